This design comes from an exercise in tuning for small area on the open sky130 flow, not from production work.
RTL that was checked went through simulation tests only; none was proved equivalent to the original.
Runs are listed by start time; runs that overlapped did not see each other's results, and the first one shown may already differ from the original design.
Some runs may be left out. An edit can pass the tests and still lose a function that they never use.
For run 14, only the layout was checked, not whether the RTL still works.
The flow treats the clock pin as an ideal source, which a real chip does not have.

File: design.v
package ask_pkg;
	localparam int DV_W = 18;
	localparam int FRAC_W = DV_W - 1;
	localparam int MAX_LOG2_BLOCK = 8;
	localparam int SQ_W = 2 * DV_W - FRAC_W;
	typedef logic signed [DV_W-1:0] dv_t;
	typedef logic signed [DV_W+MAX_LOG2_BLOCK-1:0] err_sum_t;
	typedef logic [SQ_W+MAX_LOG2_BLOCK-1:0] sq_sum_t;
	typedef enum logic [1:0] {
		SL_M3 = 2'b00,
		SL_M1 = 2'b01,
		SL_P1 = 2'b10,
		SL_P3 = 2'b11
	} slice_t;
endpackage
`timescale 1ns/1ns
module ref_level_est #(
	parameter int LOG2_BLOCK = 4
) (
	input  logic        sys_clk,
	input  logic        rst_n,
	input  logic        sym_clk_en,
	input  ask_pkg::dv_t dec_var,
	output ask_pkg::dv_t ref_lvl,
	output ask_pkg::dv_t mag_avg,
	output logic        last_sym
);
	localparam logic [ask_pkg::MAX_LOG2_BLOCK-1:0] BLOCK_MAX = ask_pkg::MAX_LOG2_BLOCK'((1 << LOG2_BLOCK) - 1);
	logic [ask_pkg::MAX_LOG2_BLOCK-1:0] sym_cnt;
	logic [ask_pkg::DV_W+ask_pkg::MAX_LOG2_BLOCK-1:0] mag_sum;
	logic [ask_pkg::DV_W+ask_pkg::MAX_LOG2_BLOCK-1:0] mag_sum_next;
	logic [ask_pkg::DV_W-1:0] mag;
	ask_pkg::dv_t avg_c;
	assign mag = dec_var[ask_pkg::DV_W-1] ? ask_pkg::DV_W'(-dec_var) : ask_pkg::DV_W'(dec_var);
	assign mag_sum_next = mag_sum + (ask_pkg::DV_W + ask_pkg::MAX_LOG2_BLOCK)'(mag);
	assign avg_c = ask_pkg::dv_t'(mag_sum_next >> LOG2_BLOCK);
	assign last_sym = (sym_cnt == BLOCK_MAX);
	always_ff @(posedge sys_clk or negedge rst_n) begin
		if (!rst_n) begin
			sym_cnt <= '0;
			mag_sum <= '0;
			mag_avg <= '0;
			ref_lvl <= '0;
		end else if (sym_clk_en) begin
			if (last_sym) begin
				sym_cnt <= '0;
				mag_sum <= '0;
				mag_avg <= avg_c;
				ref_lvl <= avg_c >>> 1;
			end else begin
				sym_cnt <= sym_cnt + 1'b1;
				mag_sum <= mag_sum_next;
			end
		end
	end
endmodule
`timescale 1ns/1ns
module slicer_mapper (
	input  logic                     sys_clk,
	input  logic                     rst_n,
	input  logic                     sym_clk_en,
	input  ask_pkg::dv_t             dec_var,
	input  ask_pkg::dv_t             ref_lvl,
	input  ask_pkg::dv_t             mag_avg,
	input  logic                     last_sym,
	output ask_pkg::slice_t          slice,
	output logic                     slice_valid,
	output ask_pkg::dv_t             err,
	output logic [ask_pkg::SQ_W-1:0] err_sq,
	output logic                     err_valid,
	output logic                     err_last
);
	ask_pkg::slice_t slice_c;
	ask_pkg::dv_t neg_thr;
	ask_pkg::dv_t err_c;
	logic signed [ask_pkg::DV_W+1:0] ref_x1;
	logic signed [ask_pkg::DV_W+1:0] ref_x3;
	logic signed [ask_pkg::DV_W+1:0] mapped;
	logic signed [ask_pkg::DV_W+1:0] diff;
	logic signed [2*ask_pkg::DV_W-1:0] sq_full;
	logic valid_q;
	assign neg_thr = -mag_avg;
	always_comb begin
		if (dec_var >= mag_avg)
			slice_c = ask_pkg::SL_P3;
		else if (dec_var >= 0)
			slice_c = ask_pkg::SL_P1;
		else if (dec_var >= neg_thr)
			slice_c = ask_pkg::SL_M1;
		else
			slice_c = ask_pkg::SL_M3;
	end
	assign ref_x1 = (ask_pkg::DV_W + 2)'(ref_lvl);
	assign ref_x3 = (ref_x1 <<< 1) + ref_x1;
	always_comb begin
		case (slice_c)
			ask_pkg::SL_P3:   mapped = ref_x3;
			ask_pkg::SL_P1:   mapped = ref_x1;
			ask_pkg::SL_M1:   mapped = -ref_x1;
			default: mapped = -ref_x3;
		endcase
	end
	assign diff = (ask_pkg::DV_W + 2)'(dec_var) - mapped;
	assign err_c = ask_pkg::dv_t'(diff);
	assign sq_full = err_c * err_c;
	always_ff @(posedge sys_clk or negedge rst_n) begin
		if (!rst_n) begin
			valid_q  <= 1'b0;
			err_last <= 1'b0;
			slice    <= ask_pkg::SL_M3;
			err      <= '0;
			err_sq   <= '0;
		end else begin
			valid_q  <= sym_clk_en;
			err_last <= sym_clk_en & last_sym;
			if (sym_clk_en) begin
				slice  <= slice_c;
				err    <= err_c;
				err_sq <= sq_full[2*ask_pkg::DV_W-1:ask_pkg::FRAC_W];
			end
		end
	end
	assign slice_valid = valid_q;
	assign err_valid   = valid_q;
endmodule
`timescale 1ns/1ns
module block_accum #(
	parameter int LOG2_BLOCK = 4,
	parameter int ACC_W      = 32,
	parameter bit ACC_SIGNED = 1'b1
) (
	input  logic             sys_clk,
	input  logic             rst_n,
	input  logic             sample_valid,
	input  logic             sample_last,
	input  logic [ACC_W-1:0] sample,
	output logic [ACC_W-1:0] avg,
	output logic             avg_valid
);
	logic [ACC_W-1:0] acc_sum;
	logic [ACC_W-1:0] total;
	logic [ACC_W-1:0] total_shr;
	assign total = acc_sum + sample;
	generate
		if (ACC_SIGNED) begin : g_signed
			assign total_shr = ACC_W'($signed(total) >>> LOG2_BLOCK);
		end else begin : g_unsigned
			assign total_shr = total >> LOG2_BLOCK;
		end
	endgenerate
	always_ff @(posedge sys_clk or negedge rst_n) begin
		if (!rst_n) begin
			acc_sum   <= '0;
			avg       <= '0;
			avg_valid <= 1'b0;
		end else begin
			avg_valid <= sample_valid & sample_last;
			if (sample_valid) begin
				if (sample_last) begin
					avg     <= total_shr;
					acc_sum <= '0;
				end else begin
					acc_sum <= total;
				end
			end
		end
	end
endmodule
`timescale 1ns/1ns
module quality_combine (
	input  logic                     sys_clk,
	input  logic                     rst_n,
	input  logic                     avg_valid,
	input  ask_pkg::err_sum_t        err_avg,
	input  ask_pkg::sq_sum_t         sq_avg,
	input  ask_pkg::dv_t             ref_lvl,
	output ask_pkg::dv_t             err_mean,
	output logic [ask_pkg::SQ_W-1:0] err_var,
	output logic [ask_pkg::SQ_W-1:0] sig_pwr,
	output logic                     block_done
);
	ask_pkg::dv_t mean_c;
	logic signed [2*ask_pkg::DV_W-1:0] mean_sq_full;
	logic [ask_pkg::SQ_W-1:0] mean_sq;
	logic [ask_pkg::SQ_W-1:0] var_c;
	logic signed [2*ask_pkg::DV_W+2:0] pwr_full;
	assign mean_c = ask_pkg::dv_t'(err_avg);
	assign mean_sq_full = mean_c * mean_c;
	assign mean_sq = mean_sq_full[2*ask_pkg::DV_W-1:ask_pkg::FRAC_W];
	assign var_c = (sq_avg > ask_pkg::sq_sum_t'(mean_sq)) ? ask_pkg::SQ_W'(sq_avg - ask_pkg::sq_sum_t'(mean_sq)) : '0;
	assign pwr_full = ref_lvl * ref_lvl * 5;
	always_ff @(posedge sys_clk or negedge rst_n) begin
		if (!rst_n) begin
			err_mean   <= '0;
			err_var    <= '0;
			sig_pwr    <= '0;
			block_done <= 1'b0;
		end else begin
			block_done <= avg_valid;
			if (avg_valid) begin
				err_mean <= mean_c;
				err_var  <= var_c;
				sig_pwr  <= pwr_full[2*ask_pkg::DV_W-1:ask_pkg::FRAC_W];
			end
		end
	end
endmodule
`timescale 1ns/1ns
module ask_quality_top #(
	parameter int LOG2_BLOCK = 4
) (
	input  logic                     sys_clk,
	input  logic                     rst_n,
	input  logic                     sym_clk_en,
	input  ask_pkg::dv_t             dec_var,
	output ask_pkg::slice_t          slice,
	output logic                     slice_valid,
	output ask_pkg::dv_t             ref_lvl,
	output ask_pkg::dv_t             err_mean,
	output logic [ask_pkg::SQ_W-1:0] err_var,
	output logic [ask_pkg::SQ_W-1:0] sig_pwr,
	output logic                     block_done
);
	ask_pkg::dv_t mag_avg;
	logic last_sym;
	ask_pkg::dv_t err;
	logic [ask_pkg::SQ_W-1:0] err_sq;
	logic err_valid;
	logic err_last;
	ask_pkg::err_sum_t err_ext;
	ask_pkg::sq_sum_t err_sq_ext;
	ask_pkg::err_sum_t err_avg;
	ask_pkg::sq_sum_t sq_avg;
	logic avg_valid;
	ref_level_est #(
		.LOG2_BLOCK (LOG2_BLOCK)
	) u_ref_level_est (
		.sys_clk    (sys_clk),
		.rst_n      (rst_n),
		.sym_clk_en (sym_clk_en),
		.dec_var    (dec_var),
		.ref_lvl    (ref_lvl),
		.mag_avg    (mag_avg),
		.last_sym   (last_sym)
	);
	slicer_mapper u_slicer_mapper (
		.sys_clk     (sys_clk),
		.rst_n       (rst_n),
		.sym_clk_en  (sym_clk_en),
		.dec_var     (dec_var),
		.ref_lvl     (ref_lvl),
		.mag_avg     (mag_avg),
		.last_sym    (last_sym),
		.slice       (slice),
		.slice_valid (slice_valid),
		.err         (err),
		.err_sq      (err_sq),
		.err_valid   (err_valid),
		.err_last    (err_last)
	);
	assign err_ext    = ask_pkg::err_sum_t'(err);
	assign err_sq_ext = ask_pkg::sq_sum_t'(err_sq);
	block_accum #(
		.LOG2_BLOCK (LOG2_BLOCK),
		.ACC_W      (ask_pkg::DV_W + ask_pkg::MAX_LOG2_BLOCK),
		.ACC_SIGNED (1'b1)
	) u_err_accum (
		.sys_clk      (sys_clk),
		.rst_n        (rst_n),
		.sample_valid (err_valid),
		.sample_last  (err_last),
		.sample       (err_ext),
		.avg          (err_avg),
		.avg_valid    (avg_valid)
	);
	block_accum #(
		.LOG2_BLOCK (LOG2_BLOCK),
		.ACC_W      (ask_pkg::SQ_W + ask_pkg::MAX_LOG2_BLOCK),
		.ACC_SIGNED (1'b0)
	) u_sq_accum (
		.sys_clk      (sys_clk),
		.rst_n        (rst_n),
		.sample_valid (err_valid),
		.sample_last  (err_last),
		.sample       (err_sq_ext),
		.avg          (sq_avg),
		.avg_valid    ()
	);
	quality_combine u_quality_combine (
		.sys_clk    (sys_clk),
		.rst_n      (rst_n),
		.avg_valid  (avg_valid),
		.err_avg    (err_avg),
		.sq_avg     (sq_avg),
		.ref_lvl    (ref_lvl),
		.err_mean   (err_mean),
		.err_var    (err_var),
		.sig_pwr    (sig_pwr),
		.block_done (block_done)
	);
endmodule
File: run.sh
#!/bin/bash
# synth_recipe.tcl (not shown) runs the flow's synth.tcl, then flattens the netlist and writes it again
# the make line also repeats each setting of config.mk as NAME=value (left out here)
make -C /OpenROAD-flow-scripts/flow DESIGN_CONFIG=/design/flow/config.mk WORK_HOME=/design/flow/orfs CLKGATE_MAP_FILE= SYNTH_SCRIPT=/design/flow/synth_recipe.tcl finish
File: config.mk
export PLATFORM = sky130hd
export DESIGN_NAME = ask_quality_top
export DESIGN_NICKNAME = ask_quality_top
export VERILOG_FILES = /design/flow/design.v
export SDC_FILE = /design/flow/constraint.sdc
export NUM_CORES = 4
export LEC_CHECK = 0
export CAP_MARGIN = 20
export CORE_MARGIN = 2
export CORE_UTILIZATION = 40
export SLEW_MARGIN = 20
File: constraint.sdc
create_clock -name core_clock -period 14.0 [get_ports {sys_clk}]
set_input_delay 2.8000 -clock core_clock [delete_from_list [all_inputs] [get_ports {sys_clk}]]
set_output_delay 2.8000 -clock core_clock [all_outputs]
set_load 0.01 [all_outputs]
==> results of run 1 <==
[routing by layer]
metal  global-route usage  vias up  routed length, microns
met5                    0        -                       0
met4               0.0527        0                    3400
met3               0.0260      168                    6750
met2                0.334      829                   55400
met1                0.289    17100                   55300
li1                     -    16200                       -
[registers in the layout, indices dropped and copies added (netlist names), 2 cells and up]
name and count:
u_ref_level_est.mag_avg 18, u_err_accum.avg 18, u_sq_accum.acc_sum 27, u_quality_combine.err_var 19, u_quality_combine.sig_pwr 19, u_err_accum.acc_sum 22
u_slicer_mapper.err_sq 19, u_ref_level_est.sym_cnt 8, u_sq_accum.avg 23, u_slicer_mapper.err 18, u_quality_combine.err_mean 18, u_ref_level_est.mag_sum 22
u_slicer_mapper.slice 2
[worst max-delay path by stage]
| stage | end | startpoint | slack (ns) | cells past startpoint |
|---|---|---|---|---|
| after floorplan | u_slicer_mapper.err_sq[15] | dec_var[3] | 0.84 | 44 |
| after global placement | u_slicer_mapper.err_sq[16] | dec_var[3] | -0.20 | 45 |
| after detailed placement | u_slicer_mapper.err_sq[16] | dec_var[3] | -0.28 | 43 |
| after CTS | u_slicer_mapper.err_sq[16] | dec_var[3] | 0.38 | 45 |
| after global routing | u_slicer_mapper.err_sq[15] | dec_var[3] | 0.04 | 44 |
| final | u_slicer_mapper.err_sq[18] | dec_var[3] | 0.62 | 45 |
[layout make-up]
type	count	area, sq um	share of cell area
multi-input combinational	3556	37100	0.713
sequential	237	5930	0.114
inverter	1110	4170	0.0801
tap	1600	2000	0.0385
timing repair buffer	216	1870	0.0359
clock buffer	41	843	0.0162
clock inverter	11	108	0.00207
[per-stage QoR]
stage	TNS (ns)	cells	setup slack [ns]	area [sq um]	hold WS, ns
after floorplan	0	5070	0.842	47900	0.403
after global placement	-0.605	6718	-0.198	51100	0.461
after detailed placement	-1.14	6718	-0.277	51100	0.472
after CTS	0	6770	0.384	52000	0.483
after global routing	0	6771	0.0351	52000	0.498
final	0	6771	0.617	52000	0.477
[worst reg2reg max path, delay by kind of cell, from the launching register on]
kind                     cells  cell delay (ns)
adder cells (fa/ha/maj)     10             4.14
AO/OA/AOI/OAI               13             3.41
AND/OR/NAND/NOR             13             2.72
buffers and inverters        8             1.22
XOR/XNOR                     3             0.71
flip-flops                   1             0.38
[cell usage after synthesis (59+ instances only)]
master    number  area [sq um]
nand2_1      408          1530
fa_1         872         17500
ha_1         511          6390
a21oi_1      150           751
nor2_1       256           961
mux2_2        69           777
inv_1       1093          4100
a21o_1        87           653
xnor2_1      169          1480
clkbuf_1     134           503
o21ai_0      170           851
xor2_1        88           771
and2_1        74           463
nand3_1       59           295
dfrtp_1      237          5930
[cells by family (layout without fill, tap and decap cells)]
family / count (synthesis) / after routing / synth area share
compound gates: 719 / 719 / 0.0998
buf+inv: 1277 / 1378 / 0.102
flops: 237 / 237 / 0.124
mux: 74 / 74 / 0.0173
xor+xnor: 257 / 257 / 0.0470
fa+ha+maj: 1383 / 1383 / 0.498
simple gates: 1123 / 1123 / 0.112
[what timing repair did]
item / in CTS / in global routing
resized for setup: 0 / 4
hold buffers: 0 / 0
hold endpoints to repair: 0 / 0
endpoints found under the setup margin: 0 / 6
setup buffers: 0 / 1
==> results.sh, run 1 <==
export IMPL_outcome="finished clean"
export IMPL_chipHeight_microns=350
export IMPL_path_delay_family="adder cells"
export IMPL_rsz0062_at_grt="false"
export IMPL_drt_wirelength_per_cell_microns=17.8
export IMPL_hold_path_class="register to register"
export IMPL_netlist_area_sq_mm=0.0479
export IMPL_die_w_microns=350
export IMPL_yosysSeqAreaShare=0.124
export IMPL_ys_seq_elements=237
export IMPL_worst_clock_skew_ns=0.0250
export IMPL_start_kind="input pin"
export IMPL_antenna_cells=0
export IMPL_grtUsageTotal=0.205
export IMPL_synth_async_sr_flop_share=1.00
export IMPL_row_count=126
export IMPL_holdPathEnd="u_sq_accum.avg[22]"
export IMPL_min_period_over_period=0.956
export IMPL_reg2reg_to="u_slicer_mapper.err_sq[18]"
export IMPL_fmax_mhz=74.7
export IMPL_numCtsBuffers=31
export IMPL_setup_worst_path_class="input pin to register"
export IMPL_synth_ff_type="dfrtp_1"
export IMPL_nNetsFinal=6556
export IMPL_grt_max_degree=79
export IMPL_ant_nets=0
export IMPL_crit_required_ns=14.46
export IMPL_ios=99
export IMPL_yosysUniqueCellTypes=86
export IMPL_cap_viol_max_count=0
export IMPL_grt_pass1_vias=36600
export IMPL_critical_path_buf_inv_count=8
export IMPL_cp_arrival_ns=13.84
export IMPL_drc=0
export IMPL_final_cell_mix="inv_1 (1093), fa_1 (872), ha_1 (511), nand2_1 (407), nor2_1 (256)"
export IMPL_viasPerCell=5.07
export IMPL_antenna_found_initial=1
export IMPL_grt_pass1_wl_mm=199
export IMPL_final_core_util=0.440
export IMPL_r2r_start="u_ref_level_est.mag_avg[4]"
export IMPL_wl_mm=121
export IMPL_hold_depth=2
export IMPL_rrSetupSlack_ns=1.23
export IMPL_cpPeakStageDelay_ns=0.53
export IMPL_layout_commonest_cell="inv_1"
export IMPL_setup_viol=0
export IMPL_cp_common_cell="fa_1"
export IMPL_root_buffer="clkbuf_16"
export IMPL_dieArea_sq_mm=0.123
export IMPL_initial_utilization=0.405
export IMPL_ys_warn_count=5
export IMPL_rr_worst_depth=47
export IMPL_cts_reportedPaths_clkPinSlew_ns=0.06
export IMPL_hold_viol=0
export IMPL_hpwl_mm=98.0
export IMPL_htreeDepth=1
export IMPL_nFillCells=11500
export IMPL_synth_edf_count=0
export IMPL_io_buffers=98
export IMPL_crit_path_end_kind="register"
export IMPL_gp_congestion=0.917
export IMPL_slowest_stage="fa_1"
export IMPL_core_sq_mm=0.118
export IMPL_clock_latency_ns=0.64
export IMPL_drive_above_1_share=0.0570
export IMPL_grt_overflow=0
export IMPL_num_vias=34300
export IMPL_area_delta_synth_final_pct=8.66
export IMPL_min_from="u_sq_accum.avg[22]"
export IMPL_max_slew_margin=0.269
export IMPL_cts_max_path_buffers=3
export IMPL_synth_avg_cell_area_sq_um=9.45
export IMPL_cts_tree="built"
export IMPL_synth_cells=5070
export IMPL_maxSlewViolCount=0
export IMPL_cts_sinks=237
export IMPL_tightestPinTransition_ns=1.10
export IMPL_drt_initial_drc_count=1877
export IMPL_min_period_ns=13.38
export IMPL_worstPathMaxFanout=15
export IMPL_drt_first_pass_iters=5
Power of run 1 is not shown: default switching activity piles up to over one toggle a cycle in this logic, so the estimate is an artifact.
==> run 2: changes to the inputs <==
==> design.v (replaced) <==
package ask_pkg;
	localparam int DV_W = 18;
	localparam int FRAC_W = DV_W - 1;
	localparam int MAX_LOG2_BLOCK = 8;
	localparam int SQ_W = 2 * DV_W - FRAC_W;
	typedef logic signed [DV_W-1:0] dv_t;
	typedef logic signed [DV_W+MAX_LOG2_BLOCK-1:0] err_sum_t;
	typedef logic [SQ_W+MAX_LOG2_BLOCK-1:0] sq_sum_t;
	typedef enum logic [1:0] {
		SL_M3 = 2'b00,
		SL_M1 = 2'b01,
		SL_P1 = 2'b10,
		SL_P3 = 2'b11
	} slice_t;
endpackage
module ask_sq_acc (
	input  logic [17:0] x,
	input  logic [21:0] base,
	output logic [21:0] y
);
	logic a0;
	logic a1;
	logic a2;
	logic a3;
	logic a4;
	logic a5;
	logic a6;
	logic a7;
	logic a8;
	logic a9;
	logic a10;
	logic a11;
	logic a12;
	logic a13;
	logic a14;
	logic a15;
	logic a16;
	logic a17;
	logic a18;
	logic a19;
	logic a20;
	logic a21;
	logic a22;
	logic a23;
	logic a24;
	logic a25;
	logic a26;
	logic a27;
	logic a28;
	logic a29;
	logic a30;
	logic a31;
	logic a32;
	logic a33;
	logic a34;
	logic a35;
	logic a36;
	logic a37;
	logic a38;
	logic a39;
	logic a40;
	logic a41;
	logic a42;
	logic a43;
	logic a44;
	logic a45;
	logic a46;
	logic a47;
	logic a48;
	logic a49;
	logic a50;
	logic a51;
	logic a52;
	logic a53;
	logic a54;
	logic a55;
	logic a56;
	logic a57;
	logic a58;
	logic a59;
	logic a60;
	logic a61;
	logic a62;
	logic a63;
	logic a64;
	logic a65;
	logic a66;
	logic a67;
	logic a68;
	logic a69;
	logic a70;
	logic a71;
	logic a72;
	logic a73;
	logic a74;
	logic a75;
	logic a76;
	logic a77;
	logic a78;
	logic a79;
	logic a80;
	logic a81;
	logic a82;
	logic a83;
	logic a84;
	logic a85;
	logic a86;
	logic a87;
	logic a88;
	logic a89;
	logic a90;
	logic a91;
	logic a92;
	logic a93;
	logic a94;
	logic a95;
	logic a96;
	logic a97;
	logic a98;
	logic a99;
	logic a100;
	logic a101;
	logic a102;
	logic a103;
	logic a104;
	logic a105;
	logic a106;
	logic a107;
	logic a108;
	logic a109;
	logic a110;
	logic a111;
	logic a112;
	logic a113;
	logic a114;
	logic a115;
	logic a116;
	logic a117;
	logic a118;
	logic a119;
	logic a120;
	logic a121;
	logic a122;
	logic a123;
	logic a124;
	logic a125;
	logic a126;
	logic a127;
	logic a128;
	logic a129;
	logic a130;
	logic a131;
	logic a132;
	logic a133;
	logic a134;
	logic a135;
	logic a136;
	logic a137;
	logic a138;
	logic a139;
	logic a140;
	logic a141;
	logic a142;
	logic a143;
	logic a144;
	logic a145;
	logic a146;
	logic a147;
	logic a148;
	logic a149;
	logic a150;
	logic a151;
	logic a152;
	logic a153;
	logic a154;
	logic a155;
	logic a156;
	logic a157;
	logic a158;
	logic a159;
	logic a160;
	logic a161;
	logic a162;
	logic a163;
	logic a164;
	logic a165;
	logic a166;
	logic a167;
	logic a168;
	logic a169;
	logic a170;
	logic a171;
	logic a172;
	logic a173;
	logic a174;
	logic a175;
	logic a176;
	logic a177;
	logic a178;
	logic a179;
	logic a180;
	logic a181;
	logic a182;
	logic a183;
	logic a184;
	logic a185;
	logic a186;
	logic a187;
	logic a188;
	logic a189;
	logic a190;
	logic a191;
	logic a192;
	logic a193;
	logic a194;
	logic a195;
	logic a196;
	logic a197;
	logic a198;
	logic a199;
	logic a200;
	logic a201;
	logic a202;
	logic a203;
	logic a204;
	logic a205;
	logic a206;
	logic a207;
	logic a208;
	logic a209;
	logic a210;
	logic a211;
	logic a212;
	logic a213;
	logic a214;
	logic a215;
	logic a216;
	logic a217;
	logic a218;
	logic a219;
	logic a220;
	logic a221;
	logic a222;
	logic a223;
	logic a224;
	logic a225;
	logic a226;
	logic a227;
	logic a228;
	logic a229;
	logic a230;
	logic a231;
	logic a232;
	logic a233;
	logic a234;
	logic a235;
	logic a236;
	logic a237;
	logic a238;
	logic a239;
	logic a240;
	logic a241;
	logic a242;
	logic a243;
	logic a244;
	logic a245;
	logic a246;
	logic a247;
	logic a248;
	logic a249;
	logic a250;
	logic a251;
	logic a252;
	logic a253;
	logic a254;
	logic a255;
	logic a256;
	logic a257;
	logic a258;
	logic a259;
	logic a260;
	logic a261;
	logic a262;
	logic a263;
	logic a264;
	logic a265;
	logic a266;
	logic a267;
	logic a268;
	logic a269;
	logic a270;
	logic a271;
	logic a272;
	logic a273;
	logic a274;
	logic a275;
	logic a276;
	logic a277;
	logic a278;
	logic a279;
	logic a280;
	logic a281;
	logic a282;
	logic a283;
	logic a284;
	logic a285;
	logic a286;
	logic a287;
	logic a288;
	logic a289;
	logic a290;
	logic a291;
	logic a292;
	logic a293;
	logic a294;
	logic a295;
	logic a296;
	logic a297;
	logic a298;
	logic a299;
	logic a300;
	logic a301;
	logic a302;
	logic a303;
	logic a304;
	logic a305;
	logic a306;
	logic a307;
	logic a308;
	logic a309;
	logic a310;
	logic a311;
	logic a312;
	logic a313;
	logic a314;
	logic a315;
	logic a316;
	logic a317;
	logic a318;
	logic a319;
	logic a320;
	logic a321;
	logic a322;
	logic a323;
	logic a324;
	logic a325;
	logic a326;
	logic a327;
	logic a328;
	logic a329;
	logic a330;
	logic a331;
	logic a332;
	logic a333;
	logic a334;
	logic a335;
	logic a336;
	logic a337;
	logic a338;
	logic a339;
	logic a340;
	logic a341;
	logic a342;
	logic a343;
	logic a344;
	logic a345;
	ask_ha u_a0 (.a((x[8] & x[7])), .b((x[0] & x[16])), .s(a0), .co(a1));
	ask_fa u_a2 (.a((x[9] & ~x[8])), .b((x[1] & x[16])), .c((x[2] & x[15])), .s(a2), .co(a3));
	ask_ha u_a4 (.a((x[3] & x[14])), .b((x[4] & x[13])), .s(a4), .co(a5));
	ask_fa u_a6 (.a((x[9] & x[8])), .b((x[2] & x[16])), .c((x[3] & x[15])), .s(a6), .co(a7));
	ask_ha u_a8 (.a((x[4] & x[14])), .b((x[5] & x[13])), .s(a8), .co(a9));
	ask_fa u_a10 (.a((x[10] & ~x[9])), .b((x[3] & x[16])), .c((x[4] & x[15])), .s(a10), .co(a11));
	ask_ha u_a12 (.a((x[10] & x[9])), .b((x[4] & x[16])), .s(a12), .co(a13));
	ask_ha u_a14 (.a((x[6] & x[5])), .b((x[0] & x[12])), .s(a14), .co(a15));
	ask_fa u_a16 (.a((x[7] & ~x[6])), .b((x[0] & x[13])), .c((x[1] & x[12])), .s(a16), .co(a17));
	ask_fa u_a18 (.a((x[7] & x[6])), .b((x[0] & x[14])), .c((x[1] & x[13])), .s(a18), .co(a19));
	ask_ha u_a20 (.a((x[2] & x[12])), .b((x[3] & x[11])), .s(a20), .co(a21));
	ask_fa u_a22 (.a((x[8] & ~x[7])), .b((x[0] & x[15])), .c((x[1] & x[14])), .s(a22), .co(a23));
	ask_fa u_a24 (.a((x[2] & x[13])), .b((x[3] & x[12])), .c((x[4] & x[11])), .s(a24), .co(a25));
	ask_fa u_a26 (.a(a0), .b((x[1] & x[15])), .c((x[2] & x[14])), .s(a26), .co(a27));
	ask_fa u_a28 (.a((x[3] & x[13])), .b((x[4] & x[12])), .c((x[5] & x[11])), .s(a28), .co(a29));
	ask_ha u_a30 (.a((x[6] & x[10])), .b((x[7] & x[9])), .s(a30), .co(a31));
	ask_fa u_a32 (.a(a1), .b(a2), .c(a4), .s(a32), .co(a33));
	ask_fa u_a34 (.a((x[5] & x[12])), .b((x[6] & x[11])), .c((x[7] & x[10])), .s(a34), .co(a35));
	ask_fa u_a36 (.a((x[17] & ~x[0])), .b(x[17]), .c(base[1]), .s(a36), .co(a37));
	ask_fa u_a38 (.a(a3), .b(a5), .c(a6), .s(a38), .co(a39));
	ask_fa u_a40 (.a(a8), .b((x[6] & x[12])), .c((x[7] & x[11])), .s(a40), .co(a41));
	ask_fa u_a42 (.a((x[8] & x[10])), .b((x[17] & ~x[1])), .c(base[2]), .s(a42), .co(a43));
	ask_fa u_a44 (.a(a7), .b(a9), .c(a10), .s(a44), .co(a45));
	ask_fa u_a46 (.a((x[5] & x[14])), .b((x[6] & x[13])), .c((x[7] & x[12])), .s(a46), .co(a47));
	ask_fa u_a48 (.a((x[8] & x[11])), .b((x[17] & ~x[2])), .c(base[3]), .s(a48), .co(a49));
	ask_fa u_a50 (.a(a11), .b(a12), .c((x[5] & x[15])), .s(a50), .co(a51));
	ask_fa u_a52 (.a((x[6] & x[14])), .b((x[7] & x[13])), .c((x[8] & x[12])), .s(a52), .co(a53));
	ask_fa u_a54 (.a((x[9] & x[11])), .b((x[17] & ~x[3])), .c(base[4]), .s(a54), .co(a55));
	ask_fa u_a56 (.a(a13), .b((x[11] & ~x[10])), .c((x[5] & x[16])), .s(a56), .co(a57));
	ask_fa u_a58 (.a((x[6] & x[15])), .b((x[7] & x[14])), .c((x[8] & x[13])), .s(a58), .co(a59));
	ask_fa u_a60 (.a((x[9] & x[12])), .b((x[17] & ~x[4])), .c(base[5]), .s(a60), .co(a61));
	ask_fa u_a62 (.a((x[11] & x[10])), .b((x[6] & x[16])), .c((x[7] & x[15])), .s(a62), .co(a63));
	ask_fa u_a64 (.a((x[8] & x[14])), .b((x[9] & x[13])), .c((x[10] & x[12])), .s(a64), .co(a65));
	ask_ha u_a66 (.a((x[17] & ~x[5])), .b(base[6]), .s(a66), .co(a67));
	ask_fa u_a68 (.a((x[12] & ~x[11])), .b((x[7] & x[16])), .c((x[8] & x[15])), .s(a68), .co(a69));
	ask_fa u_a70 (.a((x[9] & x[14])), .b((x[10] & x[13])), .c((x[17] & ~x[6])), .s(a70), .co(a71));
	ask_fa u_a72 (.a((x[12] & x[11])), .b((x[8] & x[16])), .c((x[9] & x[15])), .s(a72), .co(a73));
	ask_ha u_a74 (.a((x[10] & x[14])), .b((x[11] & x[13])), .s(a74), .co(a75));
	ask_fa u_a76 (.a((x[13] & ~x[12])), .b((x[9] & x[16])), .c((x[10] & x[15])), .s(a76), .co(a77));
	ask_ha u_a78 (.a((x[13] & x[12])), .b((x[10] & x[16])), .s(a78), .co(a79));
	ask_ha u_a80 (.a((x[4] & x[3])), .b((x[0] & x[8])), .s(a80), .co(a81));
	ask_fa u_a82 (.a((x[5] & ~x[4])), .b((x[0] & x[9])), .c((x[1] & x[8])), .s(a82), .co(a83));
	ask_fa u_a84 (.a((x[5] & x[4])), .b((x[0] & x[10])), .c((x[1] & x[9])), .s(a84), .co(a85));
	ask_ha u_a86 (.a((x[2] & x[8])), .b((x[3] & x[7])), .s(a86), .co(a87));
	ask_fa u_a88 (.a((x[6] & ~x[5])), .b((x[0] & x[11])), .c((x[1] & x[10])), .s(a88), .co(a89));
	ask_fa u_a90 (.a((x[2] & x[9])), .b((x[3] & x[8])), .c((x[4] & x[7])), .s(a90), .co(a91));
	ask_fa u_a92 (.a(a14), .b((x[1] & x[11])), .c((x[2] & x[10])), .s(a92), .co(a93));
	ask_fa u_a94 (.a((x[3] & x[9])), .b((x[4] & x[8])), .c((x[5] & x[7])), .s(a94), .co(a95));
	ask_fa u_a96 (.a(a15), .b(a16), .c((x[2] & x[11])), .s(a96), .co(a97));
	ask_fa u_a98 (.a((x[3] & x[10])), .b((x[4] & x[9])), .c((x[5] & x[8])), .s(a98), .co(a99));
	ask_fa u_a100 (.a(a17), .b(a18), .c(a20), .s(a100), .co(a101));
	ask_fa u_a102 (.a((x[4] & x[10])), .b((x[5] & x[9])), .c((x[6] & x[8])), .s(a102), .co(a103));
	ask_fa u_a104 (.a(a19), .b(a21), .c(a22), .s(a104), .co(a105));
	ask_fa u_a106 (.a(a24), .b((x[5] & x[10])), .c((x[6] & x[9])), .s(a106), .co(a107));
	ask_fa u_a108 (.a(a23), .b(a25), .c(a26), .s(a108), .co(a109));
	ask_fa u_a110 (.a(a28), .b(a30), .c(base[0]), .s(a110), .co(a111));
	ask_fa u_a112 (.a(a27), .b(a29), .c(a31), .s(a112), .co(a113));
	ask_fa u_a114 (.a(a32), .b(a34), .c(a36), .s(a114), .co(a115));
	ask_fa u_a116 (.a(a33), .b(a35), .c(a37), .s(a116), .co(a117));
	ask_fa u_a118 (.a(a38), .b(a40), .c(a42), .s(a118), .co(a119));
	ask_fa u_a120 (.a(a39), .b(a41), .c(a43), .s(a120), .co(a121));
	ask_fa u_a122 (.a(a44), .b(a46), .c(a48), .s(a122), .co(a123));
	ask_fa u_a124 (.a(a45), .b(a47), .c(a49), .s(a124), .co(a125));
	ask_fa u_a126 (.a(a50), .b(a52), .c(a54), .s(a126), .co(a127));
	ask_fa u_a128 (.a(a51), .b(a53), .c(a55), .s(a128), .co(a129));
	ask_fa u_a130 (.a(a56), .b(a58), .c(a60), .s(a130), .co(a131));
	ask_fa u_a132 (.a(a57), .b(a59), .c(a61), .s(a132), .co(a133));
	ask_fa u_a134 (.a(a62), .b(a64), .c(a66), .s(a134), .co(a135));
	ask_fa u_a136 (.a(a63), .b(a65), .c(a67), .s(a136), .co(a137));
	ask_fa u_a138 (.a(a68), .b(a70), .c(base[7]), .s(a138), .co(a139));
	ask_fa u_a140 (.a(a69), .b(a71), .c(a72), .s(a140), .co(a141));
	ask_fa u_a142 (.a(a74), .b((x[17] & ~x[7])), .c(base[8]), .s(a142), .co(a143));
	ask_fa u_a144 (.a(a73), .b(a75), .c(a76), .s(a144), .co(a145));
	ask_fa u_a146 (.a((x[11] & x[14])), .b((x[17] & ~x[8])), .c(base[9]), .s(a146), .co(a147));
	ask_fa u_a148 (.a(a77), .b(a78), .c((x[11] & x[15])), .s(a148), .co(a149));
	ask_fa u_a150 (.a((x[12] & x[14])), .b((x[17] & ~x[9])), .c(base[10]), .s(a150), .co(a151));
	ask_fa u_a152 (.a(a79), .b((x[14] & ~x[13])), .c((x[11] & x[16])), .s(a152), .co(a153));
	ask_fa u_a154 (.a((x[12] & x[15])), .b((x[17] & ~x[10])), .c(base[11]), .s(a154), .co(a155));
	ask_fa u_a156 (.a((x[14] & x[13])), .b((x[12] & x[16])), .c((x[13] & x[15])), .s(a156), .co(a157));
	ask_ha u_a158 (.a((x[17] & ~x[11])), .b(base[12]), .s(a158), .co(a159));
	ask_fa u_a160 (.a((x[15] & ~x[14])), .b((x[13] & x[16])), .c((x[17] & ~x[12])), .s(a160), .co(a161));
	ask_ha u_a162 (.a((x[15] & x[14])), .b((x[14] & x[16])), .s(a162), .co(a163));
	ask_ha u_a164 (.a((x[3] & x[2])), .b((x[0] & x[6])), .s(a164), .co(a165));
	ask_fa u_a166 (.a((x[4] & ~x[3])), .b((x[0] & x[7])), .c((x[1] & x[6])), .s(a166), .co(a167));
	ask_fa u_a168 (.a(a80), .b((x[1] & x[7])), .c((x[2] & x[6])), .s(a168), .co(a169));
	ask_fa u_a170 (.a(a81), .b(a82), .c((x[2] & x[7])), .s(a170), .co(a171));
	ask_fa u_a172 (.a(a83), .b(a84), .c(a86), .s(a172), .co(a173));
	ask_fa u_a174 (.a(a85), .b(a87), .c(a88), .s(a174), .co(a175));
	ask_fa u_a176 (.a(a89), .b(a91), .c(a92), .s(a176), .co(a177));
	ask_fa u_a178 (.a(a93), .b(a95), .c(a96), .s(a178), .co(a179));
	ask_fa u_a180 (.a(a97), .b(a99), .c(a100), .s(a180), .co(a181));
	ask_fa u_a182 (.a(a101), .b(a103), .c(a104), .s(a182), .co(a183));
	ask_fa u_a184 (.a(a105), .b(a107), .c(a108), .s(a184), .co(a185));
	ask_fa u_a186 (.a(a109), .b(a111), .c(a112), .s(a186), .co(a187));
	ask_fa u_a188 (.a(a113), .b(a115), .c(a116), .s(a188), .co(a189));
	ask_fa u_a190 (.a(a117), .b(a119), .c(a120), .s(a190), .co(a191));
	ask_fa u_a192 (.a(a121), .b(a123), .c(a124), .s(a192), .co(a193));
	ask_fa u_a194 (.a(a125), .b(a127), .c(a128), .s(a194), .co(a195));
	ask_fa u_a196 (.a(a129), .b(a131), .c(a132), .s(a196), .co(a197));
	ask_fa u_a198 (.a(a133), .b(a135), .c(a136), .s(a198), .co(a199));
	ask_fa u_a200 (.a(a137), .b(a139), .c(a140), .s(a200), .co(a201));
	ask_fa u_a202 (.a(a141), .b(a143), .c(a144), .s(a202), .co(a203));
	ask_fa u_a204 (.a(a145), .b(a147), .c(a148), .s(a204), .co(a205));
	ask_fa u_a206 (.a(a149), .b(a151), .c(a152), .s(a206), .co(a207));
	ask_fa u_a208 (.a(a153), .b(a155), .c(a156), .s(a208), .co(a209));
	ask_fa u_a210 (.a(a157), .b(a159), .c(a160), .s(a210), .co(a211));
	ask_fa u_a212 (.a(a161), .b(a162), .c((x[17] & ~x[13])), .s(a212), .co(a213));
	ask_fa u_a214 (.a(a163), .b((x[16] & ~x[15])), .c((x[17] & ~x[14])), .s(a214), .co(a215));
	ask_ha u_a216 (.a((x[16] & x[15])), .b((x[17] & ~x[15])), .s(a216), .co(a217));
	ask_ha u_a218 (.a((x[17] & ~x[16])), .b(x[17]), .s(a218), .co(a219));
	ask_ha u_a220 (.a((x[2] & x[1])), .b((x[0] & x[4])), .s(a220), .co(a221));
	ask_fa u_a222 (.a((x[3] & ~x[2])), .b((x[0] & x[5])), .c((x[1] & x[4])), .s(a222), .co(a223));
	ask_fa u_a224 (.a(a164), .b((x[1] & x[5])), .c((x[2] & x[4])), .s(a224), .co(a225));
	ask_fa u_a226 (.a(a165), .b(a166), .c((x[2] & x[5])), .s(a226), .co(a227));
	ask_fa u_a228 (.a(a167), .b(a168), .c((x[3] & x[5])), .s(a228), .co(a229));
	ask_fa u_a230 (.a(a169), .b(a170), .c((x[3] & x[6])), .s(a230), .co(a231));
	ask_fa u_a232 (.a(a171), .b(a172), .c((x[4] & x[6])), .s(a232), .co(a233));
	ask_fa u_a234 (.a(a173), .b(a174), .c(a90), .s(a234), .co(a235));
	ask_fa u_a236 (.a(a175), .b(a176), .c(a94), .s(a236), .co(a237));
	ask_fa u_a238 (.a(a177), .b(a178), .c(a98), .s(a238), .co(a239));
	ask_fa u_a240 (.a(a179), .b(a180), .c(a102), .s(a240), .co(a241));
	ask_fa u_a242 (.a(a181), .b(a182), .c(a106), .s(a242), .co(a243));
	ask_fa u_a244 (.a(a183), .b(a184), .c(a110), .s(a244), .co(a245));
	ask_fa u_a246 (.a(a185), .b(a186), .c(a114), .s(a246), .co(a247));
	ask_fa u_a248 (.a(a187), .b(a188), .c(a118), .s(a248), .co(a249));
	ask_fa u_a250 (.a(a189), .b(a190), .c(a122), .s(a250), .co(a251));
	ask_fa u_a252 (.a(a191), .b(a192), .c(a126), .s(a252), .co(a253));
	ask_fa u_a254 (.a(a193), .b(a194), .c(a130), .s(a254), .co(a255));
	ask_fa u_a256 (.a(a195), .b(a196), .c(a134), .s(a256), .co(a257));
	ask_fa u_a258 (.a(a197), .b(a198), .c(a138), .s(a258), .co(a259));
	ask_fa u_a260 (.a(a199), .b(a200), .c(a142), .s(a260), .co(a261));
	ask_fa u_a262 (.a(a201), .b(a202), .c(a146), .s(a262), .co(a263));
	ask_fa u_a264 (.a(a203), .b(a204), .c(a150), .s(a264), .co(a265));
	ask_fa u_a266 (.a(a205), .b(a206), .c(a154), .s(a266), .co(a267));
	ask_fa u_a268 (.a(a207), .b(a208), .c(a158), .s(a268), .co(a269));
	ask_fa u_a270 (.a(a209), .b(a210), .c(base[13]), .s(a270), .co(a271));
	ask_fa u_a272 (.a(a211), .b(a212), .c(base[14]), .s(a272), .co(a273));
	ask_fa u_a274 (.a(a213), .b(a214), .c(base[15]), .s(a274), .co(a275));
	ask_fa u_a276 (.a(a215), .b(a216), .c(base[16]), .s(a276), .co(a277));
	ask_fa u_a278 (.a(a217), .b(a218), .c(base[17]), .s(a278), .co(a279));
	ask_fa u_a280 (.a(a219), .b(x[17]), .c(base[18]), .s(a280), .co(a281));
	ask_ha u_a282 (.a(x[17]), .b(base[19]), .s(a282), .co(a283));
	ask_ha u_a284 (.a(x[17]), .b(base[20]), .s(a284), .co(a285));
	ask_ha u_a286 (.a(x[17]), .b(base[21]), .s(a286), .co(a287));
	assign a288 = (x[1] & x[0]) & (x[0] & x[2]);
	assign a289 = ((x[2] & ~x[1]) & (x[0] & x[3])) | ((x[2] & ~x[1]) & a288) | ((x[0] & x[3]) & a288);
	assign a290 = (a220 & (x[1] & x[3])) | (a220 & a289) | ((x[1] & x[3]) & a289);
	assign a291 = (a221 & a222) | (a221 & a290) | (a222 & a290);
	assign a292 = (a223 & a224) | (a223 & a291) | (a224 & a291);
	assign a293 = (a225 & a226) | (a225 & a292) | (a226 & a292);
	assign a294 = (a227 & a228) | (a227 & a293) | (a228 & a293);
	assign a295 = (a229 & a230) | (a229 & a294) | (a230 & a294);
	assign a296 = (a231 & a232) | (a231 & a295) | (a232 & a295);
	assign a297 = (a233 & a234) | (a233 & a296) | (a234 & a296);
	assign a298 = (a235 & a236) | (a235 & a297) | (a236 & a297);
	assign a299 = (a237 & a238) | (a237 & a298) | (a238 & a298);
	assign a300 = (a239 & a240) | (a239 & a299) | (a240 & a299);
	assign a301 = (a241 & a242) | (a241 & a300) | (a242 & a300);
	ask_fa u_a302 (.a(a243), .b(a244), .c(a301), .s(a302), .co(a303));
	ask_fa u_a304 (.a(a245), .b(a246), .c(a303), .s(a304), .co(a305));
	ask_fa u_a306 (.a(a247), .b(a248), .c(a305), .s(a306), .co(a307));
	ask_fa u_a308 (.a(a249), .b(a250), .c(a307), .s(a308), .co(a309));
	ask_fa u_a310 (.a(a251), .b(a252), .c(a309), .s(a310), .co(a311));
	ask_fa u_a312 (.a(a253), .b(a254), .c(a311), .s(a312), .co(a313));
	ask_fa u_a314 (.a(a255), .b(a256), .c(a313), .s(a314), .co(a315));
	ask_fa u_a316 (.a(a257), .b(a258), .c(a315), .s(a316), .co(a317));
	ask_fa u_a318 (.a(a259), .b(a260), .c(a317), .s(a318), .co(a319));
	ask_fa u_a320 (.a(a261), .b(a262), .c(a319), .s(a320), .co(a321));
	ask_fa u_a322 (.a(a263), .b(a264), .c(a321), .s(a322), .co(a323));
	ask_fa u_a324 (.a(a265), .b(a266), .c(a323), .s(a324), .co(a325));
	ask_fa u_a326 (.a(a267), .b(a268), .c(a325), .s(a326), .co(a327));
	ask_fa u_a328 (.a(a269), .b(a270), .c(a327), .s(a328), .co(a329));
	ask_fa u_a330 (.a(a271), .b(a272), .c(a329), .s(a330), .co(a331));
	ask_fa u_a332 (.a(a273), .b(a274), .c(a331), .s(a332), .co(a333));
	ask_fa u_a334 (.a(a275), .b(a276), .c(a333), .s(a334), .co(a335));
	ask_fa u_a336 (.a(a277), .b(a278), .c(a335), .s(a336), .co(a337));
	ask_fa u_a338 (.a(a279), .b(a280), .c(a337), .s(a338), .co(a339));
	ask_fa u_a340 (.a(a281), .b(a282), .c(a339), .s(a340), .co(a341));
	ask_fa u_a342 (.a(a283), .b(a284), .c(a341), .s(a342), .co(a343));
	ask_fa u_a344 (.a(a285), .b(a286), .c(a343), .s(a344), .co(a345));
	assign y = {a344, a342, a340, a338, a336, a334, a332, a330, a328, a326, a324, a322, a320, a318, a316, a314, a312, a310, a308, a306, a304, a302};
endmodule
module ask_sq (
	input  logic [17:0] x,
	input  logic v,
	input  logic [17:0] sq,
	output logic [36:0] y
);
	logic b0;
	logic b1;
	logic b2;
	logic b3;
	logic b4;
	logic b5;
	logic b6;
	logic b7;
	logic b8;
	logic b9;
	logic b10;
	logic b11;
	logic b12;
	logic b13;
	logic b14;
	logic b15;
	logic b16;
	logic b17;
	logic b18;
	logic b19;
	logic b20;
	logic b21;
	logic b22;
	logic b23;
	logic b24;
	logic b25;
	logic b26;
	logic b27;
	logic b28;
	logic b29;
	logic b30;
	logic b31;
	logic b32;
	logic b33;
	logic b34;
	logic b35;
	logic b36;
	logic b37;
	logic b38;
	logic b39;
	logic b40;
	logic b41;
	logic b42;
	logic b43;
	logic b44;
	logic b45;
	logic b46;
	logic b47;
	logic b48;
	logic b49;
	logic b50;
	logic b51;
	logic b52;
	logic b53;
	logic b54;
	logic b55;
	logic b56;
	logic b57;
	logic b58;
	logic b59;
	logic b60;
	logic b61;
	logic b62;
	logic b63;
	logic b64;
	logic b65;
	logic b66;
	logic b67;
	logic b68;
	logic b69;
	logic b70;
	logic b71;
	logic b72;
	logic b73;
	logic b74;
	logic b75;
	logic b76;
	logic b77;
	logic b78;
	logic b79;
	logic b80;
	logic b81;
	logic b82;
	logic b83;
	logic b84;
	logic b85;
	logic b86;
	logic b87;
	logic b88;
	logic b89;
	logic b90;
	logic b91;
	logic b92;
	logic b93;
	logic b94;
	logic b95;
	logic b96;
	logic b97;
	logic b98;
	logic b99;
	logic b100;
	logic b101;
	logic b102;
	logic b103;
	logic b104;
	logic b105;
	logic b106;
	logic b107;
	logic b108;
	logic b109;
	logic b110;
	logic b111;
	logic b112;
	logic b113;
	logic b114;
	logic b115;
	logic b116;
	logic b117;
	logic b118;
	logic b119;
	logic b120;
	logic b121;
	logic b122;
	logic b123;
	logic b124;
	logic b125;
	logic b126;
	logic b127;
	logic b128;
	logic b129;
	logic b130;
	logic b131;
	logic b132;
	logic b133;
	logic b134;
	logic b135;
	logic b136;
	logic b137;
	logic b138;
	logic b139;
	logic b140;
	logic b141;
	logic b142;
	logic b143;
	logic b144;
	logic b145;
	logic b146;
	logic b147;
	logic b148;
	logic b149;
	logic b150;
	logic b151;
	logic b152;
	logic b153;
	logic b154;
	logic b155;
	logic b156;
	logic b157;
	logic b158;
	logic b159;
	logic b160;
	logic b161;
	logic b162;
	logic b163;
	logic b164;
	logic b165;
	logic b166;
	logic b167;
	logic b168;
	logic b169;
	logic b170;
	logic b171;
	logic b172;
	logic b173;
	logic b174;
	logic b175;
	logic b176;
	logic b177;
	logic b178;
	logic b179;
	logic b180;
	logic b181;
	logic b182;
	logic b183;
	logic b184;
	logic b185;
	logic b186;
	logic b187;
	logic b188;
	logic b189;
	logic b190;
	logic b191;
	logic b192;
	logic b193;
	logic b194;
	logic b195;
	logic b196;
	logic b197;
	logic b198;
	logic b199;
	logic b200;
	logic b201;
	logic b202;
	logic b203;
	logic b204;
	logic b205;
	logic b206;
	logic b207;
	logic b208;
	logic b209;
	logic b210;
	logic b211;
	logic b212;
	logic b213;
	logic b214;
	logic b215;
	logic b216;
	logic b217;
	logic b218;
	logic b219;
	logic b220;
	logic b221;
	logic b222;
	logic b223;
	logic b224;
	logic b225;
	logic b226;
	logic b227;
	logic b228;
	logic b229;
	logic b230;
	logic b231;
	logic b232;
	logic b233;
	logic b234;
	logic b235;
	logic b236;
	logic b237;
	logic b238;
	logic b239;
	logic b240;
	logic b241;
	logic b242;
	logic b243;
	logic b244;
	logic b245;
	logic b246;
	logic b247;
	logic b248;
	logic b249;
	logic b250;
	logic b251;
	logic b252;
	logic b253;
	logic b254;
	logic b255;
	logic b256;
	logic b257;
	logic b258;
	logic b259;
	logic b260;
	logic b261;
	logic b262;
	logic b263;
	logic b264;
	logic b265;
	logic b266;
	logic b267;
	logic b268;
	logic b269;
	logic b270;
	logic b271;
	logic b272;
	logic b273;
	logic b274;
	logic b275;
	logic b276;
	logic b277;
	logic b278;
	logic b279;
	logic b280;
	logic b281;
	logic b282;
	logic b283;
	logic b284;
	logic b285;
	logic b286;
	logic b287;
	logic b288;
	logic b289;
	logic b290;
	logic b291;
	logic b292;
	logic b293;
	logic b294;
	logic b295;
	logic b296;
	logic b297;
	logic b298;
	logic b299;
	logic b300;
	logic b301;
	logic b302;
	logic b303;
	logic b304;
	logic b305;
	logic b306;
	logic b307;
	logic b308;
	logic b309;
	logic b310;
	logic b311;
	logic b312;
	logic b313;
	logic b314;
	logic b315;
	logic b316;
	logic b317;
	logic b318;
	logic b319;
	logic b320;
	logic b321;
	logic b322;
	logic b323;
	logic b324;
	logic b325;
	logic b326;
	logic b327;
	logic b328;
	logic b329;
	logic b330;
	logic b331;
	logic b332;
	logic b333;
	logic b334;
	logic b335;
	logic b336;
	logic b337;
	logic b338;
	logic b339;
	logic b340;
	logic b341;
	logic b342;
	logic b343;
	logic b344;
	logic b345;
	logic b346;
	logic b347;
	logic b348;
	logic b349;
	logic b350;
	logic b351;
	logic b352;
	logic b353;
	logic b354;
	logic b355;
	logic b356;
	logic b357;
	logic b358;
	logic b359;
	logic b360;
	logic b361;
	logic b362;
	logic b363;
	logic b364;
	logic b365;
	logic b366;
	logic b367;
	logic b368;
	logic b369;
	logic b370;
	logic b371;
	logic b372;
	logic b373;
	logic b374;
	logic b375;
	logic b376;
	logic b377;
	logic b378;
	logic b379;
	logic b380;
	logic b381;
	logic b382;
	logic b383;
	logic b384;
	logic b385;
	logic b386;
	logic b387;
	logic b388;
	logic b389;
	logic b390;
	logic b391;
	logic b392;
	logic b393;
	logic b394;
	logic b395;
	logic b396;
	logic b397;
	logic b398;
	logic b399;
	logic b400;
	logic b401;
	logic b402;
	logic b403;
	logic b404;
	logic b405;
	logic b406;
	logic b407;
	logic b408;
	logic b409;
	logic b410;
	logic b411;
	ask_ha u_b0 (.a((x[8] & x[7])), .b((x[0] & x[16])), .s(b0), .co(b1));
	ask_fa u_b2 (.a((x[9] & ~x[8])), .b((x[1] & x[16])), .c((x[2] & x[15])), .s(b2), .co(b3));
	ask_ha u_b4 (.a((x[3] & x[14])), .b((x[4] & x[13])), .s(b4), .co(b5));
	ask_fa u_b6 (.a((x[9] & x[8])), .b((x[2] & x[16])), .c((x[3] & x[15])), .s(b6), .co(b7));
	ask_ha u_b8 (.a((x[4] & x[14])), .b((x[5] & x[13])), .s(b8), .co(b9));
	ask_fa u_b10 (.a((x[10] & ~x[9])), .b((x[3] & x[16])), .c((x[4] & x[15])), .s(b10), .co(b11));
	ask_ha u_b12 (.a((x[10] & x[9])), .b((x[4] & x[16])), .s(b12), .co(b13));
	ask_ha u_b14 (.a((x[6] & x[5])), .b((x[0] & x[12])), .s(b14), .co(b15));
	ask_fa u_b16 (.a((x[7] & ~x[6])), .b((x[0] & x[13])), .c((x[1] & x[12])), .s(b16), .co(b17));
	ask_fa u_b18 (.a((x[7] & x[6])), .b((x[0] & x[14])), .c((x[1] & x[13])), .s(b18), .co(b19));
	ask_ha u_b20 (.a((x[2] & x[12])), .b((x[3] & x[11])), .s(b20), .co(b21));
	ask_fa u_b22 (.a((x[8] & ~x[7])), .b((x[0] & x[15])), .c((x[1] & x[14])), .s(b22), .co(b23));
	ask_fa u_b24 (.a((x[2] & x[13])), .b((x[3] & x[12])), .c((x[4] & x[11])), .s(b24), .co(b25));
	ask_fa u_b26 (.a(b0), .b((x[1] & x[15])), .c((x[2] & x[14])), .s(b26), .co(b27));
	ask_fa u_b28 (.a((x[3] & x[13])), .b((x[4] & x[12])), .c((x[5] & x[11])), .s(b28), .co(b29));
	ask_ha u_b30 (.a((x[6] & x[10])), .b((x[7] & x[9])), .s(b30), .co(b31));
	ask_fa u_b32 (.a(b1), .b(b2), .c(b4), .s(b32), .co(b33));
	ask_fa u_b34 (.a((x[5] & x[12])), .b((x[6] & x[11])), .c((x[7] & x[10])), .s(b34), .co(b35));
	ask_fa u_b36 (.a((x[17] & ~x[0])), .b(x[17]), .c((v & ~sq[1])), .s(b36), .co(b37));
	ask_fa u_b38 (.a(b3), .b(b5), .c(b6), .s(b38), .co(b39));
	ask_fa u_b40 (.a(b8), .b((x[6] & x[12])), .c((x[7] & x[11])), .s(b40), .co(b41));
	ask_fa u_b42 (.a((x[8] & x[10])), .b((x[17] & ~x[1])), .c((v & ~sq[2])), .s(b42), .co(b43));
	ask_fa u_b44 (.a(b7), .b(b9), .c(b10), .s(b44), .co(b45));
	ask_fa u_b46 (.a((x[5] & x[14])), .b((x[6] & x[13])), .c((x[7] & x[12])), .s(b46), .co(b47));
	ask_fa u_b48 (.a((x[8] & x[11])), .b((x[17] & ~x[2])), .c((v & ~sq[3])), .s(b48), .co(b49));
	ask_fa u_b50 (.a(b11), .b(b12), .c((x[5] & x[15])), .s(b50), .co(b51));
	ask_fa u_b52 (.a((x[6] & x[14])), .b((x[7] & x[13])), .c((x[8] & x[12])), .s(b52), .co(b53));
	ask_fa u_b54 (.a((x[9] & x[11])), .b((x[17] & ~x[3])), .c((v & ~sq[4])), .s(b54), .co(b55));
	ask_fa u_b56 (.a(b13), .b((x[11] & ~x[10])), .c((x[5] & x[16])), .s(b56), .co(b57));
	ask_fa u_b58 (.a((x[6] & x[15])), .b((x[7] & x[14])), .c((x[8] & x[13])), .s(b58), .co(b59));
	ask_fa u_b60 (.a((x[9] & x[12])), .b((x[17] & ~x[4])), .c((v & ~sq[5])), .s(b60), .co(b61));
	ask_fa u_b62 (.a((x[11] & x[10])), .b((x[6] & x[16])), .c((x[7] & x[15])), .s(b62), .co(b63));
	ask_fa u_b64 (.a((x[8] & x[14])), .b((x[9] & x[13])), .c((x[10] & x[12])), .s(b64), .co(b65));
	ask_ha u_b66 (.a((x[17] & ~x[5])), .b((v & ~sq[6])), .s(b66), .co(b67));
	ask_fa u_b68 (.a((x[12] & ~x[11])), .b((x[7] & x[16])), .c((x[8] & x[15])), .s(b68), .co(b69));
	ask_fa u_b70 (.a((x[9] & x[14])), .b((x[10] & x[13])), .c((x[17] & ~x[6])), .s(b70), .co(b71));
	ask_fa u_b72 (.a((x[12] & x[11])), .b((x[8] & x[16])), .c((x[9] & x[15])), .s(b72), .co(b73));
	ask_ha u_b74 (.a((x[10] & x[14])), .b((x[11] & x[13])), .s(b74), .co(b75));
	ask_fa u_b76 (.a((x[13] & ~x[12])), .b((x[9] & x[16])), .c((x[10] & x[15])), .s(b76), .co(b77));
	ask_ha u_b78 (.a((x[13] & x[12])), .b((x[10] & x[16])), .s(b78), .co(b79));
	ask_ha u_b80 (.a((x[4] & x[3])), .b((x[0] & x[8])), .s(b80), .co(b81));
	ask_fa u_b82 (.a((x[5] & ~x[4])), .b((x[0] & x[9])), .c((x[1] & x[8])), .s(b82), .co(b83));
	ask_fa u_b84 (.a((x[5] & x[4])), .b((x[0] & x[10])), .c((x[1] & x[9])), .s(b84), .co(b85));
	ask_ha u_b86 (.a((x[2] & x[8])), .b((x[3] & x[7])), .s(b86), .co(b87));
	ask_fa u_b88 (.a((x[6] & ~x[5])), .b((x[0] & x[11])), .c((x[1] & x[10])), .s(b88), .co(b89));
	ask_fa u_b90 (.a((x[2] & x[9])), .b((x[3] & x[8])), .c((x[4] & x[7])), .s(b90), .co(b91));
	ask_fa u_b92 (.a(b14), .b((x[1] & x[11])), .c((x[2] & x[10])), .s(b92), .co(b93));
	ask_fa u_b94 (.a((x[3] & x[9])), .b((x[4] & x[8])), .c((x[5] & x[7])), .s(b94), .co(b95));
	ask_fa u_b96 (.a(b15), .b(b16), .c((x[2] & x[11])), .s(b96), .co(b97));
	ask_fa u_b98 (.a((x[3] & x[10])), .b((x[4] & x[9])), .c((x[5] & x[8])), .s(b98), .co(b99));
	ask_fa u_b100 (.a(b17), .b(b18), .c(b20), .s(b100), .co(b101));
	ask_fa u_b102 (.a((x[4] & x[10])), .b((x[5] & x[9])), .c((x[6] & x[8])), .s(b102), .co(b103));
	ask_fa u_b104 (.a(b19), .b(b21), .c(b22), .s(b104), .co(b105));
	ask_fa u_b106 (.a(b24), .b((x[5] & x[10])), .c((x[6] & x[9])), .s(b106), .co(b107));
	ask_fa u_b108 (.a(b23), .b(b25), .c(b26), .s(b108), .co(b109));
	ask_fa u_b110 (.a(b28), .b(b30), .c((v & ~sq[0])), .s(b110), .co(b111));
	ask_fa u_b112 (.a(b27), .b(b29), .c(b31), .s(b112), .co(b113));
	ask_fa u_b114 (.a(b32), .b(b34), .c(b36), .s(b114), .co(b115));
	ask_fa u_b116 (.a(b33), .b(b35), .c(b37), .s(b116), .co(b117));
	ask_fa u_b118 (.a(b38), .b(b40), .c(b42), .s(b118), .co(b119));
	ask_fa u_b120 (.a(b39), .b(b41), .c(b43), .s(b120), .co(b121));
	ask_fa u_b122 (.a(b44), .b(b46), .c(b48), .s(b122), .co(b123));
	ask_fa u_b124 (.a(b45), .b(b47), .c(b49), .s(b124), .co(b125));
	ask_fa u_b126 (.a(b50), .b(b52), .c(b54), .s(b126), .co(b127));
	ask_fa u_b128 (.a(b51), .b(b53), .c(b55), .s(b128), .co(b129));
	ask_fa u_b130 (.a(b56), .b(b58), .c(b60), .s(b130), .co(b131));
	ask_fa u_b132 (.a(b57), .b(b59), .c(b61), .s(b132), .co(b133));
	ask_fa u_b134 (.a(b62), .b(b64), .c(b66), .s(b134), .co(b135));
	ask_fa u_b136 (.a(b63), .b(b65), .c(b67), .s(b136), .co(b137));
	ask_fa u_b138 (.a(b68), .b(b70), .c((v & ~sq[7])), .s(b138), .co(b139));
	ask_fa u_b140 (.a(b69), .b(b71), .c(b72), .s(b140), .co(b141));
	ask_fa u_b142 (.a(b74), .b((x[17] & ~x[7])), .c((v & ~sq[8])), .s(b142), .co(b143));
	ask_fa u_b144 (.a(b73), .b(b75), .c(b76), .s(b144), .co(b145));
	ask_fa u_b146 (.a((x[11] & x[14])), .b((x[17] & ~x[8])), .c((v & ~sq[9])), .s(b146), .co(b147));
	ask_fa u_b148 (.a(b77), .b(b78), .c((x[11] & x[15])), .s(b148), .co(b149));
	ask_fa u_b150 (.a((x[12] & x[14])), .b((x[17] & ~x[9])), .c((v & ~sq[10])), .s(b150), .co(b151));
	ask_fa u_b152 (.a(b79), .b((x[14] & ~x[13])), .c((x[11] & x[16])), .s(b152), .co(b153));
	ask_fa u_b154 (.a((x[12] & x[15])), .b((x[17] & ~x[10])), .c((v & ~sq[11])), .s(b154), .co(b155));
	ask_fa u_b156 (.a((x[14] & x[13])), .b((x[12] & x[16])), .c((x[13] & x[15])), .s(b156), .co(b157));
	ask_ha u_b158 (.a((x[17] & ~x[11])), .b((v & ~sq[12])), .s(b158), .co(b159));
	ask_fa u_b160 (.a((x[15] & ~x[14])), .b((x[13] & x[16])), .c((x[17] & ~x[12])), .s(b160), .co(b161));
	ask_ha u_b162 (.a((x[15] & x[14])), .b((x[14] & x[16])), .s(b162), .co(b163));
	ask_ha u_b164 (.a((x[3] & x[2])), .b((x[0] & x[6])), .s(b164), .co(b165));
	ask_fa u_b166 (.a((x[4] & ~x[3])), .b((x[0] & x[7])), .c((x[1] & x[6])), .s(b166), .co(b167));
	ask_fa u_b168 (.a(b80), .b((x[1] & x[7])), .c((x[2] & x[6])), .s(b168), .co(b169));
	ask_fa u_b170 (.a(b81), .b(b82), .c((x[2] & x[7])), .s(b170), .co(b171));
	ask_fa u_b172 (.a(b83), .b(b84), .c(b86), .s(b172), .co(b173));
	ask_fa u_b174 (.a(b85), .b(b87), .c(b88), .s(b174), .co(b175));
	ask_fa u_b176 (.a(b89), .b(b91), .c(b92), .s(b176), .co(b177));
	ask_fa u_b178 (.a(b93), .b(b95), .c(b96), .s(b178), .co(b179));
	ask_fa u_b180 (.a(b97), .b(b99), .c(b100), .s(b180), .co(b181));
	ask_fa u_b182 (.a(b101), .b(b103), .c(b104), .s(b182), .co(b183));
	ask_fa u_b184 (.a(b105), .b(b107), .c(b108), .s(b184), .co(b185));
	ask_fa u_b186 (.a(b109), .b(b111), .c(b112), .s(b186), .co(b187));
	ask_fa u_b188 (.a(b113), .b(b115), .c(b116), .s(b188), .co(b189));
	ask_fa u_b190 (.a(b117), .b(b119), .c(b120), .s(b190), .co(b191));
	ask_fa u_b192 (.a(b121), .b(b123), .c(b124), .s(b192), .co(b193));
	ask_fa u_b194 (.a(b125), .b(b127), .c(b128), .s(b194), .co(b195));
	ask_fa u_b196 (.a(b129), .b(b131), .c(b132), .s(b196), .co(b197));
	ask_fa u_b198 (.a(b133), .b(b135), .c(b136), .s(b198), .co(b199));
	ask_fa u_b200 (.a(b137), .b(b139), .c(b140), .s(b200), .co(b201));
	ask_fa u_b202 (.a(b141), .b(b143), .c(b144), .s(b202), .co(b203));
	ask_fa u_b204 (.a(b145), .b(b147), .c(b148), .s(b204), .co(b205));
	ask_fa u_b206 (.a(b149), .b(b151), .c(b152), .s(b206), .co(b207));
	ask_fa u_b208 (.a(b153), .b(b155), .c(b156), .s(b208), .co(b209));
	ask_fa u_b210 (.a(b157), .b(b159), .c(b160), .s(b210), .co(b211));
	ask_fa u_b212 (.a(b161), .b(b162), .c((x[17] & ~x[13])), .s(b212), .co(b213));
	ask_fa u_b214 (.a(b163), .b((x[16] & ~x[15])), .c((x[17] & ~x[14])), .s(b214), .co(b215));
	ask_ha u_b216 (.a((x[16] & x[15])), .b((x[17] & ~x[15])), .s(b216), .co(b217));
	ask_ha u_b218 (.a((x[17] & ~x[16])), .b(x[17]), .s(b218), .co(b219));
	ask_ha u_b220 (.a((x[2] & x[1])), .b((x[0] & x[4])), .s(b220), .co(b221));
	ask_fa u_b222 (.a((x[3] & ~x[2])), .b((x[0] & x[5])), .c((x[1] & x[4])), .s(b222), .co(b223));
	ask_fa u_b224 (.a(b164), .b((x[1] & x[5])), .c((x[2] & x[4])), .s(b224), .co(b225));
	ask_fa u_b226 (.a(b165), .b(b166), .c((x[2] & x[5])), .s(b226), .co(b227));
	ask_fa u_b228 (.a(b167), .b(b168), .c((x[3] & x[5])), .s(b228), .co(b229));
	ask_fa u_b230 (.a(b169), .b(b170), .c((x[3] & x[6])), .s(b230), .co(b231));
	ask_fa u_b232 (.a(b171), .b(b172), .c((x[4] & x[6])), .s(b232), .co(b233));
	ask_fa u_b234 (.a(b173), .b(b174), .c(b90), .s(b234), .co(b235));
	ask_fa u_b236 (.a(b175), .b(b176), .c(b94), .s(b236), .co(b237));
	ask_fa u_b238 (.a(b177), .b(b178), .c(b98), .s(b238), .co(b239));
	ask_fa u_b240 (.a(b179), .b(b180), .c(b102), .s(b240), .co(b241));
	ask_fa u_b242 (.a(b181), .b(b182), .c(b106), .s(b242), .co(b243));
	ask_fa u_b244 (.a(b183), .b(b184), .c(b110), .s(b244), .co(b245));
	ask_fa u_b246 (.a(b185), .b(b186), .c(b114), .s(b246), .co(b247));
	ask_fa u_b248 (.a(b187), .b(b188), .c(b118), .s(b248), .co(b249));
	ask_fa u_b250 (.a(b189), .b(b190), .c(b122), .s(b250), .co(b251));
	ask_fa u_b252 (.a(b191), .b(b192), .c(b126), .s(b252), .co(b253));
	ask_fa u_b254 (.a(b193), .b(b194), .c(b130), .s(b254), .co(b255));
	ask_fa u_b256 (.a(b195), .b(b196), .c(b134), .s(b256), .co(b257));
	ask_fa u_b258 (.a(b197), .b(b198), .c(b138), .s(b258), .co(b259));
	ask_fa u_b260 (.a(b199), .b(b200), .c(b142), .s(b260), .co(b261));
	ask_fa u_b262 (.a(b201), .b(b202), .c(b146), .s(b262), .co(b263));
	ask_fa u_b264 (.a(b203), .b(b204), .c(b150), .s(b264), .co(b265));
	ask_fa u_b266 (.a(b205), .b(b206), .c(b154), .s(b266), .co(b267));
	ask_fa u_b268 (.a(b207), .b(b208), .c(b158), .s(b268), .co(b269));
	ask_fa u_b270 (.a(b209), .b(b210), .c((v & ~sq[13])), .s(b270), .co(b271));
	ask_fa u_b272 (.a(b211), .b(b212), .c((v & ~sq[14])), .s(b272), .co(b273));
	ask_fa u_b274 (.a(b213), .b(b214), .c((v & ~sq[15])), .s(b274), .co(b275));
	ask_fa u_b276 (.a(b215), .b(b216), .c((v & ~sq[16])), .s(b276), .co(b277));
	ask_fa u_b278 (.a(b217), .b(b218), .c((v & ~sq[17])), .s(b278), .co(b279));
	ask_fa u_b280 (.a(b219), .b(x[17]), .c(v), .s(b280), .co(b281));
	ask_ha u_b282 (.a(x[17]), .b(v), .s(b282), .co(b283));
	ask_ha u_b284 (.a((x[1] & x[0])), .b((x[0] & x[2])), .s(b284), .co(b285));
	ask_fa u_b286 (.a((x[2] & ~x[1])), .b((x[0] & x[3])), .c(b285), .s(b286), .co(b287));
	ask_fa u_b288 (.a(b220), .b((x[1] & x[3])), .c(b287), .s(b288), .co(b289));
	ask_fa u_b290 (.a(b221), .b(b222), .c(b289), .s(b290), .co(b291));
	ask_fa u_b292 (.a(b223), .b(b224), .c(b291), .s(b292), .co(b293));
	ask_fa u_b294 (.a(b225), .b(b226), .c(b293), .s(b294), .co(b295));
	ask_fa u_b296 (.a(b227), .b(b228), .c(b295), .s(b296), .co(b297));
	ask_fa u_b298 (.a(b229), .b(b230), .c(b297), .s(b298), .co(b299));
	ask_fa u_b300 (.a(b231), .b(b232), .c(b299), .s(b300), .co(b301));
	ask_fa u_b302 (.a(b233), .b(b234), .c(b301), .s(b302), .co(b303));
	ask_fa u_b304 (.a(b235), .b(b236), .c(b303), .s(b304), .co(b305));
	ask_fa u_b306 (.a(b237), .b(b238), .c(b305), .s(b306), .co(b307));
	ask_fa u_b308 (.a(b239), .b(b240), .c(b307), .s(b308), .co(b309));
	ask_fa u_b310 (.a(b241), .b(b242), .c(b309), .s(b310), .co(b311));
	assign b312 = (x[1] & x[0]) & (x[0] & x[2]);
	assign b313 = (x[1] & x[0]) | (x[0] & x[2]);
	assign b314 = (x[2] & ~x[1]) & (x[0] & x[3]);
	assign b315 = (x[2] & ~x[1]) | (x[0] & x[3]);
	assign b316 = b220 & (x[1] & x[3]);
	assign b317 = b220 | (x[1] & x[3]);
	assign b318 = b221 & b222;
	assign b319 = b221 | b222;
	assign b320 = b223 & b224;
	assign b321 = b223 | b224;
	assign b322 = b225 & b226;
	assign b323 = b225 | b226;
	assign b324 = b227 & b228;
	assign b325 = b227 | b228;
	assign b326 = b229 & b230;
	assign b327 = b229 | b230;
	assign b328 = b231 & b232;
	assign b329 = b231 | b232;
	assign b330 = b233 & b234;
	assign b331 = b233 | b234;
	assign b332 = b235 & b236;
	assign b333 = b235 | b236;
	assign b334 = b237 & b238;
	assign b335 = b237 | b238;
	assign b336 = b239 & b240;
	assign b337 = b239 | b240;
	assign b338 = b241 & b242;
	assign b339 = b241 | b242;
	assign b340 = 1'b0 | (1'b0 & 1'b0);
	assign b341 = 1'b0 & x[0];
	assign b342 = b312 | (b313 & 1'b0);
	assign b343 = b313 & (x[1] & ~x[0]);
	assign b344 = b342 | (b343 & b340);
	assign b345 = b343 & b341;
	assign b346 = b316 | (b317 & b314);
	assign b347 = b317 & b315;
	assign b348 = b320 | (b321 & b318);
	assign b349 = b321 & b319;
	assign b350 = b348 | (b349 & b346);
	assign b351 = b349 & b347;
	assign b352 = b350 | (b351 & b344);
	assign b353 = b351 & b345;
	assign b354 = b324 | (b325 & b322);
	assign b355 = b325 & b323;
	assign b356 = b328 | (b329 & b326);
	assign b357 = b329 & b327;
	assign b358 = b356 | (b357 & b354);
	assign b359 = b357 & b355;
	assign b360 = b332 | (b333 & b330);
	assign b361 = b333 & b331;
	assign b362 = b338 | (b339 & b336);
	assign b363 = b339 & b337;
	assign b364 = b362 | (b363 & b334);
	assign b365 = b363 & b335;
	assign b366 = b364 | (b365 & b360);
	assign b367 = b365 & b361;
	assign b368 = b366 | (b367 & b358);
	assign b369 = b367 & b359;
	assign b370 = b368 | (b369 & b352);
	assign b371 = b369 & b353;
	ask_fa u_b372 (.a(b243), .b(b244), .c(b370), .s(b372), .co(b373));
	ask_fa u_b374 (.a(b245), .b(b246), .c(b373), .s(b374), .co(b375));
	ask_fa u_b376 (.a(b247), .b(b248), .c(b375), .s(b376), .co(b377));
	ask_fa u_b378 (.a(b249), .b(b250), .c(b377), .s(b378), .co(b379));
	ask_fa u_b380 (.a(b251), .b(b252), .c(b379), .s(b380), .co(b381));
	ask_fa u_b382 (.a(b253), .b(b254), .c(b381), .s(b382), .co(b383));
	ask_fa u_b384 (.a(b255), .b(b256), .c(b383), .s(b384), .co(b385));
	ask_fa u_b386 (.a(b257), .b(b258), .c(b385), .s(b386), .co(b387));
	ask_fa u_b388 (.a(b259), .b(b260), .c(b387), .s(b388), .co(b389));
	ask_fa u_b390 (.a(b261), .b(b262), .c(b389), .s(b390), .co(b391));
	ask_fa u_b392 (.a(b263), .b(b264), .c(b391), .s(b392), .co(b393));
	ask_fa u_b394 (.a(b265), .b(b266), .c(b393), .s(b394), .co(b395));
	ask_fa u_b396 (.a(b267), .b(b268), .c(b395), .s(b396), .co(b397));
	ask_fa u_b398 (.a(b269), .b(b270), .c(b397), .s(b398), .co(b399));
	ask_fa u_b400 (.a(b271), .b(b272), .c(b399), .s(b400), .co(b401));
	ask_fa u_b402 (.a(b273), .b(b274), .c(b401), .s(b402), .co(b403));
	ask_fa u_b404 (.a(b275), .b(b276), .c(b403), .s(b404), .co(b405));
	ask_fa u_b406 (.a(b277), .b(b278), .c(b405), .s(b406), .co(b407));
	ask_fa u_b408 (.a(b279), .b(b280), .c(b407), .s(b408), .co(b409));
	ask_fa u_b410 (.a(b281), .b(b282), .c(b409), .s(b410), .co(b411));
	assign y = {b410, b408, b406, b404, b402, b400, b398, b396, b394, b392, b390, b388, b386, b384, b382, b380, b378, b376, b374, b372, b310, b308, b306, b304, b302, b300, b298, b296, b294, b292, b290, b288, b286, b284, (x[1] & ~x[0]), 1'b0, x[0]};
endmodule
module ask_fa (
	input  logic a,
	input  logic b,
	input  logic c,
	output logic s,
	output logic co
);
	assign s  = a ^ b ^ c;
	assign co = (a & b) | (a & c) | (b & c);
endmodule
module ask_ha (
	input  logic a,
	input  logic b,
	output logic s,
	output logic co
);
	assign s  = a ^ b;
	assign co = a & b;
endmodule
module ask_radd #(
	parameter int W = 8
) (
	input  logic [W-1:0] a,
	input  logic [W-1:0] b,
	input  logic         ci,
	output logic [W-1:0] s,
	output logic         co
);
	logic [W:0] c;
	assign c[0] = ci;
	for (genvar i = 0; i < W; i++) begin : g_bit
		ask_fa u_fa (.a(a[i]), .b(b[i]), .c(c[i]), .s(s[i]), .co(c[i+1]));
	end
	assign co = c[W];
endmodule
module ask_rcarry #(
	parameter int W = 8
) (
	input  logic [W-1:0] a,
	input  logic [W-1:0] b,
	input  logic         ci,
	output logic         co
);
	logic [W:0] c;
	assign c[0] = ci;
	for (genvar i = 0; i < W; i++) begin : g_bit
		assign c[i+1] = (a[i] & b[i]) | (a[i] & c[i]) | (b[i] & c[i]);
	end
	assign co = c[W];
endmodule
`timescale 1ns/1ns
module ask_quality_top #(
	parameter int LOG2_BLOCK = 4
) (
	input  logic                     sys_clk,
	input  logic                     rst_n,
	input  logic                     sym_clk_en,
	input  ask_pkg::dv_t             dec_var,
	output ask_pkg::slice_t          slice,
	output logic                     slice_valid,
	output ask_pkg::dv_t             ref_lvl,
	output ask_pkg::dv_t             err_mean,
	output logic [ask_pkg::SQ_W-1:0] err_var,
	output logic [ask_pkg::SQ_W-1:0] sig_pwr,
	output logic                     block_done
);
	logic [3:0]  sym_cnt;       
	logic [20:0] mag_sum;       
	logic [17:0] mag_avg;       
	logic [17:0] err_q;         
	logic        first_q;       
	logic        last_q;        
	logic        done_q;        
	logic [21:0] err_acc;       
	logic [21:0] sq_acc;        
	logic [18:0] pwr_q;         
	logic [1:0]  slice_q;
	logic        valid_q;
	logic [17:0] mean_q;
	logic [17:0] var_q;
	logic [17:0] sig_q;
	logic        bd_q;
	logic        d_neg;
	logic [16:0] d_ones;        
	logic        ge;
	logic [1:0]  slice_c;
	logic [17:0] r1;
	logic [17:0] r3;
	logic [17:0] k_lvl;
	logic        outer;
	logic        upper;
	logic [17:0] err_c;
	logic        blk_first;
	logic        blk_last;
	logic [20:0] mag_base;
	logic [21:0] mag_tot;
	assign blk_first = (sym_cnt == 4'd0);
	assign blk_last  = (sym_cnt == 4'd15);
	assign d_neg  = dec_var[17];
	assign d_ones = dec_var[16:0] ^ {17{d_neg}};
	ask_rcarry #(.W(17)) u_ge (
		.a  (d_ones),
		.b  (~mag_avg[16:0]),
		.ci (1'b1),
		.co (ge)
	);
	assign slice_c = mag_avg[17] ? 2'b11 : {~d_neg, d_neg ^ ge};
	assign r1 = {mag_avg[17], mag_avg[17:1]};
	ask_radd #(.W(18)) u_r3 (
		.a  (r1),
		.b  ({r1[16:0], 1'b0}),
		.ci (1'b0),
		.s  (r3),
		.co ()
	);
	assign outer = ~(slice_c[1] ^ slice_c[0]);
	assign upper = slice_c[1];
	assign k_lvl = outer ? r3 : r1;
	ask_radd #(.W(18)) u_err (
		.a  (dec_var),
		.b  (k_lvl ^ {18{upper}}),
		.ci (upper),
		.s  (err_c),
		.co ()
	);
	assign mag_base = blk_first ? 21'd0 : mag_sum;
	ask_radd #(.W(21)) u_mag (
		.a  (mag_base),
		.b  ({4'd0, d_ones}),
		.ci (d_neg),
		.s  (mag_tot[20:0]),
		.co (mag_tot[21])
	);
	logic [21:0] err_base;
	logic [21:0] sq_base;
	logic [21:0] sq_next;
	assign err_base = first_q ? 22'd0 : err_acc;
	assign sq_base  = first_q ? 22'd0 : sq_acc;
	logic [21:0] err_sum;
	ask_radd #(.W(22)) u_err_acc (
		.a  (err_base),
		.b  ({{4{err_q[17]}}, err_q}),
		.ci (1'b0),
		.s  (err_sum),
		.co ()
	);
	ask_sq_acc u_sq_acc (
		.x    (err_q),
		.base (sq_base),
		.y    (sq_next)
	);
	logic [17:0] sq_in;
	logic [36:0] sq_out;
	logic [17:0] var_c;
	logic        pwr_lo_c;
	logic [17:0] pwr_c;
	assign sq_in = done_q ? err_acc[21:4] : r1;
	ask_sq u_sq (
		.x  (sq_in),
		.v  (done_q),
		.sq (sq_acc[21:4]),
		.y  (sq_out)
	);
	assign var_c = sq_out[36] ? ~sq_out[34:17] : 18'd0;
	ask_rcarry #(.W(15)) u_pwr_lo (
		.a  (sq_out[16:2]),
		.b  (sq_out[14:0]),
		.ci (1'b0),
		.co (pwr_lo_c)
	);
	ask_radd #(.W(18)) u_pwr (
		.a  ({2'b00, pwr_q[17:2]}),
		.b  (pwr_q[17:0]),
		.ci (pwr_q[18]),
		.s  (pwr_c),
		.co ()
	);
	always_ff @(posedge sys_clk or negedge rst_n) begin
		if (!rst_n) begin
			sym_cnt <= '0;
			mag_avg <= '0;
			slice_q <= '0;
			valid_q <= 1'b0;
			first_q <= 1'b0;
			last_q  <= 1'b0;
			done_q  <= 1'b0;
			bd_q    <= 1'b0;
			mean_q  <= '0;
			var_q   <= '0;
			sig_q   <= '0;
		end else begin
			valid_q <= sym_clk_en;
			first_q <= sym_clk_en & blk_first;
			last_q  <= sym_clk_en & blk_last;
			done_q  <= last_q;
			bd_q    <= done_q;
			if (sym_clk_en) begin
				sym_cnt <= sym_cnt + 4'd1;
				slice_q <= slice_c;
				if (blk_last)
					mag_avg <= mag_tot[21:4];
			end
			if (done_q) begin
				mean_q <= err_acc[21:4];
				var_q  <= var_c;
				sig_q  <= pwr_c;
			end
		end
	end
	always_ff @(posedge sys_clk) begin
		err_q   <= sym_clk_en ? err_c : 18'd0;
		err_acc <= err_sum;
		sq_acc  <= sq_next;
		if (sym_clk_en)
			mag_sum <= mag_tot[20:0];
		if (last_q)
			pwr_q <= {pwr_lo_c, sq_out[32:15]};
	end
	assign slice       = ask_pkg::slice_t'(slice_q);
	assign slice_valid = valid_q;
	assign ref_lvl     = r1;
	assign err_mean    = mean_q;
	assign err_var     = {1'b0, var_q};
	assign sig_pwr     = {1'b0, sig_q};
	assign block_done  = bd_q;
endmodule
==> results.sh, run 2 <==
export IMPL_outcome="finished clean"
export IMPL_viasPerCell=4.98
export IMPL_initial_utilization=0.402
export IMPL_cap_viol_max_count=0
export IMPL_yosysUniqueCellTypes=64
export IMPL_rsz0062_at_grt="false"
export IMPL_hold_depth=1
export IMPL_dieArea_sq_mm=0.0507
export IMPL_antenna_found_initial=0
export IMPL_drt_initial_drc_count=860
export IMPL_num_vias=13100
export IMPL_synth_most_common_cell="inv_1"
export IMPL_core_sq_mm=0.0486
export IMPL_netlist_area_sq_mm=0.0196
export IMPL_row_count=81
export IMPL_yosysSeqAreaShare=0.231
export IMPL_numCtsBuffers=17
export IMPL_fin_tns_setup_ns=0
export IMPL_clock_latency_ns=0.46
export IMPL_hold_viol=0
export IMPL_root_buffer="clkbuf_16"
export IMPL_worst_clock_skew_ns=0.0142
export IMPL_crit_path_end_kind="register"
export IMPL_worstPathMaxFanout=18
export IMPL_ys_seq_elements=185
export IMPL_rr_worst_depth=37
export IMPL_grt_overflow=0
export IMPL_layout_commonest_cell="inv_1"
export IMPL_synth_cells=1945
export IMPL_max_slew_margin=0.279
export IMPL_cp_arrival_ns=13.38
export IMPL_path_delay_family="adder cells"
export IMPL_cts_tree="built"
export IMPL_grt_max_degree=79
export IMPL_ios=99
export IMPL_cp_common_cell="fa_1"
export IMPL_ys_warn_count=1
export IMPL_die_w_microns=225
export IMPL_drive_above_1_share=0.0474
export IMPL_reg2reg_to="sq_acc[21]"
export IMPL_drt_first_pass_iters=7
export IMPL_min_period_over_period=0.928
export IMPL_hold_path_class="register to register"
export IMPL_post_cts_repair_setup_buffers=0
export IMPL_rrSetupSlack_ns=1.00
export IMPL_grtUsageTotal=0.197
export IMPL_fmax_mhz=76.9
export IMPL_grt_pass1_wl_mm=77.4
export IMPL_synth_avg_cell_area_sq_um=10.1
export IMPL_grt_pass1_vias=14200
export IMPL_wl_mm=46.8
export IMPL_cts_sinks=185
export IMPL_nFillCells=4658
export IMPL_cts_max_path_buffers=2
export IMPL_synthTopCellsByArea="fa_1 (38%), dfrtp_1 (11%), inv_1 (7.9%)"
export IMPL_biggestRegsByFlops="err_acc: 22 flops, sq_acc: 22 flops, mag_sum: 21 flops"
export IMPL_area_delta_synth_final_pct=10.7
export IMPL_synth_top_area_share=0.383
export IMPL_io_buffers=96
export IMPL_cts_reportedPaths_clkPinSlew_ns=0.07
export IMPL_critical_path_buf_inv_count=4
export IMPL_htreeDepth=4
export IMPL_ctsHoldBuffers=0
export IMPL_synth_async_sr_flop_share=0.449
export IMPL_holdPathEnd="sig_q[8]"
export IMPL_chipHeight_microns=225
export IMPL_nNetsFinal=2461
export IMPL_r2r_start="err_q[1]"
export IMPL_maxSlewViolCount=0
export IMPL_synth_ff_type="dfrtp_1"
export IMPL_min_period_ns=13.00
export IMPL_synth_top_cell_by_area="fa_1"
export IMPL_tightestPinTransition_ns=1.08
export IMPL_min_from="sig_q[8]"
export IMPL_crit_required_ns=14.39
export IMPL_antenna_cells=0
export IMPL_hpwl_mm=36.3
export IMPL_synth_common_cells="inv_1 (412), fa_1 (374), nand2_1 (162), nor2_1 (155), and2_1 (95)"
export IMPL_cts_resized=0
export IMPL_cpPeakStageDelay_ns=0.71
export IMPL_drt_wirelength_per_cell_microns=17.8
export IMPL_drc=0
export IMPL_slowest_stage="dfxtp_1"
export IMPL_final_cell_mix="inv_1 (412), fa_1 (374), nand2_1 (162), nor2_1 (155), and2_1 (95)"
export IMPL_setup_worst_path_class="register to register"
export IMPL_start_kind="register"
export IMPL_ant_nets=0
export IMPL_gp_congestion=0.904
export IMPL_setup_viol=0
export IMPL_synth_edf_count=40
==> run 2: cell types whose count changed after synthesis, sizes merged, moves of 86 or more <==
cell	change
xnor2	-129
nand2	-246
nor2	-101
fa	-498
ha	-438
a21o	-86
dfrtp	-154
inv	-685
o21ai	-121
a21oi	-132
==> run 2: worst max path at each step <==
stage	start	end	slack, ns	cells after the start
after CTS	err_q[1]	sq_acc[21]	1.06	37
final	err_q[1]	sq_acc[21]	1.00	37
after detailed placement	err_q[0]	sq_acc[21]	1.12	37
after global placement	err_q[0]	sq_acc[21]	1.29	37
after global routing	err_q[1]	sq_acc[21]	0.43	37
after floorplan	err_q[6]	sq_acc[21]	1.83	37
==> run 2: layout make-up <==
type	count	area [sq um]	share of cell area
Multi-Input combinational cell	1250	13000	0.601
Inverter	414	1550	0.0718
Clock inverter	11	145	0.00670
Clock buffer	21	462	0.0213
Sequential cell	185	4520	0.209
Tap cell	622	778	0.0359
Timing Repair Buffer	125	1170	0.0541
==> run 2: logic make-up after synthesis <==
group / Yosys count / synth area share
flip-flops: 185 / 0.231
multiplexers: 31 / 0.0171
AO/OA/AOI/OAI: 193 / 0.0665
XOR/XNOR: 45 / 0.0221
other: 2 / 0.000384
buffers and inverters: 512 / 0.104
AND/OR/NAND/NOR: 526 / 0.128
adder cells (fa/ha/maj): 451 / 0.431
==> run 2: per-stage QoR <==
stage          utilization  setup WS, ns  hold slack (ns)  std cells  cell area [sq um]
3_3_place_gp         0.433          1.29            0.482       2596              21100
3_5_place_dp         0.433          1.12            0.496       2596              21100
6_report             0.445          1.00            0.506       2628              21700
2_1_floorplan            -          1.83            0.352       1947              19600
5_1_grt              0.445         0.427            0.529       2628              21700
4_1_cts              0.445          1.06            0.512       2628              21700
==> run 2: per-layer routing <==
metal  global-route usage  wire [microns]
met1                0.274           21300
met2                0.322           22100
met3               0.0289            2270
met5                    0               0
met4               0.0585            1080
Power of run 2 is not shown: the default activity estimate is doubtful for this run.
==> run 3: changes to the inputs <==
--- a/config.mk
+++ b/config.mk
@@ -9,3 +9,5 @@
 export CORE_MARGIN = 2
 export CORE_UTILIZATION = 40
 export SLEW_MARGIN = 20
+export SYNTH_HIERARCHICAL = 1
+export SYNTH_MINIMUM_KEEP_SIZE = 0
==> results.sh, run 3 <==
export IMPL_max_slew_margin=0.339
export IMPL_regArea_sq_mm=0.00452
export IMPL_hold_path_class="register to register"
export IMPL_worst_clock_skew_ns=0.0141
export IMPL_drive_above_1_share=0.0801
export IMPL_nFillCells=4335
export IMPL_biggestRegsByFlops="err_acc: 22 flops, sq_acc: 22 flops, mag_sum: 21 flops"
export IMPL_ys_warn_count=7
export IMPL_initial_utilization=0.406
export IMPL_io_buffers=96
export IMPL_path_delay_family="adder cells"
export IMPL_dieArea_sq_mm=0.0502
export IMPL_fin_tns_setup_ns=0
export IMPL_cts_resized=0
export IMPL_area_delta_synth_final_pct=9.12
export IMPL_min_period_ns=13.20
export IMPL_outcome="finished clean"
export IMPL_gp_congestion=0.829
export IMPL_drt_initial_drc_count=717
export IMPL_antenna_found_initial=1
export IMPL_tightestPinTransition_ns=0.991
export IMPL_row_count=80
export IMPL_setup_viol=0
export IMPL_start_kind="register"
export IMPL_wl_mm=45.0
export IMPL_worstPathMaxFanout=51
export IMPL_die_w_microns=224
export IMPL_ios=99
export IMPL_grtUsageTotal=0.189
export IMPL_grt_pass1_vias=13200
export IMPL_pre_cts_ws_ns=0.726
export IMPL_slowest_stage="fa_1"
export IMPL_hold_viol=0
export IMPL_cts_max_path_buffers=2
export IMPL_core_sq_mm=0.0477
export IMPL_viasPerCell=5.17
export IMPL_synth_cells=1620
export IMPL_grt_pass1_wl_mm=73.5
export IMPL_crit_path_end_kind="register"
export IMPL_fin_area_sq_mm=0.0212
export IMPL_rsz0062_at_grt="false"
export IMPL_nNetsFinal=2096
export IMPL_drt_first_pass_iters=5
export IMPL_netlist_area_sq_mm=0.0194
export IMPL_maxSlewViolCount=0
export IMPL_cp_common_cell="fa_1"
export IMPL_cpPeakStageDelay_ns=0.94
export IMPL_cap_viol_max_count=0
export IMPL_drt_wirelength_per_cell_microns=19.9
export IMPL_chipHeight_microns=224
export IMPL_post_cts_repair_setup_buffers=0
export IMPL_multi_input_area_sq_mm=0.0138
export IMPL_final_cell_mix="fa_1 (398), and2_1 (286), nor2b_1 (145), clkdlybuf4s50_1 (94), dfrtp_1 (82)"
export IMPL_setup_worst_path_class="register to register"
export IMPL_htreeDepth=4
export IMPL_critical_path_buf_inv_count=1
export IMPL_clock_latency_ns=0.46
export IMPL_ant_nets=0
export IMPL_cts_sinks=185
export IMPL_hpwl_mm=34.3
export IMPL_grt_max_degree=60
export IMPL_root_buffer="clkbuf_16"
export IMPL_ctsHoldBuffers=0
export IMPL_fmax_mhz=75.8
export IMPL_worst_slack_ns=0.802
export IMPL_cts_reportedPaths_clkPinSlew_ns=0.07
export IMPL_drc=0
export IMPL_crit_required_ns=14.35
export IMPL_layout_commonest_cell="fa_1"
export IMPL_num_vias=11700
export IMPL_cp_arrival_ns=13.55
export IMPL_synth_avg_cell_area_sq_um=12.0
export IMPL_min_period_over_period=0.943
export IMPL_dpl_cell_area_sq_mm=0.0206
export IMPL_numCtsBuffers=17
export IMPL_cts_tree="built"
export IMPL_grt_overflow=0
[run 3: path summary, 6_finish.rpt]
kind | start | to | slack [ns] | depth (start not counted)
max in group asynchronous | rst_n | done_q | 10.54 | 2
setup / recovery | done_q | var_q[11] | 0.80 | 34
hold reg to reg | err_acc[6] | mean_q[2] | 0.50 | 2
setup reg to reg | done_q | var_q[11] | 0.80 | 34
hold / removal | err_acc[6] | mean_q[2] | 0.50 | 2
min in group asynchronous | rst_n | sig_q[10] | 2.25 | 1
[run 3: worst register-to-register path, delay by kind of cell (launching register included)]
family                   cells  cell delay (ns)
AO/OA/AOI/OAI                6             1.10
adder cells (fa/ha/maj)     24            10.44
buffers and inverters        1             0.34
flip-flops                   1             0.76
AND/OR/NAND/NOR              3             0.47
[run 3: layout make-up]
cell class	instances	area share
flip-flops and latches	185	0.214
clock inverters	10	0.00367
repair buffers	137	0.0596
diodes	2	0.000237
inverters	60	0.0106
multi-input cells	1233	0.652
well taps	615	0.0364
clock buffers	22	0.0240
[run 3: per-layer routing]
layer  vias up  routed length [microns]  GRT usage
met1      6222                    20800      0.262
met4         0                      695     0.0471
met3        38                     1930     0.0313
met2       270                    21600      0.310
met5         -                        0          0
li1       5172                        -          -
[run 3: stage by stage]
stage          hold WS, ns   util  instances
2_1_floorplan        0.442      -       1631
3_3_place_gp         0.489  0.431       2230
3_5_place_dp         0.469  0.431       2230
4_1_cts              0.506  0.443       2262
5_1_grt              0.535  0.443       2262
6_report             0.498  0.443       2264
Power of run 3 is not shown: the default activity estimate is doubtful for this run.
==> run 4: changes to the inputs <==
==> design.v (replaced) <==
package ask_pkg;
	localparam int DV_W = 18;
	localparam int FRAC_W = DV_W - 1;
	localparam int MAX_LOG2_BLOCK = 8;
	localparam int SQ_W = 2 * DV_W - FRAC_W;
	typedef logic signed [DV_W-1:0] dv_t;
	typedef logic signed [DV_W+MAX_LOG2_BLOCK-1:0] err_sum_t;
	typedef logic [SQ_W+MAX_LOG2_BLOCK-1:0] sq_sum_t;
	typedef enum logic [1:0] {
		SL_M3 = 2'b00,
		SL_M1 = 2'b01,
		SL_P1 = 2'b10,
		SL_P3 = 2'b11
	} slice_t;
endpackage
module ask_fa (
	input  logic a,
	input  logic b,
	input  logic c,
	output logic s,
	output logic co
);
	assign s  = a ^ b ^ c;
	assign co = (a & b) | (a & c) | (b & c);
endmodule
module ask_ha (
	input  logic a,
	input  logic b,
	output logic s,
	output logic co
);
	assign s  = a ^ b;
	assign co = a & b;
endmodule
module ask_sq_acc (
	input  logic [17:0] xb,
	input  logic [21:0] base,
	output logic [21:0] y
);
	logic a0;
	logic a1;
	logic a2;
	logic a3;
	logic a4;
	logic a5;
	logic a6;
	logic a7;
	logic a8;
	logic a9;
	logic a10;
	logic a11;
	logic a12;
	logic a13;
	logic a14;
	logic a15;
	logic a16;
	logic a17;
	logic a18;
	logic a19;
	logic a20;
	logic a21;
	logic a22;
	logic a23;
	logic a24;
	logic a25;
	logic a26;
	logic a27;
	logic a28;
	logic a29;
	logic a30;
	logic a31;
	logic a32;
	logic a33;
	logic a34;
	logic a35;
	logic a36;
	logic a37;
	logic a38;
	logic a39;
	logic a40;
	logic a41;
	logic a42;
	logic a43;
	logic a44;
	logic a45;
	logic a46;
	logic a47;
	logic a48;
	logic a49;
	logic a50;
	logic a51;
	logic a52;
	logic a53;
	logic a54;
	logic a55;
	logic a56;
	logic a57;
	logic a58;
	logic a59;
	logic a60;
	logic a61;
	logic a62;
	logic a63;
	logic a64;
	logic a65;
	logic a66;
	logic a67;
	logic a68;
	logic a69;
	logic a70;
	logic a71;
	logic a72;
	logic a73;
	logic a74;
	logic a75;
	logic a76;
	logic a77;
	logic a78;
	logic a79;
	logic a80;
	logic a81;
	logic a82;
	logic a83;
	logic a84;
	logic a85;
	logic a86;
	logic a87;
	logic a88;
	logic a89;
	logic a90;
	logic a91;
	logic a92;
	logic a93;
	logic a94;
	logic a95;
	logic a96;
	logic a97;
	logic a98;
	logic a99;
	logic a100;
	logic a101;
	logic a102;
	logic a103;
	logic a104;
	logic a105;
	logic a106;
	logic a107;
	logic a108;
	logic a109;
	logic a110;
	logic a111;
	logic a112;
	logic a113;
	logic a114;
	logic a115;
	logic a116;
	logic a117;
	logic a118;
	logic a119;
	logic a120;
	logic a121;
	logic a122;
	logic a123;
	logic a124;
	logic a125;
	logic a126;
	logic a127;
	logic a128;
	logic a129;
	logic a130;
	logic a131;
	logic a132;
	logic a133;
	logic a134;
	logic a135;
	logic a136;
	logic a137;
	logic a138;
	logic a139;
	logic a140;
	logic a141;
	logic a142;
	logic a143;
	logic a144;
	logic a145;
	logic a146;
	logic a147;
	logic a148;
	logic a149;
	logic a150;
	logic a151;
	logic a152;
	logic a153;
	logic a154;
	logic a155;
	logic a156;
	logic a157;
	logic a158;
	logic a159;
	logic a160;
	logic a161;
	logic a162;
	logic a163;
	logic a164;
	logic a165;
	logic a166;
	logic a167;
	logic a168;
	logic a169;
	logic a170;
	logic a171;
	logic a172;
	logic a173;
	logic a174;
	logic a175;
	logic a176;
	logic a177;
	logic a178;
	logic a179;
	logic a180;
	logic a181;
	logic a182;
	logic a183;
	logic a184;
	logic a185;
	logic a186;
	logic a187;
	logic a188;
	logic a189;
	logic a190;
	logic a191;
	logic a192;
	logic a193;
	logic a194;
	logic a195;
	logic a196;
	logic a197;
	logic a198;
	logic a199;
	logic a200;
	logic a201;
	logic a202;
	logic a203;
	logic a204;
	logic a205;
	logic a206;
	logic a207;
	logic a208;
	logic a209;
	logic a210;
	logic a211;
	logic a212;
	logic a213;
	logic a214;
	logic a215;
	logic a216;
	logic a217;
	logic a218;
	logic a219;
	logic a220;
	logic a221;
	logic a222;
	logic a223;
	logic a224;
	logic a225;
	logic a226;
	logic a227;
	logic a228;
	logic a229;
	logic a230;
	logic a231;
	logic a232;
	logic a233;
	logic a234;
	logic a235;
	logic a236;
	logic a237;
	logic a238;
	logic a239;
	logic a240;
	logic a241;
	logic a242;
	logic a243;
	logic a244;
	logic a245;
	logic a246;
	logic a247;
	logic a248;
	logic a249;
	logic a250;
	logic a251;
	logic a252;
	logic a253;
	logic a254;
	logic a255;
	logic a256;
	logic a257;
	logic a258;
	logic a259;
	logic a260;
	logic a261;
	logic a262;
	logic a263;
	logic a264;
	logic a265;
	logic a266;
	logic a267;
	logic a268;
	logic a269;
	logic a270;
	logic a271;
	logic a272;
	logic a273;
	logic a274;
	logic a275;
	logic a276;
	logic a277;
	logic a278;
	logic a279;
	logic a280;
	logic a281;
	logic a282;
	logic a283;
	logic a284;
	logic a285;
	logic a286;
	logic a287;
	logic a288;
	logic a289;
	logic a290;
	logic a291;
	logic a292;
	logic a293;
	logic a294;
	logic a295;
	logic a296;
	logic a297;
	logic a298;
	logic a299;
	logic a300;
	logic a301;
	logic a303;
	logic a305;
	logic a307;
	logic a309;
	logic a311;
	logic a313;
	logic a315;
	logic a317;
	logic a319;
	logic a321;
	logic a323;
	logic a325;
	logic a327;
	logic a329;
	logic a331;
	logic a333;
	logic a335;
	logic a337;
	logic a339;
	logic a341;
	logic a343;
	logic a345;
	ask_ha u_a0 (.a(~(xb[8] | xb[7])), .b(~(xb[0] | xb[16])), .s(a0), .co(a1));
	ask_fa u_a2 (.a((~xb[9] & xb[8])), .b(~(xb[1] | xb[16])), .c(~(xb[2] | xb[15])), .s(a2), .co(a3));
	ask_ha u_a4 (.a(~(xb[3] | xb[14])), .b(~(xb[4] | xb[13])), .s(a4), .co(a5));
	ask_fa u_a6 (.a(~(xb[9] | xb[8])), .b(~(xb[2] | xb[16])), .c(~(xb[3] | xb[15])), .s(a6), .co(a7));
	ask_ha u_a8 (.a(~(xb[4] | xb[14])), .b(~(xb[5] | xb[13])), .s(a8), .co(a9));
	ask_fa u_a10 (.a((~xb[10] & xb[9])), .b(~(xb[3] | xb[16])), .c(~(xb[4] | xb[15])), .s(a10), .co(a11));
	ask_ha u_a12 (.a(~(xb[10] | xb[9])), .b(~(xb[4] | xb[16])), .s(a12), .co(a13));
	ask_ha u_a14 (.a(~(xb[6] | xb[5])), .b(~(xb[0] | xb[12])), .s(a14), .co(a15));
	ask_fa u_a16 (.a((~xb[7] & xb[6])), .b(~(xb[0] | xb[13])), .c(~(xb[1] | xb[12])), .s(a16), .co(a17));
	ask_fa u_a18 (.a(~(xb[7] | xb[6])), .b(~(xb[0] | xb[14])), .c(~(xb[1] | xb[13])), .s(a18), .co(a19));
	ask_ha u_a20 (.a(~(xb[2] | xb[12])), .b(~(xb[3] | xb[11])), .s(a20), .co(a21));
	ask_fa u_a22 (.a((~xb[8] & xb[7])), .b(~(xb[0] | xb[15])), .c(~(xb[1] | xb[14])), .s(a22), .co(a23));
	ask_fa u_a24 (.a(~(xb[2] | xb[13])), .b(~(xb[3] | xb[12])), .c(~(xb[4] | xb[11])), .s(a24), .co(a25));
	ask_fa u_a26 (.a(a0), .b(~(xb[1] | xb[15])), .c(~(xb[2] | xb[14])), .s(a26), .co(a27));
	ask_fa u_a28 (.a(~(xb[3] | xb[13])), .b(~(xb[4] | xb[12])), .c(~(xb[5] | xb[11])), .s(a28), .co(a29));
	ask_ha u_a30 (.a(~(xb[6] | xb[10])), .b(~(xb[7] | xb[9])), .s(a30), .co(a31));
	ask_fa u_a32 (.a(a1), .b(a2), .c(a4), .s(a32), .co(a33));
	ask_fa u_a34 (.a(~(xb[5] | xb[12])), .b(~(xb[6] | xb[11])), .c(~(xb[7] | xb[10])), .s(a34), .co(a35));
	ask_fa u_a36 (.a((~xb[17] & xb[0])), .b(~xb[17]), .c(base[1]), .s(a36), .co(a37));
	ask_fa u_a38 (.a(a3), .b(a5), .c(a6), .s(a38), .co(a39));
	ask_fa u_a40 (.a(a8), .b(~(xb[6] | xb[12])), .c(~(xb[7] | xb[11])), .s(a40), .co(a41));
	ask_fa u_a42 (.a(~(xb[8] | xb[10])), .b((~xb[17] & xb[1])), .c(base[2]), .s(a42), .co(a43));
	ask_fa u_a44 (.a(a7), .b(a9), .c(a10), .s(a44), .co(a45));
	ask_fa u_a46 (.a(~(xb[5] | xb[14])), .b(~(xb[6] | xb[13])), .c(~(xb[7] | xb[12])), .s(a46), .co(a47));
	ask_fa u_a48 (.a(~(xb[8] | xb[11])), .b((~xb[17] & xb[2])), .c(base[3]), .s(a48), .co(a49));
	ask_fa u_a50 (.a(a11), .b(a12), .c(~(xb[5] | xb[15])), .s(a50), .co(a51));
	ask_fa u_a52 (.a(~(xb[6] | xb[14])), .b(~(xb[7] | xb[13])), .c(~(xb[8] | xb[12])), .s(a52), .co(a53));
	ask_fa u_a54 (.a(~(xb[9] | xb[11])), .b((~xb[17] & xb[3])), .c(base[4]), .s(a54), .co(a55));
	ask_fa u_a56 (.a(a13), .b((~xb[11] & xb[10])), .c(~(xb[5] | xb[16])), .s(a56), .co(a57));
	ask_fa u_a58 (.a(~(xb[6] | xb[15])), .b(~(xb[7] | xb[14])), .c(~(xb[8] | xb[13])), .s(a58), .co(a59));
	ask_fa u_a60 (.a(~(xb[9] | xb[12])), .b((~xb[17] & xb[4])), .c(base[5]), .s(a60), .co(a61));
	ask_fa u_a62 (.a(~(xb[11] | xb[10])), .b(~(xb[6] | xb[16])), .c(~(xb[7] | xb[15])), .s(a62), .co(a63));
	ask_fa u_a64 (.a(~(xb[8] | xb[14])), .b(~(xb[9] | xb[13])), .c(~(xb[10] | xb[12])), .s(a64), .co(a65));
	ask_ha u_a66 (.a((~xb[17] & xb[5])), .b(base[6]), .s(a66), .co(a67));
	ask_fa u_a68 (.a((~xb[12] & xb[11])), .b(~(xb[7] | xb[16])), .c(~(xb[8] | xb[15])), .s(a68), .co(a69));
	ask_fa u_a70 (.a(~(xb[9] | xb[14])), .b(~(xb[10] | xb[13])), .c((~xb[17] & xb[6])), .s(a70), .co(a71));
	ask_fa u_a72 (.a(~(xb[12] | xb[11])), .b(~(xb[8] | xb[16])), .c(~(xb[9] | xb[15])), .s(a72), .co(a73));
	ask_ha u_a74 (.a(~(xb[10] | xb[14])), .b(~(xb[11] | xb[13])), .s(a74), .co(a75));
	ask_fa u_a76 (.a((~xb[13] & xb[12])), .b(~(xb[9] | xb[16])), .c(~(xb[10] | xb[15])), .s(a76), .co(a77));
	ask_ha u_a78 (.a(~(xb[13] | xb[12])), .b(~(xb[10] | xb[16])), .s(a78), .co(a79));
	ask_ha u_a80 (.a(~(xb[4] | xb[3])), .b(~(xb[0] | xb[8])), .s(a80), .co(a81));
	ask_fa u_a82 (.a((~xb[5] & xb[4])), .b(~(xb[0] | xb[9])), .c(~(xb[1] | xb[8])), .s(a82), .co(a83));
	ask_fa u_a84 (.a(~(xb[5] | xb[4])), .b(~(xb[0] | xb[10])), .c(~(xb[1] | xb[9])), .s(a84), .co(a85));
	ask_ha u_a86 (.a(~(xb[2] | xb[8])), .b(~(xb[3] | xb[7])), .s(a86), .co(a87));
	ask_fa u_a88 (.a((~xb[6] & xb[5])), .b(~(xb[0] | xb[11])), .c(~(xb[1] | xb[10])), .s(a88), .co(a89));
	ask_fa u_a90 (.a(~(xb[2] | xb[9])), .b(~(xb[3] | xb[8])), .c(~(xb[4] | xb[7])), .s(a90), .co(a91));
	ask_fa u_a92 (.a(a14), .b(~(xb[1] | xb[11])), .c(~(xb[2] | xb[10])), .s(a92), .co(a93));
	ask_fa u_a94 (.a(~(xb[3] | xb[9])), .b(~(xb[4] | xb[8])), .c(~(xb[5] | xb[7])), .s(a94), .co(a95));
	ask_fa u_a96 (.a(a15), .b(a16), .c(~(xb[2] | xb[11])), .s(a96), .co(a97));
	ask_fa u_a98 (.a(~(xb[3] | xb[10])), .b(~(xb[4] | xb[9])), .c(~(xb[5] | xb[8])), .s(a98), .co(a99));
	ask_fa u_a100 (.a(a17), .b(a18), .c(a20), .s(a100), .co(a101));
	ask_fa u_a102 (.a(~(xb[4] | xb[10])), .b(~(xb[5] | xb[9])), .c(~(xb[6] | xb[8])), .s(a102), .co(a103));
	ask_fa u_a104 (.a(a19), .b(a21), .c(a22), .s(a104), .co(a105));
	ask_fa u_a106 (.a(a24), .b(~(xb[5] | xb[10])), .c(~(xb[6] | xb[9])), .s(a106), .co(a107));
	ask_fa u_a108 (.a(a23), .b(a25), .c(a26), .s(a108), .co(a109));
	ask_fa u_a110 (.a(a28), .b(a30), .c(base[0]), .s(a110), .co(a111));
	ask_fa u_a112 (.a(a27), .b(a29), .c(a31), .s(a112), .co(a113));
	ask_fa u_a114 (.a(a32), .b(a34), .c(a36), .s(a114), .co(a115));
	ask_fa u_a116 (.a(a33), .b(a35), .c(a37), .s(a116), .co(a117));
	ask_fa u_a118 (.a(a38), .b(a40), .c(a42), .s(a118), .co(a119));
	ask_fa u_a120 (.a(a39), .b(a41), .c(a43), .s(a120), .co(a121));
	ask_fa u_a122 (.a(a44), .b(a46), .c(a48), .s(a122), .co(a123));
	ask_fa u_a124 (.a(a45), .b(a47), .c(a49), .s(a124), .co(a125));
	ask_fa u_a126 (.a(a50), .b(a52), .c(a54), .s(a126), .co(a127));
	ask_fa u_a128 (.a(a51), .b(a53), .c(a55), .s(a128), .co(a129));
	ask_fa u_a130 (.a(a56), .b(a58), .c(a60), .s(a130), .co(a131));
	ask_fa u_a132 (.a(a57), .b(a59), .c(a61), .s(a132), .co(a133));
	ask_fa u_a134 (.a(a62), .b(a64), .c(a66), .s(a134), .co(a135));
	ask_fa u_a136 (.a(a63), .b(a65), .c(a67), .s(a136), .co(a137));
	ask_fa u_a138 (.a(a68), .b(a70), .c(base[7]), .s(a138), .co(a139));
	ask_fa u_a140 (.a(a69), .b(a71), .c(a72), .s(a140), .co(a141));
	ask_fa u_a142 (.a(a74), .b((~xb[17] & xb[7])), .c(base[8]), .s(a142), .co(a143));
	ask_fa u_a144 (.a(a73), .b(a75), .c(a76), .s(a144), .co(a145));
	ask_fa u_a146 (.a(~(xb[11] | xb[14])), .b((~xb[17] & xb[8])), .c(base[9]), .s(a146), .co(a147));
	ask_fa u_a148 (.a(a77), .b(a78), .c(~(xb[11] | xb[15])), .s(a148), .co(a149));
	ask_fa u_a150 (.a(~(xb[12] | xb[14])), .b((~xb[17] & xb[9])), .c(base[10]), .s(a150), .co(a151));
	ask_fa u_a152 (.a(a79), .b((~xb[14] & xb[13])), .c(~(xb[11] | xb[16])), .s(a152), .co(a153));
	ask_fa u_a154 (.a(~(xb[12] | xb[15])), .b((~xb[17] & xb[10])), .c(base[11]), .s(a154), .co(a155));
	ask_fa u_a156 (.a(~(xb[14] | xb[13])), .b(~(xb[12] | xb[16])), .c(~(xb[13] | xb[15])), .s(a156), .co(a157));
	ask_ha u_a158 (.a((~xb[17] & xb[11])), .b(base[12]), .s(a158), .co(a159));
	ask_fa u_a160 (.a((~xb[15] & xb[14])), .b(~(xb[13] | xb[16])), .c((~xb[17] & xb[12])), .s(a160), .co(a161));
	ask_ha u_a162 (.a(~(xb[15] | xb[14])), .b(~(xb[14] | xb[16])), .s(a162), .co(a163));
	ask_ha u_a164 (.a(~(xb[3] | xb[2])), .b(~(xb[0] | xb[6])), .s(a164), .co(a165));
	ask_fa u_a166 (.a((~xb[4] & xb[3])), .b(~(xb[0] | xb[7])), .c(~(xb[1] | xb[6])), .s(a166), .co(a167));
	ask_fa u_a168 (.a(a80), .b(~(xb[1] | xb[7])), .c(~(xb[2] | xb[6])), .s(a168), .co(a169));
	ask_fa u_a170 (.a(a81), .b(a82), .c(~(xb[2] | xb[7])), .s(a170), .co(a171));
	ask_fa u_a172 (.a(a83), .b(a84), .c(a86), .s(a172), .co(a173));
	ask_fa u_a174 (.a(a85), .b(a87), .c(a88), .s(a174), .co(a175));
	ask_fa u_a176 (.a(a89), .b(a91), .c(a92), .s(a176), .co(a177));
	ask_fa u_a178 (.a(a93), .b(a95), .c(a96), .s(a178), .co(a179));
	ask_fa u_a180 (.a(a97), .b(a99), .c(a100), .s(a180), .co(a181));
	ask_fa u_a182 (.a(a101), .b(a103), .c(a104), .s(a182), .co(a183));
	ask_fa u_a184 (.a(a105), .b(a107), .c(a108), .s(a184), .co(a185));
	ask_fa u_a186 (.a(a109), .b(a111), .c(a112), .s(a186), .co(a187));
	ask_fa u_a188 (.a(a113), .b(a115), .c(a116), .s(a188), .co(a189));
	ask_fa u_a190 (.a(a117), .b(a119), .c(a120), .s(a190), .co(a191));
	ask_fa u_a192 (.a(a121), .b(a123), .c(a124), .s(a192), .co(a193));
	ask_fa u_a194 (.a(a125), .b(a127), .c(a128), .s(a194), .co(a195));
	ask_fa u_a196 (.a(a129), .b(a131), .c(a132), .s(a196), .co(a197));
	ask_fa u_a198 (.a(a133), .b(a135), .c(a136), .s(a198), .co(a199));
	ask_fa u_a200 (.a(a137), .b(a139), .c(a140), .s(a200), .co(a201));
	ask_fa u_a202 (.a(a141), .b(a143), .c(a144), .s(a202), .co(a203));
	ask_fa u_a204 (.a(a145), .b(a147), .c(a148), .s(a204), .co(a205));
	ask_fa u_a206 (.a(a149), .b(a151), .c(a152), .s(a206), .co(a207));
	ask_fa u_a208 (.a(a153), .b(a155), .c(a156), .s(a208), .co(a209));
	ask_fa u_a210 (.a(a157), .b(a159), .c(a160), .s(a210), .co(a211));
	ask_fa u_a212 (.a(a161), .b(a162), .c((~xb[17] & xb[13])), .s(a212), .co(a213));
	ask_fa u_a214 (.a(a163), .b((~xb[16] & xb[15])), .c((~xb[17] & xb[14])), .s(a214), .co(a215));
	ask_ha u_a216 (.a(~(xb[16] | xb[15])), .b((~xb[17] & xb[15])), .s(a216), .co(a217));
	ask_ha u_a218 (.a((~xb[17] & xb[16])), .b(~xb[17]), .s(a218), .co(a219));
	ask_ha u_a220 (.a(~(xb[2] | xb[1])), .b(~(xb[0] | xb[4])), .s(a220), .co(a221));
	ask_fa u_a222 (.a((~xb[3] & xb[2])), .b(~(xb[0] | xb[5])), .c(~(xb[1] | xb[4])), .s(a222), .co(a223));
	ask_fa u_a224 (.a(a164), .b(~(xb[1] | xb[5])), .c(~(xb[2] | xb[4])), .s(a224), .co(a225));
	ask_fa u_a226 (.a(a165), .b(a166), .c(~(xb[2] | xb[5])), .s(a226), .co(a227));
	ask_fa u_a228 (.a(a167), .b(a168), .c(~(xb[3] | xb[5])), .s(a228), .co(a229));
	ask_fa u_a230 (.a(a169), .b(a170), .c(~(xb[3] | xb[6])), .s(a230), .co(a231));
	ask_fa u_a232 (.a(a171), .b(a172), .c(~(xb[4] | xb[6])), .s(a232), .co(a233));
	ask_fa u_a234 (.a(a173), .b(a174), .c(a90), .s(a234), .co(a235));
	ask_fa u_a236 (.a(a175), .b(a176), .c(a94), .s(a236), .co(a237));
	ask_fa u_a238 (.a(a177), .b(a178), .c(a98), .s(a238), .co(a239));
	ask_fa u_a240 (.a(a179), .b(a180), .c(a102), .s(a240), .co(a241));
	ask_fa u_a242 (.a(a181), .b(a182), .c(a106), .s(a242), .co(a243));
	ask_fa u_a244 (.a(a183), .b(a184), .c(a110), .s(a244), .co(a245));
	ask_fa u_a246 (.a(a185), .b(a186), .c(a114), .s(a246), .co(a247));
	ask_fa u_a248 (.a(a187), .b(a188), .c(a118), .s(a248), .co(a249));
	ask_fa u_a250 (.a(a189), .b(a190), .c(a122), .s(a250), .co(a251));
	ask_fa u_a252 (.a(a191), .b(a192), .c(a126), .s(a252), .co(a253));
	ask_fa u_a254 (.a(a193), .b(a194), .c(a130), .s(a254), .co(a255));
	ask_fa u_a256 (.a(a195), .b(a196), .c(a134), .s(a256), .co(a257));
	ask_fa u_a258 (.a(a197), .b(a198), .c(a138), .s(a258), .co(a259));
	ask_fa u_a260 (.a(a199), .b(a200), .c(a142), .s(a260), .co(a261));
	ask_fa u_a262 (.a(a201), .b(a202), .c(a146), .s(a262), .co(a263));
	ask_fa u_a264 (.a(a203), .b(a204), .c(a150), .s(a264), .co(a265));
	ask_fa u_a266 (.a(a205), .b(a206), .c(a154), .s(a266), .co(a267));
	ask_fa u_a268 (.a(a207), .b(a208), .c(a158), .s(a268), .co(a269));
	ask_fa u_a270 (.a(a209), .b(a210), .c(base[13]), .s(a270), .co(a271));
	ask_fa u_a272 (.a(a211), .b(a212), .c(base[14]), .s(a272), .co(a273));
	ask_fa u_a274 (.a(a213), .b(a214), .c(base[15]), .s(a274), .co(a275));
	ask_fa u_a276 (.a(a215), .b(a216), .c(base[16]), .s(a276), .co(a277));
	ask_fa u_a278 (.a(a217), .b(a218), .c(base[17]), .s(a278), .co(a279));
	ask_fa u_a280 (.a(a219), .b(~xb[17]), .c(base[18]), .s(a280), .co(a281));
	ask_ha u_a282 (.a(~xb[17]), .b(base[19]), .s(a282), .co(a283));
	ask_ha u_a284 (.a(~xb[17]), .b(base[20]), .s(a284), .co(a285));
	ask_ha u_a286 (.a(~xb[17]), .b(base[21]), .s(a286), .co(a287));
	assign a288 = ~(xb[1] | xb[0]) & ~(xb[0] | xb[2]);
	assign a289 = ((~xb[2] & xb[1]) & ~(xb[0] | xb[3])) | ((~xb[2] & xb[1]) & a288) | (~(xb[0] | xb[3]) & a288);
	assign a290 = (a220 & ~(xb[1] | xb[3])) | (a220 & a289) | (~(xb[1] | xb[3]) & a289);
	assign a291 = (a221 & a222) | (a221 & a290) | (a222 & a290);
	assign a292 = (a223 & a224) | (a223 & a291) | (a224 & a291);
	assign a293 = (a225 & a226) | (a225 & a292) | (a226 & a292);
	assign a294 = (a227 & a228) | (a227 & a293) | (a228 & a293);
	assign a295 = (a229 & a230) | (a229 & a294) | (a230 & a294);
	assign a296 = (a231 & a232) | (a231 & a295) | (a232 & a295);
	assign a297 = (a233 & a234) | (a233 & a296) | (a234 & a296);
	assign a298 = (a235 & a236) | (a235 & a297) | (a236 & a297);
	assign a299 = (a237 & a238) | (a237 & a298) | (a238 & a298);
	assign a300 = (a239 & a240) | (a239 & a299) | (a240 & a299);
	assign a301 = (a241 & a242) | (a241 & a300) | (a242 & a300);
	ask_fa u_a302 (.a(a243), .b(a244), .c(a301), .s(y[0]), .co(a303));
	ask_fa u_a304 (.a(a245), .b(a246), .c(a303), .s(y[1]), .co(a305));
	ask_fa u_a306 (.a(a247), .b(a248), .c(a305), .s(y[2]), .co(a307));
	ask_fa u_a308 (.a(a249), .b(a250), .c(a307), .s(y[3]), .co(a309));
	ask_fa u_a310 (.a(a251), .b(a252), .c(a309), .s(y[4]), .co(a311));
	ask_fa u_a312 (.a(a253), .b(a254), .c(a311), .s(y[5]), .co(a313));
	ask_fa u_a314 (.a(a255), .b(a256), .c(a313), .s(y[6]), .co(a315));
	ask_fa u_a316 (.a(a257), .b(a258), .c(a315), .s(y[7]), .co(a317));
	ask_fa u_a318 (.a(a259), .b(a260), .c(a317), .s(y[8]), .co(a319));
	ask_fa u_a320 (.a(a261), .b(a262), .c(a319), .s(y[9]), .co(a321));
	ask_fa u_a322 (.a(a263), .b(a264), .c(a321), .s(y[10]), .co(a323));
	ask_fa u_a324 (.a(a265), .b(a266), .c(a323), .s(y[11]), .co(a325));
	ask_fa u_a326 (.a(a267), .b(a268), .c(a325), .s(y[12]), .co(a327));
	ask_fa u_a328 (.a(a269), .b(a270), .c(a327), .s(y[13]), .co(a329));
	ask_fa u_a330 (.a(a271), .b(a272), .c(a329), .s(y[14]), .co(a331));
	ask_fa u_a332 (.a(a273), .b(a274), .c(a331), .s(y[15]), .co(a333));
	ask_fa u_a334 (.a(a275), .b(a276), .c(a333), .s(y[16]), .co(a335));
	ask_fa u_a336 (.a(a277), .b(a278), .c(a335), .s(y[17]), .co(a337));
	ask_fa u_a338 (.a(a279), .b(a280), .c(a337), .s(y[18]), .co(a339));
	ask_fa u_a340 (.a(a281), .b(a282), .c(a339), .s(y[19]), .co(a341));
	ask_fa u_a342 (.a(a283), .b(a284), .c(a341), .s(y[20]), .co(a343));
	ask_fa u_a344 (.a(a285), .b(a286), .c(a343), .s(y[21]), .co(a345));
endmodule
module ask_sq (
	input  logic [17:0] xb,
	input  logic v,
	input  logic [17:0] sq,
	output logic [36:0] y
);
	logic b0;
	logic b1;
	logic b2;
	logic b3;
	logic b4;
	logic b5;
	logic b6;
	logic b7;
	logic b8;
	logic b9;
	logic b10;
	logic b11;
	logic b12;
	logic b13;
	logic b14;
	logic b15;
	logic b16;
	logic b17;
	logic b18;
	logic b19;
	logic b20;
	logic b21;
	logic b22;
	logic b23;
	logic b24;
	logic b25;
	logic b26;
	logic b27;
	logic b28;
	logic b29;
	logic b30;
	logic b31;
	logic b32;
	logic b33;
	logic b34;
	logic b35;
	logic b36;
	logic b37;
	logic b38;
	logic b39;
	logic b40;
	logic b41;
	logic b42;
	logic b43;
	logic b44;
	logic b45;
	logic b46;
	logic b47;
	logic b48;
	logic b49;
	logic b50;
	logic b51;
	logic b52;
	logic b53;
	logic b54;
	logic b55;
	logic b56;
	logic b57;
	logic b58;
	logic b59;
	logic b60;
	logic b61;
	logic b62;
	logic b63;
	logic b64;
	logic b65;
	logic b66;
	logic b67;
	logic b68;
	logic b69;
	logic b70;
	logic b71;
	logic b72;
	logic b73;
	logic b74;
	logic b75;
	logic b76;
	logic b77;
	logic b78;
	logic b79;
	logic b80;
	logic b81;
	logic b82;
	logic b83;
	logic b84;
	logic b85;
	logic b86;
	logic b87;
	logic b88;
	logic b89;
	logic b90;
	logic b91;
	logic b92;
	logic b93;
	logic b94;
	logic b95;
	logic b96;
	logic b97;
	logic b98;
	logic b99;
	logic b100;
	logic b101;
	logic b102;
	logic b103;
	logic b104;
	logic b105;
	logic b106;
	logic b107;
	logic b108;
	logic b109;
	logic b110;
	logic b111;
	logic b112;
	logic b113;
	logic b114;
	logic b115;
	logic b116;
	logic b117;
	logic b118;
	logic b119;
	logic b120;
	logic b121;
	logic b122;
	logic b123;
	logic b124;
	logic b125;
	logic b126;
	logic b127;
	logic b128;
	logic b129;
	logic b130;
	logic b131;
	logic b132;
	logic b133;
	logic b134;
	logic b135;
	logic b136;
	logic b137;
	logic b138;
	logic b139;
	logic b140;
	logic b141;
	logic b142;
	logic b143;
	logic b144;
	logic b145;
	logic b146;
	logic b147;
	logic b148;
	logic b149;
	logic b150;
	logic b151;
	logic b152;
	logic b153;
	logic b154;
	logic b155;
	logic b156;
	logic b157;
	logic b158;
	logic b159;
	logic b160;
	logic b161;
	logic b162;
	logic b163;
	logic b164;
	logic b165;
	logic b166;
	logic b167;
	logic b168;
	logic b169;
	logic b170;
	logic b171;
	logic b172;
	logic b173;
	logic b174;
	logic b175;
	logic b176;
	logic b177;
	logic b178;
	logic b179;
	logic b180;
	logic b181;
	logic b182;
	logic b183;
	logic b184;
	logic b185;
	logic b186;
	logic b187;
	logic b188;
	logic b189;
	logic b190;
	logic b191;
	logic b192;
	logic b193;
	logic b194;
	logic b195;
	logic b196;
	logic b197;
	logic b198;
	logic b199;
	logic b200;
	logic b201;
	logic b202;
	logic b203;
	logic b204;
	logic b205;
	logic b206;
	logic b207;
	logic b208;
	logic b209;
	logic b210;
	logic b211;
	logic b212;
	logic b213;
	logic b214;
	logic b215;
	logic b216;
	logic b217;
	logic b218;
	logic b219;
	logic b220;
	logic b221;
	logic b222;
	logic b223;
	logic b224;
	logic b225;
	logic b226;
	logic b227;
	logic b228;
	logic b229;
	logic b230;
	logic b231;
	logic b232;
	logic b233;
	logic b234;
	logic b235;
	logic b236;
	logic b237;
	logic b238;
	logic b239;
	logic b240;
	logic b241;
	logic b242;
	logic b243;
	logic b244;
	logic b245;
	logic b246;
	logic b247;
	logic b248;
	logic b249;
	logic b250;
	logic b251;
	logic b252;
	logic b253;
	logic b254;
	logic b255;
	logic b256;
	logic b257;
	logic b258;
	logic b259;
	logic b260;
	logic b261;
	logic b262;
	logic b263;
	logic b264;
	logic b265;
	logic b266;
	logic b267;
	logic b268;
	logic b269;
	logic b270;
	logic b271;
	logic b272;
	logic b273;
	logic b274;
	logic b275;
	logic b276;
	logic b277;
	logic b278;
	logic b279;
	logic b280;
	logic b281;
	logic b282;
	logic b283;
	logic b285;
	logic b287;
	logic b289;
	logic b291;
	logic b293;
	logic b295;
	logic b297;
	logic b299;
	logic b301;
	logic b303;
	logic b305;
	logic b307;
	logic b309;
	logic b311;
	logic b312;
	logic b313;
	logic b314;
	logic b315;
	logic b316;
	logic b317;
	logic b318;
	logic b319;
	logic b320;
	logic b321;
	logic b322;
	logic b323;
	logic b324;
	logic b325;
	logic b326;
	logic b327;
	logic b328;
	logic b329;
	logic b330;
	logic b331;
	logic b332;
	logic b333;
	logic b334;
	logic b335;
	logic b336;
	logic b337;
	logic b338;
	logic b339;
	logic b340;
	logic b341;
	logic b342;
	logic b343;
	logic b344;
	logic b345;
	logic b346;
	logic b347;
	logic b348;
	logic b349;
	logic b350;
	logic b351;
	logic b352;
	logic b353;
	logic b354;
	logic b355;
	logic b356;
	logic b357;
	logic b358;
	logic b359;
	logic b360;
	logic b361;
	logic b362;
	logic b363;
	logic b364;
	logic b365;
	logic b366;
	logic b367;
	logic b368;
	logic b369;
	logic b370;
	logic b371;
	logic b373;
	logic b375;
	logic b377;
	logic b379;
	logic b381;
	logic b383;
	logic b385;
	logic b387;
	logic b389;
	logic b391;
	logic b393;
	logic b395;
	logic b397;
	logic b399;
	logic b401;
	logic b403;
	logic b405;
	logic b407;
	logic b409;
	logic b411;
	ask_ha u_b0 (.a(~(xb[8] | xb[7])), .b(~(xb[0] | xb[16])), .s(b0), .co(b1));
	ask_fa u_b2 (.a((~xb[9] & xb[8])), .b(~(xb[1] | xb[16])), .c(~(xb[2] | xb[15])), .s(b2), .co(b3));
	ask_ha u_b4 (.a(~(xb[3] | xb[14])), .b(~(xb[4] | xb[13])), .s(b4), .co(b5));
	ask_fa u_b6 (.a(~(xb[9] | xb[8])), .b(~(xb[2] | xb[16])), .c(~(xb[3] | xb[15])), .s(b6), .co(b7));
	ask_ha u_b8 (.a(~(xb[4] | xb[14])), .b(~(xb[5] | xb[13])), .s(b8), .co(b9));
	ask_fa u_b10 (.a((~xb[10] & xb[9])), .b(~(xb[3] | xb[16])), .c(~(xb[4] | xb[15])), .s(b10), .co(b11));
	ask_ha u_b12 (.a(~(xb[10] | xb[9])), .b(~(xb[4] | xb[16])), .s(b12), .co(b13));
	ask_ha u_b14 (.a(~(xb[6] | xb[5])), .b(~(xb[0] | xb[12])), .s(b14), .co(b15));
	ask_fa u_b16 (.a((~xb[7] & xb[6])), .b(~(xb[0] | xb[13])), .c(~(xb[1] | xb[12])), .s(b16), .co(b17));
	ask_fa u_b18 (.a(~(xb[7] | xb[6])), .b(~(xb[0] | xb[14])), .c(~(xb[1] | xb[13])), .s(b18), .co(b19));
	ask_ha u_b20 (.a(~(xb[2] | xb[12])), .b(~(xb[3] | xb[11])), .s(b20), .co(b21));
	ask_fa u_b22 (.a((~xb[8] & xb[7])), .b(~(xb[0] | xb[15])), .c(~(xb[1] | xb[14])), .s(b22), .co(b23));
	ask_fa u_b24 (.a(~(xb[2] | xb[13])), .b(~(xb[3] | xb[12])), .c(~(xb[4] | xb[11])), .s(b24), .co(b25));
	ask_fa u_b26 (.a(b0), .b(~(xb[1] | xb[15])), .c(~(xb[2] | xb[14])), .s(b26), .co(b27));
	ask_fa u_b28 (.a(~(xb[3] | xb[13])), .b(~(xb[4] | xb[12])), .c(~(xb[5] | xb[11])), .s(b28), .co(b29));
	ask_ha u_b30 (.a(~(xb[6] | xb[10])), .b(~(xb[7] | xb[9])), .s(b30), .co(b31));
	ask_fa u_b32 (.a(b1), .b(b2), .c(b4), .s(b32), .co(b33));
	ask_fa u_b34 (.a(~(xb[5] | xb[12])), .b(~(xb[6] | xb[11])), .c(~(xb[7] | xb[10])), .s(b34), .co(b35));
	ask_fa u_b36 (.a((~xb[17] & xb[0])), .b(~xb[17]), .c((v & ~sq[1])), .s(b36), .co(b37));
	ask_fa u_b38 (.a(b3), .b(b5), .c(b6), .s(b38), .co(b39));
	ask_fa u_b40 (.a(b8), .b(~(xb[6] | xb[12])), .c(~(xb[7] | xb[11])), .s(b40), .co(b41));
	ask_fa u_b42 (.a(~(xb[8] | xb[10])), .b((~xb[17] & xb[1])), .c((v & ~sq[2])), .s(b42), .co(b43));
	ask_fa u_b44 (.a(b7), .b(b9), .c(b10), .s(b44), .co(b45));
	ask_fa u_b46 (.a(~(xb[5] | xb[14])), .b(~(xb[6] | xb[13])), .c(~(xb[7] | xb[12])), .s(b46), .co(b47));
	ask_fa u_b48 (.a(~(xb[8] | xb[11])), .b((~xb[17] & xb[2])), .c((v & ~sq[3])), .s(b48), .co(b49));
	ask_fa u_b50 (.a(b11), .b(b12), .c(~(xb[5] | xb[15])), .s(b50), .co(b51));
	ask_fa u_b52 (.a(~(xb[6] | xb[14])), .b(~(xb[7] | xb[13])), .c(~(xb[8] | xb[12])), .s(b52), .co(b53));
	ask_fa u_b54 (.a(~(xb[9] | xb[11])), .b((~xb[17] & xb[3])), .c((v & ~sq[4])), .s(b54), .co(b55));
	ask_fa u_b56 (.a(b13), .b((~xb[11] & xb[10])), .c(~(xb[5] | xb[16])), .s(b56), .co(b57));
	ask_fa u_b58 (.a(~(xb[6] | xb[15])), .b(~(xb[7] | xb[14])), .c(~(xb[8] | xb[13])), .s(b58), .co(b59));
	ask_fa u_b60 (.a(~(xb[9] | xb[12])), .b((~xb[17] & xb[4])), .c((v & ~sq[5])), .s(b60), .co(b61));
	ask_fa u_b62 (.a(~(xb[11] | xb[10])), .b(~(xb[6] | xb[16])), .c(~(xb[7] | xb[15])), .s(b62), .co(b63));
	ask_fa u_b64 (.a(~(xb[8] | xb[14])), .b(~(xb[9] | xb[13])), .c(~(xb[10] | xb[12])), .s(b64), .co(b65));
	ask_ha u_b66 (.a((~xb[17] & xb[5])), .b((v & ~sq[6])), .s(b66), .co(b67));
	ask_fa u_b68 (.a((~xb[12] & xb[11])), .b(~(xb[7] | xb[16])), .c(~(xb[8] | xb[15])), .s(b68), .co(b69));
	ask_fa u_b70 (.a(~(xb[9] | xb[14])), .b(~(xb[10] | xb[13])), .c((~xb[17] & xb[6])), .s(b70), .co(b71));
	ask_fa u_b72 (.a(~(xb[12] | xb[11])), .b(~(xb[8] | xb[16])), .c(~(xb[9] | xb[15])), .s(b72), .co(b73));
	ask_ha u_b74 (.a(~(xb[10] | xb[14])), .b(~(xb[11] | xb[13])), .s(b74), .co(b75));
	ask_fa u_b76 (.a((~xb[13] & xb[12])), .b(~(xb[9] | xb[16])), .c(~(xb[10] | xb[15])), .s(b76), .co(b77));
	ask_ha u_b78 (.a(~(xb[13] | xb[12])), .b(~(xb[10] | xb[16])), .s(b78), .co(b79));
	ask_ha u_b80 (.a(~(xb[4] | xb[3])), .b(~(xb[0] | xb[8])), .s(b80), .co(b81));
	ask_fa u_b82 (.a((~xb[5] & xb[4])), .b(~(xb[0] | xb[9])), .c(~(xb[1] | xb[8])), .s(b82), .co(b83));
	ask_fa u_b84 (.a(~(xb[5] | xb[4])), .b(~(xb[0] | xb[10])), .c(~(xb[1] | xb[9])), .s(b84), .co(b85));
	ask_ha u_b86 (.a(~(xb[2] | xb[8])), .b(~(xb[3] | xb[7])), .s(b86), .co(b87));
	ask_fa u_b88 (.a((~xb[6] & xb[5])), .b(~(xb[0] | xb[11])), .c(~(xb[1] | xb[10])), .s(b88), .co(b89));
	ask_fa u_b90 (.a(~(xb[2] | xb[9])), .b(~(xb[3] | xb[8])), .c(~(xb[4] | xb[7])), .s(b90), .co(b91));
	ask_fa u_b92 (.a(b14), .b(~(xb[1] | xb[11])), .c(~(xb[2] | xb[10])), .s(b92), .co(b93));
	ask_fa u_b94 (.a(~(xb[3] | xb[9])), .b(~(xb[4] | xb[8])), .c(~(xb[5] | xb[7])), .s(b94), .co(b95));
	ask_fa u_b96 (.a(b15), .b(b16), .c(~(xb[2] | xb[11])), .s(b96), .co(b97));
	ask_fa u_b98 (.a(~(xb[3] | xb[10])), .b(~(xb[4] | xb[9])), .c(~(xb[5] | xb[8])), .s(b98), .co(b99));
	ask_fa u_b100 (.a(b17), .b(b18), .c(b20), .s(b100), .co(b101));
	ask_fa u_b102 (.a(~(xb[4] | xb[10])), .b(~(xb[5] | xb[9])), .c(~(xb[6] | xb[8])), .s(b102), .co(b103));
	ask_fa u_b104 (.a(b19), .b(b21), .c(b22), .s(b104), .co(b105));
	ask_fa u_b106 (.a(b24), .b(~(xb[5] | xb[10])), .c(~(xb[6] | xb[9])), .s(b106), .co(b107));
	ask_fa u_b108 (.a(b23), .b(b25), .c(b26), .s(b108), .co(b109));
	ask_fa u_b110 (.a(b28), .b(b30), .c((v & ~sq[0])), .s(b110), .co(b111));
	ask_fa u_b112 (.a(b27), .b(b29), .c(b31), .s(b112), .co(b113));
	ask_fa u_b114 (.a(b32), .b(b34), .c(b36), .s(b114), .co(b115));
	ask_fa u_b116 (.a(b33), .b(b35), .c(b37), .s(b116), .co(b117));
	ask_fa u_b118 (.a(b38), .b(b40), .c(b42), .s(b118), .co(b119));
	ask_fa u_b120 (.a(b39), .b(b41), .c(b43), .s(b120), .co(b121));
	ask_fa u_b122 (.a(b44), .b(b46), .c(b48), .s(b122), .co(b123));
	ask_fa u_b124 (.a(b45), .b(b47), .c(b49), .s(b124), .co(b125));
	ask_fa u_b126 (.a(b50), .b(b52), .c(b54), .s(b126), .co(b127));
	ask_fa u_b128 (.a(b51), .b(b53), .c(b55), .s(b128), .co(b129));
	ask_fa u_b130 (.a(b56), .b(b58), .c(b60), .s(b130), .co(b131));
	ask_fa u_b132 (.a(b57), .b(b59), .c(b61), .s(b132), .co(b133));
	ask_fa u_b134 (.a(b62), .b(b64), .c(b66), .s(b134), .co(b135));
	ask_fa u_b136 (.a(b63), .b(b65), .c(b67), .s(b136), .co(b137));
	ask_fa u_b138 (.a(b68), .b(b70), .c((v & ~sq[7])), .s(b138), .co(b139));
	ask_fa u_b140 (.a(b69), .b(b71), .c(b72), .s(b140), .co(b141));
	ask_fa u_b142 (.a(b74), .b((~xb[17] & xb[7])), .c((v & ~sq[8])), .s(b142), .co(b143));
	ask_fa u_b144 (.a(b73), .b(b75), .c(b76), .s(b144), .co(b145));
	ask_fa u_b146 (.a(~(xb[11] | xb[14])), .b((~xb[17] & xb[8])), .c((v & ~sq[9])), .s(b146), .co(b147));
	ask_fa u_b148 (.a(b77), .b(b78), .c(~(xb[11] | xb[15])), .s(b148), .co(b149));
	ask_fa u_b150 (.a(~(xb[12] | xb[14])), .b((~xb[17] & xb[9])), .c((v & ~sq[10])), .s(b150), .co(b151));
	ask_fa u_b152 (.a(b79), .b((~xb[14] & xb[13])), .c(~(xb[11] | xb[16])), .s(b152), .co(b153));
	ask_fa u_b154 (.a(~(xb[12] | xb[15])), .b((~xb[17] & xb[10])), .c((v & ~sq[11])), .s(b154), .co(b155));
	ask_fa u_b156 (.a(~(xb[14] | xb[13])), .b(~(xb[12] | xb[16])), .c(~(xb[13] | xb[15])), .s(b156), .co(b157));
	ask_ha u_b158 (.a((~xb[17] & xb[11])), .b((v & ~sq[12])), .s(b158), .co(b159));
	ask_fa u_b160 (.a((~xb[15] & xb[14])), .b(~(xb[13] | xb[16])), .c((~xb[17] & xb[12])), .s(b160), .co(b161));
	ask_ha u_b162 (.a(~(xb[15] | xb[14])), .b(~(xb[14] | xb[16])), .s(b162), .co(b163));
	ask_ha u_b164 (.a(~(xb[3] | xb[2])), .b(~(xb[0] | xb[6])), .s(b164), .co(b165));
	ask_fa u_b166 (.a((~xb[4] & xb[3])), .b(~(xb[0] | xb[7])), .c(~(xb[1] | xb[6])), .s(b166), .co(b167));
	ask_fa u_b168 (.a(b80), .b(~(xb[1] | xb[7])), .c(~(xb[2] | xb[6])), .s(b168), .co(b169));
	ask_fa u_b170 (.a(b81), .b(b82), .c(~(xb[2] | xb[7])), .s(b170), .co(b171));
	ask_fa u_b172 (.a(b83), .b(b84), .c(b86), .s(b172), .co(b173));
	ask_fa u_b174 (.a(b85), .b(b87), .c(b88), .s(b174), .co(b175));
	ask_fa u_b176 (.a(b89), .b(b91), .c(b92), .s(b176), .co(b177));
	ask_fa u_b178 (.a(b93), .b(b95), .c(b96), .s(b178), .co(b179));
	ask_fa u_b180 (.a(b97), .b(b99), .c(b100), .s(b180), .co(b181));
	ask_fa u_b182 (.a(b101), .b(b103), .c(b104), .s(b182), .co(b183));
	ask_fa u_b184 (.a(b105), .b(b107), .c(b108), .s(b184), .co(b185));
	ask_fa u_b186 (.a(b109), .b(b111), .c(b112), .s(b186), .co(b187));
	ask_fa u_b188 (.a(b113), .b(b115), .c(b116), .s(b188), .co(b189));
	ask_fa u_b190 (.a(b117), .b(b119), .c(b120), .s(b190), .co(b191));
	ask_fa u_b192 (.a(b121), .b(b123), .c(b124), .s(b192), .co(b193));
	ask_fa u_b194 (.a(b125), .b(b127), .c(b128), .s(b194), .co(b195));
	ask_fa u_b196 (.a(b129), .b(b131), .c(b132), .s(b196), .co(b197));
	ask_fa u_b198 (.a(b133), .b(b135), .c(b136), .s(b198), .co(b199));
	ask_fa u_b200 (.a(b137), .b(b139), .c(b140), .s(b200), .co(b201));
	ask_fa u_b202 (.a(b141), .b(b143), .c(b144), .s(b202), .co(b203));
	ask_fa u_b204 (.a(b145), .b(b147), .c(b148), .s(b204), .co(b205));
	ask_fa u_b206 (.a(b149), .b(b151), .c(b152), .s(b206), .co(b207));
	ask_fa u_b208 (.a(b153), .b(b155), .c(b156), .s(b208), .co(b209));
	ask_fa u_b210 (.a(b157), .b(b159), .c(b160), .s(b210), .co(b211));
	ask_fa u_b212 (.a(b161), .b(b162), .c((~xb[17] & xb[13])), .s(b212), .co(b213));
	ask_fa u_b214 (.a(b163), .b((~xb[16] & xb[15])), .c((~xb[17] & xb[14])), .s(b214), .co(b215));
	ask_ha u_b216 (.a(~(xb[16] | xb[15])), .b((~xb[17] & xb[15])), .s(b216), .co(b217));
	ask_ha u_b218 (.a((~xb[17] & xb[16])), .b(~xb[17]), .s(b218), .co(b219));
	ask_ha u_b220 (.a(~(xb[2] | xb[1])), .b(~(xb[0] | xb[4])), .s(b220), .co(b221));
	ask_fa u_b222 (.a((~xb[3] & xb[2])), .b(~(xb[0] | xb[5])), .c(~(xb[1] | xb[4])), .s(b222), .co(b223));
	ask_fa u_b224 (.a(b164), .b(~(xb[1] | xb[5])), .c(~(xb[2] | xb[4])), .s(b224), .co(b225));
	ask_fa u_b226 (.a(b165), .b(b166), .c(~(xb[2] | xb[5])), .s(b226), .co(b227));
	ask_fa u_b228 (.a(b167), .b(b168), .c(~(xb[3] | xb[5])), .s(b228), .co(b229));
	ask_fa u_b230 (.a(b169), .b(b170), .c(~(xb[3] | xb[6])), .s(b230), .co(b231));
	ask_fa u_b232 (.a(b171), .b(b172), .c(~(xb[4] | xb[6])), .s(b232), .co(b233));
	ask_fa u_b234 (.a(b173), .b(b174), .c(b90), .s(b234), .co(b235));
	ask_fa u_b236 (.a(b175), .b(b176), .c(b94), .s(b236), .co(b237));
	ask_fa u_b238 (.a(b177), .b(b178), .c(b98), .s(b238), .co(b239));
	ask_fa u_b240 (.a(b179), .b(b180), .c(b102), .s(b240), .co(b241));
	ask_fa u_b242 (.a(b181), .b(b182), .c(b106), .s(b242), .co(b243));
	ask_fa u_b244 (.a(b183), .b(b184), .c(b110), .s(b244), .co(b245));
	ask_fa u_b246 (.a(b185), .b(b186), .c(b114), .s(b246), .co(b247));
	ask_fa u_b248 (.a(b187), .b(b188), .c(b118), .s(b248), .co(b249));
	ask_fa u_b250 (.a(b189), .b(b190), .c(b122), .s(b250), .co(b251));
	ask_fa u_b252 (.a(b191), .b(b192), .c(b126), .s(b252), .co(b253));
	ask_fa u_b254 (.a(b193), .b(b194), .c(b130), .s(b254), .co(b255));
	ask_fa u_b256 (.a(b195), .b(b196), .c(b134), .s(b256), .co(b257));
	ask_fa u_b258 (.a(b197), .b(b198), .c(b138), .s(b258), .co(b259));
	ask_fa u_b260 (.a(b199), .b(b200), .c(b142), .s(b260), .co(b261));
	ask_fa u_b262 (.a(b201), .b(b202), .c(b146), .s(b262), .co(b263));
	ask_fa u_b264 (.a(b203), .b(b204), .c(b150), .s(b264), .co(b265));
	ask_fa u_b266 (.a(b205), .b(b206), .c(b154), .s(b266), .co(b267));
	ask_fa u_b268 (.a(b207), .b(b208), .c(b158), .s(b268), .co(b269));
	ask_fa u_b270 (.a(b209), .b(b210), .c((v & ~sq[13])), .s(b270), .co(b271));
	ask_fa u_b272 (.a(b211), .b(b212), .c((v & ~sq[14])), .s(b272), .co(b273));
	ask_fa u_b274 (.a(b213), .b(b214), .c((v & ~sq[15])), .s(b274), .co(b275));
	ask_fa u_b276 (.a(b215), .b(b216), .c((v & ~sq[16])), .s(b276), .co(b277));
	ask_fa u_b278 (.a(b217), .b(b218), .c((v & ~sq[17])), .s(b278), .co(b279));
	ask_fa u_b280 (.a(b219), .b(~xb[17]), .c(v), .s(b280), .co(b281));
	ask_ha u_b282 (.a(~xb[17]), .b(v), .s(b282), .co(b283));
	ask_ha u_b284 (.a(~(xb[1] | xb[0])), .b(~(xb[0] | xb[2])), .s(y[3]), .co(b285));
	ask_fa u_b286 (.a((~xb[2] & xb[1])), .b(~(xb[0] | xb[3])), .c(b285), .s(y[4]), .co(b287));
	ask_fa u_b288 (.a(b220), .b(~(xb[1] | xb[3])), .c(b287), .s(y[5]), .co(b289));
	ask_fa u_b290 (.a(b221), .b(b222), .c(b289), .s(y[6]), .co(b291));
	ask_fa u_b292 (.a(b223), .b(b224), .c(b291), .s(y[7]), .co(b293));
	ask_fa u_b294 (.a(b225), .b(b226), .c(b293), .s(y[8]), .co(b295));
	ask_fa u_b296 (.a(b227), .b(b228), .c(b295), .s(y[9]), .co(b297));
	ask_fa u_b298 (.a(b229), .b(b230), .c(b297), .s(y[10]), .co(b299));
	ask_fa u_b300 (.a(b231), .b(b232), .c(b299), .s(y[11]), .co(b301));
	ask_fa u_b302 (.a(b233), .b(b234), .c(b301), .s(y[12]), .co(b303));
	ask_fa u_b304 (.a(b235), .b(b236), .c(b303), .s(y[13]), .co(b305));
	ask_fa u_b306 (.a(b237), .b(b238), .c(b305), .s(y[14]), .co(b307));
	ask_fa u_b308 (.a(b239), .b(b240), .c(b307), .s(y[15]), .co(b309));
	ask_fa u_b310 (.a(b241), .b(b242), .c(b309), .s(y[16]), .co(b311));
	assign b312 = ~(xb[1] | xb[0]) & ~(xb[0] | xb[2]);
	assign b313 = ~(xb[1] | xb[0]) | ~(xb[0] | xb[2]);
	assign b314 = (~xb[2] & xb[1]) & ~(xb[0] | xb[3]);
	assign b315 = (~xb[2] & xb[1]) | ~(xb[0] | xb[3]);
	assign b316 = b220 & ~(xb[1] | xb[3]);
	assign b317 = b220 | ~(xb[1] | xb[3]);
	assign b318 = b221 & b222;
	assign b319 = b221 | b222;
	assign b320 = b223 & b224;
	assign b321 = b223 | b224;
	assign b322 = b225 & b226;
	assign b323 = b225 | b226;
	assign b324 = b227 & b228;
	assign b325 = b227 | b228;
	assign b326 = b229 & b230;
	assign b327 = b229 | b230;
	assign b328 = b231 & b232;
	assign b329 = b231 | b232;
	assign b330 = b233 & b234;
	assign b331 = b233 | b234;
	assign b332 = b235 & b236;
	assign b333 = b235 | b236;
	assign b334 = b237 & b238;
	assign b335 = b237 | b238;
	assign b336 = b239 & b240;
	assign b337 = b239 | b240;
	assign b338 = b241 & b242;
	assign b339 = b241 | b242;
	assign b340 = 1'b0 | (1'b0 & 1'b0);
	assign b341 = 1'b0 & ~xb[0];
	assign b342 = b312 | (b313 & 1'b0);
	assign b343 = b313 & (~xb[1] & xb[0]);
	assign b344 = b342 | (b343 & b340);
	assign b345 = b343 & b341;
	assign b346 = b316 | (b317 & b314);
	assign b347 = b317 & b315;
	assign b348 = b320 | (b321 & b318);
	assign b349 = b321 & b319;
	assign b350 = b348 | (b349 & b346);
	assign b351 = b349 & b347;
	assign b352 = b350 | (b351 & b344);
	assign b353 = b351 & b345;
	assign b354 = b324 | (b325 & b322);
	assign b355 = b325 & b323;
	assign b356 = b328 | (b329 & b326);
	assign b357 = b329 & b327;
	assign b358 = b356 | (b357 & b354);
	assign b359 = b357 & b355;
	assign b360 = b332 | (b333 & b330);
	assign b361 = b333 & b331;
	assign b362 = b338 | (b339 & b336);
	assign b363 = b339 & b337;
	assign b364 = b362 | (b363 & b334);
	assign b365 = b363 & b335;
	assign b366 = b364 | (b365 & b360);
	assign b367 = b365 & b361;
	assign b368 = b366 | (b367 & b358);
	assign b369 = b367 & b359;
	assign b370 = b368 | (b369 & b352);
	assign b371 = b369 & b353;
	ask_fa u_b372 (.a(b243), .b(b244), .c(b370), .s(y[17]), .co(b373));
	ask_fa u_b374 (.a(b245), .b(b246), .c(b373), .s(y[18]), .co(b375));
	ask_fa u_b376 (.a(b247), .b(b248), .c(b375), .s(y[19]), .co(b377));
	ask_fa u_b378 (.a(b249), .b(b250), .c(b377), .s(y[20]), .co(b379));
	ask_fa u_b380 (.a(b251), .b(b252), .c(b379), .s(y[21]), .co(b381));
	ask_fa u_b382 (.a(b253), .b(b254), .c(b381), .s(y[22]), .co(b383));
	ask_fa u_b384 (.a(b255), .b(b256), .c(b383), .s(y[23]), .co(b385));
	ask_fa u_b386 (.a(b257), .b(b258), .c(b385), .s(y[24]), .co(b387));
	ask_fa u_b388 (.a(b259), .b(b260), .c(b387), .s(y[25]), .co(b389));
	ask_fa u_b390 (.a(b261), .b(b262), .c(b389), .s(y[26]), .co(b391));
	ask_fa u_b392 (.a(b263), .b(b264), .c(b391), .s(y[27]), .co(b393));
	ask_fa u_b394 (.a(b265), .b(b266), .c(b393), .s(y[28]), .co(b395));
	ask_fa u_b396 (.a(b267), .b(b268), .c(b395), .s(y[29]), .co(b397));
	ask_fa u_b398 (.a(b269), .b(b270), .c(b397), .s(y[30]), .co(b399));
	ask_fa u_b400 (.a(b271), .b(b272), .c(b399), .s(y[31]), .co(b401));
	ask_fa u_b402 (.a(b273), .b(b274), .c(b401), .s(y[32]), .co(b403));
	ask_fa u_b404 (.a(b275), .b(b276), .c(b403), .s(y[33]), .co(b405));
	ask_fa u_b406 (.a(b277), .b(b278), .c(b405), .s(y[34]), .co(b407));
	ask_fa u_b408 (.a(b279), .b(b280), .c(b407), .s(y[35]), .co(b409));
	ask_fa u_b410 (.a(b281), .b(b282), .c(b409), .s(y[36]), .co(b411));
	assign y[0] = ~xb[0];
	assign y[1] = 1'b0;
	assign y[2] = (~xb[1] & xb[0]);
endmodule
module ask_add_r3 (
	input  logic [17:0] r,
	output logic [17:0] y
);
	logic c1;
	logic c3;
	logic c5;
	logic c7;
	logic c9;
	logic c11;
	logic c13;
	logic c15;
	logic c17;
	logic c19;
	logic c21;
	logic c23;
	logic c25;
	logic c27;
	logic c29;
	logic c31;
	logic c33;
	ask_ha u_c0 (.a(r[1]), .b(r[0]), .s(y[1]), .co(c1));
	ask_fa u_c2 (.a(r[2]), .b(r[1]), .c(c1), .s(y[2]), .co(c3));
	ask_fa u_c4 (.a(r[3]), .b(r[2]), .c(c3), .s(y[3]), .co(c5));
	ask_fa u_c6 (.a(r[4]), .b(r[3]), .c(c5), .s(y[4]), .co(c7));
	ask_fa u_c8 (.a(r[5]), .b(r[4]), .c(c7), .s(y[5]), .co(c9));
	ask_fa u_c10 (.a(r[6]), .b(r[5]), .c(c9), .s(y[6]), .co(c11));
	ask_fa u_c12 (.a(r[7]), .b(r[6]), .c(c11), .s(y[7]), .co(c13));
	ask_fa u_c14 (.a(r[8]), .b(r[7]), .c(c13), .s(y[8]), .co(c15));
	ask_fa u_c16 (.a(r[9]), .b(r[8]), .c(c15), .s(y[9]), .co(c17));
	ask_fa u_c18 (.a(r[10]), .b(r[9]), .c(c17), .s(y[10]), .co(c19));
	ask_fa u_c20 (.a(r[11]), .b(r[10]), .c(c19), .s(y[11]), .co(c21));
	ask_fa u_c22 (.a(r[12]), .b(r[11]), .c(c21), .s(y[12]), .co(c23));
	ask_fa u_c24 (.a(r[13]), .b(r[12]), .c(c23), .s(y[13]), .co(c25));
	ask_fa u_c26 (.a(r[14]), .b(r[13]), .c(c25), .s(y[14]), .co(c27));
	ask_fa u_c28 (.a(r[15]), .b(r[14]), .c(c27), .s(y[15]), .co(c29));
	ask_fa u_c30 (.a(r[16]), .b(r[15]), .c(c29), .s(y[16]), .co(c31));
	ask_fa u_c32 (.a(r[17]), .b(r[16]), .c(c31), .s(y[17]), .co(c33));
	assign y[0] = r[0];
endmodule
module ask_add_err (
	input  logic [17:0] d,
	input  logic [17:0] k,
	input  logic ci,
	output logic [17:0] y
);
	logic d1;
	logic d3;
	logic d5;
	logic d7;
	logic d9;
	logic d11;
	logic d13;
	logic d15;
	logic d17;
	logic d19;
	logic d21;
	logic d23;
	logic d25;
	logic d27;
	logic d29;
	logic d31;
	logic d33;
	logic d35;
	ask_fa u_d0 (.a(d[0]), .b(k[0]), .c(ci), .s(y[0]), .co(d1));
	ask_fa u_d2 (.a(d[1]), .b(k[1]), .c(d1), .s(y[1]), .co(d3));
	ask_fa u_d4 (.a(d[2]), .b(k[2]), .c(d3), .s(y[2]), .co(d5));
	ask_fa u_d6 (.a(d[3]), .b(k[3]), .c(d5), .s(y[3]), .co(d7));
	ask_fa u_d8 (.a(d[4]), .b(k[4]), .c(d7), .s(y[4]), .co(d9));
	ask_fa u_d10 (.a(d[5]), .b(k[5]), .c(d9), .s(y[5]), .co(d11));
	ask_fa u_d12 (.a(d[6]), .b(k[6]), .c(d11), .s(y[6]), .co(d13));
	ask_fa u_d14 (.a(d[7]), .b(k[7]), .c(d13), .s(y[7]), .co(d15));
	ask_fa u_d16 (.a(d[8]), .b(k[8]), .c(d15), .s(y[8]), .co(d17));
	ask_fa u_d18 (.a(d[9]), .b(k[9]), .c(d17), .s(y[9]), .co(d19));
	ask_fa u_d20 (.a(d[10]), .b(k[10]), .c(d19), .s(y[10]), .co(d21));
	ask_fa u_d22 (.a(d[11]), .b(k[11]), .c(d21), .s(y[11]), .co(d23));
	ask_fa u_d24 (.a(d[12]), .b(k[12]), .c(d23), .s(y[12]), .co(d25));
	ask_fa u_d26 (.a(d[13]), .b(k[13]), .c(d25), .s(y[13]), .co(d27));
	ask_fa u_d28 (.a(d[14]), .b(k[14]), .c(d27), .s(y[14]), .co(d29));
	ask_fa u_d30 (.a(d[15]), .b(k[15]), .c(d29), .s(y[15]), .co(d31));
	ask_fa u_d32 (.a(d[16]), .b(k[16]), .c(d31), .s(y[16]), .co(d33));
	ask_fa u_d34 (.a(d[17]), .b(k[17]), .c(d33), .s(y[17]), .co(d35));
endmodule
module ask_add_mag (
	input  logic [20:0] base,
	input  logic [16:0] m,
	input  logic ci,
	output logic [21:0] y
);
	logic e1;
	logic e3;
	logic e5;
	logic e7;
	logic e9;
	logic e11;
	logic e13;
	logic e15;
	logic e17;
	logic e19;
	logic e21;
	logic e23;
	logic e25;
	logic e27;
	logic e29;
	logic e31;
	logic e33;
	logic e35;
	logic e37;
	logic e39;
	ask_fa u_e0 (.a(base[0]), .b(m[0]), .c(ci), .s(y[0]), .co(e1));
	ask_fa u_e2 (.a(base[1]), .b(m[1]), .c(e1), .s(y[1]), .co(e3));
	ask_fa u_e4 (.a(base[2]), .b(m[2]), .c(e3), .s(y[2]), .co(e5));
	ask_fa u_e6 (.a(base[3]), .b(m[3]), .c(e5), .s(y[3]), .co(e7));
	ask_fa u_e8 (.a(base[4]), .b(m[4]), .c(e7), .s(y[4]), .co(e9));
	ask_fa u_e10 (.a(base[5]), .b(m[5]), .c(e9), .s(y[5]), .co(e11));
	ask_fa u_e12 (.a(base[6]), .b(m[6]), .c(e11), .s(y[6]), .co(e13));
	ask_fa u_e14 (.a(base[7]), .b(m[7]), .c(e13), .s(y[7]), .co(e15));
	ask_fa u_e16 (.a(base[8]), .b(m[8]), .c(e15), .s(y[8]), .co(e17));
	ask_fa u_e18 (.a(base[9]), .b(m[9]), .c(e17), .s(y[9]), .co(e19));
	ask_fa u_e20 (.a(base[10]), .b(m[10]), .c(e19), .s(y[10]), .co(e21));
	ask_fa u_e22 (.a(base[11]), .b(m[11]), .c(e21), .s(y[11]), .co(e23));
	ask_fa u_e24 (.a(base[12]), .b(m[12]), .c(e23), .s(y[12]), .co(e25));
	ask_fa u_e26 (.a(base[13]), .b(m[13]), .c(e25), .s(y[13]), .co(e27));
	ask_fa u_e28 (.a(base[14]), .b(m[14]), .c(e27), .s(y[14]), .co(e29));
	ask_fa u_e30 (.a(base[15]), .b(m[15]), .c(e29), .s(y[15]), .co(e31));
	ask_fa u_e32 (.a(base[16]), .b(m[16]), .c(e31), .s(y[16]), .co(e33));
	ask_ha u_e34 (.a(base[17]), .b(e33), .s(y[17]), .co(e35));
	ask_ha u_e36 (.a(base[18]), .b(e35), .s(y[18]), .co(e37));
	ask_ha u_e38 (.a(base[19]), .b(e37), .s(y[19]), .co(e39));
	ask_ha u_e40 (.a(base[20]), .b(e39), .s(y[20]), .co(y[21]));
endmodule
module ask_add_acc (
	input  logic [21:0] base,
	input  logic [17:0] eb,
	output logic [21:0] y
);
	logic f1;
	logic f3;
	logic f5;
	logic f7;
	logic f9;
	logic f11;
	logic f13;
	logic f15;
	logic f17;
	logic f19;
	logic f21;
	logic f23;
	logic f25;
	logic f27;
	logic f29;
	logic f31;
	logic f33;
	logic f35;
	logic f37;
	logic f39;
	logic f41;
	logic f43;
	ask_ha u_f0 (.a(base[0]), .b(~eb[0]), .s(y[0]), .co(f1));
	ask_fa u_f2 (.a(base[1]), .b(~eb[1]), .c(f1), .s(y[1]), .co(f3));
	ask_fa u_f4 (.a(base[2]), .b(~eb[2]), .c(f3), .s(y[2]), .co(f5));
	ask_fa u_f6 (.a(base[3]), .b(~eb[3]), .c(f5), .s(y[3]), .co(f7));
	ask_fa u_f8 (.a(base[4]), .b(~eb[4]), .c(f7), .s(y[4]), .co(f9));
	ask_fa u_f10 (.a(base[5]), .b(~eb[5]), .c(f9), .s(y[5]), .co(f11));
	ask_fa u_f12 (.a(base[6]), .b(~eb[6]), .c(f11), .s(y[6]), .co(f13));
	ask_fa u_f14 (.a(base[7]), .b(~eb[7]), .c(f13), .s(y[7]), .co(f15));
	ask_fa u_f16 (.a(base[8]), .b(~eb[8]), .c(f15), .s(y[8]), .co(f17));
	ask_fa u_f18 (.a(base[9]), .b(~eb[9]), .c(f17), .s(y[9]), .co(f19));
	ask_fa u_f20 (.a(base[10]), .b(~eb[10]), .c(f19), .s(y[10]), .co(f21));
	ask_fa u_f22 (.a(base[11]), .b(~eb[11]), .c(f21), .s(y[11]), .co(f23));
	ask_fa u_f24 (.a(base[12]), .b(~eb[12]), .c(f23), .s(y[12]), .co(f25));
	ask_fa u_f26 (.a(base[13]), .b(~eb[13]), .c(f25), .s(y[13]), .co(f27));
	ask_fa u_f28 (.a(base[14]), .b(~eb[14]), .c(f27), .s(y[14]), .co(f29));
	ask_fa u_f30 (.a(base[15]), .b(~eb[15]), .c(f29), .s(y[15]), .co(f31));
	ask_fa u_f32 (.a(base[16]), .b(~eb[16]), .c(f31), .s(y[16]), .co(f33));
	ask_fa u_f34 (.a(base[17]), .b(~eb[17]), .c(f33), .s(y[17]), .co(f35));
	ask_fa u_f36 (.a(base[18]), .b(~eb[17]), .c(f35), .s(y[18]), .co(f37));
	ask_fa u_f38 (.a(base[19]), .b(~eb[17]), .c(f37), .s(y[19]), .co(f39));
	ask_fa u_f40 (.a(base[20]), .b(~eb[17]), .c(f39), .s(y[20]), .co(f41));
	ask_fa u_f42 (.a(base[21]), .b(~eb[17]), .c(f41), .s(y[21]), .co(f43));
endmodule
module ask_add_pwr (
	input  logic [17:0] z,
	input  logic ci,
	output logic [17:0] y
);
	logic g1;
	logic g3;
	logic g5;
	logic g7;
	logic g9;
	logic g11;
	logic g13;
	logic g15;
	logic g17;
	logic g19;
	logic g21;
	logic g23;
	logic g25;
	logic g27;
	logic g29;
	logic g31;
	logic g33;
	logic g35;
	ask_fa u_g0 (.a(z[2]), .b(z[0]), .c(ci), .s(y[0]), .co(g1));
	ask_fa u_g2 (.a(z[3]), .b(z[1]), .c(g1), .s(y[1]), .co(g3));
	ask_fa u_g4 (.a(z[4]), .b(z[2]), .c(g3), .s(y[2]), .co(g5));
	ask_fa u_g6 (.a(z[5]), .b(z[3]), .c(g5), .s(y[3]), .co(g7));
	ask_fa u_g8 (.a(z[6]), .b(z[4]), .c(g7), .s(y[4]), .co(g9));
	ask_fa u_g10 (.a(z[7]), .b(z[5]), .c(g9), .s(y[5]), .co(g11));
	ask_fa u_g12 (.a(z[8]), .b(z[6]), .c(g11), .s(y[6]), .co(g13));
	ask_fa u_g14 (.a(z[9]), .b(z[7]), .c(g13), .s(y[7]), .co(g15));
	ask_fa u_g16 (.a(z[10]), .b(z[8]), .c(g15), .s(y[8]), .co(g17));
	ask_fa u_g18 (.a(z[11]), .b(z[9]), .c(g17), .s(y[9]), .co(g19));
	ask_fa u_g20 (.a(z[12]), .b(z[10]), .c(g19), .s(y[10]), .co(g21));
	ask_fa u_g22 (.a(z[13]), .b(z[11]), .c(g21), .s(y[11]), .co(g23));
	ask_fa u_g24 (.a(z[14]), .b(z[12]), .c(g23), .s(y[12]), .co(g25));
	ask_fa u_g26 (.a(z[15]), .b(z[13]), .c(g25), .s(y[13]), .co(g27));
	ask_fa u_g28 (.a(z[16]), .b(z[14]), .c(g27), .s(y[14]), .co(g29));
	ask_fa u_g30 (.a(z[17]), .b(z[15]), .c(g29), .s(y[15]), .co(g31));
	ask_ha u_g32 (.a(z[16]), .b(g31), .s(y[16]), .co(g33));
	ask_ha u_g34 (.a(z[17]), .b(g33), .s(y[17]), .co(g35));
endmodule
module ask_carry17 (
	input  logic [16:0] a,
	input  logic [16:0] b,
	input  logic ci,
	output logic co
);
	logic h0;
	logic h1;
	logic h2;
	logic h3;
	logic h4;
	logic h5;
	logic h6;
	logic h7;
	logic h8;
	logic h9;
	logic h10;
	logic h11;
	logic h12;
	logic h13;
	logic h14;
	logic h15;
	assign h0 = (a[0] & b[0]) | (a[0] & ci) | (b[0] & ci);
	assign h1 = (a[1] & b[1]) | (a[1] & h0) | (b[1] & h0);
	assign h2 = (a[2] & b[2]) | (a[2] & h1) | (b[2] & h1);
	assign h3 = (a[3] & b[3]) | (a[3] & h2) | (b[3] & h2);
	assign h4 = (a[4] & b[4]) | (a[4] & h3) | (b[4] & h3);
	assign h5 = (a[5] & b[5]) | (a[5] & h4) | (b[5] & h4);
	assign h6 = (a[6] & b[6]) | (a[6] & h5) | (b[6] & h5);
	assign h7 = (a[7] & b[7]) | (a[7] & h6) | (b[7] & h6);
	assign h8 = (a[8] & b[8]) | (a[8] & h7) | (b[8] & h7);
	assign h9 = (a[9] & b[9]) | (a[9] & h8) | (b[9] & h8);
	assign h10 = (a[10] & b[10]) | (a[10] & h9) | (b[10] & h9);
	assign h11 = (a[11] & b[11]) | (a[11] & h10) | (b[11] & h10);
	assign h12 = (a[12] & b[12]) | (a[12] & h11) | (b[12] & h11);
	assign h13 = (a[13] & b[13]) | (a[13] & h12) | (b[13] & h12);
	assign h14 = (a[14] & b[14]) | (a[14] & h13) | (b[14] & h13);
	assign h15 = (a[15] & b[15]) | (a[15] & h14) | (b[15] & h14);
	assign co = (a[16] & b[16]) | (a[16] & h15) | (b[16] & h15);
endmodule
module ask_carry15 (
	input  logic [14:0] a,
	input  logic [14:0] b,
	input  logic ci,
	output logic co
);
	logic h0;
	logic h1;
	logic h2;
	logic h3;
	logic h4;
	logic h5;
	logic h6;
	logic h7;
	logic h8;
	logic h9;
	logic h10;
	logic h11;
	logic h12;
	logic h13;
	assign h0 = (a[0] & b[0]) | (a[0] & ci) | (b[0] & ci);
	assign h1 = (a[1] & b[1]) | (a[1] & h0) | (b[1] & h0);
	assign h2 = (a[2] & b[2]) | (a[2] & h1) | (b[2] & h1);
	assign h3 = (a[3] & b[3]) | (a[3] & h2) | (b[3] & h2);
	assign h4 = (a[4] & b[4]) | (a[4] & h3) | (b[4] & h3);
	assign h5 = (a[5] & b[5]) | (a[5] & h4) | (b[5] & h4);
	assign h6 = (a[6] & b[6]) | (a[6] & h5) | (b[6] & h5);
	assign h7 = (a[7] & b[7]) | (a[7] & h6) | (b[7] & h6);
	assign h8 = (a[8] & b[8]) | (a[8] & h7) | (b[8] & h7);
	assign h9 = (a[9] & b[9]) | (a[9] & h8) | (b[9] & h8);
	assign h10 = (a[10] & b[10]) | (a[10] & h9) | (b[10] & h9);
	assign h11 = (a[11] & b[11]) | (a[11] & h10) | (b[11] & h10);
	assign h12 = (a[12] & b[12]) | (a[12] & h11) | (b[12] & h11);
	assign h13 = (a[13] & b[13]) | (a[13] & h12) | (b[13] & h12);
	assign co = (a[14] & b[14]) | (a[14] & h13) | (b[14] & h13);
endmodule
`timescale 1ns/1ns
module ask_quality_top #(
	parameter int LOG2_BLOCK = 4
) (
	input  logic                     sys_clk,
	input  logic                     rst_n,
	input  logic                     sym_clk_en,
	input  ask_pkg::dv_t             dec_var,
	output ask_pkg::slice_t          slice,
	output logic                     slice_valid,
	output ask_pkg::dv_t             ref_lvl,
	output ask_pkg::dv_t             err_mean,
	output logic [ask_pkg::SQ_W-1:0] err_var,
	output logic [ask_pkg::SQ_W-1:0] sig_pwr,
	output logic                     block_done
);
	logic [3:0]  sym_cnt;       
	logic [20:0] mag_sum;       
	logic        mag_lsb;       
	logic [17:0] err_qb;        
	logic        first_q;       
	logic        last_q;        
	logic        done_q;        
	logic [21:0] err_acc;       
	logic [21:0] sq_acc;        
	logic [18:0] pwr_q;         
	logic [1:0]  slice_q;
	logic        valid_q;
	logic [17:0] mean_q;
	logic [17:0] var_q;
	logic [17:0] sig_q;
	logic        bd_q;
	logic        d_neg;
	logic [16:0] d_ones;        
	logic        ge;
	logic [1:0]  slice_c;
	logic [17:0] mag_avg;       
	logic [17:0] r1;
	logic [17:0] r3;
	logic [17:0] k_lvl;
	logic        outer;
	logic        upper;
	logic [17:0] err_c;
	logic        blk_first;
	logic        blk_last;
	logic [20:0] mag_base;
	logic [21:0] mag_tot;
	assign blk_first = (sym_cnt == 4'd0);
	assign blk_last  = (sym_cnt == 4'd15);
	assign d_neg  = dec_var[17];
	assign d_ones = dec_var[16:0] ^ {17{d_neg}};
	ask_carry17 u_ge (
		.a  (d_ones),
		.b  (~mag_avg[16:0]),
		.ci (1'b1),
		.co (ge)
	);
	assign slice_c = mag_avg[17] ? 2'b11 : {~d_neg, d_neg ^ ge};
	assign mag_avg = {ref_lvl[17], ref_lvl[15:0], mag_lsb};
	assign r1      = ref_lvl;
	ask_add_r3 u_r3 (
		.r (r1),
		.y (r3)
	);
	assign outer = ~(slice_c[1] ^ slice_c[0]);
	assign upper = slice_c[1];
	assign k_lvl = outer ? r3 : r1;
	ask_add_err u_err (
		.d  (dec_var),
		.k  (k_lvl ^ {18{upper}}),
		.ci (upper),
		.y  (err_c)
	);
	assign mag_base = (sym_clk_en & blk_first) ? 21'd0 : mag_sum;
	ask_add_mag u_mag (
		.base (mag_base),
		.m    (d_ones & {17{sym_clk_en}}),
		.ci   (d_neg & sym_clk_en),
		.y    (mag_tot)
	);
	logic [21:0] err_base;
	logic [21:0] err_sum;
	logic [21:0] sq_base;
	logic [21:0] sq_sum;
	assign err_base = first_q ? 22'd0 : err_acc;
	assign sq_base  = first_q ? 22'd0 : sq_acc;
	ask_add_acc u_err_acc (
		.base (err_base),
		.eb   (err_qb),
		.y    (err_sum)
	);
	ask_sq_acc u_sq_acc (
		.xb   (err_qb),
		.base (sq_base),
		.y    (sq_sum)
	);
	logic [17:0] sq_in;
	logic [36:0] sq_out;
	logic [17:0] var_c;
	logic        pwr_lo_c;
	logic [17:0] pwr_c;
	assign sq_in = done_q ? err_acc[21:4] : r1;
	ask_sq u_sq (
		.xb (~sq_in),
		.v  (done_q),
		.sq (sq_acc[21:4]),
		.y  (sq_out)
	);
	assign var_c = sq_out[36] ? ~sq_out[34:17] : 18'd0;
	ask_carry15 u_pwr_lo (
		.a  (sq_out[16:2]),
		.b  (sq_out[14:0]),
		.ci (1'b0),
		.co (pwr_lo_c)
	);
	ask_add_pwr u_pwr (
		.z  (pwr_q[17:0]),
		.ci (pwr_q[18]),
		.y  (pwr_c)
	);
	always_ff @(posedge sys_clk or negedge rst_n) begin
		if (!rst_n) begin
			sym_cnt <= '0;
			ref_lvl <= '0;
			mag_lsb <= 1'b0;
			slice_q <= '0;
			valid_q <= 1'b0;
			first_q <= 1'b0;
			last_q  <= 1'b0;
			done_q  <= 1'b0;
			bd_q    <= 1'b0;
			mean_q  <= '0;
			var_q   <= '0;
			sig_q   <= '0;
		end else begin
			valid_q <= sym_clk_en;
			first_q <= sym_clk_en & blk_first;
			last_q  <= sym_clk_en & blk_last;
			done_q  <= last_q;
			bd_q    <= done_q;
			if (sym_clk_en) begin
				sym_cnt <= sym_cnt + 4'd1;
				slice_q <= slice_c;
				if (blk_last) begin
					ref_lvl <= {mag_tot[21], mag_tot[21:5]};
					mag_lsb <= mag_tot[4];
				end
			end
			if (done_q) begin
				mean_q <= err_acc[21:4];
				var_q  <= var_c;
				sig_q  <= pwr_c;
			end
		end
	end
	always_ff @(posedge sys_clk) begin
		err_qb  <= ~(err_c & {18{sym_clk_en}});
		err_acc <= err_sum;
		sq_acc  <= sq_sum;
		mag_sum <= mag_tot[20:0];
		pwr_q   <= {pwr_lo_c, sq_out[32:15]};
	end
	assign slice       = ask_pkg::slice_t'(slice_q);
	assign slice_valid = valid_q;
	assign err_mean    = mean_q;
	assign err_var     = {1'b0, var_q};
	assign sig_pwr     = {1'b0, sig_q};
	assign block_done  = bd_q;
endmodule
==> results.sh, run 4 <==
export IMPL_cts_resized=0
export IMPL_reg2reg_to="var_q[10]"
export IMPL_drt_first_pass_iters=5
export IMPL_ys_warn_count=7
export IMPL_rr_worst_depth=33
export IMPL_drt_initial_drc_count=777
export IMPL_rsz0062_at_grt="false"
export IMPL_rrSetupSlack_ns=0.78
export IMPL_cpPeakStageDelay_ns=0.94
export IMPL_min_from="last_q"
export IMPL_regArea_sq_mm=0.00412
export IMPL_dieArea_sq_mm=0.0468
export IMPL_yosysUniqueCellTypes=59
export IMPL_initial_utilization=0.407
export IMPL_slowest_stage="fa_1"
export IMPL_cp_common_cell="fa_1"
export IMPL_crit_path_end_kind="register"
export IMPL_nNetsFinal=2090
export IMPL_r2r_start="done_q"
export IMPL_clock_latency_ns=0.46
export IMPL_nFillCells=4139
export IMPL_netlist_area_sq_mm=0.0180
export IMPL_grt_pass1_vias=12700
export IMPL_viasPerCell=5.21
export IMPL_synth_top_cell_by_area="fa_1"
export IMPL_final_cell_mix="fa_1 (389), nor2_1 (283), nor2b_1 (146), dfxtp_1 (102), clkdlybuf4s50_1 (95)"
export IMPL_fmax_mhz=75.7
export IMPL_ios=99
export IMPL_hold_path_class="register to register"
export IMPL_ys_seq_elements=185
export IMPL_cts_sinks=185
export IMPL_biggestRegsByFlops="err_acc: 22 flops, sq_acc: 22 flops, mag_sum: 21 flops"
export IMPL_cts_reportedPaths_clkPinSlew_ns=0.08
export IMPL_num_vias=11600
export IMPL_hold_viol=0
export IMPL_worstPathMaxFanout=43
export IMPL_antenna_cells=0
export IMPL_root_buffer="clkbuf_16"
export IMPL_crit_required_ns=14.38
export IMPL_grtUsageTotal=0.187
export IMPL_ctsHoldBuffers=0
export IMPL_max_slew_margin=0.394
export IMPL_critical_path_buf_inv_count=1
export IMPL_dpl_cell_area_sq_mm=0.0195
export IMPL_post_place_cells=2202
export IMPL_drive_above_1_share=0.0907
export IMPL_synth_top_area_share=0.432
export IMPL_synth_most_common_cell="fa_1"
export IMPL_setup_worst_path_class="register to register"
export IMPL_instances_no_fill=2234
export IMPL_maxSlewViolCount=0
export IMPL_antenna_found_initial=0
export IMPL_fin_tns_setup_ns=0
export IMPL_synth_edf_count=0
export IMPL_cts_tree="built"
export IMPL_post_cts_repair_setup_buffers=0
export IMPL_layout_commonest_cell="fa_1"
export IMPL_min_period_over_period=0.944
export IMPL_path_delay_family="adder cells"
export IMPL_area_delta_synth_final_pct=11.8
export IMPL_synth_common_cells="fa_1 (389), nor2_1 (283), nor2b_1 (146), dfxtp_1 (102), dfrtp_1 (83)"
export IMPL_chipHeight_microns=216
export IMPL_grt_overflow=0
export IMPL_tightestPinTransition_ns=0.883
export IMPL_io_buffers=96
export IMPL_wl_mm=41.7
export IMPL_row_count=77
export IMPL_holdPathEnd="done_q"
export IMPL_cp_arrival_ns=13.60
export IMPL_synth_avg_cell_area_sq_um=11.4
export IMPL_htreeDepth=4
export IMPL_ant_nets=0
export IMPL_grt_pass1_wl_mm=68.6
export IMPL_synthTopCellsByArea="fa_1 (43%), dfrtp_1 (12%), dfxtp_1 (11%)"
export IMPL_yosysSeqAreaShare=0.229
export IMPL_synth_cells=1580
export IMPL_core_sq_mm=0.0443
export IMPL_fin_area_sq_mm=0.0201
export IMPL_gp_congestion=0.809
export IMPL_drt_wirelength_per_cell_microns=18.6
export IMPL_start_kind="register"
export IMPL_cap_viol_max_count=0
export IMPL_worst_clock_skew_ns=0.0120
export IMPL_hpwl_mm=31.4
export IMPL_drc=0
export IMPL_numCtsBuffers=17
export IMPL_die_w_microns=216
export IMPL_synth_ff_type="dfxtp_1"
export IMPL_outcome="finished clean"
export IMPL_multi_input_area_sq_mm=0.0131
export IMPL_setup_viol=0
export IMPL_grt_max_degree=71
export IMPL_synth_async_sr_flop_share=0.449
export IMPL_min_period_ns=13.22
export IMPL_hold_depth=0
export IMPL_cts_max_path_buffers=2
==> run 4: logic make-up after synthesis <==
family | after synthesis | share of synthesized area
flops | 185 | 0.229
fa+ha+maj | 446 | 0.471
buf+inv | 175 | 0.0433
simple gates | 544 | 0.147
mux | 87 | 0.0540
compound gates | 119 | 0.0450
other cells | 3 | 0.000625
xor+xnor | 21 | 0.0102
==> run 4: modules after synthesis, one instance, submodules excluded, excerpt <==
module	area, sq um	cells inside	times used
ask_quality_top	6860	564	1
ask_sq	1210	257	1
ask_add_acc	67.6	18	1
ask_carry15	228	35	1
ask_ha	12.5	1	49
ask_add_r3	7.51	1	1
ask_fa	20.0	1	389
ask_carry17	248	39	1
ask_sq_acc	997	228	1
==> run 4: final cells by class <==
cell class	instances	area share
Clock buffer	19	0.0230
Clock inverter	13	0.00733
Inverter	64	0.0119
Multi-Input combinational cell	1222	0.653
Sequential cell	185	0.205
Tap cell	592	0.0368
Timing Repair Buffer	139	0.0636
==> run 4: worst max-delay path by stage <==
stage,from,endpoint,slack (ns),cells after the start
CTS,done_q,var_q[17],0.77,33
global route,done_q,var_q[10],0.18,33
global placement,dec_var[17],err_qb[17],0.96,28
floorplan,done_q,var_q[10],1.56,38
detailed placement,dec_var[17],err_qb[17],0.78,28
finish,done_q,var_q[10],0.78,33
==> run 4: worst reg2reg max path, delay by kind of cell, from the launching register on <==
kind                     cells  cell delay (ns)
flip-flops                   1             0.83
buffers and inverters        1             0.35
adder cells (fa/ha/maj)     24            10.42
AND/OR/NAND/NOR              4             0.52
multiplexers                 1             0.54
AO/OA/AOI/OAI                3             0.50
==> run 4: through the flow <==
step                setup slack (ns)   util  hold slack [ns]
floorplan                       1.56      -            0.331
global placement               0.955  0.441            0.336
detailed placement             0.785  0.441            0.343
CTS                            0.772  0.454            0.365
global route                   0.183  0.454            0.369
finish                         0.783  0.454            0.360
==> run 4: routing by layer <==
metal / track usage / share of wire / vias up / wire length, microns
met5: 0 / 0 / - / 0
met4: 0.0491 / 0.017 / 0 / 690
met3: 0.0347 / 0.049 / 41 / 2050
met2: 0.303 / 0.48 / 321 / 20100
met1: 0.259 / 0.45 / 6152 / 18900
li1: - / - / 5118 / -
Power of run 4 is not shown: the default activity estimate is doubtful for this run.
==> run 5: changes to the inputs <==
--- a/config.mk
+++ b/config.mk
@@ -8,6 +8,7 @@
 export CAP_MARGIN = 20
 export CORE_MARGIN = 2
 export CORE_UTILIZATION = 40
+export CTS_BUF_LIST = sky130_fd_sc_hd__clkbuf_8
 export SLEW_MARGIN = 20
 export SYNTH_HIERARCHICAL = 1
 export SYNTH_MINIMUM_KEEP_SIZE = 0
==> results.sh, run 5 <==
export IMPL_wl_mm=41.5
export IMPL_biggestRegsByFlops="err_acc: 22 flops, sq_acc: 22 flops, mag_sum: 21 flops"
export IMPL_tightestPinTransition_ns=0.841
export IMPL_crit_path_end_kind="register"
export IMPL_grtUsageTotal=0.186
export IMPL_setup_viol=0
export IMPL_hpwl_mm=31.4
export IMPL_ctsHoldBuffers=0
export IMPL_io_buffers=96
export IMPL_min_period_over_period=0.942
export IMPL_netlist_area_sq_mm=0.0180
export IMPL_post_place_cells=2202
export IMPL_gp_congestion=0.809
export IMPL_numCtsBuffers=17
export IMPL_cts_tree="built"
export IMPL_ys_seq_elements=185
export IMPL_num_vias=11600
export IMPL_cts_resized=0
export IMPL_synth_common_cells="fa_1 (389), nor2_1 (283), nor2b_1 (146), dfxtp_1 (102), dfrtp_1 (83)"
export IMPL_hold_viol=0
export IMPL_drc=0
export IMPL_synth_cells=1580
export IMPL_rsz0062_at_grt="false"
export IMPL_worstPathMaxFanout=43
export IMPL_synth_avg_cell_area_sq_um=11.4
export IMPL_ys_warn_count=7
export IMPL_reg2reg_to="var_q[1]"
export IMPL_start_kind="register"
export IMPL_ios=99
export IMPL_outcome="finished clean"
export IMPL_cts_sinks=185
export IMPL_chipHeight_microns=216
export IMPL_row_count=77
export IMPL_post_cts_repair_setup_buffers=0
export IMPL_htreeDepth=4
export IMPL_core_sq_mm=0.0443
export IMPL_grt_overflow=0
export IMPL_rr_worst_depth=33
export IMPL_cpPeakStageDelay_ns=0.95
export IMPL_cp_arrival_ns=13.62
export IMPL_max_slew_margin=0.423
export IMPL_yosysSeqAreaShare=0.229
export IMPL_synth_edf_count=0
export IMPL_drt_wirelength_per_cell_microns=18.6
export IMPL_maxSlewViolCount=0
export IMPL_instances_no_fill=2234
export IMPL_hold_depth=0
export IMPL_rrSetupSlack_ns=0.81
export IMPL_slowest_stage="fa_1"
export IMPL_synth_top_cell_by_area="fa_1"
export IMPL_synth_most_common_cell="fa_1"
export IMPL_setup_worst_path_class="register to register"
export IMPL_cap_viol_max_count=0
export IMPL_antenna_found_initial=0
export IMPL_initial_utilization=0.407
export IMPL_grt_max_degree=71
export IMPL_grt_pass1_wl_mm=68.4
export IMPL_min_from="last_q"
export IMPL_nNetsFinal=2090
export IMPL_nFillCells=4151
export IMPL_worst_slack_ns=0.810
export IMPL_synthTopCellsByArea="fa_1 (43%), dfrtp_1 (12%), dfxtp_1 (11%)"
export IMPL_cts_max_path_buffers=2
export IMPL_holdPathEnd="done_q"
export IMPL_worst_clock_skew_ns=0.0213
export IMPL_layout_commonest_cell="fa_1"
export IMPL_synth_top_area_share=0.432
export IMPL_ant_nets=0
export IMPL_crit_required_ns=14.43
export IMPL_yosysUniqueCellTypes=59
export IMPL_critical_path_buf_inv_count=1
export IMPL_synth_ff_type="dfxtp_1"
export IMPL_synth_async_sr_flop_share=0.449
export IMPL_die_w_microns=216
export IMPL_fmax_mhz=75.8
export IMPL_dieArea_sq_mm=0.0468
export IMPL_grt_pass1_vias=12700
export IMPL_cp_common_cell="fa_1"
export IMPL_hold_path_class="register to register"
export IMPL_whs_ns=0.372
export IMPL_min_period_ns=13.19
export IMPL_final_cell_mix="fa_1 (389), nor2_1 (283), nor2b_1 (146), dfxtp_1 (102), clkdlybuf4s50_1 (95)"
export IMPL_fin_tns_setup_ns=0
export IMPL_r2r_start="done_q"
export IMPL_area_delta_synth_final_pct=10.7
export IMPL_drive_above_1_share=0.0907
export IMPL_drt_first_pass_iters=5
export IMPL_viasPerCell=5.19
export IMPL_antenna_cells=0
export IMPL_root_buffer="clkbuf_8"
export IMPL_pre_cts_ws_ns=0.785
export IMPL_cts_reportedPaths_clkPinSlew_ns=0.11
export IMPL_drt_initial_drc_count=635
export IMPL_clock_latency_ns=0.52
export IMPL_path_delay_family="adder cells"
[run 5: cell types whose count changed in the layout (fill, tap and decap cells not counted), sizes merged]
cell,change
bufinv,+1
clkbuf,-1
[run 5: final cells by class]
| class | count | area (sq um) | area share |
|---|---|---|---|
| Tap cell | 592 | 741 | 0.0371 |
| Clock buffer | 18 | 248 | 0.0124 |
| Clock inverter | 14 | 178 | 0.00890 |
| Inverter | 64 | 240 | 0.0120 |
| Sequential cell | 185 | 4120 | 0.207 |
| Timing Repair Buffer | 139 | 1280 | 0.0642 |
| Multi-Input combinational cell | 1222 | 13100 | 0.659 |
[run 5: logic make-up (layout without fill, tap and decap cells)]
kind of cell	Yosys count	count (layout)	share of synthesized area
mux	87	87	0.0540
fa+ha+maj	446	446	0.471
simple gates	544	544	0.147
flops	185	185	0.229
buf+inv	175	235	0.0433
other cells	3	5	0.000625
compound gates	119	119	0.0450
xor+xnor	21	21	0.0102
[run 5: per-module statistics from Yosys, one instance, submodules excluded, excerpt]
module           flops+latches  cells  times used
ask_add_acc                  0     18           1
ask_add_r3                   0      1           1
ask_carry15                  0     35           1
ask_carry17                  0     39           1
ask_fa                       0      1         389
ask_ha                       0      1          49
ask_quality_top            185    564           1
ask_sq                       0    257           1
ask_sq_acc                   0    228           1
[run 5: worst register-to-register path, delay by kind of cell, from the launching register on]
kind | cells | cell delay [ns]
adder cells (fa/ha/maj) | 24 | 10.39
AND/OR/NAND/NOR | 4 | 0.50
multiplexers | 1 | 0.54
buffers and inverters | 1 | 0.35
AO/OA/AOI/OAI | 3 | 0.49
flip-flops | 1 | 0.85
[run 5: worst max path at each step]
stage / from / to / slack, ns / cells past startpoint
after global routing: done_q / var_q[10] / 0.19 / 33
after CTS: done_q / var_q[17] / 0.80 / 33
final: done_q / var_q[1] / 0.81 / 33
after global placement: dec_var[17] / err_qb[17] / 0.96 / 28
after detailed placement: dec_var[17] / err_qb[17] / 0.78 / 28
after floorplan: done_q / var_q[10] / 1.56 / 38
[run 5: stage by stage]
stage | util | cell area, sq um
6_report | 0.450 | 20000
5_1_grt | 0.450 | 20000
4_1_cts | 0.450 | 20000
3_5_place_dp | 0.441 | 19500
3_3_place_gp | 0.441 | 19500
2_1_floorplan | - | 18000
[run 5: per-layer routing]
metal	routed length, microns	up-vias	global-route usage
li1	-	5115	-
met1	19000	6139	0.259
met2	19900	290	0.302
met3	1870	43	0.0337
met4	682	0	0.0498
met5	0	-	0
Power of run 5 is not shown: the default activity estimate is doubtful for this run.
==> run 6: changes to the inputs <==
==> flow/run.sh (new file) <==
#!/bin/bash
# The standard layout (standard.sh: standard synthesis, then ORFS to
# finish), with two ORFS knobs set on the make command line:
#   REMOVE_ABC_BUFFERS=1  floorplan removes the buffers ABC put in synthesis
#                         (repair_design then buffers where the loads need it)
#   BUFFER_PORTS_ARGS     buffer_ports gives every input and output port a
#                         buffer, here the library's smallest, buf_1
# make's full output goes to flow_make.log in the work folder.
set -euo pipefail
bash standard.sh REMOVE_ABC_BUFFERS=1 \
	"BUFFER_PORTS_ARGS=-buffer_cell sky130_fd_sc_hd__buf_1" \
	finish > flow_make.log 2>&1
==> standard.sh (new file) <==
#!/bin/bash
# synth_recipe.tcl (not shown) runs the flow's synth.tcl, then flattens the netlist and writes it again
# the make line also repeats each setting of config.mk as NAME=value (left out here)
make -C /OpenROAD-flow-scripts/flow DESIGN_CONFIG=/design/flow/config.mk WORK_HOME=/design/flow/orfs CLKGATE_MAP_FILE= SYNTH_SCRIPT=/design/flow/synth_recipe.tcl "${@:-finish}"
removed: run.sh
==> results.sh, run 6 <==
export IMPL_chipHeight_microns=216
export IMPL_slowest_stage="fa_1"
export IMPL_hold_depth=0
export IMPL_dieArea_sq_mm=0.0468
export IMPL_rrSetupSlack_ns=0.98
export IMPL_yosysUniqueCellTypes=59
export IMPL_final_cell_mix="fa_1 (389), nor2_1 (283), nor2b_1 (146), dfxtp_1 (102), buf_1 (93)"
export IMPL_synth_top_area_share=0.432
export IMPL_r2r_start="done_q"
export IMPL_nFillCells=4221
export IMPL_ys_warn_count=7
export IMPL_cts_reportedPaths_clkPinSlew_ns=0.10
export IMPL_worst_clock_skew_ns=0.0219
export IMPL_drc=0
export IMPL_antenna_cells=0
export IMPL_hpwl_mm=31.5
export IMPL_cp_common_cell="fa_1"
export IMPL_hold_path_class="register to register"
export IMPL_grt_pass1_vias=12900
export IMPL_synthTopCellsByArea="fa_1 (43%), dfrtp_1 (12%), dfxtp_1 (11%)"
export IMPL_hold_viol=0
export IMPL_maxSlewViolCount=0
export IMPL_ys_seq_elements=185
export IMPL_min_period_ns=13.02
export IMPL_antenna_found_initial=0
export IMPL_max_slew_margin=0.428
export IMPL_worstPathMaxFanout=43
export IMPL_die_w_microns=216
export IMPL_netlist_area_sq_mm=0.0180
export IMPL_biggestRegsByFlops="err_acc: 22 flops, sq_acc: 22 flops, mag_sum: 21 flops"
export IMPL_cts_sinks=185
export IMPL_cts_resized=0
export IMPL_setup_worst_path_class="register to register"
export IMPL_post_cts_repair_setup_buffers=0
export IMPL_synth_edf_count=0
export IMPL_crit_path_end_kind="register"
export IMPL_io_buffers=96
export IMPL_rr_worst_depth=33
export IMPL_grt_overflow=0
export IMPL_core_sq_mm=0.0443
export IMPL_synth_async_sr_flop_share=0.449
export IMPL_synth_cells=1580
export IMPL_area_delta_synth_final_pct=7.39
export IMPL_grtUsageTotal=0.187
export IMPL_cts_tree="built"
export IMPL_layout_commonest_cell="fa_1"
export IMPL_ios=99
export IMPL_yosysSeqAreaShare=0.229
export IMPL_start_kind="register"
export IMPL_row_count=77
export IMPL_outcome="finished clean"
export IMPL_cts_max_path_buffers=2
export IMPL_final_core_util=0.437
export IMPL_pre_cts_ws_ns=0.982
export IMPL_initial_utilization=0.407
export IMPL_drt_initial_drc_count=812
export IMPL_cp_endpoint="var_q[15]"
export IMPL_critPathLaunch="done_q"
export IMPL_reg2reg_to="var_q[15]"
export IMPL_cpPeakStageDelay_ns=0.97
export IMPL_fmax_mhz=76.8
export IMPL_cap_viol_max_count=0
export IMPL_clock_latency_ns=0.52
export IMPL_ctsHoldBuffers=0
export IMPL_htreeDepth=4
export IMPL_synth_ff_type="dfxtp_1"
export IMPL_nNetsFinal=2090
export IMPL_worst_slack_ns=0.982
export IMPL_min_period_over_period=0.930
export IMPL_synth_avg_cell_area_sq_um=11.4
export IMPL_synth_common_cells="fa_1 (389), nor2_1 (283), nor2b_1 (146), dfxtp_1 (102), dfrtp_1 (83)"
export IMPL_ant_nets=0
export IMPL_num_vias=11500
export IMPL_synth_most_common_cell="fa_1"
export IMPL_whs_ns=0.364
export IMPL_grt_pass1_wl_mm=69.2
export IMPL_drt_first_pass_iters=5
export IMPL_tightestPinTransition_ns=0.858
export IMPL_synth_top_cell_by_area="fa_1"
export IMPL_numCtsBuffers=17
export IMPL_viasPerCell=5.14
export IMPL_root_buffer="clkbuf_8"
export IMPL_cp_arrival_ns=13.45
export IMPL_wl_mm=41.1
export IMPL_gp_congestion=0.827
export IMPL_grt_max_degree=48
export IMPL_drive_above_1_share=0.0907
export IMPL_drt_wirelength_per_cell_microns=18.4
export IMPL_crit_required_ns=14.43
export IMPL_setup_viol=0
export IMPL_rsz0062_at_grt="false"
==> run 6: cell count changes in the layout (fill, tap and decap cells not counted), moves of 2 or more <==
cell / before / now
clkdlybuf4s50_1: 95 / 0
buf_1: 0 / 93
clkbuf_2: 0 / 2
inv_4: 2 / 0
mux2i_1: 30 / 32
mux2i_2: 2 / 0
==> run 6: per-module statistics from Yosys, one instance, submodules excluded, excerpt <==
module	area [sq um]	cells inside	copies in the design	flops+latches
ask_add_acc	67.6	18	1	0
ask_add_r3	7.51	1	1	0
ask_carry15	228	35	1	0
ask_carry17	248	39	1	0
ask_fa	20.0	1	389	0
ask_ha	12.5	1	49	0
ask_quality_top	6860	564	1	185
ask_sq	1210	257	1	0
ask_sq_acc	997	228	1	0
==> run 6: critical path, delay by kind of cell, from the launching register on <==
kind            cells  cell delay (ns)
fa+ha+maj          24            10.47
flops               1             0.82
compound gates      4             0.65
simple gates        3             0.47
buf+inv             1             0.26
mux                 1             0.25
==> run 6: worst min path at each step <==
stage               endpoint  startpoint
floorplan             done_q      last_q
global placement      done_q      last_q
detailed placement    done_q      last_q
CTS                   done_q      last_q
global route          done_q      last_q
finish                done_q      last_q
==> run 6: cell families after synthesis <==
group | Yosys count | share of synthesized area
buffers and inverters | 175 | 0.0433
and+or+nand+nor | 544 | 0.147
muxes | 87 | 0.0540
other | 3 | 0.000625
xor gates and xnor gates | 21 | 0.0102
adders and majority gates | 446 | 0.471
AOI/OAI and AO/OA | 119 | 0.0450
DFF | 185 | 0.229
==> run 6: cell type report <==
| cell class | count | area, sq um | area share |
|---|---|---|---|
| Tap cell | 592 | 741 | 0.0383 |
| Multi-Input combinational cell | 1222 | 13100 | 0.679 |
| Timing Repair Buffer | 139 | 689 | 0.0356 |
| Clock inverter | 14 | 175 | 0.00905 |
| Inverter | 64 | 240 | 0.0124 |
| Clock buffer | 18 | 248 | 0.0128 |
| Sequential cell | 185 | 4120 | 0.213 |
==> run 6: layer usage <==
metal | up-vias | GRT usage | part of all wire | wire length [microns]
li1 | 5124 | - | - | -
met1 | 6041 | 0.262 | 0.47 | 19100
met2 | 299 | 0.303 | 0.48 | 19600
met3 | 24 | 0.0340 | 0.048 | 1990
met4 | 0 | 0.0400 | 0.010 | 417
met5 | - | 0 | 0 | 0
==> run 6: stage by stage <==
stage	setup TNS, ns	area [sq um]	cells
2_1_floorplan	-6.58	17500	1471
3_3_place_gp	0	18900	2202
3_5_place_dp	0	18900	2202
4_1_cts	0	19400	2234
5_1_grt	0	19400	2234
6_report	0	19400	2234
Power of run 6 is not shown: the default activity estimate is doubtful for this run.
==> run 7: changes to the inputs <==
--- a/config.mk
+++ b/config.mk
@@ -5,10 +5,10 @@
 export SDC_FILE = /design/flow/constraint.sdc
 export NUM_CORES = 4
 export LEC_CHECK = 0
-export CAP_MARGIN = 20
+export CAP_MARGIN = 0
 export CORE_MARGIN = 2
 export CORE_UTILIZATION = 40
 export CTS_BUF_LIST = sky130_fd_sc_hd__clkbuf_8
-export SLEW_MARGIN = 20
+export SLEW_MARGIN = 0
 export SYNTH_HIERARCHICAL = 1
 export SYNTH_MINIMUM_KEEP_SIZE = 0
==> results.sh, run 7 <==
export IMPL_setup_worst_path_class="register to register"
export IMPL_synth_avg_cell_area_sq_um=11.4
export IMPL_worstPathMaxFanout=43
export IMPL_min_from="last_q"
export IMPL_cts_reportedPaths_clkPinSlew_ns=0.10
export IMPL_grt_pass1_vias=12900
export IMPL_yosysUniqueCellTypes=59
export IMPL_crit_path_end_kind="register"
export IMPL_rsz0062_at_grt="false"
export IMPL_fmax_mhz=76.8
export IMPL_grtUsageTotal=0.187
export IMPL_cap_viol_max_count=0
export IMPL_synth_async_sr_flop_share=0.449
export IMPL_min_period_over_period=0.930
export IMPL_clock_latency_ns=0.52
export IMPL_rr_worst_depth=33
export IMPL_synth_top_cell_by_area="fa_1"
export IMPL_yosysSeqAreaShare=0.229
export IMPL_nNetsFinal=2090
export IMPL_ys_warn_count=7
export IMPL_root_buffer="clkbuf_8"
export IMPL_antenna_found_initial=0
export IMPL_cp_common_cell="fa_1"
export IMPL_regArea_sq_mm=0.00412
export IMPL_synthTopCellsByArea="fa_1 (43%), dfrtp_1 (12%), dfxtp_1 (11%)"
export IMPL_synth_most_common_cell="fa_1"
export IMPL_core_sq_mm=0.0443
export IMPL_rrSetupSlack_ns=0.98
export IMPL_cp_arrival_ns=13.45
export IMPL_grt_pass1_wl_mm=69.2
export IMPL_ant_nets=0
export IMPL_chipHeight_microns=216
export IMPL_die_w_microns=216
export IMPL_drive_above_1_share=0.0907
export IMPL_cts_sinks=185
export IMPL_htreeDepth=4
export IMPL_num_vias=11500
export IMPL_layout_commonest_cell="fa_1"
export IMPL_drc=0
export IMPL_whs_ns=0.364
export IMPL_numCtsBuffers=17
export IMPL_viasPerCell=5.14
export IMPL_wl_mm=41.1
export IMPL_cts_resized=0
export IMPL_gp_congestion=0.827
export IMPL_synth_top_area_share=0.432
export IMPL_synth_common_cells="fa_1 (389), nor2_1 (283), nor2b_1 (146), dfxtp_1 (102), dfrtp_1 (83)"
export IMPL_area_delta_synth_final_pct=7.39
export IMPL_multi_input_area_sq_mm=0.0131
export IMPL_cpPeakStageDelay_ns=0.97
export IMPL_slowest_stage="fa_1"
export IMPL_drt_first_pass_iters=5
export IMPL_netlist_area_sq_mm=0.0180
export IMPL_reg2reg_to="var_q[15]"
export IMPL_final_cell_mix="fa_1 (389), nor2_1 (283), nor2b_1 (146), dfxtp_1 (102), buf_1 (93)"
export IMPL_crit_required_ns=14.43
export IMPL_setup_viol=0
export IMPL_hold_path_class="register to register"
export IMPL_ys_seq_elements=185
export IMPL_maxSlewViolCount=0
export IMPL_drt_initial_drc_count=812
export IMPL_synth_edf_count=0
export IMPL_start_kind="register"
export IMPL_outcome="finished clean"
export IMPL_synth_ff_type="dfxtp_1"
export IMPL_tightestPinTransition_ns=0.858
export IMPL_drt_wirelength_per_cell_microns=18.4
export IMPL_dieArea_sq_mm=0.0468
export IMPL_hpwl_mm=31.5
export IMPL_max_slew_margin=0.428
export IMPL_nFillCells=4221
export IMPL_antenna_cells=0
export IMPL_biggestRegsByFlops="err_acc: 22 flops, sq_acc: 22 flops, mag_sum: 21 flops"
export IMPL_synth_cells=1580
export IMPL_row_count=77
export IMPL_r2r_start="done_q"
export IMPL_post_cts_repair_setup_buffers=0
export IMPL_ios=99
export IMPL_cts_max_path_buffers=2
export IMPL_cts_tree="built"
export IMPL_ctsHoldBuffers=0
export IMPL_hold_depth=0
export IMPL_grt_overflow=0
export IMPL_hold_viol=0
export IMPL_worst_clock_skew_ns=0.0219
export IMPL_holdPathEnd="done_q"
export IMPL_initial_utilization=0.407
export IMPL_io_buffers=96
export IMPL_min_period_ns=13.02
export IMPL_grt_max_degree=48
-- run 7: cell counts after synthesis --
Identical to the previous run, type by type.
-- run 7: worst max-delay path by stage --
stage                start        end  slack [ns]  depth (start not counted)
floorplan           done_q  var_q[17]       -0.37                         32
global placement    done_q  var_q[17]        1.14                         33
detailed placement  done_q  var_q[15]        0.98                         33
CTS                 done_q  var_q[11]        0.94                         33
global route        done_q  var_q[10]        0.37                         33
finish              done_q  var_q[15]        0.98                         33
-- run 7: cell families after synthesis --
group                      after synthesis  share of synthesized area
AOI/OAI and AO/OA                      119                     0.0450
xor gates and xnor gates                21                     0.0102
adders and majority gates              446                      0.471
buffers and inverters                  175                     0.0433
DFF                                    185                      0.229
muxes                                   87                     0.0540
other                                    3                   0.000625
and+or+nand+nor                        544                      0.147
-- run 7: area by class of cell --
| cell class | instances | share of cell area |
|---|---|---|
| inverters | 64 | 0.0124 |
| flip-flops and latches | 185 | 0.213 |
| multi-input cells | 1222 | 0.679 |
| repair buffers | 139 | 0.0356 |
| clock buffers | 18 | 0.0128 |
| well taps | 592 | 0.0383 |
| clock inverters | 14 | 0.00905 |
-- run 7: worst max-delay path, delay by kind of cell, from the launching register on --
kind / cells / cell delay, ns
compound gates: 4 / 0.65
fa+ha+maj: 24 / 10.47
buf+inv: 1 / 0.26
flops: 1 / 0.82
mux: 1 / 0.25
simple gates: 3 / 0.47
-- run 7: Yosys stat by module, one instance, submodules excluded, a selection --
| module | flops+latches | cells |
|---|---|---|
| ask_fa | 0 | 1 |
| ask_add_acc | 0 | 18 |
| ask_carry17 | 0 | 39 |
| ask_sq | 0 | 257 |
| ask_carry15 | 0 | 35 |
| ask_quality_top | 185 | 564 |
| ask_ha | 0 | 1 |
| ask_add_r3 | 0 | 1 |
-- run 7: metal layers --
metal,wire length [microns],track usage,vias up
met5,0,0,-
met4,417,0.0400,0
met3,1990,0.0340,24
met2,19600,0.303,299
met1,19100,0.262,6041
li1,-,-,5124
-- run 7: through the flow --
stage	TNS, ns	instances	utilization	worst slack, ns	area (sq um)
floorplan	-6.58	1471	-	-0.374	17500
global route	0	2234	0.437	0.371	19400
global placement	0	2202	0.427	1.14	18900
CTS	0	2234	0.437	0.940	19400
finish	0	2234	0.437	0.982	19400
detailed placement	0	2202	0.427	0.982	18900
Power of run 7 is not shown: the default activity estimate is doubtful for this run.
==> run 8: changes to the inputs <==
--- a/config.mk
+++ b/config.mk
@@ -5,10 +5,11 @@
 export SDC_FILE = /design/flow/constraint.sdc
 export NUM_CORES = 4
 export LEC_CHECK = 0
-export CAP_MARGIN = 0
+export CAP_MARGIN = 20
 export CORE_MARGIN = 2
 export CORE_UTILIZATION = 40
 export CTS_BUF_LIST = sky130_fd_sc_hd__clkbuf_8
-export SLEW_MARGIN = 0
+export GPL_TIMING_DRIVEN = 0
+export SLEW_MARGIN = 20
 export SYNTH_HIERARCHICAL = 1
 export SYNTH_MINIMUM_KEEP_SIZE = 0
==> results.sh, run 8 <==
export IMPL_row_count=77
export IMPL_r2r_start="done_q"
export IMPL_drive_above_1_share=0.0856
export IMPL_viasPerCell=5.15
export IMPL_fin_tns_setup_ns=0
export IMPL_ys_warn_count=7
export IMPL_ctsHoldBuffers=0
export IMPL_cp_common_cell="fa_1"
export IMPL_post_place_cells=2172
export IMPL_antenna_found_initial=0
export IMPL_worstPathMaxFanout=28
export IMPL_clock_latency_ns=0.51
export IMPL_synth_common_cells="fa_1 (389), nor2_1 (283), nor2b_1 (146), dfxtp_1 (102), dfrtp_1 (83)"
export IMPL_dieArea_sq_mm=0.0468
export IMPL_root_buffer="clkbuf_8"
export IMPL_grt_pass1_wl_mm=66.8
export IMPL_multi_input_area_sq_mm=0.0133
export IMPL_slowest_stage="fa_1"
export IMPL_cpPeakStageDelay_ns=0.96
export IMPL_whs_ns=0.377
export IMPL_drt_initial_drc_count=675
export IMPL_core_sq_mm=0.0443
export IMPL_num_vias=11400
export IMPL_outcome="finished clean"
export IMPL_fmax_mhz=74.6
export IMPL_min_period_over_period=0.958
export IMPL_cts_resized=0
export IMPL_drt_first_pass_iters=5
export IMPL_grtUsageTotal=0.179
export IMPL_setup_viol=0
export IMPL_cts_reportedPaths_clkPinSlew_ns=0.12
export IMPL_grt_max_degree=76
export IMPL_rr_worst_depth=33
export IMPL_antenna_cells=0
export IMPL_max_slew_margin=0.354
export IMPL_synth_top_area_share=0.432
export IMPL_layout_commonest_cell="fa_1"
export IMPL_reg2reg_to="var_q[2]"
export IMPL_wl_mm=39.2
export IMPL_hold_viol=0
export IMPL_hold_depth=0
export IMPL_drc=0
export IMPL_nNetsFinal=2060
export IMPL_cp_arrival_ns=13.83
export IMPL_synth_edf_count=0
export IMPL_hold_path_class="register to register"
export IMPL_hpwl_mm=29.6
export IMPL_drt_wirelength_per_cell_microns=17.8
export IMPL_setup_worst_path_class="register to register"
export IMPL_instances_no_fill=2204
export IMPL_rrSetupSlack_ns=0.59
export IMPL_holdPathEnd="done_q"
export IMPL_synth_most_common_cell="fa_1"
export IMPL_start_kind="register"
export IMPL_netlist_area_sq_mm=0.0180
export IMPL_dpl_cell_area_sq_mm=0.0191
export IMPL_biggestRegsByFlops="err_acc: 22 flops, sq_acc: 22 flops, mag_sum: 21 flops"
export IMPL_htreeDepth=4
export IMPL_ant_nets=0
export IMPL_min_from="last_q"
export IMPL_synth_top_cell_by_area="fa_1"
export IMPL_final_cell_mix="fa_1 (389), nor2_1 (283), nor2b_1 (146), dfxtp_1 (102), buf_1 (93)"
export IMPL_post_cts_repair_setup_buffers=0
export IMPL_cts_max_path_buffers=2
export IMPL_io_buffers=96
export IMPL_maxSlewViolCount=0
export IMPL_grt_pass1_vias=12900
export IMPL_ys_seq_elements=185
export IMPL_gp_congestion=0.788
export IMPL_crit_required_ns=14.42
export IMPL_numCtsBuffers=17
export IMPL_ios=99
export IMPL_yosysUniqueCellTypes=59
export IMPL_synth_avg_cell_area_sq_um=11.4
export IMPL_cts_sinks=185
export IMPL_worst_clock_skew_ns=0.0211
export IMPL_cap_viol_max_count=0
export IMPL_min_period_ns=13.41
export IMPL_synth_cells=1580
export IMPL_yosysSeqAreaShare=0.229
export IMPL_synthTopCellsByArea="fa_1 (43%), dfrtp_1 (12%), dfxtp_1 (11%)"
export IMPL_regArea_sq_mm=0.00412
export IMPL_fin_area_sq_mm=0.0195
export IMPL_crit_path_end_kind="register"
export IMPL_area_delta_synth_final_pct=8.12
export IMPL_tightestPinTransition_ns=0.968
export IMPL_cts_tree="built"
export IMPL_initial_utilization=0.407
export IMPL_nFillCells=4181
export IMPL_chipHeight_microns=216
export IMPL_synth_ff_type="dfxtp_1"
export IMPL_die_w_microns=216
export IMPL_rsz0062_at_grt="false"
export IMPL_grt_overflow=0
export IMPL_synth_async_sr_flop_share=0.449
run 8: cell counts after synthesis:
Identical to the previous run, type by type.
run 8: cell families after synthesis:
logic type	Yosys count	share of synthesized area
other cells	3	0.000625
mux	87	0.0540
xor+xnor	21	0.0102
fa+ha+maj	446	0.471
buf+inv	175	0.0433
compound gates	119	0.0450
simple gates	544	0.147
flops	185	0.229
run 8: per-module statistics from Yosys (local to each module, per instance), a selection:
module / cell area, sq um / flops+latches / copies in the design
ask_ha: 12.5 / 0 / 49
ask_carry15: 228 / 0 / 1
ask_add_r3: 7.51 / 0 / 1
ask_sq: 1210 / 0 / 1
ask_fa: 20.0 / 0 / 389
ask_add_acc: 67.6 / 0 / 1
ask_sq_acc: 997 / 0 / 1
ask_quality_top: 6860 / 185 / 1
ask_carry17: 248 / 0 / 1
run 8: final cells by class:
class	instances	share of cell area
multi-input combinational	1222	0.684
sequential	185	0.212
tap	592	0.0380
timing repair buffer	109	0.0334
inverter	64	0.0123
clock buffer	17	0.0120
clock inverter	15	0.00816
run 8: critical path: cells and delay by family (launching register included):
family	cells	cell delay (ns)
AOI/OAI and AO/OA	4	0.63
DFF	1	0.54
adders and majority gates	24	10.50
buffers and inverters	1	0.30
muxes	1	0.76
and+or+nand+nor	3	0.56
run 8: worst max-delay path by stage:
stage           start        end  slack, ns
2_1_floorplan  done_q  var_q[17]      -0.37
3_3_place_gp   done_q   var_q[1]      -3.31
3_5_place_dp   done_q   var_q[0]       0.56
4_1_cts        done_q   var_q[0]       0.52
5_1_grt        done_q   var_q[9]       0.09
6_report       done_q   var_q[2]       0.59
run 8: per-layer routing:
metal | share of wire | GRT usage | vias to the layer above | wire length, microns
met2 | 0.48 | 0.296 | 221 | 18600
met1 | 0.47 | 0.244 | 6035 | 18500
met3 | 0.041 | 0.0376 | 27 | 1630
met4 | 0.010 | 0.0358 | 0 | 411
li1 | - | - | 5068 | -
met5 | 0 | 0 | - | 0
run 8: through the flow:
| stage | worst slack [ns] | util |
|---|---|---|
| final | 0.590 | 0.440 |
| after global routing | 0.0893 | 0.440 |
| after CTS | 0.522 | 0.440 |
| after detailed placement | 0.558 | 0.431 |
| after global placement | -3.31 | 0.419 |
| after floorplan | -0.374 | - |
Power of run 8 is not shown: the default activity estimate is doubtful for this run.
==> run 9: changes to the inputs <==
==> flow/run.sh (replaced) <==
#!/bin/bash
# The standard layout (standard.sh: standard synthesis, then ORFS to
# finish), with three ORFS knobs set on the make command line:
#   REMOVE_ABC_BUFFERS=1  floorplan removes the buffers ABC put in synthesis
#                         (repair_design then buffers where the loads need it)
#   BUFFER_PORTS_ARGS     buffer_ports gives every input and output port a
#                         buffer, here the library's smallest, buf_1
#   CTS_ARGS              ORFS's clock_tree_synthesis arguments with
#                         -dont_use_dummy_load added
# make's full output goes to flow_make.log in the work folder.
set -euo pipefail
bash standard.sh REMOVE_ABC_BUFFERS=1 \
	"BUFFER_PORTS_ARGS=-buffer_cell sky130_fd_sc_hd__buf_1" \
	"CTS_ARGS=-sink_clustering_enable -repair_clock_nets -buf_list sky130_fd_sc_hd__clkbuf_8 -dont_use_dummy_load" \
	finish > flow_make.log 2>&1
--- a/config.mk
+++ b/config.mk
@@ -9,7 +9,6 @@
 export CORE_MARGIN = 2
 export CORE_UTILIZATION = 40
 export CTS_BUF_LIST = sky130_fd_sc_hd__clkbuf_8
-export GPL_TIMING_DRIVEN = 0
 export SLEW_MARGIN = 20
 export SYNTH_HIERARCHICAL = 1
 export SYNTH_MINIMUM_KEEP_SIZE = 0
==> results.sh, run 9 <==
export IMPL_outcome="finished clean"
export IMPL_yosysUniqueCellTypes=59
export IMPL_cp_endpoint="var_q[10]"
export IMPL_synth_common_cells="fa_1 (389), nor2_1 (283), nor2b_1 (146), dfxtp_1 (102), dfrtp_1 (83)"
export IMPL_min_period_ns=12.99
export IMPL_rsz0062_at_grt="false"
export IMPL_start_kind="register"
export IMPL_ant_nets=0
export IMPL_io_buffers=96
export IMPL_path_delay_family="adder cells"
export IMPL_critical_path_cell_count=33
export IMPL_drive_above_1_share=0.0824
export IMPL_drt_initial_drc_count=770
export IMPL_synth_top_area_share=0.432
export IMPL_critPathLaunch="done_q"
export IMPL_reg2reg_to="var_q[10]"
export IMPL_ys_warn_count=7
export IMPL_ctsHoldBuffers=0
export IMPL_cap_viol_max_count=0
export IMPL_cts_sinks=185
export IMPL_hpwl_mm=31.5
export IMPL_grt_pass1_wl_mm=68.9
export IMPL_worst_clock_skew_ns=0.0437
export IMPL_yosysSeqAreaShare=0.229
export IMPL_initial_utilization=0.407
export IMPL_fin_area_sq_mm=0.0192
export IMPL_crit_required_ns=14.39
export IMPL_viasPerCell=5.14
export IMPL_ys_seq_elements=185
export IMPL_slowest_stage="fa_1"
export IMPL_synth_cells=1580
export IMPL_critical_path_buf_inv_count=1
export IMPL_nNetsFinal=2090
export IMPL_layout_commonest_cell="fa_1"
export IMPL_synth_top_cell_by_area="fa_1"
export IMPL_grt_overflow=0
export IMPL_hold_viol=0
export IMPL_rrSetupSlack_ns=1.01
export IMPL_ios=99
export IMPL_core_sq_mm=0.0443
export IMPL_antenna_cells=0
export IMPL_netlist_area_sq_mm=0.0180
export IMPL_numCtsBuffers=17
export IMPL_synth_edf_count=0
export IMPL_grtUsageTotal=0.186
export IMPL_hold_path_class="register to register"
export IMPL_post_cts_repair_setup_buffers=0
export IMPL_setup_worst_path_class="register to register"
export IMPL_biggestRegsByFlops="err_acc: 22 flops, sq_acc: 22 flops, mag_sum: 21 flops"
export IMPL_setup_viol=0
export IMPL_drt_first_pass_iters=5
export IMPL_clock_latency_ns=0.51
export IMPL_num_vias=11400
export IMPL_maxSlewViolCount=0
export IMPL_min_period_over_period=0.928
export IMPL_grt_max_degree=48
export IMPL_multi_input_area_sq_mm=0.0131
export IMPL_rr_worst_depth=33
export IMPL_cp_common_cell="fa_1"
export IMPL_dpl_cell_area_sq_mm=0.0189
export IMPL_synth_most_common_cell="fa_1"
export IMPL_tightestPinTransition_ns=0.852
export IMPL_max_slew_margin=0.432
export IMPL_r2r_start="done_q"
export IMPL_area_delta_synth_final_pct=6.35
export IMPL_row_count=77
export IMPL_dieArea_sq_mm=0.0468
export IMPL_gp_congestion=0.827
export IMPL_die_w_microns=216
export IMPL_cts_resized=0
export IMPL_chipHeight_microns=216
export IMPL_final_core_util=0.432
export IMPL_antenna_found_initial=0
export IMPL_fmax_mhz=77.0
export IMPL_synth_avg_cell_area_sq_um=11.4
export IMPL_wl_mm=40.9
export IMPL_final_cell_mix="fa_1 (389), nor2_1 (283), nor2b_1 (146), dfxtp_1 (102), buf_1 (93)"
export IMPL_nFillCells=4227
export IMPL_drc=0
export IMPL_grt_pass1_vias=12800
export IMPL_drt_wirelength_per_cell_microns=18.4
export IMPL_crit_path_end_kind="register"
export IMPL_synth_ff_type="dfxtp_1"
export IMPL_cts_reportedPaths_clkPinSlew_ns=0.06
export IMPL_synth_async_sr_flop_share=0.449
export IMPL_cts_tree="built"
export IMPL_worstPathMaxFanout=43
export IMPL_regArea_sq_mm=0.00412
export IMPL_cp_arrival_ns=13.39
export IMPL_synthTopCellsByArea="fa_1 (43%), dfrtp_1 (12%), dfxtp_1 (11%)"
export IMPL_cpPeakStageDelay_ns=0.97
## run 9: cell counts after synthesis
Identical to the previous run, type by type.
## run 9: layout make-up
| cell class | count | share of cell area |
|---|---|---|
| inverter | 64 | 0.0125 |
| multi-input combinational | 1222 | 0.686 |
| timing repair buffer | 139 | 0.0360 |
| sequential | 185 | 0.215 |
| clock buffer | 17 | 0.0122 |
| tap | 592 | 0.0386 |
## run 9: worst min path at each step
| stage | from | to | depth (start not counted) |
|---|---|---|---|
| final | last_q | done_q | 0 |
| after global routing | last_q | done_q | 0 |
| after CTS | last_q | done_q | 0 |
| after detailed placement | last_q | done_q | 0 |
| after global placement | last_q | done_q | 0 |
| after floorplan | last_q | done_q | 0 |
## run 9: logic make-up (layout without fill, tap and decap cells)
group	count (synthesis)	after routing	synth area share
flip-flops	185	185	0.229
XOR/XNOR	21	21	0.0102
multiplexers	87	87	0.0540
AND/OR/NAND/NOR	544	544	0.147
AO/OA/AOI/OAI	119	119	0.0450
other	3	5	0.000625
adder cells (fa/ha/maj)	446	446	0.471
buffers and inverters	175	220	0.0433
## run 9: per-stage QoR
step                setup TNS, ns  worst slack (ns)  cells  hold WS (ns)
floorplan                   -6.58            -0.374   1471         0.331
global placement                0              1.14   2202         0.335
detailed placement              0             0.982   2202         0.346
CTS                             0             0.956   2219         0.362
global route                    0             0.384   2219         0.364
finish                          0              1.01   2219         0.357
## run 9: modules after synthesis (local to each module, per instance), excerpt
module	area, sq um	flops+latches
ask_quality_top	6860	185
ask_sq_acc	997	0
ask_add_r3	7.51	0
ask_ha	12.5	0
ask_fa	20.0	0
ask_add_acc	67.6	0
ask_sq	1210	0
ask_carry15	228	0
ask_carry17	248	0
## run 9: routing by layer
layer,vias to the layer above,global-route usage,share of wire
li1,5111,-,-
met1,5975,0.262,0.46
met2,286,0.303,0.48
met3,27,0.0349,0.049
met4,0,0.0363,0.0098
met5,-,0,0
Power of run 9 is not shown: the default activity estimate is doubtful for this run.
==> run 10: changes to the inputs <==
--- a/design.v
+++ b/design.v
@@ -23,6 +23,14 @@
 	assign s  = a ^ b ^ c;
 	assign co = (a & b) | (a & c) | (b & c);
 endmodule
+module ask_maj (
+	input  logic a,
+	input  logic b,
+	input  logic c,
+	output logic y
+);
+	assign y = (a & b) | (a & c) | (b & c);
+endmodule
 module ask_ha (
 	input  logic a,
 	input  logic b,
@@ -1449,21 +1457,21 @@
 	logic h11;
 	logic h12;
 	logic h13;
-	assign h0 = (a[0] & b[0]) | (a[0] & ci) | (b[0] & ci);
-	assign h1 = (a[1] & b[1]) | (a[1] & h0) | (b[1] & h0);
-	assign h2 = (a[2] & b[2]) | (a[2] & h1) | (b[2] & h1);
-	assign h3 = (a[3] & b[3]) | (a[3] & h2) | (b[3] & h2);
-	assign h4 = (a[4] & b[4]) | (a[4] & h3) | (b[4] & h3);
-	assign h5 = (a[5] & b[5]) | (a[5] & h4) | (b[5] & h4);
-	assign h6 = (a[6] & b[6]) | (a[6] & h5) | (b[6] & h5);
-	assign h7 = (a[7] & b[7]) | (a[7] & h6) | (b[7] & h6);
-	assign h8 = (a[8] & b[8]) | (a[8] & h7) | (b[8] & h7);
-	assign h9 = (a[9] & b[9]) | (a[9] & h8) | (b[9] & h8);
-	assign h10 = (a[10] & b[10]) | (a[10] & h9) | (b[10] & h9);
-	assign h11 = (a[11] & b[11]) | (a[11] & h10) | (b[11] & h10);
-	assign h12 = (a[12] & b[12]) | (a[12] & h11) | (b[12] & h11);
-	assign h13 = (a[13] & b[13]) | (a[13] & h12) | (b[13] & h12);
-	assign co = (a[14] & b[14]) | (a[14] & h13) | (b[14] & h13);
+	ask_maj u_h0 (.a(a[0]), .b(b[0]), .c(ci), .y(h0));
+	ask_maj u_h1 (.a(a[1]), .b(b[1]), .c(h0), .y(h1));
+	ask_maj u_h2 (.a(a[2]), .b(b[2]), .c(h1), .y(h2));
+	ask_maj u_h3 (.a(a[3]), .b(b[3]), .c(h2), .y(h3));
+	ask_maj u_h4 (.a(a[4]), .b(b[4]), .c(h3), .y(h4));
+	ask_maj u_h5 (.a(a[5]), .b(b[5]), .c(h4), .y(h5));
+	ask_maj u_h6 (.a(a[6]), .b(b[6]), .c(h5), .y(h6));
+	ask_maj u_h7 (.a(a[7]), .b(b[7]), .c(h6), .y(h7));
+	ask_maj u_h8 (.a(a[8]), .b(b[8]), .c(h7), .y(h8));
+	ask_maj u_h9 (.a(a[9]), .b(b[9]), .c(h8), .y(h9));
+	ask_maj u_h10 (.a(a[10]), .b(b[10]), .c(h9), .y(h10));
+	ask_maj u_h11 (.a(a[11]), .b(b[11]), .c(h10), .y(h11));
+	ask_maj u_h12 (.a(a[12]), .b(b[12]), .c(h11), .y(h12));
+	ask_maj u_h13 (.a(a[13]), .b(b[13]), .c(h12), .y(h13));
+	ask_maj u_h14 (.a(a[14]), .b(b[14]), .c(h13), .y(co));
 endmodule
 `timescale 1ns/1ns
 module ask_quality_top #(
@@ -1487,12 +1495,12 @@
 	logic [17:0] err_qb;        
 	logic        first_q;       
 	logic        last_q;        
+	logic        valid_q;       
 	logic        done_q;        
 	logic [21:0] err_acc;       
 	logic [21:0] sq_acc;        
 	logic [18:0] pwr_q;         
 	logic [1:0]  slice_q;
-	logic        valid_q;
 	logic [17:0] mean_q;
 	logic [17:0] var_q;
 	logic [17:0] sig_q;
@@ -1514,6 +1522,8 @@
 	logic [21:0] mag_tot;
 	assign blk_first = (sym_cnt == 4'd0);
 	assign blk_last  = (sym_cnt == 4'd15);
+	assign first_q = valid_q & (sym_cnt == 4'd1);
+	assign last_q  = valid_q & (sym_cnt == 4'd0);
 	assign d_neg  = dec_var[17];
 	assign d_ones = dec_var[16:0] ^ {17{d_neg}};
 	ask_carry17 u_ge (
@@ -1592,8 +1602,6 @@
 			mag_lsb <= 1'b0;
 			slice_q <= '0;
 			valid_q <= 1'b0;
-			first_q <= 1'b0;
-			last_q  <= 1'b0;
 			done_q  <= 1'b0;
 			bd_q    <= 1'b0;
 			mean_q  <= '0;
@@ -1601,8 +1609,6 @@
 			sig_q   <= '0;
 		end else begin
 			valid_q <= sym_clk_en;
-			first_q <= sym_clk_en & blk_first;
-			last_q  <= sym_clk_en & blk_last;
 			done_q  <= last_q;
 			bd_q    <= done_q;
 			if (sym_clk_en) begin
==> results.sh, run 10 <==
export IMPL_outcome="finished clean"
export IMPL_cap_viol_max_count=0
export IMPL_drive_above_1_share=0.0920
export IMPL_slowest_stage="fa_1"
export IMPL_rsz0062_at_grt="false"
export IMPL_cts_reportedPaths_clkPinSlew_ns=0.10
export IMPL_synth_edf_count=0
export IMPL_hold_viol=0
export IMPL_final_core_util=0.431
export IMPL_ys_seq_elements=183
export IMPL_ant_nets=0
export IMPL_yosysUniqueCellTypes=52
export IMPL_drt_first_pass_iters=6
export IMPL_core_sq_mm=0.0443
export IMPL_synth_ff_type="dfxtp_1"
export IMPL_wl_mm=40.7
export IMPL_ios=99
export IMPL_tightestPinTransition_ns=0.900
export IMPL_synth_top_area_share=0.433
export IMPL_drt_initial_drc_count=646
export IMPL_worst_clock_skew_ns=0.0480
export IMPL_grt_pass1_wl_mm=67.2
export IMPL_grt_pass1_vias=12700
export IMPL_synth_top_cell_by_area="fa_1"
export IMPL_antenna_cells=0
export IMPL_maxSlewViolCount=0
export IMPL_gp_congestion=0.825
export IMPL_chipHeight_microns=216
export IMPL_initial_utilization=0.405
export IMPL_post_cts_repair_setup_buffers=0
export IMPL_nFillCells=4268
export IMPL_setup_worst_path_class="register to register"
export IMPL_synth_common_cells="fa_1 (389), nor2_1 (282), nor2b_1 (146), dfxtp_1 (102), dfrtp_1 (81)"
export IMPL_grt_max_degree=47
export IMPL_hold_path_class="register to register"
export IMPL_post_place_cells=2184
export IMPL_nNetsFinal=2073
export IMPL_cts_tree="built"
export IMPL_rr_worst_depth=33
export IMPL_synth_async_sr_flop_share=0.443
export IMPL_crit_path_end_kind="register"
export IMPL_synth_avg_cell_area_sq_um=11.5
export IMPL_synth_cells=1562
export IMPL_drt_wirelength_per_cell_microns=18.5
export IMPL_max_slew_margin=0.400
export IMPL_grt_overflow=0
export IMPL_min_period_ns=12.97
export IMPL_cts_sinks=183
export IMPL_min_period_over_period=0.926
export IMPL_layout_commonest_cell="fa_1"
export IMPL_row_count=77
export IMPL_clock_latency_ns=0.56
export IMPL_cp_common_cell="fa_1"
export IMPL_crit_required_ns=14.44
export IMPL_grtUsageTotal=0.186
export IMPL_dpl_cell_area_sq_mm=0.0189
export IMPL_synth_most_common_cell="fa_1"
export IMPL_cp_arrival_ns=13.41
export IMPL_fmax_mhz=77.1
export IMPL_cts_resized=0
export IMPL_fin_area_sq_mm=0.0191
export IMPL_hpwl_mm=31.1
export IMPL_antenna_found_initial=0
export IMPL_setup_viol=0
export IMPL_yosysSeqAreaShare=0.226
export IMPL_netlist_area_sq_mm=0.0180
export IMPL_biggestRegsByFlops="err_acc: 22 flops, sq_acc: 22 flops, mag_sum: 21 flops"
export IMPL_die_w_microns=216
export IMPL_start_kind="register"
export IMPL_area_delta_synth_final_pct=6.25
export IMPL_num_vias=11300
export IMPL_synthTopCellsByArea="fa_1 (43%), dfxtp_1 (11%), dfrtp_1 (11%)"
export IMPL_io_buffers=96
export IMPL_hold_depth=1
export IMPL_dieArea_sq_mm=0.0466
export IMPL_final_cell_mix="fa_1 (389), nor2_1 (282), nor2b_1 (146), dfxtp_1 (102), buf_1 (93)"
export IMPL_worstPathMaxFanout=33
export IMPL_cpPeakStageDelay_ns=0.95
export IMPL_ctsHoldBuffers=0
export IMPL_instances_no_fill=2201
export IMPL_viasPerCell=5.14
export IMPL_numCtsBuffers=17
export IMPL_ys_warn_count=7
export IMPL_drc=0
run 10: cell types whose count changed after synthesis, sizes merged, moves of 3 or more:
cell | previous run | this run
maj3 | 6 | 20
a21oi | 20 | 14
a22oi | 10 | 5
buf | 70 | 75
o22ai | 18 | 13
clkbuf | 41 | 37
inv | 64 | 61
run 10: path summary, 6_finish.rpt:
check,start,to,slack (ns)
max in group asynchronous,rst_n,done_q,10.71
min,sig_q[5],sig_q[5],0.50
min reg2reg,sig_q[5],sig_q[5],0.50
max,done_q,var_q[1],1.03
min in group asynchronous,rst_n,sig_q[0],2.29
max reg2reg,done_q,var_q[1],1.03
run 10: area by class of cell:
cell class                 count  area [sq um]  area share
clock buffer                  17           234      0.0123
sequential                   183          4070       0.213
inverter                      61           229      0.0120
tap                          592           741      0.0388
timing repair buffer         140           697      0.0365
multi-input combinational   1208         13100       0.687
run 10: Yosys stat by module, one instance, submodules excluded, excerpt:
module | flip-flops and latches | cell area (sq um) | cells inside | times used
ask_add_acc | 0 | 67.6 | 18 | 1
ask_add_r3 | 0 | 7.51 | 1 | 1
ask_carry17 | 0 | 248 | 39 | 1
ask_fa | 0 | 20.0 | 1 | 389
ask_ha | 0 | 12.5 | 1 | 49
ask_maj | 0 | 11.3 | 1 | 15
ask_quality_top | 183 | 6870 | 566 | 1
ask_sq | 0 | 1210 | 257 | 1
ask_sq_acc | 0 | 997 | 228 | 1
run 10: kinds of logic (layout without fill, tap and decap cells):
family / Yosys count / in the layout / share of synthesized area
fa+ha+maj: 461 / 461 / 0.482
mux: 87 / 87 / 0.0544
flops: 183 / 183 / 0.226
compound gates: 94 / 94 / 0.0354
other cells: 3 / 5 / 0.000627
buf+inv: 173 / 218 / 0.0447
simple gates: 540 / 540 / 0.146
xor+xnor: 21 / 21 / 0.0102
run 10: metal layers:
layer / global-route usage / vias to the layer above / routed length [microns]
met5: 0 / - / 0
met4: 0.0559 / 0 / 737
met3: 0.0335 / 49 / 1630
met2: 0.318 / 244 / 20300
met1: 0.241 / 5996 / 18000
li1: - / 5021 / -
run 10: worst max-delay path: cells and delay by family (launching register included):
kind / cells / cell delay, ns
flops: 1 / 0.76
simple gates: 3 / 0.47
buf+inv: 1 / 0.27
fa+ha+maj: 24 / 10.42
compound gates: 4 / 0.70
mux: 1 / 0.24
run 10: stage by stage:
stage          setup slack, ns  setup TNS, ns  hold slack, ns
3_3_place_gp              1.20              0           0.488
6_report                  1.03              0           0.504
2_1_floorplan           -0.373          -6.56           0.477
4_1_cts                   1.00              0           0.510
5_1_grt                  0.433              0           0.523
3_5_place_dp              1.07              0           0.494
Power of run 10 is not shown: the default activity estimate is doubtful for this run.
==> run 11: changes to the inputs <==
--- a/config.mk
+++ b/config.mk
@@ -7,8 +7,9 @@
 export LEC_CHECK = 0
 export CAP_MARGIN = 20
 export CORE_MARGIN = 2
-export CORE_UTILIZATION = 40
+export CORE_UTILIZATION = 60
 export CTS_BUF_LIST = sky130_fd_sc_hd__clkbuf_8
+export PLACE_DENSITY = 0.7
 export SLEW_MARGIN = 20
 export SYNTH_HIERARCHICAL = 1
 export SYNTH_MINIMUM_KEEP_SIZE = 0
==> results.sh, run 11 <==
export IMPL_hpwl_mm=29.5
export IMPL_synth_ff_type="dfxtp_1"
export IMPL_path_delay_family="adder cells"
export IMPL_netlist_area_sq_mm=0.0180
export IMPL_synth_common_cells="fa_1 (389), nor2_1 (282), nor2b_1 (146), dfxtp_1 (102), dfrtp_1 (81)"
export IMPL_crit_path_end_kind="register"
export IMPL_max_slew_margin=0.414
export IMPL_numCtsBuffers=17
export IMPL_drt_initial_drc_count=665
export IMPL_cts_sinks=183
export IMPL_synth_cells=1562
export IMPL_cp_common_cell="fa_1"
export IMPL_antenna_found_initial=0
export IMPL_initial_utilization=0.608
export IMPL_synthTopCellsByArea="fa_1 (43%), dfxtp_1 (11%), dfrtp_1 (11%)"
export IMPL_use_met3=0.0466
export IMPL_worst_slack_ns=0.892
export IMPL_worst_clock_skew_ns=0.0440
export IMPL_yosysUniqueCellTypes=52
export IMPL_row_count=63
export IMPL_hold_viol=0
export IMPL_chipHeight_microns=177
export IMPL_cts_reportedPaths_clkPinSlew_ns=0.09
export IMPL_ios=99
export IMPL_synth_top_cell_by_area="fa_1"
export IMPL_area_delta_synth_final_pct=4.78
export IMPL_synth_edf_count=0
export IMPL_cts_tree="built"
export IMPL_num_vias=11400
export IMPL_fin_area_sq_mm=0.0188
export IMPL_wl_mm=38.8
export IMPL_hold_path_class="register to register"
export IMPL_top_usage_layer="met2"
export IMPL_grtUsageTotal=0.271
export IMPL_ys_seq_elements=183
export IMPL_worstPathMaxFanout=37
export IMPL_final_cell_mix="fa_1 (389), nor2_1 (282), nor2b_1 (146), dfxtp_1 (102), buf_1 (93)"
export IMPL_drt_first_pass_iters=7
export IMPL_pre_cts_ws_ns=0.872
export IMPL_synth_async_sr_flop_share=0.443
export IMPL_rsz0062_at_grt="false"
export IMPL_ant_nets=0
export IMPL_cts_resized=0
export IMPL_start_kind="register"
export IMPL_post_cts_repair_setup_buffers=0
export IMPL_grt_pass1_vias=12600
export IMPL_grt_overflow=0
export IMPL_gp_congestion=0.851
export IMPL_grt_use_met2=0.445
export IMPL_cp_arrival_ns=13.50
export IMPL_setup_worst_path_class="register to register"
export IMPL_cap_viol_max_count=0
export IMPL_slowest_stage="fa_1"
export IMPL_outcome="finished clean"
export IMPL_layout_commonest_cell="fa_1"
export IMPL_grt_max_degree=53
export IMPL_critical_path_buf_inv_count=2
export IMPL_die_w_microns=177
export IMPL_core_sq_mm=0.0296
export IMPL_synth_avg_cell_area_sq_um=11.5
export IMPL_whs_ns=0.505
export IMPL_synth_top_area_share=0.433
export IMPL_io_buffers=96
export IMPL_antenna_cells=0
export IMPL_viasPerCell=5.71
export IMPL_drive_above_1_share=0.0908
export IMPL_clock_latency_ns=0.51
export IMPL_maxSlewViolCount=0
export IMPL_setup_viol=0
export IMPL_min_period_over_period=0.936
export IMPL_nFillCells=2395
export IMPL_drt_wirelength_per_cell_microns=19.4
export IMPL_cpPeakStageDelay_ns=0.97
export IMPL_yosysSeqAreaShare=0.226
export IMPL_grt_pass1_wl_mm=65.0
export IMPL_crit_required_ns=14.39
export IMPL_fmax_mhz=76.3
export IMPL_tightestPinTransition_ns=0.855
export IMPL_biggestRegsByFlops="err_acc: 22 flops, sq_acc: 22 flops, mag_sum: 21 flops"
export IMPL_use_met1=0.376
export IMPL_synth_most_common_cell="fa_1"
export IMPL_dpl_cell_area_sq_mm=0.0186
export IMPL_nNetsFinal=2072
export IMPL_drc=0
export IMPL_final_core_util=0.637
export IMPL_ctsHoldBuffers=0
export IMPL_dieArea_sq_mm=0.0314
export IMPL_min_period_ns=13.11
export IMPL_ys_warn_count=7
run 11: cell counts after synthesis:
No cell type changed its count.
run 11: cell type report:
cell class                      instances  area (sq um)  area share
Clock buffer                           17           234      0.0124
Tap cell                              390           488      0.0259
Multi-Input combinational cell       1208         13100       0.697
Timing Repair Buffer                  139           689      0.0366
Inverter                               61           229      0.0122
Sequential cell                       183          4070       0.216
run 11: path summary, 6_finish.rpt:
check | startpoint | end | slack, ns | depth (start not counted)
max in group asynchronous | rst_n | done_q | 10.63 | 2
min reg2reg | sig_q[3] | sig_q[3] | 0.50 | 1
max | done_q | var_q[17] | 0.89 | 34
max reg2reg | done_q | var_q[17] | 0.89 | 34
min | sig_q[3] | sig_q[3] | 0.50 | 1
min in group asynchronous | rst_n | sig_q[1] | 2.31 | 1
run 11: kinds of logic (layout without fill, tap and decap cells):
| group | after synthesis | after routing | synth area share |
|---|---|---|---|
| flops | 183 | 183 | 0.226 |
| other cells | 3 | 5 | 0.000627 |
| buf+inv | 173 | 217 | 0.0447 |
| xor+xnor | 21 | 21 | 0.0102 |
| mux | 87 | 87 | 0.0544 |
| compound gates | 94 | 94 | 0.0354 |
| simple gates | 540 | 540 | 0.146 |
| fa+ha+maj | 461 | 461 | 0.482 |
run 11: per-stage QoR:
step	setup TNS, ns	instances
after floorplan	-6.56	1452
after global placement	0	1981
after detailed placement	0	1981
after CTS	0	1998
after global routing	0	1998
final	0	1998
run 11: Yosys stat by module (local to each module, per instance), a selection:
module	cells inside	cell area, sq um	flops+latches	times used
ask_add_acc	18	67.6	0	1
ask_quality_top	566	6870	183	1
ask_carry17	39	248	0	1
ask_sq	257	1210	0	1
ask_ha	1	12.5	0	49
ask_sq_acc	228	997	0	1
ask_add_r3	1	7.51	0	1
ask_fa	1	20.0	0	389
ask_maj	1	11.3	0	15
run 11: metal layers:
| layer | wire [microns] | vias to the layer above |
|---|---|---|
| met4 | 648 | 0 |
| met2 | 19100 | 332 |
| met1 | 16700 | 6004 |
| met3 | 2360 | 51 |
| met5 | 0 | - |
| li1 | - | 5030 |
run 11: worst reg2reg max path: cells and delay by family, from the launching register on:
family                   cells  cell delay (ns)
flip-flops                   1             0.67
AO/OA/AOI/OAI                3             0.52
AND/OR/NAND/NOR              4             0.43
multiplexers                 1             0.23
adder cells (fa/ha/maj)     24            10.44
buffers and inverters        2             0.68
Power of run 11 is not shown: the default activity estimate is doubtful for this run.
--- run 12: outline of the changes from run 11 ---
design.v: 1642 -> 1627 lines; modules unchanged: 11
  ask_sq_acc: edited, 510 -> 503 lines
  ask_sq: edited, 624 -> 616 lines, shown in part
==> module ask_sq_acc as of run 12 <==
module ask_sq_acc (
	input  logic [17:0] xb,
	input  logic [21:0] base,
	output logic [21:0] y
);
	logic a0;
	logic a1;
	logic a2;
	logic a3;
	logic a4;
	logic a5;
	logic a6;
	logic a7;
	logic a8;
	logic a9;
	logic a10;
	logic a11;
	logic a12;
	logic a13;
	logic a14;
	logic a15;
	logic a16;
	logic a17;
	logic a18;
	logic a19;
	logic a20;
	logic a21;
	logic a22;
	logic a23;
	logic a24;
	logic a25;
	logic a26;
	logic a27;
	logic a28;
	logic a29;
	logic a30;
	logic a31;
	logic a32;
	logic a33;
	logic a34;
	logic a35;
	logic a36;
	logic a37;
	logic a38;
	logic a39;
	logic a40;
	logic a41;
	logic a42;
	logic a43;
	logic a44;
	logic a45;
	logic a46;
	logic a47;
	logic a48;
	logic a49;
	logic a50;
	logic a51;
	logic a52;
	logic a53;
	logic a54;
	logic a55;
	logic a56;
	logic a57;
	logic a58;
	logic a59;
	logic a60;
	logic a61;
	logic a62;
	logic a63;
	logic a64;
	logic a65;
	logic a66;
	logic a67;
	logic a68;
	logic a69;
	logic a70;
	logic a71;
	logic a72;
	logic a73;
	logic a74;
	logic a75;
	logic a76;
	logic a77;
	logic a78;
	logic a79;
	logic a80;
	logic a81;
	logic a82;
	logic a83;
	logic a84;
	logic a85;
	logic a86;
	logic a87;
	logic a88;
	logic a89;
	logic a90;
	logic a91;
	logic a92;
	logic a93;
	logic a94;
	logic a95;
	logic a96;
	logic a97;
	logic a98;
	logic a99;
	logic a100;
	logic a101;
	logic a102;
	logic a103;
	logic a104;
	logic a105;
	logic a106;
	logic a107;
	logic a108;
	logic a109;
	logic a110;
	logic a111;
	logic a112;
	logic a113;
	logic a114;
	logic a115;
	logic a116;
	logic a117;
	logic a118;
	logic a119;
	logic a120;
	logic a121;
	logic a122;
	logic a123;
	logic a124;
	logic a125;
	logic a126;
	logic a127;
	logic a128;
	logic a129;
	logic a130;
	logic a131;
	logic a132;
	logic a133;
	logic a134;
	logic a135;
	logic a136;
	logic a137;
	logic a138;
	logic a139;
	logic a140;
	logic a141;
	logic a142;
	logic a143;
	logic a144;
	logic a145;
	logic a146;
	logic a147;
	logic a148;
	logic a149;
	logic a150;
	logic a151;
	logic a152;
	logic a153;
	logic a154;
	logic a155;
	logic a156;
	logic a157;
	logic a158;
	logic a159;
	logic a160;
	logic a161;
	logic a162;
	logic a163;
	logic a164;
	logic a165;
	logic a166;
	logic a167;
	logic a168;
	logic a169;
	logic a170;
	logic a171;
	logic a172;
	logic a173;
	logic a174;
	logic a175;
	logic a176;
	logic a177;
	logic a178;
	logic a179;
	logic a180;
	logic a181;
	logic a182;
	logic a183;
	logic a184;
	logic a185;
	logic a186;
	logic a187;
	logic a188;
	logic a189;
	logic a190;
	logic a191;
	logic a192;
	logic a193;
	logic a194;
	logic a195;
	logic a196;
	logic a197;
	logic a198;
	logic a199;
	logic a200;
	logic a201;
	logic a202;
	logic a203;
	logic a204;
	logic a205;
	logic a206;
	logic a207;
	logic a208;
	logic a209;
	logic a210;
	logic a211;
	logic a212;
	logic a213;
	logic a214;
	logic a215;
	logic a216;
	logic a217;
	logic a218;
	logic a219;
	logic a220;
	logic a221;
	logic a222;
	logic a223;
	logic a224;
	logic a225;
	logic a226;
	logic a227;
	logic a228;
	logic a229;
	logic a230;
	logic a231;
	logic a232;
	logic a233;
	logic a234;
	logic a235;
	logic a236;
	logic a237;
	logic a238;
	logic a239;
	logic a240;
	logic a241;
	logic a242;
	logic a243;
	logic a244;
	logic a245;
	logic a246;
	logic a247;
	logic a248;
	logic a249;
	logic a250;
	logic a251;
	logic a252;
	logic a253;
	logic a254;
	logic a255;
	logic a256;
	logic a257;
	logic a258;
	logic a259;
	logic a260;
	logic a261;
	logic a262;
	logic a263;
	logic a264;
	logic a265;
	logic a266;
	logic a267;
	logic a268;
	logic a269;
	logic a270;
	logic a271;
	logic a272;
	logic a273;
	logic a274;
	logic a275;
	logic a276;
	logic a277;
	logic a278;
	logic a279;
	logic a280;
	logic a281;
	logic a282;
	logic a283;
	logic a284;
	logic a285;
	logic a286;
	logic a287;
	logic a288;
	logic a289;
	logic a290;
	logic a291;
	logic a292;
	logic a293;
	logic a294;
	logic a295;
	logic a296;
	logic a298;
	logic a300;
	logic a302;
	logic a304;
	logic a306;
	logic a308;
	logic a310;
	logic a312;
	logic a314;
	logic a316;
	logic a318;
	logic a320;
	logic a322;
	logic a324;
	logic a326;
	logic a328;
	logic a330;
	logic a332;
	logic a334;
	logic a336;
	logic a338;
	logic a340;
	ask_fa u_a0 (.a(~xb[9]), .b(~(xb[1] | xb[16])), .c(~(xb[2] | xb[15])), .s(a0), .co(a1));
	ask_ha u_a2 (.a(~(xb[3] | xb[14])), .b(~(xb[4] | xb[13])), .s(a2), .co(a3));
	ask_fa u_a4 (.a(~(xb[2] | xb[16])), .b(~(xb[3] | xb[15])), .c(~(xb[4] | xb[14])), .s(a4), .co(a5));
	ask_fa u_a6 (.a(~xb[10]), .b(~(xb[3] | xb[16])), .c(~(xb[4] | xb[15])), .s(a6), .co(a7));
	ask_ha u_a8 (.a(~xb[6]), .b(~(xb[0] | xb[11])), .s(a8), .co(a9));
	ask_ha u_a10 (.a(~(xb[0] | xb[12])), .b(~(xb[1] | xb[11])), .s(a10), .co(a11));
	ask_fa u_a12 (.a(~xb[7]), .b(~(xb[0] | xb[13])), .c(~(xb[1] | xb[12])), .s(a12), .co(a13));
	ask_ha u_a14 (.a(~(xb[2] | xb[11])), .b(~(xb[3] | xb[10])), .s(a14), .co(a15));
	ask_fa u_a16 (.a(~(xb[0] | xb[14])), .b(~(xb[1] | xb[13])), .c(~(xb[2] | xb[12])), .s(a16), .co(a17));
	ask_ha u_a18 (.a(~(xb[3] | xb[11])), .b(~(xb[4] | xb[10])), .s(a18), .co(a19));
	ask_fa u_a20 (.a(~xb[8]), .b(~(xb[0] | xb[15])), .c(~(xb[1] | xb[14])), .s(a20), .co(a21));
	ask_fa u_a22 (.a(~(xb[2] | xb[13])), .b(~(xb[3] | xb[12])), .c(~(xb[4] | xb[11])), .s(a22), .co(a23));
	ask_ha u_a24 (.a(~(xb[5] | xb[10])), .b(~(xb[6] | xb[9])), .s(a24), .co(a25));
	ask_fa u_a26 (.a(~(xb[0] | xb[16])), .b(~(xb[1] | xb[15])), .c(~(xb[2] | xb[14])), .s(a26), .co(a27));
	ask_fa u_a28 (.a(~(xb[3] | xb[13])), .b(~(xb[4] | xb[12])), .c(~(xb[5] | xb[11])), .s(a28), .co(a29));
	ask_fa u_a30 (.a(~(xb[6] | xb[10])), .b(~(xb[7] | xb[9])), .c(base[0]), .s(a30), .co(a31));
	ask_fa u_a32 (.a(a0), .b(a2), .c(~(xb[5] | xb[12])), .s(a32), .co(a33));
	ask_fa u_a34 (.a(~(xb[6] | xb[11])), .b(~(xb[7] | xb[10])), .c(~(xb[8] | xb[9])), .s(a34), .co(a35));
	ask_fa u_a36 (.a((~xb[17] & xb[0])), .b(~xb[17]), .c(base[1]), .s(a36), .co(a37));
	ask_fa u_a38 (.a(a1), .b(a3), .c(a4), .s(a38), .co(a39));
	ask_fa u_a40 (.a(~(xb[5] | xb[13])), .b(~(xb[6] | xb[12])), .c(~(xb[7] | xb[11])), .s(a40), .co(a41));
	ask_fa u_a42 (.a(~(xb[8] | xb[10])), .b((~xb[17] & xb[1])), .c(base[2]), .s(a42), .co(a43));
	ask_fa u_a44 (.a(a5), .b(a6), .c(~(xb[5] | xb[14])), .s(a44), .co(a45));
	ask_fa u_a46 (.a(~(xb[6] | xb[13])), .b(~(xb[7] | xb[12])), .c(~(xb[8] | xb[11])), .s(a46), .co(a47));
	ask_fa u_a48 (.a(~(xb[9] | xb[10])), .b((~xb[17] & xb[2])), .c(base[3]), .s(a48), .co(a49));
	ask_fa u_a50 (.a(a7), .b(~(xb[4] | xb[16])), .c(~(xb[5] | xb[15])), .s(a50), .co(a51));
	ask_fa u_a52 (.a(~(xb[6] | xb[14])), .b(~(xb[7] | xb[13])), .c(~(xb[8] | xb[12])), .s(a52), .co(a53));
	ask_fa u_a54 (.a(~(xb[9] | xb[11])), .b((~xb[17] & xb[3])), .c(base[4]), .s(a54), .co(a55));
	ask_fa u_a56 (.a(~xb[11]), .b(~(xb[5] | xb[16])), .c(~(xb[6] | xb[15])), .s(a56), .co(a57));
	ask_fa u_a58 (.a(~(xb[7] | xb[14])), .b(~(xb[8] | xb[13])), .c(~(xb[9] | xb[12])), .s(a58), .co(a59));
	ask_fa u_a60 (.a(~(xb[10] | xb[11])), .b((~xb[17] & xb[4])), .c(base[5]), .s(a60), .co(a61));
	ask_fa u_a62 (.a(~(xb[6] | xb[16])), .b(~(xb[7] | xb[15])), .c(~(xb[8] | xb[14])), .s(a62), .co(a63));
	ask_fa u_a64 (.a(~(xb[9] | xb[13])), .b(~(xb[10] | xb[12])), .c((~xb[17] & xb[5])), .s(a64), .co(a65));
	ask_fa u_a66 (.a(~xb[12]), .b(~(xb[7] | xb[16])), .c(~(xb[8] | xb[15])), .s(a66), .co(a67));
	ask_fa u_a68 (.a(~(xb[9] | xb[14])), .b(~(xb[10] | xb[13])), .c(~(xb[11] | xb[12])), .s(a68), .co(a69));
	ask_fa u_a70 (.a(~(xb[8] | xb[16])), .b(~(xb[9] | xb[15])), .c(~(xb[10] | xb[14])), .s(a70), .co(a71));
	ask_fa u_a72 (.a(~xb[13]), .b(~(xb[9] | xb[16])), .c(~(xb[10] | xb[15])), .s(a72), .co(a73));
	ask_ha u_a74 (.a(~xb[4]), .b(~(xb[0] | xb[7])), .s(a74), .co(a75));
	ask_ha u_a76 (.a(~(xb[0] | xb[8])), .b(~(xb[1] | xb[7])), .s(a76), .co(a77));
	ask_fa u_a78 (.a(~xb[5]), .b(~(xb[0] | xb[9])), .c(~(xb[1] | xb[8])), .s(a78), .co(a79));
	ask_ha u_a80 (.a(~(xb[2] | xb[7])), .b(~(xb[3] | xb[6])), .s(a80), .co(a81));
	ask_fa u_a82 (.a(~(xb[0] | xb[10])), .b(~(xb[1] | xb[9])), .c(~(xb[2] | xb[8])), .s(a82), .co(a83));
	ask_ha u_a84 (.a(~(xb[3] | xb[7])), .b(~(xb[4] | xb[6])), .s(a84), .co(a85));
	ask_fa u_a86 (.a(a8), .b(~(xb[1] | xb[10])), .c(~(xb[2] | xb[9])), .s(a86), .co(a87));
	ask_fa u_a88 (.a(~(xb[3] | xb[8])), .b(~(xb[4] | xb[7])), .c(~(xb[5] | xb[6])), .s(a88), .co(a89));
	ask_fa u_a90 (.a(a9), .b(a10), .c(~(xb[2] | xb[10])), .s(a90), .co(a91));
	ask_fa u_a92 (.a(~(xb[3] | xb[9])), .b(~(xb[4] | xb[8])), .c(~(xb[5] | xb[7])), .s(a92), .co(a93));
	ask_fa u_a94 (.a(a11), .b(a12), .c(a14), .s(a94), .co(a95));
	ask_fa u_a96 (.a(~(xb[4] | xb[9])), .b(~(xb[5] | xb[8])), .c(~(xb[6] | xb[7])), .s(a96), .co(a97));
	ask_fa u_a98 (.a(a13), .b(a15), .c(a16), .s(a98), .co(a99));
	ask_fa u_a100 (.a(a18), .b(~(xb[5] | xb[9])), .c(~(xb[6] | xb[8])), .s(a100), .co(a101));
	ask_fa u_a102 (.a(a17), .b(a19), .c(a20), .s(a102), .co(a103));
	ask_fa u_a104 (.a(a22), .b(a24), .c(~(xb[7] | xb[8])), .s(a104), .co(a105));
	ask_fa u_a106 (.a(a21), .b(a23), .c(a25), .s(a106), .co(a107));
	ask_fa u_a108 (.a(a26), .b(a28), .c(a30), .s(a108), .co(a109));
	ask_fa u_a110 (.a(a27), .b(a29), .c(a31), .s(a110), .co(a111));
	ask_fa u_a112 (.a(a32), .b(a34), .c(a36), .s(a112), .co(a113));
	ask_fa u_a114 (.a(a33), .b(a35), .c(a37), .s(a114), .co(a115));
	ask_fa u_a116 (.a(a38), .b(a40), .c(a42), .s(a116), .co(a117));
	ask_fa u_a118 (.a(a39), .b(a41), .c(a43), .s(a118), .co(a119));
	ask_fa u_a120 (.a(a44), .b(a46), .c(a48), .s(a120), .co(a121));
	ask_fa u_a122 (.a(a45), .b(a47), .c(a49), .s(a122), .co(a123));
	ask_fa u_a124 (.a(a50), .b(a52), .c(a54), .s(a124), .co(a125));
	ask_fa u_a126 (.a(a51), .b(a53), .c(a55), .s(a126), .co(a127));
	ask_fa u_a128 (.a(a56), .b(a58), .c(a60), .s(a128), .co(a129));
	ask_fa u_a130 (.a(a57), .b(a59), .c(a61), .s(a130), .co(a131));
	ask_fa u_a132 (.a(a62), .b(a64), .c(base[6]), .s(a132), .co(a133));
	ask_fa u_a134 (.a(a63), .b(a65), .c(a66), .s(a134), .co(a135));
	ask_fa u_a136 (.a(a68), .b((~xb[17] & xb[6])), .c(base[7]), .s(a136), .co(a137));
	ask_fa u_a138 (.a(a67), .b(a69), .c(a70), .s(a138), .co(a139));
	ask_fa u_a140 (.a(~(xb[11] | xb[13])), .b((~xb[17] & xb[7])), .c(base[8]), .s(a140), .co(a141));
	ask_fa u_a142 (.a(a71), .b(a72), .c(~(xb[11] | xb[14])), .s(a142), .co(a143));
	ask_fa u_a144 (.a(~(xb[12] | xb[13])), .b((~xb[17] & xb[8])), .c(base[9]), .s(a144), .co(a145));
	ask_fa u_a146 (.a(a73), .b(~(xb[10] | xb[16])), .c(~(xb[11] | xb[15])), .s(a146), .co(a147));
	ask_fa u_a148 (.a(~(xb[12] | xb[14])), .b((~xb[17] & xb[9])), .c(base[10]), .s(a148), .co(a149));
	ask_fa u_a150 (.a(~xb[14]), .b(~(xb[11] | xb[16])), .c(~(xb[12] | xb[15])), .s(a150), .co(a151));
	ask_fa u_a152 (.a(~(xb[13] | xb[14])), .b((~xb[17] & xb[10])), .c(base[11]), .s(a152), .co(a153));
	ask_fa u_a154 (.a(~(xb[12] | xb[16])), .b(~(xb[13] | xb[15])), .c((~xb[17] & xb[11])), .s(a154), .co(a155));
	ask_fa u_a156 (.a(~xb[15]), .b(~(xb[13] | xb[16])), .c(~(xb[14] | xb[15])), .s(a156), .co(a157));
	ask_ha u_a158 (.a(~xb[3]), .b(~(xb[0] | xb[5])), .s(a158), .co(a159));
	ask_ha u_a160 (.a(~(xb[0] | xb[6])), .b(~(xb[1] | xb[5])), .s(a160), .co(a161));
	ask_fa u_a162 (.a(a74), .b(~(xb[1] | xb[6])), .c(~(xb[2] | xb[5])), .s(a162), .co(a163));
	ask_fa u_a164 (.a(a75), .b(a76), .c(~(xb[2] | xb[6])), .s(a164), .co(a165));
	ask_fa u_a166 (.a(a77), .b(a78), .c(a80), .s(a166), .co(a167));
	ask_fa u_a168 (.a(a79), .b(a81), .c(a82), .s(a168), .co(a169));
	ask_fa u_a170 (.a(a83), .b(a85), .c(a86), .s(a170), .co(a171));
	ask_fa u_a172 (.a(a87), .b(a89), .c(a90), .s(a172), .co(a173));
	ask_fa u_a174 (.a(a91), .b(a93), .c(a94), .s(a174), .co(a175));
	ask_fa u_a176 (.a(a95), .b(a97), .c(a98), .s(a176), .co(a177));
	ask_fa u_a178 (.a(a99), .b(a101), .c(a102), .s(a178), .co(a179));
	ask_fa u_a180 (.a(a103), .b(a105), .c(a106), .s(a180), .co(a181));
	ask_fa u_a182 (.a(a107), .b(a109), .c(a110), .s(a182), .co(a183));
	ask_fa u_a184 (.a(a111), .b(a113), .c(a114), .s(a184), .co(a185));
	ask_fa u_a186 (.a(a115), .b(a117), .c(a118), .s(a186), .co(a187));
	ask_fa u_a188 (.a(a119), .b(a121), .c(a122), .s(a188), .co(a189));
	ask_fa u_a190 (.a(a123), .b(a125), .c(a126), .s(a190), .co(a191));
	ask_fa u_a192 (.a(a127), .b(a129), .c(a130), .s(a192), .co(a193));
	ask_fa u_a194 (.a(a131), .b(a133), .c(a134), .s(a194), .co(a195));
	ask_fa u_a196 (.a(a135), .b(a137), .c(a138), .s(a196), .co(a197));
	ask_fa u_a198 (.a(a139), .b(a141), .c(a142), .s(a198), .co(a199));
	ask_fa u_a200 (.a(a143), .b(a145), .c(a146), .s(a200), .co(a201));
	ask_fa u_a202 (.a(a147), .b(a149), .c(a150), .s(a202), .co(a203));
	ask_fa u_a204 (.a(a151), .b(a153), .c(a154), .s(a204), .co(a205));
	ask_fa u_a206 (.a(a155), .b(a156), .c((~xb[17] & xb[12])), .s(a206), .co(a207));
	ask_fa u_a208 (.a(a157), .b(~(xb[14] | xb[16])), .c((~xb[17] & xb[13])), .s(a208), .co(a209));
	ask_fa u_a210 (.a(~xb[16]), .b(~(xb[15] | xb[16])), .c((~xb[17] & xb[14])), .s(a210), .co(a211));
	ask_ha u_a212 (.a(~xb[2]), .b(~(xb[0] | xb[3])), .s(a212), .co(a213));
	ask_ha u_a214 (.a(~(xb[0] | xb[4])), .b(~(xb[1] | xb[3])), .s(a214), .co(a215));
	ask_fa u_a216 (.a(a158), .b(~(xb[1] | xb[4])), .c(~(xb[2] | xb[3])), .s(a216), .co(a217));
	ask_fa u_a218 (.a(a159), .b(a160), .c(~(xb[2] | xb[4])), .s(a218), .co(a219));
	ask_fa u_a220 (.a(a161), .b(a162), .c(~(xb[3] | xb[4])), .s(a220), .co(a221));
	ask_fa u_a222 (.a(a163), .b(a164), .c(~(xb[3] | xb[5])), .s(a222), .co(a223));
	ask_fa u_a224 (.a(a165), .b(a166), .c(~(xb[4] | xb[5])), .s(a224), .co(a225));
	ask_fa u_a226 (.a(a167), .b(a168), .c(a84), .s(a226), .co(a227));
	ask_fa u_a228 (.a(a169), .b(a170), .c(a88), .s(a228), .co(a229));
	ask_fa u_a230 (.a(a171), .b(a172), .c(a92), .s(a230), .co(a231));
	ask_fa u_a232 (.a(a173), .b(a174), .c(a96), .s(a232), .co(a233));
	ask_fa u_a234 (.a(a175), .b(a176), .c(a100), .s(a234), .co(a235));
	ask_fa u_a236 (.a(a177), .b(a178), .c(a104), .s(a236), .co(a237));
	ask_fa u_a238 (.a(a179), .b(a180), .c(a108), .s(a238), .co(a239));
	ask_fa u_a240 (.a(a181), .b(a182), .c(a112), .s(a240), .co(a241));
	ask_fa u_a242 (.a(a183), .b(a184), .c(a116), .s(a242), .co(a243));
	ask_fa u_a244 (.a(a185), .b(a186), .c(a120), .s(a244), .co(a245));
	ask_fa u_a246 (.a(a187), .b(a188), .c(a124), .s(a246), .co(a247));
	ask_fa u_a248 (.a(a189), .b(a190), .c(a128), .s(a248), .co(a249));
	ask_fa u_a250 (.a(a191), .b(a192), .c(a132), .s(a250), .co(a251));
	ask_fa u_a252 (.a(a193), .b(a194), .c(a136), .s(a252), .co(a253));
	ask_fa u_a254 (.a(a195), .b(a196), .c(a140), .s(a254), .co(a255));
	ask_fa u_a256 (.a(a197), .b(a198), .c(a144), .s(a256), .co(a257));
	ask_fa u_a258 (.a(a199), .b(a200), .c(a148), .s(a258), .co(a259));
	ask_fa u_a260 (.a(a201), .b(a202), .c(a152), .s(a260), .co(a261));
	ask_fa u_a262 (.a(a203), .b(a204), .c(base[12]), .s(a262), .co(a263));
	ask_fa u_a264 (.a(a205), .b(a206), .c(base[13]), .s(a264), .co(a265));
	ask_fa u_a266 (.a(a207), .b(a208), .c(base[14]), .s(a266), .co(a267));
	ask_fa u_a268 (.a(a209), .b(a210), .c(base[15]), .s(a268), .co(a269));
	ask_fa u_a270 (.a(a211), .b((~xb[17] & xb[15])), .c(base[16]), .s(a270), .co(a271));
	ask_fa u_a272 (.a((~xb[17] & xb[16])), .b(~xb[17]), .c(base[17]), .s(a272), .co(a273));
	ask_ha u_a274 (.a(~xb[17]), .b(base[18]), .s(a274), .co(a275));
	ask_ha u_a276 (.a(~xb[17]), .b(base[19]), .s(a276), .co(a277));
	ask_ha u_a278 (.a(~xb[17]), .b(base[20]), .s(a278), .co(a279));
	ask_ha u_a280 (.a(~xb[17]), .b(base[21]), .s(a280), .co(a281));
	assign a282 = ~xb[1] & ~(xb[0] | xb[1]);
	assign a283 = ~(xb[0] | xb[2]) & a282;
	assign a284 = (a212 & ~(xb[1] | xb[2])) | (a212 & a283) | (~(xb[1] | xb[2]) & a283);
	assign a285 = (a213 & a214) | (a213 & a284) | (a214 & a284);
	assign a286 = (a215 & a216) | (a215 & a285) | (a216 & a285);
	assign a287 = (a217 & a218) | (a217 & a286) | (a218 & a286);
	assign a288 = (a219 & a220) | (a219 & a287) | (a220 & a287);
	assign a289 = (a221 & a222) | (a221 & a288) | (a222 & a288);
	assign a290 = (a223 & a224) | (a223 & a289) | (a224 & a289);
	assign a291 = (a225 & a226) | (a225 & a290) | (a226 & a290);
	assign a292 = (a227 & a228) | (a227 & a291) | (a228 & a291);
	assign a293 = (a229 & a230) | (a229 & a292) | (a230 & a292);
	assign a294 = (a231 & a232) | (a231 & a293) | (a232 & a293);
	assign a295 = (a233 & a234) | (a233 & a294) | (a234 & a294);
	assign a296 = (a235 & a236) | (a235 & a295) | (a236 & a295);
	ask_fa u_a297 (.a(a237), .b(a238), .c(a296), .s(y[0]), .co(a298));
	ask_fa u_a299 (.a(a239), .b(a240), .c(a298), .s(y[1]), .co(a300));
	ask_fa u_a301 (.a(a241), .b(a242), .c(a300), .s(y[2]), .co(a302));
	ask_fa u_a303 (.a(a243), .b(a244), .c(a302), .s(y[3]), .co(a304));
	ask_fa u_a305 (.a(a245), .b(a246), .c(a304), .s(y[4]), .co(a306));
	ask_fa u_a307 (.a(a247), .b(a248), .c(a306), .s(y[5]), .co(a308));
	ask_fa u_a309 (.a(a249), .b(a250), .c(a308), .s(y[6]), .co(a310));
	ask_fa u_a311 (.a(a251), .b(a252), .c(a310), .s(y[7]), .co(a312));
	ask_fa u_a313 (.a(a253), .b(a254), .c(a312), .s(y[8]), .co(a314));
	ask_fa u_a315 (.a(a255), .b(a256), .c(a314), .s(y[9]), .co(a316));
	ask_fa u_a317 (.a(a257), .b(a258), .c(a316), .s(y[10]), .co(a318));
	ask_fa u_a319 (.a(a259), .b(a260), .c(a318), .s(y[11]), .co(a320));
	ask_fa u_a321 (.a(a261), .b(a262), .c(a320), .s(y[12]), .co(a322));
	ask_fa u_a323 (.a(a263), .b(a264), .c(a322), .s(y[13]), .co(a324));
	ask_fa u_a325 (.a(a265), .b(a266), .c(a324), .s(y[14]), .co(a326));
	ask_fa u_a327 (.a(a267), .b(a268), .c(a326), .s(y[15]), .co(a328));
	ask_fa u_a329 (.a(a269), .b(a270), .c(a328), .s(y[16]), .co(a330));
	ask_fa u_a331 (.a(a271), .b(a272), .c(a330), .s(y[17]), .co(a332));
	ask_fa u_a333 (.a(a273), .b(a274), .c(a332), .s(y[18]), .co(a334));
	ask_fa u_a335 (.a(a275), .b(a276), .c(a334), .s(y[19]), .co(a336));
	ask_fa u_a337 (.a(a277), .b(a278), .c(a336), .s(y[20]), .co(a338));
	ask_fa u_a339 (.a(a279), .b(a280), .c(a338), .s(y[21]), .co(a340));
endmodule
==> module ask_sq as of run 12, first 144 of 616 lines <==
module ask_sq (
	input  logic [17:0] xb,
	input  logic v,
	input  logic [17:0] sq,
	output logic [36:0] y
);
	logic b0;
	logic b1;
	logic b2;
	logic b3;
	logic b4;
	logic b5;
	logic b6;
	logic b7;
	logic b8;
	logic b9;
	logic b10;
	logic b11;
	logic b12;
	logic b13;
	logic b14;
	logic b15;
	logic b16;
	logic b17;
	logic b18;
	logic b19;
	logic b20;
	logic b21;
	logic b22;
	logic b23;
	logic b24;
	logic b25;
	logic b26;
	logic b27;
	logic b28;
	logic b29;
	logic b30;
	logic b31;
	logic b32;
	logic b33;
	logic b34;
	logic b35;
	logic b36;
	logic b37;
	logic b38;
	logic b39;
	logic b40;
	logic b41;
	logic b42;
	logic b43;
	logic b44;
	logic b45;
	logic b46;
	logic b47;
	logic b48;
	logic b49;
	logic b50;
	logic b51;
	logic b52;
	logic b53;
	logic b54;
	logic b55;
	logic b56;
	logic b57;
	logic b58;
	logic b59;
	logic b60;
	logic b61;
	logic b62;
	logic b63;
	logic b64;
	logic b65;
	logic b66;
	logic b67;
	logic b68;
	logic b69;
	logic b70;
	logic b71;
	logic b72;
	logic b73;
	logic b74;
	logic b75;
	logic b76;
	logic b77;
	logic b78;
	logic b79;
	logic b80;
	logic b81;
	logic b82;
	logic b83;
	logic b84;
	logic b85;
	logic b86;
	logic b87;
	logic b88;
	logic b89;
	logic b90;
	logic b91;
	logic b92;
	logic b93;
	logic b94;
	logic b95;
	logic b96;
	logic b97;
	logic b98;
	logic b99;
	logic b100;
	logic b101;
	logic b102;
	logic b103;
	logic b104;
	logic b105;
	logic b106;
	logic b107;
	logic b108;
	logic b109;
	logic b110;
	logic b111;
	logic b112;
	logic b113;
	logic b114;
	logic b115;
	logic b116;
	logic b117;
	logic b118;
	logic b119;
	logic b120;
	logic b121;
	logic b122;
	logic b123;
	logic b124;
	logic b125;
	logic b126;
	logic b127;
	logic b128;
	logic b129;
	logic b130;
	logic b131;
	logic b132;
	logic b133;
	logic b134;
	logic b135;
	logic b136;
	logic b137;
--- a/flow/run.sh
+++ b/flow/run.sh
@@ -11,5 +11,5 @@
 set -euo pipefail
 bash standard.sh REMOVE_ABC_BUFFERS=1 \
 	"BUFFER_PORTS_ARGS=-buffer_cell sky130_fd_sc_hd__buf_1" \
-	"CTS_ARGS=-sink_clustering_enable -repair_clock_nets -buf_list sky130_fd_sc_hd__clkbuf_8 -dont_use_dummy_load" \
+	"CTS_ARGS=-sink_clustering_enable -repair_clock_nets -buf_list sky130_fd_sc_hd__clkbuf_8 -dont_use_dummy_load -sink_clustering_size 30 -sink_clustering_max_diameter 100" \
 	finish > flow_make.log 2>&1
--- a/config.mk
+++ b/config.mk
@@ -7,9 +7,8 @@
 export LEC_CHECK = 0
 export CAP_MARGIN = 20
 export CORE_MARGIN = 2
-export CORE_UTILIZATION = 60
+export CORE_UTILIZATION = 40
 export CTS_BUF_LIST = sky130_fd_sc_hd__clkbuf_8
-export PLACE_DENSITY = 0.7
 export SLEW_MARGIN = 20
 export SYNTH_HIERARCHICAL = 1
 export SYNTH_MINIMUM_KEEP_SIZE = 0
==> results.sh, run 12 <==
export IMPL_outcome="finished clean"
export IMPL_layout_commonest_cell="fa_1"
export IMPL_ios=99
export IMPL_grtUsageTotal=0.191
export IMPL_cap_viol_max_count=0
export IMPL_worst_clock_skew_ns=0.0377
export IMPL_drive_above_1_share=0.0933
export IMPL_synthTopCellsByArea="fa_1 (44%), dfxtp_1 (12%), dfrtp_1 (11%)"
export IMPL_dieArea_sq_mm=0.0461
export IMPL_synth_avg_cell_area_sq_um=11.4
export IMPL_rsz0062_at_grt="false"
export IMPL_chipHeight_microns=215
export IMPL_crit_path_end_kind="register"
export IMPL_cpPeakStageDelay_ns=0.96
export IMPL_nNetsFinal=2056
export IMPL_grt_pass1_vias=12600
export IMPL_viasPerCell=5.16
export IMPL_max_slew_margin=0.369
export IMPL_hold_path_class="register to register"
export IMPL_final_cell_mix="fa_1 (389), nor2_1 (310), dfxtp_1 (102), buf_1 (93), inv_1 (91)"
export IMPL_cts_reportedPaths_clkPinSlew_ns=0.10
export IMPL_synth_common_cells="fa_1 (389), nor2_1 (310), dfxtp_1 (102), inv_1 (91), nor2b_1 (86)"
export IMPL_grt_max_degree=66
export IMPL_grt_pass1_wl_mm=68.5
export IMPL_slowest_stage="fa_1"
export IMPL_synth_most_common_cell="fa_1"
export IMPL_die_w_microns=215
export IMPL_drc=0
export IMPL_final_core_util=0.429
export IMPL_setup_viol=0
export IMPL_min_period_ns=13.06
export IMPL_hpwl_mm=32.3
export IMPL_drt_initial_drc_count=642
export IMPL_drt_first_pass_iters=6
export IMPL_biggestRegsByFlops="err_acc: 22 flops, sq_acc: 22 flops, mag_sum: 21 flops"
export IMPL_wl_mm=41.7
export IMPL_synth_cells=1551
export IMPL_synth_ff_type="dfxtp_1"
export IMPL_ys_seq_elements=183
export IMPL_tightestPinTransition_ns=0.946
export IMPL_row_count=77
export IMPL_initial_utilization=0.403
export IMPL_cp_common_cell="fa_1"
export IMPL_yosysSeqAreaShare=0.229
export IMPL_cts_tree="built"
export IMPL_maxSlewViolCount=0
export IMPL_min_period_over_period=0.933
export IMPL_instances_no_fill=2189
export IMPL_grt_overflow=0
export IMPL_fin_area_sq_mm=0.0189
export IMPL_multi_input_area_sq_mm=0.0128
export IMPL_dpl_cell_area_sq_mm=0.0186
export IMPL_yosysUniqueCellTypes=62
export IMPL_netlist_area_sq_mm=0.0177
export IMPL_fin_tns_setup_ns=0
export IMPL_post_place_cells=2172
export IMPL_gp_congestion=0.858
export IMPL_io_buffers=96
export IMPL_cts_resized=0
export IMPL_worstPathMaxFanout=18
export IMPL_ys_warn_count=7
export IMPL_start_kind="register"
export IMPL_cp_arrival_ns=13.49
export IMPL_antenna_found_initial=0
export IMPL_synth_top_cell_by_area="fa_1"
export IMPL_ctsHoldBuffers=0
export IMPL_setup_worst_path_class="register to register"
export IMPL_synth_edf_count=0
export IMPL_clock_latency_ns=0.52
export IMPL_crit_required_ns=14.43
export IMPL_core_sq_mm=0.0440
export IMPL_synth_top_area_share=0.439
export IMPL_numCtsBuffers=17
export IMPL_fmax_mhz=76.5
export IMPL_nFillCells=4210
export IMPL_hold_viol=0
export IMPL_area_delta_synth_final_pct=6.41
export IMPL_num_vias=11300
export IMPL_cts_sinks=183
export IMPL_regArea_sq_mm=0.00407
export IMPL_ant_nets=0
export IMPL_antenna_cells=0
export IMPL_drt_wirelength_per_cell_microns=19.1
export IMPL_synth_async_sr_flop_share=0.443
export IMPL_post_cts_repair_setup_buffers=0
-- run 12: cell types whose count changed after synthesis, moves of 5 or more --
cell,change
buf_2,-17
nor2b_1,-60
inv_1,+31
clkbuf_1,+27
ha_1,-5
buf_1,-8
nor2_1,+28
nand2_1,-6
-- run 12: cells by family after synthesis --
family / synth area share
flops: 0.229
mux: 0.0551
compound gates: 0.0396
xor+xnor: 0.0104
simple gates: 0.131
other cells: 0.000635
buf+inv: 0.0511
fa+ha+maj: 0.483
-- run 12: final timing paths --
path / start / end / slack [ns] / cells after the start
max in group asynchronous: rst_n / done_q / 10.54 / 2
max: done_q / var_q[9] / 0.94 / 34
min reg2reg: sig_q[13] / sig_q[13] / 0.50 / 1
max reg2reg: done_q / var_q[9] / 0.94 / 34
min: sig_q[13] / sig_q[13] / 0.50 / 1
min in group asynchronous: rst_n / sig_q[11] / 2.22 / 1
-- run 12: through the flow --
stage | hold WS, ns | setup slack (ns)
4_1_cts | 0.510 | 0.868
3_5_place_dp | 0.494 | 0.921
5_1_grt | 0.527 | 0.286
6_report | 0.505 | 0.935
3_3_place_gp | 0.488 | 1.09
2_1_floorplan | 0.477 | -0.332
-- run 12: worst max-delay path: cells and delay by family, from the launching register on --
family / cells / cell delay, ns
AOI/OAI and AO/OA: 5 / 0.85
adders and majority gates: 24 / 10.16
buffers and inverters: 2 / 0.57
DFF: 1 / 0.61
muxes: 1 / 0.55
and+or+nand+nor: 2 / 0.21
-- run 12: cell type report --
type / count / share of cell area
multi-input cells: 1164 / 0.677
clock buffers: 17 / 0.0124
inverters: 92 / 0.0183
flip-flops and latches: 183 / 0.216
well taps: 592 / 0.0392
repair buffers: 141 / 0.0373
-- run 12: Yosys stat by module, one instance, submodules excluded, a selection --
module,cells inside,flip-flops and latches
ask_add_acc,18,0
ask_add_r3,1,0
ask_maj,1,0
ask_ha,1,0
ask_carry17,39,0
ask_sq,257,0
ask_sq_acc,222,0
ask_fa,1,0
ask_quality_top,566,183
-- run 12: layer usage --
layer / GRT usage / wire length (microns) / share of wire / up-vias
li1: - / - / - / 4967
met1: 0.254 / 18100 / 0.44 / 5936
met2: 0.309 / 19900 / 0.48 / 340
met3: 0.0424 / 2550 / 0.061 / 60
met4: 0.0674 / 1070 / 0.026 / 0
met5: 0 / 0 / 0 / -
Power of run 12 is not shown: the default activity estimate is doubtful for this run.
==> run 13: changes to the inputs <==
--- a/flow/run.sh
+++ b/flow/run.sh
@@ -11,5 +11,5 @@
 set -euo pipefail
 bash standard.sh REMOVE_ABC_BUFFERS=1 \
 	"BUFFER_PORTS_ARGS=-buffer_cell sky130_fd_sc_hd__buf_1" \
-	"CTS_ARGS=-sink_clustering_enable -repair_clock_nets -buf_list sky130_fd_sc_hd__clkbuf_8 -dont_use_dummy_load -sink_clustering_size 30 -sink_clustering_max_diameter 100" \
+	"CTS_ARGS=-sink_clustering_enable -repair_clock_nets -buf_list sky130_fd_sc_hd__clkbuf_8 -dont_use_dummy_load" \
 	finish > flow_make.log 2>&1
==> results.sh, run 13 <==
export IMPL_synth_top_cell_by_area="fa_1"
export IMPL_drt_first_pass_iters=6
export IMPL_crit_path_end_kind="register"
export IMPL_hold_path_class="register to register"
export IMPL_slowest_stage="fa_1"
export IMPL_clock_latency_ns=0.52
export IMPL_initial_utilization=0.403
export IMPL_grt_pass1_vias=12600
export IMPL_start_kind="register"
export IMPL_viasPerCell=5.16
export IMPL_wl_met1_mm=18.1
export IMPL_ant_nets=0
export IMPL_post_cts_repair_setup_buffers=0
export IMPL_synth_ff_type="dfxtp_1"
export IMPL_drt_wirelength_per_cell_microns=19.1
export IMPL_worstPathMaxFanout=18
export IMPL_drive_above_1_share=0.0933
export IMPL_ys_warn_count=7
export IMPL_grtUsageTotal=0.191
export IMPL_top_layer="met4"
export IMPL_rsz0062_at_grt="false"
export IMPL_antenna_cells=0
export IMPL_cts_tree="built"
export IMPL_drc=0
export IMPL_ios=99
export IMPL_wl_met2_mm=19.9
export IMPL_fmax_mhz=76.5
export IMPL_synth_async_sr_flop_share=0.443
export IMPL_maxSlewViolCount=0
export IMPL_tightestPinTransition_ns=0.946
export IMPL_crit_required_ns=14.43
export IMPL_setup_worst_path_class="register to register"
export IMPL_critPathLaunch="done_q"
export IMPL_synthTopCellsByArea="fa_1 (44%), dfxtp_1 (12%), dfrtp_1 (11%)"
export IMPL_core_sq_mm=0.0440
export IMPL_gp_congestion=0.858
export IMPL_drt_initial_drc_count=642
export IMPL_grt_pass1_wl_mm=68.5
export IMPL_numCtsBuffers=17
export IMPL_fin_area_sq_mm=0.0189
export IMPL_nNetsFinal=2056
export IMPL_fin_tns_setup_ns=0
export IMPL_num_vias=11300
export IMPL_dieArea_sq_mm=0.0461
export IMPL_synth_most_common_cell="fa_1"
export IMPL_nFillCells=4210
export IMPL_r2r_start="done_q"
export IMPL_ys_seq_elements=183
export IMPL_wl_mm=41.7
export IMPL_netlist_area_sq_mm=0.0177
export IMPL_cap_viol_max_count=0
export IMPL_synth_common_cells="fa_1 (389), nor2_1 (310), dfxtp_1 (102), inv_1 (91), nor2b_1 (86)"
export IMPL_whs_ns=0.505
export IMPL_synth_avg_cell_area_sq_um=11.4
export IMPL_row_count=77
export IMPL_chipHeight_microns=215
export IMPL_cts_resized=0
export IMPL_hpwl_mm=32.3
export IMPL_min_period_over_period=0.933
export IMPL_setup_viol=0
export IMPL_area_delta_synth_final_pct=6.41
export IMPL_synth_top_area_share=0.439
export IMPL_min_from="sig_q[13]"
export IMPL_worst_clock_skew_ns=0.0377
export IMPL_yosysUniqueCellTypes=62
export IMPL_synth_cells=1551
export IMPL_cts_reportedPaths_clkPinSlew_ns=0.10
export IMPL_cp_arrival_ns=13.49
export IMPL_outcome="finished clean"
export IMPL_biggestRegsByFlops="err_acc: 22 flops, sq_acc: 22 flops, mag_sum: 21 flops"
export IMPL_min_period_ns=13.06
export IMPL_max_slew_margin=0.369
export IMPL_wl_met3_mm=2.55
export IMPL_antenna_found_initial=0
export IMPL_hold_viol=0
export IMPL_yosysSeqAreaShare=0.229
export IMPL_final_cell_mix="fa_1 (389), nor2_1 (310), dfxtp_1 (102), buf_1 (93), inv_1 (91)"
export IMPL_grt_overflow=0
export IMPL_cp_common_cell="fa_1"
export IMPL_ctsHoldBuffers=0
export IMPL_grt_max_degree=66
export IMPL_cpPeakStageDelay_ns=0.96
export IMPL_layout_commonest_cell="fa_1"
export IMPL_dpl_cell_area_sq_mm=0.0186
export IMPL_die_w_microns=215
export IMPL_synth_edf_count=0
export IMPL_io_buffers=96
export IMPL_cts_sinks=183
## run 13: cell counts after synthesis
No cell type changed its count.
## run 13: final timing paths
kind                             endpoint  slack, ns  depth (start not counted)
worst max-delay path             var_q[9]       0.94                         34
worst min-delay path            sig_q[13]       0.50                          1
worst max register to register   var_q[9]       0.94                         34
worst min register to register  sig_q[13]       0.50                          1
max in group asynchronous          done_q      10.54                          2
min in group asynchronous       sig_q[11]       2.22                          1
## run 13: worst max-delay path: cells and delay by family, from the launching register on
kind / cells / cell delay, ns
AO/OA/AOI/OAI: 5 / 0.85
adder cells (fa/ha/maj): 24 / 10.16
buffers and inverters: 2 / 0.57
flip-flops: 1 / 0.61
multiplexers: 1 / 0.55
AND/OR/NAND/NOR: 2 / 0.21
## run 13: final cells by class
type	count	area, sq um	area share
sequential	183	4070	0.216
tap	592	741	0.0392
inverter	92	345	0.0183
clock buffer	17	234	0.0124
multi-input combinational	1164	12800	0.677
timing repair buffer	141	704	0.0373
## run 13: per-module statistics from Yosys, one instance, submodules excluded, excerpt
module	cell area [sq um]	flops+latches	copies in the design	cells
ask_carry17	248	0	1	39
ask_maj	11.3	0	15	1
ask_add_acc	67.6	0	1	18
ask_ha	12.5	0	44	1
ask_fa	20.0	0	389	1
ask_sq	1130	0	1	257
ask_quality_top	6870	183	1	566
## run 13: per-layer routing
metal | global-route usage | vias up
met5 | 0 | -
met4 | 0.0674 | 0
met3 | 0.0424 | 60
met2 | 0.309 | 340
met1 | 0.254 | 5936
li1 | - | 4967
## run 13: kinds of logic after synthesis
kind of cell	synth area share
other	0.000635
DFF	0.229
muxes	0.0551
adders and majority gates	0.483
buffers and inverters	0.0511
AOI/OAI and AO/OA	0.0396
and+or+nand+nor	0.131
xor gates and xnor gates	0.0104
## run 13: metrics by stage
stage          worst slack, ns  utilization  instances
6_report                 0.935        0.429       2189
5_1_grt                  0.286        0.429       2189
4_1_cts                  0.868        0.429       2189
3_5_place_dp             0.921        0.423       2172
3_3_place_gp              1.09        0.423       2172
2_1_floorplan           -0.332            -       1439
Power of run 13 is not shown: the default activity estimate is doubtful for this run.
==> run 14: changes to the inputs <==
--- a/design.v
+++ b/design.v
@@ -42,6 +42,7 @@
 endmodule
 module ask_sq_acc (
 	input  logic [17:0] xb,
+	input  logic [17:0] x,
 	input  logic [21:0] base,
 	output logic [21:0] y
 );
@@ -364,17 +365,17 @@
 	logic a336;
 	logic a338;
 	logic a340;
-	ask_fa u_a0 (.a(~xb[9]), .b(~(xb[1] | xb[16])), .c(~(xb[2] | xb[15])), .s(a0), .co(a1));
+	ask_fa u_a0 (.a(x[9]), .b(~(xb[1] | xb[16])), .c(~(xb[2] | xb[15])), .s(a0), .co(a1));
 	ask_ha u_a2 (.a(~(xb[3] | xb[14])), .b(~(xb[4] | xb[13])), .s(a2), .co(a3));
 	ask_fa u_a4 (.a(~(xb[2] | xb[16])), .b(~(xb[3] | xb[15])), .c(~(xb[4] | xb[14])), .s(a4), .co(a5));
-	ask_fa u_a6 (.a(~xb[10]), .b(~(xb[3] | xb[16])), .c(~(xb[4] | xb[15])), .s(a6), .co(a7));
-	ask_ha u_a8 (.a(~xb[6]), .b(~(xb[0] | xb[11])), .s(a8), .co(a9));
+	ask_fa u_a6 (.a(x[10]), .b(~(xb[3] | xb[16])), .c(~(xb[4] | xb[15])), .s(a6), .co(a7));
+	ask_ha u_a8 (.a(x[6]), .b(~(xb[0] | xb[11])), .s(a8), .co(a9));
 	ask_ha u_a10 (.a(~(xb[0] | xb[12])), .b(~(xb[1] | xb[11])), .s(a10), .co(a11));
-	ask_fa u_a12 (.a(~xb[7]), .b(~(xb[0] | xb[13])), .c(~(xb[1] | xb[12])), .s(a12), .co(a13));
+	ask_fa u_a12 (.a(x[7]), .b(~(xb[0] | xb[13])), .c(~(xb[1] | xb[12])), .s(a12), .co(a13));
 	ask_ha u_a14 (.a(~(xb[2] | xb[11])), .b(~(xb[3] | xb[10])), .s(a14), .co(a15));
 	ask_fa u_a16 (.a(~(xb[0] | xb[14])), .b(~(xb[1] | xb[13])), .c(~(xb[2] | xb[12])), .s(a16), .co(a17));
 	ask_ha u_a18 (.a(~(xb[3] | xb[11])), .b(~(xb[4] | xb[10])), .s(a18), .co(a19));
-	ask_fa u_a20 (.a(~xb[8]), .b(~(xb[0] | xb[15])), .c(~(xb[1] | xb[14])), .s(a20), .co(a21));
+	ask_fa u_a20 (.a(x[8]), .b(~(xb[0] | xb[15])), .c(~(xb[1] | xb[14])), .s(a20), .co(a21));
 	ask_fa u_a22 (.a(~(xb[2] | xb[13])), .b(~(xb[3] | xb[12])), .c(~(xb[4] | xb[11])), .s(a22), .co(a23));
 	ask_ha u_a24 (.a(~(xb[5] | xb[10])), .b(~(xb[6] | xb[9])), .s(a24), .co(a25));
 	ask_fa u_a26 (.a(~(xb[0] | xb[16])), .b(~(xb[1] | xb[15])), .c(~(xb[2] | xb[14])), .s(a26), .co(a27));
@@ -392,18 +393,18 @@
 	ask_fa u_a50 (.a(a7), .b(~(xb[4] | xb[16])), .c(~(xb[5] | xb[15])), .s(a50), .co(a51));
 	ask_fa u_a52 (.a(~(xb[6] | xb[14])), .b(~(xb[7] | xb[13])), .c(~(xb[8] | xb[12])), .s(a52), .co(a53));
 	ask_fa u_a54 (.a(~(xb[9] | xb[11])), .b((~xb[17] & xb[3])), .c(base[4]), .s(a54), .co(a55));
-	ask_fa u_a56 (.a(~xb[11]), .b(~(xb[5] | xb[16])), .c(~(xb[6] | xb[15])), .s(a56), .co(a57));
+	ask_fa u_a56 (.a(x[11]), .b(~(xb[5] | xb[16])), .c(~(xb[6] | xb[15])), .s(a56), .co(a57));
 	ask_fa u_a58 (.a(~(xb[7] | xb[14])), .b(~(xb[8] | xb[13])), .c(~(xb[9] | xb[12])), .s(a58), .co(a59));
 	ask_fa u_a60 (.a(~(xb[10] | xb[11])), .b((~xb[17] & xb[4])), .c(base[5]), .s(a60), .co(a61));
 	ask_fa u_a62 (.a(~(xb[6] | xb[16])), .b(~(xb[7] | xb[15])), .c(~(xb[8] | xb[14])), .s(a62), .co(a63));
 	ask_fa u_a64 (.a(~(xb[9] | xb[13])), .b(~(xb[10] | xb[12])), .c((~xb[17] & xb[5])), .s(a64), .co(a65));
-	ask_fa u_a66 (.a(~xb[12]), .b(~(xb[7] | xb[16])), .c(~(xb[8] | xb[15])), .s(a66), .co(a67));
+	ask_fa u_a66 (.a(x[12]), .b(~(xb[7] | xb[16])), .c(~(xb[8] | xb[15])), .s(a66), .co(a67));
 	ask_fa u_a68 (.a(~(xb[9] | xb[14])), .b(~(xb[10] | xb[13])), .c(~(xb[11] | xb[12])), .s(a68), .co(a69));
 	ask_fa u_a70 (.a(~(xb[8] | xb[16])), .b(~(xb[9] | xb[15])), .c(~(xb[10] | xb[14])), .s(a70), .co(a71));
-	ask_fa u_a72 (.a(~xb[13]), .b(~(xb[9] | xb[16])), .c(~(xb[10] | xb[15])), .s(a72), .co(a73));
-	ask_ha u_a74 (.a(~xb[4]), .b(~(xb[0] | xb[7])), .s(a74), .co(a75));
+	ask_fa u_a72 (.a(x[13]), .b(~(xb[9] | xb[16])), .c(~(xb[10] | xb[15])), .s(a72), .co(a73));
+	ask_ha u_a74 (.a(x[4]), .b(~(xb[0] | xb[7])), .s(a74), .co(a75));
 	ask_ha u_a76 (.a(~(xb[0] | xb[8])), .b(~(xb[1] | xb[7])), .s(a76), .co(a77));
-	ask_fa u_a78 (.a(~xb[5]), .b(~(xb[0] | xb[9])), .c(~(xb[1] | xb[8])), .s(a78), .co(a79));
+	ask_fa u_a78 (.a(x[5]), .b(~(xb[0] | xb[9])), .c(~(xb[1] | xb[8])), .s(a78), .co(a79));
 	ask_ha u_a80 (.a(~(xb[2] | xb[7])), .b(~(xb[3] | xb[6])), .s(a80), .co(a81));
 	ask_fa u_a82 (.a(~(xb[0] | xb[10])), .b(~(xb[1] | xb[9])), .c(~(xb[2] | xb[8])), .s(a82), .co(a83));
 	ask_ha u_a84 (.a(~(xb[3] | xb[7])), .b(~(xb[4] | xb[6])), .s(a84), .co(a85));
@@ -439,11 +440,11 @@
 	ask_fa u_a144 (.a(~(xb[12] | xb[13])), .b((~xb[17] & xb[8])), .c(base[9]), .s(a144), .co(a145));
 	ask_fa u_a146 (.a(a73), .b(~(xb[10] | xb[16])), .c(~(xb[11] | xb[15])), .s(a146), .co(a147));
 	ask_fa u_a148 (.a(~(xb[12] | xb[14])), .b((~xb[17] & xb[9])), .c(base[10]), .s(a148), .co(a149));
-	ask_fa u_a150 (.a(~xb[14]), .b(~(xb[11] | xb[16])), .c(~(xb[12] | xb[15])), .s(a150), .co(a151));
+	ask_fa u_a150 (.a(x[14]), .b(~(xb[11] | xb[16])), .c(~(xb[12] | xb[15])), .s(a150), .co(a151));
 	ask_fa u_a152 (.a(~(xb[13] | xb[14])), .b((~xb[17] & xb[10])), .c(base[11]), .s(a152), .co(a153));
 	ask_fa u_a154 (.a(~(xb[12] | xb[16])), .b(~(xb[13] | xb[15])), .c((~xb[17] & xb[11])), .s(a154), .co(a155));
-	ask_fa u_a156 (.a(~xb[15]), .b(~(xb[13] | xb[16])), .c(~(xb[14] | xb[15])), .s(a156), .co(a157));
-	ask_ha u_a158 (.a(~xb[3]), .b(~(xb[0] | xb[5])), .s(a158), .co(a159));
+	ask_fa u_a156 (.a(x[15]), .b(~(xb[13] | xb[16])), .c(~(xb[14] | xb[15])), .s(a156), .co(a157));
+	ask_ha u_a158 (.a(x[3]), .b(~(xb[0] | xb[5])), .s(a158), .co(a159));
 	ask_ha u_a160 (.a(~(xb[0] | xb[6])), .b(~(xb[1] | xb[5])), .s(a160), .co(a161));
 	ask_fa u_a162 (.a(a74), .b(~(xb[1] | xb[6])), .c(~(xb[2] | xb[5])), .s(a162), .co(a163));
 	ask_fa u_a164 (.a(a75), .b(a76), .c(~(xb[2] | xb[6])), .s(a164), .co(a165));
@@ -469,8 +470,8 @@
 	ask_fa u_a204 (.a(a151), .b(a153), .c(a154), .s(a204), .co(a205));
 	ask_fa u_a206 (.a(a155), .b(a156), .c((~xb[17] & xb[12])), .s(a206), .co(a207));
 	ask_fa u_a208 (.a(a157), .b(~(xb[14] | xb[16])), .c((~xb[17] & xb[13])), .s(a208), .co(a209));
-	ask_fa u_a210 (.a(~xb[16]), .b(~(xb[15] | xb[16])), .c((~xb[17] & xb[14])), .s(a210), .co(a211));
-	ask_ha u_a212 (.a(~xb[2]), .b(~(xb[0] | xb[3])), .s(a212), .co(a213));
+	ask_fa u_a210 (.a(x[16]), .b(~(xb[15] | xb[16])), .c((~xb[17] & xb[14])), .s(a210), .co(a211));
+	ask_ha u_a212 (.a(x[2]), .b(~(xb[0] | xb[3])), .s(a212), .co(a213));
 	ask_ha u_a214 (.a(~(xb[0] | xb[4])), .b(~(xb[1] | xb[3])), .s(a214), .co(a215));
 	ask_fa u_a216 (.a(a158), .b(~(xb[1] | xb[4])), .c(~(xb[2] | xb[3])), .s(a216), .co(a217));
 	ask_fa u_a218 (.a(a159), .b(a160), .c(~(xb[2] | xb[4])), .s(a218), .co(a219));
@@ -505,7 +506,7 @@
 	ask_ha u_a276 (.a(~xb[17]), .b(base[19]), .s(a276), .co(a277));
 	ask_ha u_a278 (.a(~xb[17]), .b(base[20]), .s(a278), .co(a279));
 	ask_ha u_a280 (.a(~xb[17]), .b(base[21]), .s(a280), .co(a281));
-	assign a282 = ~xb[1] & ~(xb[0] | xb[1]);
+	assign a282 = x[1] & ~(xb[0] | xb[1]);
 	assign a283 = ~(xb[0] | xb[2]) & a282;
 	assign a284 = (a212 & ~(xb[1] | xb[2])) | (a212 & a283) | (~(xb[1] | xb[2]) & a283);
 	assign a285 = (a213 & a214) | (a213 & a284) | (a214 & a284);
@@ -1200,9 +1201,8 @@
 	assign y[0] = r[0];
 endmodule
 module ask_add_err (
-	input  logic [17:0] d,
-	input  logic [17:0] k,
-	input  logic ci,
+	input  logic [16:0] d,
+	input  logic [17:0] kb,
 	output logic [17:0] y
 );
 	logic d1;
@@ -1223,24 +1223,25 @@
 	logic d31;
 	logic d33;
 	logic d35;
-	ask_fa u_d0 (.a(d[0]), .b(k[0]), .c(ci), .s(y[0]), .co(d1));
-	ask_fa u_d2 (.a(d[1]), .b(k[1]), .c(d1), .s(y[1]), .co(d3));
-	ask_fa u_d4 (.a(d[2]), .b(k[2]), .c(d3), .s(y[2]), .co(d5));
-	ask_fa u_d6 (.a(d[3]), .b(k[3]), .c(d5), .s(y[3]), .co(d7));
-	ask_fa u_d8 (.a(d[4]), .b(k[4]), .c(d7), .s(y[4]), .co(d9));
-	ask_fa u_d10 (.a(d[5]), .b(k[5]), .c(d9), .s(y[5]), .co(d11));
-	ask_fa u_d12 (.a(d[6]), .b(k[6]), .c(d11), .s(y[6]), .co(d13));
-	ask_fa u_d14 (.a(d[7]), .b(k[7]), .c(d13), .s(y[7]), .co(d15));
-	ask_fa u_d16 (.a(d[8]), .b(k[8]), .c(d15), .s(y[8]), .co(d17));
-	ask_fa u_d18 (.a(d[9]), .b(k[9]), .c(d17), .s(y[9]), .co(d19));
-	ask_fa u_d20 (.a(d[10]), .b(k[10]), .c(d19), .s(y[10]), .co(d21));
-	ask_fa u_d22 (.a(d[11]), .b(k[11]), .c(d21), .s(y[11]), .co(d23));
-	ask_fa u_d24 (.a(d[12]), .b(k[12]), .c(d23), .s(y[12]), .co(d25));
-	ask_fa u_d26 (.a(d[13]), .b(k[13]), .c(d25), .s(y[13]), .co(d27));
-	ask_fa u_d28 (.a(d[14]), .b(k[14]), .c(d27), .s(y[14]), .co(d29));
-	ask_fa u_d30 (.a(d[15]), .b(k[15]), .c(d29), .s(y[15]), .co(d31));
-	ask_fa u_d32 (.a(d[16]), .b(k[16]), .c(d31), .s(y[16]), .co(d33));
-	ask_fa u_d34 (.a(d[17]), .b(k[17]), .c(d33), .s(y[17]), .co(d35));
+	assign y[0] = ~(d[0] ^ kb[0]);
+	assign d1 = d[0] | kb[0];
+	ask_fa u_d2 (.a(d[1]), .b(kb[1]), .c(d1), .s(y[1]), .co(d3));
+	ask_fa u_d4 (.a(d[2]), .b(kb[2]), .c(d3), .s(y[2]), .co(d5));
+	ask_fa u_d6 (.a(d[3]), .b(kb[3]), .c(d5), .s(y[3]), .co(d7));
+	ask_fa u_d8 (.a(d[4]), .b(kb[4]), .c(d7), .s(y[4]), .co(d9));
+	ask_fa u_d10 (.a(d[5]), .b(kb[5]), .c(d9), .s(y[5]), .co(d11));
+	ask_fa u_d12 (.a(d[6]), .b(kb[6]), .c(d11), .s(y[6]), .co(d13));
+	ask_fa u_d14 (.a(d[7]), .b(kb[7]), .c(d13), .s(y[7]), .co(d15));
+	ask_fa u_d16 (.a(d[8]), .b(kb[8]), .c(d15), .s(y[8]), .co(d17));
+	ask_fa u_d18 (.a(d[9]), .b(kb[9]), .c(d17), .s(y[9]), .co(d19));
+	ask_fa u_d20 (.a(d[10]), .b(kb[10]), .c(d19), .s(y[10]), .co(d21));
+	ask_fa u_d22 (.a(d[11]), .b(kb[11]), .c(d21), .s(y[11]), .co(d23));
+	ask_fa u_d24 (.a(d[12]), .b(kb[12]), .c(d23), .s(y[12]), .co(d25));
+	ask_fa u_d26 (.a(d[13]), .b(kb[13]), .c(d25), .s(y[13]), .co(d27));
+	ask_fa u_d28 (.a(d[14]), .b(kb[14]), .c(d27), .s(y[14]), .co(d29));
+	ask_fa u_d30 (.a(d[15]), .b(kb[15]), .c(d29), .s(y[15]), .co(d31));
+	ask_fa u_d32 (.a(d[16]), .b(kb[16]), .c(d31), .s(y[16]), .co(d33));
+	ask_ha u_d34 (.a(kb[17]), .b(d33), .s(y[17]), .co(d35));
 endmodule
 module ask_add_mag (
 	input  logic [20:0] base,
@@ -1292,7 +1293,7 @@
 endmodule
 module ask_add_acc (
 	input  logic [21:0] base,
-	input  logic [17:0] eb,
+	input  logic [17:0] e,
 	output logic [21:0] y
 );
 	logic f1;
@@ -1317,28 +1318,28 @@
 	logic f39;
 	logic f41;
 	logic f43;
-	ask_ha u_f0 (.a(base[0]), .b(~eb[0]), .s(y[0]), .co(f1));
-	ask_fa u_f2 (.a(base[1]), .b(~eb[1]), .c(f1), .s(y[1]), .co(f3));
-	ask_fa u_f4 (.a(base[2]), .b(~eb[2]), .c(f3), .s(y[2]), .co(f5));
-	ask_fa u_f6 (.a(base[3]), .b(~eb[3]), .c(f5), .s(y[3]), .co(f7));
-	ask_fa u_f8 (.a(base[4]), .b(~eb[4]), .c(f7), .s(y[4]), .co(f9));
-	ask_fa u_f10 (.a(base[5]), .b(~eb[5]), .c(f9), .s(y[5]), .co(f11));
-	ask_fa u_f12 (.a(base[6]), .b(~eb[6]), .c(f11), .s(y[6]), .co(f13));
-	ask_fa u_f14 (.a(base[7]), .b(~eb[7]), .c(f13), .s(y[7]), .co(f15));
-	ask_fa u_f16 (.a(base[8]), .b(~eb[8]), .c(f15), .s(y[8]), .co(f17));
-	ask_fa u_f18 (.a(base[9]), .b(~eb[9]), .c(f17), .s(y[9]), .co(f19));
-	ask_fa u_f20 (.a(base[10]), .b(~eb[10]), .c(f19), .s(y[10]), .co(f21));
-	ask_fa u_f22 (.a(base[11]), .b(~eb[11]), .c(f21), .s(y[11]), .co(f23));
-	ask_fa u_f24 (.a(base[12]), .b(~eb[12]), .c(f23), .s(y[12]), .co(f25));
-	ask_fa u_f26 (.a(base[13]), .b(~eb[13]), .c(f25), .s(y[13]), .co(f27));
-	ask_fa u_f28 (.a(base[14]), .b(~eb[14]), .c(f27), .s(y[14]), .co(f29));
-	ask_fa u_f30 (.a(base[15]), .b(~eb[15]), .c(f29), .s(y[15]), .co(f31));
-	ask_fa u_f32 (.a(base[16]), .b(~eb[16]), .c(f31), .s(y[16]), .co(f33));
-	ask_fa u_f34 (.a(base[17]), .b(~eb[17]), .c(f33), .s(y[17]), .co(f35));
-	ask_fa u_f36 (.a(base[18]), .b(~eb[17]), .c(f35), .s(y[18]), .co(f37));
-	ask_fa u_f38 (.a(base[19]), .b(~eb[17]), .c(f37), .s(y[19]), .co(f39));
-	ask_fa u_f40 (.a(base[20]), .b(~eb[17]), .c(f39), .s(y[20]), .co(f41));
-	ask_fa u_f42 (.a(base[21]), .b(~eb[17]), .c(f41), .s(y[21]), .co(f43));
+	ask_ha u_f0 (.a(base[0]), .b(e[0]), .s(y[0]), .co(f1));
+	ask_fa u_f2 (.a(base[1]), .b(e[1]), .c(f1), .s(y[1]), .co(f3));
+	ask_fa u_f4 (.a(base[2]), .b(e[2]), .c(f3), .s(y[2]), .co(f5));
+	ask_fa u_f6 (.a(base[3]), .b(e[3]), .c(f5), .s(y[3]), .co(f7));
+	ask_fa u_f8 (.a(base[4]), .b(e[4]), .c(f7), .s(y[4]), .co(f9));
+	ask_fa u_f10 (.a(base[5]), .b(e[5]), .c(f9), .s(y[5]), .co(f11));
+	ask_fa u_f12 (.a(base[6]), .b(e[6]), .c(f11), .s(y[6]), .co(f13));
+	ask_fa u_f14 (.a(base[7]), .b(e[7]), .c(f13), .s(y[7]), .co(f15));
+	ask_fa u_f16 (.a(base[8]), .b(e[8]), .c(f15), .s(y[8]), .co(f17));
+	ask_fa u_f18 (.a(base[9]), .b(e[9]), .c(f17), .s(y[9]), .co(f19));
+	ask_fa u_f20 (.a(base[10]), .b(e[10]), .c(f19), .s(y[10]), .co(f21));
+	ask_fa u_f22 (.a(base[11]), .b(e[11]), .c(f21), .s(y[11]), .co(f23));
+	ask_fa u_f24 (.a(base[12]), .b(e[12]), .c(f23), .s(y[12]), .co(f25));
+	ask_fa u_f26 (.a(base[13]), .b(e[13]), .c(f25), .s(y[13]), .co(f27));
+	ask_fa u_f28 (.a(base[14]), .b(e[14]), .c(f27), .s(y[14]), .co(f29));
+	ask_fa u_f30 (.a(base[15]), .b(e[15]), .c(f29), .s(y[15]), .co(f31));
+	ask_fa u_f32 (.a(base[16]), .b(e[16]), .c(f31), .s(y[16]), .co(f33));
+	ask_fa u_f34 (.a(base[17]), .b(e[17]), .c(f33), .s(y[17]), .co(f35));
+	ask_fa u_f36 (.a(base[18]), .b(e[17]), .c(f35), .s(y[18]), .co(f37));
+	ask_fa u_f38 (.a(base[19]), .b(e[17]), .c(f37), .s(y[19]), .co(f39));
+	ask_fa u_f40 (.a(base[20]), .b(e[17]), .c(f39), .s(y[20]), .co(f41));
+	ask_fa u_f42 (.a(base[21]), .b(e[17]), .c(f41), .s(y[21]), .co(f43));
 endmodule
 module ask_add_pwr (
 	input  logic [17:0] z,
@@ -1498,8 +1499,6 @@
 	logic [17:0] r1;
 	logic [17:0] r3;
 	logic [17:0] k_lvl;
-	logic        outer;
-	logic        upper;
 	logic [17:0] err_c;
 	logic        blk_first;
 	logic        blk_last;
@@ -1524,15 +1523,14 @@
 		.r (r1),
 		.y (r3)
 	);
-	assign outer = ~(slice_c[1] ^ slice_c[0]);
-	assign upper = slice_c[1];
-	assign k_lvl = outer ? r3 : r1;
+	logic [17:0] err_u;
+	assign k_lvl = ge ? r3 : r1;
 	ask_add_err u_err (
-		.d  (dec_var),
-		.k  (k_lvl ^ {18{upper}}),
-		.ci (upper),
-		.y  (err_c)
+		.d  (d_ones),
+		.kb (~k_lvl),
+		.y  (err_u)
 	);
+	assign err_c = err_u ^ {d_neg & ~mag_avg[17], {17{d_neg}}};
 	assign mag_base = (sym_clk_en & blk_first) ? 21'd0 : mag_sum;
 	ask_add_mag u_mag (
 		.base (mag_base),
@@ -1546,13 +1544,16 @@
 	logic [21:0] sq_sum;
 	assign err_base = first_q ? 22'd0 : err_acc;
 	assign sq_base  = first_q ? 22'd0 : sq_acc;
+	logic [17:0] err_e;
+	assign err_e = ~err_qb;
 	ask_add_acc u_err_acc (
 		.base (err_base),
-		.eb   (err_qb),
+		.e    (err_e),
 		.y    (err_sum)
 	);
 	ask_sq_acc u_sq_acc (
 		.xb   (err_qb),
+		.x    (err_e),
 		.base (sq_base),
 		.y    (sq_sum)
 	);
==> results.sh, run 14 <==
export IMPL_outcome="finished clean"
export IMPL_yosysSeqAreaShare=0.232
export IMPL_cp_arrival_ns=13.41
export IMPL_ant_nets=0
export IMPL_chipHeight_microns=214
export IMPL_netlist_area_sq_mm=0.0176
export IMPL_row_count=76
export IMPL_numCtsBuffers=17
export IMPL_synth_common_cells="fa_1 (387), nor2_1 (295), nor2b_1 (104), dfxtp_1 (102), dfrtp_1 (81)"
export IMPL_critical_path_buf_inv_count=0
export IMPL_worstPathMaxFanout=35
export IMPL_grtUsageTotal=0.190
export IMPL_io_buffers=96
export IMPL_rsz0062_at_grt="false"
export IMPL_clock_latency_ns=0.53
export IMPL_maxSlewViolCount=0
export IMPL_viasPerCell=5.04
export IMPL_setup_worst_path_class="register to register"
export IMPL_yosysUniqueCellTypes=60
export IMPL_synth_top_cell_by_area="fa_1"
export IMPL_slowest_stage="fa_1"
export IMPL_cts_reportedPaths_clkPinSlew_ns=0.08
export IMPL_drt_wirelength_per_cell_microns=18.6
export IMPL_worst_clock_skew_ns=0.0418
export IMPL_grt_max_degree=79
export IMPL_fmax_mhz=76.9
export IMPL_grt_overflow=0
export IMPL_hpwl_mm=31.3
export IMPL_cp_common_cell="fa_1"
export IMPL_die_w_microns=214
export IMPL_grt_pass1_wl_mm=66.4
export IMPL_post_cts_repair_setup_buffers=0
export IMPL_synth_ff_type="dfxtp_1"
export IMPL_synth_cells=1520
export IMPL_drt_first_pass_iters=5
export IMPL_worst_slack_ns=1.00
export IMPL_cts_tree="built"
export IMPL_antenna_cells=0
export IMPL_gp_congestion=0.869
export IMPL_fin_area_sq_mm=0.0188
export IMPL_biggestRegsByFlops="err_acc: 22 flops, sq_acc: 22 flops, mag_sum: 21 flops"
export IMPL_hold_path_class="register to register"
export IMPL_cpPeakStageDelay_ns=0.91
export IMPL_max_slew_margin=0.443
export IMPL_synth_async_sr_flop_share=0.443
export IMPL_core_sq_mm=0.0432
export IMPL_initial_utilization=0.407
export IMPL_dieArea_sq_mm=0.0456
export IMPL_synth_avg_cell_area_sq_um=11.6
export IMPL_num_vias=10900
export IMPL_crit_required_ns=14.41
export IMPL_setup_viol=0
export IMPL_synth_edf_count=0
export IMPL_crit_path_end_kind="register"
export IMPL_path_delay_family="adder cells"
export IMPL_ctsHoldBuffers=0
export IMPL_area_delta_synth_final_pct=6.79
export IMPL_layout_commonest_cell="fa_1"
export IMPL_start_kind="register"
export IMPL_pre_cts_ws_ns=0.996
export IMPL_dpl_cell_area_sq_mm=0.0185
export IMPL_nNetsFinal=2034
export IMPL_synth_top_area_share=0.441
export IMPL_hold_viol=0
export IMPL_tightestPinTransition_ns=0.813
export IMPL_grt_pass1_vias=12200
export IMPL_ys_seq_elements=183
export IMPL_drive_above_1_share=0.0927
export IMPL_min_period_ns=13.00
export IMPL_antenna_found_initial=0
export IMPL_ys_warn_count=7
export IMPL_drt_initial_drc_count=646
export IMPL_synthTopCellsByArea="fa_1 (44%), dfxtp_1 (12%), dfrtp_1 (12%)"
export IMPL_ios=99
export IMPL_wl_mm=40.1
export IMPL_final_cell_mix="fa_1 (387), nor2_1 (295), nor2b_1 (104), dfxtp_1 (102), buf_1 (93)"
export IMPL_min_period_over_period=0.928
export IMPL_cts_resized=0
export IMPL_cts_sinks=183
export IMPL_cap_viol_max_count=0
export IMPL_drc=0
export IMPL_synth_most_common_cell="fa_1"
## run 14: cell families after synthesis
kind of cell | count (synthesis) | synth area share
compound gates | 84 | 0.0316
xor+xnor | 39 | 0.0194
fa+ha+maj | 454 | 0.487
buf+inv | 184 | 0.0445
flops | 183 | 0.232
mux | 86 | 0.0550
other cells | 3 | 0.000641
simple gates | 487 | 0.130
## run 14: final cells by class
type | count | area (sq um)
Multi-Input combinational cell | 1155 | 12700
Inverter | 80 | 300
Tap cell | 585 | 732
Fill cell | 4104 | 24400
Timing Repair Buffer | 140 | 697
Clock buffer | 17 | 234
Sequential cell | 183 | 4070
## run 14: layer usage
metal / routed length, microns / share of wire / GRT usage / vias up
met1: 18100 / 0.45 / 0.261 / 5706
met4: 874 / 0.022 / 0.0568 / 0
met5: 0 / 0 / 0 / -
met3: 2010 / 0.050 / 0.0306 / 44
met2: 19100 / 0.48 / 0.313 / 310
li1: - / - / - / 4825
## run 14: final timing paths
| check | start | end | slack (ns) | cells after the start |
|---|---|---|---|---|
| max in group asynchronous | rst_n | done_q | 10.58 | 2 |
| min in group asynchronous | rst_n | var_q[11] | 2.22 | 1 |
| hold / removal | sig_q[3] | sig_q[3] | 0.50 | 1 |
| hold reg to reg | sig_q[3] | sig_q[3] | 0.50 | 1 |
| setup / recovery | done_q | var_q[17] | 1.00 | 32 |
| setup reg to reg | done_q | var_q[17] | 1.00 | 32 |
## run 14: metrics by stage
step	cells	TNS, ns	utilization	hold WS (ns)
finish	2160	0	0.435	0.504
floorplan	1418	-5.82	-	0.464
CTS	2160	0	0.435	0.511
global placement	2143	0	0.429	0.479
detailed placement	2143	0	0.429	0.494
global route	2160	0	0.435	0.523
## run 14: per-module statistics from Yosys, one instance, submodules excluded, a selection
| module | flip-flops and latches | copies in the design | area (sq um) |
|---|---|---|---|
| ask_sq | 0 | 1 | 1140 |
| ask_quality_top | 183 | 1 | 6750 |
| ask_add_r3 | 0 | 1 | 7.51 |
| ask_ha | 0 | 45 | 12.5 |
| ask_sq_acc | 0 | 1 | 921 |
| ask_add_err | 0 | 1 | 27.5 |
| ask_carry17 | 0 | 1 | 248 |
| ask_maj | 0 | 15 | 11.3 |
| ask_fa | 0 | 387 | 20.0 |
Power of run 14 is not shown: the default activity estimate is doubtful for this run.
==> run 15: changes to the inputs <==
--- a/design.v
+++ b/design.v
@@ -383,21 +383,21 @@
 	ask_fa u_a30 (.a(~(xb[6] | xb[10])), .b(~(xb[7] | xb[9])), .c(base[0]), .s(a30), .co(a31));
 	ask_fa u_a32 (.a(a0), .b(a2), .c(~(xb[5] | xb[12])), .s(a32), .co(a33));
 	ask_fa u_a34 (.a(~(xb[6] | xb[11])), .b(~(xb[7] | xb[10])), .c(~(xb[8] | xb[9])), .s(a34), .co(a35));
-	ask_fa u_a36 (.a((~xb[17] & xb[0])), .b(~xb[17]), .c(base[1]), .s(a36), .co(a37));
+	ask_fa u_a36 (.a(~(xb[17] | x[0])), .b(x[17]), .c(base[1]), .s(a36), .co(a37));
 	ask_fa u_a38 (.a(a1), .b(a3), .c(a4), .s(a38), .co(a39));
 	ask_fa u_a40 (.a(~(xb[5] | xb[13])), .b(~(xb[6] | xb[12])), .c(~(xb[7] | xb[11])), .s(a40), .co(a41));
-	ask_fa u_a42 (.a(~(xb[8] | xb[10])), .b((~xb[17] & xb[1])), .c(base[2]), .s(a42), .co(a43));
+	ask_fa u_a42 (.a(~(xb[8] | xb[10])), .b(~(xb[17] | x[1])), .c(base[2]), .s(a42), .co(a43));
 	ask_fa u_a44 (.a(a5), .b(a6), .c(~(xb[5] | xb[14])), .s(a44), .co(a45));
 	ask_fa u_a46 (.a(~(xb[6] | xb[13])), .b(~(xb[7] | xb[12])), .c(~(xb[8] | xb[11])), .s(a46), .co(a47));
-	ask_fa u_a48 (.a(~(xb[9] | xb[10])), .b((~xb[17] & xb[2])), .c(base[3]), .s(a48), .co(a49));
+	ask_fa u_a48 (.a(~(xb[9] | xb[10])), .b(~(xb[17] | x[2])), .c(base[3]), .s(a48), .co(a49));
 	ask_fa u_a50 (.a(a7), .b(~(xb[4] | xb[16])), .c(~(xb[5] | xb[15])), .s(a50), .co(a51));
 	ask_fa u_a52 (.a(~(xb[6] | xb[14])), .b(~(xb[7] | xb[13])), .c(~(xb[8] | xb[12])), .s(a52), .co(a53));
-	ask_fa u_a54 (.a(~(xb[9] | xb[11])), .b((~xb[17] & xb[3])), .c(base[4]), .s(a54), .co(a55));
+	ask_fa u_a54 (.a(~(xb[9] | xb[11])), .b(~(xb[17] | x[3])), .c(base[4]), .s(a54), .co(a55));
 	ask_fa u_a56 (.a(x[11]), .b(~(xb[5] | xb[16])), .c(~(xb[6] | xb[15])), .s(a56), .co(a57));
 	ask_fa u_a58 (.a(~(xb[7] | xb[14])), .b(~(xb[8] | xb[13])), .c(~(xb[9] | xb[12])), .s(a58), .co(a59));
-	ask_fa u_a60 (.a(~(xb[10] | xb[11])), .b((~xb[17] & xb[4])), .c(base[5]), .s(a60), .co(a61));
+	ask_fa u_a60 (.a(~(xb[10] | xb[11])), .b(~(xb[17] | x[4])), .c(base[5]), .s(a60), .co(a61));
 	ask_fa u_a62 (.a(~(xb[6] | xb[16])), .b(~(xb[7] | xb[15])), .c(~(xb[8] | xb[14])), .s(a62), .co(a63));
-	ask_fa u_a64 (.a(~(xb[9] | xb[13])), .b(~(xb[10] | xb[12])), .c((~xb[17] & xb[5])), .s(a64), .co(a65));
+	ask_fa u_a64 (.a(~(xb[9] | xb[13])), .b(~(xb[10] | xb[12])), .c(~(xb[17] | x[5])), .s(a64), .co(a65));
 	ask_fa u_a66 (.a(x[12]), .b(~(xb[7] | xb[16])), .c(~(xb[8] | xb[15])), .s(a66), .co(a67));
 	ask_fa u_a68 (.a(~(xb[9] | xb[14])), .b(~(xb[10] | xb[13])), .c(~(xb[11] | xb[12])), .s(a68), .co(a69));
 	ask_fa u_a70 (.a(~(xb[8] | xb[16])), .b(~(xb[9] | xb[15])), .c(~(xb[10] | xb[14])), .s(a70), .co(a71));
@@ -433,16 +433,16 @@
 	ask_fa u_a130 (.a(a57), .b(a59), .c(a61), .s(a130), .co(a131));
 	ask_fa u_a132 (.a(a62), .b(a64), .c(base[6]), .s(a132), .co(a133));
 	ask_fa u_a134 (.a(a63), .b(a65), .c(a66), .s(a134), .co(a135));
-	ask_fa u_a136 (.a(a68), .b((~xb[17] & xb[6])), .c(base[7]), .s(a136), .co(a137));
+	ask_fa u_a136 (.a(a68), .b(~(xb[17] | x[6])), .c(base[7]), .s(a136), .co(a137));
 	ask_fa u_a138 (.a(a67), .b(a69), .c(a70), .s(a138), .co(a139));
-	ask_fa u_a140 (.a(~(xb[11] | xb[13])), .b((~xb[17] & xb[7])), .c(base[8]), .s(a140), .co(a141));
+	ask_fa u_a140 (.a(~(xb[11] | xb[13])), .b(~(xb[17] | x[7])), .c(base[8]), .s(a140), .co(a141));
 	ask_fa u_a142 (.a(a71), .b(a72), .c(~(xb[11] | xb[14])), .s(a142), .co(a143));
-	ask_fa u_a144 (.a(~(xb[12] | xb[13])), .b((~xb[17] & xb[8])), .c(base[9]), .s(a144), .co(a145));
+	ask_fa u_a144 (.a(~(xb[12] | xb[13])), .b(~(xb[17] | x[8])), .c(base[9]), .s(a144), .co(a145));
 	ask_fa u_a146 (.a(a73), .b(~(xb[10] | xb[16])), .c(~(xb[11] | xb[15])), .s(a146), .co(a147));
-	ask_fa u_a148 (.a(~(xb[12] | xb[14])), .b((~xb[17] & xb[9])), .c(base[10]), .s(a148), .co(a149));
+	ask_fa u_a148 (.a(~(xb[12] | xb[14])), .b(~(xb[17] | x[9])), .c(base[10]), .s(a148), .co(a149));
 	ask_fa u_a150 (.a(x[14]), .b(~(xb[11] | xb[16])), .c(~(xb[12] | xb[15])), .s(a150), .co(a151));
-	ask_fa u_a152 (.a(~(xb[13] | xb[14])), .b((~xb[17] & xb[10])), .c(base[11]), .s(a152), .co(a153));
-	ask_fa u_a154 (.a(~(xb[12] | xb[16])), .b(~(xb[13] | xb[15])), .c((~xb[17] & xb[11])), .s(a154), .co(a155));
+	ask_fa u_a152 (.a(~(xb[13] | xb[14])), .b(~(xb[17] | x[10])), .c(base[11]), .s(a152), .co(a153));
+	ask_fa u_a154 (.a(~(xb[12] | xb[16])), .b(~(xb[13] | xb[15])), .c(~(xb[17] | x[11])), .s(a154), .co(a155));
 	ask_fa u_a156 (.a(x[15]), .b(~(xb[13] | xb[16])), .c(~(xb[14] | xb[15])), .s(a156), .co(a157));
 	ask_ha u_a158 (.a(x[3]), .b(~(xb[0] | xb[5])), .s(a158), .co(a159));
 	ask_ha u_a160 (.a(~(xb[0] | xb[6])), .b(~(xb[1] | xb[5])), .s(a160), .co(a161));
@@ -468,9 +468,9 @@
 	ask_fa u_a200 (.a(a143), .b(a145), .c(a146), .s(a200), .co(a201));
 	ask_fa u_a202 (.a(a147), .b(a149), .c(a150), .s(a202), .co(a203));
 	ask_fa u_a204 (.a(a151), .b(a153), .c(a154), .s(a204), .co(a205));
-	ask_fa u_a206 (.a(a155), .b(a156), .c((~xb[17] & xb[12])), .s(a206), .co(a207));
-	ask_fa u_a208 (.a(a157), .b(~(xb[14] | xb[16])), .c((~xb[17] & xb[13])), .s(a208), .co(a209));
-	ask_fa u_a210 (.a(x[16]), .b(~(xb[15] | xb[16])), .c((~xb[17] & xb[14])), .s(a210), .co(a211));
+	ask_fa u_a206 (.a(a155), .b(a156), .c(~(xb[17] | x[12])), .s(a206), .co(a207));
+	ask_fa u_a208 (.a(a157), .b(~(xb[14] | xb[16])), .c(~(xb[17] | x[13])), .s(a208), .co(a209));
+	ask_fa u_a210 (.a(x[16]), .b(~(xb[15] | xb[16])), .c(~(xb[17] | x[14])), .s(a210), .co(a211));
 	ask_ha u_a212 (.a(x[2]), .b(~(xb[0] | xb[3])), .s(a212), .co(a213));
 	ask_ha u_a214 (.a(~(xb[0] | xb[4])), .b(~(xb[1] | xb[3])), .s(a214), .co(a215));
 	ask_fa u_a216 (.a(a158), .b(~(xb[1] | xb[4])), .c(~(xb[2] | xb[3])), .s(a216), .co(a217));
@@ -500,12 +500,12 @@
 	ask_fa u_a264 (.a(a205), .b(a206), .c(base[13]), .s(a264), .co(a265));
 	ask_fa u_a266 (.a(a207), .b(a208), .c(base[14]), .s(a266), .co(a267));
 	ask_fa u_a268 (.a(a209), .b(a210), .c(base[15]), .s(a268), .co(a269));
-	ask_fa u_a270 (.a(a211), .b((~xb[17] & xb[15])), .c(base[16]), .s(a270), .co(a271));
-	ask_fa u_a272 (.a((~xb[17] & xb[16])), .b(~xb[17]), .c(base[17]), .s(a272), .co(a273));
-	ask_ha u_a274 (.a(~xb[17]), .b(base[18]), .s(a274), .co(a275));
-	ask_ha u_a276 (.a(~xb[17]), .b(base[19]), .s(a276), .co(a277));
-	ask_ha u_a278 (.a(~xb[17]), .b(base[20]), .s(a278), .co(a279));
-	ask_ha u_a280 (.a(~xb[17]), .b(base[21]), .s(a280), .co(a281));
+	ask_fa u_a270 (.a(a211), .b(~(xb[17] | x[15])), .c(base[16]), .s(a270), .co(a271));
+	ask_fa u_a272 (.a(~(xb[17] | x[16])), .b(x[17]), .c(base[17]), .s(a272), .co(a273));
+	ask_ha u_a274 (.a(x[17]), .b(base[18]), .s(a274), .co(a275));
+	ask_ha u_a276 (.a(x[17]), .b(base[19]), .s(a276), .co(a277));
+	ask_ha u_a278 (.a(x[17]), .b(base[20]), .s(a278), .co(a279));
+	ask_ha u_a280 (.a(x[17]), .b(base[21]), .s(a280), .co(a281));
 	assign a282 = x[1] & ~(xb[0] | xb[1]);
 	assign a283 = ~(xb[0] | xb[2]) & a282;
 	assign a284 = (a212 & ~(xb[1] | xb[2])) | (a212 & a283) | (~(xb[1] | xb[2]) & a283);
@@ -550,7 +550,6 @@
 	input  logic [17:0] sq,
 	output logic [36:0] y
 );
-	logic b0;
 	logic b1;
 	logic b2;
 	logic b3;
@@ -828,39 +827,39 @@
 	logic b275;
 	logic b276;
 	logic b277;
+	logic b278;
 	logic b279;
+	logic b280;
 	logic b281;
+	logic b282;
 	logic b283;
+	logic b284;
 	logic b285;
+	logic b286;
 	logic b287;
+	logic b288;
 	logic b289;
+	logic b290;
 	logic b291;
+	logic b292;
 	logic b293;
+	logic b294;
 	logic b295;
-	logic b297;
-	logic b299;
-	logic b301;
-	logic b303;
-	logic b305;
-	logic b307;
+	logic b296;
+	logic b298;
+	logic b300;
+	logic b302;
+	logic b304;
+	logic b306;
 	logic b308;
-	logic b309;
 	logic b310;
-	logic b311;
 	logic b312;
-	logic b313;
 	logic b314;
-	logic b315;
 	logic b316;
-	logic b317;
 	logic b318;
-	logic b319;
 	logic b320;
-	logic b321;
 	logic b322;
-	logic b323;
 	logic b324;
-	logic b325;
 	logic b326;
 	logic b327;
 	logic b328;
@@ -903,261 +902,298 @@
 	logic b365;
 	logic b366;
 	logic b367;
+	logic b368;
 	logic b369;
+	logic b370;
 	logic b371;
+	logic b372;
 	logic b373;
+	logic b374;
 	logic b375;
+	logic b376;
 	logic b377;
+	logic b378;
 	logic b379;
+	logic b380;
 	logic b381;
+	logic b382;
 	logic b383;
+	logic b384;
 	logic b385;
-	logic b387;
-	logic b389;
-	logic b391;
-	logic b393;
-	logic b395;
-	logic b397;
-	logic b399;
-	logic b401;
-	logic b403;
-	logic b405;
-	logic b407;
-	ask_fa u_b0 (.a(~xb[9]), .b(~(xb[1] | xb[16])), .c(~(xb[2] | xb[15])), .s(b0), .co(b1));
-	ask_ha u_b2 (.a(~(xb[3] | xb[14])), .b(~(xb[4] | xb[13])), .s(b2), .co(b3));
-	ask_fa u_b4 (.a(~(xb[2] | xb[16])), .b(~(xb[3] | xb[15])), .c(~(xb[4] | xb[14])), .s(b4), .co(b5));
-	ask_fa u_b6 (.a(~xb[10]), .b(~(xb[3] | xb[16])), .c(~(xb[4] | xb[15])), .s(b6), .co(b7));
-	ask_ha u_b8 (.a(~xb[6]), .b(~(xb[0] | xb[11])), .s(b8), .co(b9));
-	ask_ha u_b10 (.a(~(xb[0] | xb[12])), .b(~(xb[1] | xb[11])), .s(b10), .co(b11));
-	ask_fa u_b12 (.a(~xb[7]), .b(~(xb[0] | xb[13])), .c(~(xb[1] | xb[12])), .s(b12), .co(b13));
-	ask_ha u_b14 (.a(~(xb[2] | xb[11])), .b(~(xb[3] | xb[10])), .s(b14), .co(b15));
-	ask_fa u_b16 (.a(~(xb[0] | xb[14])), .b(~(xb[1] | xb[13])), .c(~(xb[2] | xb[12])), .s(b16), .co(b17));
-	ask_ha u_b18 (.a(~(xb[3] | xb[11])), .b(~(xb[4] | xb[10])), .s(b18), .co(b19));
-	ask_fa u_b20 (.a(~xb[8]), .b(~(xb[0] | xb[15])), .c(~(xb[1] | xb[14])), .s(b20), .co(b21));
-	ask_fa u_b22 (.a(~(xb[2] | xb[13])), .b(~(xb[3] | xb[12])), .c(~(xb[4] | xb[11])), .s(b22), .co(b23));
-	ask_ha u_b24 (.a(~(xb[5] | xb[10])), .b(~(xb[6] | xb[9])), .s(b24), .co(b25));
-	ask_fa u_b26 (.a(~(xb[0] | xb[16])), .b(~(xb[1] | xb[15])), .c(~(xb[2] | xb[14])), .s(b26), .co(b27));
-	ask_fa u_b28 (.a(~(xb[3] | xb[13])), .b(~(xb[4] | xb[12])), .c(~(xb[5] | xb[11])), .s(b28), .co(b29));
-	ask_fa u_b30 (.a(~(xb[6] | xb[10])), .b(~(xb[7] | xb[9])), .c((v & ~sq[0])), .s(b30), .co(b31));
-	ask_fa u_b32 (.a(b0), .b(b2), .c(~(xb[5] | xb[12])), .s(b32), .co(b33));
-	ask_fa u_b34 (.a(~(xb[6] | xb[11])), .b(~(xb[7] | xb[10])), .c(~(xb[8] | xb[9])), .s(b34), .co(b35));
-	ask_fa u_b36 (.a((~xb[17] & xb[0])), .b(~xb[17]), .c((v & ~sq[1])), .s(b36), .co(b37));
-	ask_fa u_b38 (.a(b1), .b(b3), .c(b4), .s(b38), .co(b39));
-	ask_fa u_b40 (.a(~(xb[5] | xb[13])), .b(~(xb[6] | xb[12])), .c(~(xb[7] | xb[11])), .s(b40), .co(b41));
-	ask_fa u_b42 (.a(~(xb[8] | xb[10])), .b((~xb[17] & xb[1])), .c((v & ~sq[2])), .s(b42), .co(b43));
-	ask_fa u_b44 (.a(b5), .b(b6), .c(~(xb[5] | xb[14])), .s(b44), .co(b45));
-	ask_fa u_b46 (.a(~(xb[6] | xb[13])), .b(~(xb[7] | xb[12])), .c(~(xb[8] | xb[11])), .s(b46), .co(b47));
-	ask_fa u_b48 (.a(~(xb[9] | xb[10])), .b((~xb[17] & xb[2])), .c((v & ~sq[3])), .s(b48), .co(b49));
-	ask_fa u_b50 (.a(b7), .b(~(xb[4] | xb[16])), .c(~(xb[5] | xb[15])), .s(b50), .co(b51));
-	ask_fa u_b52 (.a(~(xb[6] | xb[14])), .b(~(xb[7] | xb[13])), .c(~(xb[8] | xb[12])), .s(b52), .co(b53));
-	ask_fa u_b54 (.a(~(xb[9] | xb[11])), .b((~xb[17] & xb[3])), .c((v & ~sq[4])), .s(b54), .co(b55));
-	ask_fa u_b56 (.a(~xb[11]), .b(~(xb[5] | xb[16])), .c(~(xb[6] | xb[15])), .s(b56), .co(b57));
-	ask_fa u_b58 (.a(~(xb[7] | xb[14])), .b(~(xb[8] | xb[13])), .c(~(xb[9] | xb[12])), .s(b58), .co(b59));
-	ask_fa u_b60 (.a(~(xb[10] | xb[11])), .b((~xb[17] & xb[4])), .c((v & ~sq[5])), .s(b60), .co(b61));
-	ask_fa u_b62 (.a(~(xb[6] | xb[16])), .b(~(xb[7] | xb[15])), .c(~(xb[8] | xb[14])), .s(b62), .co(b63));
-	ask_fa u_b64 (.a(~(xb[9] | xb[13])), .b(~(xb[10] | xb[12])), .c((~xb[17] & xb[5])), .s(b64), .co(b65));
-	ask_fa u_b66 (.a(~xb[12]), .b(~(xb[7] | xb[16])), .c(~(xb[8] | xb[15])), .s(b66), .co(b67));
-	ask_fa u_b68 (.a(~(xb[9] | xb[14])), .b(~(xb[10] | xb[13])), .c(~(xb[11] | xb[12])), .s(b68), .co(b69));
-	ask_fa u_b70 (.a(~(xb[8] | xb[16])), .b(~(xb[9] | xb[15])), .c(~(xb[10] | xb[14])), .s(b70), .co(b71));
-	ask_fa u_b72 (.a(~xb[13]), .b(~(xb[9] | xb[16])), .c(~(xb[10] | xb[15])), .s(b72), .co(b73));
-	ask_ha u_b74 (.a(~xb[4]), .b(~(xb[0] | xb[7])), .s(b74), .co(b75));
-	ask_ha u_b76 (.a(~(xb[0] | xb[8])), .b(~(xb[1] | xb[7])), .s(b76), .co(b77));
-	ask_fa u_b78 (.a(~xb[5]), .b(~(xb[0] | xb[9])), .c(~(xb[1] | xb[8])), .s(b78), .co(b79));
-	ask_ha u_b80 (.a(~(xb[2] | xb[7])), .b(~(xb[3] | xb[6])), .s(b80), .co(b81));
-	ask_fa u_b82 (.a(~(xb[0] | xb[10])), .b(~(xb[1] | xb[9])), .c(~(xb[2] | xb[8])), .s(b82), .co(b83));
-	ask_ha u_b84 (.a(~(xb[3] | xb[7])), .b(~(xb[4] | xb[6])), .s(b84), .co(b85));
-	ask_fa u_b86 (.a(b8), .b(~(xb[1] | xb[10])), .c(~(xb[2] | xb[9])), .s(b86), .co(b87));
-	ask_fa u_b88 (.a(~(xb[3] | xb[8])), .b(~(xb[4] | xb[7])), .c(~(xb[5] | xb[6])), .s(b88), .co(b89));
-	ask_fa u_b90 (.a(b9), .b(b10), .c(~(xb[2] | xb[10])), .s(b90), .co(b91));
-	ask_fa u_b92 (.a(~(xb[3] | xb[9])), .b(~(xb[4] | xb[8])), .c(~(xb[5] | xb[7])), .s(b92), .co(b93));
-	ask_fa u_b94 (.a(b11), .b(b12), .c(b14), .s(b94), .co(b95));
-	ask_fa u_b96 (.a(~(xb[4] | xb[9])), .b(~(xb[5] | xb[8])), .c(~(xb[6] | xb[7])), .s(b96), .co(b97));
-	ask_fa u_b98 (.a(b13), .b(b15), .c(b16), .s(b98), .co(b99));
-	ask_fa u_b100 (.a(b18), .b(~(xb[5] | xb[9])), .c(~(xb[6] | xb[8])), .s(b100), .co(b101));
-	ask_fa u_b102 (.a(b17), .b(b19), .c(b20), .s(b102), .co(b103));
-	ask_fa u_b104 (.a(b22), .b(b24), .c(~(xb[7] | xb[8])), .s(b104), .co(b105));
-	ask_fa u_b106 (.a(b21), .b(b23), .c(b25), .s(b106), .co(b107));
-	ask_fa u_b108 (.a(b26), .b(b28), .c(b30), .s(b108), .co(b109));
-	ask_fa u_b110 (.a(b27), .b(b29), .c(b31), .s(b110), .co(b111));
-	ask_fa u_b112 (.a(b32), .b(b34), .c(b36), .s(b112), .co(b113));
-	ask_fa u_b114 (.a(b33), .b(b35), .c(b37), .s(b114), .co(b115));
-	ask_fa u_b116 (.a(b38), .b(b40), .c(b42), .s(b116), .co(b117));
-	ask_fa u_b118 (.a(b39), .b(b41), .c(b43), .s(b118), .co(b119));
-	ask_fa u_b120 (.a(b44), .b(b46), .c(b48), .s(b120), .co(b121));
-	ask_fa u_b122 (.a(b45), .b(b47), .c(b49), .s(b122), .co(b123));
-	ask_fa u_b124 (.a(b50), .b(b52), .c(b54), .s(b124), .co(b125));
-	ask_fa u_b126 (.a(b51), .b(b53), .c(b55), .s(b126), .co(b127));
-	ask_fa u_b128 (.a(b56), .b(b58), .c(b60), .s(b128), .co(b129));
-	ask_fa u_b130 (.a(b57), .b(b59), .c(b61), .s(b130), .co(b131));
-	ask_fa u_b132 (.a(b62), .b(b64), .c((v & ~sq[6])), .s(b132), .co(b133));
-	ask_fa u_b134 (.a(b63), .b(b65), .c(b66), .s(b134), .co(b135));
-	ask_fa u_b136 (.a(b68), .b((~xb[17] & xb[6])), .c((v & ~sq[7])), .s(b136), .co(b137));
-	ask_fa u_b138 (.a(b67), .b(b69), .c(b70), .s(b138), .co(b139));
-	ask_fa u_b140 (.a(~(xb[11] | xb[13])), .b((~xb[17] & xb[7])), .c((v & ~sq[8])), .s(b140), .co(b141));
-	ask_fa u_b142 (.a(b71), .b(b72), .c(~(xb[11] | xb[14])), .s(b142), .co(b143));
-	ask_fa u_b144 (.a(~(xb[12] | xb[13])), .b((~xb[17] & xb[8])), .c((v & ~sq[9])), .s(b144), .co(b145));
-	ask_fa u_b146 (.a(b73), .b(~(xb[10] | xb[16])), .c(~(xb[11] | xb[15])), .s(b146), .co(b147));
-	ask_fa u_b148 (.a(~(xb[12] | xb[14])), .b((~xb[17] & xb[9])), .c((v & ~sq[10])), .s(b148), .co(b149));
-	ask_fa u_b150 (.a(~xb[14]), .b(~(xb[11] | xb[16])), .c(~(xb[12] | xb[15])), .s(b150), .co(b151));
-	ask_fa u_b152 (.a(~(xb[13] | xb[14])), .b((~xb[17] & xb[10])), .c((v & ~sq[11])), .s(b152), .co(b153));
-	ask_fa u_b154 (.a(~(xb[12] | xb[16])), .b(~(xb[13] | xb[15])), .c((~xb[17] & xb[11])), .s(b154), .co(b155));
-	ask_fa u_b156 (.a(~xb[15]), .b(~(xb[13] | xb[16])), .c(~(xb[14] | xb[15])), .s(b156), .co(b157));
-	ask_ha u_b158 (.a(~xb[3]), .b(~(xb[0] | xb[5])), .s(b158), .co(b159));
-	ask_ha u_b160 (.a(~(xb[0] | xb[6])), .b(~(xb[1] | xb[5])), .s(b160), .co(b161));
-	ask_fa u_b162 (.a(b74), .b(~(xb[1] | xb[6])), .c(~(xb[2] | xb[5])), .s(b162), .co(b163));
-	ask_fa u_b164 (.a(b75), .b(b76), .c(~(xb[2] | xb[6])), .s(b164), .co(b165));
-	ask_fa u_b166 (.a(b77), .b(b78), .c(b80), .s(b166), .co(b167));
-	ask_fa u_b168 (.a(b79), .b(b81), .c(b82), .s(b168), .co(b169));
-	ask_fa u_b170 (.a(b83), .b(b85), .c(b86), .s(b170), .co(b171));
-	ask_fa u_b172 (.a(b87), .b(b89), .c(b90), .s(b172), .co(b173));
-	ask_fa u_b174 (.a(b91), .b(b93), .c(b94), .s(b174), .co(b175));
-	ask_fa u_b176 (.a(b95), .b(b97), .c(b98), .s(b176), .co(b177));
-	ask_fa u_b178 (.a(b99), .b(b101), .c(b102), .s(b178), .co(b179));
-	ask_fa u_b180 (.a(b103), .b(b105), .c(b106), .s(b180), .co(b181));
-	ask_fa u_b182 (.a(b107), .b(b109), .c(b110), .s(b182), .co(b183));
-	ask_fa u_b184 (.a(b111), .b(b113), .c(b114), .s(b184), .co(b185));
-	ask_fa u_b186 (.a(b115), .b(b117), .c(b118), .s(b186), .co(b187));
-	ask_fa u_b188 (.a(b119), .b(b121), .c(b122), .s(b188), .co(b189));
-	ask_fa u_b190 (.a(b123), .b(b125), .c(b126), .s(b190), .co(b191));
-	ask_fa u_b192 (.a(b127), .b(b129), .c(b130), .s(b192), .co(b193));
-	ask_fa u_b194 (.a(b131), .b(b133), .c(b134), .s(b194), .co(b195));
-	ask_fa u_b196 (.a(b135), .b(b137), .c(b138), .s(b196), .co(b197));
-	ask_fa u_b198 (.a(b139), .b(b141), .c(b142), .s(b198), .co(b199));
-	ask_fa u_b200 (.a(b143), .b(b145), .c(b146), .s(b200), .co(b201));
-	ask_fa u_b202 (.a(b147), .b(b149), .c(b150), .s(b202), .co(b203));
-	ask_fa u_b204 (.a(b151), .b(b153), .c(b154), .s(b204), .co(b205));
-	ask_fa u_b206 (.a(b155), .b(b156), .c((~xb[17] & xb[12])), .s(b206), .co(b207));
-	ask_fa u_b208 (.a(b157), .b(~(xb[14] | xb[16])), .c((~xb[17] & xb[13])), .s(b208), .co(b209));
-	ask_fa u_b210 (.a(~xb[16]), .b(~(xb[15] | xb[16])), .c((~xb[17] & xb[14])), .s(b210), .co(b211));
-	ask_ha u_b212 (.a(~xb[2]), .b(~(xb[0] | xb[3])), .s(b212), .co(b213));
-	ask_ha u_b214 (.a(~(xb[0] | xb[4])), .b(~(xb[1] | xb[3])), .s(b214), .co(b215));
-	ask_fa u_b216 (.a(b158), .b(~(xb[1] | xb[4])), .c(~(xb[2] | xb[3])), .s(b216), .co(b217));
-	ask_fa u_b218 (.a(b159), .b(b160), .c(~(xb[2] | xb[4])), .s(b218), .co(b219));
-	ask_fa u_b220 (.a(b161), .b(b162), .c(~(xb[3] | xb[4])), .s(b220), .co(b221));
-	ask_fa u_b222 (.a(b163), .b(b164), .c(~(xb[3] | xb[5])), .s(b222), .co(b223));
-	ask_fa u_b224 (.a(b165), .b(b166), .c(~(xb[4] | xb[5])), .s(b224), .co(b225));
-	ask_fa u_b226 (.a(b167), .b(b168), .c(b84), .s(b226), .co(b227));
-	ask_fa u_b228 (.a(b169), .b(b170), .c(b88), .s(b228), .co(b229));
-	ask_fa u_b230 (.a(b171), .b(b172), .c(b92), .s(b230), .co(b231));
-	ask_fa u_b232 (.a(b173), .b(b174), .c(b96), .s(b232), .co(b233));
-	ask_fa u_b234 (.a(b175), .b(b176), .c(b100), .s(b234), .co(b235));
-	ask_fa u_b236 (.a(b177), .b(b178), .c(b104), .s(b236), .co(b237));
-	ask_fa u_b238 (.a(b179), .b(b180), .c(b108), .s(b238), .co(b239));
-	ask_fa u_b240 (.a(b181), .b(b182), .c(b112), .s(b240), .co(b241));
-	ask_fa u_b242 (.a(b183), .b(b184), .c(b116), .s(b242), .co(b243));
-	ask_fa u_b244 (.a(b185), .b(b186), .c(b120), .s(b244), .co(b245));
-	ask_fa u_b246 (.a(b187), .b(b188), .c(b124), .s(b246), .co(b247));
-	ask_fa u_b248 (.a(b189), .b(b190), .c(b128), .s(b248), .co(b249));
-	ask_fa u_b250 (.a(b191), .b(b192), .c(b132), .s(b250), .co(b251));
-	ask_fa u_b252 (.a(b193), .b(b194), .c(b136), .s(b252), .co(b253));
-	ask_fa u_b254 (.a(b195), .b(b196), .c(b140), .s(b254), .co(b255));
-	ask_fa u_b256 (.a(b197), .b(b198), .c(b144), .s(b256), .co(b257));
-	ask_fa u_b258 (.a(b199), .b(b200), .c(b148), .s(b258), .co(b259));
-	ask_fa u_b260 (.a(b201), .b(b202), .c(b152), .s(b260), .co(b261));
-	ask_fa u_b262 (.a(b203), .b(b204), .c((v & ~sq[12])), .s(b262), .co(b263));
-	ask_fa u_b264 (.a(b205), .b(b206), .c((v & ~sq[13])), .s(b264), .co(b265));
-	ask_fa u_b266 (.a(b207), .b(b208), .c((v & ~sq[14])), .s(b266), .co(b267));
-	ask_fa u_b268 (.a(b209), .b(b210), .c((v & ~sq[15])), .s(b268), .co(b269));
-	ask_fa u_b270 (.a(b211), .b((~xb[17] & xb[15])), .c((v & ~sq[16])), .s(b270), .co(b271));
-	ask_fa u_b272 (.a((~xb[17] & xb[16])), .b(~xb[17]), .c((v & ~sq[17])), .s(b272), .co(b273));
-	ask_ha u_b274 (.a(~xb[17]), .b(v), .s(b274), .co(b275));
-	ask_ha u_b276 (.a(~xb[17]), .b(v), .s(b276), .co(b277));
-	ask_ha u_b278 (.a(~xb[1]), .b(~(xb[0] | xb[1])), .s(y[2]), .co(b279));
-	ask_ha u_b280 (.a(~(xb[0] | xb[2])), .b(b279), .s(y[3]), .co(b281));
-	ask_fa u_b282 (.a(b212), .b(~(xb[1] | xb[2])), .c(b281), .s(y[4]), .co(b283));
-	ask_fa u_b284 (.a(b213), .b(b214), .c(b283), .s(y[5]), .co(b285));
-	ask_fa u_b286 (.a(b215), .b(b216), .c(b285), .s(y[6]), .co(b287));
-	ask_fa u_b288 (.a(b217), .b(b218), .c(b287), .s(y[7]), .co(b289));
-	ask_fa u_b290 (.a(b219), .b(b220), .c(b289), .s(y[8]), .co(b291));
-	ask_fa u_b292 (.a(b221), .b(b222), .c(b291), .s(y[9]), .co(b293));
-	ask_fa u_b294 (.a(b223), .b(b224), .c(b293), .s(y[10]), .co(b295));
-	ask_fa u_b296 (.a(b225), .b(b226), .c(b295), .s(y[11]), .co(b297));
-	ask_fa u_b298 (.a(b227), .b(b228), .c(b297), .s(y[12]), .co(b299));
-	ask_fa u_b300 (.a(b229), .b(b230), .c(b299), .s(y[13]), .co(b301));
-	ask_fa u_b302 (.a(b231), .b(b232), .c(b301), .s(y[14]), .co(b303));
-	ask_fa u_b304 (.a(b233), .b(b234), .c(b303), .s(y[15]), .co(b305));
-	ask_fa u_b306 (.a(b235), .b(b236), .c(b305), .s(y[16]), .co(b307));
-	assign b308 = ~xb[1] & ~(xb[0] | xb[1]);
-	assign b309 = ~xb[1] | ~(xb[0] | xb[1]);
-	assign b310 = b212 & ~(xb[1] | xb[2]);
-	assign b311 = b212 | ~(xb[1] | xb[2]);
-	assign b312 = b213 & b214;
-	assign b313 = b213 | b214;
-	assign b314 = b215 & b216;
-	assign b315 = b215 | b216;
-	assign b316 = b217 & b218;
-	assign b317 = b217 | b218;
-	assign b318 = b219 & b220;
-	assign b319 = b219 | b220;
-	assign b320 = b221 & b222;
-	assign b321 = b221 | b222;
-	assign b322 = b223 & b224;
-	assign b323 = b223 | b224;
-	assign b324 = b225 & b226;
-	assign b325 = b225 | b226;
-	assign b326 = b227 & b228;
-	assign b327 = b227 | b228;
-	assign b328 = b229 & b230;
-	assign b329 = b229 | b230;
-	assign b330 = b231 & b232;
-	assign b331 = b231 | b232;
-	assign b332 = b233 & b234;
-	assign b333 = b233 | b234;
-	assign b334 = b235 & b236;
-	assign b335 = b235 | b236;
-	assign b336 = 1'b0 | (1'b0 & 1'b0);
-	assign b337 = 1'b0 & ~xb[0];
-	assign b338 = 1'b0 | (~(xb[0] | xb[2]) & b308);
-	assign b339 = ~(xb[0] | xb[2]) & b309;
-	assign b340 = b338 | (b339 & b336);
-	assign b341 = b339 & b337;
-	assign b342 = b312 | (b313 & b310);
-	assign b343 = b313 & b311;
-	assign b344 = b316 | (b317 & b314);
-	assign b345 = b317 & b315;
-	assign b346 = b344 | (b345 & b342);
-	assign b347 = b345 & b343;
-	assign b348 = b346 | (b347 & b340);
-	assign b349 = b347 & b341;
-	assign b350 = b320 | (b321 & b318);
-	assign b351 = b321 & b319;
-	assign b352 = b324 | (b325 & b322);
-	assign b353 = b325 & b323;
-	assign b354 = b352 | (b353 & b350);
-	assign b355 = b353 & b351;
-	assign b356 = b328 | (b329 & b326);
-	assign b357 = b329 & b327;
-	assign b358 = b334 | (b335 & b332);
-	assign b359 = b335 & b333;
-	assign b360 = b358 | (b359 & b330);
-	assign b361 = b359 & b331;
-	assign b362 = b360 | (b361 & b356);
-	assign b363 = b361 & b357;
-	assign b364 = b362 | (b363 & b354);
-	assign b365 = b363 & b355;
-	assign b366 = b364 | (b365 & b348);
-	assign b367 = b365 & b349;
-	ask_fa u_b368 (.a(b237), .b(b238), .c(b366), .s(y[17]), .co(b369));
-	ask_fa u_b370 (.a(b239), .b(b240), .c(b369), .s(y[18]), .co(b371));
-	ask_fa u_b372 (.a(b241), .b(b242), .c(b371), .s(y[19]), .co(b373));
-	ask_fa u_b374 (.a(b243), .b(b244), .c(b373), .s(y[20]), .co(b375));
-	ask_fa u_b376 (.a(b245), .b(b246), .c(b375), .s(y[21]), .co(b377));
-	ask_fa u_b378 (.a(b247), .b(b248), .c(b377), .s(y[22]), .co(b379));
-	ask_fa u_b380 (.a(b249), .b(b250), .c(b379), .s(y[23]), .co(b381));
-	ask_fa u_b382 (.a(b251), .b(b252), .c(b381), .s(y[24]), .co(b383));
-	ask_fa u_b384 (.a(b253), .b(b254), .c(b383), .s(y[25]), .co(b385));
-	ask_fa u_b386 (.a(b255), .b(b256), .c(b385), .s(y[26]), .co(b387));
-	ask_fa u_b388 (.a(b257), .b(b258), .c(b387), .s(y[27]), .co(b389));
-	ask_fa u_b390 (.a(b259), .b(b260), .c(b389), .s(y[28]), .co(b391));
-	ask_fa u_b392 (.a(b261), .b(b262), .c(b391), .s(y[29]), .co(b393));
-	ask_fa u_b394 (.a(b263), .b(b264), .c(b393), .s(y[30]), .co(b395));
-	ask_fa u_b396 (.a(b265), .b(b266), .c(b395), .s(y[31]), .co(b397));
-	ask_fa u_b398 (.a(b267), .b(b268), .c(b397), .s(y[32]), .co(b399));
-	ask_fa u_b400 (.a(b269), .b(b270), .c(b399), .s(y[33]), .co(b401));
-	ask_fa u_b402 (.a(b271), .b(b272), .c(b401), .s(y[34]), .co(b403));
-	ask_fa u_b404 (.a(b273), .b(b274), .c(b403), .s(y[35]), .co(b405));
-	ask_fa u_b406 (.a(b275), .b(b276), .c(b405), .s(y[36]), .co(b407));
+	logic b386;
+	logic b388;
+	logic b390;
+	logic b392;
+	logic b394;
+	logic b396;
+	logic b398;
+	logic b400;
+	logic b402;
+	logic b404;
+	logic b406;
+	logic b408;
+	logic b410;
+	logic b412;
+	logic b414;
+	logic b416;
+	logic b418;
+	logic b420;
+	logic b422;
+	logic b424;
+	logic b426;
 	assign y[0] = ~xb[0];
+	assign b1 = ~xb[1];
+	assign b2 = ~xb[2];
+	assign b3 = ~xb[3];
+	assign b4 = ~xb[4];
+	assign b5 = ~xb[5];
+	assign b6 = ~xb[6];
+	assign b7 = ~xb[7];
+	assign b8 = ~xb[8];
+	assign b9 = ~xb[9];
+	assign b10 = ~xb[10];
+	assign b11 = ~xb[11];
+	assign b12 = ~xb[12];
+	assign b13 = ~xb[13];
+	assign b14 = ~xb[14];
+	assign b15 = ~xb[15];
+	assign b16 = ~xb[16];
+	assign b17 = ~xb[17];
+	assign b18 = ~v;
+	ask_fa u_b19 (.a(b9), .b(~(xb[1] | xb[16])), .c(~(xb[2] | xb[15])), .s(b19), .co(b20));
+	ask_ha u_b21 (.a(~(xb[3] | xb[14])), .b(~(xb[4] | xb[13])), .s(b21), .co(b22));
+	ask_fa u_b23 (.a(~(xb[2] | xb[16])), .b(~(xb[3] | xb[15])), .c(~(xb[4] | xb[14])), .s(b23), .co(b24));
+	ask_fa u_b25 (.a(b10), .b(~(xb[3] | xb[16])), .c(~(xb[4] | xb[15])), .s(b25), .co(b26));
+	ask_ha u_b27 (.a(b6), .b(~(xb[0] | xb[11])), .s(b27), .co(b28));
+	ask_ha u_b29 (.a(~(xb[0] | xb[12])), .b(~(xb[1] | xb[11])), .s(b29), .co(b30));
+	ask_fa u_b31 (.a(b7), .b(~(xb[0] | xb[13])), .c(~(xb[1] | xb[12])), .s(b31), .co(b32));
+	ask_ha u_b33 (.a(~(xb[2] | xb[11])), .b(~(xb[3] | xb[10])), .s(b33), .co(b34));
+	ask_fa u_b35 (.a(~(xb[0] | xb[14])), .b(~(xb[1] | xb[13])), .c(~(xb[2] | xb[12])), .s(b35), .co(b36));
+	ask_ha u_b37 (.a(~(xb[3] | xb[11])), .b(~(xb[4] | xb[10])), .s(b37), .co(b38));
+	ask_fa u_b39 (.a(b8), .b(~(xb[0] | xb[15])), .c(~(xb[1] | xb[14])), .s(b39), .co(b40));
+	ask_fa u_b41 (.a(~(xb[2] | xb[13])), .b(~(xb[3] | xb[12])), .c(~(xb[4] | xb[11])), .s(b41), .co(b42));
+	ask_ha u_b43 (.a(~(xb[5] | xb[10])), .b(~(xb[6] | xb[9])), .s(b43), .co(b44));
+	ask_fa u_b45 (.a(~(xb[0] | xb[16])), .b(~(xb[1] | xb[15])), .c(~(xb[2] | xb[14])), .s(b45), .co(b46));
+	ask_fa u_b47 (.a(~(xb[3] | xb[13])), .b(~(xb[4] | xb[12])), .c(~(xb[5] | xb[11])), .s(b47), .co(b48));
+	ask_fa u_b49 (.a(~(xb[6] | xb[10])), .b(~(xb[7] | xb[9])), .c(~(b18 | sq[0])), .s(b49), .co(b50));
+	ask_fa u_b51 (.a(b19), .b(b21), .c(~(xb[5] | xb[12])), .s(b51), .co(b52));
+	ask_fa u_b53 (.a(~(xb[6] | xb[11])), .b(~(xb[7] | xb[10])), .c(~(xb[8] | xb[9])), .s(b53), .co(b54));
+	ask_fa u_b55 (.a(~(xb[17] | y[0])), .b(b17), .c(~(b18 | sq[1])), .s(b55), .co(b56));
+	ask_fa u_b57 (.a(b20), .b(b22), .c(b23), .s(b57), .co(b58));
+	ask_fa u_b59 (.a(~(xb[5] | xb[13])), .b(~(xb[6] | xb[12])), .c(~(xb[7] | xb[11])), .s(b59), .co(b60));
+	ask_fa u_b61 (.a(~(xb[8] | xb[10])), .b(~(xb[17] | b1)), .c(~(b18 | sq[2])), .s(b61), .co(b62));
+	ask_fa u_b63 (.a(b24), .b(b25), .c(~(xb[5] | xb[14])), .s(b63), .co(b64));
+	ask_fa u_b65 (.a(~(xb[6] | xb[13])), .b(~(xb[7] | xb[12])), .c(~(xb[8] | xb[11])), .s(b65), .co(b66));
+	ask_fa u_b67 (.a(~(xb[9] | xb[10])), .b(~(xb[17] | b2)), .c(~(b18 | sq[3])), .s(b67), .co(b68));
+	ask_fa u_b69 (.a(b26), .b(~(xb[4] | xb[16])), .c(~(xb[5] | xb[15])), .s(b69), .co(b70));
+	ask_fa u_b71 (.a(~(xb[6] | xb[14])), .b(~(xb[7] | xb[13])), .c(~(xb[8] | xb[12])), .s(b71), .co(b72));
+	ask_fa u_b73 (.a(~(xb[9] | xb[11])), .b(~(xb[17] | b3)), .c(~(b18 | sq[4])), .s(b73), .co(b74));
+	ask_fa u_b75 (.a(b11), .b(~(xb[5] | xb[16])), .c(~(xb[6] | xb[15])), .s(b75), .co(b76));
+	ask_fa u_b77 (.a(~(xb[7] | xb[14])), .b(~(xb[8] | xb[13])), .c(~(xb[9] | xb[12])), .s(b77), .co(b78));
+	ask_fa u_b79 (.a(~(xb[10] | xb[11])), .b(~(xb[17] | b4)), .c(~(b18 | sq[5])), .s(b79), .co(b80));
+	ask_fa u_b81 (.a(~(xb[6] | xb[16])), .b(~(xb[7] | xb[15])), .c(~(xb[8] | xb[14])), .s(b81), .co(b82));
+	ask_fa u_b83 (.a(~(xb[9] | xb[13])), .b(~(xb[10] | xb[12])), .c(~(xb[17] | b5)), .s(b83), .co(b84));
+	ask_fa u_b85 (.a(b12), .b(~(xb[7] | xb[16])), .c(~(xb[8] | xb[15])), .s(b85), .co(b86));
+	ask_fa u_b87 (.a(~(xb[9] | xb[14])), .b(~(xb[10] | xb[13])), .c(~(xb[11] | xb[12])), .s(b87), .co(b88));
+	ask_fa u_b89 (.a(~(xb[8] | xb[16])), .b(~(xb[9] | xb[15])), .c(~(xb[10] | xb[14])), .s(b89), .co(b90));
+	ask_fa u_b91 (.a(b13), .b(~(xb[9] | xb[16])), .c(~(xb[10] | xb[15])), .s(b91), .co(b92));
+	ask_ha u_b93 (.a(b4), .b(~(xb[0] | xb[7])), .s(b93), .co(b94));
+	ask_ha u_b95 (.a(~(xb[0] | xb[8])), .b(~(xb[1] | xb[7])), .s(b95), .co(b96));
+	ask_fa u_b97 (.a(b5), .b(~(xb[0] | xb[9])), .c(~(xb[1] | xb[8])), .s(b97), .co(b98));
+	ask_ha u_b99 (.a(~(xb[2] | xb[7])), .b(~(xb[3] | xb[6])), .s(b99), .co(b100));
+	ask_fa u_b101 (.a(~(xb[0] | xb[10])), .b(~(xb[1] | xb[9])), .c(~(xb[2] | xb[8])), .s(b101), .co(b102));
+	ask_ha u_b103 (.a(~(xb[3] | xb[7])), .b(~(xb[4] | xb[6])), .s(b103), .co(b104));
+	ask_fa u_b105 (.a(b27), .b(~(xb[1] | xb[10])), .c(~(xb[2] | xb[9])), .s(b105), .co(b106));
+	ask_fa u_b107 (.a(~(xb[3] | xb[8])), .b(~(xb[4] | xb[7])), .c(~(xb[5] | xb[6])), .s(b107), .co(b108));
+	ask_fa u_b109 (.a(b28), .b(b29), .c(~(xb[2] | xb[10])), .s(b109), .co(b110));
+	ask_fa u_b111 (.a(~(xb[3] | xb[9])), .b(~(xb[4] | xb[8])), .c(~(xb[5] | xb[7])), .s(b111), .co(b112));
+	ask_fa u_b113 (.a(b30), .b(b31), .c(b33), .s(b113), .co(b114));
+	ask_fa u_b115 (.a(~(xb[4] | xb[9])), .b(~(xb[5] | xb[8])), .c(~(xb[6] | xb[7])), .s(b115), .co(b116));
+	ask_fa u_b117 (.a(b32), .b(b34), .c(b35), .s(b117), .co(b118));
+	ask_fa u_b119 (.a(b37), .b(~(xb[5] | xb[9])), .c(~(xb[6] | xb[8])), .s(b119), .co(b120));
+	ask_fa u_b121 (.a(b36), .b(b38), .c(b39), .s(b121), .co(b122));
+	ask_fa u_b123 (.a(b41), .b(b43), .c(~(xb[7] | xb[8])), .s(b123), .co(b124));
+	ask_fa u_b125 (.a(b40), .b(b42), .c(b44), .s(b125), .co(b126));
+	ask_fa u_b127 (.a(b45), .b(b47), .c(b49), .s(b127), .co(b128));
+	ask_fa u_b129 (.a(b46), .b(b48), .c(b50), .s(b129), .co(b130));
+	ask_fa u_b131 (.a(b51), .b(b53), .c(b55), .s(b131), .co(b132));
+	ask_fa u_b133 (.a(b52), .b(b54), .c(b56), .s(b133), .co(b134));
+	ask_fa u_b135 (.a(b57), .b(b59), .c(b61), .s(b135), .co(b136));
+	ask_fa u_b137 (.a(b58), .b(b60), .c(b62), .s(b137), .co(b138));
+	ask_fa u_b139 (.a(b63), .b(b65), .c(b67), .s(b139), .co(b140));
+	ask_fa u_b141 (.a(b64), .b(b66), .c(b68), .s(b141), .co(b142));
+	ask_fa u_b143 (.a(b69), .b(b71), .c(b73), .s(b143), .co(b144));
+	ask_fa u_b145 (.a(b70), .b(b72), .c(b74), .s(b145), .co(b146));
+	ask_fa u_b147 (.a(b75), .b(b77), .c(b79), .s(b147), .co(b148));
+	ask_fa u_b149 (.a(b76), .b(b78), .c(b80), .s(b149), .co(b150));
+	ask_fa u_b151 (.a(b81), .b(b83), .c(~(b18 | sq[6])), .s(b151), .co(b152));
+	ask_fa u_b153 (.a(b82), .b(b84), .c(b85), .s(b153), .co(b154));
+	ask_fa u_b155 (.a(b87), .b(~(xb[17] | b6)), .c(~(b18 | sq[7])), .s(b155), .co(b156));
+	ask_fa u_b157 (.a(b86), .b(b88), .c(b89), .s(b157), .co(b158));
+	ask_fa u_b159 (.a(~(xb[11] | xb[13])), .b(~(xb[17] | b7)), .c(~(b18 | sq[8])), .s(b159), .co(b160));
+	ask_fa u_b161 (.a(b90), .b(b91), .c(~(xb[11] | xb[14])), .s(b161), .co(b162));
+	ask_fa u_b163 (.a(~(xb[12] | xb[13])), .b(~(xb[17] | b8)), .c(~(b18 | sq[9])), .s(b163), .co(b164));
+	ask_fa u_b165 (.a(b92), .b(~(xb[10] | xb[16])), .c(~(xb[11] | xb[15])), .s(b165), .co(b166));
+	ask_fa u_b167 (.a(~(xb[12] | xb[14])), .b(~(xb[17] | b9)), .c(~(b18 | sq[10])), .s(b167), .co(b168));
+	ask_fa u_b169 (.a(b14), .b(~(xb[11] | xb[16])), .c(~(xb[12] | xb[15])), .s(b169), .co(b170));
+	ask_fa u_b171 (.a(~(xb[13] | xb[14])), .b(~(xb[17] | b10)), .c(~(b18 | sq[11])), .s(b171), .co(b172));
+	ask_fa u_b173 (.a(~(xb[12] | xb[16])), .b(~(xb[13] | xb[15])), .c(~(xb[17] | b11)), .s(b173), .co(b174));
+	ask_fa u_b175 (.a(b15), .b(~(xb[13] | xb[16])), .c(~(xb[14] | xb[15])), .s(b175), .co(b176));
+	ask_ha u_b177 (.a(b3), .b(~(xb[0] | xb[5])), .s(b177), .co(b178));
+	ask_ha u_b179 (.a(~(xb[0] | xb[6])), .b(~(xb[1] | xb[5])), .s(b179), .co(b180));
+	ask_fa u_b181 (.a(b93), .b(~(xb[1] | xb[6])), .c(~(xb[2] | xb[5])), .s(b181), .co(b182));
+	ask_fa u_b183 (.a(b94), .b(b95), .c(~(xb[2] | xb[6])), .s(b183), .co(b184));
+	ask_fa u_b185 (.a(b96), .b(b97), .c(b99), .s(b185), .co(b186));
+	ask_fa u_b187 (.a(b98), .b(b100), .c(b101), .s(b187), .co(b188));
+	ask_fa u_b189 (.a(b102), .b(b104), .c(b105), .s(b189), .co(b190));
+	ask_fa u_b191 (.a(b106), .b(b108), .c(b109), .s(b191), .co(b192));
+	ask_fa u_b193 (.a(b110), .b(b112), .c(b113), .s(b193), .co(b194));
+	ask_fa u_b195 (.a(b114), .b(b116), .c(b117), .s(b195), .co(b196));
+	ask_fa u_b197 (.a(b118), .b(b120), .c(b121), .s(b197), .co(b198));
+	ask_fa u_b199 (.a(b122), .b(b124), .c(b125), .s(b199), .co(b200));
+	ask_fa u_b201 (.a(b126), .b(b128), .c(b129), .s(b201), .co(b202));
+	ask_fa u_b203 (.a(b130), .b(b132), .c(b133), .s(b203), .co(b204));
+	ask_fa u_b205 (.a(b134), .b(b136), .c(b137), .s(b205), .co(b206));
+	ask_fa u_b207 (.a(b138), .b(b140), .c(b141), .s(b207), .co(b208));
+	ask_fa u_b209 (.a(b142), .b(b144), .c(b145), .s(b209), .co(b210));
+	ask_fa u_b211 (.a(b146), .b(b148), .c(b149), .s(b211), .co(b212));
+	ask_fa u_b213 (.a(b150), .b(b152), .c(b153), .s(b213), .co(b214));
+	ask_fa u_b215 (.a(b154), .b(b156), .c(b157), .s(b215), .co(b216));
+	ask_fa u_b217 (.a(b158), .b(b160), .c(b161), .s(b217), .co(b218));
+	ask_fa u_b219 (.a(b162), .b(b164), .c(b165), .s(b219), .co(b220));
+	ask_fa u_b221 (.a(b166), .b(b168), .c(b169), .s(b221), .co(b222));
+	ask_fa u_b223 (.a(b170), .b(b172), .c(b173), .s(b223), .co(b224));
+	ask_fa u_b225 (.a(b174), .b(b175), .c(~(xb[17] | b12)), .s(b225), .co(b226));
+	ask_fa u_b227 (.a(b176), .b(~(xb[14] | xb[16])), .c(~(xb[17] | b13)), .s(b227), .co(b228));
+	ask_fa u_b229 (.a(b16), .b(~(xb[15] | xb[16])), .c(~(xb[17] | b14)), .s(b229), .co(b230));
+	ask_ha u_b231 (.a(b2), .b(~(xb[0] | xb[3])), .s(b231), .co(b232));
+	ask_ha u_b233 (.a(~(xb[0] | xb[4])), .b(~(xb[1] | xb[3])), .s(b233), .co(b234));
+	ask_fa u_b235 (.a(b177), .b(~(xb[1] | xb[4])), .c(~(xb[2] | xb[3])), .s(b235), .co(b236));
+	ask_fa u_b237 (.a(b178), .b(b179), .c(~(xb[2] | xb[4])), .s(b237), .co(b238));
+	ask_fa u_b239 (.a(b180), .b(b181), .c(~(xb[3] | xb[4])), .s(b239), .co(b240));
+	ask_fa u_b241 (.a(b182), .b(b183), .c(~(xb[3] | xb[5])), .s(b241), .co(b242));
+	ask_fa u_b243 (.a(b184), .b(b185), .c(~(xb[4] | xb[5])), .s(b243), .co(b244));
+	ask_fa u_b245 (.a(b186), .b(b187), .c(b103), .s(b245), .co(b246));
+	ask_fa u_b247 (.a(b188), .b(b189), .c(b107), .s(b247), .co(b248));
+	ask_fa u_b249 (.a(b190), .b(b191), .c(b111), .s(b249), .co(b250));
+	ask_fa u_b251 (.a(b192), .b(b193), .c(b115), .s(b251), .co(b252));
+	ask_fa u_b253 (.a(b194), .b(b195), .c(b119), .s(b253), .co(b254));
+	ask_fa u_b255 (.a(b196), .b(b197), .c(b123), .s(b255), .co(b256));
+	ask_fa u_b257 (.a(b198), .b(b199), .c(b127), .s(b257), .co(b258));
+	ask_fa u_b259 (.a(b200), .b(b201), .c(b131), .s(b259), .co(b260));
+	ask_fa u_b261 (.a(b202), .b(b203), .c(b135), .s(b261), .co(b262));
+	ask_fa u_b263 (.a(b204), .b(b205), .c(b139), .s(b263), .co(b264));
+	ask_fa u_b265 (.a(b206), .b(b207), .c(b143), .s(b265), .co(b266));
+	ask_fa u_b267 (.a(b208), .b(b209), .c(b147), .s(b267), .co(b268));
+	ask_fa u_b269 (.a(b210), .b(b211), .c(b151), .s(b269), .co(b270));
+	ask_fa u_b271 (.a(b212), .b(b213), .c(b155), .s(b271), .co(b272));
+	ask_fa u_b273 (.a(b214), .b(b215), .c(b159), .s(b273), .co(b274));
+	ask_fa u_b275 (.a(b216), .b(b217), .c(b163), .s(b275), .co(b276));
+	ask_fa u_b277 (.a(b218), .b(b219), .c(b167), .s(b277), .co(b278));
+	ask_fa u_b279 (.a(b220), .b(b221), .c(b171), .s(b279), .co(b280));
+	ask_fa u_b281 (.a(b222), .b(b223), .c(~(b18 | sq[12])), .s(b281), .co(b282));
+	ask_fa u_b283 (.a(b224), .b(b225), .c(~(b18 | sq[13])), .s(b283), .co(b284));
+	ask_fa u_b285 (.a(b226), .b(b227), .c(~(b18 | sq[14])), .s(b285), .co(b286));
+	ask_fa u_b287 (.a(b228), .b(b229), .c(~(b18 | sq[15])), .s(b287), .co(b288));
+	ask_fa u_b289 (.a(b230), .b(~(xb[17] | b15)), .c(~(b18 | sq[16])), .s(b289), .co(b290));
+	ask_fa u_b291 (.a(~(xb[17] | b16)), .b(b17), .c(~(b18 | sq[17])), .s(b291), .co(b292));
+	ask_ha u_b293 (.a(b17), .b(v), .s(b293), .co(b294));
+	ask_ha u_b295 (.a(b17), .b(v), .s(b295), .co(b296));
+	ask_ha u_b297 (.a(b1), .b(~(xb[0] | xb[1])), .s(y[2]), .co(b298));
+	ask_ha u_b299 (.a(~(xb[0] | xb[2])), .b(b298), .s(y[3]), .co(b300));
+	ask_fa u_b301 (.a(b231), .b(~(xb[1] | xb[2])), .c(b300), .s(y[4]), .co(b302));
+	ask_fa u_b303 (.a(b232), .b(b233), .c(b302), .s(y[5]), .co(b304));
+	ask_fa u_b305 (.a(b234), .b(b235), .c(b304), .s(y[6]), .co(b306));
+	ask_fa u_b307 (.a(b236), .b(b237), .c(b306), .s(y[7]), .co(b308));
+	ask_fa u_b309 (.a(b238), .b(b239), .c(b308), .s(y[8]), .co(b310));
+	ask_fa u_b311 (.a(b240), .b(b241), .c(b310), .s(y[9]), .co(b312));
+	ask_fa u_b313 (.a(b242), .b(b243), .c(b312), .s(y[10]), .co(b314));
+	ask_fa u_b315 (.a(b244), .b(b245), .c(b314), .s(y[11]), .co(b316));
+	ask_fa u_b317 (.a(b246), .b(b247), .c(b316), .s(y[12]), .co(b318));
+	ask_fa u_b319 (.a(b248), .b(b249), .c(b318), .s(y[13]), .co(b320));
+	ask_fa u_b321 (.a(b250), .b(b251), .c(b320), .s(y[14]), .co(b322));
+	ask_fa u_b323 (.a(b252), .b(b253), .c(b322), .s(y[15]), .co(b324));
+	ask_fa u_b325 (.a(b254), .b(b255), .c(b324), .s(y[16]), .co(b326));
+	assign b327 = b1 & ~(xb[0] | xb[1]);
+	assign b328 = b1 | ~(xb[0] | xb[1]);
+	assign b329 = b231 & ~(xb[1] | xb[2]);
+	assign b330 = b231 | ~(xb[1] | xb[2]);
+	assign b331 = b232 & b233;
+	assign b332 = b232 | b233;
+	assign b333 = b234 & b235;
+	assign b334 = b234 | b235;
+	assign b335 = b236 & b237;
+	assign b336 = b236 | b237;
+	assign b337 = b238 & b239;
+	assign b338 = b238 | b239;
+	assign b339 = b240 & b241;
+	assign b340 = b240 | b241;
+	assign b341 = b242 & b243;
+	assign b342 = b242 | b243;
+	assign b343 = b244 & b245;
+	assign b344 = b244 | b245;
+	assign b345 = b246 & b247;
+	assign b346 = b246 | b247;
+	assign b347 = b248 & b249;
+	assign b348 = b248 | b249;
+	assign b349 = b250 & b251;
+	assign b350 = b250 | b251;
+	assign b351 = b252 & b253;
+	assign b352 = b252 | b253;
+	assign b353 = b254 & b255;
+	assign b354 = b254 | b255;
+	assign b355 = 1'b0 | (1'b0 & 1'b0);
+	assign b356 = 1'b0 & y[0];
+	assign b357 = 1'b0 | (~(xb[0] | xb[2]) & b327);
+	assign b358 = ~(xb[0] | xb[2]) & b328;
+	assign b359 = b357 | (b358 & b355);
+	assign b360 = b358 & b356;
+	assign b361 = b331 | (b332 & b329);
+	assign b362 = b332 & b330;
+	assign b363 = b335 | (b336 & b333);
+	assign b364 = b336 & b334;
+	assign b365 = b363 | (b364 & b361);
+	assign b366 = b364 & b362;
+	assign b367 = b365 | (b366 & b359);
+	assign b368 = b366 & b360;
+	assign b369 = b339 | (b340 & b337);
+	assign b370 = b340 & b338;
+	assign b371 = b343 | (b344 & b341);
+	assign b372 = b344 & b342;
+	assign b373 = b371 | (b372 & b369);
+	assign b374 = b372 & b370;
+	assign b375 = b347 | (b348 & b345);
+	assign b376 = b348 & b346;
+	assign b377 = b353 | (b354 & b351);
+	assign b378 = b354 & b352;
+	assign b379 = b377 | (b378 & b349);
+	assign b380 = b378 & b350;
+	assign b381 = b379 | (b380 & b375);
+	assign b382 = b380 & b376;
+	assign b383 = b381 | (b382 & b373);
+	assign b384 = b382 & b374;
+	assign b385 = b383 | (b384 & b367);
+	assign b386 = b384 & b368;
+	ask_fa u_b387 (.a(b256), .b(b257), .c(b385), .s(y[17]), .co(b388));
+	ask_fa u_b389 (.a(b258), .b(b259), .c(b388), .s(y[18]), .co(b390));
+	ask_fa u_b391 (.a(b260), .b(b261), .c(b390), .s(y[19]), .co(b392));
+	ask_fa u_b393 (.a(b262), .b(b263), .c(b392), .s(y[20]), .co(b394));
+	ask_fa u_b395 (.a(b264), .b(b265), .c(b394), .s(y[21]), .co(b396));
+	ask_fa u_b397 (.a(b266), .b(b267), .c(b396), .s(y[22]), .co(b398));
+	ask_fa u_b399 (.a(b268), .b(b269), .c(b398), .s(y[23]), .co(b400));
+	ask_fa u_b401 (.a(b270), .b(b271), .c(b400), .s(y[24]), .co(b402));
+	ask_fa u_b403 (.a(b272), .b(b273), .c(b402), .s(y[25]), .co(b404));
+	ask_fa u_b405 (.a(b274), .b(b275), .c(b404), .s(y[26]), .co(b406));
+	ask_fa u_b407 (.a(b276), .b(b277), .c(b406), .s(y[27]), .co(b408));
+	ask_fa u_b409 (.a(b278), .b(b279), .c(b408), .s(y[28]), .co(b410));
+	ask_fa u_b411 (.a(b280), .b(b281), .c(b410), .s(y[29]), .co(b412));
+	ask_fa u_b413 (.a(b282), .b(b283), .c(b412), .s(y[30]), .co(b414));
+	ask_fa u_b415 (.a(b284), .b(b285), .c(b414), .s(y[31]), .co(b416));
+	ask_fa u_b417 (.a(b286), .b(b287), .c(b416), .s(y[32]), .co(b418));
+	ask_fa u_b419 (.a(b288), .b(b289), .c(b418), .s(y[33]), .co(b420));
+	ask_fa u_b421 (.a(b290), .b(b291), .c(b420), .s(y[34]), .co(b422));
+	ask_fa u_b423 (.a(b292), .b(b293), .c(b422), .s(y[35]), .co(b424));
+	ask_fa u_b425 (.a(b294), .b(b295), .c(b424), .s(y[36]), .co(b426));
 	assign y[1] = 1'b0;
 endmodule
 module ask_add_r3 (
==> results.sh, run 15 <==
export IMPL_outcome="finished clean"
export IMPL_cts_sinks=183
export IMPL_synth_async_sr_flop_share=0.443
export IMPL_numCtsBuffers=17
export IMPL_slowest_stage="fa_1"
export IMPL_antenna_cells=0
export IMPL_path_delay_family="adder cells"
export IMPL_min_period_ns=12.84
export IMPL_cts_reportedPaths_clkPinSlew_ns=0.09
export IMPL_ctsHoldBuffers=0
export IMPL_cp_arrival_ns=13.24
export IMPL_hpwl_mm=31.2
export IMPL_hold_path_class="register to register"
export IMPL_drc=0
export IMPL_ant_nets=0
export IMPL_grtUsageTotal=0.188
export IMPL_cts_resized=0
export IMPL_max_slew_margin=0.406
export IMPL_ys_seq_elements=183
export IMPL_ys_warn_count=7
export IMPL_drive_above_1_share=0.0928
export IMPL_rr_worst_depth=34
export IMPL_biggestRegsByFlops="err_acc: 22 flops, sq_acc: 22 flops, mag_sum: 21 flops"
export IMPL_synth_ff_type="dfxtp_1"
export IMPL_synth_most_common_cell="fa_1"
export IMPL_dieArea_sq_mm=0.0455
export IMPL_rsz0062_at_grt="false"
export IMPL_yosysUniqueCellTypes=60
export IMPL_hold_viol=0
export IMPL_cap_viol_max_count=0
export IMPL_final_cell_mix="fa_1 (387), nor2_1 (312), dfxtp_1 (102), buf_1 (93), nor2b_1 (87)"
export IMPL_synth_avg_cell_area_sq_um=11.5
export IMPL_crit_path_end_kind="register"
export IMPL_layout_commonest_cell="fa_1"
export IMPL_viasPerCell=5.08
export IMPL_num_vias=11000
export IMPL_hold_depth=1
export IMPL_fmax_mhz=77.9
export IMPL_min_period_over_period=0.917
export IMPL_worstPathMaxFanout=31
export IMPL_cpPeakStageDelay_ns=0.97
export IMPL_core_sq_mm=0.0432
export IMPL_start_kind="register"
export IMPL_maxSlewViolCount=0
export IMPL_die_w_microns=213
export IMPL_synth_cells=1520
export IMPL_synth_top_area_share=0.442
export IMPL_antenna_found_initial=0
export IMPL_synthTopCellsByArea="fa_1 (44%), dfxtp_1 (12%), dfrtp_1 (12%)"
export IMPL_cp_common_cell="fa_1"
export IMPL_post_place_cells=2142
export IMPL_ios=99
export IMPL_cts_tree="built"
export IMPL_wl_mm=39.7
export IMPL_worst_clock_skew_ns=0.0513
export IMPL_setup_viol=0
export IMPL_synth_common_cells="fa_1 (387), nor2_1 (312), dfxtp_1 (102), nor2b_1 (87), dfrtp_1 (81)"
export IMPL_instances_no_fill=2159
export IMPL_grt_max_degree=70
export IMPL_drt_first_pass_iters=5
export IMPL_drt_wirelength_per_cell_microns=18.4
export IMPL_critical_path_cell_count=34
export IMPL_post_cts_repair_setup_buffers=0
export IMPL_final_core_util=0.433
export IMPL_nNetsFinal=2033
export IMPL_io_buffers=96
export IMPL_synth_edf_count=0
export IMPL_crit_required_ns=14.40
export IMPL_initial_utilization=0.406
export IMPL_drt_initial_drc_count=770
export IMPL_area_delta_synth_final_pct=6.79
export IMPL_chipHeight_microns=213
export IMPL_grt_pass1_vias=12200
export IMPL_clock_latency_ns=0.52
export IMPL_gp_congestion=0.877
export IMPL_setup_worst_path_class="register to register"
export IMPL_synth_top_cell_by_area="fa_1"
export IMPL_grt_pass1_wl_mm=65.5
export IMPL_grt_overflow=0
export IMPL_yosysSeqAreaShare=0.232
export IMPL_row_count=76
export IMPL_critical_path_buf_inv_count=2
export IMPL_tightestPinTransition_ns=0.890
export IMPL_netlist_area_sq_mm=0.0175
-- run 15: cell count changes after synthesis, sizes merged --
| cell | change |
|---|---|
| clkbuf | +1 |
| inv | -1 |
| nor2 | +17 |
| nor2b | -17 |
-- run 15: logic make-up after synthesis --
kind of cell	Yosys count	share of synthesized area
compound gates	84	0.0316
other cells	3	0.000643
mux	86	0.0551
xor+xnor	39	0.0195
simple gates	487	0.128
fa+ha+maj	454	0.489
flops	183	0.232
buf+inv	184	0.0446
-- run 15: metrics by stage --
stage / setup slack, ns / cell area [sq um] / hold slack [ns] / TNS [ns]
floorplan: -0.331 / 17000 / 0.464 / -5.81
global route: 0.518 / 18700 / 0.517 / 0
finish: 1.16 / 18700 / 0.498 / 0
CTS: 1.05 / 18700 / 0.504 / 0
detailed placement: 1.09 / 18500 / 0.483 / 0
global placement: 1.35 / 18500 / 0.480 / 0
-- run 15: cell type report --
cell class                 count  area [sq um]
clock buffer                  17           234
fill                        4147         24500
inverter                      79           297
multi-input combinational   1155         12700
sequential                   183          4070
tap                          585           732
timing repair buffer         140           697
-- run 15: layer usage --
metal | vias to the layer above | GRT usage | routed length (microns)
met5 | - | 0 | 0
met1 | 5787 | 0.258 | 17700
met4 | 0 | 0.0706 | 1200
met3 | 58 | 0.0281 | 1760
li1 | 4830 | - | -
met2 | 285 | 0.302 | 19100
-- run 15: modules after synthesis, one instance, submodules excluded, a selection --
module,times used,cells,area (sq um),flip-flops and latches
ask_maj,15,1,11.3,0
ask_quality_top,1,558,6750,183
ask_fa,387,1,20.0,0
ask_add_r3,1,1,7.51,0
ask_ha,45,1,12.5,0
ask_sq_acc,1,213,878,0
ask_carry17,1,39,248,0
ask_sq,1,257,1130,0
ask_add_err,1,5,27.5,0
-- run 15: final timing paths --
kind | endpoint | startpoint | slack (ns)
worst max register to register | var_q[13] | done_q | 1.16
worst min register to register | mag_lsb | mag_lsb | 0.50
worst max-delay path | var_q[13] | done_q | 1.16
min in group asynchronous | var_q[1] | rst_n | 2.18
worst min-delay path | mag_lsb | mag_lsb | 0.50
max in group asynchronous | done_q | rst_n | 10.57
Power of run 15 is not shown: the default activity estimate is doubtful for this run.
==> run 16: changes to the inputs <==
==> flow/run.sh (replaced) <==
#!/bin/bash
# The standard layout (standard.sh: standard synthesis, then ORFS to
# finish), with these ORFS knobs set on the make command line:
#   REMOVE_ABC_BUFFERS=1  floorplan removes the buffers ABC put in synthesis
#                         (repair_design then buffers where the loads need it)
#   BUFFER_PORTS_ARGS     buffer_ports gives every input and output port a
#                         buffer, here the library's smallest, buf_1
#   CTS_ARGS              ORFS's clock_tree_synthesis arguments with
#                         -dont_use_dummy_load added
#   POST_CTS_TCL          flow/recover.tcl: after CTS, downsize gates that
#                         have slack to spare and legalize again
# make's full output goes to flow_make.log in the work folder.
set -euo pipefail
bash standard.sh REMOVE_ABC_BUFFERS=1 \
	"BUFFER_PORTS_ARGS=-buffer_cell sky130_fd_sc_hd__buf_1" \
	"CTS_ARGS=-sink_clustering_enable -repair_clock_nets -buf_list sky130_fd_sc_hd__clkbuf_8 -dont_use_dummy_load" \
	"POST_CTS_TCL=$PWD/flow/recover.tcl" \
	finish > flow_make.log 2>&1
==> flow/recover.tcl (new file) <==
# Run after CTS (POST_CTS_TCL): downsize gates on paths with slack to spare
# (OpenROAD's power recovery), then legalize the placement again.
estimate_parasitics -placement
repair_timing -recover_power 100
detailed_placement
check_placement -verbose
report_design_area
==> results.sh, run 16 <==
export IMPL_grt_pass1_wl_mm=65.7
export IMPL_drive_above_1_share=0.0813
export IMPL_post_place_cells=2142
export IMPL_cts_sinks=183
export IMPL_hpwl_mm=31.2
export IMPL_worst_slack_ns=0.699
export IMPL_setup_viol=0
export IMPL_tightestPinTransition_ns=1.04
export IMPL_min_period_over_period=0.950
export IMPL_final_core_util=0.433
export IMPL_dieArea_sq_mm=0.0455
export IMPL_max_slew_margin=0.304
export IMPL_biggestRegsByFlops="err_acc: 22 flops, sq_acc: 22 flops, mag_sum: 21 flops"
export IMPL_gp_congestion=0.877
export IMPL_rsz0062_at_grt="false"
export IMPL_synth_top_cell_by_area="fa_1"
export IMPL_ys_warn_count=7
export IMPL_wl_mm=39.8
export IMPL_synth_most_common_cell="fa_1"
export IMPL_grtUsageTotal=0.188
export IMPL_ys_seq_elements=183
export IMPL_synth_avg_cell_area_sq_um=11.5
export IMPL_nFillCells=4161
export IMPL_slowest_stage="fa_1"
export IMPL_cp_arrival_ns=13.70
export IMPL_die_w_microns=213
export IMPL_drt_wirelength_per_cell_microns=18.4
export IMPL_area_delta_synth_final_pct=6.57
export IMPL_synth_ff_type="dfxtp_1"
export IMPL_synth_async_sr_flop_share=0.443
export IMPL_cts_tree="built"
export IMPL_yosysUniqueCellTypes=60
export IMPL_drt_initial_drc_count=694
export IMPL_synth_edf_count=0
export IMPL_clock_latency_ns=0.52
export IMPL_start_kind="register"
export IMPL_layout_commonest_cell="fa_1"
export IMPL_worstPathMaxFanout=31
export IMPL_cpPeakStageDelay_ns=0.98
export IMPL_nNetsFinal=2034
export IMPL_num_vias=10900
export IMPL_ant_nets=0
export IMPL_yosysSeqAreaShare=0.232
export IMPL_crit_path_end_kind="register"
export IMPL_synth_common_cells="fa_1 (387), nor2_1 (312), dfxtp_1 (102), nor2b_1 (87), dfrtp_1 (81)"
export IMPL_netlist_area_sq_mm=0.0175
export IMPL_ios=99
export IMPL_worst_clock_skew_ns=0.0524
export IMPL_outcome="finished clean"
export IMPL_setup_worst_path_class="register to register"
export IMPL_rr_worst_depth=34
export IMPL_hold_viol=0
export IMPL_core_sq_mm=0.0432
export IMPL_row_count=76
export IMPL_cts_reportedPaths_clkPinSlew_ns=0.09
export IMPL_synthTopCellsByArea="fa_1 (44%), dfxtp_1 (12%), dfrtp_1 (12%)"
export IMPL_min_period_ns=13.30
export IMPL_cap_viol_max_count=0
export IMPL_drt_first_pass_iters=6
export IMPL_fin_tns_setup_ns=0
export IMPL_antenna_found_initial=1
export IMPL_multi_input_area_sq_mm=0.0126
export IMPL_pre_cts_ws_ns=1.09
export IMPL_grt_overflow=0
export IMPL_final_cell_mix="fa_1 (387), nor2_1 (312), dfxtp_1 (102), buf_1 (93), nor2b_1 (87)"
export IMPL_grt_max_degree=70
export IMPL_maxSlewViolCount=0
export IMPL_cp_common_cell="fa_1"
export IMPL_regArea_sq_mm=0.00407
export IMPL_synth_top_area_share=0.442
export IMPL_hold_path_class="register to register"
export IMPL_hold_depth=1
export IMPL_crit_required_ns=14.40
export IMPL_io_buffers=96
export IMPL_instances_no_fill=2162
export IMPL_initial_utilization=0.406
export IMPL_grt_pass1_vias=12200
export IMPL_synth_cells=1520
export IMPL_drc=0
export IMPL_fmax_mhz=75.2
export IMPL_viasPerCell=5.06
export IMPL_chipHeight_microns=213
[run 16: cell counts after synthesis]
No cell type changed its count.
[run 16: layout make-up]
| type | count | area share |
|---|---|---|
| antenna | 2 | 0.000268 |
| clock buffer | 17 | 0.0125 |
| inverter | 79 | 0.0159 |
| multi-input combinational | 1155 | 0.676 |
| sequential | 183 | 0.218 |
| tap | 585 | 0.0392 |
| timing repair buffer | 141 | 0.0375 |
[run 16: worst paths after layout]
path                               from         to  slack (ns)
worst max register to register   done_q  var_q[13]        0.70
worst max-delay path             done_q  var_q[13]        0.70
max in group asynchronous         rst_n  mean_q[0]       10.71
worst min register to register  mag_lsb    mag_lsb        0.50
worst min-delay path            mag_lsb    mag_lsb        0.50
min in group asynchronous         rst_n   var_q[1]        2.24
[run 16: cells by family after synthesis]
kind of cell	synth area share
other	0.000643
buffers and inverters	0.0446
muxes	0.0551
DFF	0.232
AOI/OAI and AO/OA	0.0316
adders and majority gates	0.489
and+or+nand+nor	0.128
xor gates and xnor gates	0.0195
[run 16: Yosys stat by module, one instance, submodules excluded, a selection]
module,flops+latches,cells inside
ask_maj,0,1
ask_carry17,0,39
ask_add_err,0,5
ask_sq_acc,0,213
ask_fa,0,1
ask_quality_top,183,558
ask_ha,0,1
ask_sq,0,257
[run 16: worst max-delay path, delay by kind of cell, from the launching register on]
family | cells | cell delay, ns
adders and majority gates | 24 | 10.22
buffers and inverters | 2 | 0.97
muxes | 1 | 0.27
AOI/OAI and AO/OA | 4 | 0.69
and+or+nand+nor | 3 | 0.32
DFF | 1 | 0.69
[run 16: routing by layer]
| metal | GRT usage | part of all wire | vias to the layer above |
|---|---|---|---|
| met4 | 0.0697 | 0.030 | 0 |
| met2 | 0.302 | 0.48 | 283 |
| met5 | 0 | 0 | - |
| met3 | 0.0281 | 0.046 | 57 |
| met1 | 0.260 | 0.44 | 5765 |
| li1 | - | - | 4836 |
[run 16: through the flow]
| stage | area [sq um] | hold WS, ns |
|---|---|---|
| after floorplan | 17000 | 0.464 |
| after global placement | 18500 | 0.480 |
| after detailed placement | 18500 | 0.483 |
| after global routing | 18700 | 0.517 |
| final | 18700 | 0.498 |
Power of run 16 is not shown: the default activity estimate is doubtful for this run.
==> run 17: changes to the inputs <==
--- a/design.v
+++ b/design.v
@@ -1329,7 +1329,8 @@
 endmodule
 module ask_add_acc (
 	input  logic [21:0] base,
-	input  logic [17:0] e,
+	input  logic [16:0] e,
+	input  logic eb17,
 	output logic [21:0] y
 );
 	logic f1;
@@ -1371,11 +1372,11 @@
 	ask_fa u_f28 (.a(base[14]), .b(e[14]), .c(f27), .s(y[14]), .co(f29));
 	ask_fa u_f30 (.a(base[15]), .b(e[15]), .c(f29), .s(y[15]), .co(f31));
 	ask_fa u_f32 (.a(base[16]), .b(e[16]), .c(f31), .s(y[16]), .co(f33));
-	ask_fa u_f34 (.a(base[17]), .b(e[17]), .c(f33), .s(y[17]), .co(f35));
-	ask_fa u_f36 (.a(base[18]), .b(e[17]), .c(f35), .s(y[18]), .co(f37));
-	ask_fa u_f38 (.a(base[19]), .b(e[17]), .c(f37), .s(y[19]), .co(f39));
-	ask_fa u_f40 (.a(base[20]), .b(e[17]), .c(f39), .s(y[20]), .co(f41));
-	ask_fa u_f42 (.a(base[21]), .b(e[17]), .c(f41), .s(y[21]), .co(f43));
+	ask_fa u_f34 (.a(base[17]), .b(eb17), .c(f33), .s(y[17]), .co(f35));
+	ask_ha u_f36 (.a(base[18]), .b(f35), .s(y[18]), .co(f37));
+	ask_ha u_f38 (.a(base[19]), .b(f37), .s(y[19]), .co(f39));
+	ask_ha u_f40 (.a(base[20]), .b(f39), .s(y[20]), .co(f41));
+	ask_ha u_f42 (.a(base[21]), .b(f41), .s(y[21]), .co(f43));
 endmodule
 module ask_add_pwr (
 	input  logic [17:0] z,
@@ -1584,7 +1585,8 @@
 	assign err_e = ~err_qb;
 	ask_add_acc u_err_acc (
 		.base (err_base),
-		.e    (err_e),
+		.e    (err_e[16:0]),
+		.eb17 (err_qb[17] & valid_q),
 		.y    (err_sum)
 	);
 	ask_sq_acc u_sq_acc (
@@ -1598,7 +1600,7 @@
 	logic [17:0] var_c;
 	logic        pwr_lo_c;
 	logic [17:0] pwr_c;
-	assign sq_in = done_q ? err_acc[21:4] : r1;
+	assign sq_in = done_q ? {~err_acc[21], err_acc[20:4]} : r1;
 	ask_sq u_sq (
 		.xb (~sq_in),
 		.v  (done_q),
@@ -1642,7 +1644,7 @@
 				end
 			end
 			if (done_q) begin
-				mean_q <= err_acc[21:4];
+				mean_q <= {~err_acc[21], err_acc[20:4]};
 				var_q  <= var_c;
 				sig_q  <= pwr_c;
 			end
==> results.sh, run 17 <==
export IMPL_outcome="finished clean"
export IMPL_synth_avg_cell_area_sq_um=11.5
export IMPL_wl_met2_mm=19.3
export IMPL_maxSlewViolCount=0
export IMPL_core_sq_mm=0.0432
export IMPL_worst_clock_skew_ns=0.0409
export IMPL_ant_nets=0
export IMPL_netlist_area_sq_mm=0.0175
export IMPL_yosysSeqAreaShare=0.232
export IMPL_nNetsFinal=2035
export IMPL_synth_top_area_share=0.438
export IMPL_setup_worst_path_class="register to register"
export IMPL_grt_pass1_wl_mm=66.0
export IMPL_synth_cells=1522
export IMPL_synth_edf_count=0
export IMPL_viasPerCell=5.05
export IMPL_synthTopCellsByArea="fa_1 (44%), dfxtp_1 (12%), dfrtp_1 (12%)"
export IMPL_crit_required_ns=14.39
export IMPL_gp_congestion=0.855
export IMPL_die_w_microns=213
export IMPL_min_period_over_period=0.950
export IMPL_ys_seq_elements=183
export IMPL_grt_pass1_vias=12100
export IMPL_clock_latency_ns=0.51
export IMPL_slowest_stage="fa_1"
export IMPL_antenna_found_initial=0
export IMPL_max_slew_margin=0.305
export IMPL_rsz0062_at_grt="false"
export IMPL_cap_viol_max_count=0
export IMPL_synth_async_sr_flop_share=0.443
export IMPL_tightestPinTransition_ns=1.04
export IMPL_drt_wirelength_per_cell_microns=18.5
export IMPL_wl_met3_mm=1.61
export IMPL_synth_compound_area_frac=0.0314
export IMPL_whs_ns=0.459
export IMPL_grt_overflow=0
export IMPL_synth_ff_type="dfxtp_1"
export IMPL_ys_warn_count=7
export IMPL_fmax_mhz=75.2
export IMPL_synth_xor_area_frac=0.0195
export IMPL_hold_depth=1
export IMPL_grtUsageTotal=0.189
export IMPL_nFillCells=4167
export IMPL_drt_initial_drc_count=605
export IMPL_cp_common_cell="fa_1"
export IMPL_layout_commonest_cell="fa_1"
export IMPL_hpwl_mm=31.7
export IMPL_cp_arrival_ns=13.69
export IMPL_fin_area_sq_mm=0.0186
export IMPL_synth_common_cells="fa_1 (383), nor2_1 (312), dfxtp_1 (102), nor2b_1 (86), dfrtp_1 (81)"
export IMPL_wl_mm=40.0
export IMPL_holdPathEnd="mean_q[17]"
export IMPL_cts_tree="built"
export IMPL_initial_utilization=0.405
export IMPL_num_vias=10900
export IMPL_synth_top_cell_by_area="fa_1"
export IMPL_io_buffers=96
export IMPL_min_period_ns=13.30
export IMPL_crit_path_end_kind="register"
export IMPL_synth_comb_area_leader="adder cells"
export IMPL_min_from="err_acc[21]"
export IMPL_row_count=76
export IMPL_top_layer="met4"
export IMPL_cpPeakStageDelay_ns=0.98
export IMPL_final_cell_mix="fa_1 (383), nor2_1 (312), dfxtp_1 (102), buf_1 (93), nor2b_1 (86)"
export IMPL_yosysUniqueCellTypes=60
export IMPL_drc=0
export IMPL_antenna_cells=0
export IMPL_rrSetupSlack_ns=0.70
export IMPL_dieArea_sq_mm=0.0455
export IMPL_ios=99
export IMPL_synth_simple_gate_area_frac=0.128
export IMPL_start_kind="register"
export IMPL_cts_sinks=183
export IMPL_reg2reg_to="var_q[3]"
export IMPL_cts_reportedPaths_clkPinSlew_ns=0.09
export IMPL_instances_no_fill=2161
export IMPL_drive_above_1_share=0.0793
export IMPL_drt_first_pass_iters=5
export IMPL_wl_met1_mm=18.2
export IMPL_rr_worst_depth=34
export IMPL_dpl_cell_area_sq_mm=0.0185
export IMPL_synth_area_mux_share=0.0557
export IMPL_worstPathMaxFanout=35
export IMPL_r2r_start="done_q"
export IMPL_synth_adder_area_share=0.487
export IMPL_grt_max_degree=69
export IMPL_hold_viol=0
export IMPL_chipHeight_microns=213
export IMPL_setup_viol=0
export IMPL_synth_most_common_cell="fa_1"
export IMPL_hold_path_class="register to register"
export IMPL_post_place_cells=2143
export IMPL_area_delta_synth_final_pct=6.47
export IMPL_biggestRegsByFlops="err_acc: 22 flops, sq_acc: 22 flops, mag_sum: 21 flops"
-- run 17: changes by cell type in the layout (fill, tap and decap cells not counted), sizes merged --
cell,before,now
nand2,31,32
fa,387,383
o21ai,28,29
a21oi,13,11
mux2,54,53
ha,49,53
clkbuf,27,26
mux2i,32,34
inv,79,80
and2,19,20
nor2b,87,86
diode,2,0
-- run 17: how the worst max path moves through the flow --
stage / start / endpoint / slack (ns) / depth (start not counted)
2_1_floorplan: done_q / var_q[17] / -0.36 / 32
3_3_place_gp: done_q / var_q[17] / 1.23 / 32
3_5_place_dp: done_q / var_q[3] / 0.92 / 32
5_1_grt: done_q / var_q[1] / 0.08 / 34
6_report: done_q / var_q[3] / 0.70 / 34
-- run 17: critical path, delay by kind of cell (launching register included) --
kind                     cells  cell delay (ns)
adder cells (fa/ha/maj)     24            10.28
flip-flops                   1             0.76
AO/OA/AOI/OAI                4             0.69
buffers and inverters        2             0.87
AND/OR/NAND/NOR              3             0.32
multiplexers                 1             0.26
-- run 17: cell families after synthesis --
| logic type | count (synthesis) |
|---|---|
| simple gates | 488 |
| compound gates | 83 |
| other cells | 3 |
| flops | 183 |
| buf+inv | 185 |
| xor+xnor | 39 |
| fa+ha+maj | 454 |
| mux | 87 |
-- run 17: cell type report --
class                      instances  area, sq um  share of cell area
multi-input combinational       1156        12600               0.677
sequential                       183         4070               0.219
tap                              585          732              0.0393
timing repair buffer             140          688              0.0369
inverter                          80          300              0.0161
clock buffer                      17          234              0.0126
-- run 17: layer usage --
metal  vias to the layer above  track usage
li1                       4850            -
met1                      5777        0.264
met2                       245        0.309
met3                        40       0.0272
met4                         0       0.0524
met5                         -            0
-- run 17: metrics by stage --
stage          worst slack, ns   util  TNS [ns]
5_1_grt                 0.0775  0.432         0
3_5_place_dp             0.921  0.427         0
3_3_place_gp              1.23  0.427         0
6_report                 0.702  0.432         0
2_1_floorplan           -0.358      -     -6.29
-- run 17: per-module statistics from Yosys (local to each module, per instance), a selection --
module / times used / cell area (sq um) / cells inside
ask_sq_acc: 1 / 878 / 213
ask_quality_top: 1 / 6760 / 560
ask_sq: 1 / 1130 / 257
ask_ha: 49 / 12.5 / 1
ask_add_r3: 1 / 7.51 / 1
ask_carry17: 1 / 248 / 39
ask_maj: 15 / 11.3 / 1
ask_fa: 383 / 20.0 / 1
ask_add_err: 1 / 27.5 / 5
Power of run 17 is not shown: the default activity estimate is doubtful for this run.
==> run 18: changes to the inputs <==
--- a/flow/run.sh
+++ b/flow/run.sh
@@ -13,6 +13,6 @@
 set -euo pipefail
 bash standard.sh REMOVE_ABC_BUFFERS=1 \
 	"BUFFER_PORTS_ARGS=-buffer_cell sky130_fd_sc_hd__buf_1" \
-	"CTS_ARGS=-sink_clustering_enable -repair_clock_nets -buf_list sky130_fd_sc_hd__clkbuf_8 -dont_use_dummy_load" \
+	"CTS_ARGS=-repair_clock_nets -buf_list sky130_fd_sc_hd__clkbuf_8 -dont_use_dummy_load" \
 	"POST_CTS_TCL=$PWD/flow/recover.tcl" \
 	finish > flow_make.log 2>&1
==> results.sh, run 18 <==
export IMPL_grt_overflow=0
export IMPL_critPathLaunch="done_q"
export IMPL_critical_path_buf_inv_count=2
export IMPL_cp_common_cell="fa_1"
export IMPL_wl_mm=40.0
export IMPL_setup_worst_path_class="register to register"
export IMPL_initial_utilization=0.405
export IMPL_grt_max_degree=69
export IMPL_start_kind="register"
export IMPL_hold_depth=1
export IMPL_cts_sinks=183
export IMPL_io_buffers=96
export IMPL_core_sq_mm=0.0432
export IMPL_ios=99
export IMPL_drt_first_pass_iters=5
export IMPL_row_count=76
export IMPL_hold_path_class="register to register"
export IMPL_cts_reportedPaths_clkPinSlew_ns=0.09
export IMPL_crit_path_end_kind="register"
export IMPL_outcome="finished clean"
export IMPL_grt_pass1_wl_mm=66.0
export IMPL_min_period_ns=13.30
export IMPL_worstPathMaxFanout=35
export IMPL_netlist_area_sq_mm=0.0175
export IMPL_cap_viol_max_count=0
export IMPL_yosysUniqueCellTypes=60
export IMPL_biggestRegsByFlops="err_acc: 22 flops, sq_acc: 22 flops, mag_sum: 21 flops"
export IMPL_cp_arrival_ns=13.69
export IMPL_antenna_found_initial=0
export IMPL_cpPeakStageDelay_ns=0.98
export IMPL_drt_initial_drc_count=605
export IMPL_antenna_cells=0
export IMPL_ys_warn_count=7
export IMPL_max_slew_margin=0.305
export IMPL_dieArea_sq_mm=0.0455
export IMPL_tightestPinTransition_ns=1.04
export IMPL_min_from="err_acc[21]"
export IMPL_grt_use_met2=0.309
export IMPL_num_vias=10900
export IMPL_synth_ff_type="dfxtp_1"
export IMPL_area_delta_synth_final_pct=6.47
export IMPL_nFillCells=4167
export IMPL_drc=0
export IMPL_final_cell_mix="fa_1 (383), nor2_1 (312), dfxtp_1 (102), buf_1 (93), nor2b_1 (86)"
export IMPL_worst_clock_skew_ns=0.0409
export IMPL_synth_most_common_cell="fa_1"
export IMPL_drive_above_1_share=0.0793
export IMPL_layout_commonest_cell="fa_1"
export IMPL_ys_seq_elements=183
export IMPL_grt_pass1_vias=12100
export IMPL_maxSlewViolCount=0
export IMPL_top_usage_layer="met2"
export IMPL_synth_top_area_share=0.438
export IMPL_synth_avg_cell_area_sq_um=11.5
export IMPL_synth_top_cell_by_area="fa_1"
export IMPL_rr_worst_depth=34
export IMPL_setup_viol=0
export IMPL_viasPerCell=5.05
export IMPL_cts_tree="built"
export IMPL_yosysSeqAreaShare=0.232
export IMPL_rsz0062_at_grt="false"
export IMPL_synth_edf_count=0
export IMPL_final_core_util=0.432
export IMPL_hpwl_mm=31.7
export IMPL_synthTopCellsByArea="fa_1 (44%), dfxtp_1 (12%), dfrtp_1 (12%)"
export IMPL_critical_path_cell_count=34
export IMPL_path_delay_family="adder cells"
export IMPL_fmax_mhz=75.2
export IMPL_synth_async_sr_flop_share=0.443
export IMPL_clock_latency_ns=0.51
export IMPL_use_met1=0.264
export IMPL_drt_wirelength_per_cell_microns=18.5
export IMPL_ant_nets=0
export IMPL_synth_common_cells="fa_1 (383), nor2_1 (312), dfxtp_1 (102), nor2b_1 (86), dfrtp_1 (81)"
export IMPL_r2r_start="done_q"
export IMPL_die_w_microns=213
export IMPL_gp_congestion=0.855
export IMPL_chipHeight_microns=213
export IMPL_nNetsFinal=2035
export IMPL_hold_viol=0
export IMPL_crit_required_ns=14.39
export IMPL_use_met3=0.0272
export IMPL_grtUsageTotal=0.189
export IMPL_synth_cells=1522
export IMPL_slowest_stage="fa_1"
export IMPL_min_period_over_period=0.950
==> run 18: cell counts in the layout (fill, tap and decap cells not counted) <==
Identical to the previous run, type by type.
==> run 18: final cells by class <==
class                      count  area [sq um]  area share
clock buffer                  17           234      0.0126
sequential                   183          4070       0.219
inverter                      80           300      0.0161
tap                          585           732      0.0393
multi-input combinational   1156         12600       0.677
timing repair buffer         140           688      0.0369
==> run 18: final timing paths <==
path / slack (ns) / endpoint
max: 0.70 / var_q[3]
min: 0.46 / mean_q[17]
max reg2reg: 0.70 / var_q[3]
min reg2reg: 0.46 / mean_q[17]
max in group asynchronous: 10.56 / done_q
min in group asynchronous: 2.16 / sig_q[4]
==> run 18: per-stage QoR <==
stage / hold slack (ns) / TNS [ns] / instance area, sq um / worst slack [ns] / instances
3_5_place_dp: 0.455 / 0 / 18500 / 0.921 / 2143
3_3_place_gp: 0.446 / 0 / 18500 / 1.23 / 2143
5_1_grt: 0.518 / 0 / 18600 / 0.0775 / 2161
2_1_floorplan: 0.424 / -6.29 / 17000 / -0.358 / 1419
6_report: 0.459 / 0 / 18600 / 0.702 / 2161
==> run 18: cells by family after synthesis <==
group                      Yosys count  share of synthesized area
xor gates and xnor gates            39                     0.0195
AOI/OAI and AO/OA                   83                     0.0314
muxes                               87                     0.0557
buffers and inverters              185                     0.0449
DFF                                183                      0.232
adders and majority gates          454                      0.487
other                                3                   0.000643
and+or+nand+nor                    488                      0.128
==> run 18: per-module statistics from Yosys, one instance, submodules excluded, a selection <==
module | times used | cell area (sq um)
ask_add_r3 | 1 | 7.51
ask_sq | 1 | 1130
ask_ha | 49 | 12.5
ask_quality_top | 1 | 6760
ask_add_err | 1 | 27.5
ask_fa | 383 | 20.0
ask_maj | 15 | 11.3
ask_sq_acc | 1 | 878
ask_carry17 | 1 | 248
==> run 18: layer usage <==
metal,vias up,wire length (microns)
li1,4850,-
met1,5777,18200
met2,245,19300
met3,40,1610
met4,0,833
met5,-,0
Power of run 18 is not shown: the default activity estimate is doubtful for this run.
==> run 19: changes to the inputs <==
--- a/flow/run.sh
+++ b/flow/run.sh
@@ -13,6 +13,6 @@
 set -euo pipefail
 bash standard.sh REMOVE_ABC_BUFFERS=1 \
 	"BUFFER_PORTS_ARGS=-buffer_cell sky130_fd_sc_hd__buf_1" \
-	"CTS_ARGS=-repair_clock_nets -buf_list sky130_fd_sc_hd__clkbuf_8 -dont_use_dummy_load" \
+	"CTS_ARGS=-sink_clustering_enable -repair_clock_nets -buf_list sky130_fd_sc_hd__clkbuf_8 -dont_use_dummy_load -sink_clustering_size 25 -sink_clustering_max_diameter 200 -sink_clustering_levels 1" \
 	"POST_CTS_TCL=$PWD/flow/recover.tcl" \
 	finish > flow_make.log 2>&1
==> results.sh, run 19 <==
export IMPL_outcome="finished clean"
export IMPL_min_period_ns=13.30
export IMPL_netlist_area_sq_mm=0.0175
export IMPL_die_w_microns=213
export IMPL_drt_first_pass_iters=5
export IMPL_num_vias=10900
export IMPL_drt_initial_drc_count=605
export IMPL_yosysUniqueCellTypes=60
export IMPL_post_place_cells=2143
export IMPL_synth_ff_type="dfxtp_1"
export IMPL_fin_area_sq_mm=0.0186
export IMPL_synth_area_mux_share=0.0557
export IMPL_crit_required_ns=14.39
export IMPL_synth_xor_area_frac=0.0195
export IMPL_grt_pass1_wl_mm=66.0
export IMPL_final_cell_mix="fa_1 (383), nor2_1 (312), dfxtp_1 (102), buf_1 (93), nor2b_1 (86)"
export IMPL_core_sq_mm=0.0432
export IMPL_setup_worst_path_class="register to register"
export IMPL_drt_wirelength_per_cell_microns=18.5
export IMPL_synth_cells=1522
export IMPL_start_kind="register"
export IMPL_grtUsageTotal=0.189
export IMPL_synth_simple_gate_area_frac=0.128
export IMPL_pre_cts_ws_ns=0.921
export IMPL_grt_overflow=0
export IMPL_biggestRegsByFlops="err_acc: 22 flops, sq_acc: 22 flops, mag_sum: 21 flops"
export IMPL_cts_sinks=183
export IMPL_antenna_found_initial=0
export IMPL_wl_mm=40.0
export IMPL_ys_warn_count=7
export IMPL_max_slew_margin=0.305
export IMPL_cp_arrival_ns=13.69
export IMPL_worstPathMaxFanout=35
export IMPL_synth_adder_area_share=0.487
export IMPL_layout_commonest_cell="fa_1"
export IMPL_io_buffers=96
export IMPL_initial_utilization=0.405
export IMPL_synth_compound_area_frac=0.0314
export IMPL_whs_ns=0.459
export IMPL_r2r_start="done_q"
export IMPL_min_from="err_acc[21]"
export IMPL_grt_pass1_vias=12100
export IMPL_clock_latency_ns=0.51
export IMPL_critPathLaunch="done_q"
export IMPL_maxSlewViolCount=0
export IMPL_setup_viol=0
export IMPL_tightestPinTransition_ns=1.04
export IMPL_rrSetupSlack_ns=0.70
export IMPL_hold_path_class="register to register"
export IMPL_synth_top_cell_by_area="fa_1"
export IMPL_dpl_cell_area_sq_mm=0.0185
export IMPL_cp_common_cell="fa_1"
export IMPL_row_count=76
export IMPL_area_delta_synth_final_pct=6.47
export IMPL_yosysSeqAreaShare=0.232
export IMPL_cap_viol_max_count=0
export IMPL_worst_slack_ns=0.702
export IMPL_min_period_over_period=0.950
export IMPL_ys_seq_elements=183
export IMPL_synth_most_common_cell="fa_1"
export IMPL_cts_reportedPaths_clkPinSlew_ns=0.09
export IMPL_cpPeakStageDelay_ns=0.98
export IMPL_rsz0062_at_grt="false"
export IMPL_gp_congestion=0.855
export IMPL_slowest_stage="fa_1"
export IMPL_nNetsFinal=2035
export IMPL_fmax_mhz=75.2
export IMPL_hold_viol=0
export IMPL_drc=0
export IMPL_synth_async_sr_flop_share=0.443
export IMPL_synthTopCellsByArea="fa_1 (44%), dfxtp_1 (12%), dfrtp_1 (12%)"
export IMPL_crit_path_end_kind="register"
export IMPL_ant_nets=0
export IMPL_grt_max_degree=69
export IMPL_synth_top_area_share=0.438
export IMPL_synth_avg_cell_area_sq_um=11.5
export IMPL_viasPerCell=5.05
export IMPL_synth_edf_count=0
export IMPL_ios=99
export IMPL_cts_tree="built"
export IMPL_worst_clock_skew_ns=0.0409
export IMPL_drive_above_1_share=0.0793
export IMPL_synth_common_cells="fa_1 (383), nor2_1 (312), dfxtp_1 (102), nor2b_1 (86), dfrtp_1 (81)"
export IMPL_dieArea_sq_mm=0.0455
export IMPL_instances_no_fill=2161
export IMPL_chipHeight_microns=213
export IMPL_antenna_cells=0
export IMPL_synth_comb_area_leader="adder cells"
export IMPL_hpwl_mm=31.7
## run 19: cell counts after synthesis
Identical to the previous run, type by type.
## run 19: worst max-delay path: cells and delay by family (launching register included)
| family | cells | cell delay (ns) |
|---|---|---|
| DFF | 1 | 0.76 |
| adders and majority gates | 24 | 10.28 |
| muxes | 1 | 0.26 |
| and+or+nand+nor | 3 | 0.32 |
| buffers and inverters | 2 | 0.87 |
| AOI/OAI and AO/OA | 4 | 0.69 |
## run 19: area by class of cell
class / instances / area, sq um
fillers: 4167 / 24500
multi-input cells: 1156 / 12600
flip-flops and latches: 183 / 4070
well taps: 585 / 732
repair buffers: 140 / 688
inverters: 80 / 300
clock buffers: 17 / 234
## run 19: metrics by stage
stage                     setup TNS [ns]  utilization
after floorplan                    -6.29            -
after global placement                 0        0.427
after detailed placement               0        0.427
after global routing                   0        0.432
final                                  0        0.432
## run 19: per-layer routing
metal / vias up / global-route usage / share of wire
li1: 4850 / - / -
met2: 245 / 0.309 / 0.48
met5: - / 0 / 0
met4: 0 / 0.0524 / 0.021
met3: 40 / 0.0272 / 0.040
met1: 5777 / 0.264 / 0.46
## run 19: cell families after synthesis
family                     after synthesis
adders and majority gates              454
buffers and inverters                  185
other                                    3
AOI/OAI and AO/OA                       83
xor gates and xnor gates                39
DFF                                    183
and+or+nand+nor                        488
muxes                                   87
## run 19: per-module statistics from Yosys, one instance, submodules excluded, a selection
module / cells inside / flops+latches / times used
ask_add_err: 5 / 0 / 1
ask_quality_top: 560 / 183 / 1
ask_sq: 257 / 0 / 1
ask_maj: 1 / 0 / 15
ask_ha: 1 / 0 / 49
ask_add_r3: 1 / 0 / 1
ask_carry17: 39 / 0 / 1
ask_fa: 1 / 0 / 383
ask_sq_acc: 213 / 0 / 1
## run 19: path summary, 6_finish.rpt
check	to	cells past startpoint
min in group asynchronous	sig_q[4]	1
min	mean_q[17]	1
max	var_q[3]	34
min reg2reg	mean_q[17]	1
max in group asynchronous	done_q	3
max reg2reg	var_q[3]	34
Power of run 19 is not shown: the default activity estimate is doubtful for this run.
==> run 20: changes to the inputs <==
--- a/flow/run.sh
+++ b/flow/run.sh
@@ -13,6 +13,6 @@
 set -euo pipefail
 bash standard.sh REMOVE_ABC_BUFFERS=1 \
 	"BUFFER_PORTS_ARGS=-buffer_cell sky130_fd_sc_hd__buf_1" \
-	"CTS_ARGS=-sink_clustering_enable -repair_clock_nets -buf_list sky130_fd_sc_hd__clkbuf_8 -dont_use_dummy_load -sink_clustering_size 25 -sink_clustering_max_diameter 200 -sink_clustering_levels 1" \
+	"CTS_ARGS=-sink_clustering_enable -repair_clock_nets -buf_list sky130_fd_sc_hd__clkbuf_8 -dont_use_dummy_load" \
 	"POST_CTS_TCL=$PWD/flow/recover.tcl" \
 	finish > flow_make.log 2>&1
--- a/config.mk
+++ b/config.mk
@@ -7,8 +7,9 @@
 export LEC_CHECK = 0
 export CAP_MARGIN = 20
 export CORE_MARGIN = 2
-export CORE_UTILIZATION = 40
+export CORE_UTILIZATION = 55
 export CTS_BUF_LIST = sky130_fd_sc_hd__clkbuf_8
+export PLACE_DENSITY = 0.8
 export SLEW_MARGIN = 20
 export SYNTH_HIERARCHICAL = 1
 export SYNTH_MINIMUM_KEEP_SIZE = 0
==> results.sh, run 20 <==
export IMPL_drc=0
export IMPL_row_count=65
export IMPL_drt_initial_drc_count=786
export IMPL_wl_mm=38.6
export IMPL_maxSlewViolCount=0
export IMPL_whs_ns=0.498
export IMPL_drt_wirelength_per_cell_microns=19.5
export IMPL_setup_viol=0
export IMPL_grt_overflow=0
export IMPL_cts_tree="built"
export IMPL_hold_path_class="register to register"
export IMPL_hpwl_mm=29.8
export IMPL_grtUsageTotal=0.246
export IMPL_synth_most_common_cell="fa_1"
export IMPL_nNetsFinal=2033
export IMPL_drive_above_1_share=0.0807
export IMPL_cp_arrival_ns=13.57
export IMPL_cts_sinks=183
export IMPL_synthTopCellsByArea="fa_1 (44%), dfxtp_1 (12%), dfrtp_1 (12%)"
export IMPL_cpPeakStageDelay_ns=0.95
export IMPL_drt_first_pass_iters=7
export IMPL_instances_no_fill=1976
export IMPL_synth_top_area_share=0.438
export IMPL_outcome="finished clean"
export IMPL_area_delta_synth_final_pct=5.30
export IMPL_rsz0062_at_grt="false"
export IMPL_max_slew_margin=0.325
export IMPL_synth_edf_count=0
export IMPL_clock_latency_ns=0.49
export IMPL_fmax_mhz=75.8
export IMPL_synth_avg_cell_area_sq_um=11.5
export IMPL_cap_viol_max_count=0
export IMPL_gp_congestion=0.894
export IMPL_final_cell_mix="fa_1 (383), nor2_1 (312), dfxtp_1 (102), buf_1 (93), nor2b_1 (86)"
export IMPL_chipHeight_microns=182
export IMPL_worst_clock_skew_ns=0.0426
export IMPL_synth_ff_type="dfxtp_1"
export IMPL_setup_worst_path_class="register to register"
export IMPL_layout_commonest_cell="fa_1"
export IMPL_grt_pass1_wl_mm=63.8
export IMPL_worst_slack_ns=0.807
export IMPL_dieArea_sq_mm=0.0333
export IMPL_post_place_cells=1956
export IMPL_grt_pass1_vias=12600
export IMPL_path_delay_family="adder cells"
export IMPL_biggestRegsByFlops="err_acc: 22 flops, sq_acc: 22 flops, mag_sum: 21 flops"
export IMPL_synth_async_sr_flop_share=0.443
export IMPL_synth_top_cell_by_area="fa_1"
export IMPL_start_kind="register"
export IMPL_tightestPinTransition_ns=1.01
export IMPL_core_sq_mm=0.0315
export IMPL_ant_nets=0
export IMPL_num_vias=11300
export IMPL_synth_common_cells="fa_1 (383), nor2_1 (312), dfxtp_1 (102), nor2b_1 (86), dfrtp_1 (81)"
export IMPL_antenna_found_initial=0
export IMPL_netlist_area_sq_mm=0.0175
export IMPL_fin_tns_setup_ns=0
export IMPL_io_buffers=96
export IMPL_die_w_microns=182
export IMPL_cp_common_cell="fa_1"
export IMPL_hold_viol=0
export IMPL_slowest_stage="fa_1"
export IMPL_initial_utilization=0.556
export IMPL_yosysSeqAreaShare=0.232
export IMPL_crit_required_ns=14.38
export IMPL_ios=99
export IMPL_yosysUniqueCellTypes=60
export IMPL_ys_warn_count=7
export IMPL_pre_cts_ws_ns=0.858
export IMPL_min_period_ns=13.19
export IMPL_ys_seq_elements=183
export IMPL_grt_max_degree=68
export IMPL_worstPathMaxFanout=31
export IMPL_crit_path_end_kind="register"
export IMPL_viasPerCell=5.70
export IMPL_antenna_cells=0
export IMPL_cts_reportedPaths_clkPinSlew_ns=0.11
export IMPL_synth_cells=1522
export IMPL_critical_path_buf_inv_count=0
export IMPL_min_period_over_period=0.942
[run 20: cell counts after synthesis]
No cell type changed its count.
[run 20: area by class of cell]
type	count	area (sq um)
Sequential cell	183	4070
Multi-Input combinational cell	1156	12600
Inverter	80	300
Clock buffer	17	234
Fill cell	2444	13000
Tap cell	402	503
Timing Repair Buffer	138	708
[run 20: final timing paths]
check                         from    endpoint  slack (ns)  cells past startpoint
max                         done_q    var_q[9]        0.81                     32
min                        mag_lsb     mag_lsb        0.50                      1
max reg2reg                 done_q    var_q[9]        0.81                     32
min reg2reg                mag_lsb     mag_lsb        0.50                      1
max in group asynchronous    rst_n  ref_lvl[2]       10.85                      4
min in group asynchronous    rst_n    sig_q[5]        2.19                      1
[run 20: worst register-to-register path: cells and delay by family (launching register included)]
kind                     cells  cell delay (ns)
AND/OR/NAND/NOR              3             0.41
flip-flops                   1             0.70
multiplexers                 1             0.77
AO/OA/AOI/OAI                4             0.72
adder cells (fa/ha/maj)     24            10.47
[run 20: routing by layer]
metal	wire, microns	vias up	GRT usage
li1	-	4836	-
met1	15200	5839	0.320
met2	19500	487	0.415
met3	2710	95	0.0483
met4	1150	0	0.0858
met5	0	-	0
[run 20: kinds of logic after synthesis]
logic type                 Yosys count  synth area share
and+or+nand+nor                    488             0.128
muxes                               87            0.0557
other                                3          0.000643
xor gates and xnor gates            39            0.0195
DFF                                183             0.232
buffers and inverters              185            0.0449
AOI/OAI and AO/OA                   83            0.0314
adders and majority gates          454             0.487
[run 20: modules after synthesis (local to each module, per instance), a selection]
module	cells	times used
ask_add_err	5	1
ask_carry17	39	1
ask_sq	257	1
ask_ha	1	49
ask_maj	1	15
ask_fa	1	383
[run 20: per-stage QoR]
stage,utilization,instance area (sq um)
after global placement,0.578,18200
after global routing,0.586,18400
final,0.586,18400
after detailed placement,0.578,18200
after floorplan,-,17000
Power of run 20 is not shown: the default activity estimate is doubtful for this run.
==> run 21: changes to the inputs <==
--- a/design.v
+++ b/design.v
@@ -904,43 +904,26 @@
 	logic b367;
 	logic b368;
 	logic b369;
-	logic b370;
 	logic b371;
-	logic b372;
 	logic b373;
-	logic b374;
 	logic b375;
-	logic b376;
 	logic b377;
-	logic b378;
 	logic b379;
-	logic b380;
 	logic b381;
-	logic b382;
 	logic b383;
-	logic b384;
 	logic b385;
-	logic b386;
-	logic b388;
-	logic b390;
-	logic b392;
-	logic b394;
-	logic b396;
-	logic b398;
-	logic b400;
-	logic b402;
-	logic b404;
-	logic b406;
-	logic b408;
-	logic b410;
-	logic b412;
-	logic b414;
-	logic b416;
-	logic b418;
-	logic b420;
-	logic b422;
-	logic b424;
-	logic b426;
+	logic b387;
+	logic b389;
+	logic b391;
+	logic b393;
+	logic b395;
+	logic b397;
+	logic b399;
+	logic b401;
+	logic b403;
+	logic b405;
+	logic b407;
+	logic b409;
 	assign y[0] = ~xb[0];
 	assign b1 = ~xb[1];
 	assign b2 = ~xb[2];
@@ -1114,86 +1097,69 @@
 	ask_fa u_b321 (.a(b250), .b(b251), .c(b320), .s(y[14]), .co(b322));
 	ask_fa u_b323 (.a(b252), .b(b253), .c(b322), .s(y[15]), .co(b324));
 	ask_fa u_b325 (.a(b254), .b(b255), .c(b324), .s(y[16]), .co(b326));
-	assign b327 = b1 & ~(xb[0] | xb[1]);
-	assign b328 = b1 | ~(xb[0] | xb[1]);
-	assign b329 = b231 & ~(xb[1] | xb[2]);
-	assign b330 = b231 | ~(xb[1] | xb[2]);
-	assign b331 = b232 & b233;
-	assign b332 = b232 | b233;
-	assign b333 = b234 & b235;
-	assign b334 = b234 | b235;
-	assign b335 = b236 & b237;
-	assign b336 = b236 | b237;
-	assign b337 = b238 & b239;
-	assign b338 = b238 | b239;
-	assign b339 = b240 & b241;
-	assign b340 = b240 | b241;
-	assign b341 = b242 & b243;
-	assign b342 = b242 | b243;
-	assign b343 = b244 & b245;
-	assign b344 = b244 | b245;
-	assign b345 = b246 & b247;
-	assign b346 = b246 | b247;
-	assign b347 = b248 & b249;
-	assign b348 = b248 | b249;
-	assign b349 = b250 & b251;
-	assign b350 = b250 | b251;
-	assign b351 = b252 & b253;
-	assign b352 = b252 | b253;
-	assign b353 = b254 & b255;
-	assign b354 = b254 | b255;
-	assign b355 = 1'b0 | (1'b0 & 1'b0);
-	assign b356 = 1'b0 & y[0];
-	assign b357 = 1'b0 | (~(xb[0] | xb[2]) & b327);
-	assign b358 = ~(xb[0] | xb[2]) & b328;
-	assign b359 = b357 | (b358 & b355);
-	assign b360 = b358 & b356;
-	assign b361 = b331 | (b332 & b329);
-	assign b362 = b332 & b330;
-	assign b363 = b335 | (b336 & b333);
-	assign b364 = b336 & b334;
-	assign b365 = b363 | (b364 & b361);
-	assign b366 = b364 & b362;
-	assign b367 = b365 | (b366 & b359);
-	assign b368 = b366 & b360;
-	assign b369 = b339 | (b340 & b337);
-	assign b370 = b340 & b338;
-	assign b371 = b343 | (b344 & b341);
-	assign b372 = b344 & b342;
-	assign b373 = b371 | (b372 & b369);
-	assign b374 = b372 & b370;
-	assign b375 = b347 | (b348 & b345);
-	assign b376 = b348 & b346;
-	assign b377 = b353 | (b354 & b351);
-	assign b378 = b354 & b352;
-	assign b379 = b377 | (b378 & b349);
-	assign b380 = b378 & b350;
-	assign b381 = b379 | (b380 & b375);
-	assign b382 = b380 & b376;
-	assign b383 = b381 | (b382 & b373);
-	assign b384 = b382 & b374;
-	assign b385 = b383 | (b384 & b367);
-	assign b386 = b384 & b368;
-	ask_fa u_b387 (.a(b256), .b(b257), .c(b385), .s(y[17]), .co(b388));
-	ask_fa u_b389 (.a(b258), .b(b259), .c(b388), .s(y[18]), .co(b390));
-	ask_fa u_b391 (.a(b260), .b(b261), .c(b390), .s(y[19]), .co(b392));
-	ask_fa u_b393 (.a(b262), .b(b263), .c(b392), .s(y[20]), .co(b394));
-	ask_fa u_b395 (.a(b264), .b(b265), .c(b394), .s(y[21]), .co(b396));
-	ask_fa u_b397 (.a(b266), .b(b267), .c(b396), .s(y[22]), .co(b398));
-	ask_fa u_b399 (.a(b268), .b(b269), .c(b398), .s(y[23]), .co(b400));
-	ask_fa u_b401 (.a(b270), .b(b271), .c(b400), .s(y[24]), .co(b402));
-	ask_fa u_b403 (.a(b272), .b(b273), .c(b402), .s(y[25]), .co(b404));
-	ask_fa u_b405 (.a(b274), .b(b275), .c(b404), .s(y[26]), .co(b406));
-	ask_fa u_b407 (.a(b276), .b(b277), .c(b406), .s(y[27]), .co(b408));
-	ask_fa u_b409 (.a(b278), .b(b279), .c(b408), .s(y[28]), .co(b410));
-	ask_fa u_b411 (.a(b280), .b(b281), .c(b410), .s(y[29]), .co(b412));
-	ask_fa u_b413 (.a(b282), .b(b283), .c(b412), .s(y[30]), .co(b414));
-	ask_fa u_b415 (.a(b284), .b(b285), .c(b414), .s(y[31]), .co(b416));
-	ask_fa u_b417 (.a(b286), .b(b287), .c(b416), .s(y[32]), .co(b418));
-	ask_fa u_b419 (.a(b288), .b(b289), .c(b418), .s(y[33]), .co(b420));
-	ask_fa u_b421 (.a(b290), .b(b291), .c(b420), .s(y[34]), .co(b422));
-	ask_fa u_b423 (.a(b292), .b(b293), .c(b422), .s(y[35]), .co(b424));
-	ask_fa u_b425 (.a(b294), .b(b295), .c(b424), .s(y[36]), .co(b426));
+	assign b327 = b234 & b235;
+	assign b328 = b234 | b235;
+	assign b329 = b236 & b237;
+	assign b330 = b236 | b237;
+	assign b331 = b238 & b239;
+	assign b332 = b238 | b239;
+	assign b333 = b240 & b241;
+	assign b334 = b240 | b241;
+	assign b335 = b242 & b243;
+	assign b336 = b242 | b243;
+	assign b337 = b244 & b245;
+	assign b338 = b244 | b245;
+	assign b339 = b246 & b247;
+	assign b340 = b246 | b247;
+	assign b341 = b248 & b249;
+	assign b342 = b248 | b249;
+	assign b343 = b250 & b251;
+	assign b344 = b250 | b251;
+	assign b345 = b252 & b253;
+	assign b346 = b252 | b253;
+	assign b347 = b254 & b255;
+	assign b348 = b254 | b255;
+	assign b349 = b329 | (b330 & b327);
+	assign b350 = b330 & b328;
+	assign b351 = b335 | (b336 & b333);
+	assign b352 = b336 & b334;
+	assign b353 = b351 | (b352 & b331);
+	assign b354 = b352 & b332;
+	assign b355 = b353 | (b354 & b349);
+	assign b356 = b354 & b350;
+	assign b357 = b341 | (b342 & b339);
+	assign b358 = b342 & b340;
+	assign b359 = b357 | (b358 & b337);
+	assign b360 = b358 & b338;
+	assign b361 = b347 | (b348 & b345);
+	assign b362 = b348 & b346;
+	assign b363 = b361 | (b362 & b343);
+	assign b364 = b362 & b344;
+	assign b365 = b363 | (b364 & b359);
+	assign b366 = b364 & b360;
+	assign b367 = b365 | (b366 & b355);
+	assign b368 = b366 & b356;
+	assign b369 = b367 | (b368 & b304);
+	ask_fa u_b370 (.a(b256), .b(b257), .c(b369), .s(y[17]), .co(b371));
+	ask_fa u_b372 (.a(b258), .b(b259), .c(b371), .s(y[18]), .co(b373));
+	ask_fa u_b374 (.a(b260), .b(b261), .c(b373), .s(y[19]), .co(b375));
+	ask_fa u_b376 (.a(b262), .b(b263), .c(b375), .s(y[20]), .co(b377));
+	ask_fa u_b378 (.a(b264), .b(b265), .c(b377), .s(y[21]), .co(b379));
+	ask_fa u_b380 (.a(b266), .b(b267), .c(b379), .s(y[22]), .co(b381));
+	ask_fa u_b382 (.a(b268), .b(b269), .c(b381), .s(y[23]), .co(b383));
+	ask_fa u_b384 (.a(b270), .b(b271), .c(b383), .s(y[24]), .co(b385));
+	ask_fa u_b386 (.a(b272), .b(b273), .c(b385), .s(y[25]), .co(b387));
+	ask_fa u_b388 (.a(b274), .b(b275), .c(b387), .s(y[26]), .co(b389));
+	ask_fa u_b390 (.a(b276), .b(b277), .c(b389), .s(y[27]), .co(b391));
+	ask_fa u_b392 (.a(b278), .b(b279), .c(b391), .s(y[28]), .co(b393));
+	ask_fa u_b394 (.a(b280), .b(b281), .c(b393), .s(y[29]), .co(b395));
+	ask_fa u_b396 (.a(b282), .b(b283), .c(b395), .s(y[30]), .co(b397));
+	ask_fa u_b398 (.a(b284), .b(b285), .c(b397), .s(y[31]), .co(b399));
+	ask_fa u_b400 (.a(b286), .b(b287), .c(b399), .s(y[32]), .co(b401));
+	ask_fa u_b402 (.a(b288), .b(b289), .c(b401), .s(y[33]), .co(b403));
+	ask_fa u_b404 (.a(b290), .b(b291), .c(b403), .s(y[34]), .co(b405));
+	ask_fa u_b406 (.a(b292), .b(b293), .c(b405), .s(y[35]), .co(b407));
+	ask_fa u_b408 (.a(b294), .b(b295), .c(b407), .s(y[36]), .co(b409));
 	assign y[1] = 1'b0;
 endmodule
 module ask_add_r3 (
--- a/config.mk
+++ b/config.mk
@@ -7,9 +7,8 @@
 export LEC_CHECK = 0
 export CAP_MARGIN = 20
 export CORE_MARGIN = 2
-export CORE_UTILIZATION = 55
+export CORE_UTILIZATION = 40
 export CTS_BUF_LIST = sky130_fd_sc_hd__clkbuf_8
-export PLACE_DENSITY = 0.8
 export SLEW_MARGIN = 20
 export SYNTH_HIERARCHICAL = 1
 export SYNTH_MINIMUM_KEEP_SIZE = 0
==> results.sh, run 21 <==
export IMPL_outcome="finished clean"
export IMPL_worstPathMaxFanout=23
export IMPL_grt_max_degree=72
export IMPL_rr_worst_depth=34
export IMPL_hpwl_mm=30.6
export IMPL_synth_top_area_share=0.439
export IMPL_ys_seq_elements=183
export IMPL_chipHeight_microns=213
export IMPL_drt_first_pass_iters=5
export IMPL_cts_sinks=183
export IMPL_grt_pass1_wl_mm=65.6
export IMPL_maxSlewViolCount=0
export IMPL_setup_viol=0
export IMPL_fin_tns_setup_ns=0
export IMPL_slowest_stage="fa_1"
export IMPL_ant_nets=0
export IMPL_reg2reg_to="var_q[16]"
export IMPL_num_vias=10800
export IMPL_clock_latency_ns=0.53
export IMPL_ios=99
export IMPL_yosysSeqAreaShare=0.233
export IMPL_r2r_start="done_q"
export IMPL_tightestPinTransition_ns=0.975
export IMPL_setup_worst_path_class="register to register"
export IMPL_dpl_cell_area_sq_mm=0.0184
export IMPL_start_kind="register"
export IMPL_synth_edf_count=0
export IMPL_drive_above_1_share=0.0785
export IMPL_critPathLaunch="done_q"
export IMPL_path_delay_family="adder cells"
export IMPL_min_period_over_period=0.945
export IMPL_nNetsFinal=2026
export IMPL_synthTopCellsByArea="fa_1 (44%), dfxtp_1 (12%), dfrtp_1 (12%)"
export IMPL_synth_async_sr_flop_share=0.443
export IMPL_drc=0
export IMPL_synth_common_cells="fa_1 (383), nor2_1 (311), dfxtp_1 (102), nor2b_1 (86), dfrtp_1 (81)"
export IMPL_grtUsageTotal=0.189
export IMPL_row_count=76
export IMPL_cap_viol_max_count=0
export IMPL_ys_warn_count=7
export IMPL_hold_viol=0
export IMPL_die_w_microns=213
export IMPL_cp_endpoint="var_q[16]"
export IMPL_biggestRegsByFlops="err_acc: 22 flops, sq_acc: 22 flops, mag_sum: 21 flops"
export IMPL_initial_utilization=0.405
export IMPL_drt_initial_drc_count=548
export IMPL_fin_area_sq_mm=0.0186
export IMPL_grt_pass1_vias=12100
export IMPL_synth_avg_cell_area_sq_um=11.5
export IMPL_wl_mm=39.4
export IMPL_max_slew_margin=0.350
export IMPL_synth_ff_type="dfxtp_1"
export IMPL_rsz0062_at_grt="false"
export IMPL_cp_arrival_ns=13.64
export IMPL_cts_reportedPaths_clkPinSlew_ns=0.10
export IMPL_synth_top_cell_by_area="fa_1"
export IMPL_critical_path_cell_count=34
export IMPL_crit_path_end_kind="register"
export IMPL_worst_clock_skew_ns=0.0504
export IMPL_synth_most_common_cell="fa_1"
export IMPL_fmax_mhz=75.6
export IMPL_rrSetupSlack_ns=0.77
export IMPL_critical_path_buf_inv_count=2
export IMPL_layout_commonest_cell="fa_1"
export IMPL_antenna_found_initial=0
export IMPL_synth_cells=1516
export IMPL_gp_congestion=0.845
export IMPL_cts_tree="built"
export IMPL_antenna_cells=0
export IMPL_hold_path_class="register to register"
export IMPL_area_delta_synth_final_pct=6.57
export IMPL_final_core_util=0.432
export IMPL_io_buffers=96
export IMPL_drt_wirelength_per_cell_microns=18.3
export IMPL_viasPerCell=5.00
export IMPL_dieArea_sq_mm=0.0453
export IMPL_grt_overflow=0
export IMPL_final_cell_mix="fa_1 (383), nor2_1 (311), dfxtp_1 (102), buf_1 (93), nor2b_1 (86)"
export IMPL_netlist_area_sq_mm=0.0175
export IMPL_cp_common_cell="fa_1"
export IMPL_nFillCells=4050
export IMPL_cpPeakStageDelay_ns=0.98
export IMPL_yosysUniqueCellTypes=55
export IMPL_crit_required_ns=14.41
export IMPL_core_sq_mm=0.0431
export IMPL_min_period_ns=13.23
## run 21: worst min-delay path by stage
| stage | from | to | slack (ns) | depth (start not counted) |
|---|---|---|---|---|
| floorplan | err_acc[21] | mean_q[17] | 0.42 | 1 |
| global placement | err_acc[21] | mean_q[17] | 0.45 | 1 |
| detailed placement | err_acc[21] | mean_q[17] | 0.46 | 1 |
| global route | err_acc[21] | mean_q[17] | 0.52 | 1 |
| finish | err_acc[21] | mean_q[17] | 0.46 | 1 |
## run 21: layout make-up
type	instances	area (sq um)	share of cell area
well taps	585	732	0.0394
repair buffers	137	697	0.0375
clock buffers	17	234	0.0126
multi-input cells	1151	12600	0.676
inverters	79	297	0.0159
flip-flops and latches	183	4070	0.219
## run 21: metrics by stage
step / hold WS (ns) / setup slack (ns) / std cells
after detailed placement: 0.456 / 1.14 / 2132
final: 0.462 / 0.772 / 2152
after global routing: 0.523 / 0.152 / 2152
after global placement: 0.447 / 1.37 / 2132
after floorplan: 0.424 / -0.164 / 1413
## run 21: logic make-up after synthesis
kind of cell             count (synthesis)  share of synthesized area
AND/OR/NAND/NOR                        485                      0.127
adder cells (fa/ha/maj)                454                      0.489
buffers and inverters                  184                     0.0443
flip-flops                             183                      0.233
multiplexers                            87                     0.0559
AO/OA/AOI/OAI                           81                     0.0302
XOR/XNOR                                39                     0.0196
other                                    3                   0.000645
## run 21: metal layers
layer	up-vias	track usage	part of all wire
li1	4805	-	-
met3	37	0.0284	0.036
met5	-	0	0
met4	0	0.0497	0.017
met1	5683	0.266	0.46
met2	237	0.306	0.49
## run 21: per-module statistics from Yosys (local to each module, per instance), excerpt
| module | flip-flops and latches | area (sq um) |
|---|---|---|
| ask_add_err | 0 | 27.5 |
| ask_fa | 0 | 20.0 |
| ask_maj | 0 | 11.3 |
| ask_sq | 0 | 1080 |
| ask_sq_acc | 0 | 878 |
| ask_carry17 | 0 | 248 |
| ask_add_r3 | 0 | 7.51 |
| ask_quality_top | 183 | 6760 |
Power of run 21 is not shown: the default activity estimate is doubtful for this run.

## re-timing with driven ports
The flow's constraints put no driver on any port. The routed layouts listed below were extracted and timed again, unchanged, in two steps. Step 1, drivers: a clkbuf_16 drives sys_clk and a buf_2 each remaining input, both assumed. Step 2 times the ports against the registers' clock, not the clock port: input delays grow and output delays shrink by t, the midpoint of the rising clock arrivals with the driver on. Slacks: ideal / step 1 / step 2; pairs: ideal / step 1.
run | t (ns) | setup slack, ns | hold WS [ns] | worst slew at a driven data input, ns | cell pins on the clock port's net
run 1 | 0.694 | 0.617 / 0.662 / -0.032 | 0.477 / 0.477 / 0.477 | 0.05 | 1
run 2 | 0.506 | 1.004 / 1.004 / 1.004 | 0.506 / 0.506 / 0.506 | 0.04 | 1
run 3 | 0.504 | 0.802 / 0.802 / 0.626 | 0.498 / 0.498 / 0.498 | 0.04 | 1
run 4 | 0.516 | 0.783 / 0.783 / 0.727 | 0.360 / 0.360 / 0.360 | 0.04 | 1
run 5 | 0.565 | 0.810 / 0.810 / 0.752 | 0.372 / 0.372 / 0.372 | 0.04 | 1
run 6 | 0.555 | 0.982 / 0.982 / 0.982 | 0.364 / 0.364 / 0.364 | 0.04 | 1
run 7 | 0.555 | 0.982 / 0.982 / 0.982 | 0.364 / 0.364 / 0.364 | 0.04 | 1
run 8 | 0.553 | 0.590 / 0.590 / 0.590 | 0.377 / 0.377 / 0.377 | 0.04 | 1
run 9 | 0.540 | 1.005 / 1.005 / 1.005 | 0.357 / 0.357 / 0.357 | 0.04 | 1
run 10 | 0.589 | 1.032 / 1.032 / 1.032 | 0.504 / 0.504 / 0.504 | 0.03 | 1
run 11 | 0.531 | 0.892 / 0.892 / 0.892 | 0.505 / 0.505 / 0.505 | 0.03 | 1
run 12 | 0.559 | 0.935 / 0.935 / 0.935 | 0.505 / 0.505 / 0.505 | 0.03 | 1
run 13 | 0.559 | 0.935 / 0.935 / 0.935 | 0.505 / 0.505 / 0.505 | 0.03 | 1
run 14 | 0.554 | 1.004 / 1.004 / 1.004 | 0.504 / 0.504 / 0.504 | 0.05 | 1
run 15 | 0.542 | 1.160 / 1.160 / 1.160 | 0.498 / 0.498 / 0.498 | 0.03 | 1
run 16 | 0.541 | 0.699 / 0.699 / 0.699 | 0.498 / 0.498 / 0.498 | 0.03 | 1
run 17 | 0.536 | 0.702 / 0.702 / 0.702 | 0.459 / 0.459 / 0.459 | 0.03 | 1
run 18 | 0.536 | 0.702 / 0.702 / 0.702 | 0.459 / 0.459 / 0.459 | 0.03 | 1
run 19 | 0.536 | 0.702 / 0.702 / 0.702 | 0.459 / 0.459 / 0.459 | 0.03 | 1
run 20 | 0.518 | 0.807 / 0.807 / 0.807 | 0.498 / 0.498 / 0.498 | 0.03 | 1
run 21 | 0.556 | 0.772 / 0.772 / 0.772 | 0.462 / 0.462 / 0.462 | 0.04 | 1
With both steps, setup timing fails in run 1, where it was met with ideal ports. The setup slack of run 1, which loses most, moves by +0.045 ns with the drivers and by -0.649 ns with both steps.
